Source: an optimization exercise on an open RTL-to-GDS flow (aim: small area, a short achievable clock period and few clock cycles per item). Production flows keep margins and buffers that such runs may drop. At most, simulation tests tie the RTL to the original design; equivalence was not proved. The runs stand in the order in which they began. Some may have run side by side, so a run need not build on the results above it, and the first need not be the original design. Some runs may be left out. An edit can pass the tests and still lose a function that they never use. No functional check of the RTL was part of runs 2 to 5, 8 to 10, 15 to 19, 22 and 28. Power is estimated from default activity; no workload was simulated.

==> design/flow/design.v <==
`default_nettype none
package skinny_data_pkg;
   typedef logic [128-1:0] block_t;
   typedef logic [8-1:0] cell_t;
   typedef logic [6-1:0] rc_t;
   typedef struct packed {
      block_t tk1;  
      block_t tk2;  
      block_t tk3;  
   } tweakey_t;
endpackage
`default_nettype wire
`default_nettype none
package skinny_ctrl_pkg;
   typedef enum logic [1:0] {
      st_idle,
      st_run,
      st_done
   } ctrl_state_t;
   typedef logic [6-1:0] round_t;
endpackage
`default_nettype wire
`timescale 1ns/10ps
`default_nettype none
module skinny_round_ctrl (
   input  wire logic clk,
   input  wire logic rst,
   input  wire logic start,
   input  wire logic last_round,
   output logic      load,
   output logic      advance,
   output logic      busy,
   output logic      done
);
   skinny_ctrl_pkg::ctrl_state_t state;
   skinny_ctrl_pkg::ctrl_state_t state_nxt;
   assign load    = (state == skinny_ctrl_pkg::st_idle) && start;  
   assign advance = (state == skinny_ctrl_pkg::st_run);
   assign busy    = (state == skinny_ctrl_pkg::st_run);
   assign done    = (state == skinny_ctrl_pkg::st_done);
   always_comb begin
      state_nxt = state;
      case (state)
         skinny_ctrl_pkg::st_idle: begin
            if (start) begin
               state_nxt = skinny_ctrl_pkg::st_run;
            end
         end
         skinny_ctrl_pkg::st_run: begin
            if (last_round) begin
               state_nxt = skinny_ctrl_pkg::st_done;
            end
         end
         default: state_nxt = skinny_ctrl_pkg::st_idle;  
      endcase
   end
   always_ff @(posedge clk) begin
      if (rst) begin
         state <= skinny_ctrl_pkg::st_idle;
      end else begin
         state <= state_nxt;
      end
   end
endmodule
`default_nettype wire
`timescale 1ns/10ps
`default_nettype none
import skinny_data_pkg::*;
module skinny_round_counter (
   input  wire logic            clk,
   input  wire logic            rst,
   input  wire logic            load,
   input  wire logic            advance,
   output skinny_data_pkg::rc_t rc,
   output logic                 last_round
);
   skinny_ctrl_pkg::round_t round_idx;
   skinny_data_pkg::rc_t    lfsr;
   assign rc = {lfsr[4:0], lfsr[5] ^ lfsr[4] ^ 1'b1};
   assign last_round = (round_idx == skinny_ctrl_pkg::round_t'(40 - 1));
   always_ff @(posedge clk) begin
      if (rst || load) begin
         round_idx <= '0;
         lfsr      <= '0;
      end else if (advance) begin
         round_idx <= round_idx + 1'b1;
         lfsr      <= rc;
      end
   end
endmodule
`default_nettype wire
`timescale 1ns/10ps
`default_nettype none
module skinny_sbox_layer (
   input  wire skinny_data_pkg::block_t state_in,
   output skinny_data_pkg::block_t      state_out
);
   localparam int CW    = 8;
   localparam int CELLS = 128 / CW;
   function automatic logic cfn(input logic x, input logic y, input logic z);
      cfn = ~(x | y) ^ z;
   endfunction
   function automatic skinny_data_pkg::cell_t sbox8(input skinny_data_pkg::cell_t si);
      logic [7:0] a;
      a[0] = cfn(si[7], si[6], si[4]);
      a[1] = cfn(si[3], si[2], si[0]);
      a[2] = cfn(si[2], si[1], si[6]);
      a[3] = cfn(a[0], a[1], si[5]);
      a[4] = cfn(a[1], si[3], si[1]);
      a[5] = cfn(a[2], a[3], si[7]);
      a[6] = cfn(a[3], a[0], si[3]);
      a[7] = cfn(a[4], a[5], si[2]);
      sbox8 = {a[3], a[0], a[1], a[6], a[4], a[2], a[5], a[7]};
   endfunction
   for (genvar i = 0; i < CELLS; i++) begin : g_cell
      assign state_out[i*CW +: CW] = sbox8(state_in[i*CW +: CW]);
   end
endmodule
`default_nettype wire
`timescale 1ns/10ps
`default_nettype none
module skinny_round_datapath (
   input  wire logic                     clk,
   input  wire logic                     rst,
   input  wire logic                     load,
   input  wire logic                     advance,
   input  wire skinny_data_pkg::block_t   plaintext,
   input  wire skinny_data_pkg::tweakey_t round_tk,
   input  wire skinny_data_pkg::rc_t      rc,
   output skinny_data_pkg::block_t        ciphertext
);
   skinny_data_pkg::block_t state_q;
   skinny_data_pkg::block_t sb;
   skinny_data_pkg::block_t tk_x;
   skinny_data_pkg::block_t rtk;
   skinny_data_pkg::block_t atk;
   skinny_data_pkg::block_t shr;
   skinny_data_pkg::block_t mxc;
   skinny_sbox_layer u_sbox (
      .state_in  (state_q),
      .state_out (sb)
   );
   assign tk_x = round_tk.tk1 ^ round_tk.tk2 ^ round_tk.tk3;
   assign rtk = {tk_x[127:64], 64'h0} ^
                {4'h0, rc[3:0], 24'h0, 6'h0, rc[5:4], 24'h0, 8'h02, 56'h0};
   assign atk = sb ^ rtk;
   assign shr[127:96] = atk[127:96];
   assign shr[95:64]  = {atk[71:64], atk[95:72]};
   assign shr[63:32]  = {atk[47:32], atk[63:48]};
   assign shr[31:0]   = {atk[23:0], atk[31:24]};
   assign mxc[127:96] = shr[127:96] ^ shr[63:32] ^ shr[31:0];
   assign mxc[95:64]  = shr[127:96];
   assign mxc[63:32]  = shr[95:64] ^ shr[63:32];
   assign mxc[31:0]   = shr[127:96] ^ shr[63:32];
   always_ff @(posedge clk) begin
      if (rst) begin
         state_q <= '0;
      end else if (load) begin
         state_q <= plaintext;
      end else if (advance) begin
         state_q <= mxc;  
      end
   end
   assign ciphertext = state_q;
endmodule
`default_nettype wire
`timescale 1ns/10ps
`default_nettype none
module skinny_tweakey_schedule (
   input  wire logic                     clk,
   input  wire logic                     rst,
   input  wire logic                     load,
   input  wire logic                     advance,
   input  wire skinny_data_pkg::tweakey_t tweakey,
   output skinny_data_pkg::tweakey_t      round_tk
);
   localparam int W     = 128;
   localparam int CW    = 8;
   localparam int CELLS = W / CW;
   localparam logic [CELLS*4-1:0] PERM = 64'h9F8DAECB01234567;
   skinny_data_pkg::tweakey_t tk_q;
   skinny_data_pkg::tweakey_t tk_p;
   skinny_data_pkg::tweakey_t tk_nxt;
   function automatic skinny_data_pkg::block_t permute(input skinny_data_pkg::block_t ki);
      skinny_data_pkg::block_t ko;
      for (int p = 0; p < CELLS; p++) begin
         ko[W-1-p*CW -: CW] = ki[W-1-int'(PERM[CELLS*4-1-p*4 -: 4])*CW -: CW];
      end
      permute = ko;
   endfunction
   function automatic skinny_data_pkg::cell_t lfsr2(input skinny_data_pkg::cell_t x);
      lfsr2 = {x[6:0], x[7] ^ x[5]};
   endfunction
   function automatic skinny_data_pkg::cell_t lfsr3(input skinny_data_pkg::cell_t x);
      lfsr3 = {x[0] ^ x[6], x[7:1]};
   endfunction
   always_comb begin
      tk_p.tk1 = permute(tk_q.tk1);
      tk_p.tk2 = permute(tk_q.tk2);
      tk_p.tk3 = permute(tk_q.tk3);
      tk_nxt   = tk_p;  
      for (int p = 0; p < CELLS / 2; p++) begin
         tk_nxt.tk2[W-1-p*CW -: CW] = lfsr2(tk_p.tk2[W-1-p*CW -: CW]);
         tk_nxt.tk3[W-1-p*CW -: CW] = lfsr3(tk_p.tk3[W-1-p*CW -: CW]);
      end
   end
   always_ff @(posedge clk) begin
      if (rst) begin
         tk_q <= '0;
      end else if (load) begin
         tk_q <= tweakey;
      end else if (advance) begin
         tk_q <= tk_nxt;
      end
   end
   assign round_tk = tk_q;
endmodule
`default_nettype wire
`timescale 1ns/10ps
`default_nettype none
module skinny_core (
   input  wire logic                     clk,
   input  wire logic                     rst,
   input  wire logic                     start,
   input  wire skinny_data_pkg::block_t   plaintext,
   input  wire skinny_data_pkg::tweakey_t tweakey,
   output logic                          busy,
   output logic                          done,
   output skinny_data_pkg::block_t        ciphertext
);
   logic     load;
   logic     advance;
   logic     last_round;
   skinny_data_pkg::rc_t      rc;
   skinny_data_pkg::tweakey_t round_tk;
   skinny_round_ctrl u_ctrl (
      .clk        (clk),
      .rst        (rst),
      .start      (start),
      .last_round (last_round),
      .load       (load),
      .advance    (advance),
      .busy       (busy),
      .done       (done)
   );
   skinny_round_counter u_counter (
      .clk        (clk),
      .rst        (rst),
      .load       (load),
      .advance    (advance),
      .rc         (rc),
      .last_round (last_round)
   );
   skinny_tweakey_schedule u_schedule (
      .clk      (clk),
      .rst      (rst),
      .load     (load),
      .advance  (advance),
      .tweakey  (tweakey),
      .round_tk (round_tk)
   );
   skinny_round_datapath u_datapath (
      .clk        (clk),
      .rst        (rst),
      .load       (load),
      .advance    (advance),
      .plaintext  (plaintext),
      .round_tk   (round_tk),
      .rc         (rc),
      .ciphertext (ciphertext)
   );
endmodule
`default_nettype wire
==> design/flow/run.sh <==
#!/bin/bash
# synth_recipe.tcl (not shown) runs the flow's synth.tcl, then flattens the netlist and writes it again
# the make line also repeats each setting of config.mk as NAME=value (left out here)
make -C /OpenROAD-flow-scripts/flow DESIGN_CONFIG=/design/flow/config.mk WORK_HOME=/design/flow/orfs CLKGATE_MAP_FILE= SYNTH_SCRIPT=/design/flow/synth_recipe.tcl finish
==> design/flow/config.mk <==
export PLATFORM = sky130hd
export DESIGN_NAME = skinny_core
export DESIGN_NICKNAME = skinny_core
export VERILOG_FILES = /design/flow/design.v
export SDC_FILE = /design/flow/constraint.sdc
export NUM_CORES = 4
export LEC_CHECK = 0
export CAP_MARGIN = 20
export CORE_MARGIN = 2
export CORE_UTILIZATION = 40
export SLEW_MARGIN = 20
==> design/flow/constraint.sdc <==
create_clock -name core_clock -period 4.5 [get_ports {clk}]
set_input_delay 0.9000 -clock core_clock [delete_from_list [all_inputs] [get_ports {clk}]]
set_output_delay 0.9000 -clock core_clock [all_outputs]
set_load 0.01 [all_outputs]
==> flow_summary.json, run 1 <==
{
  "die_w_um": 267,
  "rows": 96,
  "post_cts_buffers": 0,
  "grt_pass1_vias": 26600,
  "critPathMaxFanout": 19,
  "fmax_mhz": 283,
  "cap_viol_max_count": 0,
  "drive_gt1_share_pct": 4.08,
  "switchingPower_mw": 9.79,
  "p_int_mw": 13.1,
  "seq_power_share_pct": 28.9,
  "antenna_found_initial": 4,
  "hold_depth": 2,
  "ant_nets": 0,
  "grt_pass1_wl_um": 179000,
  "p_comb_share_pct": 49.0,
  "detail_route.first_pass.iterations": 9,
  "syn_to_final_growth_pct": 32.4,
  "p_leak_nw": 13.7,
  "ff2ff_setup_slack_ns": 1.24,
  "via_count": 28800,
  "start_util_pct": 40.5,
  "clockPowerShare_pct": 22.0,
  "fin_tns_setup_ns": 0,
  "maxSlewHeadroom_pct": 26.7,
  "start_kind": "flop",
  "rsz0062_at_grt": "no",
  "tightest_slew_ns": 1.10,
  "ff2ff_path_depth": 7,
  "synth_area_leaders": "dfxtp_1, a311oi_1, nand2_1",
  "finalCritPeriodShare_pct": 78.5,
  "synthArstFlopShare_pct": 0,
  "avgSynthCellArea_um2": 7.65,
  "pin_count": 645,
  "grt_start_max_net_pins": 205,
  "skew_ns": 0.0236,
  "hold_viol": 0,
  "die_area_mm2": 0.0715,
  "crit_buf_inv": 2,
  "cts_resized": 0,
  "synth_edf_count": 0,
  "viasPerCell": 5.69,
  "gp_congestion": 0.953,
  "cts_tree": "built",
  "portBuffers": 644,
  "numClockSinks": 526,
  "grt_overflow": 0,
  "postCtsHoldBufs": 0,
  "track_usage_pct": 34.2,
  "first_iter_violations": 3440,
  "wl_per_cell_um": 25.2,
  "ys_ff_latch": 526,
  "ys_seq_area_share_pct": 38.0,
  "cp.required_ns": 3.60,
  "final-seq-area_mm2": 0.0105,
  "worst-endpoint-arrival_ns": 2.63,
  "die_h_um": 267,
  "critPathKind": "reg2out",
  "fill_cells": 6715,
  "drv_slew": 0,
  "yosysWarnings": 5,
  "hold-path-endpoint": "u_counter.lfsr[5]$_SDFFE_PP0P_",
  "clk_root_buffer_cell": "clkbuf_16",
  "drt_wl_total_um": 127000,
  "power.density_mw_per_mm2": 622,
  "netlist_instances": 3625,
  "min_from": "u_counter.lfsr[5]$_SDFFE_PP0P_",
  "regToRegStartpoint": "u_datapath.state_q[99]$_SDFFE_PP0P_",
  "drc": 0,
  "netlist_area_mm2": 0.0277,
  "hold_path.class": "reg2reg",
  "cp_slowest_stage_delay_ns": 0.70,
  "hpwl_um": 97800,
  "crit_path_cell_trace": "nand2b_4 -> inv_2 -> clkdlybuf4s50_1",
  "multi_input_area_mm2": 0.0159,
  "clock_path_buffers": 3,
  "crit_slowest_cell": "dfxtp_1",
  "cts_buffers": 59,
  "status": "no timing/DRC/antenna violations",
  "ir_drop_mv": 0.309,
  "cts.htree.levels": 2,
  "p_total_mw": 22.8,
  "syn_nets": 4141,
  "min_period_ns": 3.53,
  "core_area_mm2": 0.0686,
  "r2r_end": "u_datapath.state_q[97]$_SDFFE_PP0P_",
  "fin_nets": 4586,
  "path_clk_slew_ns": 0.06,
  "dpl_cell_area_mm2": 0.0347,
  "insertion_delay_ns": 0.64,
  "synthFlopType": "dfxtp_1",
  "p_sw_share_pct": 42.8,
  "crit_family": "buffers and inverters",
  "ys_types": 63,
  "end_kind": "output pin",
  "yosys.area.top_type": "dfxtp_1",
  "setup_violations": 0,
  "synth_top_area_share_pct": 38.0,
  "design_area_mm2": 0.0367
}
[sequential cells by signal, indices dropped and copies added, names as in the netlist]
| name | flops |
|---|---|
| u_counter.lfsr | 6 |
| u_schedule.tk_q | 384 |
| u_datapath.state_q | 128 |
| u_ctrl.state | 2 |
| u_counter.round_idx | 6 |
[cell usage in the layout, fill, tap and decap left out, drive strengths merged, types with 13 or more instances in the layout]
cell           synthesis  layout
o211ai                24      24
a311oi               370     370
clkdlybuf4s50          0     643
o21ai                 71      71
inv                   42      46
mux2i                 18      18
and2                  23      23
nand2                821     821
nor3                  69      69
o21a                  13      13
a211oi                35      35
dfxtp                526     526
a21oi                 89      89
nor2                 600     600
or3                   35      35
xor2                 111     111
nand3b                19      19
clkbuf               275      85
buf                   25      41
xnor2                283     283
nand3                 23      23
o22ai                 31      31
a222oi                23      23
[metal layers]
metal | track usage [%] | part of all wire [%]
met5 | 0 | 0
met4 | 15.4 | 4.7
met3 | 4.66 | 8.2
met2 | 56.0 | 46
met1 | 44.8 | 41
[metrics by stage]
step	worst slack, ns	utilization (%)	cells	hold slack (ns)
after global placement	1.23	50.7	4940	0.456
after CTS	0.910	53.5	5048	0.469
after global routing	0.870	53.6	5052	0.482
after floorplan	1.90	-	3625	0.449
final	0.968	53.6	5052	0.465
after detailed placement	1.17	50.7	4940	0.461
[cells in the mapped netlist (all sizes together) (5+ instances only)]
cell type,n
a311oi,370
xor2,111
and2,23
a21oi,89
nand2b,6
mux2i,18
dfxtp,526
o21ai,71
a222oi,23
xnor2,283
nor3,69
a211oi,35
nand2,821
or2,5
buf,25
o21a,13
xnor3,7
nand3,23
nor2,600
and3,9
o211ai,24
nand4,12
nand3b,19
o22ai,31
or3,35
inv,42
clkbuf,275
nor2b,9
nor4,7
[worst max path at each step]
stage / slack (ns) / startpoint / end / cells after the start
floorplan: 1.90 / u_datapath.state_q[34]$_SDFFE_PP0P_ / u_datapath.state_q[48]$_SDFFE_PP0P_ / 9
global placement: 1.23 / start / u_schedule.tk_q[179]$_SDFFE_PP0P_ / 7
detailed placement: 1.17 / start / u_schedule.tk_q[69]$_SDFFE_PP0P_ / 7
CTS: 0.91 / u_ctrl.state[1]$_SDFFE_PP0P_ / busy / 3
global route: 0.87 / u_ctrl.state[1]$_SDFFE_PP0P_ / busy / 3
finish: 0.97 / u_ctrl.state[1]$_SDFFE_PP0P_ / busy / 3
[final cells by class]
class	instances	share of cell area [%]
Clock inverter	23	0.760
Multi-Input combinational cell	2756	43.4
Tap cell	931	3.17
Clock buffer	85	4.64
Sequential cell	526	28.7
Inverter	43	0.439
Timing Repair Buffer	684	18.9
Antenna cell	4	0.0272
[logic make-up after synthesis]
group | Yosys count | synth area share [%]
buffers and inverters | 343 | 4.73
flip-flops | 526 | 38.0
AND/OR/NAND/NOR | 1650 | 24.4
multiplexers | 18 | 0.649
XOR/XNOR | 403 | 13.2
AO/OA/AOI/OAI | 684 | 19.0
adder cells (fa/ha/maj) | 1 | 0.0451
[power by group through the flow]
stage / combinational, mW / clock, mW / sequential [mW]
final: 11.2 / 5.03 / 6.61
after global placement: 10.9 / 0 / 6.66
after CTS: 11.0 / 5.07 / 6.56
after global routing: 11.8 / 5.24 / 6.66
after floorplan: 6.82 / 0 / 6.20
after detailed placement: 10.9 / 0 / 6.66
[tightest hold or removal path, cell delays in order (launching register included)]
cell and delay, ns:
dfxtp_1 0.31, nand2_1 0.05, a21oi_1 0.05
Testbench counts, summed over its fixed seeds: cycles 16,120, items 384.
==> run 2, diff against run 1 <==
==> design/flow/design.v (replaced) <==
`default_nettype none
package skinny_data_pkg;
   typedef logic [127:0] block_t;
   typedef logic [7:0]   cell_t;
   typedef logic [5:0]   rc_t;
endpackage
`default_nettype wire
`default_nettype none
package skinny_ctrl_pkg;
   localparam int UNROLL = 1;
   localparam int CYCLES = 40 / 1;
endpackage
`default_nettype wire
`default_nettype none
module skinny_round_ctrl (
   input  wire logic clk,
   input  wire logic rst,
   input  wire logic start,
   input  wire logic last_round,
   output logic      busy,
   output logic      done
);
   always_ff @(posedge clk) begin
      if (rst) begin
         busy <= 1'b0;
         done <= 1'b0;
      end else begin
         busy <= busy ? !last_round : (!done && start);
         done <= busy && last_round;
      end
   end
endmodule
`default_nettype wire
`default_nettype none
module skinny_round_counter (
   input  wire logic                     clk,
   input  wire logic                     advance,
   output logic [6*1-1:0]   rcs,
   output logic                          last_round
);
   localparam int U = 1;
   function automatic logic [5:0] rc_step(input logic [5:0] rc);
      rc_step = {rc[4:0], rc[5] ^ rc[4] ^ 1'b1};
   endfunction
   function automatic logic [5:0] rc_after(input int n);
      logic [5:0] r;
      r = '0;
      for (int i = 0; i < n; i++) r = rc_step(r);
      rc_after = r;
   endfunction
   localparam logic [5:0] LAST_RC = rc_after(40 - U);
   logic [5:0] lfsr;
   logic [5:0] chain [U+1];
   always_comb begin
      chain[0] = lfsr;
      for (int j = 0; j < U; j++) begin
         chain[j+1]       = rc_step(chain[j]);
         rcs[6*j +: 6]    = chain[j+1];
      end
   end
   assign last_round = (lfsr == LAST_RC);
   always_ff @(posedge clk) begin
      if (!advance) lfsr <= '0;
      else          lfsr <= chain[U];
   end
endmodule
`default_nettype wire
`default_nettype none
module skinny_sbox_layer (
   input  wire logic [127:0] state_in,
   output logic [127:0]      state_out
);
   function automatic logic cfn(input logic x, input logic y, input logic z);
      cfn = ~(x | y) ^ z;
   endfunction
   function automatic logic [7:0] sbox8(input logic [7:0] si);
      logic [7:0] a;
      a[0] = cfn(si[7], si[6], si[4]);
      a[1] = cfn(si[3], si[2], si[0]);
      a[2] = cfn(si[2], si[1], si[6]);
      a[3] = cfn(a[0], a[1], si[5]);
      a[4] = cfn(a[1], si[3], si[1]);
      a[5] = cfn(a[2], a[3], si[7]);
      a[6] = cfn(a[3], a[0], si[3]);
      a[7] = cfn(a[4], a[5], si[2]);
      sbox8 = {a[3], a[0], a[1], a[6], a[4], a[2], a[5], a[7]};
   endfunction
   for (genvar i = 0; i < 16; i++) begin : g_cell
      assign state_out[i*8 +: 8] = sbox8(state_in[i*8 +: 8]);
   end
endmodule
`default_nettype wire
`default_nettype none
module skinny_round_datapath (
   input  wire logic [127:0] state_in,
   input  wire logic [383:0] tk,
   input  wire logic [5:0]   rc,
   output logic [127:0]      state_out
);
   logic [127:0] sb, atk, shr;
   logic [63:0]  tk_x;
   skinny_sbox_layer u_sbox (
      .state_in  (state_in),
      .state_out (sb)
   );
   assign tk_x = tk[383:320] ^ tk[255:192] ^ tk[127:64];
   assign atk = sb ^ {tk_x, 64'h0} ^
                {4'h0, rc[3:0], 24'h0, 6'h0, rc[5:4], 24'h0, 8'h02, 56'h0};
   assign shr[127:96] = atk[127:96];
   assign shr[95:64]  = {atk[71:64], atk[95:72]};
   assign shr[63:32]  = {atk[47:32], atk[63:48]};
   assign shr[31:0]   = {atk[23:0], atk[31:24]};
   assign state_out[127:96] = shr[127:96] ^ shr[63:32] ^ shr[31:0];
   assign state_out[95:64]  = shr[127:96];
   assign state_out[63:32]  = shr[95:64] ^ shr[63:32];
   assign state_out[31:0]   = shr[127:96] ^ shr[63:32];
endmodule
`default_nettype wire
`default_nettype none
module skinny_tweakey_schedule (
   input  wire logic [383:0] tk_in,
   output logic [383:0]      tk_out
);
   localparam logic [63:0] PERM = 64'h9F8DAECB01234567;
   function automatic logic [127:0] permute(input logic [127:0] ki);
      logic [127:0] ko;
      for (int p = 0; p < 16; p++) begin
         ko[127-p*8 -: 8] = ki[127-int'(PERM[63-p*4 -: 4])*8 -: 8];
      end
      permute = ko;
   endfunction
   logic [127:0] p1, p2, p3;
   always_comb begin
      p1 = permute(tk_in[383:256]);
      p2 = permute(tk_in[255:128]);
      p3 = permute(tk_in[127:0]);
      tk_out = {p1, p2, p3};
      for (int p = 0; p < 8; p++) begin
         tk_out[255-p*8 -: 8] = {p2[127-p*8-1 -: 7], p2[127-p*8] ^ p2[127-p*8-2]};
         tk_out[127-p*8 -: 8] = {p3[127-p*8-7] ^ p3[127-p*8-1], p3[127-p*8 -: 7]};
      end
   end
endmodule
`default_nettype wire
`timescale 1ns/10ps
`default_nettype none
module skinny_core (
   input  wire logic                     clk,
   input  wire logic                     rst,
   input  wire logic                     start,
   input  wire skinny_data_pkg::block_t  plaintext,
   input  wire logic [383:0]             tweakey,
   output logic                          busy,
   output logic                          done,
   output skinny_data_pkg::block_t       ciphertext
);
   localparam int U = 1;
   logic                last_round;
   logic [6*U-1:0]      rcs;
   logic [127:0]        state_q;
   logic [383:0]        tk_q;
   logic [127:0]        st [U+1];
   logic [383:0]        tk [U+1];
   skinny_round_ctrl u_ctrl (
      .clk        (clk),
      .rst        (rst),
      .start      (start),
      .last_round (last_round),
      .busy       (busy),
      .done       (done)
   );
   skinny_round_counter u_counter (
      .clk        (clk),
      .advance    (busy),
      .rcs        (rcs),
      .last_round (last_round)
   );
   assign st[0] = state_q;
   assign tk[0] = tk_q;
   for (genvar j = 0; j < U; j++) begin : g_round
      skinny_round_datapath u_round (
         .state_in  (st[j]),
         .tk        (tk[j]),
         .rc        (rcs[6*j +: 6]),
         .state_out (st[j+1])
      );
      skinny_tweakey_schedule u_sched (
         .tk_in  (tk[j]),
         .tk_out (tk[j+1])
      );
   end
   always_ff @(posedge clk) begin
      if (!busy) begin
         state_q <= plaintext;
         tk_q    <= tweakey;
      end else begin
         state_q <= st[U];
         tk_q    <= tk[U];
      end
   end
   assign ciphertext = state_q;
endmodule
`default_nettype wire
==> run 2 against run 1 <==
  * Non-clock buffer count decreased by 35
  * Global-route usage decreased by 3.3 points
  * Setup slack improved by 0.54 ns
  * Wire length decreased by 30%
  * Critical path depth decreased by 2
==> flow_summary.json, run 2 <==
{
  "status": "no timing/DRC/antenna violations",
  "maxSlewHeadroom_pct": 36.0,
  "start_kind": "flop",
  "fin_tns_setup_ns": 0,
  "fin_nets": 2977,
  "critPathMaxFanout": 51,
  "first_iter_violations": 804,
  "ys_seq_area_share_pct": 48.0,
  "fmax_mhz": 334,
  "portBuffers": 644,
  "ff2ff_path_depth": 8,
  "cp.required_ns": 3.60,
  "die_w_um": 237,
  "fin_util_pct": 57.5,
  "hpwl_um": 74800,
  "detail_route.first_pass.iterations": 5,
  "reg_top3": "tk_q x384, state_q x128, u_counter.lfsr x6",
  "synth_compound_area_share_pct": 2.15,
  "crit_slowest_cell": "dfxtp_4",
  "crit_path_cell_trace": "clkdlybuf4s50_1",
  "worstSetupPathDepth": 1,
  "numClockSinks": 520,
  "die_area_mm2": 0.0561,
  "hold_viol": 0,
  "skew_ns": 0.0516,
  "syn_to_final_growth_pct": 42.4,
  "drive_gt1_share_pct": 23.6,
  "synthArstFlopShare_pct": 0,
  "synth.most_common_cell": "dfxtp_1",
  "synthAdderAreaFrac_pct": 0.0577,
  "avgSynthCellArea_um2": 11.9,
  "rows": 85,
  "path_clk_slew_ns": 0.06,
  "tightest_slew_ns": 0.960,
  "synth_comb_area_leader": "multiplexers",
  "ff2ff_setup_slack_ns": 1.64,
  "clock_path_buffers": 3,
  "core_area_mm2": 0.0537,
  "cap_viol_max_count": 0,
  "drt_wl_total_um": 89000,
  "postCtsHoldBufs": 0,
  "antenna_found_initial": 28,
  "cts_resized": 0,
  "end_kind": "output pin",
  "synthFlopType": "dfxtp_1",
  "yosys.area.top_type": "dfxtp_1",
  "min_period_ns": 2.99,
  "drc": 0,
  "start_util_pct": 40.4,
  "ys_top_cells_by_count": "dfxtp_1, mux2_2, xnor2_1, xor2_1, nor2_1",
  "synthMuxAreaShare_pct": 25.8,
  "critPathKind": "reg2out",
  "largest_reg_flops": 384,
  "ant_nets": 0,
  "gp_congestion": 0.939,
  "insertion_delay_ns": 0.64,
  "crit_buf_inv": 1,
  "hold-path-endpoint": "tk_q[209]$_DFF_P_",
  "rsz0062_at_grt": "no",
  "min_from": "tk_q[136]$_DFF_P_",
  "track_usage_pct": 30.9,
  "cts_tree": "built",
  "via_count": 15900,
  "syn_nets": 2335,
  "netlist_area_mm2": 0.0217,
  "regToRegStartpoint": "state_q[39]$_DFF_P_",
  "cp_slowest_stage_delay_ns": 0.79,
  "grt_start_max_net_pins": 171,
  "yosysWarnings": 10,
  "netlist_instances": 1819,
  "wl_per_cell_um": 27.7,
  "synth_xor_area_share_pct": 16.9,
  "fill_cells": 4656,
  "ys_types": 34,
  "synth-simple-area-share_pct": 5.79,
  "crit_family": "flip-flops",
  "grt_pass1_wl_um": 121000,
  "r2r_end": "state_q[112]$_DFF_P_",
  "cts_buffers": 56,
  "ys_ff_latch": 520,
  "grt_overflow": 0,
  "p_leak_nw": 11.6,
  "post_cts_buffers": 0,
  "synth_edf_count": 0,
  "cts.htree.levels": 2,
  "synth_area_leaders": "dfxtp_1, mux2_2, xnor2_1",
  "top_register": "tk_q",
  "ir_drop_mv": 0.436,
  "viasPerCell": 4.95,
  "pin_count": 645,
  "hold_depth": 1,
  "whs_ns": 0.453,
  "synth_top_area_share_pct": 48.0,
  "finalCritPeriodShare_pct": 66.5,
  "clk_root_buffer_cell": "clkbuf_16",
  "drv_slew": 0,
  "worst-endpoint-arrival_ns": 2.09,
  "power.density_mw_per_mm2": 784,
  "grt_pass1_vias": 16600,
  "final_common_cell": "clkdlybuf4s50_1",
  "final_cell_mix": "clkdlybuf4s50_1, dfxtp_1, mux2_2",
  "die_h_um": 237,
  "hold_path.class": "reg2reg",
  "setup_violations": 0
}
run 2: logic make-up after synthesis:
family | Yosys count
AOI/OAI and AO/OA | 87
adders and majority gates | 1
DFF | 520
xor gates and xnor gates | 406
buffers and inverters | 71
muxes | 498
and+or+nand+nor | 236
run 2: how the worst max path moves through the flow:
stage / from / to / slack, ns
after global placement: state_q[34]$_DFF_P_ / state_q[112]$_DFF_P_ / 1.80
after detailed placement: state_q[39]$_DFF_P_ / state_q[112]$_DFF_P_ / 1.68
after CTS: u_ctrl.busy$_SDFF_PP0_ / busy / 1.45
after floorplan: state_q[50]$_DFF_P_ / state_q[96]$_DFF_P_ / 1.92
after global routing: u_ctrl.busy$_SDFF_PP0_ / busy / 1.41
final: u_ctrl.busy$_SDFF_PP0_ / busy / 1.51
run 2: power breakdown:
group          internal, mW  switching (mW)  leakage (nW)  total, mW
sequential             5.65            1.28          4.39       6.93
combinational          6.19            6.03          6.23       12.2
clock                  3.06            2.00          1.02       5.06
run 2: stage by stage:
stage                     setup slack, ns  total power, mW  cell area [um^2]  instances
after floorplan                      1.92             14.4             21700       1819
after global placement               1.80             19.1             28800       3099
after detailed placement             1.68             19.2             28800       3099
after CTS                            1.45             24.3             30900       3203
after global routing                 1.41             25.3             30900       3209
final                                1.51             24.2             30900       3213
run 2: layer usage:
layer / global-route usage (%) / up-vias / wire (um)
li1: - / 7522 / -
met1: 36.2 / 7679 / 35600
met2: 55.1 / 539 / 44700
met3: 9.70 / 113 / 6840
met4: 7.21 / 36 / 1560
met5: 0 / - / 245
run 2: area by class of cell:
| cell class | instances | area, um^2 | area share, % |
|---|---|---|---|
| multi-input combinational | 1228 | 11000 | 35.6 |
| clock inverter | 22 | 328 | 1.06 |
| clock buffer | 82 | 1720 | 5.57 |
| sequential | 520 | 10400 | 33.7 |
| tap | 696 | 871 | 2.82 |
| antenna | 10 | 25.0 | 0.0810 |
| timing repair buffer | 649 | 6510 | 21.1 |
| inverter | 6 | 22.5 | 0.0729 |
==> run 3, diff against run 2 <==
==> design/flow/flow/run.sh (new file) <==
#!/bin/bash
set -euo pipefail
bash standard.sh "BUFFER_PORTS_ARGS=-buffer_cell sky130_fd_sc_hd__buf_1" finish > standard_flow.log 2>&1
==> design/flow/standard.sh (new file) <==
#!/bin/bash
# synth_recipe.tcl (not shown) runs the flow's synth.tcl, then flattens the netlist and writes it again
# the make line also repeats each setting of config.mk as NAME=value (left out here)
make -C /OpenROAD-flow-scripts/flow DESIGN_CONFIG=/design/flow/config.mk WORK_HOME=/design/flow/orfs CLKGATE_MAP_FILE= SYNTH_SCRIPT=/design/flow/synth_recipe.tcl "${@:-finish}"
removed: design/flow/run.sh
==> run 3 against run 2 <==
  * Area after synthesis did not move
  * Wire length fell by 4.7%
  * Register-to-register slack got worse by 0.03 ns
  * Synthesized cell count did not move
  * Critical endpoint is now state_q[96]$_DFF_P_
  * Largest cell class unchanged
==> flow_summary.json, run 3 <==
{
  "first_iter_violations": 801,
  "top_register": "tk_q",
  "grt_start_max_net_pins": 105,
  "power.density_mw_per_mm2": 868,
  "cp.required_ns": 4.99,
  "drt_wl_total_um": 84800,
  "path_clk_slew_ns": 0.06,
  "insertion_delay_ns": 0.62,
  "ys_top_cells_by_count": "dfxtp_1, mux2_2, xnor2_1, xor2_1, nor2_1",
  "pin_count": 645,
  "syn_nets": 2335,
  "drive_gt1_share_pct": 23.2,
  "ys_ff_latch": 520,
  "min_from": "tk_q[63]$_DFF_P_",
  "crit_path_cell_trace": "o21a_1 -> nor4_2 -> mux2i_1 -> mux2i_1 -> xnor2_1 -> xnor2_1 -> xor3_1 -> mux2_4",
  "p_total_mw": 23.3,
  "pre_cts_slack_ns": 1.63,
  "ir_drop_mv": 0.416,
  "syn_to_final_growth_pct": 23.9,
  "synthFlopType": "dfxtp_1",
  "fin_ws_ns": 1.61,
  "netlist_instances": 1819,
  "rsz0062_at_grt": "no",
  "die_area_mm2": 0.0561,
  "cp_slowest_stage_delay_ns": 0.40,
  "hold_viol": 0,
  "synth_top_area_share_pct": 48.0,
  "core_area_mm2": 0.0537,
  "critPathMaxFanout": 9,
  "synthArstFlopShare_pct": 0,
  "skew_ns": 0.0252,
  "regToRegStartpoint": "state_q[50]$_DFF_P_",
  "ff2ff_setup_slack_ns": 1.61,
  "hold_path.class": "reg2reg",
  "setup_violations": 0,
  "hold_depth": 1,
  "track_usage_pct": 29.6,
  "netlist_area_mm2": 0.0217,
  "numClockSinks": 520,
  "clock_path_buffers": 3,
  "critPathKind": "reg2reg",
  "die_w_um": 237,
  "rows": 85,
  "reg_top3": "tk_q x384, state_q x128, u_counter.lfsr x6",
  "wl_per_cell_um": 26.4,
  "yosysWarnings": 10,
  "postCtsHoldBufs": 0,
  "cap_viol_max_count": 0,
  "crit_slowest_cell": "dfxtp_1",
  "post_cts_buffers": 0,
  "final_common_cell": "buf_1",
  "clk_root_buffer_cell": "clkbuf_16",
  "grt_pass1_wl_um": 117000,
  "cts_tree": "built",
  "final_cell_mix": "buf_1, dfxtp_1, mux2_2",
  "cts_resized": 0,
  "maxSlewHeadroom_pct": 44.1,
  "drc": 0,
  "p_leak_nw": 9.87,
  "post-place-cells": 3102,
  "drv_slew": 0,
  "tightest_slew_ns": 0.833,
  "cts_buffers": 56,
  "hpwl_um": 71600,
  "finalCritPeriodShare_pct": 64.3,
  "grt_pass1_vias": 16500,
  "yosys.area.top_type": "dfxtp_1",
  "largest_reg_flops": 384,
  "die_h_um": 237,
  "fill_cells": 5135,
  "min_period_ns": 2.89,
  "synth_area_leaders": "dfxtp_1, mux2_2, xnor2_1",
  "ant_nets": 0,
  "hold-path-endpoint": "tk_q[110]$_DFF_P_",
  "status": "no timing/DRC/antenna violations",
  "synth.most_common_cell": "dfxtp_1",
  "stdcell_count": 3211,
  "gp_congestion": 0.956,
  "r2r_end": "state_q[96]$_DFF_P_",
  "worst-endpoint-arrival_ns": 3.39,
  "antenna_found_initial": 21,
  "ff2ff_path_depth": 8,
  "synth_edf_count": 0,
  "ys_seq_area_share_pct": 48.0,
  "start_util_pct": 40.4,
  "portBuffers": 644,
  "start_kind": "flop",
  "fin_nets": 2980,
  "viasPerCell": 4.96,
  "via_count": 15900,
  "end_kind": "flop",
  "fmax_mhz": 345,
  "cts.htree.levels": 2,
  "ys_types": 34,
  "detail_route.first_pass.iterations": 5,
  "avgSynthCellArea_um2": 11.9,
  "fin_tns_setup_ns": 0,
  "grt_overflow": 0
}
-- run 3: logic make-up (layout without fill, tap and decap cells) --
logic type	Yosys count	in the layout	share of synthesized area [%]
other cells	0	6	0
fa+ha+maj	1	1	0.0577
simple gates	236	236	5.79
xor+xnor	406	406	16.9
compound gates	87	87	2.15
buf+inv	71	761	1.31
flops	520	520	48.0
mux	498	498	25.8
-- run 3: layer usage --
metal	vias to the layer above	wire length [um]	GRT usage [%]
met1	7652	34400	35.2
met3	150	6110	8.08
met2	570	41800	52.0
met5	-	183	0
li1	7529	-	-
met4	30	2360	8.25
-- run 3: layout make-up --
| cell class | count | area, um^2 | area share, % |
|---|---|---|---|
| multi-input cells | 1228 | 11000 | 40.9 |
| flip-flops and latches | 520 | 10400 | 38.7 |
| repair buffers | 652 | 2550 | 9.50 |
| clock buffers | 85 | 1660 | 6.19 |
| well taps | 696 | 871 | 3.24 |
| clock inverters | 18 | 345 | 1.28 |
| inverters | 6 | 22.5 | 0.0838 |
| diodes | 6 | 15.0 | 0.0559 |
-- run 3: worst max-delay path by stage --
| stage | start | cells past startpoint | endpoint |
|---|---|---|---|
| 2_1_floorplan | state_q[50]$_DFF_P_ | 9 | state_q[96]$_DFF_P_ |
| 3_3_place_gp | state_q[50]$_DFF_P_ | 8 | state_q[96]$_DFF_P_ |
| 3_5_place_dp | state_q[50]$_DFF_P_ | 8 | state_q[96]$_DFF_P_ |
| 4_1_cts | state_q[50]$_DFF_P_ | 8 | state_q[96]$_DFF_P_ |
| 5_1_grt | state_q[50]$_DFF_P_ | 8 | state_q[96]$_DFF_P_ |
| 6_report | state_q[50]$_DFF_P_ | 8 | state_q[96]$_DFF_P_ |
-- run 3: where the power goes --
| part | switching, mW | internal [mW] | total, mW |
|---|---|---|---|
| logic | 6.20 | 5.20 | 11.4 |
| clock network | 1.94 | 3.07 | 5.01 |
| registers | 1.27 | 5.65 | 6.92 |
-- run 3: metrics by stage --
step           hold slack [ns]  cell area (um^2)  util [%]
2_1_floorplan            0.433             21700         -
3_3_place_gp             0.436             24900      46.3
3_5_place_dp             0.440             24900      46.3
4_1_cts                  0.447             26900      50.0
5_1_grt                  0.461             26900      50.0
6_report                 0.449             26900      50.0
-- run 3: worst max-delay path: cells and delay by family (launching register included) --
family	cells	cell delay [ns]
muxes	3	0.91
AOI/OAI and AO/OA	1	0.25
DFF	1	0.40
and+or+nand+nor	1	0.34
xor gates and xnor gates	3	0.88
==> run 4, diff against run 3 <==
==> design/flow/run.sh (new file) <==
#!/bin/bash
# synth_recipe.tcl (not shown) runs the flow's synth.tcl, then flattens the netlist and writes it again
# the make line also repeats each setting of config.mk as NAME=value (left out here)
make -C /OpenROAD-flow-scripts/flow DESIGN_CONFIG=/design/flow/config.mk WORK_HOME=/design/flow/orfs CLKGATE_MAP_FILE= SYNTH_SCRIPT=/design/flow/synth_recipe.tcl finish
--- a/design/flow/config.mk
+++ b/design/flow/config.mk
@@ -5,7 +5,9 @@
 export SDC_FILE = /design/flow/constraint.sdc
 export NUM_CORES = 4
 export LEC_CHECK = 0
+export ABC_CLOCK_PERIOD_IN_PS = 2000
 export CAP_MARGIN = 20
 export CORE_MARGIN = 2
 export CORE_UTILIZATION = 40
+export SETUP_SLACK_MARGIN = 2.3
 export SLEW_MARGIN = 20
removed: design/flow/flow/run.sh
removed: design/flow/standard.sh
==> run 4 against run 3 <==
  * Sequential share of layout area is 5.8 points lower
  * Maximum frequency is 14% higher
  * Area after synthesis stayed put
  * Total power rose by 14%
  * Register-to-register slack gained 0.35 ns
==> flow_summary.json, run 4 <==
{
  "core_area_mm2": 0.0537,
  "detail_route.first_pass.iterations": 5,
  "synthFlopType": "dfxtp_1",
  "first_iter_violations": 854,
  "ys_seq_area_share_pct": 48.0,
  "cp-endpoint": "state_q[96]$_DFF_P_",
  "critical_path.startpoint": "state_q[51]$_DFF_P_",
  "dpl_cell_area_mm2": 0.0289,
  "antenna_found_initial": 28,
  "power.density_mw_per_mm2": 823,
  "pin_count": 645,
  "drv_slew": 0,
  "cap_viol_max_count": 0,
  "ys_types": 34,
  "synth_edf_count": 0,
  "status": "no timing/DRC/antenna violations",
  "skew_ns": 0.0189,
  "yosys.area.top_type": "dfxtp_1",
  "insertion_delay_ns": 0.62,
  "post-place-cells": 3099,
  "r2r_end": "state_q[96]$_DFF_P_",
  "drt_wl_total_um": 90700,
  "numClockSinks": 520,
  "synth.most_common_cell": "dfxtp_1",
  "viasPerCell": 4.97,
  "clock_path_buffers": 3,
  "ir_drop_mv": 0.449,
  "rsz0062_at_grt": "yes",
  "postCtsHoldBufs": 0,
  "top_register": "tk_q",
  "start_util_pct": 40.4,
  "cts_tree": "built",
  "fmax_mhz": 392,
  "die_h_um": 237,
  "synth_top_area_share_pct": 48.0,
  "fin_tns_setup_ns": 0,
  "track_usage_pct": 31.3,
  "drive_gt1_share_pct": 36.9,
  "yosysWarnings": 10,
  "whs_ns": 0.450,
  "gp_congestion": 0.934,
  "clk_root_buffer_cell": "clkbuf_16",
  "ys_ff_latch": 520,
  "fill_cells": 4480,
  "p_total_mw": 26.6,
  "netlist_area_mm2": 0.0217,
  "cts.htree.levels": 2,
  "setup_violations": 0,
  "ys_top_cells_by_count": "dfxtp_1, mux2_2, xnor2_1, xor2_1, nor2_1",
  "via_count": 16400,
  "tightest_slew_ns": 1.10,
  "grt_pass1_wl_um": 123000,
  "min_period_ns": 2.55,
  "critPathKind": "reg2reg",
  "largest_reg_flops": 384,
  "hold_viol": 0,
  "finalCritPeriodShare_pct": 56.6,
  "design_area_mm2": 0.0323,
  "final_common_cell": "clkdlybuf4s50_1",
  "avgSynthCellArea_um2": 11.9,
  "rows": 85,
  "portBuffers": 644,
  "syn_nets": 2335,
  "syn_to_final_growth_pct": 49.1,
  "end_kind": "flop",
  "hold_path.class": "reg2reg",
  "cts_buffers": 56,
  "critPathMaxFanout": 7,
  "maxSlewHeadroom_pct": 26.8,
  "min_from": "tk_q[39]$_DFF_P_",
  "fin_nets": 3055,
  "synthArstFlopShare_pct": 0,
  "grt_start_max_net_pins": 176,
  "grt_pass1_vias": 17000,
  "p_leak_nw": 12.4,
  "ff2ff_setup_slack_ns": 1.95,
  "stdcell_count": 3292,
  "cp.required_ns": 5.00,
  "worst-endpoint-arrival_ns": 3.04,
  "start_kind": "flop",
  "wl_per_cell_um": 27.6,
  "die_area_mm2": 0.0561,
  "drc": 0,
  "final_cell_mix": "clkdlybuf4s50_1, mux2_2, dfxtp_1",
  "regToRegStartpoint": "state_q[51]$_DFF_P_",
  "synth_area_leaders": "dfxtp_1, mux2_2, xnor2_1",
  "hpwl_um": 74100,
  "reg_top3": "tk_q x384, state_q x128, u_counter.lfsr x6",
  "die_w_um": 237,
  "netlist_instances": 1819,
  "grt_overflow": 0,
  "ff2ff_path_depth": 8,
  "ant_nets": 0,
  "path_clk_slew_ns": 0.06
}
[run 4: cell counts after synthesis]
No cell type changed its count.
[run 4: stage by stage]
stage | setup slack, ns | util, %
floorplan | 2.12 | -
global placement | 1.81 | 53.7
detailed placement | 1.79 | 53.7
CTS | 1.97 | 59.0
global route | 1.87 | 60.2
finish | 1.95 | 60.2
[run 4: power breakdown]
part           internal (mW)  leakage, nW  switching, mW
clock                   2.55        0.893           1.98
sequential              5.85         4.40           1.30
combinational           7.83         7.15           7.11
[run 4: critical path, cell delays in order (launching register included)]
cell and delay [ns]:
dfxtp_2 0.36, o21a_1 0.24, nor4_4 0.34, mux2i_2 0.33, mux2i_2 0.29, xnor2_2 0.19, xnor2_2 0.17, xor3_1 0.24
mux2_4 0.26
[run 4: logic make-up after synthesis]
group	Yosys count	share of synthesized area, %
flip-flops	520	48.0
multiplexers	498	25.8
XOR/XNOR	406	16.9
AND/OR/NAND/NOR	236	5.79
AO/OA/AOI/OAI	87	2.15
buffers and inverters	71	1.31
adder cells (fa/ha/maj)	1	0.0577
[run 4: repair_timing]
| action | CTS | global route |
|---|---|---|
| setup endpoints to repair | 270 | 70 |
| gates resized for setup | 554 | 103 |
| setup buffers | 53 | 24 |
| pin swaps | 42 | 36 |
| gates cloned | 1 | 0 |
[run 4: area by class of cell]
type | count | area (um^2) | area share (%)
clock inverters | 21 | 176 | 0.546
repair buffers | 727 | 7050 | 21.8
multi-input cells | 1228 | 11900 | 36.8
well taps | 696 | 871 | 2.69
inverters | 6 | 22.5 | 0.0697
diodes | 14 | 35.0 | 0.108
flip-flops and latches | 520 | 10700 | 33.0
clock buffers | 80 | 1610 | 4.98
[run 4: routing by layer]
layer / track usage (%) / vias up / wire, um
met4: 8.86 / 36 / 2490
li1: - / 7677 / -
met1: 37.3 / 7926 / 36400
met2: 55.2 / 578 / 44900
met3: 8.57 / 138 / 6680
met5: 0 / - / 221
[run 4: worst min path at each step]
| stage | endpoint | depth (start not counted) | slack, ns |
|---|---|---|---|
| 6_report | tk_q[70]$_DFF_P_ | 1 | 0.45 |
| 3_5_place_dp | tk_q[322]$_DFF_P_ | 1 | 0.44 |
| 4_1_cts | tk_q[247]$_DFF_P_ | 1 | 0.44 |
| 5_1_grt | tk_q[241]$_DFF_P_ | 1 | 0.46 |
| 2_1_floorplan | tk_q[100]$_DFF_P_ | 1 | 0.43 |
| 3_3_place_gp | tk_q[205]$_DFF_P_ | 1 | 0.44 |
==> run 5, diff against run 4 <==
--- a/design/flow/design.v
+++ b/design/flow/design.v
@@ -7,8 +7,8 @@
 `default_nettype wire
 `default_nettype none
 package skinny_ctrl_pkg;
-   localparam int UNROLL = 1;
-   localparam int CYCLES = 40 / 1;
+   localparam int UNROLL = 2;
+   localparam int CYCLES = 40 / 2;
 endpackage
 `default_nettype wire
 `default_nettype none
@@ -18,27 +18,40 @@
    input  wire logic start,
    input  wire logic last_round,
    output logic      busy,
-   output logic      done
-);
+   output logic      done,
+   output logic      run,
+   output logic      idle,
+   output logic      pol
+);
+   logic go;
+   assign go = busy || (!done && start);
    always_ff @(posedge clk) begin
       if (rst) begin
          busy <= 1'b0;
          done <= 1'b0;
+         run  <= 1'b0;
+         idle <= 1'b1;
       end else begin
          busy <= busy ? !last_round : (!done && start);
          done <= busy && last_round;
-      end
+         run  <= go;
+         idle <= !go;
+      end
+   end
+   always_ff @(posedge clk) begin
+      pol <= idle || !pol;
    end
 endmodule
 `default_nettype wire
 `default_nettype none
 module skinny_round_counter (
    input  wire logic                     clk,
-   input  wire logic                     advance,
-   output logic [6*1-1:0]   rcs,
+   input  wire logic                     run,
+   input  wire logic                     idle,
+   output logic [6*2-1:0]   rcs,
    output logic                          last_round
 );
-   localparam int U = 1;
+   localparam int U = 2;
    function automatic logic [5:0] rc_step(input logic [5:0] rc);
       rc_step = {rc[4:0], rc[5] ^ rc[4] ^ 1'b1};
    endfunction
@@ -54,14 +67,13 @@
    always_comb begin
       chain[0] = lfsr;
       for (int j = 0; j < U; j++) begin
-         chain[j+1]       = rc_step(chain[j]);
-         rcs[6*j +: 6]    = chain[j+1];
+         chain[j+1]    = rc_step(chain[j]);
+         rcs[6*j +: 6] = chain[j+1];
       end
    end
    assign last_round = (lfsr == LAST_RC);
    always_ff @(posedge clk) begin
-      if (!advance) lfsr <= '0;
-      else          lfsr <= chain[U];
+      lfsr <= chain[U] & {6{run}} & {6{!idle}};
    end
 endmodule
 `default_nettype wire
@@ -93,7 +105,7 @@
 `default_nettype none
 module skinny_round_datapath (
    input  wire logic [127:0] state_in,
-   input  wire logic [383:0] tk,
+   input  wire logic [63:0]  rtk,
    input  wire logic [5:0]   rc,
    output logic [127:0]      state_out
 );
@@ -103,7 +115,7 @@
       .state_in  (state_in),
       .state_out (sb)
    );
-   assign tk_x = tk[383:320] ^ tk[255:192] ^ tk[127:64];
+   assign tk_x = rtk;
    assign atk = sb ^ {tk_x, 64'h0} ^
                 {4'h0, rc[3:0], 24'h0, 6'h0, rc[5:4], 24'h0, 8'h02, 56'h0};
    assign shr[127:96] = atk[127:96];
@@ -118,9 +130,16 @@
 `default_nettype wire
 `default_nettype none
 module skinny_tweakey_schedule (
-   input  wire logic [383:0] tk_in,
-   output logic [383:0]      tk_out
-);
+   input  wire logic                       pol,
+   input  wire logic [127:0]               tk1_q,
+   input  wire logic [127:0]               tk2_q,
+   input  wire logic [127:0]               tk3_q,
+   output logic [64*2-1:0]    rtk,      
+   output logic [127:0]                    tk1_nxt,  
+   output logic [127:0]                    tk2_nxt,  
+   output logic [127:0]                    tk3_nxt
+);
+   localparam int U = 2;
    localparam logic [63:0] PERM = 64'h9F8DAECB01234567;
    function automatic logic [127:0] permute(input logic [127:0] ki);
       logic [127:0] ko;
@@ -129,17 +148,39 @@
       end
       permute = ko;
    endfunction
-   logic [127:0] p1, p2, p3;
+   function automatic logic [127:0] step2(input logic [127:0] x, input logic fix);
+      logic [127:0] p;
+      p = permute(x);
+      step2 = p;
+      for (int c = 0; c < 8; c++) begin
+         step2[127-c*8 -: 8] = {p[126-c*8 -: 7], p[127-c*8] ^ p[125-c*8] ^ fix};
+      end
+   endfunction
+   function automatic logic [127:0] step3(input logic [127:0] x);
+      logic [127:0] p;
+      p = permute(x);
+      step3 = p;
+      for (int c = 0; c < 8; c++) begin
+         step3[127-c*8 -: 8] = {p[120-c*8] ^ p[126-c*8], p[127-c*8 -: 7]};
+      end
+   endfunction
+   logic [127:0] t1 [U+1];
+   logic [127:0] t2 [U+1];
+   logic [127:0] t3 [U+1];
    always_comb begin
-      p1 = permute(tk_in[383:256]);
-      p2 = permute(tk_in[255:128]);
-      p3 = permute(tk_in[127:0]);
-      tk_out = {p1, p2, p3};
-      for (int p = 0; p < 8; p++) begin
-         tk_out[255-p*8 -: 8] = {p2[127-p*8-1 -: 7], p2[127-p*8] ^ p2[127-p*8-2]};
-         tk_out[127-p*8 -: 8] = {p3[127-p*8-7] ^ p3[127-p*8-1], p3[127-p*8 -: 7]};
-      end
-   end
+      t1[0] = tk1_q;
+      t2[0] = tk2_q;
+      t3[0] = tk3_q;
+      for (int j = 0; j < U; j++) begin
+         rtk[64*j +: 64] = t1[j][127:64] ^ t2[j][127:64] ^ t3[j][127:64];
+         t1[j+1] = permute(t1[j]);
+         t2[j+1] = step2(t2[j], pol);
+         t3[j+1] = step3(t3[j]);
+      end
+   end
+   assign tk1_nxt = t1[U];
+   assign tk2_nxt = t2[U];
+   assign tk3_nxt = t3[U];
 endmodule
 `default_nettype wire
 `timescale 1ns/10ps
@@ -154,49 +195,56 @@
    output logic                          done,
    output skinny_data_pkg::block_t       ciphertext
 );
-   localparam int U = 1;
+   localparam int U = 2;
    logic                last_round;
+   logic                run, idle, pol;
    logic [6*U-1:0]      rcs;
-   logic [127:0]        state_q;
-   logic [383:0]        tk_q;
+   logic [64*U-1:0]     rtk;
+   logic [127:0]        state_q, tk1_q, tk2_q, tk3_q;
+   logic [127:0]        tk1_nxt, tk2_nxt, tk3_nxt;
    logic [127:0]        st [U+1];
-   logic [383:0]        tk [U+1];
    skinny_round_ctrl u_ctrl (
       .clk        (clk),
       .rst        (rst),
       .start      (start),
       .last_round (last_round),
       .busy       (busy),
-      .done       (done)
+      .done       (done),
+      .run        (run),
+      .idle       (idle),
+      .pol        (pol)
    );
    skinny_round_counter u_counter (
       .clk        (clk),
-      .advance    (busy),
+      .run        (run),
+      .idle       (idle),
       .rcs        (rcs),
       .last_round (last_round)
    );
+   skinny_tweakey_schedule u_sched (
+      .pol     (pol),
+      .tk1_q   (tk1_q),
+      .tk2_q   (tk2_q),
+      .tk3_q   (tk3_q),
+      .rtk     (rtk),
+      .tk1_nxt (tk1_nxt),
+      .tk2_nxt (tk2_nxt),
+      .tk3_nxt (tk3_nxt)
+   );
    assign st[0] = state_q;
-   assign tk[0] = tk_q;
    for (genvar j = 0; j < U; j++) begin : g_round
       skinny_round_datapath u_round (
          .state_in  (st[j]),
-         .tk        (tk[j]),
+         .rtk       (rtk[64*j +: 64]),
          .rc        (rcs[6*j +: 6]),
          .state_out (st[j+1])
       );
-      skinny_tweakey_schedule u_sched (
-         .tk_in  (tk[j]),
-         .tk_out (tk[j+1])
-      );
-   end
-   always_ff @(posedge clk) begin
-      if (!busy) begin
-         state_q <= plaintext;
-         tk_q    <= tweakey;
-      end else begin
-         state_q <= st[U];
-         tk_q    <= tk[U];
-      end
+   end
+   always_ff @(posedge clk) begin
+      state_q <= (st[U]   & {128{run}}) | (plaintext        & {128{idle}});
+      tk3_q   <= (tk3_nxt & {128{run}}) | (tweakey[127:0]   & {128{idle}});
+      tk1_q   <= ~((tk1_nxt | {128{idle}}) & (tweakey[383:256] | {128{run}}));
+      tk2_q   <= ~((tk2_nxt | {128{idle}}) & (tweakey[255:128] | {128{run}}));
    end
    assign ciphertext = state_q;
 endmodule
==> design/flow/flow/run.sh (new file) <==
#!/bin/bash
set -euo pipefail
bash standard.sh "BUFFER_PORTS_ARGS=-buffer_cell sky130_fd_sc_hd__buf_1" finish > standard_flow.log 2>&1
==> design/flow/standard.sh (new file) <==
#!/bin/bash
# synth_recipe.tcl (not shown) runs the flow's synth.tcl, then flattens the netlist and writes it again
# the make line also repeats each setting of config.mk as NAME=value (left out here)
make -C /OpenROAD-flow-scripts/flow DESIGN_CONFIG=/design/flow/config.mk WORK_HOME=/design/flow/orfs CLKGATE_MAP_FILE= SYNTH_SCRIPT=/design/flow/synth_recipe.tcl "${@:-finish}"
==> design/flow/config.mk (replaced) <==
export PLATFORM = sky130hd
export DESIGN_NAME = skinny_core
export DESIGN_NICKNAME = skinny_core
export VERILOG_FILES = /design/flow/design.v
export SDC_FILE = /design/flow/constraint.sdc
export NUM_CORES = 4
export LEC_CHECK = 0
export CAP_MARGIN = 20
export CORE_MARGIN = 2
export CORE_UTILIZATION = 40
export SETUP_SLACK_MARGIN = 1.3
export SLEW_MARGIN = 20
removed: design/flow/run.sh
==> run 5 against run 4 <==
  * Critical path depth is 9 higher
  * Largest cell class unchanged
  * Still clean on timing, DRC and antenna
  * Highest routed layer unchanged
  * Clock skew up 0.028 ns
  * Global-route usage rose by 4.4 points
  * Design area grew 21%
  * Flip-flop and latch count increased by 3
==> flow_summary.json, run 5 <==
{
  "status": "no timing/DRC/antenna violations",
  "ant_nets": 0,
  "tightest_slew_ns": 1.04,
  "end_kind": "flop",
  "synth_top_area_share_pct": 39.2,
  "synth_edf_count": 0,
  "postCtsHoldBufs": 0,
  "die_area_mm2": 0.0688,
  "cpMostUsedCell": "buf_6",
  "viasPerCell": 5.58,
  "regToRegStartpoint": "tk2_q[98]$_DFF_P_",
  "skew_ns": 0.0469,
  "critPathMaxFanout": 4,
  "cts.htree.levels": 2,
  "grt_overflow": 0,
  "cp.required_ns": 4.99,
  "yosysWarnings": 11,
  "track_usage_pct": 35.7,
  "min_period_ns": 4.20,
  "ys_types": 82,
  "avgSynthCellArea_um2": 9.83,
  "hold_viol": 0,
  "ys_seq_area_share_pct": 39.2,
  "synthFlopType": "dfxtp_1",
  "maxSlewHeadroom_pct": 30.7,
  "start_util_pct": 40.5,
  "synth_area_leaders": "dfxtp_1, xnor2_1, xor2_1",
  "rows": 94,
  "finalCritPeriodShare_pct": 93.2,
  "crit_path_cell_trace": "xnor3_2 -> xnor3_2 -> xor2_4 -> xnor2_2 -> or4_1 -> o311ai_2 -> or4b_4 -> buf_6 -> buf_6 -> a31oi_4 -> buf_6 -> buf_6 -> nor2_4 -> xnor2_2 -> xor2_2 -> xnor2_1 -> a22o_1",
  "hold_path.class": "in2reg",
  "fin_nets": 4197,
  "r2r_end": "state_q[103]$_DFF_P_",
  "portBuffers": 644,
  "netlist_area_mm2": 0.0267,
  "rsz0062_at_grt": "yes",
  "grt_start_max_net_pins": 198,
  "gp_congestion": 1.03,
  "ys_top_cells_by_count": "xnor2_1, dfxtp_1, o22ai_1, xor2_1, a22o_1",
  "min_from": "tweakey[331]",
  "clk_root_buffer_cell": "clkbuf_16",
  "fmax_mhz": 238,
  "ys_ff_latch": 523,
  "first_iter_violations": 2554,
  "cap_viol_max_count": 0,
  "drc": 0,
  "cts_tree": "built",
  "final_cell_mix": "buf_1, dfxtp_1, xnor2_1",
  "cts_buffers": 57,
  "crit_slowest_cell": "or4b_4",
  "crit_family": "XOR/XNOR gates",
  "path_clk_slew_ns": 0.07,
  "final_common_cell": "buf_1",
  "yosys.area.top_type": "dfxtp_1",
  "crit_buf_inv": 4,
  "drv_slew": 0,
  "die_w_um": 262,
  "die_h_um": 262,
  "start_kind": "flop",
  "setup_violations": 0,
  "insertion_delay_ns": 0.64,
  "antenna_found_initial": 16,
  "ff2ff_setup_slack_ns": 0.30,
  "cp_slowest_stage_delay_ns": 0.58,
  "hpwl_um": 103000,
  "drt_wl_total_um": 131000,
  "grt_pass1_vias": 24600,
  "drive_gt1_share_pct": 27.2,
  "fin_tns_setup_ns": 0,
  "via_count": 25700,
  "critPathKind": "reg2reg",
  "clock_path_buffers": 3,
  "netlist_instances": 2717,
  "synthArstFlopShare_pct": 0,
  "ff2ff_path_depth": 17,
  "hold-path-endpoint": "tk1_q[75]$_DFF_P_",
  "pin_count": 645,
  "detail_route.first_pass.iterations": 6,
  "syn_to_final_growth_pct": 46.2,
  "syn_nets": 3233,
  "synth.most_common_cell": "xnor2_1",
  "core_area_mm2": 0.0659,
  "numClockSinks": 523,
  "wl_per_cell_um": 28.4,
  "worst-endpoint-arrival_ns": 4.69,
  "hold_depth": 2,
  "grt_pass1_wl_um": 176000
}
run 5: layer usage:
layer | wire length (um) | GRT usage [%] | share of wire [%]
met4 | 8950 | 20.3 | 6.8
met1 | 50100 | 45.0 | 38
met2 | 59900 | 57.4 | 46
met3 | 11600 | 6.62 | 8.9
met5 | 66 | 0 | 0.051
run 5: cell families (layout without fill, tap and decap cells):
family,count (synthesis),in the layout,share of synthesized area (%)
simple gates,522,522,10.1
flops,523,523,39.2
compound gates,665,665,17.3
mux,27,27,1.02
other cells,0,11,0
fa+ha+maj,1,1,0.0469
buf+inv,139,1149,2.00
xor+xnor,840,840,30.4
run 5: per-stage QoR:
step           std cells  setup slack [ns]  hold WS [ns]  instance area [um^2]  utilization (%)
3_5_place_dp        4204             0.265         0.450                 31300             47.5
3_3_place_gp        4204             0.274         0.443                 31300             47.5
2_1_floorplan       2717             0.728         0.423                 27400                -
6_report            4602             0.305         0.438                 39000             59.3
5_1_grt             4600             0.234         0.430                 39000             59.3
4_1_cts             4481             0.404         0.411                 36800             55.9
run 5: area by class of cell:
class / instances / area [um^2]
tap: 864 / 1080
antenna: 11 / 27.5
fill: 5713 / 26800
clock buffer: 76 / 1660
sequential: 523 / 10600
multi-input combinational: 2055 / 19400
inverter: 13 / 50.0
clock inverter: 29 / 467
timing repair buffer: 1031 / 5750
run 5: timing repair:
item	CTS	global route
gates resized for setup	371	271
setup endpoints to repair	111	111
pin swaps	148	167
hold endpoints to repair	0	0
setup buffers	172	110
run 5: worst max path at each step:
stage | from | cells past startpoint | end | slack (ns)
6_report | tk2_q[98]$_DFF_P_ | 17 | state_q[103]$_DFF_P_ | 0.30
5_1_grt | tk2_q[98]$_DFF_P_ | 17 | state_q[103]$_DFF_P_ | 0.23
4_1_cts | tk3_q[98]$_DFF_P_ | 14 | state_q[96]$_DFF_P_ | 0.40
3_5_place_dp | tk1_q[75]$_DFF_P_ | 14 | state_q[112]$_DFF_P_ | 0.27
3_3_place_gp | state_q[24]$_DFF_P_ | 14 | state_q[96]$_DFF_P_ | 0.27
2_1_floorplan | state_q[34]$_DFF_P_ | 15 | state_q[96]$_DFF_P_ | 0.73
run 5: worst reg2reg max path, stage by stage, from the launching register on:
cell      delay, ns
dfxtp_2        0.32
xnor3_2        0.46
xnor3_2        0.37
xor2_4         0.21
xnor2_2        0.26
or4_1          0.18
o311ai_2       0.12
or4b_4         0.58
buf_6          0.14
buf_6          0.11
a31oi_4        0.18
buf_6          0.13
buf_6          0.09
nor2_4         0.04
xnor2_2        0.23
xor2_2         0.30
xnor2_1        0.15
a22o_1         0.20
Power of run 5 is not shown: default switching activity piles up to over one toggle a cycle in this logic, so the estimate is an artifact.
==> run 6, diff against run 5 <==
--- a/design/flow/design.v
+++ b/design/flow/design.v
@@ -7,8 +7,8 @@
 `default_nettype wire
 `default_nettype none
 package skinny_ctrl_pkg;
-   localparam int UNROLL = 2;
-   localparam int CYCLES = 40 / 2;
+   localparam int UNROLL = 1;
+   localparam int CYCLES = 40 / 1;
 endpackage
 `default_nettype wire
 `default_nettype none
@@ -48,10 +48,10 @@
    input  wire logic                     clk,
    input  wire logic                     run,
    input  wire logic                     idle,
-   output logic [6*2-1:0]   rcs,
+   output logic [6*1-1:0]   rcs,
    output logic                          last_round
 );
-   localparam int U = 2;
+   localparam int U = 1;
    function automatic logic [5:0] rc_step(input logic [5:0] rc);
       rc_step = {rc[4:0], rc[5] ^ rc[4] ^ 1'b1};
    endfunction
@@ -134,12 +134,12 @@
    input  wire logic [127:0]               tk1_q,
    input  wire logic [127:0]               tk2_q,
    input  wire logic [127:0]               tk3_q,
-   output logic [64*2-1:0]    rtk,      
+   output logic [64*1-1:0]    rtk,      
    output logic [127:0]                    tk1_nxt,  
    output logic [127:0]                    tk2_nxt,  
    output logic [127:0]                    tk3_nxt
 );
-   localparam int U = 2;
+   localparam int U = 1;
    localparam logic [63:0] PERM = 64'h9F8DAECB01234567;
    function automatic logic [127:0] permute(input logic [127:0] ki);
       logic [127:0] ko;
@@ -195,7 +195,7 @@
    output logic                          done,
    output skinny_data_pkg::block_t       ciphertext
 );
-   localparam int U = 2;
+   localparam int U = 1;
    logic                last_round;
    logic                run, idle, pol;
    logic [6*U-1:0]      rcs;
--- a/design/flow/config.mk
+++ b/design/flow/config.mk
@@ -8,5 +8,5 @@
 export CAP_MARGIN = 20
 export CORE_MARGIN = 2
 export CORE_UTILIZATION = 40
-export SETUP_SLACK_MARGIN = 1.3
+export SETUP_SLACK_MARGIN = 2.5
 export SLEW_MARGIN = 20
==> run 6 against run 5 <==
  * Core utilization decreased by 1.2 points
  * Die area decreased by 24%
  * Highest routed layer unchanged
  * Critical path type unchanged
  * Still clean on timing, DRC and antenna
  * Global-route usage fell by 1.9 points
==> flow_summary.json, run 6 <==
{
  "status": "no timing/DRC/antenna violations",
  "min_from": "tk2_q[27]$_DFF_P_",
  "crit_family": "XOR/XNOR gates",
  "synthFlopType": "dfxtp_1",
  "viasPerCell": 5.38,
  "die_h_um": 228,
  "first_iter_violations": 1347,
  "critPathMaxFanout": 3,
  "synth_area_leaders": "dfxtp_1, xnor2_1, a22o_1",
  "drv_slew": 0,
  "synth_edf_count": 0,
  "hold_path.class": "reg2reg",
  "crit_path_cell_trace": "o21a_4 -> nor4_4 -> mux2i_2 -> mux2i_2 -> xnor2_2 -> xnor3_2 -> xnor3_1 -> a22o_1",
  "start_kind": "flop",
  "cp.required_ns": 5.02,
  "final_common_cell": "buf_1",
  "drive_gt1_share_pct": 25.3,
  "die_w_um": 228,
  "multi_input_area_mm2": 0.0103,
  "cpMostUsedCell": "mux2i_2",
  "grt_overflow": 0,
  "worst-endpoint-arrival_ns": 3.02,
  "fmax_mhz": 400,
  "ant_nets": 0,
  "ff2ff_setup_slack_ns": 2.00,
  "netlist_area_mm2": 0.0201,
  "grt_pass1_wl_um": 126000,
  "fill_cells": 4389,
  "yosys.area.top_type": "dfxtp_1",
  "netlist_instances": 1906,
  "clk_root_buffer_cell": "clkbuf_16",
  "hold-path-endpoint": "tk2_q[76]$_DFF_P_",
  "r2r_end": "state_q[120]$_DFF_P_",
  "cts.htree.levels": 2,
  "post-place-cells": 3121,
  "start_util_pct": 40.3,
  "critPathKind": "reg2reg",
  "synthArstFlopShare_pct": 0,
  "rsz0062_at_grt": "yes",
  "hold_depth": 1,
  "final-seq-area_mm2": 0.0109,
  "cap_viol_max_count": 0,
  "min_period_ns": 2.50,
  "drc": 0,
  "crit_slowest_cell": "dfxtp_4",
  "rows": 82,
  "cts_buffers": 55,
  "p_leak_nw": 11.5,
  "pin_count": 645,
  "grt_start_max_net_pins": 196,
  "insertion_delay_ns": 0.64,
  "ys_types": 31,
  "hpwl_um": 72200,
  "synth_top_area_share_pct": 52.2,
  "core_area_mm2": 0.0499,
  "power.density_mw_per_mm2": 975,
  "path_clk_slew_ns": 0.06,
  "hold_viol": 0,
  "via_count": 18300,
  "finalCritPeriodShare_pct": 55.6,
  "numClockSinks": 523,
  "avgSynthCellArea_um2": 10.5,
  "maxSlewHeadroom_pct": 21.6,
  "regToRegStartpoint": "state_q[47]$_DFF_P_",
  "drt_wl_total_um": 92400,
  "final_cell_mix": "buf_1, dfxtp_1, o22ai_1",
  "ys_ff_latch": 523,
  "stdcell_count": 3411,
  "cp_slowest_stage_delay_ns": 0.36,
  "portBuffers": 644,
  "fin_tns_setup_ns": 0,
  "die_area_mm2": 0.0520,
  "ys_seq_area_share_pct": 52.2,
  "clock_path_buffers": 3,
  "gp_congestion": 0.968,
  "crit_buf_inv": 0,
  "end_kind": "flop",
  "grt_pass1_vias": 18400,
  "setup_violations": 0,
  "ff2ff_path_depth": 8,
  "wl_per_cell_um": 27.1,
  "whs_ns": 0.402,
  "ys_top_cells_by_count": "dfxtp_1, xnor2_1, o22ai_1, a22o_1, nand2_1",
  "ir_drop_mv": 0.497,
  "fin_nets": 3199,
  "skew_ns": 0.0313,
  "track_usage_pct": 33.8,
  "syn_to_final_growth_pct": 44.1,
  "syn_nets": 2422,
  "yosysWarnings": 11,
  "detail_route.first_pass.iterations": 7,
  "antenna_found_initial": 19,
  "tightest_slew_ns": 1.18,
  "cts_tree": "built",
  "synth.most_common_cell": "dfxtp_1"
}
run 6: cell types whose count changed in the layout (fill, tap and decap cells not counted), sizes merged, moves of 21 or more:
cell	before	now
xnor2	584	299
buf	1031	834
xor2	213	111
nor2	120	34
nand2	152	112
xnor3	39	6
o21ai	132	107
nor3	34	10
nand3	36	15
run 6: timing repair:
action | in CTS | in global routing
pin swaps | 55 | 48
hold buffers | 0 | 0
endpoints found under the setup margin | 291 | 276
gates resized for setup | 595 | 150
setup buffers | 125 | 52
run 6: cells by family (layout without fill, tap and decap cells):
family | after synthesis | after routing | synth area share [%]
muxes | 15 | 15 | 0.748
AOI/OAI and AO/OA | 561 | 561 | 19.2
DFF | 523 | 523 | 52.2
and+or+nand+nor | 270 | 270 | 6.67
other | 0 | 13 | 0
adders and majority gates | 1 | 1 | 0.0623
buffers and inverters | 117 | 937 | 2.19
xor gates and xnor gates | 419 | 419 | 18.9
run 6: stage by stage:
stage          util [%]  total power, mW  cell area (um^2)  setup WS, ns
2_1_floorplan         -             13.9             20100          2.16
3_3_place_gp       46.4             17.4             23100          1.83
3_5_place_dp       46.4             17.5             23100          1.88
4_1_cts            55.8             26.1             27800          2.08
5_1_grt            58.0             29.3             28900          1.90
6_report           58.0             28.2             28900          2.00
run 6: worst reg2reg max path, delay by kind of cell, from the launching register on:
kind	cells	cell delay, ns
AOI/OAI and AO/OA	2	0.40
xor gates and xnor gates	3	0.67
DFF	1	0.36
muxes	2	0.64
and+or+nand+nor	1	0.33
run 6: worst max path at each step:
stage                              startpoint                   end  cells after the start
after floorplan           state_q[43]$_DFF_P_  state_q[120]$_DFF_P_                      8
after detailed placement  state_q[35]$_DFF_P_  state_q[112]$_DFF_P_                      8
after global routing      state_q[38]$_DFF_P_  state_q[112]$_DFF_P_                      8
after global placement    state_q[34]$_DFF_P_  state_q[112]$_DFF_P_                      8
final                     state_q[47]$_DFF_P_  state_q[120]$_DFF_P_                      8
after CTS                 state_q[47]$_DFF_P_  state_q[120]$_DFF_P_                      8
run 6: where the power goes:
| part | internal, mW | switching (mW) | leakage (nW) |
|---|---|---|---|
| sequential | 5.96 | 1.26 | 4.45 |
| combinational | 8.57 | 7.72 | 6.13 |
| clock | 2.70 | 2.00 | 0.927 |
| total | 17.2 | 11.0 | 11.5 |
run 6: area by class of cell:
type,count,share of cell area [%]
Clock inverter,25,1.02
Antenna cell,13,0.112
Timing Repair Buffer,834,17.2
Multi-Input combinational cell,1266,35.5
Inverter,3,0.0476
Tap cell,672,2.91
Clock buffer,75,5.47
Sequential cell,523,37.7
run 6: routing by layer:
metal / routed length [um] / track usage (%) / vias up
li1: - / - / 8415
met1: 36800 / 41.1 / 8916
met2: 44800 / 58.1 / 794
met3: 7130 / 8.48 / 196
met4: 3510 / 11.8 / 16
met5: 97 / 0 / -
Testbench counts for the RTL of run 6, summed over its fixed seeds: cycles 16,120, items 384.
==> run 7, diff against run 6 <==
--- a/design/flow/config.mk
+++ b/design/flow/config.mk
@@ -7,6 +7,8 @@
 export LEC_CHECK = 0
 export CAP_MARGIN = 20
 export CORE_MARGIN = 2
-export CORE_UTILIZATION = 40
-export SETUP_SLACK_MARGIN = 2.5
+export CORE_UTILIZATION = 55
+export CTS_BUF_LIST = sky130_fd_sc_hd__clkbuf_8
+export CTS_CLUSTER_SIZE = 20
+export SETUP_SLACK_MARGIN = 2.0
 export SLEW_MARGIN = 20
==> run 7 against run 6 <==
  * Worst hold slack gained 0.011 ns
  * Clock skew down 0.0059 ns
  * Setup slack gained 0.0016 ns
  * Design area decreased by 14%
  * Sequential power decreased by 3.9%
  * Wire length fell by 6.4%
  * Via count grew 2.0%
  * Area after synthesis is the same
  * Sequential share of layout area up 4.4 points
  * Final cell count fell by 8.8%
  * Clock power decreased by 15%
  * Maximum frequency is essentially flat
  * Largest cell class unchanged
==> flow_summary.json, run 7 <==
{
  "status": "no timing/DRC/antenna violations",
  "synthAdderAreaFrac_pct": 0.0623,
  "first_iter_violations": 1861,
  "ys_seq_area_share_pct": 52.2,
  "ys_types": 31,
  "synthMuxAreaShare_pct": 0.748,
  "syn_to_final_growth_pct": 24.4,
  "yosysWarnings": 11,
  "setup_violations": 0,
  "synth_xor_area_share_pct": 18.9,
  "track_usage_pct": 43.4,
  "die_area_mm2": 0.0380,
  "maxSlewHeadroom_pct": 24.7,
  "critPathMaxFanout": 5,
  "synthArstFlopShare_pct": 0,
  "clock_path_buffers": 3,
  "core_area_mm2": 0.0357,
  "gp_congestion": 1.01,
  "start_kind": "flop",
  "rsz0062_at_grt": "yes",
  "synth.most_common_cell": "dfxtp_1",
  "end_kind": "flop",
  "ys_top_cells_by_count": "dfxtp_1, xnor2_1, o22ai_1, a22o_1, nand2_1",
  "synth_comb_area_leader": "compound AO/OA/AOI/OAI gates",
  "pre_cts_slack_ns": 1.69,
  "final_common_cell": "buf_1",
  "power.density_mw_per_mm2": 906,
  "path_clk_slew_ns": 0.06,
  "ant_nets": 0,
  "netlist_instances": 1906,
  "clk_root_buffer_cell": "clkbuf_8",
  "p_leak_nw": 9.69,
  "top_layer_used": "met5",
  "synth-simple-area-share_pct": 6.67,
  "ir_drop_mv": 0.394,
  "skew_ns": 0.0254,
  "die_w_um": 195,
  "final_cell_mix": "buf_1, dfxtp_1, xnor2_1",
  "drc": 0,
  "ys_ff_latch": 523,
  "drt-met1-wl_um": 32700,
  "drt_wl_total_um": 86500,
  "synth_compound_area_share_pct": 19.2,
  "fill_cells": 2815,
  "fin_tns_setup_ns": 0,
  "worst-endpoint-arrival_ns": 3.03,
  "wl_met2_um": 39800,
  "synth_area_leaders": "dfxtp_1, xnor2_1, a22o_1",
  "min_period_ns": 2.50,
  "grt_pass1_wl_um": 119000,
  "cts.htree.levels": 3,
  "pin_count": 645,
  "cp.required_ns": 5.03,
  "cts_buffers": 84,
  "antenna_found_initial": 30,
  "netlist_area_mm2": 0.0201,
  "drv_slew": 0,
  "viasPerCell": 6.01,
  "drive_gt1_share_pct": 7.95,
  "synth_top_area_share_pct": 52.2,
  "syn_nets": 2422,
  "fin_ws_ns": 2.00,
  "critPathKind": "reg2reg",
  "synthFlopType": "dfxtp_1",
  "wl_per_cell_um": 27.8,
  "hold_path.class": "reg2reg",
  "yosys.area.top_type": "dfxtp_1",
  "hold_viol": 0,
  "insertion_delay_ns": 0.66,
  "fmax_mhz": 400,
  "grt_start_max_net_pins": 231,
  "finalCritPeriodShare_pct": 55.6,
  "wl_met3_um": 9020,
  "avgSynthCellArea_um2": 10.5,
  "detail_route.first_pass.iterations": 7,
  "grt_overflow": 0,
  "die_h_um": 195,
  "cts_tree": "built",
  "synth_edf_count": 0,
  "tightest_slew_ns": 1.13,
  "postCtsHoldBufs": 0,
  "whs_ns": 0.413,
  "numClockSinks": 523,
  "cap_viol_max_count": 0,
  "rows": 69,
  "via_count": 18700,
  "start_util_pct": 56.2,
  "hpwl_um": 67900,
  "fin_nets": 3077,
  "grt_pass1_vias": 17700,
  "portBuffers": 644
}
## run 7: final timing paths
kind                        from              endpoint  slack, ns  depth (start not counted)
max          state_q[43]$_DFF_P_  state_q[120]$_DFF_P_       2.00                          9
min            tk2_q[30]$_DFF_P_     tk2_q[79]$_DFF_P_       0.41                          1
max reg2reg  state_q[43]$_DFF_P_  state_q[120]$_DFF_P_       2.00                          9
min reg2reg    tk2_q[30]$_DFF_P_     tk2_q[79]$_DFF_P_       0.41                          1
## run 7: per-stage QoR
step | util (%) | area, um^2 | power (mW) | instances
2_1_floorplan | - | 20100 | 13.9 | 1906
3_3_place_gp | 63.7 | 22800 | 17.3 | 2906
3_5_place_dp | 63.7 | 22800 | 17.4 | 2906
4_1_cts | 68.8 | 24600 | 21.7 | 3060
5_1_grt | 69.8 | 25000 | 23.5 | 3105
6_report | 69.9 | 25000 | 22.6 | 3112
## run 7: routing by layer
layer	up-vias	GRT usage [%]
met5	-	0
met1	9007	53.3
met2	1227	70.0
met4	4	23.4
li1	8200	-
met3	267	11.3
## run 7: logic make-up after synthesis
logic type               Yosys count
AO/OA/AOI/OAI                    561
multiplexers                      15
XOR/XNOR                         419
flip-flops                       523
adder cells (fa/ha/maj)            1
buffers and inverters            117
AND/OR/NAND/NOR                  270
## run 7: layout make-up
type | count | area (um^2) | area share [%]
Multi-Input combinational cell | 1266 | 9430 | 37.8
Tap cell | 461 | 577 | 2.31
Clock inverter | 38 | 171 | 0.686
Inverter | 3 | 11.3 | 0.0451
Sequential cell | 523 | 10500 | 42.1
Antenna cell | 34 | 85.1 | 0.341
Timing Repair Buffer | 683 | 2760 | 11.1
Clock buffer | 104 | 1430 | 5.73
## run 7: what timing repair did
action                     4_1_cts  5_1_grt
resized for setup               20       38
setup endpoints to repair        9       11
hold endpoints to repair         0        0
pin swaps                        8       19
setup buffers                   12       18
## run 7: where the power goes
| part | internal, mW | switching, mW |
|---|---|---|
| sequential | 5.66 | 1.28 |
| combinational | 5.30 | 6.41 |
| clock | 2.08 | 1.91 |
| total | 13.0 | 9.60 |
## run 7: critical path, stage by stage, from the launching register on
cell	delay (ns)
dfxtp_4	0.36
o21a_4	0.20
nor4_4	0.33
mux2i_2	0.30
mux2i_1	0.26
xnor2_1	0.16
buf_4	0.14
xnor3_2	0.26
xnor3_1	0.19
a22o_1	0.18
==> run 8, diff against run 7 <==
--- a/design/flow/design.v
+++ b/design/flow/design.v
@@ -24,6 +24,7 @@
    output logic      pol
 );
    logic go;
+   logic pol_q;
    assign go = busy || (!done && start);
    always_ff @(posedge clk) begin
       if (rst) begin
@@ -38,8 +39,9 @@
          idle <= !go;
       end
    end
-   always_ff @(posedge clk) begin
-      pol <= idle || !pol;
+   assign pol = pol_q || idle;
+   always_ff @(posedge clk) begin
+      pol_q <= !pol;
    end
 endmodule
 `default_nettype wire
@@ -47,7 +49,6 @@
 module skinny_round_counter (
    input  wire logic                     clk,
    input  wire logic                     run,
-   input  wire logic                     idle,
    output logic [6*1-1:0]   rcs,
    output logic                          last_round
 );
@@ -65,7 +66,7 @@
    logic [5:0] lfsr;
    logic [5:0] chain [U+1];
    always_comb begin
-      chain[0] = lfsr;
+      chain[0] = lfsr & {6{run}};
       for (int j = 0; j < U; j++) begin
          chain[j+1]    = rc_step(chain[j]);
          rcs[6*j +: 6] = chain[j+1];
@@ -73,7 +74,7 @@
    end
    assign last_round = (lfsr == LAST_RC);
    always_ff @(posedge clk) begin
-      lfsr <= chain[U] & {6{run}} & {6{!idle}};
+      lfsr <= chain[U];
    end
 endmodule
 `default_nettype wire
@@ -130,13 +131,16 @@
 `default_nettype wire
 `default_nettype none
 module skinny_tweakey_schedule (
+   input  wire logic                       run,
+   input  wire logic                       idle,
    input  wire logic                       pol,
+   input  wire logic [383:0]               tweakey,
    input  wire logic [127:0]               tk1_q,
    input  wire logic [127:0]               tk2_q,
    input  wire logic [127:0]               tk3_q,
    output logic [64*1-1:0]    rtk,      
-   output logic [127:0]                    tk1_nxt,  
-   output logic [127:0]                    tk2_nxt,  
+   output logic [127:0]                    tk1_nxt,
+   output logic [127:0]                    tk2_nxt,
    output logic [127:0]                    tk3_nxt
 );
    localparam int U = 1;
@@ -167,10 +171,10 @@
    logic [127:0] t1 [U+1];
    logic [127:0] t2 [U+1];
    logic [127:0] t3 [U+1];
+   assign t1[0] = ~((tk1_q | {128{idle}}) & (tweakey[383:256] | {128{run}}));
+   assign t2[0] = ~((tk2_q | {128{idle}}) & (tweakey[255:128] | {128{run}}));
+   assign t3[0] = (tk3_q & {128{run}}) | (tweakey[127:0] & {128{idle}});
    always_comb begin
-      t1[0] = tk1_q;
-      t2[0] = tk2_q;
-      t3[0] = tk3_q;
       for (int j = 0; j < U; j++) begin
          rtk[64*j +: 64] = t1[j][127:64] ^ t2[j][127:64] ^ t3[j][127:64];
          t1[j+1] = permute(t1[j]);
@@ -217,12 +221,14 @@
    skinny_round_counter u_counter (
       .clk        (clk),
       .run        (run),
-      .idle       (idle),
       .rcs        (rcs),
       .last_round (last_round)
    );
    skinny_tweakey_schedule u_sched (
+      .run     (run),
+      .idle    (idle),
       .pol     (pol),
+      .tweakey (tweakey),
       .tk1_q   (tk1_q),
       .tk2_q   (tk2_q),
       .tk3_q   (tk3_q),
@@ -231,7 +237,7 @@
       .tk2_nxt (tk2_nxt),
       .tk3_nxt (tk3_nxt)
    );
-   assign st[0] = state_q;
+   assign st[0] = (state_q & {128{run}}) | (plaintext & {128{idle}});
    for (genvar j = 0; j < U; j++) begin : g_round
       skinny_round_datapath u_round (
          .state_in  (st[j]),
@@ -241,10 +247,10 @@
       );
    end
    always_ff @(posedge clk) begin
-      state_q <= (st[U]   & {128{run}}) | (plaintext        & {128{idle}});
-      tk3_q   <= (tk3_nxt & {128{run}}) | (tweakey[127:0]   & {128{idle}});
-      tk1_q   <= ~((tk1_nxt | {128{idle}}) & (tweakey[383:256] | {128{run}}));
-      tk2_q   <= ~((tk2_nxt | {128{idle}}) & (tweakey[255:128] | {128{run}}));
+      state_q <= st[U];
+      tk1_q   <= tk1_nxt;
+      tk2_q   <= tk2_nxt;
+      tk3_q   <= tk3_nxt;
    end
    assign ciphertext = state_q;
 endmodule
--- a/design/flow/config.mk
+++ b/design/flow/config.mk
@@ -7,8 +7,6 @@
 export LEC_CHECK = 0
 export CAP_MARGIN = 20
 export CORE_MARGIN = 2
-export CORE_UTILIZATION = 55
-export CTS_BUF_LIST = sky130_fd_sc_hd__clkbuf_8
-export CTS_CLUSTER_SIZE = 20
+export CORE_UTILIZATION = 40
 export SETUP_SLACK_MARGIN = 2.0
 export SLEW_MARGIN = 20
==> run 8 against run 7 <==
  * Total power down 14%
  * Final cell count grew 11%
  * Non-clock buffer count is 158 higher
  * Setup slack got worse by 0.50 ns
  * Critical path depth increased by 1
  * Synthesized cell count rose by 1.8%
  * Via count up 7.7%
  * Maximum frequency fell by 17%
  * Critical path type unchanged
  * Critical endpoint is now state_q[96]$_DFF_P_
  * Largest power group unchanged
  * Highest routed layer unchanged
==> flow_summary.json, run 8 <==
{
  "viasPerCell": 5.85,
  "grt_start_max_net_pins": 96,
  "die_area_mm2": 0.0538,
  "portBuffers": 644,
  "maxSlewHeadroom_pct": 48.8,
  "syn_nets": 2455,
  "fin_nets": 3226,
  "critPathMaxFanout": 11,
  "critPathKind": "reg2reg",
  "fin_tns_setup_ns": 0,
  "netlist_area_mm2": 0.0208,
  "top_layer_used": "met5",
  "postCtsHoldBufs": 0,
  "clk_root_buffer_cell": "clkbuf_16",
  "die_h_um": 232,
  "core_area_mm2": 0.0514,
  "die_w_um": 232,
  "hold_path.class": "reg2reg",
  "ant_nets": 0,
  "finalCritPeriodShare_pct": 66.6,
  "tightest_slew_ns": 0.762,
  "first_iter_violations": 1938,
  "path_clk_slew_ns": 0.06,
  "drt-met1-wl_um": 40000,
  "ys_ff_latch": 523,
  "cts.htree.levels": 2,
  "cts_buffers": 54,
  "netlist_instances": 1940,
  "cp.required_ns": 4.99,
  "numClockSinks": 523,
  "synth_top_area_share_pct": 50.3,
  "fmax_mhz": 334,
  "hold_viol": 0,
  "pin_count": 645,
  "cts_tree": "built",
  "clock_path_buffers": 3,
  "rows": 83,
  "synthFlopType": "dfxtp_1",
  "wl_per_cell_um": 30.3,
  "rsz0062_at_grt": "yes",
  "ys_types": 45,
  "pre_cts_slack_ns": 0.879,
  "syn_to_final_growth_pct": 46.1,
  "antenna_found_initial": 18,
  "final_cell_mix": "buf_1, dfxtp_1, o22ai_1",
  "setup_violations": 0,
  "cap_viol_max_count": 0,
  "detail_route.first_pass.iterations": 5,
  "worst-endpoint-arrival_ns": 3.48,
  "end_kind": "flop",
  "drc": 0,
  "via_count": 20200,
  "yosysWarnings": 11,
  "drive_gt1_share_pct": 22.5,
  "drv_slew": 0,
  "hpwl_um": 73800,
  "track_usage_pct": 35.1,
  "ir_drop_mv": 0.349,
  "wl_met3_um": 9690,
  "yosys.area.top_type": "dfxtp_1",
  "grt_pass1_vias": 19000,
  "p_leak_nw": 12.0,
  "start_kind": "flop",
  "synth_area_leaders": "dfxtp_1, xnor2_1, o22ai_1",
  "fin_ws_ns": 1.50,
  "wl_met2_um": 48800,
  "synth_edf_count": 0,
  "ys_top_cells_by_count": "dfxtp_1, o22ai_1, xnor2_1, a22o_1, xor2_1",
  "avgSynthCellArea_um2": 10.7,
  "ys_seq_area_share_pct": 50.3,
  "synthArstFlopShare_pct": 0,
  "grt_pass1_wl_um": 134000,
  "gp_congestion": 0.967,
  "synth.most_common_cell": "dfxtp_1",
  "insertion_delay_ns": 0.61,
  "min_period_ns": 3.00,
  "grt_overflow": 0,
  "drt_wl_total_um": 105000,
  "status": "no timing/DRC/antenna violations",
  "final_common_cell": "buf_1",
  "start_util_pct": 40.5,
  "skew_ns": 0.0229,
  "power.density_mw_per_mm2": 643
}
## run 8: changes by cell type in the layout (fill, tap and decap cells not counted), sizes merged, moves of 30 or more
cell   delta
a21oi    +38
nand2    -61
a22oi   +106
buf     +127
o21ai    -40
and3     +30
xnor2    -38
## run 8: final cells by class
cell class | instances | area [um^2]
Inverter | 5 | 18.8
Clock inverter | 27 | 387
Fill cell | 4400 | 21000
Sequential cell | 523 | 10500
Tap cell | 680 | 851
Antenna cell | 14 | 35.0
Multi-Input combinational cell | 1286 | 11900
Timing Repair Buffer | 841 | 5190
Clock buffer | 70 | 1480
## run 8: kinds of logic (layout without fill, tap and decap cells)
logic type             Yosys count  after routing  synth area share (%)
multiplexers                    14             14                 0.692
other                            0             14                     0
buffers and inverters          131            943                  3.32
flip-flops                     523            523                  50.3
AO/OA/AOI/OAI                  700            700                  23.7
AND/OR/NAND/NOR                184            184                  4.55
XOR/XNOR                       388            388                  17.4
## run 8: routing by layer
layer,GRT usage (%),up-vias
met4,15.0,18
li1,-,8661
met1,43.5,9936
met2,58.5,1268
met3,7.87,271
met5,0,-
## run 8: worst paths after layout
path	from	to	slack, ns	cells past startpoint
worst max register to register	u_ctrl.run$_SDFF_PP0_	state_q[96]$_DFF_P_	1.50	10
worst max-delay path	u_ctrl.run$_SDFF_PP0_	state_q[96]$_DFF_P_	1.50	10
worst min register to register	tk1_q[35]$_DFF_P_	tk1_q[67]$_DFF_P_	0.42	1
worst min-delay path	tk1_q[35]$_DFF_P_	tk1_q[67]$_DFF_P_	0.42	1
## run 8: power by group
part,switching [mW],internal (mW)
logic,4.21,3.79
clock network,1.95,2.79
registers,1.03,5.75
## run 8: timing repair
| item | 4_1_cts | 5_1_grt |
|---|---|---|
| pin swaps | 42 | 119 |
| setup buffers | 58 | 84 |
| gates resized for setup | 174 | 251 |
| gates cloned | 23 | 18 |
| setup endpoints to repair | 125 | 88 |
## run 8: worst max-delay path, cell delays in order (launching register included)
cell	delay, ns
dfxtp_4	0.41
buf_12	0.16
buf_16	0.16
a22o_1	0.24
or3_4	0.40
a22oi_2	0.19
mux2i_2	0.29
mux2i_1	0.26
xnor2_1	0.20
xor2_1	0.30
xnor3_1	0.26
## run 8: per-stage QoR
stage          util (%)  instances  area, um^2  hold WS, ns  power [mW]
2_1_floorplan         -       1940       20900        0.399        10.1
3_3_place_gp       46.0       3152       23600        0.404        12.5
3_5_place_dp       46.0       3152       23600        0.406        12.6
4_1_cts            53.8       3330       27600        0.412        18.1
5_1_grt            59.1       3440       30400        0.426        20.2
6_report           59.1       3446       30400        0.418        19.5
==> run 9, diff against run 8 <==
--- a/design/flow/design.v
+++ b/design/flow/design.v
@@ -7,8 +7,8 @@
 `default_nettype wire
 `default_nettype none
 package skinny_ctrl_pkg;
-   localparam int UNROLL = 1;
-   localparam int CYCLES = 40 / 1;
+   localparam int UNROLL = 2;
+   localparam int CYCLES = 40 / 2;
 endpackage
 `default_nettype wire
 `default_nettype none
@@ -49,10 +49,10 @@
 module skinny_round_counter (
    input  wire logic                     clk,
    input  wire logic                     run,
-   output logic [6*1-1:0]   rcs,
+   output logic [6*2-1:0]   rcs,
    output logic                          last_round
 );
-   localparam int U = 1;
+   localparam int U = 2;
    function automatic logic [5:0] rc_step(input logic [5:0] rc);
       rc_step = {rc[4:0], rc[5] ^ rc[4] ^ 1'b1};
    endfunction
@@ -138,12 +138,12 @@
    input  wire logic [127:0]               tk1_q,
    input  wire logic [127:0]               tk2_q,
    input  wire logic [127:0]               tk3_q,
-   output logic [64*1-1:0]    rtk,      
+   output logic [64*2-1:0]    rtk,      
    output logic [127:0]                    tk1_nxt,
    output logic [127:0]                    tk2_nxt,
    output logic [127:0]                    tk3_nxt
 );
-   localparam int U = 1;
+   localparam int U = 2;
    localparam logic [63:0] PERM = 64'h9F8DAECB01234567;
    function automatic logic [127:0] permute(input logic [127:0] ki);
       logic [127:0] ko;
@@ -199,7 +199,7 @@
    output logic                          done,
    output skinny_data_pkg::block_t       ciphertext
 );
-   localparam int U = 1;
+   localparam int U = 2;
    logic                last_round;
    logic                run, idle, pol;
    logic [6*U-1:0]      rcs;
--- a/design/flow/config.mk
+++ b/design/flow/config.mk
@@ -7,6 +7,6 @@
 export LEC_CHECK = 0
 export CAP_MARGIN = 20
 export CORE_MARGIN = 2
-export CORE_UTILIZATION = 40
-export SETUP_SLACK_MARGIN = 2.0
+export CORE_UTILIZATION = 55
+export SETUP_SLACK_MARGIN = 0.7
 export SLEW_MARGIN = 20
==> run 9 against run 8 <==
  * Now fails the layout checks on negative setup slack
  * Setup slack worse by 1.5 ns
  * Final cell count up 46%
  * Highest routed layer unchanged
  * Critical path type unchanged
  * Flip-flop and latch count unchanged
  * Core utilization rose by 21 points
  * Synthesized cell count up 60%
  * Largest cell class unchanged
==> flow_summary.json, run 9 <==
{
  "design_area_mm2": 0.0421,
  "min_period_ns": 4.54,
  "core_area_mm2": 0.0529,
  "die_area_mm2": 0.0556,
  "setup_violations": 5,
  "viasPerCell": 6.51,
  "cpMostUsedCell": "xor2_1",
  "pin_count": 645,
  "synth_top_area_share_pct": 35.4,
  "antenna_found_initial": 10,
  "die_h_um": 236,
  "track_usage_pct": 49.3,
  "cp_slowest_stage_delay_ns": 0.63,
  "path_clk_slew_ns": 0.07,
  "synth.most_common_cell": "dfxtp_1",
  "status": "finished with violations",
  "portBuffers": 644,
  "drive_gt1_share_pct": 26.6,
  "end_kind": "flop",
  "clk_root_buffer_cell": "clkbuf_16",
  "crit_slowest_cell": "a22oi_1",
  "insertion_delay_ns": 0.65,
  "start_kind": "flop",
  "ant_nets": 0,
  "fmax_mhz": 220,
  "start_util_pct": 55.9,
  "cts_tree": "built",
  "wl_per_cell_um": 29.7,
  "ys_types": 97,
  "tightest_slew_ns": 1.02,
  "synthFlopType": "dfxtp_1",
  "fill_cells": 3339,
  "yosys.area.top_type": "dfxtp_1",
  "cts_buffers": 55,
  "critical_path.startpoint": "u_ctrl.run$_SDFF_PP0_",
  "clock_path_buffers": 3,
  "numClockSinks": 523,
  "regToRegStartpoint": "u_ctrl.run$_SDFF_PP0_",
  "syn_nets": 3620,
  "ys_ff_latch": 523,
  "ff2ff_path_depth": 15,
  "synthArstFlopShare_pct": 0,
  "whs_ns": 0.453,
  "syn_to_final_growth_pct": 42.7,
  "ys_top_cells_by_count": "dfxtp_1, xnor2_1, o22ai_1, xor2_1, o21ai_0",
  "ff2ff_setup_slack_ns": -0.04,
  "hold_path.class": "in2reg",
  "maxSlewHeadroom_pct": 31.7,
  "fin_util_pct": 79.7,
  "fin_tns_setup_ns": -0.0948,
  "cap_viol_max_count": 0,
  "netlist_instances": 3105,
  "hold_viol": 0,
  "synth_area_leaders": "dfxtp_1, xnor2_1, xor2_1",
  "grt_pass1_wl_um": 200000,
  "crit_family": "XOR/XNOR gates",
  "synth_edf_count": 0,
  "dpl_cell_area_mm2": 0.0362,
  "finalCritPeriodShare_pct": 101,
  "final_common_cell": "buf_1",
  "grt_start_max_net_pins": 143,
  "cp.required_ns": 5.03,
  "hpwl_um": 114000,
  "crit_buf_inv": 3,
  "drc": 0,
  "postCtsHoldBufs": 0,
  "drt_wl_total_um": 149000,
  "grt_pass1_vias": 30700,
  "fin_nets": 4817,
  "first_iter_violations": 4245,
  "skew_ns": 0.0270,
  "grt_overflow": 0,
  "die_w_um": 236,
  "critPathMaxFanout": 16,
  "cts.htree.levels": 2,
  "worstSetupPathDepth": 15,
  "so.violations": "negative setup slack",
  "yosysWarnings": 11,
  "r2r_end": "state_q[120]$_DFF_P_",
  "cp-endpoint": "state_q[120]$_DFF_P_",
  "crit_path_cell_trace": "buf_12 -> buf_6 -> buf_4 -> a22oi_1 -> xor2_1 -> or4b_1 -> o21ai_1 -> xnor3_2 -> xor2_4 -> a2111oi_4 -> xor2_2 -> and3_1 -> or3_4 -> xnor2_4 -> xor2_1",
  "gp_congestion": 1.07,
  "netlist_area_mm2": 0.0295,
  "final_cell_mix": "buf_1, buf_4, dfxtp_1",
  "avgSynthCellArea_um2": 9.51,
  "detail_route.first_pass.iterations": 6,
  "rows": 84,
  "fin_ws_ns": -0.0408,
  "via_count": 32800,
  "drv_slew": 0,
  "rsz0062_at_grt": "yes",
  "ys_seq_area_share_pct": 35.4,
  "worst-endpoint-arrival_ns": 5.07,
  "critPathKind": "reg2reg"
}
[run 9: changes by cell type in the layout (fill, tap and decap cells not counted), moves of 22 or more]
cell | before | now
a22oi_2 | 43 | 17
xor2_1 | 65 | 172
buf_6 | 14 | 66
xnor2_1 | 175 | 394
o21ai_0 | 56 | 182
buf_4 | 115 | 544
nor2_1 | 27 | 87
nand2_1 | 48 | 129
o22ai_1 | 233 | 258
a21oi_1 | 24 | 97
inv_1 | 5 | 56
a22oi_1 | 63 | 112
or3_1 | 4 | 26
[run 9: routing by layer]
metal  share of wire [%]  up-vias  track usage (%)
met3                  11      867             11.0
li1                    -    13600                -
met5               0.022        -                0
met2                  43     2685             76.8
met4                  12        4             45.8
met1                  34    15700             56.3
[run 9: how the worst min path moves through the flow]
stage	slack (ns)	depth (start not counted)	from	end
2_1_floorplan	0.42	1	tk1_q[89]$_DFF_P_	tk1_q[73]$_DFF_P_
3_3_place_gp	0.43	2	tk3_q[99]$_DFF_P_	tk3_q[66]$_DFF_P_
3_5_place_dp	0.45	1	tk1_q[73]$_DFF_P_	tk1_q[81]$_DFF_P_
4_1_cts	0.44	2	rst	u_ctrl.done$_SDFF_PP0_
5_1_grt	0.46	1	tk1_q[3]$_DFF_P_	tk1_q[51]$_DFF_P_
6_report	0.45	2	rst	u_ctrl.done$_SDFF_PP0_
[run 9: worst reg2reg max path: stages (launching register included)]
cell and delay [ns]:
dfxtp_4 0.40, buf_12 0.17, buf_6 0.16, buf_4 0.16, a22oi_1 0.63, xor2_1 0.18
or4b_1 0.56, o21ai_1 0.10, xnor3_2 0.51, xor2_4 0.19, a2111oi_4 0.39, xor2_2 0.13
and3_1 0.19, or3_4 0.36, xnor2_4 0.16, xor2_1 0.14
[run 9: repair_timing]
item,4_1_cts,5_1_grt
hold endpoints to repair,0,0
cloned,8,2
setup buffers,66,61
setup endpoints to repair,114,116
pin swaps,55,96
resized for setup,188,267
[run 9: through the flow]
| stage | instances | setup slack (ns) |
|---|---|---|
| 3_5_place_dp | 4796 | -0.530 |
| 4_1_cts | 4969 | 0.0951 |
| 5_1_grt | 5038 | -0.154 |
| 6_report | 5039 | -0.0408 |
| 3_3_place_gp | 4796 | -0.510 |
| 2_1_floorplan | 3105 | 0.00447 |
[run 9: layout make-up]
class                   instances  area [um^2]  area share (%)
repair buffers               1302         8280            19.7
multi-input cells            2361        20300            48.2
flip-flops and latches        523        10500            24.9
diodes                          7         17.5          0.0416
well taps                     688          861            2.04
clock inverters                27          435            1.03
inverters                      59          226           0.537
clock buffers                  72         1520            3.61
[run 9: cell families (layout without fill, tap and decap cells)]
| logic type | Yosys count | in the layout | share of synthesized area, % |
|---|---|---|---|
| AO/OA/AOI/OAI | 1052 | 1052 | 24.4 |
| buffers and inverters | 221 | 1460 | 4.48 |
| AND/OR/NAND/NOR | 495 | 495 | 8.60 |
| multiplexers | 28 | 28 | 0.983 |
| other | 0 | 7 | 0 |
| flip-flops | 523 | 523 | 35.4 |
| XOR/XNOR | 786 | 786 | 26.1 |
Power of run 9 is left out: the tool's default activity adds up to more than one toggle a clock period on the data nets, which glitch-free logic cannot reach.
==> run 10, diff against run 9 <==
==> design/flow/design.v (replaced) <==
`default_nettype none
package skinny_data_pkg;
   typedef logic [127:0] block_t;
   typedef logic [7:0]   cell_t;
   typedef logic [5:0]   rc_t;
endpackage
`default_nettype wire
`default_nettype none
package skinny_ctrl_pkg;
   localparam int UNROLL = 1;
   localparam int CYCLES = 40 / 1;
endpackage
`default_nettype wire
`default_nettype none
module skinny_round_ctrl (
   input  wire logic clk,
   input  wire logic rst,
   input  wire logic start,
   input  wire logic last_round,
   output logic      busy,
   output logic      done,
   output logic      run,
   output logic      idle,
   output logic      pol
);
   logic go;
   assign go = busy || (!done && start);
   always_ff @(posedge clk) begin
      if (rst) begin
         busy <= 1'b0;
         done <= 1'b0;
         run  <= 1'b0;
         idle <= 1'b1;
      end else begin
         busy <= busy ? !last_round : (!done && start);
         done <= busy && last_round;
         run  <= go;
         idle <= !go;
      end
   end
   always_ff @(posedge clk) begin
      pol <= idle || !pol;
   end
endmodule
`default_nettype wire
`default_nettype none
module skinny_round_counter (
   input  wire logic                     clk,
   input  wire logic                     run,
   input  wire logic                     idle,
   output logic [6*1-1:0]   rcs,
   output logic                          last_round
);
   localparam int U = 1;
   function automatic logic [5:0] rc_step(input logic [5:0] rc);
      rc_step = {rc[4:0], rc[5] ^ rc[4] ^ 1'b1};
   endfunction
   function automatic logic [5:0] rc_after(input int n);
      logic [5:0] r;
      r = '0;
      for (int i = 0; i < n; i++) r = rc_step(r);
      rc_after = r;
   endfunction
   localparam logic [5:0] LAST_RC = rc_after(40 - U);
   logic [5:0] lfsr;
   logic [5:0] chain [U+1];
   always_comb begin
      chain[0] = lfsr;
      for (int j = 0; j < U; j++) begin
         chain[j+1]    = rc_step(chain[j]);
         rcs[6*j +: 6] = chain[j+1];
      end
   end
   assign last_round = (lfsr == LAST_RC);
   always_ff @(posedge clk) begin
      lfsr <= chain[U] & {6{run}} & {6{!idle}};
   end
endmodule
`default_nettype wire
`default_nettype none
module skinny_sbox8_nor (
   input  wire logic [7:0] si,
   output logic [7:0]      nor_out
);
   logic [7:0] a;
   assign a[0] = ~(si[7] | si[6]) ^ si[4];
   assign a[1] = ~(si[3] | si[2]) ^ si[0];
   assign a[2] = ~(si[2] | si[1]) ^ si[6];
   assign a[3] = ~(a[0] | a[1]) ^ si[5];
   assign a[4] = ~(a[1] | si[3]) ^ si[1];
   assign a[5] = ~(a[2] | a[3]) ^ si[7];
   assign nor_out[7] = ~(a[0] | a[1]);
   assign nor_out[6] = ~(si[7] | si[6]);
   assign nor_out[5] = ~(si[3] | si[2]);
   assign nor_out[4] = ~(a[3] | a[0]);
   assign nor_out[3] = ~(a[1] | si[3]);
   assign nor_out[2] = ~(si[2] | si[1]);
   assign nor_out[1] = ~(a[2] | a[3]);
   assign nor_out[0] = ~(a[4] | a[5]);
endmodule
module skinny_sbox_layer (
   input  wire logic [127:0] state_in,
   output logic [127:0]      nor_out,
   output logic [127:0]      lin_out
);
   for (genvar i = 0; i < 16; i++) begin : g_cell
      logic [7:0] si;
      assign si = state_in[i*8 +: 8];
      skinny_sbox8_nor u_sbox (
         .si      (si),
         .nor_out (nor_out[i*8 +: 8])
      );
      assign lin_out[i*8 +: 8] = {si[5], si[4], si[0], si[3], si[1], si[6], si[7], si[2]};
   end
endmodule
`default_nettype wire
`default_nettype none
module skinny_round_early (
   input  wire logic [127:0] lin,
   input  wire logic [63:0]  rtk,
   input  wire logic [5:0]   rc,
   output logic [127:0]      early
);
   logic [127:0] e, s;
   logic [31:0]  e0, e1, e2, e3;
   assign e = lin ^ {rtk, 64'h0} ^
              {4'h0, rc[3:0], 24'h0, 6'h0, rc[5:4], 24'h0, 8'h02, 56'h0};
   assign s = {e[127:96], e[71:64], e[95:72], e[47:32], e[63:48], e[23:0], e[31:24]};
   assign {e0, e1, e2, e3} = s;
   assign early = {e0 ^ e2 ^ e3, e0, e1 ^ e2, e0 ^ e2};
endmodule
module skinny_round_mix (
   input  wire logic [127:0] nr,
   input  wire logic [127:0] early,
   output logic [127:0]      state_out
);
   logic [127:0] s;
   logic [31:0]  n0, n1, n2, n3;
   assign s = {nr[127:96], nr[71:64], nr[95:72], nr[47:32], nr[63:48], nr[23:0], nr[31:24]};
   assign {n0, n1, n2, n3} = s;
   assign state_out[127:96] = (n0 ^ n2) ^ (n3 ^ early[127:96]);
   assign state_out[95:64]  = n0 ^ early[95:64];
   assign state_out[63:32]  = n1 ^ (n2 ^ early[63:32]);
   assign state_out[31:0]   = n0 ^ (n2 ^ early[31:0]);
endmodule
module skinny_round_datapath (
   input  wire logic [127:0] state_in,
   input  wire logic [63:0]  rtk,
   input  wire logic [5:0]   rc,
   output logic [127:0]      state_out
);
   logic [127:0] nr, ln, early;
   skinny_sbox_layer u_sbox (
      .state_in (state_in),
      .nor_out  (nr),
      .lin_out  (ln)
   );
   skinny_round_early u_early (
      .lin   (ln),
      .rtk   (rtk),
      .rc    (rc),
      .early (early)
   );
   skinny_round_mix u_mix (
      .nr        (nr),
      .early     (early),
      .state_out (state_out)
   );
endmodule
`default_nettype wire
`default_nettype none
module skinny_tweakey_schedule (
   input  wire logic                       pol,
   input  wire logic [127:0]               tk1_q,
   input  wire logic [127:0]               tk2_q,
   input  wire logic [127:0]               tk3_q,
   output logic [64*1-1:0]    rtk,      
   output logic [127:0]                    tk1_nxt,  
   output logic [127:0]                    tk2_nxt,  
   output logic [127:0]                    tk3_nxt
);
   localparam int U = 1;
   localparam logic [63:0] PERM = 64'h9F8DAECB01234567;
   function automatic logic [127:0] permute(input logic [127:0] ki);
      logic [127:0] ko;
      for (int p = 0; p < 16; p++) begin
         ko[127-p*8 -: 8] = ki[127-int'(PERM[63-p*4 -: 4])*8 -: 8];
      end
      permute = ko;
   endfunction
   function automatic logic [127:0] step2(input logic [127:0] x, input logic fix);
      logic [127:0] p;
      p = permute(x);
      step2 = p;
      for (int c = 0; c < 8; c++) begin
         step2[127-c*8 -: 8] = {p[126-c*8 -: 7], p[127-c*8] ^ p[125-c*8] ^ fix};
      end
   endfunction
   function automatic logic [127:0] step3(input logic [127:0] x);
      logic [127:0] p;
      p = permute(x);
      step3 = p;
      for (int c = 0; c < 8; c++) begin
         step3[127-c*8 -: 8] = {p[120-c*8] ^ p[126-c*8], p[127-c*8 -: 7]};
      end
   endfunction
   logic [127:0] t1 [U+1];
   logic [127:0] t2 [U+1];
   logic [127:0] t3 [U+1];
   always_comb begin
      t1[0] = tk1_q;
      t2[0] = tk2_q;
      t3[0] = tk3_q;
      for (int j = 0; j < U; j++) begin
         rtk[64*j +: 64] = t1[j][127:64] ^ t2[j][127:64] ^ t3[j][127:64];
         t1[j+1] = permute(t1[j]);
         t2[j+1] = step2(t2[j], pol);
         t3[j+1] = step3(t3[j]);
      end
   end
   assign tk1_nxt = t1[U];
   assign tk2_nxt = t2[U];
   assign tk3_nxt = t3[U];
endmodule
`default_nettype wire
`timescale 1ns/10ps
`default_nettype none
module skinny_core (
   input  wire logic                     clk,
   input  wire logic                     rst,
   input  wire logic                     start,
   input  wire skinny_data_pkg::block_t  plaintext,
   input  wire logic [383:0]             tweakey,
   output logic                          busy,
   output logic                          done,
   output skinny_data_pkg::block_t       ciphertext
);
   localparam int U = 1;
   logic                last_round;
   logic                run, idle, pol;
   logic [6*U-1:0]      rcs;
   logic [64*U-1:0]     rtk;
   logic [127:0]        state_q, tk1_q, tk2_q, tk3_q;
   logic [127:0]        tk1_nxt, tk2_nxt, tk3_nxt;
   logic [127:0]        st [U+1];
   skinny_round_ctrl u_ctrl (
      .clk        (clk),
      .rst        (rst),
      .start      (start),
      .last_round (last_round),
      .busy       (busy),
      .done       (done),
      .run        (run),
      .idle       (idle),
      .pol        (pol)
   );
   skinny_round_counter u_counter (
      .clk        (clk),
      .run        (run),
      .idle       (idle),
      .rcs        (rcs),
      .last_round (last_round)
   );
   skinny_tweakey_schedule u_sched (
      .pol     (pol),
      .tk1_q   (tk1_q),
      .tk2_q   (tk2_q),
      .tk3_q   (tk3_q),
      .rtk     (rtk),
      .tk1_nxt (tk1_nxt),
      .tk2_nxt (tk2_nxt),
      .tk3_nxt (tk3_nxt)
   );
   assign st[0] = state_q;
   for (genvar j = 0; j < U; j++) begin : g_round
      skinny_round_datapath u_round (
         .state_in  (st[j]),
         .rtk       (rtk[64*j +: 64]),
         .rc        (rcs[6*j +: 6]),
         .state_out (st[j+1])
      );
   end
   always_ff @(posedge clk) begin
      state_q <= (st[U]   & {128{run}}) | (plaintext        & {128{idle}});
      tk3_q   <= (tk3_nxt & {128{run}}) | (tweakey[127:0]   & {128{idle}});
      tk1_q   <= ~((tk1_nxt | {128{idle}}) & (tweakey[383:256] | {128{run}}));
      tk2_q   <= ~((tk2_nxt | {128{idle}}) & (tweakey[255:128] | {128{run}}));
   end
   assign ciphertext = state_q;
endmodule
`default_nettype wire
--- a/design/flow/config.mk
+++ b/design/flow/config.mk
@@ -8,5 +8,7 @@
 export CAP_MARGIN = 20
 export CORE_MARGIN = 2
 export CORE_UTILIZATION = 55
-export SETUP_SLACK_MARGIN = 0.7
+export SETUP_SLACK_MARGIN = 2.0
 export SLEW_MARGIN = 20
+export SYNTH_HIERARCHICAL = 1
+export SYNTH_MINIMUM_KEEP_SIZE = 0
==> run 10 against run 9 <==
  * Now clean on timing, DRC and antenna
  * Count of clock-buffer cells in the layout up 5
  * Final cell count shrank 33%
  * Critical path depth fell by 8
  * Critical path type unchanged
  * Largest cell class unchanged
  * Highest routed layer unchanged
==> flow_summary.json, run 10 <==
{
  "status": "no timing/DRC/antenna violations",
  "rows": 82,
  "pin_count": 645,
  "drc": 0,
  "first_iter_violations": 1593,
  "finalCritPeriodShare_pct": 55.4,
  "min_period_ns": 2.49,
  "synth_top_area_share_pct": 38.0,
  "fin_tns_setup_ns": 0,
  "worst-endpoint-arrival_ns": 3.00,
  "ys_top_cells_by_count": "dfxtp_1, buf_4, xnor2_1, a22o_1, o22ai_1",
  "portBuffers": 644,
  "yosysWarnings": 16,
  "antenna_found_initial": 20,
  "final_cell_mix": "buf_1, dfxtp_1, xnor2_1",
  "start_kind": "flop",
  "start_util_pct": 55.4,
  "insertion_delay_ns": 0.64,
  "postCtsHoldBufs": 0,
  "drive_gt1_share_pct": 8.65,
  "detail_route.first_pass.iterations": 5,
  "maxSlewHeadroom_pct": 37.9,
  "fin_nets": 3152,
  "synthArstFlopShare_pct": 0,
  "numClockSinks": 523,
  "netlist_area_mm2": 0.0276,
  "cts.htree.levels": 2,
  "regToRegStartpoint": "state_q[94]$_DFF_P_",
  "cts_buffers": 55,
  "path_clk_slew_ns": 0.06,
  "via_count": 19300,
  "synth_area_leaders": "dfxtp_1, buf_4, xnor2_1",
  "clock_path_buffers": 3,
  "cap_viol_max_count": 0,
  "die_w_um": 228,
  "tightest_slew_ns": 0.932,
  "ant_nets": 0,
  "final_common_cell": "buf_1",
  "setup_violations": 0,
  "fmax_mhz": 401,
  "die_area_mm2": 0.0519,
  "hold_viol": 0,
  "cp.required_ns": 5.01,
  "grt_start_max_net_pins": 148,
  "clk_root_buffer_cell": "clkbuf_16",
  "yosys.area.top_type": "dfxtp_1",
  "skew_ns": 0.0344,
  "synth.most_common_cell": "dfxtp_1",
  "die_h_um": 228,
  "syn_nets": 3033,
  "syn_to_final_growth_pct": 3.45,
  "drt_wl_total_um": 98300,
  "wl_per_cell_um": 29.2,
  "hpwl_um": 77900,
  "r2r_end": "state_q[48]$_DFF_P_",
  "netlist_instances": 2517,
  "avgSynthCellArea_um2": 10.9,
  "gp_congestion": 0.976,
  "ys_types": 31,
  "core_area_mm2": 0.0498,
  "cts_tree": "built",
  "drv_slew": 0,
  "cp-endpoint": "state_q[48]$_DFF_P_",
  "synthFlopType": "dfxtp_1",
  "viasPerCell": 5.71,
  "end_kind": "flop",
  "synth_edf_count": 0,
  "ys_seq_area_share_pct": 38.0,
  "hold_path.class": "reg2reg",
  "critical_path.startpoint": "state_q[94]$_DFF_P_",
  "critPathKind": "reg2reg",
  "rsz0062_at_grt": "yes",
  "track_usage_pct": 36.4,
  "grt_pass1_wl_um": 135000,
  "grt_pass1_vias": 18800,
  "ff2ff_path_depth": 7,
  "ys_ff_latch": 523,
  "ff2ff_setup_slack_ns": 2.01,
  "fill_cells": 4529,
  "grt_overflow": 0,
  "critPathMaxFanout": 7
}
==> run 10: cell types whose count changed after synthesis, moves of 111 or more <==
cell     before  now
xor2_1      223   99
buf_4        15  519
a22o_1      137  256
o21ai_0     199   48
nand2_1     140    2
a21oi_1     112    1
xnor2_1     494  291
a22oi_1     125    0
==> run 10: layout make-up <==
class | count | area [um^2] | share of cell area, %
inverters | 29 | 109 | 0.382
diodes | 16 | 40.0 | 0.140
well taps | 672 | 841 | 2.95
flip-flops and latches | 523 | 10500 | 36.9
multi-input cells | 1349 | 12200 | 42.9
clock buffers | 77 | 1600 | 5.61
clock inverters | 26 | 390 | 1.37
repair buffers | 678 | 2770 | 9.72
==> run 10: routing by layer <==
layer	routed length, um	vias to the layer above	GRT usage (%)
met5	87	-	0
met4	3180	14	11.6
met3	8740	163	10.3
met2	46400	888	60.1
met1	40000	9488	46.2
li1	-	8700	-
==> run 10: logic make-up after synthesis <==
| logic type | Yosys count | synth area share (%) |
|---|---|---|
| AO/OA/AOI/OAI | 579 | 15.3 |
| adder cells (fa/ha/maj) | 1 | 0.0454 |
| buffers and inverters | 645 | 18.2 |
| multiplexers | 32 | 1.16 |
| AND/OR/NAND/NOR | 239 | 5.72 |
| XOR/XNOR | 498 | 21.6 |
| flip-flops | 523 | 38.0 |
==> run 10: worst min path at each step <==
stage / startpoint / endpoint / slack (ns) / depth (start not counted)
final: tk1_q[48]$_DFF_P_ / tk1_q[120]$_DFF_P_ / 0.41 / 1
after CTS: tweakey[333] / tk1_q[77]$_DFF_P_ / 0.42 / 2
after detailed placement: tk1_q[2]$_DFF_P_ / tk1_q[114]$_DFF_P_ / 0.41 / 1
after floorplan: u_ctrl.pol$_DFF_P_ / u_ctrl.pol$_DFF_P_ / 0.38 / 1
after global placement: tk2_q[26]$_DFF_P_ / tk2_q[75]$_DFF_P_ / 0.40 / 1
after global routing: tk1_q[3]$_DFF_P_ / tk1_q[115]$_DFF_P_ / 0.42 / 1
==> run 10: stage by stage <==
step	area (um^2)	utilization, %	std cells	setup WS [ns]	hold WS [ns]
floorplan	27600	-	2517	2.16	0.383
global placement	26100	52.4	3225	1.78	0.401
detailed placement	26100	52.4	3225	1.73	0.408
CTS	28200	56.7	3338	1.97	0.417
global route	28500	57.3	3365	1.96	0.418
finish	28500	57.3	3370	2.01	0.415
==> run 10: what timing repair did <==
item / 4_1_cts / 5_1_grt
endpoints found under the hold margin: 0 / 0
gates cloned: 0 / 0
setup buffers: 10 / 16
gates resized for setup: 30 / 36
pin swaps: 5 / 6
setup endpoints to repair: 20 / 21
==> run 10: per-module statistics from Yosys (local to each module, per instance), excerpt <==
| module | cells | area, um^2 | times used | flops+latches |
|---|---|---|---|---|
| skinny_tweakey_schedule | 449 | 4560 | 1 | 0 |
| skinny_round_mix | 224 | 1960 | 1 | 0 |
| skinny_core | 1138 | 15200 | 1 | 512 |
| skinny_sbox8_nor | 22 | 153 | 16 | 0 |
| skinny_round_counter | 23 | 240 | 1 | 6 |
| skinny_round_early | 189 | 2030 | 1 | 0 |
| skinny_round_ctrl | 14 | 153 | 1 | 5 |
| skinny_sbox_layer | 128 | 961 | 1 | 0 |
==> run 10: worst max-delay path, cell delays in order, from the launching register on <==
cell and delay, ns:
dfxtp_1 0.52, nor3_1 0.17, nor4b_4 0.41, mux2i_2 0.34, mux2i_1 0.29, xnor2_1 0.21, xnor2_2 0.16, a22o_1 0.30
Power of run 10 is not shown: the default activity estimate is doubtful for this run.
==> run 11, diff against run 10 <==
==> design/flow/design.v: back to that of run 6 <==
--- a/design/flow/config.mk
+++ b/design/flow/config.mk
@@ -8,7 +8,8 @@
 export CAP_MARGIN = 20
 export CORE_MARGIN = 2
 export CORE_UTILIZATION = 55
+export CTS_BUF_LIST = sky130_fd_sc_hd__clkbuf_16
+export CTS_CLUSTER_DIAMETER = 100
+export CTS_CLUSTER_SIZE = 24
 export SETUP_SLACK_MARGIN = 2.0
 export SLEW_MARGIN = 20
-export SYNTH_HIERARCHICAL = 1
-export SYNTH_MINIMUM_KEEP_SIZE = 0
==> run 11 against run 10 <==
  * Still clean
  * Core utilization grew 9.9 points
  * Via count shrank 5.5%
  * Clock skew shrank 0.013 ns
  * Setup slack lost 0.054 ns
  * Critical path depth grew 2
  * Area after synthesis shrank 27%
  * Design area shrank 16%
  * Count of clock-buffer cells in the layout shrank 52
==> flow_summary.json, run 11 <==
{
  "design_area_mm2": 0.0240,
  "die_w_um": 195,
  "min_from": "tk2_q[48]$_DFF_P_",
  "pre_cts_slack_ns": 1.69,
  "portBuffers": 644,
  "seq_power_share_pct": 33.0,
  "cts.htree.levels": 1,
  "postCtsHoldBufs": 0,
  "fin_tns_setup_ns": 0,
  "netlist_area_mm2": 0.0201,
  "regToRegStartpoint": "state_q[42]$_DFF_P_",
  "die_h_um": 195,
  "p_sw_share_pct": 43.5,
  "worst-endpoint-arrival_ns": 3.06,
  "grt_overflow": 0,
  "fill_cells": 2949,
  "ys_ff_latch": 523,
  "critical_path.startpoint": "state_q[42]$_DFF_P_",
  "met2_usage_pct": 69.0,
  "rsz0062_at_grt": "yes",
  "synth_edf_count": 0,
  "drt_wl_total_um": 85000,
  "cts_buffers": 25,
  "core_area_mm2": 0.0357,
  "cts_tree": "built",
  "met3_usage_pct": 8.77,
  "synthFlopType": "dfxtp_1",
  "p_int_mw": 11.8,
  "maxSlewHeadroom_pct": 33.8,
  "avgSynthCellArea_um2": 10.5,
  "yosys.area.top_type": "dfxtp_1",
  "dpl_cell_area_mm2": 0.0228,
  "wl_per_cell_um": 28.4,
  "viasPerCell": 6.08,
  "synth_top_area_share_pct": 52.2,
  "ant_nets": 0,
  "clockPowerShare_pct": 12.1,
  "final_common_cell": "buf_1",
  "clock_path_buffers": 3,
  "synthArstFlopShare_pct": 0,
  "skew_ns": 0.0213,
  "synth.most_common_cell": "dfxtp_1",
  "ys_types": 31,
  "drive_gt1_share_pct": 4.95,
  "finalCritPeriodShare_pct": 56.6,
  "fin_ws_ns": 1.95,
  "p_total_mw": 21.0,
  "drv_slew": 0,
  "hpwl_um": 67900,
  "detail_route.first_pass.iterations": 5,
  "yosysWarnings": 11,
  "critPathKind": "reg2reg",
  "cp.required_ns": 5.01,
  "netlist_instances": 1906,
  "pin_count": 645,
  "power.density_mw_per_mm2": 874,
  "antenna_found_initial": 27,
  "ys_seq_area_share_pct": 52.2,
  "cp_slowest_stage_delay_ns": 0.38,
  "drc": 0,
  "syn_nets": 2422,
  "whs_ns": 0.413,
  "p_leak_nw": 9.08,
  "final_cell_mix": "buf_1, dfxtp_1, xnor2_1",
  "cap_viol_max_count": 0,
  "crit_slowest_cell": "dfxtp_4",
  "rows": 69,
  "min_period_ns": 2.55,
  "start_util_pct": 56.2,
  "fmax_mhz": 393,
  "ys_top_cells_by_count": "dfxtp_1, xnor2_1, o22ai_1, a22o_1, nand2_1",
  "gp_congestion": 1.01,
  "switchingPower_mw": 9.13,
  "end_kind": "flop",
  "start_kind": "flop",
  "setup_violations": 0,
  "crit_path_cell_trace": "o21a_4 -> nor4_4 -> mux2i_2 -> mux2i_1 -> xnor2_1 -> buf_4 -> xnor3_2 -> xnor3_1 -> a22o_1",
  "busiest_layer": "met2",
  "hold_viol": 0,
  "p_comb_share_pct": 55.0,
  "path_clk_slew_ns": 0.11,
  "die_area_mm2": 0.0380,
  "status": "no timing/DRC/antenna violations",
  "first_iter_violations": 2001,
  "synth_area_leaders": "dfxtp_1, xnor2_1, a22o_1",
  "numClockSinks": 523,
  "grt_pass1_vias": 16900,
  "via_count": 18200,
  "insertion_delay_ns": 0.61,
  "syn_to_final_growth_pct": 19.6,
  "fin_nets": 3020,
  "ir_drop_mv": 0.413,
  "grt_start_max_net_pins": 231,
  "tightest_slew_ns": 0.992,
  "met1_usage_pct": 54.1,
  "track_usage_pct": 42.3,
  "grt_pass1_wl_um": 116000,
  "hold_path.class": "reg2reg",
  "clk_root_buffer_cell": "clkbuf_16",
  "critPathMaxFanout": 4
}
## run 11: cell count changes after synthesis, moves of 19 or more
cell | before | now
a22o_1 | 256 | 187
and2_1 | 6 | 25
buf_4 | 519 | 0
buf_6 | 82 | 0
clkbuf_1 | 0 | 107
inv_1 | 29 | 3
nand2_1 | 2 | 112
nor2_1 | 66 | 34
nor3_1 | 48 | 10
o21ai_0 | 48 | 107
or3_1 | 16 | 39
xnor3_1 | 28 | 4
xor3_1 | 76 | 3
## run 11: critical path: cells and delay by family (launching register included)
family / cells / cell delay [ns]
compound gates: 2 / 0.41
xor+xnor: 3 / 0.62
mux: 2 / 0.56
simple gates: 1 / 0.35
flops: 1 / 0.38
buf+inv: 1 / 0.15
## run 11: final timing paths
kind | to | slack, ns | cells past startpoint
max | state_q[120]$_DFF_P_ | 1.95 | 9
min | tk2_q[121]$_DFF_P_ | 0.41 | 1
max reg2reg | state_q[120]$_DFF_P_ | 1.95 | 9
min reg2reg | tk2_q[121]$_DFF_P_ | 0.41 | 1
## run 11: power groups by stage
stage	Sequential (mW)	Clock (mW)	Combinational, mW
6_report	6.92	2.53	11.5
5_1_grt	6.98	2.66	12.2
4_1_cts	6.83	2.51	10.9
3_5_place_dp	6.93	0	10.4
3_3_place_gp	6.88	0	10.4
2_1_floorplan	6.71	0	7.19
## run 11: stage by stage
step / util (%) / std cells
after floorplan: - / 1906
after global placement: 63.7 / 2906
after detailed placement: 63.7 / 2906
after CTS: 66.1 / 2946
after global routing: 67.1 / 2992
final: 67.2 / 2995
## run 11: per-layer routing
layer  wire length (um)  share of wire (%)
met4               4740                5.6
met5                 29              0.034
met2              39200                 46
met1              33100                 39
met3               7940                9.3
## run 11: area by class of cell
type / instances / area [um^2] / share of cell area [%]
Sequential cell: 523 / 10500 / 43.8
Multi-Input combinational cell: 1266 / 9400 / 39.1
Timing Repair Buffer: 685 / 2780 / 11.6
Clock buffer: 25 / 626 / 2.61
Tap cell: 461 / 577 / 2.40
Antenna cell: 27 / 67.6 / 0.281
Clock inverter: 5 / 36.3 / 0.151
Inverter: 3 / 13.8 / 0.0573
## run 11: cells by family after synthesis
kind of cell | share of synthesized area [%]
AO/OA/AOI/OAI | 19.2
XOR/XNOR | 18.9
adder cells (fa/ha/maj) | 0.0623
buffers and inverters | 2.19
flip-flops | 52.2
multiplexers | 0.748
AND/OR/NAND/NOR | 6.67
## run 11: timing repair
action,CTS,global route
setup buffers,10,22
gates resized for setup,24,37
pin swaps,6,21
endpoints found under the setup margin,9,12
Testbench counts for the RTL of run 11, summed over its fixed seeds: cycles 16,120, items 384.
==> run 12, diff against run 11 <==
==> design/flow/config.mk (replaced) <==
export PLATFORM = sky130hd
export DESIGN_NAME = skinny_core
export DESIGN_NICKNAME = skinny_core
export VERILOG_FILES = /design/flow/design.v
export SDC_FILE = /design/flow/constraint.sdc
export NUM_CORES = 4
export LEC_CHECK = 0
export CAP_MARGIN = 20
export CORE_MARGIN = 2
export CORE_UTILIZATION = 65
export SETUP_SLACK_MARGIN = 2.2
export SLEW_MARGIN = 20
==> run 12 against run 11 <==
  * The flow now stops in I/O pin placement
  * Synthesized cell count unchanged
  * Area after synthesis unchanged
==> flow_summary.json, run 12 <==
{
  "stop_stage": "I/O pin placement",
  "die_w_um": 180,
  "ys_ff_latch": 523,
  "synthArstFlopShare_pct": 0,
  "start_util_pct": 65.8,
  "netlist_area_mm2": 0.0201,
  "synth_edf_count": 0,
  "firstError": "[ERROR PPL-0024] Number of IO pins (645) exceeds maximum number of available positions (644). Increase the die perimeter from 718.92um to 877.20um.",
  "synth_area_leaders": "dfxtp_1, xnor2_1, a22o_1",
  "avgSynthCellArea_um2": 10.5,
  "syn_nets": 2422,
  "ys_types": 31,
  "ys_seq_area_share_pct": 52.2,
  "rows": 64,
  "synthFlopType": "dfxtp_1",
  "synth_top_area_share_pct": 52.2,
  "ys_top_cells_by_count": "dfxtp_1, xnor2_1, o22ai_1, a22o_1, nand2_1",
  "yosysWarnings": 11,
  "netlist_instances": 1906,
  "yosys.area.top_type": "dfxtp_1",
  "synth.most_common_cell": "dfxtp_1",
  "die_h_um": 180,
  "status": "stopped before the end"
}
[run 12: cell counts after synthesis]
No cell type changed its count.
[run 12: cells by family after synthesis]
kind of cell               count (synthesis)  share of synthesized area, %
AOI/OAI and AO/OA                        561                          19.2
xor gates and xnor gates                 419                          18.9
adders and majority gates                  1                        0.0623
buffers and inverters                    117                          2.19
DFF                                      523                          52.2
muxes                                     15                         0.748
and+or+nand+nor                          270                          6.67
==> run 13, diff against run 12 <==
==> design/flow/config.mk (replaced) <==
export PLATFORM = sky130hd
export DESIGN_NAME = skinny_core
export DESIGN_NICKNAME = skinny_core
export VERILOG_FILES = /design/flow/design.v
export SDC_FILE = /design/flow/constraint.sdc
export NUM_CORES = 4
export LEC_CHECK = 0
export ABC_AREA = 1
export CAP_MARGIN = 20
export CORE_MARGIN = 2
export CORE_UTILIZATION = 55
export CTS_BUF_LIST = sky130_fd_sc_hd__clkbuf_16
export CTS_CLUSTER_DIAMETER = 100
export CTS_CLUSTER_SIZE = 24
export SETUP_SLACK_MARGIN = 2.0
export SLEW_MARGIN = 20
==> run 13 against run 12 <==
  * Area after synthesis up 3.6%
  * The run now finishes clean
  * Synthesized cell count increased by 23%
==> flow_summary.json, run 13 <==
{
  "hold_viol": 0,
  "grt_pass1_vias": 18200,
  "ff2ff_path_depth": 13,
  "final_cell_mix": "buf_1, dfxtp_1, nand2_1",
  "grt_overflow": 0,
  "syn_nets": 2860,
  "via_count": 19700,
  "rows": 71,
  "drc": 0,
  "clock_path_buffers": 3,
  "cts_buffers": 26,
  "pin_count": 645,
  "antenna_found_initial": 20,
  "ys_top_cells_by_count": "dfxtp_1, nand2_1, o22ai_1, xnor2_1, xor2_1",
  "post_cts_buffers": 0,
  "ys_types": 33,
  "tightest_slew_ns": 1.07,
  "critPathKind": "reg2reg",
  "multi_input_area_mm2": 0.00943,
  "hpwl_um": 69800,
  "synth_top_area_share_pct": 50.4,
  "postCtsHoldBufs": 0,
  "fin_tns_setup_ns": 0,
  "setup_violations": 0,
  "track_usage_pct": 42.0,
  "fill_cells": 3339,
  "fmax_mhz": 417,
  "cp.required_ns": 5.03,
  "die_area_mm2": 0.0394,
  "ant_nets": 0,
  "gp_congestion": 1.03,
  "rsz0062_at_grt": "yes",
  "final_common_cell": "buf_1",
  "detail_route.first_pass.iterations": 6,
  "synthArstFlopShare_pct": 0,
  "drt_wl_total_um": 86100,
  "netlist_instances": 2344,
  "min_from": "tk1_q[31]$_DFF_P_",
  "wl_per_cell_um": 24.9,
  "cts_tree": "built",
  "cap_viol_max_count": 0,
  "ir_drop_mv": 0.437,
  "synth_area_leaders": "dfxtp_1, nand2_1, o22ai_1",
  "die_w_um": 198,
  "r2r_end": "state_q[57]$_DFF_P_",
  "ys_seq_area_share_pct": 50.4,
  "cpMostUsedCell": "nand2_1",
  "syn_to_final_growth_pct": 17.2,
  "cts.htree.levels": 1,
  "maxSlewHeadroom_pct": 28.5,
  "crit_slowest_cell": "dfxtp_1",
  "drive_gt1_share_pct": 4.35,
  "end_kind": "flop",
  "grt_start_max_net_pins": 214,
  "insertion_delay_ns": 0.60,
  "path_clk_slew_ns": 0.10,
  "ff2ff_setup_slack_ns": 2.10,
  "avgSynthCellArea_um2": 8.87,
  "p_leak_nw": 10.2,
  "power.density_mw_per_mm2": 777,
  "synthFlopType": "dfxtp_1",
  "ys_ff_latch": 523,
  "core_area_mm2": 0.0375,
  "clk_root_buffer_cell": "clkbuf_16",
  "min_period_ns": 2.40,
  "numClockSinks": 523,
  "start_util_pct": 55.5,
  "skew_ns": 0.0170,
  "hold_path.class": "reg2reg",
  "viasPerCell": 5.70,
  "grt_pass1_wl_um": 118000,
  "crit_path_cell_trace": "nor2_1 -> xnor2_1 -> nand2_1 -> nand2_1 -> nand2_1 -> inv_1 -> nand2_1 -> nand2_1 -> nand2_1 -> or2_1 -> nand3_1 -> nand2_1 -> o21ai_1",
  "p_total_mw": 18.9,
  "netlist_area_mm2": 0.0208,
  "hold_depth": 1,
  "start_kind": "flop",
  "worst-endpoint-arrival_ns": 2.93,
  "yosys.area.top_type": "dfxtp_1",
  "yosysWarnings": 11,
  "critPathMaxFanout": 4,
  "synth_edf_count": 0,
  "finalCritPeriodShare_pct": 53.3,
  "portBuffers": 644,
  "die_h_um": 198,
  "first_iter_violations": 1774,
  "regToRegStartpoint": "state_q[66]$_DFF_P_",
  "fin_nets": 3428,
  "drv_slew": 0,
  "synth.most_common_cell": "dfxtp_1",
  "final-seq-area_mm2": 0.0105,
  "cp_slowest_stage_delay_ns": 0.58,
  "fin_util_pct": 65.0,
  "status": "no timing/DRC/antenna violations",
  "hold-path-endpoint": "tk1_q[79]$_DFF_P_"
}
run 13: cells by family after synthesis:
logic type	count (synthesis)	synth area share, %
AO/OA/AOI/OAI	492	15.6
buffers and inverters	240	4.34
flip-flops	523	50.4
adder cells (fa/ha/maj)	1	0.0602
XOR/XNOR	309	13.6
AND/OR/NAND/NOR	779	16.1
run 13: worst max-delay path by stage:
stage                              from                   end  slack (ns)  cells past startpoint
floorplan           state_q[99]$_DFF_P_  state_q[103]$_DFF_P_        2.74                     11
global placement    state_q[34]$_DFF_P_  state_q[113]$_DFF_P_        1.92                     11
detailed placement  state_q[34]$_DFF_P_  state_q[113]$_DFF_P_        1.90                     11
CTS                 state_q[38]$_DFF_P_   state_q[52]$_DFF_P_        2.01                     12
global route        state_q[31]$_DFF_P_   state_q[96]$_DFF_P_        1.94                     14
finish              state_q[66]$_DFF_P_   state_q[57]$_DFF_P_        2.10                     13
run 13: through the flow:
stage	instances	instance area [um^2]	hold WS, ns	setup slack, ns
after floorplan	2344	20800	0.388	2.74
after global placement	3395	23600	0.393	1.92
after detailed placement	3395	23600	0.394	1.90
after CTS	3428	24300	0.392	2.01
after global routing	3443	24300	0.407	1.94
final	3453	24400	0.395	2.10
run 13: routing by layer:
layer | vias to the layer above | share of wire (%) | GRT usage (%)
li1 | 9063 | - | -
met4 | 2 | 5.6 | 21.0
met3 | 232 | 10 | 10.1
met2 | 1127 | 46 | 68.4
met5 | - | 0.015 | 0
met1 | 9253 | 38 | 52.1
run 13: area by class of cell:
| class | instances | area share, % |
|---|---|---|
| sequential | 523 | 43.0 |
| multi-input combinational | 1581 | 38.7 |
| timing repair buffer | 654 | 10.5 |
| clock buffer | 26 | 2.67 |
| tap | 511 | 2.62 |
| inverter | 126 | 1.95 |
| clock inverter | 7 | 0.313 |
| antenna | 25 | 0.257 |
run 13: where the power goes:
group | switching [mW] | total (mW) | leakage [nW] | internal [mW]
Sequential | 1.31 | 6.90 | 4.41 | 5.58
Combinational | 6.18 | 9.46 | 5.42 | 3.28
Clock | 1.53 | 2.60 | 0.357 | 1.06
run 13: critical path, delay by kind of cell, from the launching register on:
kind,cells,cell delay (ns)
and+or+nand+nor,10,1.09
DFF,1,0.58
xor gates and xnor gates,1,0.43
buffers and inverters,1,0.11
AOI/OAI and AO/OA,1,0.14
run 13: what timing repair did:
item                                    in CTS  in global routing
gates resized for setup                      3                  5
endpoints found under the setup margin       7                  6
gates cloned                                 0                  0
==> run 14, diff against run 13 <==
--- a/design/flow/config.mk
+++ b/design/flow/config.mk
@@ -5,12 +5,11 @@
 export SDC_FILE = /design/flow/constraint.sdc
 export NUM_CORES = 4
 export LEC_CHECK = 0
-export ABC_AREA = 1
 export CAP_MARGIN = 20
 export CORE_MARGIN = 2
 export CORE_UTILIZATION = 55
 export CTS_BUF_LIST = sky130_fd_sc_hd__clkbuf_16
 export CTS_CLUSTER_DIAMETER = 100
 export CTS_CLUSTER_SIZE = 24
-export SETUP_SLACK_MARGIN = 2.0
+export SETUP_SLACK_MARGIN = 2.2
 export SLEW_MARGIN = 20
==> run 14 against run 13 <==
  * Still clean on timing, DRC and antenna
  * Clock power decreased by 4%
  * Area after synthesis decreased by 3.5%
  * Critical path depth decreased by 5
  * Wire length decreased by 4.1%
  * Worst hold slack improved by 0.010 ns
  * Maximum frequency decreased by 2.3%
==> flow_summary.json, run 14 <==
{
  "critPathMaxFanout": 4,
  "syn_to_final_growth_pct": 21.2,
  "r2r_end": "state_q[120]$_DFF_P_",
  "gp_congestion": 0.989,
  "maxSlewHeadroom_pct": 29.5,
  "skew_ns": 0.0199,
  "tightest_slew_ns": 1.06,
  "hold_path.class": "reg2reg",
  "drt_wl_total_um": 82600,
  "ant_nets": 0,
  "viasPerCell": 5.97,
  "insertion_delay_ns": 0.60,
  "crit_path_cell_trace": "o21a_1 -> nor4_4 -> mux2i_2 -> mux2i_2 -> xnor2_2 -> xnor3_2 -> xnor3_1 -> a22o_1",
  "rsz0062_at_grt": "yes",
  "die_h_um": 195,
  "yosys.area.top_type": "dfxtp_1",
  "detail_route.first_pass.iterations": 8,
  "cap_viol_max_count": 0,
  "p_comb_share_pct": 55.9,
  "cp.required_ns": 5.00,
  "synth_edf_count": 0,
  "status": "no timing/DRC/antenna violations",
  "ys_ff_latch": 523,
  "grt_pass1_vias": 16700,
  "via_count": 18000,
  "min_from": "tk2_q[24]$_DFF_P_",
  "seq_power_share_pct": 32.4,
  "pre_cts_slack_ns": 1.93,
  "critPathKind": "reg2reg",
  "die_area_mm2": 0.0380,
  "worst-endpoint-arrival_ns": 2.96,
  "core_area_mm2": 0.0357,
  "crit_slowest_cell": "dfxtp_4",
  "ys_types": 31,
  "numClockSinks": 523,
  "wl_per_cell_um": 27.5,
  "cts_buffers": 25,
  "drive_gt1_share_pct": 7.02,
  "syn_nets": 2422,
  "cpMostUsedCell": "mux2i_2",
  "grt_pass1_wl_um": 112000,
  "drv_slew": 0,
  "switchingPower_mw": 9.01,
  "clk_root_buffer_cell": "clkbuf_16",
  "netlist_instances": 1906,
  "pin_count": 645,
  "start_util_pct": 56.2,
  "track_usage_pct": 40.9,
  "stdcell_count": 3009,
  "cp_slowest_stage_delay_ns": 0.37,
  "ys_seq_area_share_pct": 52.2,
  "p_int_mw": 12.3,
  "first_iter_violations": 1641,
  "finalCritPeriodShare_pct": 54.6,
  "start_kind": "flop",
  "rows": 69,
  "drc": 0,
  "fin_nets": 3036,
  "ff2ff_setup_slack_ns": 2.04,
  "setup_violations": 0,
  "portBuffers": 644,
  "antenna_found_initial": 27,
  "fin_ws_ns": 2.04,
  "avgSynthCellArea_um2": 10.5,
  "yosysWarnings": 11,
  "power.density_mw_per_mm2": 875,
  "synthFlopType": "dfxtp_1",
  "hpwl_um": 66000,
  "die_w_um": 195,
  "cts_tree": "built",
  "clock_path_buffers": 3,
  "clockPowerShare_pct": 11.7,
  "ir_drop_mv": 0.473,
  "end_kind": "flop",
  "grt_overflow": 0,
  "final_cell_mix": "buf_1, dfxtp_1, xnor2_1",
  "netlist_area_mm2": 0.0201,
  "hold-path-endpoint": "tk2_q[73]$_DFF_P_",
  "synthArstFlopShare_pct": 0,
  "hold_viol": 0,
  "synth_area_leaders": "dfxtp_1, xnor2_1, a22o_1",
  "min_period_ns": 2.46,
  "fin_tns_setup_ns": 0,
  "fmax_mhz": 407,
  "fin_util_pct": 68.1,
  "synth_top_area_share_pct": 52.2,
  "regToRegStartpoint": "state_q[47]$_DFF_P_",
  "p_leak_nw": 9.26,
  "cts.htree.levels": 1,
  "ys_top_cells_by_count": "dfxtp_1, xnor2_1, o22ai_1, a22o_1, nand2_1",
  "post-place-cells": 2907,
  "synth.most_common_cell": "dfxtp_1",
  "grt_start_max_net_pins": 257,
  "p_sw_share_pct": 42.3,
  "path_clk_slew_ns": 0.10,
  "hold_depth": 1,
  "ff2ff_path_depth": 8,
  "final_common_cell": "buf_1"
}
[run 14: power by group through the flow]
stage               combinational [mW]  sequential, mW  clock [mW]
finish                            11.9            6.90        2.50
floorplan                         7.13            6.71           0
global route                      12.6            6.97        2.66
CTS                               10.7            6.82        2.51
global placement                  10.2            6.85           0
detailed placement                10.2            6.92           0
[run 14: what timing repair did]
action	4_1_cts	5_1_grt
resized for setup	26	70
setup buffers	18	28
endpoints found under the hold margin	0	0
pin swaps	14	24
gates cloned	0	0
hold buffers	0	0
setup endpoints to repair	18	104
[run 14: worst max-delay path by stage]
stage,start,endpoint,slack (ns),cells after the start
2_1_floorplan,state_q[43]$_DFF_P_,state_q[120]$_DFF_P_,2.16,8
3_3_place_gp,state_q[35]$_DFF_P_,state_q[112]$_DFF_P_,1.95,8
3_5_place_dp,state_q[42]$_DFF_P_,state_q[120]$_DFF_P_,1.93,8
4_1_cts,state_q[47]$_DFF_P_,state_q[120]$_DFF_P_,2.07,8
5_1_grt,state_q[46]$_DFF_P_,state_q[120]$_DFF_P_,1.94,8
6_report,state_q[47]$_DFF_P_,state_q[120]$_DFF_P_,2.04,8
[run 14: cells by family after synthesis]
| group | share of synthesized area [%] |
|---|---|
| DFF | 52.2 |
| AOI/OAI and AO/OA | 19.2 |
| and+or+nand+nor | 6.67 |
| xor gates and xnor gates | 18.9 |
| adders and majority gates | 0.0623 |
| buffers and inverters | 2.19 |
| muxes | 0.748 |
[run 14: cell type report]
type / count / area [um^2]
antenna: 26 / 65.1
multi-input combinational: 1266 / 9530
clock buffer: 25 / 626
timing repair buffer: 701 / 2950
sequential: 523 / 10500
inverter: 3 / 11.3
fill: 2970 / 11400
clock inverter: 4 / 35.0
tap: 461 / 577
[run 14: layer usage]
metal	global-route usage (%)	vias up	wire length, um
li1	-	8057	-
met1	52.4	8707	32000
met2	67.1	989	39100
met3	7.43	203	7230
met4	19.6	6	4320
met5	0	-	41
[run 14: worst max-delay path, delay by kind of cell, from the launching register on]
kind	cells	cell delay, ns
xor gates and xnor gates	3	0.66
AOI/OAI and AO/OA	2	0.38
muxes	2	0.62
DFF	1	0.37
and+or+nand+nor	1	0.34
[run 14: stage by stage]
stage,total power [mW],area [um^2],hold slack (ns)
CTS,20.0,23700,0.408
global route,22.3,24300,0.424
finish,21.3,24300,0.405
detailed placement,17.1,22800,0.405
global placement,17.0,22800,0.401
floorplan,13.8,20100,0.399
==> run 15, diff against run 14 <==
--- a/design/flow/design.v
+++ b/design/flow/design.v
@@ -78,54 +78,95 @@
 endmodule
 `default_nettype wire
 `default_nettype none
+module skinny_sbox8 (
+   input  wire logic [7:0] si,
+   output logic [7:0]      so
+);
+   logic [7:0] a;
+   assign a[0] = ~(si[7] | si[6]) ^ si[4];
+   assign a[1] = ~(si[3] | si[2]) ^ si[0];
+   assign a[2] = ~(si[2] | si[1]) ^ si[6];
+   assign a[3] = ~(a[0] | a[1]) ^ si[5];
+   assign a[4] = ~(a[1] | si[3]) ^ si[1];
+   assign a[5] = ~(a[2] | a[3]) ^ si[7];
+   assign so[7] = a[3];
+   assign so[6] = a[0];
+   assign so[5] = a[1];
+   assign so[4] = ~(a[3] | a[0]);          
+   assign so[3] = a[4];
+   assign so[2] = a[2];
+   assign so[1] = ~(a[2] | a[3]);          
+   assign so[0] = ~(a[4] | a[5]);          
+endmodule
 module skinny_sbox_layer (
    input  wire logic [127:0] state_in,
    output logic [127:0]      state_out
 );
-   function automatic logic cfn(input logic x, input logic y, input logic z);
-      cfn = ~(x | y) ^ z;
-   endfunction
-   function automatic logic [7:0] sbox8(input logic [7:0] si);
-      logic [7:0] a;
-      a[0] = cfn(si[7], si[6], si[4]);
-      a[1] = cfn(si[3], si[2], si[0]);
-      a[2] = cfn(si[2], si[1], si[6]);
-      a[3] = cfn(a[0], a[1], si[5]);
-      a[4] = cfn(a[1], si[3], si[1]);
-      a[5] = cfn(a[2], a[3], si[7]);
-      a[6] = cfn(a[3], a[0], si[3]);
-      a[7] = cfn(a[4], a[5], si[2]);
-      sbox8 = {a[3], a[0], a[1], a[6], a[4], a[2], a[5], a[7]};
-   endfunction
    for (genvar i = 0; i < 16; i++) begin : g_cell
-      assign state_out[i*8 +: 8] = sbox8(state_in[i*8 +: 8]);
-   end
-endmodule
-`default_nettype wire
-`default_nettype none
+      skinny_sbox8 u_sbox (
+         .si (state_in[i*8 +: 8]),
+         .so (state_out[i*8 +: 8])
+      );
+   end
+endmodule
+`default_nettype wire
+`default_nettype none
+module skinny_round_early (
+   input  wire logic [127:0] state_in,
+   input  wire logic [63:0]  rtk,
+   input  wire logic [5:0]   rc,
+   output logic [127:0]      early
+);
+   logic [127:0] z, e, s;
+   logic [31:0]  s0, s1, s2, s3;
+   for (genvar i = 0; i < 16; i++) begin : g_cell
+      logic [7:0] si;
+      assign si = state_in[i*8 +: 8];
+      assign z[i*8 +: 8] = {3'b000, si[3], 2'b00, si[7], si[2]};
+   end
+   assign e = z ^ {rtk, 64'h0} ^
+              {4'h0, rc[3:0], 24'h0, 6'h0, rc[5:4], 24'h0, 8'h02, 56'h0};
+   assign s = {e[127:96], e[71:64], e[95:72], e[47:32], e[63:48], e[23:0], e[31:24]};
+   assign {s0, s1, s2, s3} = s;
+   assign early = {s0 ^ s2 ^ s3, s0, s1 ^ s2, s0 ^ s2};
+endmodule
+module skinny_round_mix (
+   input  wire logic [127:0] sb,
+   input  wire logic [127:0] early,
+   output logic [127:0]      state_out
+);
+   logic [127:0] s;
+   logic [31:0]  y0, y1, y2, y3, e0, e1, e2, e3;
+   assign s = {sb[127:96], sb[71:64], sb[95:72], sb[47:32], sb[63:48], sb[23:0], sb[31:24]};
+   assign {y0, y1, y2, y3} = s;
+   assign {e0, e1, e2, e3} = early;
+   assign state_out = {(y0 ^ y2) ^ (y3 ^ e0),
+                       y0 ^ e1,
+                       y1 ^ (y2 ^ e2),
+                       (y0 ^ y2) ^ e3};
+endmodule
 module skinny_round_datapath (
    input  wire logic [127:0] state_in,
    input  wire logic [63:0]  rtk,
    input  wire logic [5:0]   rc,
    output logic [127:0]      state_out
 );
-   logic [127:0] sb, atk, shr;
-   logic [63:0]  tk_x;
+   logic [127:0] sb, early;
    skinny_sbox_layer u_sbox (
       .state_in  (state_in),
       .state_out (sb)
    );
-   assign tk_x = rtk;
-   assign atk = sb ^ {tk_x, 64'h0} ^
-                {4'h0, rc[3:0], 24'h0, 6'h0, rc[5:4], 24'h0, 8'h02, 56'h0};
-   assign shr[127:96] = atk[127:96];
-   assign shr[95:64]  = {atk[71:64], atk[95:72]};
-   assign shr[63:32]  = {atk[47:32], atk[63:48]};
-   assign shr[31:0]   = {atk[23:0], atk[31:24]};
-   assign state_out[127:96] = shr[127:96] ^ shr[63:32] ^ shr[31:0];
-   assign state_out[95:64]  = shr[127:96];
-   assign state_out[63:32]  = shr[95:64] ^ shr[63:32];
-   assign state_out[31:0]   = shr[127:96] ^ shr[63:32];
+   skinny_round_early u_early (
+      .state_in (state_in),
+      .rtk      (rtk),
+      .rc       (rc),
+      .early    (early)
+   );
+   skinny_round_mix u_mix (
+      .sb        (sb),
+      .early     (early),
+      .state_out (state_out)
+   );
 endmodule
 `default_nettype wire
 `default_nettype none
--- a/design/flow/config.mk
+++ b/design/flow/config.mk
@@ -13,3 +13,5 @@
 export CTS_CLUSTER_SIZE = 24
 export SETUP_SLACK_MARGIN = 2.2
 export SLEW_MARGIN = 20
+export SYNTH_HIERARCHICAL = 1
+export SYNTH_MINIMUM_KEEP_SIZE = 0
==> run 15 against run 14 <==
  * Still clean
  * Setup slack better by 0.12 ns
  * Non-clock buffer count is 2 higher
  * Clock power is 11% higher
  * First-iteration DRC count rose by 3.9%
  * Area after synthesis is 31% higher
  * Maximum frequency increased by 5.2%
  * Sequential power increased by 3.3%
  * Largest cell class is now multi-input gates
  * Highest routed layer unchanged
==> flow_summary.json, run 15 <==
{
  "status": "no timing/DRC/antenna violations",
  "synth.most_common_cell": "dfxtp_1",
  "grt_pass1_vias": 17700,
  "rsz0062_at_grt": "yes",
  "drv_slew": 0,
  "detail_route.first_pass.iterations": 5,
  "start_util_pct": 55.3,
  "hpwl_um": 73800,
  "finalCritPeriodShare_pct": 51.9,
  "insertion_delay_ns": 0.61,
  "ff2ff_path_depth": 7,
  "synth_top_area_share_pct": 39.9,
  "netlist_area_mm2": 0.0262,
  "crit_path_cell_trace": "o21a_4 -> nor4_4 -> mux2i_4 -> mux2i_4 -> xor2_2 -> xor2_1 -> a22o_1",
  "syn_nets": 2899,
  "netlist_instances": 2383,
  "cpMostUsedCell": "mux2i_4",
  "ir_drop_mv": 0.505,
  "via_count": 18100,
  "grt_start_max_net_pins": 161,
  "portBuffers": 644,
  "critPathKind": "reg2reg",
  "cts.htree.levels": 1,
  "die_h_um": 222,
  "hold_viol": 0,
  "drc": 0,
  "setup_violations": 0,
  "die_area_mm2": 0.0495,
  "yosysWarnings": 16,
  "fill_cells": 4355,
  "maxSlewHeadroom_pct": 32.3,
  "final_cell_mix": "buf_1, dfxtp_1, o22ai_1, a22o_1, xnor2_1",
  "ant_nets": 0,
  "path_clk_slew_ns": 0.11,
  "tightest_slew_ns": 1.02,
  "synthArstFlopShare_pct": 0,
  "hold_path.class": "reg2reg",
  "min_period_ns": 2.34,
  "cp.required_ns": 5.01,
  "clk_root_buffer_cell": "clkbuf_16",
  "synth_area_leaders": "dfxtp_1, buf_4, a22o_1",
  "track_usage_pct": 35.6,
  "drive_gt1_share_pct": 8.69,
  "wl_per_cell_um": 28.7,
  "fin_tns_setup_ns": 0,
  "ys_top_cells_by_count": "dfxtp_1, buf_4, a22o_1, o22ai_1, xnor2_1",
  "whs_ns": 0.417,
  "critPathMaxFanout": 3,
  "first_iter_violations": 1705,
  "end_kind": "flop",
  "grt_pass1_wl_um": 126000,
  "numClockSinks": 523,
  "p_leak_nw": 10.9,
  "synthFlopType": "dfxtp_1",
  "clock_path_buffers": 3,
  "pin_count": 645,
  "crit_slowest_cell": "mux2i_4",
  "worst-endpoint-arrival_ns": 2.85,
  "fmax_mhz": 428,
  "syn_to_final_growth_pct": 1.97,
  "fin_nets": 3064,
  "skew_ns": 0.0272,
  "crit_family": "multiplexers",
  "crit_buf_inv": 0,
  "cp_slowest_stage_delay_ns": 0.44,
  "ys_ff_latch": 523,
  "avgSynthCellArea_um2": 11.0,
  "viasPerCell": 5.67,
  "ys_types": 32,
  "core_area_mm2": 0.0474,
  "gp_congestion": 0.944,
  "rows": 80,
  "start_kind": "flop",
  "worstSetupPathDepth": 7,
  "hold_depth": 1,
  "cts_tree": "built",
  "drt_wl_total_um": 91600,
  "cap_viol_max_count": 0,
  "die_w_um": 222,
  "power.density_mw_per_mm2": 913,
  "postCtsHoldBufs": 0,
  "cts_buffers": 26,
  "ys_seq_area_share_pct": 39.9,
  "antenna_found_initial": 21,
  "yosys.area.top_type": "dfxtp_1",
  "grt_overflow": 0,
  "final_common_cell": "buf_1",
  "synth_edf_count": 0
}
run 15: repair_timing:
| item | CTS | global route |
|---|---|---|
| resized for setup | 50 | 57 |
| hold endpoints to repair | 0 | 0 |
| pin swaps | 11 | 34 |
| setup buffers | 26 | 21 |
| setup endpoints to repair | 32 | 41 |
run 15: path summary, 6_finish.rpt:
check                             end  slack, ns                 from
hold / removal      tk1_q[96]$_DFF_P_       0.42    tk1_q[16]$_DFF_P_
setup reg to reg  state_q[16]$_DFF_P_       2.16  state_q[35]$_DFF_P_
setup / recovery  state_q[16]$_DFF_P_       2.16  state_q[35]$_DFF_P_
hold reg to reg     tk1_q[96]$_DFF_P_       0.42    tk1_q[16]$_DFF_P_
run 15: area by class of cell:
cell class	instances	area, um^2	share of cell area [%]
antenna	18	45.0	0.168
tap	615	769	2.88
clock inverter	8	95.1	0.356
multi-input combinational	1267	11500	43.1
inverter	27	101	0.379
timing repair buffer	703	2970	11.1
clock buffer	27	676	2.53
sequential	523	10600	39.5
run 15: worst register-to-register path: stages (launching register included):
cell and delay [ns]:
dfxtp_4 0.36, o21a_4 0.22, nor4_4 0.37, mux2i_4 0.44, mux2i_4 0.32, xor2_2 0.22
xor2_1 0.09, a22o_1 0.23
run 15: logic make-up after synthesis:
family | share of synthesized area [%]
flip-flops | 39.9
multiplexers | 1.22
XOR/XNOR | 18.8
adder cells (fa/ha/maj) | 0.0477
buffers and inverters | 17.6
AND/OR/NAND/NOR | 6.16
AO/OA/AOI/OAI | 16.3
run 15: layer usage:
metal	vias up	track usage, %	share of wire (%)
li1	8341	-	-
met1	8881	45.2	41
met2	712	60.3	48
met3	138	6.49	6.7
met4	10	13.7	4.4
met5	-	0	0.070
run 15: per-stage QoR:
step	setup WS, ns	utilization (%)	cells	area [um^2]	total power [mW]
after global placement	1.87	52.9	3088	25100	20.1
after global routing	2.09	56.3	3178	26700	25.5
final	2.16	56.4	3188	26700	24.4
after CTS	2.19	55.4	3149	26300	23.6
after floorplan	2.21	-	2383	26300	17.0
after detailed placement	1.82	52.9	3088	25100	20.0
run 15: where the power goes:
group	total [mW]	internal, mW	switching (mW)
Combinational	14.5	6.68	7.84
Clock	2.77	1.20	1.56
Sequential	7.13	5.72	1.42
run 15: modules after synthesis (local to each module, per instance), excerpt:
module	flops+latches	cell area [um^2]
skinny_round_ctrl	5	153
skinny_round_mix	0	1960
skinny_sbox8	0	170
skinny_round_early	0	1380
skinny_tweakey_schedule	0	4560
skinny_core	512	15200
skinny_round_counter	6	240
==> run 16, diff against run 15 <==
--- a/design/flow/config.mk
+++ b/design/flow/config.mk
@@ -5,6 +5,7 @@
 export SDC_FILE = /design/flow/constraint.sdc
 export NUM_CORES = 4
 export LEC_CHECK = 0
+export ABC_AREA = 1
 export CAP_MARGIN = 20
 export CORE_MARGIN = 2
 export CORE_UTILIZATION = 55
==> run 16 against run 15 <==
  * Still clean
  * Clock skew grew 0.038 ns
  * First-iteration DRC count increased by 48%
  * Count of clock-buffer cells in the layout grew 1
  * Clock power increased by 6%
  * Worst hold slack worse by 0.0042 ns
  * Via count grew 63%
  * Core utilization down 0.29 points
  * Design area increased by 24%
  * Critical path depth decreased by 6
==> flow_summary.json, run 16 <==
{
  "status": "no timing/DRC/antenna violations",
  "synth_top_area_share_pct": 31.6,
  "fin_nets": 6155,
  "gp_congestion": 0.969,
  "track_usage_pct": 33.5,
  "hpwl_um": 88700,
  "crit_slowest_cell": "dfxtp_1",
  "insertion_delay_ns": 0.66,
  "switchingPower_mw": 9.91,
  "fin_ws_ns": 2.22,
  "power.density_mw_per_mm2": 600,
  "r2r_end": "state_q[49]$_DFF_P_",
  "fmax_mhz": 438,
  "setup_violations": 0,
  "p_total_mw": 19.9,
  "fin_tns_setup_ns": 0,
  "synth_edf_count": 0,
  "crit_buf_inv": 1,
  "cts.htree.levels": 1,
  "regToRegStartpoint": "state_q[35]$_DFF_P_",
  "critical_path.startpoint": "state_q[33]$_DFF_P_",
  "ys_top_cells_by_count": "nand2_1, inv_1, dfxtp_1, buf_4, nand3_1",
  "ys_ff_latch": 523,
  "seq_power_share_pct": 32.7,
  "synth_area_leaders": "dfxtp_1, nand2_1, inv_1",
  "min_period_ns": 2.28,
  "ff2ff_path_depth": 15,
  "pin_count": 645,
  "skew_ns": 0.0652,
  "path_clk_slew_ns": 0.11,
  "wl_per_cell_um": 16.8,
  "final_cell_mix": "nand2_1, inv_1, buf_1",
  "crit_family": "flip-flops",
  "p_comb_share_pct": 52.5,
  "ys_seq_area_share_pct": 31.6,
  "final_common_cell": "nand2_1",
  "rows": 89,
  "drive_gt1_share_pct": 4.76,
  "core_area_mm2": 0.0592,
  "drc": 0,
  "fin_util_pct": 56.1,
  "synthFlopType": "dfxtp_1",
  "antenna_found_initial": 7,
  "numClockSinks": 523,
  "yosys.area.top_type": "dfxtp_1",
  "ys_types": 23,
  "crit_path_cell_trace": "buf_1",
  "grt_pass1_wl_um": 158000,
  "ir_drop_mv": 0.356,
  "cap_viol_max_count": 0,
  "p_leak_nw": 20.9,
  "end_kind": "output pin",
  "netlist_area_mm2": 0.0331,
  "clock_path_buffers": 3,
  "clk_root_buffer_cell": "clkbuf_16",
  "viasPerCell": 4.58,
  "syn_nets": 6039,
  "critPathMaxFanout": 3,
  "clockPowerShare_pct": 14.8,
  "hold-path-endpoint": "tk3_q[104]$_DFF_P_",
  "die_w_um": 249,
  "hold_path.class": "in2reg",
  "p_sw_share_pct": 49.8,
  "drt_wl_total_um": 108000,
  "hold_depth": 3,
  "ff2ff_setup_slack_ns": 2.35,
  "synthArstFlopShare_pct": 0,
  "worst-endpoint-arrival_ns": 1.38,
  "die_area_mm2": 0.0622,
  "whs_ns": 0.413,
  "drv_slew": 0,
  "grt_pass1_vias": 26500,
  "cts_buffers": 28,
  "syn_to_final_growth_pct": 0.336,
  "detail_route.first_pass.iterations": 6,
  "cts_tree": "built",
  "first_iter_violations": 2516,
  "tightest_slew_ns": 1.02,
  "p_int_mw": 10.0,
  "maxSlewHeadroom_pct": 32.1,
  "netlist_instances": 5523,
  "pre_cts_slack_ns": 2.31,
  "start_util_pct": 55.9,
  "cp.required_ns": 3.60,
  "portBuffers": 644,
  "min_from": "tweakey[104]",
  "hold_viol": 0,
  "ant_nets": 0,
  "rsz0062_at_grt": "yes",
  "finalCritPeriodShare_pct": 50.8,
  "grt_start_max_net_pins": 192,
  "die_h_um": 249,
  "grt_overflow": 0,
  "cp_slowest_stage_delay_ns": 0.58,
  "via_count": 29500,
  "critPathKind": "reg2out",
  "avgSynthCellArea_um2": 5.99,
  "start_kind": "flop",
  "synth.most_common_cell": "nand2_1",
  "yosysWarnings": 16
}
-- run 16: timing repair --
action / CTS / global route
pin swaps: 0 / 0
hold buffers: 0 / 0
setup endpoints to repair: 10 / 89
resized for setup: 10 / 20
endpoints found under the hold margin: 0 / 0
setup buffers: 0 / 0
-- run 16: modules after synthesis (local to each module, per instance), a selection --
module / cell area, um^2 / flip-flops and latches
skinny_core: 18900 / 512
skinny_round_counter: 235 / 6
skinny_round_ctrl: 154 / 5
skinny_round_early: 1680 / 0
skinny_round_mix: 4040 / 0
skinny_sbox8: 171 / 0
skinny_tweakey_schedule: 5370 / 0
-- run 16: cell type report --
| cell class | instances | area [um^2] |
|---|---|---|
| antenna | 10 | 25.0 |
| clock buffer | 28 | 701 |
| clock inverter | 12 | 158 |
| fill | 6335 | 26000 |
| inverter | 1139 | 4300 |
| multi-input combinational | 3295 | 14100 |
| sequential | 523 | 10500 |
| tap | 773 | 967 |
| timing repair buffer | 652 | 2510 |
-- run 16: metrics by stage --
stage | cell area (um^2) | std cells
2_1_floorplan | 33100 | 5523
3_3_place_gp | 32300 | 6382
3_5_place_dp | 32300 | 6382
4_1_cts | 33100 | 6422
5_1_grt | 33200 | 6422
6_report | 33200 | 6432
-- run 16: power groups by stage --
stage / Clock [mW] / Sequential (mW) / Combinational [mW]
global route: 3.15 / 6.57 / 11.8
CTS: 2.99 / 6.46 / 10.4
finish: 2.95 / 6.50 / 10.5
detailed placement: 0 / 6.56 / 10.3
global placement: 0 / 6.55 / 10.2
floorplan: 0 / 6.29 / 8.06
-- run 16: worst max-delay path by stage --
| stage | to | slack (ns) | depth (start not counted) |
|---|---|---|---|
| floorplan | state_q[48]$_DFF_P_ | 2.76 | 13 |
| global route | state_q[104]$_DFF_P_ | 2.18 | 18 |
| finish | ciphertext[33] | 2.22 | 1 |
| detailed placement | state_q[28]$_DFF_P_ | 2.31 | 4 |
| global placement | state_q[28]$_DFF_P_ | 2.32 | 4 |
| CTS | ciphertext[32] | 2.20 | 1 |
-- run 16: per-layer routing --
| metal | wire length (um) | share of wire, % | vias up | GRT usage (%) |
|---|---|---|---|---|
| met5 | 48 | 0.045 | - | 0 |
| met4 | 2650 | 2.5 | 8 | 7.44 |
| met3 | 6930 | 6.4 | 110 | 3.68 |
| met2 | 50900 | 47 | 841 | 58.0 |
| met1 | 47300 | 44 | 13100 | 44.9 |
| li1 | - | - | 15400 | - |
-- run 16: kinds of logic after synthesis --
family | Yosys count | share of synthesized area, %
xor+xnor | 119 | 3.37
compound gates | 32 | 0.786
simple gates | 3143 | 38.1
buf+inv | 1705 | 26.0
fa+ha+maj | 1 | 0.0378
flops | 523 | 31.6
==> run 17, diff against run 16 <==
--- a/design/flow/design.v
+++ b/design/flow/design.v
@@ -133,8 +133,12 @@
 module skinny_round_mix (
    input  wire logic [127:0] sb,
    input  wire logic [127:0] early,
-   output logic [127:0]      state_out
-);
+   input  wire logic [127:0] plaintext,
+   input  wire logic         run,
+   input  wire logic         idle,
+   output logic [127:0]      state_nxt
+);
+   logic [127:0] state_out;
    logic [127:0] s;
    logic [31:0]  y0, y1, y2, y3, e0, e1, e2, e3;
    assign s = {sb[127:96], sb[71:64], sb[95:72], sb[47:32], sb[63:48], sb[23:0], sb[31:24]};
@@ -144,12 +148,16 @@
                        y0 ^ e1,
                        y1 ^ (y2 ^ e2),
                        (y0 ^ y2) ^ e3};
+   assign state_nxt = (state_out & {128{run}}) | (plaintext & {128{idle}});
 endmodule
 module skinny_round_datapath (
    input  wire logic [127:0] state_in,
    input  wire logic [63:0]  rtk,
    input  wire logic [5:0]   rc,
-   output logic [127:0]      state_out
+   input  wire logic [127:0] plaintext,
+   input  wire logic         run,
+   input  wire logic         idle,
+   output logic [127:0]      state_nxt
 );
    logic [127:0] sb, early;
    skinny_sbox_layer u_sbox (
@@ -165,7 +173,10 @@
    skinny_round_mix u_mix (
       .sb        (sb),
       .early     (early),
-      .state_out (state_out)
+      .plaintext (plaintext),
+      .run       (run),
+      .idle      (idle),
+      .state_nxt (state_nxt)
    );
 endmodule
 `default_nettype wire
@@ -243,7 +254,6 @@
    logic [64*U-1:0]     rtk;
    logic [127:0]        state_q, tk1_q, tk2_q, tk3_q;
    logic [127:0]        tk1_nxt, tk2_nxt, tk3_nxt;
-   logic [127:0]        st [U+1];
    skinny_round_ctrl u_ctrl (
       .clk        (clk),
       .rst        (rst),
@@ -272,17 +282,18 @@
       .tk2_nxt (tk2_nxt),
       .tk3_nxt (tk3_nxt)
    );
-   assign st[0] = state_q;
-   for (genvar j = 0; j < U; j++) begin : g_round
-      skinny_round_datapath u_round (
-         .state_in  (st[j]),
-         .rtk       (rtk[64*j +: 64]),
-         .rc        (rcs[6*j +: 6]),
-         .state_out (st[j+1])
-      );
-   end
+   logic [127:0]        state_nxt;
+   skinny_round_datapath u_round (
+      .state_in  (state_q),
+      .rtk       (rtk),
+      .rc        (rcs),
+      .plaintext (plaintext),
+      .run       (run),
+      .idle      (idle),
+      .state_nxt (state_nxt)
+   );
    always_ff @(posedge clk) begin
-      state_q <= (st[U]   & {128{run}}) | (plaintext        & {128{idle}});
+      state_q <= state_nxt;
       tk3_q   <= (tk3_nxt & {128{run}}) | (tweakey[127:0]   & {128{idle}});
       tk1_q   <= ~((tk1_nxt | {128{idle}}) & (tweakey[383:256] | {128{run}}));
       tk2_q   <= ~((tk2_nxt | {128{idle}}) & (tweakey[255:128] | {128{run}}));
--- a/design/flow/config.mk
+++ b/design/flow/config.mk
@@ -5,13 +5,12 @@
 export SDC_FILE = /design/flow/constraint.sdc
 export NUM_CORES = 4
 export LEC_CHECK = 0
-export ABC_AREA = 1
 export CAP_MARGIN = 20
-export CORE_MARGIN = 2
-export CORE_UTILIZATION = 55
+export CORE_AREA = 2.3 2.72 192.7 192.3
 export CTS_BUF_LIST = sky130_fd_sc_hd__clkbuf_16
 export CTS_CLUSTER_DIAMETER = 100
 export CTS_CLUSTER_SIZE = 24
+export DIE_AREA = 0 0 195 195
 export SETUP_SLACK_MARGIN = 2.2
 export SLEW_MARGIN = 20
 export SYNTH_HIERARCHICAL = 1
==> run 17 against run 16 <==
  * Register-to-register slack worse by 0.18 ns
  * Die area is 39% lower
  * Total power rose by 26%
  * Design area fell by 20%
  * First-iteration DRC count is 18% lower
  * Final cell count shrank 53%
  * Critical endpoint is now state_q[15]$_DFF_P_
  * Worst hold slack better by 0.0058 ns
==> flow_summary.json, run 17 <==
{
  "hold_viol": 0,
  "synth_edf_count": 0,
  "clock_path_buffers": 3,
  "synthFlopType": "dfxtp_1",
  "setup_violations": 0,
  "wl_per_cell_um": 29.1,
  "insertion_delay_ns": 0.61,
  "synth_area_leaders": "dfxtp_1, buf_4, a22o_1",
  "grt_pass1_vias": 18000,
  "fin_nets": 3055,
  "regToRegStartpoint": "state_q[58]$_DFF_P_",
  "ys_types": 35,
  "syn_nets": 2899,
  "cts.htree.levels": 1,
  "seq_power_share_pct": 28.6,
  "postCtsHoldBufs": 0,
  "skew_ns": 0.0247,
  "status": "no timing/DRC/antenna violations",
  "detail_route.first_pass.iterations": 6,
  "r2r_end": "state_q[15]$_DFF_P_",
  "cts_buffers": 25,
  "clk_root_buffer_cell": "clkbuf_16",
  "min_period_ns": 2.33,
  "critPathMaxFanout": 6,
  "drive_gt1_share_pct": 8.23,
  "min_from": "tk1_q[20]$_DFF_P_",
  "yosysWarnings": 14,
  "fmax_mhz": 429,
  "die_area_mm2": 0.0380,
  "via_count": 19000,
  "cp.required_ns": 5.05,
  "pre_cts_slack_ns": 1.89,
  "grt_pass1_wl_um": 121000,
  "cts_tree": "built",
  "final_cell_mix": "buf_1, dfxtp_1, o22ai_1, a22o_1, xnor2_1",
  "critical_path.startpoint": "state_q[58]$_DFF_P_",
  "rsz0062_at_grt": "yes",
  "ant_nets": 0,
  "ff2ff_setup_slack_ns": 2.17,
  "ff2ff_path_depth": 7,
  "fill_cells": 2566,
  "hold_path.class": "reg2reg",
  "ys_top_cells_by_count": "dfxtp_1, buf_4, a22o_1, o22ai_1, xnor2_1",
  "wl_met2_um": 40000,
  "antenna_found_initial": 43,
  "multi_input_area_mm2": 0.0117,
  "die_h_um": 195,
  "fin_ws_ns": 2.17,
  "final-seq-area_mm2": 0.0105,
  "yosys.area.top_type": "dfxtp_1",
  "viasPerCell": 6.23,
  "ys_ff_latch": 523,
  "grt_overflow": 0,
  "gp_congestion": 1.00,
  "fin_tns_setup_ns": 0,
  "ir_drop_mv": 0.854,
  "synthArstFlopShare_pct": 0,
  "final_common_cell": "buf_1",
  "track_usage_pct": 44.1,
  "path_clk_slew_ns": 0.10,
  "p_total_mw": 25.0,
  "power.density_mw_per_mm2": 940,
  "pin_count": 645,
  "drt_wl_total_um": 88800,
  "finalCritPeriodShare_pct": 51.8,
  "p_comb_share_pct": 61.1,
  "die_w_um": 195,
  "syn_to_final_growth_pct": 1.43,
  "cap_viol_max_count": 0,
  "end_kind": "flop",
  "netlist_instances": 2383,
  "critPathKind": "reg2reg",
  "synth_top_area_share_pct": 40.0,
  "hpwl_um": 70000,
  "rows": 69,
  "drt-met1-wl_um": 32200,
  "clockPowerShare_pct": 10.3,
  "start_util_pct": 73.5,
  "p_int_mw": 13.8,
  "drv_slew": 0,
  "switchingPower_mw": 11.2,
  "core_area_mm2": 0.0357,
  "numClockSinks": 523,
  "grt_start_max_net_pins": 153,
  "drc": 0,
  "p_sw_share_pct": 44.8,
  "fin_util_pct": 74.5,
  "worst-endpoint-arrival_ns": 2.88,
  "wl_met3_um": 9940,
  "top_layer_used": "met5",
  "portBuffers": 644,
  "start_kind": "flop",
  "tightest_slew_ns": 1.05,
  "ys_seq_area_share_pct": 40.0,
  "synth.most_common_cell": "dfxtp_1",
  "maxSlewHeadroom_pct": 30.0,
  "whs_ns": 0.418,
  "first_iter_violations": 2063,
  "cp-endpoint": "state_q[15]$_DFF_P_",
  "netlist_area_mm2": 0.0262,
  "avgSynthCellArea_um2": 11.0,
  "p_leak_nw": 10.7
}
run 17: logic make-up (layout without fill, tap and decap cells):
group,after synthesis,after routing,synth area share (%)
multiplexers,32,32,1.22
buffers and inverters,593,751,16.6
AO/OA/AOI/OAI,579,579,16.3
flip-flops,523,523,40.0
adder cells (fa/ha/maj),1,1,0.0477
XOR/XNOR,416,416,19.7
AND/OR/NAND/NOR,239,239,6.17
other,0,45,0
run 17: worst min-delay path by stage:
stage	end	slack (ns)	depth (start not counted)
6_report	tk1_q[100]$_DFF_P_	0.42	1
5_1_grt	tk1_q[86]$_DFF_P_	0.43	1
3_3_place_gp	tk1_q[82]$_DFF_P_	0.40	1
4_1_cts	tk1_q[100]$_DFF_P_	0.42	1
2_1_floorplan	u_ctrl.pol$_DFF_P_	0.38	1
3_5_place_dp	tk1_q[100]$_DFF_P_	0.40	1
run 17: final cells by class:
| cell class | instances | area share [%] |
|---|---|---|
| Inverter | 27 | 0.381 |
| Multi-Input combinational cell | 1267 | 43.9 |
| Clock buffer | 25 | 2.35 |
| Sequential cell | 523 | 39.6 |
| Timing Repair Buffer | 695 | 11.0 |
| Antenna cell | 45 | 0.424 |
| Tap cell | 461 | 2.17 |
| Clock inverter | 4 | 0.217 |
run 17: worst max-delay path, cell delays in order, from the launching register on:
cell and delay (ns):
dfxtp_4 0.38, o21a_1 0.23, nor4_4 0.38, buf_4 0.18, xor2_1 0.31, xnor2_2 0.15, xnor2_1 0.46, a22o_1 0.20
run 17: Yosys stat by module (local to each module, per instance), a selection:
module                   cell area, um^2  flops+latches  times used
skinny_round_mix                    3450              0           1
skinny_core                        13700            512           1
skinny_round_counter                 240              6           1
skinny_tweakey_schedule             4560              0           1
skinny_sbox8                         170              0          16
skinny_round_ctrl                    153              5           1
skinny_round_early                  1380              0           1
run 17: repair_timing:
item | 4_1_cts | 5_1_grt
endpoints found under the setup margin | 31 | 28
setup buffers | 9 | 33
pin swaps | 4 | 20
resized for setup | 41 | 37
run 17: through the flow:
stage	std cells	instance area (um^2)
after detailed placement	2931	25100
after CTS	2969	26100
after floorplan	2383	26200
after global placement	2931	25100
after global routing	3038	26600
final	3047	26600
run 17: routing by layer:
metal	vias up	GRT usage, %
li1	8360	-
met4	12	27.2
met5	-	0
met3	273	10.6
met1	9102	55.6
met2	1250	68.9
run 17: power by group through the flow:
stage	Sequential (mW)	Combinational [mW]	Clock, mW
2_1_floorplan	6.89	10.8	0
3_3_place_gp	7.09	13.8	0
3_5_place_dp	7.16	13.8	0
4_1_cts	7.07	14.4	2.57
5_1_grt	7.23	15.9	2.72
6_report	7.15	15.3	2.57
==> run 18, diff against run 17 <==
--- a/design/flow/design.v
+++ b/design/flow/design.v
@@ -182,15 +182,19 @@
 `default_nettype wire
 `default_nettype none
 module skinny_tweakey_schedule (
+   input  wire logic                       run,
+   input  wire logic                       idle,
+   input  wire logic [383:0]               tweakey,
    input  wire logic                       pol,
    input  wire logic [127:0]               tk1_q,
    input  wire logic [127:0]               tk2_q,
    input  wire logic [127:0]               tk3_q,
    output logic [64*1-1:0]    rtk,      
-   output logic [127:0]                    tk1_nxt,  
-   output logic [127:0]                    tk2_nxt,  
-   output logic [127:0]                    tk3_nxt
+   output logic [127:0]                    tk1_d,    
+   output logic [127:0]                    tk2_d,
+   output logic [127:0]                    tk3_d
 );
+   logic [127:0] tk1_nxt, tk2_nxt, tk3_nxt;  
    localparam int U = 1;
    localparam logic [63:0] PERM = 64'h9F8DAECB01234567;
    function automatic logic [127:0] permute(input logic [127:0] ki);
@@ -233,6 +237,9 @@
    assign tk1_nxt = t1[U];
    assign tk2_nxt = t2[U];
    assign tk3_nxt = t3[U];
+   assign tk3_d = (tk3_nxt & {128{run}}) | (tweakey[127:0] & {128{idle}});
+   assign tk1_d = ~((tk1_nxt | {128{idle}}) & (tweakey[383:256] | {128{run}}));
+   assign tk2_d = ~((tk2_nxt | {128{idle}}) & (tweakey[255:128] | {128{run}}));
 endmodule
 `default_nettype wire
 `timescale 1ns/10ps
@@ -253,7 +260,7 @@
    logic [6*U-1:0]      rcs;
    logic [64*U-1:0]     rtk;
    logic [127:0]        state_q, tk1_q, tk2_q, tk3_q;
-   logic [127:0]        tk1_nxt, tk2_nxt, tk3_nxt;
+   logic [127:0]        tk1_d, tk2_d, tk3_d;
    skinny_round_ctrl u_ctrl (
       .clk        (clk),
       .rst        (rst),
@@ -273,14 +280,17 @@
       .last_round (last_round)
    );
    skinny_tweakey_schedule u_sched (
+      .run     (run),
+      .idle    (idle),
+      .tweakey (tweakey),
       .pol     (pol),
       .tk1_q   (tk1_q),
       .tk2_q   (tk2_q),
       .tk3_q   (tk3_q),
       .rtk     (rtk),
-      .tk1_nxt (tk1_nxt),
-      .tk2_nxt (tk2_nxt),
-      .tk3_nxt (tk3_nxt)
+      .tk1_d   (tk1_d),
+      .tk2_d   (tk2_d),
+      .tk3_d   (tk3_d)
    );
    logic [127:0]        state_nxt;
    skinny_round_datapath u_round (
@@ -294,9 +304,9 @@
    );
    always_ff @(posedge clk) begin
       state_q <= state_nxt;
-      tk3_q   <= (tk3_nxt & {128{run}}) | (tweakey[127:0]   & {128{idle}});
-      tk1_q   <= ~((tk1_nxt | {128{idle}}) & (tweakey[383:256] | {128{run}}));
-      tk2_q   <= ~((tk2_nxt | {128{idle}}) & (tweakey[255:128] | {128{run}}));
+      tk1_q   <= tk1_d;
+      tk2_q   <= tk2_d;
+      tk3_q   <= tk3_d;
    end
    assign ciphertext = state_q;
 endmodule
==> run 18 against run 17 <==
  * Highest routed layer unchanged
  * Core utilization shrank 1.8 points
  * Critical path type unchanged
  * Still clean on timing, DRC and antenna
  * Count of clock-buffer cells in the layout unchanged
  * Clock power is 4% lower
  * Critical path depth unchanged
==> flow_summary.json, run 18 <==
{
  "insertion_delay_ns": 0.60,
  "numClockSinks": 523,
  "synthArstFlopShare_pct": 0,
  "tightest_slew_ns": 0.871,
  "synth.most_common_cell": "dfxtp_1",
  "p_leak_nw": 9.87,
  "cts_tree": "built",
  "die_h_um": 195,
  "synth_edf_count": 0,
  "synth_top_area_share_pct": 45.8,
  "pin_count": 645,
  "wl_per_cell_um": 27.5,
  "yosysWarnings": 14,
  "p_total_mw": 23.9,
  "ys_top_cells_by_count": "dfxtp_1, xnor2_1, a22o_1, o22ai_1, xor2_1",
  "cts_buffers": 25,
  "via_count": 19100,
  "grt_overflow": 0,
  "post-place-cells": 3003,
  "netlist_instances": 2079,
  "final_common_cell": "buf_1",
  "avgSynthCellArea_um2": 11.0,
  "drv_slew": 0,
  "grt_start_max_net_pins": 99,
  "skew_ns": 0.0232,
  "drive_gt1_share_pct": 6.88,
  "fin_ws_ns": 2.18,
  "rsz0062_at_grt": "yes",
  "hpwl_um": 69000,
  "ys_types": 35,
  "cap_viol_max_count": 0,
  "min_period_ns": 2.32,
  "fin_tns_setup_ns": 0,
  "synthAdderAreaFrac_pct": 0.0548,
  "critPathMaxFanout": 9,
  "hold_path.class": "reg2reg",
  "critPathKind": "reg2reg",
  "synth-simple-area-share_pct": 7.08,
  "viasPerCell": 6.17,
  "ant_nets": 0,
  "grt_pass1_vias": 18100,
  "core_area_mm2": 0.0357,
  "fmax_mhz": 431,
  "synthMuxAreaShare_pct": 1.40,
  "syn_nets": 2595,
  "path_clk_slew_ns": 0.11,
  "die_area_mm2": 0.0380,
  "start_util_pct": 64.1,
  "synth_comb_area_leader": "XOR/XNOR gates",
  "power.density_mw_per_mm2": 921,
  "cp.required_ns": 4.99,
  "setup_violations": 0,
  "cts.htree.levels": 1,
  "final_cell_mix": "buf_1, dfxtp_1, xnor2_1",
  "netlist_area_mm2": 0.0228,
  "synth_compound_area_share_pct": 18.7,
  "hold_viol": 0,
  "detail_route.first_pass.iterations": 5,
  "track_usage_pct": 42.5,
  "fin_nets": 3104,
  "drt_wl_total_um": 85000,
  "ys_seq_area_share_pct": 45.8,
  "grt_pass1_wl_um": 118000,
  "worst-endpoint-arrival_ns": 2.81,
  "synthFlopType": "dfxtp_1",
  "first_iter_violations": 1525,
  "maxSlewHeadroom_pct": 41.9,
  "stdcell_count": 3091,
  "pre_cts_slack_ns": 1.96,
  "drc": 0,
  "syn_to_final_growth_pct": 13.5,
  "clock_path_buffers": 3,
  "yosys.area.top_type": "dfxtp_1",
  "finalCritPeriodShare_pct": 51.6,
  "ir_drop_mv": 0.441,
  "gp_congestion": 0.998,
  "portBuffers": 644,
  "synth_xor_area_share_pct": 20.9,
  "start_kind": "flop",
  "ys_ff_latch": 523,
  "antenna_found_initial": 40,
  "status": "no timing/DRC/antenna violations",
  "rows": 69,
  "synth_area_leaders": "dfxtp_1, xnor2_1, a22o_1",
  "clk_root_buffer_cell": "clkbuf_16",
  "die_w_um": 195,
  "end_kind": "flop",
  "postCtsHoldBufs": 0
}
run 18: cell type report:
cell class	instances	area [um^2]
Clock inverter	3	31.3
Antenna cell	41	103
Clock buffer	25	626
Timing Repair Buffer	680	2770
Inverter	27	101
Tap cell	461	577
Sequential cell	523	10500
Multi-Input combinational cell	1331	11200
Fill cell	2800	9730
run 18: worst max-delay path, cell delays in order, from the launching register on:
cell and delay, ns:
dfxtp_4 0.41, o21a_1 0.24, nor4_4 0.38, buf_4 0.18, xor2_1 0.46, xnor2_1 0.19
xnor2_1 0.15, a22o_1 0.20
run 18: path summary, 6_finish.rpt:
check | start | end | slack (ns) | cells past startpoint
setup / recovery | state_q[58]$_DFF_P_ | state_q[47]$_DFF_P_ | 2.18 | 7
hold / removal | tk2_q[43]$_DFF_P_ | tk2_q[92]$_DFF_P_ | 0.41 | 1
setup reg to reg | state_q[58]$_DFF_P_ | state_q[47]$_DFF_P_ | 2.18 | 7
hold reg to reg | tk2_q[43]$_DFF_P_ | tk2_q[92]$_DFF_P_ | 0.41 | 1
run 18: power by group:
| part | switching, mW | internal [mW] | total, mW |
|---|---|---|---|
| Sequential | 1.42 | 5.68 | 7.10 |
| Clock | 1.48 | 1.01 | 2.48 |
| Combinational | 7.62 | 6.66 | 14.3 |
| Total | 10.5 | 13.3 | 23.9 |
run 18: stage by stage:
stage / instance area [um^2] / hold WS (ns) / utilization (%)
floorplan: 22900 / 0.383 / -
global placement: 24800 / 0.400 / 69.5
detailed placement: 24800 / 0.405 / 69.5
CTS: 25700 / 0.408 / 72.0
global route: 25900 / 0.427 / 72.6
finish: 25900 / 0.414 / 72.7
run 18: what timing repair did:
action / in CTS / in global routing
resized for setup: 30 / 24
setup buffers: 9 / 10
setup endpoints to repair: 24 / 24
pin swaps: 3 / 9
run 18: kinds of logic (layout without fill, tap and decap cells):
group                    Yosys count  in the layout
AO/OA/AOI/OAI                    579            579
flip-flops                       523            523
XOR/XNOR                         480            480
AND/OR/NAND/NOR                  239            239
buffers and inverters            225            735
multiplexers                      32             32
adder cells (fa/ha/maj)            1              1
other                              0             41
run 18: routing by layer:
layer	vias to the layer above	routed length, um	global-route usage, %
li1	8449	-	-
met1	9246	31400	51.6
met2	1114	40100	70.0
met3	268	7800	8.39
met4	6	5630	25.4
met5	-	37	0
run 18: per-module statistics from Yosys, one instance, submodules excluded, a selection:
module | cells | flops+latches | area [um^2]
skinny_core | 512 | 512 | 10200
skinny_round_counter | 23 | 6 | 240
skinny_round_ctrl | 14 | 5 | 153
skinny_round_early | 151 | 0 | 1380
skinny_sbox8 | 24 | 0 | 170
skinny_tweakey_schedule | 615 | 0 | 4640
skinny_round_mix | 380 | 0 | 3450
==> run 19, diff against run 18 <==
--- a/design/flow/config.mk
+++ b/design/flow/config.mk
@@ -11,7 +11,7 @@
 export CTS_CLUSTER_DIAMETER = 100
 export CTS_CLUSTER_SIZE = 24
 export DIE_AREA = 0 0 195 195
-export SETUP_SLACK_MARGIN = 2.2
+export SETUP_SLACK_MARGIN = 2.45
 export SLEW_MARGIN = 20
 export SYNTH_HIERARCHICAL = 1
 export SYNTH_MINIMUM_KEEP_SIZE = 0
==> run 19 against run 18 <==
  * Still clean on timing, DRC and antenna
  * Flip-flop and latch count did not move
  * Critical path depth did not move
  * Via count rose by 4.4%
  * Wire length rose by 4.7%
  * Synthesized cell count did not move
==> flow_summary.json, run 19 <==
{
  "power.density_mw_per_mm2": 951,
  "cp.required_ns": 4.99,
  "drive_gt1_share_pct": 22.1,
  "final_cell_mix": "buf_1, dfxtp_1, xnor2_1",
  "hold_path.class": "reg2reg",
  "path_clk_slew_ns": 0.10,
  "syn_nets": 2595,
  "critPathMaxFanout": 6,
  "hold_viol": 0,
  "status": "no timing/DRC/antenna violations",
  "syn_to_final_growth_pct": 24.5,
  "regToRegStartpoint": "state_q[119]$_DFF_P_",
  "netlist_instances": 2079,
  "die_h_um": 195,
  "synthFlopType": "dfxtp_1",
  "core_area_mm2": 0.0357,
  "rows": 69,
  "skew_ns": 0.0193,
  "final_common_cell": "buf_1",
  "synth_area_leaders": "dfxtp_1, xnor2_1, a22o_1",
  "postCtsHoldBufs": 0,
  "via_count": 19900,
  "fmax_mhz": 437,
  "ys_seq_area_share_pct": 45.8,
  "first_iter_violations": 1749,
  "synth_top_area_share_pct": 45.8,
  "pin_count": 645,
  "tightest_slew_ns": 0.880,
  "cts_tree": "built",
  "viasPerCell": 6.17,
  "gp_congestion": 1.01,
  "drv_slew": 0,
  "die_w_um": 195,
  "fin_nets": 3234,
  "die_area_mm2": 0.0380,
  "detail_route.first_pass.iterations": 5,
  "cts.htree.levels": 1,
  "synthArstFlopShare_pct": 0,
  "hpwl_um": 68400,
  "ant_nets": 0,
  "start_util_pct": 64.1,
  "antenna_found_initial": 46,
  "synth.most_common_cell": "dfxtp_1",
  "ys_ff_latch": 523,
  "drt_wl_total_um": 89000,
  "cts_buffers": 26,
  "fin_util_pct": 79.8,
  "min_period_ns": 2.29,
  "yosys.area.top_type": "dfxtp_1",
  "p_leak_nw": 11.3,
  "start_kind": "flop",
  "end_kind": "flop",
  "netlist_area_mm2": 0.0228,
  "ys_top_cells_by_count": "dfxtp_1, xnor2_1, a22o_1, o22ai_1, xor2_1",
  "clk_root_buffer_cell": "clkbuf_16",
  "critical_path.startpoint": "state_q[119]$_DFF_P_",
  "setup_violations": 0,
  "portBuffers": 644,
  "grt_overflow": 0,
  "cap_viol_max_count": 0,
  "critPathKind": "reg2reg",
  "grt_pass1_vias": 18800,
  "grt_pass1_wl_um": 120000,
  "yosysWarnings": 14,
  "ys_types": 35,
  "numClockSinks": 523,
  "clock_path_buffers": 3,
  "insertion_delay_ns": 0.61,
  "finalCritPeriodShare_pct": 50.9,
  "track_usage_pct": 43.4,
  "fin_tns_setup_ns": 0,
  "synth_edf_count": 0,
  "grt_start_max_net_pins": 107,
  "min_from": "tk1_q[25]$_DFF_P_",
  "drc": 0,
  "maxSlewHeadroom_pct": 40.9,
  "wl_per_cell_um": 27.5,
  "avgSynthCellArea_um2": 11.0,
  "rsz0062_at_grt": "yes",
  "worst-endpoint-arrival_ns": 2.78,
  "ir_drop_mv": 0.444
}
==> run 19: cell counts after synthesis <==
Identical to the previous run, type by type.
==> run 19: per-layer routing <==
layer	up-vias	wire (um)	part of all wire [%]	GRT usage, %
met5	-	69	0.078	0
met4	10	6790	7.6	27.2
met2	1229	41700	47	71.5
met1	9666	32000	36	51.9
met3	305	8450	9.5	9.53
li1	8720	-	-	-
==> run 19: cells by family after synthesis <==
logic type | synth area share (%)
AO/OA/AOI/OAI | 18.7
XOR/XNOR | 20.9
adder cells (fa/ha/maj) | 0.0548
buffers and inverters | 6.09
flip-flops | 45.8
multiplexers | 1.40
AND/OR/NAND/NOR | 7.08
==> run 19: power by group <==
part	internal, mW	total [mW]	switching (mW)
Clock	1.06	2.60	1.53
Sequential	5.97	7.14	1.17
Combinational	8.51	17.3	8.78
Total	15.6	27.0	11.5
==> run 19: final cells by class <==
class / instances / area, um^2
clock buffer: 26 / 651
timing repair buffer: 809 / 4300
tap: 461 / 577
fill: 2347 / 7220
clock inverter: 5 / 75.1
antenna: 48 / 120
sequential: 523 / 10900
multi-input combinational: 1331 / 11700
inverter: 27 / 101
==> run 19: critical path, cell delays in order, from the launching register on <==
cell and delay, ns:
dfxtp_4 0.38, o21a_1 0.22, nor4_4 0.42, mux2i_4 0.35
mux2i_4 0.35, xnor2_4 0.11, xnor2_1 0.13, a22o_1 0.19
==> run 19: worst paths after layout <==
check                              to  slack (ns)  depth (start not counted)
setup reg to reg  state_q[16]$_DFF_P_        2.21                          7
setup / recovery  state_q[16]$_DFF_P_        2.21                          7
hold reg to reg     tk1_q[73]$_DFF_P_        0.42                          1
hold / removal      tk1_q[73]$_DFF_P_        0.42                          1
==> run 19: per-module statistics from Yosys, one instance, submodules excluded, excerpt <==
module,cell area [um^2],cells inside,flip-flops and latches
skinny_round_ctrl,153,14,5
skinny_round_counter,240,23,6
skinny_core,10200,512,512
skinny_round_early,1380,151,0
skinny_tweakey_schedule,4640,615,0
skinny_round_mix,3450,380,0
skinny_sbox8,170,24,0
==> run 19: stage by stage <==
| step | cell area, um^2 | total power, mW | hold slack, ns | setup WS, ns | instances |
|---|---|---|---|---|---|
| 3_5_place_dp | 24800 | 20.6 | 0.406 | 1.94 | 3001 |
| 3_3_place_gp | 24800 | 20.5 | 0.401 | 1.95 | 3001 |
| 4_1_cts | 27400 | 25.2 | 0.418 | 2.26 | 3134 |
| 6_report | 28400 | 27.0 | 0.420 | 2.21 | 3230 |
| 5_1_grt | 28400 | 28.0 | 0.422 | 2.12 | 3221 |
| 2_1_floorplan | 22900 | 17.2 | 0.383 | 2.34 | 2079 |
==> run 19: repair_timing <==
item	CTS	global route
resized for setup	389	142
pin swaps	33	34
endpoints found under the setup margin	165	159
setup buffers	102	48
==> run 20, diff against run 19 <==
==> design/flow/design.v: back to that of run 6 <==
--- a/design/flow/config.mk
+++ b/design/flow/config.mk
@@ -13,5 +13,3 @@
 export DIE_AREA = 0 0 195 195
 export SETUP_SLACK_MARGIN = 2.45
 export SLEW_MARGIN = 20
-export SYNTH_HIERARCHICAL = 1
-export SYNTH_MINIMUM_KEEP_SIZE = 0
==> run 20 against run 19 <==
  * Synthesized cell count fell by 8.3%
  * Total power fell by 12%
  * Global-route usage fell by 1.9 points
  * Worst hold slack got worse by 0.014 ns
  * Core utilization fell by 6.4 points
  * First-iteration DRC count fell by 2.8%
  * Register-to-register slack got worse by 0.25 ns
  * Count of clock-buffer cells in the layout fell by 1
  * Area after synthesis fell by 12%
  * Clock skew rose by 0.014 ns
  * Combinational power fell by 17%
  * Largest cell class is now sequential cells
==> flow_summary.json, run 20 <==
{
  "insertion_delay_ns": 0.61,
  "synthFlopType": "dfxtp_1",
  "skew_ns": 0.0329,
  "crit_family": "XOR/XNOR gates",
  "hold_viol": 0,
  "ant_nets": 0,
  "yosysWarnings": 11,
  "rows": 69,
  "cp_slowest_stage_delay_ns": 0.38,
  "ys_top_cells_by_count": "dfxtp_1, xnor2_1, o22ai_1, a22o_1, nand2_1",
  "fin_tns_setup_ns": 0,
  "critPathKind": "reg2reg",
  "synth_edf_count": 0,
  "syn_to_final_growth_pct": 30.3,
  "netlist_area_mm2": 0.0201,
  "netlist_instances": 1906,
  "drive_gt1_share_pct": 19.9,
  "finalCritPeriodShare_pct": 56.5,
  "design_area_mm2": 0.0262,
  "status": "no timing/DRC/antenna violations",
  "cts_buffers": 25,
  "portBuffers": 644,
  "final-seq-area_mm2": 0.0109,
  "fin_util_pct": 73.3,
  "viasPerCell": 5.99,
  "worst-endpoint-arrival_ns": 3.05,
  "pre_cts_slack_ns": 1.96,
  "power.density_mw_per_mm2": 912,
  "cp.required_ns": 5.01,
  "dpl_cell_area_mm2": 0.0228,
  "cts.htree.levels": 1,
  "tightest_slew_ns": 0.825,
  "ir_drop_mv": 0.508,
  "p_leak_nw": 10.3,
  "top_layer_used": "met5",
  "drv_slew": 0,
  "pin_count": 645,
  "fill_cells": 2708,
  "clk_root_buffer_cell": "clkbuf_16",
  "crit_slowest_cell": "nor4_4",
  "setup_violations": 0,
  "postCtsHoldBufs": 0,
  "wl_met3_um": 8080,
  "crit_path_cell_trace": "o21a_1 -> nor4_4 -> mux2i_2 -> mux2i_1 -> xnor2_2 -> xnor3_2 -> xnor3_1 -> a22o_1",
  "start_kind": "flop",
  "ys_ff_latch": 523,
  "path_clk_slew_ns": 0.11,
  "fin_nets": 3116,
  "critPathMaxFanout": 5,
  "drt_wl_total_um": 84800,
  "wl_met2_um": 40100,
  "die_w_um": 195,
  "avgSynthCellArea_um2": 10.5,
  "grt_start_max_net_pins": 214,
  "die_area_mm2": 0.0380,
  "crit_buf_inv": 0,
  "start_util_pct": 56.3,
  "numClockSinks": 523,
  "core_area_mm2": 0.0357,
  "maxSlewHeadroom_pct": 44.6,
  "post-place-cells": 2907,
  "die_h_um": 195,
  "synth_area_leaders": "dfxtp_1, xnor2_1, a22o_1",
  "grt_overflow": 0,
  "track_usage_pct": 41.5,
  "grt_pass1_vias": 17100,
  "synth.most_common_cell": "dfxtp_1",
  "fmax_mhz": 393,
  "rsz0062_at_grt": "yes",
  "end_kind": "flop",
  "ys_seq_area_share_pct": 52.2,
  "synth_top_area_share_pct": 52.2,
  "drc": 0,
  "hpwl_um": 66000,
  "grt_pass1_wl_um": 114000,
  "drt-met1-wl_um": 31500,
  "detail_route.first_pass.iterations": 6,
  "synthArstFlopShare_pct": 0,
  "ys_types": 31,
  "cap_viol_max_count": 0,
  "via_count": 18500,
  "wl_per_cell_um": 27.4,
  "multi_input_area_mm2": 0.00994,
  "stdcell_count": 3093,
  "syn_nets": 2422,
  "gp_congestion": 0.992,
  "fin_ws_ns": 1.96,
  "min_period_ns": 2.54,
  "final_cell_mix": "buf_1, dfxtp_1, xnor2_1",
  "hold_path.class": "reg2reg",
  "clock_path_buffers": 3,
  "antenna_found_initial": 30,
  "first_iter_violations": 1700,
  "final_common_cell": "buf_1",
  "yosys.area.top_type": "dfxtp_1",
  "cts_tree": "built"
}
run 20: changes by cell type in the layout (fill, tap and decap cells not counted), moves of 17 or more:
cell      previous run  this run
and2_1               6        25
o21a_1              30         7
nand3b_1            33        15
nand2_1             34       106
o21ai_0             29        81
o21ai_1              3        25
xnor2_2             57        32
dfxtp_4            107        89
inv_1               28         4
buf_4              169       134
diode_2             48        30
a22o_1             256       187
xnor2_1            281       259
nand3_1             32        15
run 20: report_power, final:
group	total (mW)	internal, mW	switching (mW)	leakage [nW]
registers	7.01	5.90	1.11	4.45
clock network	2.52	1.01	1.50	0.329
logic	14.3	7.21	7.10	5.53
total	23.8	14.1	9.72	10.3
run 20: cells by family (layout without fill, tap and decap cells):
group	after synthesis	in the layout	share of synthesized area (%)
other cells	0	30	0
xor+xnor	419	419	18.9
compound gates	561	561	19.2
mux	15	15	0.748
buf+inv	117	813	2.19
flops	523	523	52.2
fa+ha+maj	1	1	0.0623
simple gates	270	270	6.67
run 20: repair_timing:
item | in CTS | in global routing
setup endpoints to repair | 213 | 195
cloned | 0 | 1
pin swaps | 35 | 48
gates resized for setup | 405 | 153
setup buffers | 75 | 51
run 20: worst paths after layout:
check / startpoint / endpoint / slack (ns) / cells past startpoint
max: state_q[46]$_DFF_P_ / state_q[120]$_DFF_P_ / 1.96 / 8
min: tk2_q[51]$_DFF_P_ / tk2_q[124]$_DFF_P_ / 0.41 / 1
max reg2reg: state_q[46]$_DFF_P_ / state_q[120]$_DFF_P_ / 1.96 / 8
min reg2reg: tk2_q[51]$_DFF_P_ / tk2_q[124]$_DFF_P_ / 0.41 / 1
run 20: worst reg2reg max path: cells and delay by family (launching register included):
kind / cells / cell delay [ns]
XOR/XNOR: 3 / 0.68
multiplexers: 2 / 0.62
AO/OA/AOI/OAI: 2 / 0.41
AND/OR/NAND/NOR: 1 / 0.38
flip-flops: 1 / 0.35
run 20: cell type report:
type / instances / share of cell area [%]
Antenna cell: 30 / 0.287
Multi-Input combinational cell: 1266 / 38.0
Timing Repair Buffer: 781 / 15.4
Clock buffer: 25 / 2.39
Clock inverter: 4 / 0.134
Sequential cell: 523 / 41.5
Tap cell: 461 / 2.21
Inverter: 3 / 0.0526
run 20: stage by stage:
step	hold WS [ns]	total power [mW]
detailed placement	0.407	17.2
global placement	0.402	17.1
finish	0.406	23.8
global route	0.427	24.8
floorplan	0.399	13.9
CTS	0.407	21.7
run 20: metal layers:
| layer | vias to the layer above | global-route usage (%) |
|---|---|---|
| met5 | - | 0 |
| met3 | 223 | 9.21 |
| met2 | 1071 | 68.5 |
| li1 | 8226 | - |
| met1 | 8999 | 51.1 |
| met4 | 6 | 21.9 |
Testbench counts for the RTL of run 20, summed over its fixed seeds: cycles 16,120, items 384.
==> run 21, diff against run 20 <==
==> design/flow/config.mk (replaced) <==
export PLATFORM = sky130hd
export DESIGN_NAME = skinny_core
export DESIGN_NICKNAME = skinny_core
export VERILOG_FILES = /design/flow/design.v
export SDC_FILE = /design/flow/constraint.sdc
export NUM_CORES = 4
export LEC_CHECK = 0
export CAP_MARGIN = 20
export CORE_MARGIN = 2
export CORE_UTILIZATION = 55
export CTS_BUF_LIST = sky130_fd_sc_hd__clkbuf_16
export CTS_CLUSTER_DIAMETER = 100
export CTS_CLUSTER_SIZE = 24
export SETUP_SLACK_MARGIN = 2.1
export SLEW_MARGIN = 20
==> run 21 against run 20 <==
  * Register-to-register slack better by 0.05 ns
  * Worst hold slack better by 0.015 ns
  * Flip-flop and latch count unchanged
  * Combinational power down 18%
  * Global-route usage down 0.77 points
  * Highest routed layer unchanged
  * Largest power group unchanged
  * Clock power about the same
  * Wire length down 3.4%
==> flow_summary.json, run 21 <==
{
  "core_area_mm2": 0.0357,
  "hold-path-endpoint": "tk1_q[78]$_DFF_P_",
  "drc": 0,
  "cts.htree.levels": 1,
  "die_area_mm2": 0.0380,
  "grt_overflow": 0,
  "clock_path_buffers": 3,
  "min_period_ns": 2.49,
  "ff2ff_setup_slack_ns": 2.01,
  "syn_nets": 2422,
  "status": "no timing/DRC/antenna violations",
  "dpl_cell_area_mm2": 0.0228,
  "critPathMaxFanout": 5,
  "fmax_mhz": 401,
  "finalCritPeriodShare_pct": 55.4,
  "cap_viol_max_count": 0,
  "cts_tree": "built",
  "viasPerCell": 5.95,
  "rows": 69,
  "ys_seq_area_share_pct": 52.2,
  "synth_edf_count": 0,
  "portBuffers": 644,
  "syn_to_final_growth_pct": 19.9,
  "design_area_mm2": 0.0241,
  "r2r_end": "state_q[120]$_DFF_P_",
  "die_w_um": 195,
  "wl_met3_um": 7150,
  "numClockSinks": 523,
  "detail_route.first_pass.iterations": 6,
  "start_kind": "flop",
  "critPathKind": "reg2reg",
  "p_leak_nw": 9.11,
  "top_layer_used": "met5",
  "drv_slew": 0,
  "synthFlopType": "dfxtp_1",
  "synthArstFlopShare_pct": 0,
  "cp.required_ns": 4.99,
  "netlist_area_mm2": 0.0201,
  "pin_count": 645,
  "yosysWarnings": 11,
  "grt_pass1_vias": 16700,
  "maxSlewHeadroom_pct": 10.2,
  "path_clk_slew_ns": 0.10,
  "track_usage_pct": 40.8,
  "hold_depth": 1,
  "fin_tns_setup_ns": 0,
  "grt_start_max_net_pins": 255,
  "drt-met1-wl_um": 31300,
  "wl_per_cell_um": 27.3,
  "hpwl_um": 65600,
  "final_common_cell": "buf_1",
  "fin_util_pct": 67.3,
  "netlist_instances": 1906,
  "avgSynthCellArea_um2": 10.5,
  "insertion_delay_ns": 0.59,
  "hold_path.class": "reg2reg",
  "via_count": 17800,
  "skew_ns": 0.0204,
  "ff2ff_path_depth": 8,
  "start_util_pct": 56.2,
  "gp_congestion": 1.03,
  "die_h_um": 195,
  "min_from": "tk1_q[30]$_DFF_P_",
  "yosys.area.top_type": "dfxtp_1",
  "synth.most_common_cell": "dfxtp_1",
  "first_iter_violations": 1574,
  "ys_top_cells_by_count": "dfxtp_1, xnor2_1, o22ai_1, a22o_1, nand2_1",
  "post-place-cells": 2906,
  "worst-endpoint-arrival_ns": 2.98,
  "rsz0062_at_grt": "yes",
  "wl_met2_um": 38200,
  "ir_drop_mv": 0.404,
  "power.density_mw_per_mm2": 875,
  "ant_nets": 0,
  "drive_gt1_share_pct": 5.51,
  "stdcell_count": 2996,
  "setup_violations": 0,
  "synth_top_area_share_pct": 52.2,
  "clk_root_buffer_cell": "clkbuf_16",
  "grt_pass1_wl_um": 112000,
  "tightest_slew_ns": 1.35,
  "whs_ns": 0.421,
  "antenna_found_initial": 29,
  "final_cell_mix": "buf_1, dfxtp_1, xnor2_1",
  "postCtsHoldBufs": 0,
  "cts_buffers": 25,
  "regToRegStartpoint": "state_q[42]$_DFF_P_",
  "ys_types": 31,
  "fin_nets": 3018,
  "ys_ff_latch": 523,
  "synth_area_leaders": "dfxtp_1, xnor2_1, a22o_1",
  "drt_wl_total_um": 81900,
  "end_kind": "flop",
  "hold_viol": 0
}
## run 21: cells by family (layout without fill, tap and decap cells)
family	count (synthesis)	in the layout	share of synthesized area [%]
buffers and inverters	117	715	2.19
other	0	31	0
flip-flops	523	523	52.2
AO/OA/AOI/OAI	561	561	19.2
adder cells (fa/ha/maj)	1	1	0.0623
AND/OR/NAND/NOR	270	270	6.67
XOR/XNOR	419	419	18.9
multiplexers	15	15	0.748
## run 21: final cells by class
| cell class | instances | area, um^2 |
|---|---|---|
| diodes | 31 | 77.6 |
| multi-input cells | 1266 | 9450 |
| inverters | 3 | 11.3 |
| clock inverters | 4 | 35.0 |
| well taps | 461 | 577 |
| flip-flops and latches | 523 | 10500 |
| clock buffers | 25 | 626 |
| fillers | 2954 | 11700 |
| repair buffers | 683 | 2760 |
## run 21: report_power, final
group          switching [mW]  leakage, nW  internal (mW)
clock network            1.49        0.329           1.01
registers                1.23         4.41           5.66
logic                    6.33         4.37           5.33
total                    9.05         9.11           12.0
## run 21: worst max path at each step
stage | slack (ns) | startpoint | endpoint | depth (start not counted)
4_1_cts | 1.96 | state_q[39]$_DFF_P_ | state_q[112]$_DFF_P_ | 8
2_1_floorplan | 2.12 | state_q[43]$_DFF_P_ | state_q[56]$_DFF_P_ | 7
5_1_grt | 1.94 | state_q[43]$_DFF_P_ | state_q[120]$_DFF_P_ | 8
3_5_place_dp | 1.80 | state_q[39]$_DFF_P_ | state_q[112]$_DFF_P_ | 8
3_3_place_gp | 1.82 | state_q[39]$_DFF_P_ | state_q[112]$_DFF_P_ | 8
6_report | 2.01 | state_q[42]$_DFF_P_ | state_q[120]$_DFF_P_ | 8
## run 21: critical path: stages (launching register included)
cell,delay (ns)
dfxtp_4,0.37
o21a_1,0.22
nor4_4,0.34
mux2i_2,0.31
mux2i_1,0.27
xnor2_1,0.19
xnor3_2,0.33
xnor3_1,0.19
a22o_1,0.18
## run 21: per-layer routing
| layer | GRT usage [%] | vias to the layer above |
|---|---|---|
| li1 | - | 8029 |
| met1 | 50.1 | 8547 |
| met2 | 66.3 | 1018 |
| met3 | 8.62 | 241 |
| met4 | 24.1 | 4 |
| met5 | 0 | - |
## run 21: per-stage QoR
stage | setup slack [ns] | power [mW]
6_report | 2.01 | 21.1
5_1_grt | 1.94 | 22.0
4_1_cts | 1.96 | 20.1
3_5_place_dp | 1.80 | 17.2
2_1_floorplan | 2.12 | 13.9
3_3_place_gp | 1.82 | 17.1
## run 21: repair_timing
action,4_1_cts,5_1_grt
pin swaps,16,24
setup buffers,13,17
setup endpoints to repair,14,19
resized for setup,28,45
==> run 22, diff against run 21 <==
==> design/flow/design.v: back to that of run 18 <==
--- a/design/flow/config.mk
+++ b/design/flow/config.mk
@@ -6,10 +6,13 @@
 export NUM_CORES = 4
 export LEC_CHECK = 0
 export CAP_MARGIN = 20
-export CORE_MARGIN = 2
-export CORE_UTILIZATION = 55
+export CORE_AREA = 2.3 2.72 192.7 192.3
 export CTS_BUF_LIST = sky130_fd_sc_hd__clkbuf_16
 export CTS_CLUSTER_DIAMETER = 100
 export CTS_CLUSTER_SIZE = 24
-export SETUP_SLACK_MARGIN = 2.1
+export DIE_AREA = 0 0 195 195
+export SETUP_SLACK_MARGIN = 2.2
 export SLEW_MARGIN = 20
+export SYNTH_HIERARCHICAL = 1
+export SYNTH_MINIMUM_KEEP_SIZE = 0
+export TNS_END_PERCENT = 30
==> run 22 against run 21 <==
  * Still clean on timing, DRC and antenna
  * Maximum frequency up 6.7%
  * Global-route usage up 1.7 points
  * Total power up 13%
  * Via count up 5.8%
  * Worst hold slack worse by 0.0090 ns
  * Count of clock-buffer cells in the layout unchanged
  * Final cell count up 2.7%
  * Critical endpoint is now state_q[104]$_DFF_P_
  * Largest power group unchanged
==> flow_summary.json, run 22 <==
{
  "status": "no timing/DRC/antenna violations",
  "netlist_area_mm2": 0.0228,
  "hpwl_um": 68300,
  "ys_types": 35,
  "critPathMaxFanout": 8,
  "detail_route.first_pass.iterations": 5,
  "core_area_mm2": 0.0357,
  "rsz0062_at_grt": "yes",
  "cap_viol_max_count": 0,
  "ys_top_cells_by_count": "dfxtp_1, xnor2_1, a22o_1, o22ai_1, xor2_1",
  "netlist_instances": 2079,
  "first_iter_violations": 1708,
  "syn_nets": 2595,
  "die_h_um": 195,
  "power.density_mw_per_mm2": 920,
  "portBuffers": 644,
  "drv_slew": 0,
  "gp_congestion": 1.02,
  "drt_wl_total_um": 84900,
  "clock_path_buffers": 3,
  "synth_edf_count": 0,
  "drive_gt1_share_pct": 5.78,
  "yosys.area.top_type": "dfxtp_1",
  "fin_tns_setup_ns": 0,
  "multi_input_area_mm2": 0.0112,
  "numClockSinks": 523,
  "yosysWarnings": 14,
  "start_util_pct": 64.1,
  "path_clk_slew_ns": 0.11,
  "end_kind": "flop",
  "hold_viol": 0,
  "via_count": 18900,
  "ys_seq_area_share_pct": 45.8,
  "grt_pass1_wl_um": 118000,
  "min_period_ns": 2.34,
  "tightest_slew_ns": 0.987,
  "track_usage_pct": 42.5,
  "fin_nets": 3093,
  "p_leak_nw": 9.80,
  "die_w_um": 195,
  "cts_tree": "built",
  "fmax_mhz": 428,
  "start_kind": "flop",
  "cp.required_ns": 4.97,
  "cts.htree.levels": 1,
  "worst-endpoint-arrival_ns": 2.81,
  "cts_buffers": 25,
  "avgSynthCellArea_um2": 11.0,
  "antenna_found_initial": 37,
  "ir_drop_mv": 0.428,
  "ant_nets": 0,
  "post-place-cells": 2997,
  "drc": 0,
  "clk_root_buffer_cell": "clkbuf_16",
  "skew_ns": 0.0286,
  "ys_ff_latch": 523,
  "grt_start_max_net_pins": 131,
  "insertion_delay_ns": 0.58,
  "grt_pass1_vias": 18100,
  "syn_to_final_growth_pct": 12.9,
  "die_area_mm2": 0.0380,
  "final-seq-area_mm2": 0.0105,
  "stdcell_count": 3078,
  "wl_per_cell_um": 27.6,
  "grt_overflow": 0,
  "synth_top_area_share_pct": 45.8,
  "rows": 69,
  "synth.most_common_cell": "dfxtp_1",
  "synth_area_leaders": "dfxtp_1, xnor2_1, a22o_1",
  "final_cell_mix": "buf_1, dfxtp_1, xnor2_1",
  "synthFlopType": "dfxtp_1",
  "critPathKind": "reg2reg",
  "viasPerCell": 6.13,
  "pin_count": 645,
  "synthArstFlopShare_pct": 0,
  "fill_cells": 2730,
  "setup_violations": 0,
  "maxSlewHeadroom_pct": 34.2,
  "final_common_cell": "buf_1",
  "finalCritPeriodShare_pct": 51.9,
  "hold_path.class": "reg2reg"
}
-- run 22: final timing paths --
path	depth (start not counted)	slack, ns	from	to
setup reg to reg	7	2.16	state_q[59]$_DFF_P_	state_q[104]$_DFF_P_
setup / recovery	7	2.16	state_q[59]$_DFF_P_	state_q[104]$_DFF_P_
hold / removal	1	0.41	tk2_q[41]$_DFF_P_	tk2_q[90]$_DFF_P_
hold reg to reg	1	0.41	tk2_q[41]$_DFF_P_	tk2_q[90]$_DFF_P_
-- run 22: what timing repair did --
item / in CTS / in global routing
gates cloned: 0 / 0
endpoints found under the setup margin: 23 / 26
setup buffers: 7 / 7
hold buffers: 0 / 0
pin swaps: 3 / 5
resized for setup: 22 / 14
-- run 22: kinds of logic (layout without fill, tap and decap cells) --
group / Yosys count / count (layout) / synth area share, %
and+or+nand+nor: 239 / 239 / 7.08
muxes: 32 / 32 / 1.40
AOI/OAI and AO/OA: 579 / 579 / 18.7
xor gates and xnor gates: 480 / 480 / 20.9
adders and majority gates: 1 / 1 / 0.0548
buffers and inverters: 225 / 724 / 6.09
other: 0 / 39 / 0
DFF: 523 / 523 / 45.8
-- run 22: per-layer routing --
| layer | GRT usage, % | vias up | wire length, um |
|---|---|---|---|
| met2 | 70.7 | 1027 | 40100 |
| met5 | 0 | - | 71 |
| met4 | 24.3 | 10 | 5550 |
| li1 | - | 8422 | - |
| met3 | 7.75 | 239 | 7300 |
| met1 | 52.0 | 9177 | 31900 |
-- run 22: per-module statistics from Yosys, one instance, submodules excluded, excerpt --
module	cells	copies in the design	area, um^2	flip-flops and latches
skinny_core	512	1	10200	512
skinny_round_early	151	1	1380	0
skinny_round_mix	380	1	3450	0
skinny_round_counter	23	1	240	6
skinny_sbox8	24	16	170	0
skinny_round_ctrl	14	1	153	5
-- run 22: area by class of cell --
type                       instances  share of cell area [%]
sequential                       523                    40.7
clock buffer                      25                    2.43
clock inverter                     3                  0.0485
inverter                          27                   0.393
antenna                           39                   0.379
timing repair buffer             669                    10.5
tap                              461                    2.24
multi-input combinational       1331                    43.3
-- run 22: stage by stage --
| step | utilization, % | cell area [um^2] | hold WS [ns] | power (mW) | setup WS (ns) |
|---|---|---|---|---|---|
| 4_1_cts | 71.7 | 25600 | 0.413 | 23.3 | 2.10 |
| 3_3_place_gp | 69.4 | 24800 | 0.400 | 20.3 | 2.07 |
| 6_report | 72.3 | 25800 | 0.412 | 23.7 | 2.16 |
| 2_1_floorplan | - | 22900 | 0.383 | 17.1 | 2.20 |
| 5_1_grt | 72.2 | 25800 | 0.420 | 24.7 | 2.10 |
| 3_5_place_dp | 69.4 | 24800 | 0.406 | 20.5 | 2.00 |
-- run 22: worst max-delay path, stage by stage (launching register included) --
cell and delay [ns]:
dfxtp_1 0.58, nor3_2 0.12, nor4_4 0.39, mux2i_4 0.36
mux2i_4 0.33, xnor2_2 0.17, xnor2_1 0.10, a22o_1 0.18
-- run 22: power breakdown --
| part | switching, mW | internal [mW] |
|---|---|---|
| Sequential | 1.42 | 5.67 |
| Clock | 1.47 | 0.999 |
| Combinational | 7.60 | 6.56 |
| Total | 10.5 | 13.2 |
==> run 23, diff against run 22 <==
--- a/design/flow/design.v
+++ b/design/flow/design.v
@@ -89,66 +89,85 @@
    assign a[3] = ~(a[0] | a[1]) ^ si[5];
    assign a[4] = ~(a[1] | si[3]) ^ si[1];
    assign a[5] = ~(a[2] | a[3]) ^ si[7];
-   assign so[7] = a[3];
-   assign so[6] = a[0];
-   assign so[5] = a[1];
-   assign so[4] = ~(a[3] | a[0]);          
-   assign so[3] = a[4];
-   assign so[2] = a[2];
-   assign so[1] = ~(a[2] | a[3]);          
-   assign so[0] = ~(a[4] | a[5]);          
+   assign a[6] = ~(a[3] | a[0]) ^ si[3];
+   assign so = {a[3], a[0], a[1], a[6], a[4], a[2], a[5], ~(a[4] | a[5])};
+endmodule
+module skinny_sbox8_k (
+   input  wire logic [7:0] si,
+   input  wire logic [7:1] kk,
+   output logic [7:0]      so
+);
+   logic [7:0] a;
+   assign a[0] = ~(si[7] | si[6]) ^ si[4];
+   assign a[1] = ~(si[3] | si[2]) ^ si[0];
+   assign a[2] = ~(si[2] | si[1]) ^ si[6];
+   assign a[3] = ~(a[0] | a[1]) ^ si[5];
+   assign a[4] = ~(a[1] | si[3]) ^ si[1];
+   assign a[5] = ~(a[2] | a[3]) ^ si[7];
+   assign a[6] = ~(a[3] | a[0]) ^ si[3];
+   assign so = {a[3], a[0], a[1], a[6], a[4], a[2], a[5], ~(a[4] | a[5])} ^ {kk, 1'b0};
 endmodule
 module skinny_sbox_layer (
    input  wire logic [127:0] state_in,
+   input  wire logic [55:0]  kk,
    output logic [127:0]      state_out
 );
    for (genvar i = 0; i < 16; i++) begin : g_cell
-      skinny_sbox8 u_sbox (
-         .si (state_in[i*8 +: 8]),
-         .so (state_out[i*8 +: 8])
-      );
+      if (i >= 8) begin : g_key
+         skinny_sbox8_k u_sbox (
+            .si (state_in[i*8 +: 8]),
+            .kk (kk[(i-8)*7 +: 7]),
+            .so (state_out[i*8 +: 8])
+         );
+      end else begin : g_plain
+         skinny_sbox8 u_sbox (
+            .si (state_in[i*8 +: 8]),
+            .so (state_out[i*8 +: 8])
+         );
+      end
    end
 endmodule
 `default_nettype wire
 `default_nettype none
 module skinny_round_early (
    input  wire logic [127:0] state_in,
-   input  wire logic [63:0]  rtk,
-   input  wire logic [5:0]   rc,
-   output logic [127:0]      early
+   input  wire logic [7:0]   k0,      
+   output logic [15:0]       e0
 );
-   logic [127:0] z, e, s;
-   logic [31:0]  s0, s1, s2, s3;
-   for (genvar i = 0; i < 16; i++) begin : g_cell
-      logic [7:0] si;
-      assign si = state_in[i*8 +: 8];
-      assign z[i*8 +: 8] = {3'b000, si[3], 2'b00, si[7], si[2]};
+   logic [15:0] x, s;
+   logic [3:0]  s0, s1, s2, s3;
+   for (genvar c = 0; c < 16; c++) begin : g_cell
+      if (c < 8) begin : g_key
+         assign x[15-c] = state_in[127-8*c-5] ^ k0[7-c];
+      end else begin : g_plain
+         assign x[15-c] = state_in[127-8*c-5];
+      end
    end
-   assign e = z ^ {rtk, 64'h0} ^
-              {4'h0, rc[3:0], 24'h0, 6'h0, rc[5:4], 24'h0, 8'h02, 56'h0};
-   assign s = {e[127:96], e[71:64], e[95:72], e[47:32], e[63:48], e[23:0], e[31:24]};
+   assign s = {x[15:12], x[8], x[11:9], x[5:4], x[7:6], x[2:0], x[3]};
    assign {s0, s1, s2, s3} = s;
-   assign early = {s0 ^ s2 ^ s3, s0, s1 ^ s2, s0 ^ s2};
+   assign e0 = {s0 ^ s2 ^ s3, s0, s1 ^ s2, s0 ^ s2};
 endmodule
 module skinny_round_mix (
    input  wire logic [127:0] sb,
-   input  wire logic [127:0] early,
+   input  wire logic [15:0]  e0,
    input  wire logic [127:0] plaintext,
    input  wire logic         run,
    input  wire logic         idle,
    output logic [127:0]      state_nxt
 );
-   logic [127:0] state_out;
-   logic [127:0] s;
-   logic [31:0]  y0, y1, y2, y3, e0, e1, e2, e3;
+   logic [127:0] s, t, m;
+   logic [31:0]  y0, y1, y2, y3;
    assign s = {sb[127:96], sb[71:64], sb[95:72], sb[47:32], sb[63:48], sb[23:0], sb[31:24]};
    assign {y0, y1, y2, y3} = s;
-   assign {e0, e1, e2, e3} = early;
-   assign state_out = {(y0 ^ y2) ^ (y3 ^ e0),
-                       y0 ^ e1,
-                       y1 ^ (y2 ^ e2),
-                       (y0 ^ y2) ^ e3};
-   assign state_nxt = (state_out & {128{run}}) | (plaintext & {128{idle}});
+   for (genvar c = 0; c < 16; c++) begin : g_cell
+      logic [7:0] ec;
+      assign ec[0]   = e0[15-c];
+      assign ec[1]   = (c == 2 || c == 10 || c == 14);
+      assign ec[7:2] = '0;
+      assign t[127-8*c -: 8] = ec;
+   end
+   assign m = {(y0 ^ y2) ^ y3, y0, y1 ^ y2, y0 ^ y2};
+   assign state_nxt = ((m ^ t) & {128{run}}) | (plaintext & {128{idle}});
 endmodule
 module skinny_round_datapath (
    input  wire logic [127:0] state_in,
@@ -159,20 +178,29 @@
    input  wire logic         idle,
    output logic [127:0]      state_nxt
 );
-   logic [127:0] sb, early;
+   logic [127:0] sb;
+   logic [15:0]  e0;
+   logic [63:0]  kk;
+   logic [55:0]  kk_hi;
+   logic [7:0]   k0;
+   assign kk = rtk ^ {4'h0, rc[3:0], 24'h0, 6'h0, rc[5:4], 24'h0};
+   for (genvar c = 0; c < 8; c++) begin : g_kk
+      assign kk_hi[(7-c)*7 +: 7] = kk[63-8*c -: 7];
+      assign k0[7-c]             = kk[56-8*c];
+   end
    skinny_sbox_layer u_sbox (
       .state_in  (state_in),
+      .kk        (kk_hi),
       .state_out (sb)
    );
    skinny_round_early u_early (
       .state_in (state_in),
-      .rtk      (rtk),
-      .rc       (rc),
-      .early    (early)
+      .k0       (k0),
+      .e0       (e0)
    );
    skinny_round_mix u_mix (
       .sb        (sb),
-      .early     (early),
+      .e0        (e0),
       .plaintext (plaintext),
       .run       (run),
       .idle      (idle),
--- a/design/flow/config.mk
+++ b/design/flow/config.mk
@@ -11,8 +11,7 @@
 export CTS_CLUSTER_DIAMETER = 100
 export CTS_CLUSTER_SIZE = 24
 export DIE_AREA = 0 0 195 195
-export SETUP_SLACK_MARGIN = 2.2
+export SETUP_SLACK_MARGIN = 2.4
 export SLEW_MARGIN = 20
 export SYNTH_HIERARCHICAL = 1
 export SYNTH_MINIMUM_KEEP_SIZE = 0
-export TNS_END_PERCENT = 30
==> run 23 against run 22 <==
  * Largest cell class is now sequential cells
  * Design area is 1.7% higher
  * Via count is 0.19% higher
  * Total power rose by 1.1%
  * Highest routed layer unchanged
  * Sequential share of layout area rose by 0.40 points
  * Clock skew down 0.0077 ns
  * Setup slack better by 0.072 ns
  * Worst hold slack gained 0.0079 ns
==> flow_summary.json, run 23 <==
{
  "start_util_pct": 58.8,
  "synthFlopType": "dfxtp_1",
  "via_count": 18900,
  "viasPerCell": 6.09,
  "busiest_layer": "met2",
  "synth_area_leaders": "dfxtp_1, xnor2_1, a22o_1",
  "die_w_um": 195,
  "stdcell_count": 3106,
  "synth.most_common_cell": "dfxtp_1",
  "numClockSinks": 523,
  "yosysWarnings": 14,
  "drv_slew": 0,
  "detail_route.first_pass.iterations": 6,
  "die_area_mm2": 0.0380,
  "worst-endpoint-arrival_ns": 2.75,
  "ys_types": 40,
  "cts.htree.levels": 1,
  "portBuffers": 644,
  "met3_usage_pct": 7.69,
  "met1_usage_pct": 52.5,
  "hold_depth": 1,
  "critPathMaxFanout": 4,
  "hpwl_um": 66200,
  "pin_count": 645,
  "cp_slowest_stage_delay_ns": 0.37,
  "netlist_instances": 1966,
  "critical_path.startpoint": "state_q[47]$_DFF_P_",
  "fin_tns_setup_ns": 0,
  "tightest_slew_ns": 0.873,
  "cp.required_ns": 4.99,
  "synth_top_area_share_pct": 49.9,
  "worstSetupPathDepth": 8,
  "track_usage_pct": 42.1,
  "cts_buffers": 26,
  "cts_tree": "built",
  "grt_overflow": 0,
  "fin_nets": 3130,
  "core_area_mm2": 0.0357,
  "clk_root_buffer_cell": "clkbuf_16",
  "first_iter_violations": 1683,
  "design_area_mm2": 0.0262,
  "cpMostUsedCell": "mux2i_2",
  "drt_wl_total_um": 85300,
  "hold_viol": 0,
  "netlist_area_mm2": 0.0210,
  "min_from": "tk1_q[39]$_DFF_P_",
  "synth_edf_count": 0,
  "end_kind": "flop",
  "crit_buf_inv": 1,
  "ff2ff_path_depth": 8,
  "cap_viol_max_count": 0,
  "path_clk_slew_ns": 0.10,
  "regToRegStartpoint": "state_q[47]$_DFF_P_",
  "clock_path_buffers": 3,
  "ys_top_cells_by_count": "dfxtp_1, xnor2_1, o22ai_1, a22o_1, nand2_1",
  "avgSynthCellArea_um2": 10.7,
  "grt_start_max_net_pins": 116,
  "grt_pass1_vias": 17700,
  "final_cell_mix": "buf_1, dfxtp_1, xnor2_1",
  "ir_drop_mv": 0.443,
  "hold-path-endpoint": "tk1_q[71]$_DFF_P_",
  "fmax_mhz": 442,
  "postCtsHoldBufs": 0,
  "rsz0062_at_grt": "yes",
  "syn_nets": 2482,
  "gp_congestion": 0.976,
  "start_kind": "flop",
  "grt_pass1_wl_um": 117000,
  "dpl_cell_area_mm2": 0.0235,
  "yosys.area.top_type": "dfxtp_1",
  "ff2ff_setup_slack_ns": 2.24,
  "crit_path_cell_trace": "o21a_1 -> nor4_4 -> mux2i_2 -> mux2i_2 -> buf_4 -> xnor2_4 -> xor2_2 -> o21ai_1",
  "min_period_ns": 2.26,
  "wl_per_cell_um": 27.4,
  "skew_ns": 0.0209,
  "insertion_delay_ns": 0.60,
  "ys_seq_area_share_pct": 49.9,
  "rows": 69,
  "synthArstFlopShare_pct": 0,
  "antenna_found_initial": 28,
  "syn_to_final_growth_pct": 25.0,
  "final_common_cell": "buf_1",
  "drc": 0,
  "crit_family": "multiplexers",
  "p_leak_nw": 10.0,
  "finalCritPeriodShare_pct": 50.3,
  "status": "no timing/DRC/antenna violations",
  "post-place-cells": 2962,
  "met2_usage_pct": 69.7,
  "drive_gt1_share_pct": 16.8,
  "critPathKind": "reg2reg",
  "power.density_mw_per_mm2": 915,
  "ys_ff_latch": 523,
  "maxSlewHeadroom_pct": 41.8,
  "setup_violations": 0,
  "crit_slowest_cell": "dfxtp_4",
  "ant_nets": 0,
  "die_h_um": 195,
  "hold_path.class": "reg2reg",
  "r2r_end": "state_q[24]$_DFF_P_",
  "fill_cells": 2734
}
## run 23: changes by cell type in the layout (fill, tap and decap cells not counted), sizes merged, moves of 10 or more
cell and change:
buf +58, and2 +24, diode -10, a22o -72, o21a -16, clkbuf +12
nand2 +72, xnor3 -10, o21ai +88, xnor2 -45, inv -25, nor2 -24
## run 23: cell type report
class | count | area (um^2) | area share [%]
timing repair buffer | 739 | 3370 | 12.9
antenna | 29 | 72.6 | 0.277
multi-input combinational | 1321 | 10700 | 40.7
tap | 461 | 577 | 2.20
sequential | 523 | 10800 | 41.1
clock buffer | 26 | 651 | 2.48
inverter | 3 | 13.8 | 0.0525
clock inverter | 4 | 72.6 | 0.277
## run 23: logic make-up after synthesis
family                   Yosys count  synth area share, %
AND/OR/NAND/NOR                  303                 8.52
XOR/XNOR                         414                 18.0
adder cells (fa/ha/maj)            1               0.0597
multiplexers                      24                 1.15
flip-flops                       523                 49.9
buffers and inverters            122                 3.45
AO/OA/AOI/OAI                    579                 18.9
## run 23: repair_timing
| item | in CTS | in global routing |
|---|---|---|
| setup buffers | 46 | 38 |
| setup endpoints to repair | 276 | 161 |
| pin swaps | 38 | 48 |
| cloned | 1 | 0 |
| resized for setup | 261 | 133 |
| endpoints found under the hold margin | 0 | 0 |
## run 23: worst max path at each step
| stage | slack (ns) | endpoint |
|---|---|---|
| 3_3_place_gp | 2.00 | state_q[121]$_DFF_P_ |
| 5_1_grt | 2.18 | state_q[16]$_DFF_P_ |
| 6_report | 2.24 | state_q[24]$_DFF_P_ |
| 3_5_place_dp | 2.01 | state_q[121]$_DFF_P_ |
| 4_1_cts | 2.22 | state_q[24]$_DFF_P_ |
| 2_1_floorplan | 2.41 | state_q[0]$_DFF_P_ |
## run 23: through the flow
step | utilization (%) | worst slack, ns | hold slack [ns] | power, mW
floorplan | - | 2.41 | 0.383 | 14.4
detailed placement | 65.8 | 2.01 | 0.407 | 17.9
global route | 73.5 | 2.18 | 0.423 | 24.9
finish | 73.5 | 2.24 | 0.420 | 24.0
global placement | 65.8 | 2.00 | 0.400 | 17.8
CTS | 70.8 | 2.22 | 0.420 | 22.1
## run 23: report_power, final
group	switching, mW	internal (mW)
sequential	1.41	5.89
clock	1.54	1.06
combinational	7.37	6.71
total	10.3	13.7
## run 23: per-module statistics from Yosys (local to each module, per instance), a selection
module	cells	flip-flops and latches	cell area, um^2	copies in the design
skinny_core	512	512	10200	1
skinny_tweakey_schedule	615	0	4640	1
skinny_round_counter	23	6	240	1
skinny_round_early	24	0	240	1
skinny_sbox8	26	0	183	8
skinny_round_ctrl	14	5	153	1
skinny_round_datapath	6	0	52.6	1
## run 23: metal layers
layer	wire length (um)	up-vias
li1	-	8350
met1	32100	9218
met2	40500	1088
met3	7180	249
met4	5520	6
met5	37	-
## run 23: worst register-to-register path, stage by stage, from the launching register on
cell	delay, ns
dfxtp_4	0.37
o21a_1	0.22
nor4_4	0.34
mux2i_2	0.34
mux2i_2	0.28
buf_4	0.17
xnor2_4	0.14
xor2_2	0.20
o21ai_1	0.09
Testbench counts for the RTL of run 23, summed over its fixed seeds: cycles 16,120, items 384.
==> run 24, diff against run 23 <==
--- a/design/flow/config.mk
+++ b/design/flow/config.mk
@@ -11,7 +11,7 @@
 export CTS_CLUSTER_DIAMETER = 100
 export CTS_CLUSTER_SIZE = 24
 export DIE_AREA = 0 0 195 195
-export SETUP_SLACK_MARGIN = 2.4
+export SETUP_SLACK_MARGIN = 2.2
 export SLEW_MARGIN = 20
 export SYNTH_HIERARCHICAL = 1
 export SYNTH_MINIMUM_KEEP_SIZE = 0
==> run 24 against run 23 <==
  * Still clean
  * Flip-flop and latch count unchanged
  * Combinational power fell by 18%
  * Critical path depth fell by 1
  * Non-clock buffer count fell by 55
  * Critical endpoint is now state_q[119]$_DFF_P_
  * Largest cell class unchanged
==> flow_summary.json, run 24 <==
{
  "netlist_area_mm2": 0.0210,
  "fin_tns_setup_ns": 0,
  "fin_ws_ns": 2.19,
  "gp_congestion": 1.01,
  "hold_path.class": "reg2reg",
  "finalCritPeriodShare_pct": 51.3,
  "synth_edf_count": 0,
  "drc": 0,
  "detail_route.first_pass.iterations": 5,
  "grt_overflow": 0,
  "ff2ff_path_depth": 7,
  "ys_seq_area_share_pct": 49.9,
  "busiest_layer": "met2",
  "cts_tree": "built",
  "path_clk_slew_ns": 0.10,
  "pre_cts_slack_ns": 1.95,
  "cp.required_ns": 4.96,
  "critPathMaxFanout": 6,
  "die_area_mm2": 0.0380,
  "fin_nets": 3074,
  "cts_buffers": 25,
  "die_h_um": 195,
  "numClockSinks": 523,
  "cts.htree.levels": 1,
  "post-place-cells": 2965,
  "start_kind": "flop",
  "via_count": 18400,
  "ir_drop_mv": 0.428,
  "syn_to_final_growth_pct": 17.5,
  "hold_viol": 0,
  "synth_area_leaders": "dfxtp_1, xnor2_1, a22o_1",
  "rows": 69,
  "hold_depth": 1,
  "met2_usage_pct": 66.5,
  "track_usage_pct": 40.7,
  "antenna_found_initial": 27,
  "synthFlopType": "dfxtp_1",
  "core_area_mm2": 0.0357,
  "grt_pass1_vias": 17300,
  "power.density_mw_per_mm2": 855,
  "worst-endpoint-arrival_ns": 2.77,
  "grt_pass1_wl_um": 113000,
  "avgSynthCellArea_um2": 10.7,
  "grt_start_max_net_pins": 155,
  "drt_wl_total_um": 81700,
  "pin_count": 645,
  "skew_ns": 0.0202,
  "end_kind": "flop",
  "ys_ff_latch": 523,
  "yosysWarnings": 14,
  "wl_per_cell_um": 26.8,
  "p_leak_nw": 9.29,
  "hpwl_um": 65600,
  "die_w_um": 195,
  "cap_viol_max_count": 0,
  "stdcell_count": 3049,
  "start_util_pct": 58.8,
  "netlist_instances": 1966,
  "drv_slew": 0,
  "setup_violations": 0,
  "ys_types": 40,
  "critPathKind": "reg2reg",
  "insertion_delay_ns": 0.59,
  "clock_path_buffers": 3,
  "ys_top_cells_by_count": "dfxtp_1, xnor2_1, o22ai_1, a22o_1, nand2_1",
  "met3_usage_pct": 8.08,
  "min_period_ns": 2.31,
  "fmax_mhz": 433,
  "final_common_cell": "buf_1",
  "portBuffers": 644,
  "syn_nets": 2482,
  "first_iter_violations": 1602,
  "ff2ff_setup_slack_ns": 2.19,
  "synth.most_common_cell": "dfxtp_1",
  "synthArstFlopShare_pct": 0,
  "synth_top_area_share_pct": 49.9,
  "status": "no timing/DRC/antenna violations",
  "drive_gt1_share_pct": 6.56,
  "tightest_slew_ns": 0.825,
  "final_cell_mix": "buf_1, dfxtp_1, xnor2_1",
  "fill_cells": 2922,
  "postCtsHoldBufs": 0,
  "clk_root_buffer_cell": "clkbuf_16",
  "ant_nets": 0,
  "viasPerCell": 6.02,
  "rsz0062_at_grt": "yes",
  "maxSlewHeadroom_pct": 45.0,
  "yosys.area.top_type": "dfxtp_1",
  "met1_usage_pct": 50.4
}
run 24: cell counts after synthesis:
No cell type changed its count.
run 24: through the flow:
stage / hold WS [ns] / power (mW) / cell area [um^2] / utilization (%)
after floorplan: 0.383 / 14.4 / 21000 / -
after global placement: 0.400 / 17.5 / 23400 / 65.6
after detailed placement: 0.406 / 17.6 / 23400 / 65.6
after CTS: 0.419 / 20.3 / 24200 / 67.8
after global routing: 0.428 / 22.0 / 24600 / 69.1
final: 0.423 / 21.1 / 24600 / 69.1
run 24: modules after synthesis, one instance, submodules excluded, a selection:
module                   copies in the design  cells  flops+latches  cell area, um^2
skinny_tweakey_schedule                     1    615              0             4640
skinny_sbox8_k                              8     28              0              210
skinny_round_mix                            1    340              0             2250
skinny_round_datapath                       1      6              0             52.6
skinny_core                                 1    512            512            10200
skinny_round_early                          1     24              0              240
skinny_round_counter                        1     23              6              240
skinny_sbox8                                8     26              0              183
skinny_round_ctrl                           1     14              5              153
run 24: cell families after synthesis:
group / share of synthesized area (%)
compound gates: 18.9
xor+xnor: 18.0
fa+ha+maj: 0.0597
buf+inv: 3.45
flops: 49.9
mux: 1.15
simple gates: 8.52
run 24: critical path, cell delays in order (launching register included):
cell and delay [ns]:
dfxtp_2 0.37, o21a_1 0.21, nor4_4 0.34, buf_4 0.17, xor2_1 0.53, xor2_1 0.31, xnor2_1 0.18, o21ai_1 0.07
run 24: final cells by class:
class                           instances  area, um^2  share of cell area [%]
Clock inverter                          5        35.0                   0.142
Antenna cell                           27        67.6                   0.274
Multi-Input combinational cell       1321       10000                    40.7
Inverter                                3        11.3                  0.0457
Clock buffer                           25         626                    2.54
Sequential cell                       523       10500                    42.7
Timing Repair Buffer                  684        2770                    11.2
Tap cell                              461         577                    2.34
run 24: final timing paths:
path	end	startpoint
hold / removal	tk2_q[75]$_DFF_P_	tk2_q[26]$_DFF_P_
setup / recovery	state_q[119]$_DFF_P_	state_q[39]$_DFF_P_
hold reg to reg	tk2_q[75]$_DFF_P_	tk2_q[26]$_DFF_P_
setup reg to reg	state_q[119]$_DFF_P_	state_q[39]$_DFF_P_
run 24: per-layer routing:
layer  vias up  share of wire, %
met5         -             0.031
met1      8887                38
met2      1011                47
met3       218               8.8
met4         4               6.2
li1       8239                 -
run 24: where the power goes:
group / total (mW) / switching, mW / internal, mW
clock network: 2.49 / 1.48 / 1.01
registers: 7.06 / 1.38 / 5.69
logic: 11.5 / 6.34 / 5.16
run 24: timing repair:
action,CTS,global route
setup buffers,3,24
setup endpoints to repair,21,27
pin swaps,2,15
gates resized for setup,21,50
==> run 25, diff against run 24 <==
--- a/design/flow/config.mk
+++ b/design/flow/config.mk
@@ -11,7 +11,7 @@
 export CTS_CLUSTER_DIAMETER = 100
 export CTS_CLUSTER_SIZE = 24
 export DIE_AREA = 0 0 195 195
-export SETUP_SLACK_MARGIN = 2.2
+export SETUP_SLACK_MARGIN = 2.3
 export SLEW_MARGIN = 20
 export SYNTH_HIERARCHICAL = 1
 export SYNTH_MINIMUM_KEEP_SIZE = 0
==> run 25 against run 24 <==
  * Sequential power grew 0.8%
  * Core utilization increased by 1.5 points
  * Area after synthesis unchanged
  * Critical path depth up 2
  * Clock power about the same
  * Final cell count grew 0.69%
  * Clock skew down 0.0031 ns
  * First-iteration DRC count shrank 0.37%
  * Global-route usage up 0.14 points
  * Synthesized cell count stayed put
  * Critical endpoint is now state_q[48]$_DFF_P_
==> flow_summary.json, run 25 <==
{
  "status": "no timing/DRC/antenna violations",
  "cts_tree": "built",
  "rows": 69,
  "fill_cells": 2861,
  "detail_route.first_pass.iterations": 5,
  "grt_pass1_vias": 17400,
  "synth_xor_area_share_pct": 18.0,
  "yosys.area.top_type": "dfxtp_1",
  "synth_area_leaders": "dfxtp_1, xnor2_1, a22o_1",
  "clock_path_buffers": 3,
  "ir_drop_mv": 0.429,
  "clk_root_buffer_cell": "clkbuf_16",
  "met2_usage_pct": 66.5,
  "hold_path.class": "reg2reg",
  "core_area_mm2": 0.0357,
  "min_period_ns": 2.28,
  "synth-simple-area-share_pct": 8.52,
  "synth_edf_count": 0,
  "ant_nets": 0,
  "power.density_mw_per_mm2": 873,
  "syn_nets": 2482,
  "wl_per_cell_um": 26.9,
  "track_usage_pct": 40.9,
  "die_area_mm2": 0.0380,
  "gp_congestion": 1.01,
  "ys_seq_area_share_pct": 49.9,
  "fin_tns_setup_ns": 0,
  "grt_start_max_net_pins": 155,
  "cts_buffers": 25,
  "synthFlopType": "dfxtp_1",
  "critPathMaxFanout": 7,
  "end_kind": "flop",
  "drive_gt1_share_pct": 10.4,
  "fmax_mhz": 438,
  "maxSlewHeadroom_pct": 45.9,
  "via_count": 18400,
  "hpwl_um": 65600,
  "met3_usage_pct": 7.84,
  "synthAdderAreaFrac_pct": 0.0597,
  "syn_to_final_growth_pct": 20.1,
  "grt_pass1_wl_um": 113000,
  "synth_compound_area_share_pct": 18.9,
  "netlist_area_mm2": 0.0210,
  "synth_top_area_share_pct": 49.9,
  "busiest_layer": "met2",
  "ys_ff_latch": 523,
  "antenna_found_initial": 27,
  "cp.required_ns": 4.93,
  "start_util_pct": 58.8,
  "insertion_delay_ns": 0.59,
  "setup_violations": 0,
  "finalCritPeriodShare_pct": 50.7,
  "die_h_um": 195,
  "critPathKind": "reg2reg",
  "netlist_instances": 1966,
  "yosysWarnings": 14,
  "grt_overflow": 0,
  "fin_nets": 3096,
  "viasPerCell": 6.00,
  "drc": 0,
  "portBuffers": 644,
  "cap_viol_max_count": 0,
  "ys_types": 40,
  "numClockSinks": 523,
  "start_kind": "flop",
  "synthArstFlopShare_pct": 0,
  "synthMuxAreaShare_pct": 1.15,
  "final_cell_mix": "buf_1, dfxtp_1, xnor2_1",
  "first_iter_violations": 1596,
  "pin_count": 645,
  "drv_slew": 0,
  "cts.htree.levels": 1,
  "path_clk_slew_ns": 0.10,
  "met1_usage_pct": 50.7,
  "postCtsHoldBufs": 0,
  "hold_viol": 0,
  "die_w_um": 195,
  "ys_top_cells_by_count": "dfxtp_1, xnor2_1, o22ai_1, a22o_1, nand2_1",
  "final_common_cell": "buf_1",
  "synth_comb_area_leader": "compound AO/OA/AOI/OAI gates",
  "avgSynthCellArea_um2": 10.7,
  "rsz0062_at_grt": "yes",
  "skew_ns": 0.0171,
  "worst-endpoint-arrival_ns": 2.71,
  "p_leak_nw": 9.53,
  "drt_wl_total_um": 82400,
  "synth.most_common_cell": "dfxtp_1",
  "fin_util_pct": 70.6,
  "tightest_slew_ns": 0.812
}
[run 25: area by class of cell]
type | instances | area (um^2) | share of cell area, %
Timing Repair Buffer | 706 | 2970 | 11.8
Clock buffer | 25 | 626 | 2.48
Inverter | 3 | 11.3 | 0.0447
Sequential cell | 523 | 10600 | 42.0
Tap cell | 461 | 577 | 2.29
Multi-Input combinational cell | 1321 | 10300 | 41.0
Antenna cell | 26 | 65.1 | 0.258
Clock inverter | 5 | 35.0 | 0.139
[run 25: per-layer routing]
metal | part of all wire (%) | wire [um]
met5 | 0.066 | 54
met4 | 6.4 | 5310
met3 | 7.9 | 6520
met2 | 47 | 38800
met1 | 39 | 31800
[run 25: kinds of logic (layout without fill, tap and decap cells)]
group / count (synthesis) / count (layout)
mux: 24 / 24
xor+xnor: 414 / 414
flops: 523 / 523
compound gates: 579 / 579
simple gates: 303 / 303
fa+ha+maj: 1 / 1
buf+inv: 122 / 739
other cells: 0 / 26
[run 25: path summary, 6_finish.rpt]
kind                                     startpoint                   to  slack, ns  cells after the start
worst max register to register  state_q[34]$_DFF_P_  state_q[48]$_DFF_P_       2.22                      9
worst max-delay path            state_q[34]$_DFF_P_  state_q[48]$_DFF_P_       2.22                      9
worst min register to register    tk2_q[26]$_DFF_P_    tk2_q[75]$_DFF_P_       0.42                      1
worst min-delay path              tk2_q[26]$_DFF_P_    tk2_q[75]$_DFF_P_       0.42                      1
[run 25: metrics by stage]
| stage | setup WS, ns | power, mW | cell area, um^2 | hold WS, ns | cells |
|---|---|---|---|---|---|
| detailed placement | 1.95 | 17.6 | 23400 | 0.406 | 2965 |
| finish | 2.22 | 22.0 | 25200 | 0.421 | 3070 |
| global route | 2.16 | 22.9 | 25200 | 0.428 | 3065 |
| floorplan | 2.33 | 14.4 | 21000 | 0.383 | 1966 |
| CTS | 2.25 | 20.7 | 24500 | 0.419 | 3013 |
| global placement | 1.98 | 17.5 | 23400 | 0.400 | 2965 |
[run 25: what timing repair did]
item	in CTS	in global routing
endpoints found under the setup margin	66	56
gates resized for setup	79	90
setup buffers	18	31
pin swaps	18	35
[run 25: worst max-delay path, cell delays in order (launching register included)]
cell and delay, ns:
dfxtp_4 0.37, buf_4 0.18, o21ai_0 0.35, nand3_1 0.16, mux2i_2 0.16, buf_4 0.17, mux2i_4 0.34, xor2_2 0.19
xnor2_1 0.12, o21ai_0 0.09
[run 25: modules after synthesis (local to each module, per instance), excerpt]
module | copies in the design | cell area [um^2] | cells inside | flops+latches
skinny_round_early | 1 | 240 | 24 | 0
skinny_round_mix | 1 | 2250 | 340 | 0
skinny_round_counter | 1 | 240 | 23 | 6
skinny_round_ctrl | 1 | 153 | 14 | 5
skinny_tweakey_schedule | 1 | 4640 | 615 | 0
skinny_round_datapath | 1 | 52.6 | 6 | 0
skinny_sbox8 | 8 | 183 | 26 | 0
[run 25: power breakdown]
part	internal [mW]	switching, mW	leakage (nW)
logic	5.71	6.67	4.78
registers	5.74	1.38	4.42
clock network	1.01	1.48	0.336
total	12.5	9.52	9.53
==> run 26, diff against run 25 <==
--- a/design/flow/config.mk
+++ b/design/flow/config.mk
@@ -11,7 +11,8 @@
 export CTS_CLUSTER_DIAMETER = 100
 export CTS_CLUSTER_SIZE = 24
 export DIE_AREA = 0 0 195 195
-export SETUP_SLACK_MARGIN = 2.3
+export PLACE_DENSITY = 0.8
+export SETUP_SLACK_MARGIN = 2.2
 export SLEW_MARGIN = 20
 export SYNTH_HIERARCHICAL = 1
 export SYNTH_MINIMUM_KEEP_SIZE = 0
==> run 26 against run 25 <==
  * Non-clock buffer count is 30 lower
  * Wire length is 1.4% higher
  * Die area stayed put
  * Worst hold slack worse by 0.0018 ns
  * Maximum frequency is 0.67% higher
  * Critical endpoint is now ciphertext[90]
  * Register-to-register slack better by 0.02 ns
  * Still clean on timing, DRC and antenna
  * First-iteration DRC count is 12% higher
  * Count of clock-buffer cells in the layout stayed put
  * Setup slack better by 0.015 ns
  * Global-route usage is 0.41 points higher
  * Combinational power is 6% lower
  * Synthesized cell count stayed put
==> flow_summary.json, run 26 <==
{
  "hpwl_um": 67100,
  "via_count": 18500,
  "worst-endpoint-arrival_ns": 1.37,
  "cts.htree.levels": 1,
  "hold_path.class": "reg2reg",
  "start_kind": "flop",
  "clk_root_buffer_cell": "clkbuf_16",
  "portBuffers": 644,
  "ys_top_cells_by_count": "dfxtp_1, xnor2_1, o22ai_1, a22o_1, nand2_1",
  "ys_ff_latch": 523,
  "first_iter_violations": 1780,
  "p_int_mw": 11.9,
  "p_leak_nw": 9.25,
  "path_clk_slew_ns": 0.11,
  "cp_slowest_stage_delay_ns": 0.49,
  "drt_wl_total_um": 83600,
  "final_common_cell": "buf_1",
  "critPathKind": "reg2out",
  "netlist_area_mm2": 0.0210,
  "drv_slew": 0,
  "p_total_mw": 21.2,
  "ant_nets": 0,
  "crit_slowest_cell": "dfxtp_1",
  "maxSlewHeadroom_pct": 36.5,
  "fin_util_pct": 69.0,
  "seq_power_share_pct": 33.4,
  "grt_pass1_vias": 17500,
  "ff2ff_path_depth": 7,
  "ir_drop_mv": 0.381,
  "core_area_mm2": 0.0357,
  "synth_top_area_share_pct": 49.9,
  "synth_edf_count": 0,
  "wl_per_cell_um": 27.5,
  "die_h_um": 195,
  "fin_ws_ns": 2.23,
  "cap_viol_max_count": 0,
  "pre_cts_slack_ns": 1.91,
  "clockPowerShare_pct": 11.6,
  "crit_family": "flip-flops",
  "syn_to_final_growth_pct": 17.2,
  "crit_path_cell_trace": "buf_1",
  "tightest_slew_ns": 0.953,
  "synthArstFlopShare_pct": 0,
  "syn_nets": 2482,
  "netlist_instances": 1966,
  "status": "no timing/DRC/antenna violations",
  "yosys.area.top_type": "dfxtp_1",
  "setup_violations": 0,
  "fmax_mhz": 441,
  "yosysWarnings": 14,
  "gp_congestion": 1.00,
  "grt_start_max_net_pins": 169,
  "fin_nets": 3066,
  "synthFlopType": "dfxtp_1",
  "finalCritPeriodShare_pct": 50.4,
  "stdcell_count": 3041,
  "synth_area_leaders": "dfxtp_1, xnor2_1, a22o_1",
  "die_area_mm2": 0.0380,
  "hold_viol": 0,
  "critPathMaxFanout": 7,
  "detail_route.first_pass.iterations": 5,
  "antenna_found_initial": 27,
  "hold_depth": 1,
  "cp.required_ns": 3.60,
  "pin_count": 645,
  "skew_ns": 0.0230,
  "crit_buf_inv": 1,
  "ys_types": 40,
  "drc": 0,
  "power.density_mw_per_mm2": 864,
  "rows": 69,
  "start_util_pct": 58.8,
  "fin_tns_setup_ns": 0,
  "cts_buffers": 25,
  "worstSetupPathDepth": 1,
  "die_w_um": 195,
  "ys_seq_area_share_pct": 49.9,
  "insertion_delay_ns": 0.57,
  "synth.most_common_cell": "dfxtp_1",
  "grt_overflow": 0,
  "drive_gt1_share_pct": 6.04,
  "clock_path_buffers": 3,
  "min_period_ns": 2.27,
  "final_cell_mix": "buf_1, dfxtp_1, xnor2_1",
  "switchingPower_mw": 9.35,
  "post-place-cells": 2963,
  "end_kind": "output pin",
  "numClockSinks": 523,
  "cts_tree": "built",
  "p_comb_share_pct": 55.0,
  "viasPerCell": 6.09,
  "avgSynthCellArea_um2": 10.7,
  "p_sw_share_pct": 44.1,
  "grt_pass1_wl_um": 114000,
  "track_usage_pct": 41.3,
  "rsz0062_at_grt": "yes"
}
## run 26: stage by stage
stage	hold WS [ns]	instance area (um^2)
floorplan	0.383	21000
global placement	0.401	23400
detailed placement	0.405	23400
CTS	0.413	24200
global route	0.425	24600
finish	0.420	24600
## run 26: timing repair
item	CTS	global route
endpoints found under the hold margin	0	0
setup buffers	4	17
gates resized for setup	21	43
pin swaps	1	17
setup endpoints to repair	23	24
hold buffers	0	0
## run 26: final timing paths
kind,start,end,slack [ns]
min,tk2_q[10]$_DFF_P_,tk2_q[83]$_DFF_P_,0.42
max reg2reg,state_q[42]$_DFF_P_,state_q[24]$_DFF_P_,2.24
min reg2reg,tk2_q[10]$_DFF_P_,tk2_q[83]$_DFF_P_,0.42
max,state_q[90]$_DFF_P_,ciphertext[90],2.23
## run 26: Yosys stat by module (local to each module, per instance), excerpt
module                   cell area [um^2]  flops+latches  copies in the design
skinny_core                         10200            512                     1
skinny_sbox8                          183              0                     8
skinny_round_ctrl                     153              5                     1
skinny_sbox8_k                        210              0                     8
skinny_tweakey_schedule              4640              0                     1
skinny_round_datapath                52.6              0                     1
skinny_round_mix                     2250              0                     1
skinny_round_counter                  240              6                     1
skinny_round_early                    240              0                     1
## run 26: cells by family after synthesis
family,Yosys count,synth area share (%)
flip-flops,523,49.9
AO/OA/AOI/OAI,579,18.9
multiplexers,24,1.15
adder cells (fa/ha/maj),1,0.0597
XOR/XNOR,414,18.0
AND/OR/NAND/NOR,303,8.52
buffers and inverters,122,3.45
## run 26: area by class of cell
cell class	count	area (um^2)
Fill cell	2910	11100
Sequential cell	523	10500
Multi-Input combinational cell	1321	10000
Timing Repair Buffer	676	2750
Clock buffer	25	626
Tap cell	461	577
Antenna cell	29	72.6
Clock inverter	3	15.0
Inverter	3	13.8
## run 26: power by group through the flow
stage	Sequential, mW	Combinational, mW	Clock, mW
floorplan	6.84	7.53	0
global placement	7.06	10.6	0
detailed placement	7.13	10.6	0
CTS	7.03	10.9	2.45
global route	7.17	12.4	2.60
finish	7.09	11.7	2.46
## run 26: layer usage
layer	share of wire [%]	GRT usage, %
met2	47	67.4
met1	38	50.9
met4	6.6	24.7
met5	0.055	0
met3	8.7	8.00
==> run 27, diff against run 26 <==
--- a/design/flow/config.mk
+++ b/design/flow/config.mk
@@ -11,7 +11,7 @@
 export CTS_CLUSTER_DIAMETER = 100
 export CTS_CLUSTER_SIZE = 24
 export DIE_AREA = 0 0 195 195
-export PLACE_DENSITY = 0.8
+export PLACE_DENSITY = 0.9
 export SETUP_SLACK_MARGIN = 2.2
 export SLEW_MARGIN = 20
 export SYNTH_HIERARCHICAL = 1
==> run 27 against run 26 <==
  * Clock power up 3%
  * Synthesized cell count stayed put
  * Sequential power about the same
  * Sequential share of layout area down 0.082 points
  * Via count about the same
  * Critical path type unchanged
  * Largest power group unchanged
==> flow_summary.json, run 27 <==
{
  "p_comb_share_pct": 55.1,
  "grt_pass1_wl_um": 115000,
  "hpwl_um": 66700,
  "antenna_found_initial": 20,
  "first_iter_violations": 1761,
  "seq_power_share_pct": 33.1,
  "numClockSinks": 523,
  "gp_congestion": 1.02,
  "synth_top_area_share_pct": 49.9,
  "detail_route.first_pass.iterations": 5,
  "clock_path_buffers": 3,
  "switchingPower_mw": 9.41,
  "worst-endpoint-arrival_ns": 1.39,
  "yosysWarnings": 14,
  "fin_tns_setup_ns": 0,
  "wl_per_cell_um": 27.4,
  "synth-simple-area-share_pct": 8.52,
  "yosys.area.top_type": "dfxtp_1",
  "synth_area_leaders": "dfxtp_1, xnor2_1, a22o_1",
  "synth_xor_area_share_pct": 18.0,
  "fill_cells": 2814,
  "die_h_um": 195,
  "fin_util_pct": 69.1,
  "cts_buffers": 25,
  "status": "no timing/DRC/antenna violations",
  "tightest_slew_ns": 0.795,
  "path_clk_slew_ns": 0.11,
  "ys_types": 40,
  "min_period_ns": 2.29,
  "fmax_mhz": 436,
  "finalCritPeriodShare_pct": 51.0,
  "hold_viol": 0,
  "synthArstFlopShare_pct": 0,
  "drive_gt1_share_pct": 6.53,
  "crit_slowest_cell": "dfxtp_1",
  "crit_family": "flip-flops",
  "ys_seq_area_share_pct": 49.9,
  "viasPerCell": 6.10,
  "clockPowerShare_pct": 11.8,
  "portBuffers": 644,
  "grt_start_max_net_pins": 182,
  "p_int_mw": 12.0,
  "final-seq-area_mm2": 0.0105,
  "end_kind": "output pin",
  "dpl_cell_area_mm2": 0.0234,
  "synthMuxAreaShare_pct": 1.15,
  "ant_nets": 0,
  "multi_input_area_mm2": 0.0101,
  "drc": 0,
  "start_kind": "flop",
  "rsz0062_at_grt": "yes",
  "stdcell_count": 3035,
  "p_leak_nw": 9.29,
  "ys_top_cells_by_count": "dfxtp_1, xnor2_1, o22ai_1, a22o_1, nand2_1",
  "skew_ns": 0.0201,
  "hold_path.class": "reg2reg",
  "whs_ns": 0.419,
  "fin_ws_ns": 2.21,
  "ir_drop_mv": 0.435,
  "synth_compound_area_share_pct": 18.9,
  "rows": 69,
  "netlist_instances": 1966,
  "synthAdderAreaFrac_pct": 0.0597,
  "drt_wl_total_um": 83200,
  "critPathMaxFanout": 6,
  "post-place-cells": 2965,
  "synth.most_common_cell": "dfxtp_1",
  "track_usage_pct": 41.4,
  "synth_edf_count": 0,
  "cap_viol_max_count": 0,
  "grt_overflow": 0,
  "syn_to_final_growth_pct": 17.6,
  "cts_tree": "built",
  "pin_count": 645,
  "p_sw_share_pct": 43.9,
  "core_area_mm2": 0.0357,
  "fin_nets": 3071,
  "synthFlopType": "dfxtp_1",
  "die_w_um": 195,
  "synth_comb_area_leader": "compound AO/OA/AOI/OAI gates",
  "drv_slew": 0,
  "crit_path_cell_trace": "buf_1",
  "power.density_mw_per_mm2": 869,
  "crit_buf_inv": 1,
  "cp_slowest_stage_delay_ns": 0.48,
  "die_area_mm2": 0.0380,
  "postCtsHoldBufs": 0,
  "cts.htree.levels": 1,
  "clk_root_buffer_cell": "clkbuf_16",
  "p_total_mw": 21.4,
  "critPathKind": "reg2out",
  "maxSlewHeadroom_pct": 47.0,
  "ys_ff_latch": 523,
  "grt_pass1_vias": 17600,
  "via_count": 18500,
  "insertion_delay_ns": 0.57,
  "design_area_mm2": 0.0247,
  "setup_violations": 0,
  "syn_nets": 2482,
  "final_cell_mix": "buf_1, dfxtp_1, xnor2_1",
  "cp.required_ns": 3.60,
  "start_util_pct": 58.8,
  "final_common_cell": "buf_1",
  "netlist_area_mm2": 0.0210,
  "avgSynthCellArea_um2": 10.7,
  "pre_cts_slack_ns": 1.90
}
[run 27: area by class of cell]
class | instances | area share [%]
diodes | 18 | 0.183
clock buffers | 25 | 2.54
clock inverters | 3 | 0.152
inverters | 3 | 0.0457
multi-input cells | 1321 | 40.9
flip-flops and latches | 523 | 42.6
well taps | 461 | 2.34
repair buffers | 681 | 11.2
[run 27: cell families (layout without fill, tap and decap cells)]
logic type | Yosys count | count (layout)
fa+ha+maj | 1 | 1
flops | 523 | 523
mux | 24 | 24
other cells | 0 | 18
buf+inv | 122 | 712
xor+xnor | 414 | 414
simple gates | 303 | 303
compound gates | 579 | 579
[run 27: worst paths after layout]
kind	startpoint	to	slack, ns	depth (start not counted)
hold reg to reg	tk2_q[49]$_DFF_P_	tk2_q[122]$_DFF_P_	0.42	1
setup / recovery	state_q[45]$_DFF_P_	ciphertext[45]	2.21	1
hold / removal	tk2_q[49]$_DFF_P_	tk2_q[122]$_DFF_P_	0.42	1
setup reg to reg	state_q[59]$_DFF_P_	state_q[40]$_DFF_P_	2.23	7
[run 27: what timing repair did]
| item | in CTS | in global routing |
|---|---|---|
| setup buffers | 5 | 19 |
| gates resized for setup | 21 | 54 |
| endpoints found under the hold margin | 0 | 0 |
| setup endpoints to repair | 24 | 30 |
| pin swaps | 0 | 15 |
[run 27: per-layer routing]
layer / GRT usage, % / up-vias / share of wire [%] / wire (um)
met5: 0 / - / 0.035 / 29
met3: 8.05 / 288 / 8.9 / 7440
li1: - / 8222 / - / -
met2: 67.8 / 1110 / 47 / 38800
met1: 49.9 / 8887 / 37 / 30700
met4: 26.8 / 4 / 7.5 / 6230
[run 27: power groups by stage]
stage / clock network [mW] / logic [mW] / registers [mW]
after floorplan: 0 / 7.53 / 6.84
after global placement: 0 / 10.5 / 7.05
after detailed placement: 0 / 10.6 / 7.11
after CTS: 2.52 / 10.9 / 7.01
after global routing: 2.67 / 12.4 / 7.16
final: 2.53 / 11.8 / 7.09
[run 27: modules after synthesis, one instance, submodules excluded, a selection]
module | cells | area [um^2] | times used | flops+latches
skinny_core | 512 | 10200 | 1 | 512
skinny_round_counter | 23 | 240 | 1 | 6
skinny_round_ctrl | 14 | 153 | 1 | 5
skinny_round_datapath | 6 | 52.6 | 1 | 0
skinny_round_early | 24 | 240 | 1 | 0
skinny_sbox8 | 26 | 183 | 8 | 0
skinny_tweakey_schedule | 615 | 4640 | 1 | 0
==> run 28, diff against run 27 <==
--- a/design/flow/design.v
+++ b/design/flow/design.v
@@ -82,41 +82,40 @@
    input  wire logic [7:0] si,
    output logic [7:0]      so
 );
-   logic [7:0] a;
+   logic [5:0] a;
    assign a[0] = ~(si[7] | si[6]) ^ si[4];
    assign a[1] = ~(si[3] | si[2]) ^ si[0];
    assign a[2] = ~(si[2] | si[1]) ^ si[6];
    assign a[3] = ~(a[0] | a[1]) ^ si[5];
    assign a[4] = ~(a[1] | si[3]) ^ si[1];
    assign a[5] = ~(a[2] | a[3]) ^ si[7];
-   assign a[6] = ~(a[3] | a[0]) ^ si[3];
-   assign so = {a[3], a[0], a[1], a[6], a[4], a[2], a[5], ~(a[4] | a[5])};
+   assign so = {a[3], a[0], a[1], ~(a[3] | a[0]), a[4], a[2], ~(a[2] | a[3]), ~(a[4] | a[5])};
 endmodule
 module skinny_sbox8_k (
    input  wire logic [7:0] si,
-   input  wire logic [7:1] kk,
+   input  wire logic [4:0] kk,
    output logic [7:0]      so
 );
-   logic [7:0] a;
+   logic [5:0] a;
    assign a[0] = ~(si[7] | si[6]) ^ si[4];
    assign a[1] = ~(si[3] | si[2]) ^ si[0];
    assign a[2] = ~(si[2] | si[1]) ^ si[6];
    assign a[3] = ~(a[0] | a[1]) ^ si[5];
    assign a[4] = ~(a[1] | si[3]) ^ si[1];
    assign a[5] = ~(a[2] | a[3]) ^ si[7];
-   assign a[6] = ~(a[3] | a[0]) ^ si[3];
-   assign so = {a[3], a[0], a[1], a[6], a[4], a[2], a[5], ~(a[4] | a[5])} ^ {kk, 1'b0};
+   assign so = {a[3] ^ kk[4], a[0] ^ kk[3], a[1] ^ kk[2], ~(a[3] | a[0]),
+                a[4] ^ kk[1], a[2] ^ kk[0], ~(a[2] | a[3]), ~(a[4] | a[5])};
 endmodule
 module skinny_sbox_layer (
    input  wire logic [127:0] state_in,
-   input  wire logic [55:0]  kk,
+   input  wire logic [39:0]  kk,
    output logic [127:0]      state_out
 );
    for (genvar i = 0; i < 16; i++) begin : g_cell
       if (i >= 8) begin : g_key
          skinny_sbox8_k u_sbox (
             .si (state_in[i*8 +: 8]),
-            .kk (kk[(i-8)*7 +: 7]),
+            .kk (kk[(i-8)*5 +: 5]),
             .so (state_out[i*8 +: 8])
          );
       end else begin : g_plain
@@ -131,25 +130,28 @@
 `default_nettype none
 module skinny_round_early (
    input  wire logic [127:0] state_in,
-   input  wire logic [7:0]   k0,      
-   output logic [15:0]       e0
+   input  wire logic [23:0]  kz,      
+   output logic [47:0]       ez       
 );
-   logic [15:0] x, s;
-   logic [3:0]  s0, s1, s2, s3;
-   for (genvar c = 0; c < 16; c++) begin : g_cell
-      if (c < 8) begin : g_key
-         assign x[15-c] = state_in[127-8*c-5] ^ k0[7-c];
-      end else begin : g_plain
-         assign x[15-c] = state_in[127-8*c-5];
+   localparam logic [11:0] ZB = {4'd3, 4'd7, 4'd2};
+   for (genvar p = 0; p < 3; p++) begin : g_plane
+      logic [15:0] x, s;
+      logic [3:0]  s0, s1, s2, s3;
+      for (genvar c = 0; c < 16; c++) begin : g_cell
+         logic k;
+         if (c < 8)       assign k = kz[p*8 + 7 - c];
+         else if (c == 8) assign k = (p == 1);       
+         else             assign k = 1'b0;
+         assign x[15-c] = state_in[120-8*c+int'(ZB[p*4 +: 4])] ^ k;
       end
+      assign s = {x[15:12], x[8], x[11:9], x[5:4], x[7:6], x[2:0], x[3]};
+      assign {s0, s1, s2, s3} = s;
+      assign ez[p*16 +: 16] = {s0 ^ s2 ^ s3, s0, s1 ^ s2, s0 ^ s2};
    end
-   assign s = {x[15:12], x[8], x[11:9], x[5:4], x[7:6], x[2:0], x[3]};
-   assign {s0, s1, s2, s3} = s;
-   assign e0 = {s0 ^ s2 ^ s3, s0, s1 ^ s2, s0 ^ s2};
 endmodule
 module skinny_round_mix (
    input  wire logic [127:0] sb,
-   input  wire logic [15:0]  e0,
+   input  wire logic [47:0]  ez,
    input  wire logic [127:0] plaintext,
    input  wire logic         run,
    input  wire logic         idle,
@@ -160,11 +162,7 @@
    assign s = {sb[127:96], sb[71:64], sb[95:72], sb[47:32], sb[63:48], sb[23:0], sb[31:24]};
    assign {y0, y1, y2, y3} = s;
    for (genvar c = 0; c < 16; c++) begin : g_cell
-      logic [7:0] ec;
-      assign ec[0]   = e0[15-c];
-      assign ec[1]   = (c == 2 || c == 10 || c == 14);
-      assign ec[7:2] = '0;
-      assign t[127-8*c -: 8] = ec;
+      assign t[127-8*c -: 8] = {3'b000, ez[32+15-c], 2'b00, ez[16+15-c], ez[15-c]};
    end
    assign m = {(y0 ^ y2) ^ y3, y0, y1 ^ y2, y0 ^ y2};
    assign state_nxt = ((m ^ t) & {128{run}}) | (plaintext & {128{idle}});
@@ -179,28 +177,32 @@
    output logic [127:0]      state_nxt
 );
    logic [127:0] sb;
-   logic [15:0]  e0;
+   logic [47:0]  ez;
    logic [63:0]  kk;
-   logic [55:0]  kk_hi;
-   logic [7:0]   k0;
+   logic [39:0]  kk_s;
+   logic [23:0]  kz;
    assign kk = rtk ^ {4'h0, rc[3:0], 24'h0, 6'h0, rc[5:4], 24'h0};
    for (genvar c = 0; c < 8; c++) begin : g_kk
-      assign kk_hi[(7-c)*7 +: 7] = kk[63-8*c -: 7];
-      assign k0[7-c]             = kk[56-8*c];
+      logic [7:0] kc;
+      assign kc = kk[63-8*c -: 8];
+      assign kk_s[(7-c)*5 +: 5] = {kc[7], kc[6], kc[5], kc[3], kc[2]};
+      assign kz[7-c]      = kc[0];
+      assign kz[8 + 7-c]  = kc[1];
+      assign kz[16 + 7-c] = kc[4];
    end
    skinny_sbox_layer u_sbox (
       .state_in  (state_in),
-      .kk        (kk_hi),
+      .kk        (kk_s),
       .state_out (sb)
    );
    skinny_round_early u_early (
       .state_in (state_in),
-      .k0       (k0),
-      .e0       (e0)
+      .kz       (kz),
+      .ez       (ez)
    );
    skinny_round_mix u_mix (
       .sb        (sb),
-      .e0        (e0),
+      .ez        (ez),
       .plaintext (plaintext),
       .run       (run),
       .idle      (idle),
--- a/design/flow/config.mk
+++ b/design/flow/config.mk
@@ -11,7 +11,7 @@
 export CTS_CLUSTER_DIAMETER = 100
 export CTS_CLUSTER_SIZE = 24
 export DIE_AREA = 0 0 195 195
-export PLACE_DENSITY = 0.9
+export PLACE_DENSITY = 0.8
 export SETUP_SLACK_MARGIN = 2.2
 export SLEW_MARGIN = 20
 export SYNTH_HIERARCHICAL = 1
==> run 28 against run 27 <==
  * Maximum frequency grew 0.36%
  * Clock skew about the same
  * Setup slack improved by 0.0083 ns
  * Global-route usage up 1.4 points
  * Register-to-register slack about the same
  * Non-clock buffer count grew 8
  * Die area did not move
  * Via count grew 1.7%
  * Count of clock-buffer cells in the layout unchanged
  * First-iteration DRC count is 3.3% higher
  * Highest routed layer unchanged
==> flow_summary.json, run 28 <==
{
  "synth.most_common_cell": "dfxtp_1",
  "start_kind": "flop",
  "cp_slowest_stage_delay_ns": 0.58,
  "crit_slowest_cell": "dfxtp_1",
  "finalCritPeriodShare_pct": 50.8,
  "clock_path_buffers": 3,
  "clockPowerShare_pct": 11.1,
  "crit_buf_inv": 1,
  "fin_util_pct": 71.6,
  "ys_seq_area_share_pct": 48.3,
  "wl_met3_um": 8330,
  "pre_cts_slack_ns": 1.99,
  "synth_compound_area_share_pct": 20.0,
  "p_total_mw": 22.9,
  "netlist_instances": 1958,
  "design_area_mm2": 0.0255,
  "maxSlewHeadroom_pct": 40.5,
  "p_comb_share_pct": 57.4,
  "fin_tns_setup_ns": 0,
  "die_area_mm2": 0.0380,
  "synthMuxAreaShare_pct": 1.48,
  "ys_top_cells_by_count": "dfxtp_1, xnor2_1, o22ai_1, a22o_1, xor2_1",
  "crit_family": "flip-flops",
  "crit_path_cell_trace": "buf_1",
  "cap_viol_max_count": 0,
  "yosysWarnings": 14,
  "insertion_delay_ns": 0.57,
  "grt_pass1_wl_um": 118000,
  "portBuffers": 644,
  "fin_ws_ns": 2.21,
  "grt_overflow": 0,
  "synth_area_leaders": "dfxtp_1, xnor2_1, a22o_1",
  "hpwl_um": 69300,
  "ir_drop_mv": 0.373,
  "fin_nets": 3070,
  "final_cell_mix": "buf_1, dfxtp_1, xnor2_1",
  "synth_comb_area_leader": "compound AO/OA/AOI/OAI gates",
  "fmax_mhz": 438,
  "p_int_mw": 12.6,
  "p_leak_nw": 9.67,
  "drc": 0,
  "end_kind": "output pin",
  "ant_nets": 0,
  "fill_cells": 2699,
  "cts_buffers": 25,
  "syn_nets": 2474,
  "rows": 69,
  "synthFlopType": "dfxtp_1",
  "yosys.area.top_type": "dfxtp_1",
  "ys_ff_latch": 523,
  "cts.htree.levels": 1,
  "netlist_area_mm2": 0.0217,
  "avgSynthCellArea_um2": 11.1,
  "final_common_cell": "buf_1",
  "drt_wl_total_um": 86200,
  "track_usage_pct": 42.7,
  "first_iter_violations": 1819,
  "cts_tree": "built",
  "min_period_ns": 2.29,
  "ys_types": 37,
  "switchingPower_mw": 10.3,
  "gp_congestion": 1.04,
  "dpl_cell_area_mm2": 0.0242,
  "drt-met1-wl_um": 32000,
  "wl_per_cell_um": 28.3,
  "seq_power_share_pct": 31.5,
  "synth_xor_area_share_pct": 19.7,
  "skew_ns": 0.0202,
  "critPathKind": "reg2out",
  "grt_start_max_net_pins": 109,
  "tightest_slew_ns": 0.892,
  "drv_slew": 0,
  "detail_route.first_pass.iterations": 5,
  "synthAdderAreaFrac_pct": 0.0577,
  "via_count": 18800,
  "multi_input_area_mm2": 0.0107,
  "setup_violations": 0,
  "rsz0062_at_grt": "yes",
  "syn_to_final_growth_pct": 17.7,
  "antenna_found_initial": 32,
  "die_h_um": 195,
  "critPathMaxFanout": 4,
  "synth_edf_count": 0,
  "start_util_pct": 60.8,
  "synth_top_area_share_pct": 48.3,
  "wl_met2_um": 40300,
  "numClockSinks": 523,
  "status": "no timing/DRC/antenna violations",
  "hold_viol": 0,
  "die_w_um": 195,
  "worst-endpoint-arrival_ns": 1.39,
  "top_layer_used": "met5",
  "drive_gt1_share_pct": 8.22,
  "cp.required_ns": 3.60,
  "synthArstFlopShare_pct": 0,
  "pin_count": 645,
  "path_clk_slew_ns": 0.10,
  "hold_path.class": "reg2reg",
  "core_area_mm2": 0.0357,
  "final-seq-area_mm2": 0.0105,
  "synth-simple-area-share_pct": 6.90,
  "clk_root_buffer_cell": "clkbuf_16",
  "viasPerCell": 6.18,
  "power.density_mw_per_mm2": 896,
  "grt_pass1_vias": 17500,
  "p_sw_share_pct": 44.9
}
## run 28: cells by family (layout without fill, tap and decap cells)
group,count (synthesis),after routing
multiplexers,32,32
other,0,33
XOR/XNOR,454,454
buffers and inverters,130,727
flip-flops,523,523
AND/OR/NAND/NOR,239,239
AO/OA/AOI/OAI,579,579
adder cells (fa/ha/maj),1,1
## run 28: path summary, 6_finish.rpt
check / from / endpoint / slack, ns / cells past startpoint
setup / recovery: state_q[24]$_DFF_P_ / ciphertext[24] / 2.21 / 1
hold / removal: tk2_q[48]$_DFF_P_ / tk2_q[121]$_DFF_P_ / 0.41 / 1
setup reg to reg: state_q[23]$_DFF_P_ / state_q[120]$_DFF_P_ / 2.23 / 7
hold reg to reg: tk2_q[48]$_DFF_P_ / tk2_q[121]$_DFF_P_ / 0.41 / 1
## run 28: layout make-up
type | instances | area share [%]
multi-input cells | 1305 | 42.0
flip-flops and latches | 523 | 41.3
repair buffers | 689 | 11.3
clock buffers | 25 | 2.45
well taps | 461 | 2.26
diodes | 33 | 0.324
clock inverters | 3 | 0.147
inverters | 10 | 0.147
## run 28: repair_timing
| item | in CTS | in global routing |
|---|---|---|
| endpoints found under the setup margin | 23 | 39 |
| pin swaps | 0 | 15 |
| cloned | 0 | 0 |
| resized for setup | 26 | 54 |
| setup buffers | 8 | 23 |
| hold buffers | 0 | 0 |
## run 28: per-module statistics from Yosys (local to each module, per instance), excerpt
module                   times used  cells  flip-flops and latches
skinny_tweakey_schedule           1    615                       0
skinny_sbox8                      8     24                       0
skinny_round_datapath             1      6                       0
skinny_sbox8_k                    8     28                       0
skinny_round_ctrl                 1     14                       5
skinny_core                       1    512                     512
skinny_round_early                1     72                       0
## run 28: metrics by stage
stage / cells / hold WS (ns)
3_5_place_dp: 2956 / 0.407
4_1_cts: 2992 / 0.418
3_3_place_gp: 2956 / 0.400
5_1_grt: 3043 / 0.421
2_1_floorplan: 1958 / 0.383
6_report: 3049 / 0.415
## run 28: power by group through the flow
stage	registers [mW]	logic, mW	clock network, mW
global route	7.28	13.8	2.67
global placement	7.15	11.9	0
floorplan	6.93	8.54	0
finish	7.20	13.1	2.53
CTS	7.12	12.4	2.52
detailed placement	7.22	11.9	0
## run 28: layer usage
layer	up-vias	GRT usage, %
li1	8330	-
met4	4	24.3
met5	-	0
met3	234	9.26
met2	1152	69.9
met1	9110	52.3
==> run 29, diff against run 28 <==
==> design/flow/design.v: back to that of run 23 <==
--- a/design/flow/config.mk
+++ b/design/flow/config.mk
@@ -12,7 +12,7 @@
 export CTS_CLUSTER_SIZE = 24
 export DIE_AREA = 0 0 195 195
 export PLACE_DENSITY = 0.8
-export SETUP_SLACK_MARGIN = 2.2
+export SETUP_SLACK_MARGIN = 2.3
 export SLEW_MARGIN = 20
 export SYNTH_HIERARCHICAL = 1
 export SYNTH_MINIMUM_KEEP_SIZE = 0
==> run 29 against run 28 <==
  * Global-route usage is 1.1 points lower
  * Critical path type is now reg2reg
  * Count of clock-buffer cells in the layout unchanged
  * Design area decreased by 1.7%
  * Still clean
  * Sequential power shrank 0.8%
  * Largest power group unchanged
  * Register-to-register slack gained 0.02 ns
==> flow_summary.json, run 29 <==
{
  "worst-endpoint-arrival_ns": 2.69,
  "drc": 0,
  "synthFlopType": "dfxtp_1",
  "postCtsHoldBufs": 0,
  "top_layer_used": "met5",
  "cts_buffers": 25,
  "maxSlewHeadroom_pct": 37.0,
  "min_period_ns": 2.25,
  "first_iter_violations": 1773,
  "rsz0062_at_grt": "yes",
  "status": "no timing/DRC/antenna violations",
  "regToRegStartpoint": "state_q[47]$_DFF_P_",
  "grt_overflow": 0,
  "critical_path.startpoint": "state_q[47]$_DFF_P_",
  "clk_root_buffer_cell": "clkbuf_16",
  "via_count": 18700,
  "ff2ff_path_depth": 7,
  "ir_drop_mv": 0.386,
  "fin_tns_setup_ns": 0,
  "hold_viol": 0,
  "cts.htree.levels": 1,
  "synth_edf_count": 0,
  "final-seq-area_mm2": 0.0106,
  "grt_pass1_vias": 17600,
  "cts_tree": "built",
  "wl_met3_um": 7560,
  "fin_ws_ns": 2.25,
  "fmax_mhz": 444,
  "ys_ff_latch": 523,
  "crit_slowest_cell": "mux2i_2",
  "grt_start_max_net_pins": 169,
  "ys_seq_area_share_pct": 49.9,
  "netlist_instances": 1966,
  "syn_nets": 2482,
  "fill_cells": 2868,
  "die_w_um": 195,
  "rows": 69,
  "start_kind": "flop",
  "avgSynthCellArea_um2": 10.7,
  "hold_depth": 1,
  "clock_path_buffers": 3,
  "wl_per_cell_um": 27.4,
  "numClockSinks": 523,
  "synth.most_common_cell": "dfxtp_1",
  "critPathMaxFanout": 6,
  "yosys.area.top_type": "dfxtp_1",
  "gp_congestion": 1.00,
  "final_common_cell": "buf_1",
  "die_area_mm2": 0.0380,
  "final_cell_mix": "buf_1, dfxtp_1, xnor2_1",
  "grt_pass1_wl_um": 115000,
  "start_util_pct": 58.8,
  "cpMostUsedCell": "mux2i_2",
  "synth_area_leaders": "dfxtp_1, xnor2_1, a22o_1",
  "skew_ns": 0.0256,
  "detail_route.first_pass.iterations": 7,
  "ff2ff_setup_slack_ns": 2.25,
  "yosysWarnings": 14,
  "drt-met1-wl_um": 31300,
  "pre_cts_slack_ns": 1.91,
  "ys_top_cells_by_count": "dfxtp_1, xnor2_1, o22ai_1, a22o_1, nand2_1",
  "insertion_delay_ns": 0.57,
  "hpwl_um": 67100,
  "portBuffers": 644,
  "cp-endpoint": "state_q[24]$_DFF_P_",
  "crit_path_cell_trace": "o21a_1 -> nor4_4 -> mux2i_2 -> mux2i_2 -> xnor2_2 -> xor2_1 -> o21ai_0",
  "min_from": "tk2_q[49]$_DFF_P_",
  "track_usage_pct": 41.6,
  "drv_slew": 0,
  "p_leak_nw": 9.49,
  "hold_path.class": "reg2reg",
  "die_h_um": 195,
  "whs_ns": 0.413,
  "power.density_mw_per_mm2": 885,
  "pin_count": 645,
  "cp.required_ns": 4.94,
  "ys_types": 40,
  "critPathKind": "reg2reg",
  "multi_input_area_mm2": 0.0102,
  "wl_met2_um": 39000,
  "drt_wl_total_um": 84200,
  "ant_nets": 0,
  "cap_viol_max_count": 0,
  "synthArstFlopShare_pct": 0,
  "finalCritPeriodShare_pct": 50.1,
  "setup_violations": 0,
  "antenna_found_initial": 28,
  "netlist_area_mm2": 0.0210,
  "synth_top_area_share_pct": 49.9,
  "core_area_mm2": 0.0357,
  "drive_gt1_share_pct": 9.90,
  "r2r_end": "state_q[24]$_DFF_P_",
  "path_clk_slew_ns": 0.11,
  "p_total_mw": 22.2,
  "viasPerCell": 6.10,
  "cp_slowest_stage_delay_ns": 0.39,
  "fin_nets": 3092,
  "end_kind": "flop",
  "tightest_slew_ns": 0.945,
  "syn_to_final_growth_pct": 19.6
}
-- run 29: cell count changes in the layout (fill, tap and decap cells not counted), sizes merged, moves of 9 or more --
cell	change
and2	+24
clkbuf	+9
a22o	-72
nand2	+72
o21a	-16
nor2	-24
xnor2	+16
xor2	-56
nor3	-16
o21ai	+88
-- run 29: per-stage QoR --
stage / utilization (%) / instance area (um^2) / instances
final: 70.4 / 25100 / 3068
after global routing: 70.3 / 25100 / 3061
after CTS: 68.7 / 24500 / 3013
after detailed placement: 65.7 / 23400 / 2963
after global placement: 65.7 / 23400 / 2963
after floorplan: - / 21000 / 1966
-- run 29: how the worst min path moves through the flow --
stage / end / slack (ns)
floorplan: u_ctrl.pol$_DFF_P_ / 0.38
global placement: tk2_q[83]$_DFF_P_ / 0.40
detailed placement: tk2_q[116]$_DFF_P_ / 0.40
CTS: tk2_q[122]$_DFF_P_ / 0.41
global route: tk1_q[121]$_DFF_P_ / 0.43
finish: tk2_q[122]$_DFF_P_ / 0.41
-- run 29: timing repair --
item                       CTS  global route
pin swaps                   16            35
gates cloned                 0             0
setup buffers               22            25
resized for setup           64            94
setup endpoints to repair   53            63
-- run 29: modules after synthesis, one instance, submodules excluded, excerpt --
module	times used	flip-flops and latches	cell area, um^2	cells inside
skinny_sbox8	8	0	183	26
skinny_round_early	1	0	240	24
skinny_round_mix	1	0	2250	340
skinny_sbox8_k	8	0	210	28
skinny_core	1	512	10200	512
skinny_tweakey_schedule	1	0	4640	615
skinny_round_counter	1	6	240	23
-- run 29: area by class of cell --
class / instances / share of cell area [%]
Sequential cell: 523 / 42.1
Multi-Input combinational cell: 1321 / 40.9
Timing Repair Buffer: 702 / 11.8
Clock buffer: 25 / 2.49
Tap cell: 461 / 2.30
Antenna cell: 30 / 0.299
Clock inverter: 3 / 0.0599
Inverter: 3 / 0.0549
-- run 29: cell families after synthesis --
group                      after synthesis  share of synthesized area, %
AOI/OAI and AO/OA                      579                          18.9
DFF                                    523                          49.9
xor gates and xnor gates               414                          18.0
and+or+nand+nor                        303                          8.52
buffers and inverters                  122                          3.45
muxes                                   24                          1.15
adders and majority gates                1                        0.0597
-- run 29: worst max-delay path, delay by kind of cell (launching register included) --
family | cells | cell delay [ns]
AO/OA/AOI/OAI | 2 | 0.28
XOR/XNOR | 2 | 0.36
multiplexers | 2 | 0.73
AND/OR/NAND/NOR | 1 | 0.36
flip-flops | 1 | 0.38
-- run 29: per-layer routing --
| metal | track usage, % | up-vias |
|---|---|---|
| met3 | 8.31 | 270 |
| met5 | 0 | - |
| met4 | 25.9 | 8 |
| li1 | - | 8267 |
| met2 | 67.5 | 1159 |
| met1 | 51.0 | 9025 |
-- run 29: report_power, final --
group	switching (mW)	internal (mW)	leakage (nW)	total, mW
clock	1.46	1.00	0.319	2.46
sequential	1.41	5.74	4.41	7.14
combinational	6.81	5.79	4.76	12.6
total	9.68	12.5	9.49	22.2
Testbench counts for the RTL of run 29, summed over its fixed seeds: cycles 16,120, items 384.
==> run 30, diff against run 29 <==
--- a/design/flow/config.mk
+++ b/design/flow/config.mk
@@ -9,10 +9,10 @@
 export CORE_AREA = 2.3 2.72 192.7 192.3
 export CTS_BUF_LIST = sky130_fd_sc_hd__clkbuf_16
 export CTS_CLUSTER_DIAMETER = 100
-export CTS_CLUSTER_SIZE = 24
+export CTS_CLUSTER_SIZE = 28
 export DIE_AREA = 0 0 195 195
 export PLACE_DENSITY = 0.8
-export SETUP_SLACK_MARGIN = 2.3
+export SETUP_SLACK_MARGIN = 2.2
 export SLEW_MARGIN = 20
 export SYNTH_HIERARCHICAL = 1
 export SYNTH_MINIMUM_KEEP_SIZE = 0
==> run 30 against run 29 <==
  * Combinational power is 7% lower
  * Maximum frequency fell by 1.2%
  * First-iteration DRC count down 1.8%
==> flow_summary.json, run 30 <==
{
  "final_cell_mix": "buf_1, dfxtp_1, xnor2_1",
  "tightest_slew_ns": 0.893,
  "fin_nets": 3066,
  "detail_route.first_pass.iterations": 8,
  "pin_count": 645,
  "cap_viol_max_count": 0,
  "hold_path.class": "reg2reg",
  "numClockSinks": 523,
  "finalCritPeriodShare_pct": 50.7,
  "ys_seq_area_share_pct": 49.9,
  "whs_ns": 0.416,
  "wl_per_cell_um": 27.4,
  "die_w_um": 195,
  "synth_comb_area_leader": "compound AO/OA/AOI/OAI gates",
  "skew_ns": 0.0193,
  "ys_ff_latch": 523,
  "setup_violations": 0,
  "synth-simple-area-share_pct": 8.52,
  "hpwl_um": 67100,
  "fin_tns_setup_ns": 0,
  "status": "no timing/DRC/antenna violations",
  "clock_path_buffers": 3,
  "netlist_instances": 1966,
  "ir_drop_mv": 0.397,
  "cts_buffers": 22,
  "netlist_area_mm2": 0.0210,
  "synth_top_area_share_pct": 49.9,
  "synth.most_common_cell": "dfxtp_1",
  "grt_pass1_vias": 17400,
  "crit_slowest_cell": "dfxtp_1",
  "insertion_delay_ns": 0.56,
  "track_usage_pct": 41.1,
  "maxSlewHeadroom_pct": 40.4,
  "portBuffers": 644,
  "synthMuxAreaShare_pct": 1.15,
  "design_area_mm2": 0.0246,
  "rsz0062_at_grt": "yes",
  "drv_slew": 0,
  "synth_compound_area_share_pct": 18.9,
  "worst-endpoint-arrival_ns": 1.38,
  "path_clk_slew_ns": 0.12,
  "final-seq-area_mm2": 0.0105,
  "syn_to_final_growth_pct": 17.2,
  "cp.required_ns": 3.60,
  "clk_root_buffer_cell": "clkbuf_16",
  "die_area_mm2": 0.0380,
  "gp_congestion": 1.00,
  "synth_area_leaders": "dfxtp_1, xnor2_1, a22o_1",
  "yosys.area.top_type": "dfxtp_1",
  "first_iter_violations": 1741,
  "synth_xor_area_share_pct": 18.0,
  "critPathMaxFanout": 7,
  "avgSynthCellArea_um2": 10.7,
  "grt_pass1_wl_um": 114000,
  "power.density_mw_per_mm2": 863,
  "synthFlopType": "dfxtp_1",
  "antenna_found_initial": 24,
  "start_util_pct": 58.8,
  "drive_gt1_share_pct": 6.11,
  "critPathKind": "reg2out",
  "multi_input_area_mm2": 0.0100,
  "min_period_ns": 2.28,
  "postCtsHoldBufs": 0,
  "fin_util_pct": 68.9,
  "drt_wl_total_um": 83400,
  "ant_nets": 0,
  "end_kind": "output pin",
  "die_h_um": 195,
  "grt_overflow": 0,
  "fmax_mhz": 438,
  "ys_top_cells_by_count": "dfxtp_1, xnor2_1, o22ai_1, a22o_1, nand2_1",
  "syn_nets": 2482,
  "hold_viol": 0,
  "core_area_mm2": 0.0357,
  "ys_types": 40,
  "crit_buf_inv": 1,
  "synthArstFlopShare_pct": 0,
  "drc": 0,
  "yosysWarnings": 14,
  "final_common_cell": "buf_1",
  "via_count": 18500,
  "cts.htree.levels": 1,
  "crit_path_cell_trace": "buf_1",
  "dpl_cell_area_mm2": 0.0234,
  "start_kind": "flop",
  "fill_cells": 2905,
  "viasPerCell": 6.08,
  "p_leak_nw": 9.26,
  "rows": 69,
  "synthAdderAreaFrac_pct": 0.0597,
  "cp_slowest_stage_delay_ns": 0.50,
  "crit_family": "flip-flops",
  "synth_edf_count": 0,
  "cts_tree": "built",
  "grt_start_max_net_pins": 169
}
run 30: what timing repair did:
action | CTS | global route
pin swaps | 1 | 13
setup buffers | 3 | 21
cloned | 0 | 0
endpoints found under the setup margin | 23 | 28
gates resized for setup | 19 | 43
run 30: power breakdown:
group / internal [mW] / switching (mW)
Clock: 0.986 / 1.44
Combinational: 5.22 / 6.49
Sequential: 5.68 / 1.41
Total: 11.9 / 9.34
run 30: per-layer routing:
| layer | track usage [%] | part of all wire, % | vias to the layer above |
|---|---|---|---|
| li1 | - | - | 8223 |
| met5 | 0 | 0.055 | - |
| met4 | 23.4 | 6.5 | 6 |
| met2 | 67.5 | 46 | 1136 |
| met3 | 8.34 | 9.6 | 269 |
| met1 | 50.4 | 37 | 8868 |
run 30: worst paths after layout:
check	slack, ns	end	cells past startpoint	from
worst max register to register	2.23	state_q[56]$_DFF_P_	8	state_q[42]$_DFF_P_
worst min register to register	0.42	tk2_q[79]$_DFF_P_	1	tk2_q[30]$_DFF_P_
worst min-delay path	0.42	tk2_q[79]$_DFF_P_	1	tk2_q[30]$_DFF_P_
worst max-delay path	2.22	ciphertext[90]	1	state_q[90]$_DFF_P_
run 30: area by class of cell:
type	instances	share of cell area [%]
diodes	27	0.275
clock buffers	23	2.34
clock inverters	6	0.199
inverters	3	0.0560
multi-input cells	1321	40.8
flip-flops and latches	523	42.7
well taps	461	2.35
repair buffers	679	11.3
run 30: metrics by stage:
step,std cells,power [mW],setup WS [ns]
floorplan,1966,14.4,2.33
global placement,2963,17.6,1.92
detailed placement,2963,17.7,1.91
CTS,2995,20.3,2.20
global route,3036,22.1,2.13
finish,3043,21.2,2.22
run 30: logic make-up after synthesis:
group / after synthesis
simple gates: 303
flops: 523
fa+ha+maj: 1
xor+xnor: 414
mux: 24
compound gates: 579
buf+inv: 122
run 30: Yosys stat by module, one instance, submodules excluded, a selection:
| module | area, um^2 | cells inside |
|---|---|---|
| skinny_core | 10200 | 512 |
| skinny_round_counter | 240 | 23 |
| skinny_round_ctrl | 153 | 14 |
| skinny_round_datapath | 52.6 | 6 |
| skinny_round_early | 240 | 24 |
| skinny_round_mix | 2250 | 340 |
| skinny_sbox8 | 183 | 26 |
| skinny_sbox8_k | 210 | 28 |
| skinny_tweakey_schedule | 4640 | 615 |
==> run 31, diff against run 30 <==
--- a/design/flow/config.mk
+++ b/design/flow/config.mk
@@ -6,11 +6,11 @@
 export NUM_CORES = 4
 export LEC_CHECK = 0
 export CAP_MARGIN = 20
-export CORE_AREA = 2.3 2.72 192.7 192.3
+export CORE_AREA = 2.3 2.72 183.7 183.3
 export CTS_BUF_LIST = sky130_fd_sc_hd__clkbuf_16
 export CTS_CLUSTER_DIAMETER = 100
-export CTS_CLUSTER_SIZE = 28
-export DIE_AREA = 0 0 195 195
+export CTS_CLUSTER_SIZE = 24
+export DIE_AREA = 0 0 186 186
 export PLACE_DENSITY = 0.8
 export SETUP_SLACK_MARGIN = 2.2
 export SLEW_MARGIN = 20
==> run 31 against run 30 <==
  * Sequential share of layout area is 0.15 points higher
  * Largest power group unchanged
  * Design area is 0.28% lower
  * Worst hold slack worse by 0.0049 ns
  * Combinational power hardly changed
  * Flip-flop and latch count stayed put
  * Clock power is 2% higher
  * Critical path depth stayed put
  * Critical endpoint is now ciphertext[27]
  * Clock skew is 0.00061 ns higher
  * Area after synthesis stayed put
  * Count of clock-buffer cells in the layout is 2 higher
  * Global-route usage is 3.4 points higher
  * Non-clock buffer count is 5 lower
==> flow_summary.json, run 31 <==
{
  "synth_compound_area_share_pct": 18.9,
  "ys_seq_area_share_pct": 49.9,
  "cp_slowest_stage_delay_ns": 0.59,
  "crit_family": "flip-flops",
  "synthArstFlopShare_pct": 0,
  "met2_usage_pct": 71.7,
  "track_usage_pct": 44.4,
  "insertion_delay_ns": 0.59,
  "drt_wl_total_um": 81400,
  "hpwl_um": 65100,
  "antenna_found_initial": 25,
  "netlist_area_mm2": 0.0210,
  "grt_pass1_wl_um": 110000,
  "grt_pass1_vias": 17100,
  "detail_route.first_pass.iterations": 7,
  "cts_tree": "built",
  "synth-simple-area-share_pct": 8.52,
  "synthAdderAreaFrac_pct": 0.0597,
  "ys_ff_latch": 523,
  "met3_usage_pct": 11.1,
  "ys_types": 40,
  "min_period_ns": 2.29,
  "cts.htree.levels": 1,
  "syn_nets": 2482,
  "synth_edf_count": 0,
  "hold_viol": 0,
  "gp_congestion": 0.998,
  "first_iter_violations": 1871,
  "rsz0062_at_grt": "yes",
  "clk_root_buffer_cell": "clkbuf_16",
  "final_common_cell": "buf_1",
  "status": "no timing/DRC/antenna violations",
  "ir_drop_mv": 0.482,
  "met1_usage_pct": 52.5,
  "fmax_mhz": 437,
  "critPathKind": "reg2out",
  "cap_viol_max_count": 0,
  "synthMuxAreaShare_pct": 1.15,
  "netlist_instances": 1966,
  "p_leak_nw": 9.22,
  "ys_top_cells_by_count": "dfxtp_1, xnor2_1, o22ai_1, a22o_1, nand2_1",
  "drive_gt1_share_pct": 6.00,
  "synth_comb_area_leader": "compound AO/OA/AOI/OAI gates",
  "viasPerCell": 6.14,
  "design_area_mm2": 0.0245,
  "setup_violations": 0,
  "fin_tns_setup_ns": 0,
  "crit_buf_inv": 1,
  "yosysWarnings": 14,
  "finalCritPeriodShare_pct": 50.8,
  "critPathMaxFanout": 6,
  "dpl_cell_area_mm2": 0.0234,
  "numClockSinks": 523,
  "ant_nets": 0,
  "power.density_mw_per_mm2": 854,
  "crit_path_cell_trace": "buf_1",
  "skew_ns": 0.0199,
  "wl_per_cell_um": 27.0,
  "final_cell_mix": "buf_1, dfxtp_1, xnor2_1",
  "synth_area_leaders": "dfxtp_1, xnor2_1, a22o_1",
  "synth.most_common_cell": "dfxtp_1",
  "postCtsHoldBufs": 0,
  "grt_overflow": 0,
  "die_area_mm2": 0.0346,
  "rows": 66,
  "cp.required_ns": 3.60,
  "crit_slowest_cell": "dfxtp_1",
  "end_kind": "output pin",
  "clock_path_buffers": 3,
  "maxSlewHeadroom_pct": 26.7,
  "die_w_um": 186,
  "core_area_mm2": 0.0325,
  "synth_xor_area_share_pct": 18.0,
  "portBuffers": 644,
  "syn_to_final_growth_pct": 16.9,
  "cts_buffers": 25,
  "tightest_slew_ns": 1.10,
  "fin_nets": 3064,
  "synth_top_area_share_pct": 49.9,
  "worst-endpoint-arrival_ns": 1.39,
  "drv_slew": 0,
  "drc": 0,
  "hold_path.class": "reg2reg",
  "start_kind": "flop",
  "path_clk_slew_ns": 0.11,
  "busiest_layer": "met2",
  "stdcell_count": 3016,
  "grt_start_max_net_pins": 140,
  "die_h_um": 186,
  "pin_count": 645,
  "start_util_pct": 64.5,
  "post-place-cells": 2946,
  "avgSynthCellArea_um2": 10.7,
  "yosys.area.top_type": "dfxtp_1",
  "via_count": 18500,
  "synthFlopType": "dfxtp_1"
}
run 31: cell counts after synthesis:
No cell type changed its count.
run 31: cell families after synthesis:
kind of cell | count (synthesis)
xor gates and xnor gates | 414
DFF | 523
adders and majority gates | 1
AOI/OAI and AO/OA | 579
muxes | 24
buffers and inverters | 122
and+or+nand+nor | 303
run 31: routing by layer:
layer	part of all wire (%)	up-vias	wire (um)
met5	0.085	-	69
met4	7.3	10	5910
met3	10	295	8220
met2	47	1195	38000
met1	36	8801	29200
li1	-	8229	-
run 31: what timing repair did:
item,in CTS,in global routing
endpoints found under the hold margin,0,0
resized for setup,14,55
pin swaps,0,20
setup buffers,4,13
endpoints found under the setup margin,17,30
run 31: worst paths after layout:
path	start	end	slack, ns	cells after the start
min reg2reg	tk1_q[50]$_DFF_P_	tk1_q[122]$_DFF_P_	0.41	1
min	tk1_q[50]$_DFF_P_	tk1_q[122]$_DFF_P_	0.41	1
max	state_q[27]$_DFF_P_	ciphertext[27]	2.21	1
max reg2reg	state_q[34]$_DFF_P_	state_q[48]$_DFF_P_	2.22	9
run 31: report_power, final:
part	total [mW]	switching [mW]	internal [mW]
registers	7.04	1.36	5.69
clock network	2.48	1.47	1.01
logic	11.4	6.34	5.09
total	20.9	9.16	11.8
run 31: stage by stage:
step                      hold slack (ns)  power [mW]  util (%)  setup WS (ns)
after floorplan                     0.383        14.4         -           2.33
after global placement              0.401        17.4      71.8           2.00
after detailed placement            0.408        17.5      71.8           1.91
after CTS                           0.413        20.1      74.2           2.16
after global routing                0.425        21.9      75.3           2.12
final                               0.411        20.9      75.3           2.21
run 31: cell type report:
class	instances	area, um^2
diodes	25	62.6
clock buffers	25	626
clock inverters	3	31.3
fillers	2390	8020
inverters	3	11.3
multi-input cells	1321	10000
flip-flops and latches	523	10500
well taps	442	553
repair buffers	674	2690
run 31: modules after synthesis, one instance, submodules excluded, a selection:
module	area (um^2)	cells inside
skinny_core	10200	512
skinny_round_counter	240	23
skinny_round_ctrl	153	14
skinny_round_datapath	52.6	6
skinny_round_early	240	24
skinny_round_mix	2250	340
skinny_sbox8	183	26
skinny_sbox8_k	210	28
skinny_tweakey_schedule	4640	615

[separate check: timing with driven ports]
The flow's constraints put no driver on any port. The routed layouts listed below were extracted and timed again, unchanged, in two steps. Step 1: set_driving_cell puts a clkbuf_16 on clk and a buf_2 on each other input, an assumption about the parent block. Step 2, shift: input delay + t, output delay - t, t = (earliest + latest rising clock arrival at the registers) / 2. This alone moves slack from input paths to output paths. Slacks: ideal / step 1 / step 2; pairs: ideal / step 1.
| run | shift t [ns] | setup slack, ns | clock arrival spread, ns | worst slew at a driven data input, ns |
|---|---|---|---|---|
| run 1 | 0.689 | 0.968 / 0.904 / 1.138 | 0.026 / 0.026 | 0.10 |
| run 2 | 0.681 | 1.506 / 1.442 / 1.637 | 0.055 / 0.055 | 0.14 |
| run 3 | 0.667 | 1.606 / 1.606 / 1.606 | 0.027 / 0.028 | 0.13 |
| run 4 | 0.675 | 1.952 / 1.952 / 1.952 | 0.020 / 0.021 | 0.14 |
| run 5 | 0.678 | 0.305 / 0.305 / 0.305 | 0.047 / 0.047 | 0.13 |
| run 6 | 0.691 | 1.998 / 1.998 / 1.998 | 0.034 / 0.035 | 0.13 |
| run 7 | 0.695 | 2.000 / 1.999 / 2.000 | 0.025 / 0.026 | 0.17 |
| run 8 | 0.653 | 1.503 / 1.503 / 1.119 | 0.025 / 0.025 | 0.17 |
| run 9 | 0.707 | -0.041 / -0.041 / -0.568 | 0.028 / 0.028 | 0.11 |
| run 10 | 0.684 | 2.007 / 2.000 / 2.007 | 0.037 / 0.037 | 0.14 |
| run 11 | 0.649 | 1.953 / 1.953 / 1.953 | 0.022 / 0.022 | 0.16 |
| run 13 | 0.655 | 2.100 / 2.074 / 2.100 | 0.018 / 0.019 | 0.15 |
| run 14 | 0.645 | 2.044 / 2.044 / 2.044 | 0.022 / 0.021 | 0.14 |
| run 15 | 0.657 | 2.164 / 2.151 / 2.164 | 0.027 / 0.028 | 0.15 |
| run 16 | 0.689 | 2.215 / 2.154 / 2.348 | 0.066 / 0.066 | 0.15 |
| run 17 | 0.657 | 2.170 / 2.140 / 2.170 | 0.027 / 0.027 | 0.17 |
| run 18 | 0.644 | 2.179 / 2.145 / 2.179 | 0.024 / 0.024 | 0.15 |
| run 19 | 0.662 | 2.210 / 2.210 / 2.210 | 0.019 / 0.020 | 0.15 |
| run 20 | 0.645 | 1.956 / 1.956 / 1.956 | 0.033 / 0.033 | 0.13 |
| run 21 | 0.641 | 2.007 / 2.007 / 2.007 | 0.021 / 0.020 | 0.13 |
| run 22 | 0.629 | 2.163 / 2.127 / 2.163 | 0.031 / 0.031 | 0.15 |
| run 23 | 0.647 | 2.235 / 2.235 / 2.235 | 0.024 / 0.025 | 0.13 |
| run 24 | 0.638 | 2.191 / 2.160 / 2.191 | 0.021 / 0.022 | 0.14 |
| run 25 | 0.633 | 2.217 / 2.217 / 2.217 | 0.019 / 0.019 | 0.15 |
| run 26 | 0.617 | 2.233 / 2.174 / 2.243 | 0.024 / 0.024 | 0.12 |
| run 27 | 0.624 | 2.206 / 2.147 / 2.234 | 0.020 / 0.020 | 0.12 |
| run 28 | 0.622 | 2.214 / 2.156 / 2.226 | 0.021 / 0.022 | 0.16 |
| run 29 | 0.614 | 2.247 / 2.247 / 2.247 | 0.025 / 0.026 | 0.11 |
| run 30 | 0.613 | 2.218 / 2.160 / 2.226 | 0.023 / 0.023 | 0.11 |
| run 31 | 0.639 | 2.214 / 2.157 / 2.221 | 0.021 / 0.021 | 0.15 |
For run 9, which loses most, drivers alone change the setup slack by 0.000 ns; drivers and shift together by -0.527 ns.
